Background: an optimization exercise with open tools, aiming at small area, a short achievable clock period and few clock cycles per item. Do not read the settings as production practice. At most, simulation tests tie the RTL to the original design; equivalence was not proved. The runs stand in the order in which they began. Some may have run side by side, so a run need not build on the results above it, and the first need not be the original design. Some runs may be left out. An edit can pass the tests and still lose a function that they never use. For runs 2 to 10, 15, 19, 20, 22 and 24, only the layout was checked, not whether the RTL still works. Power and IR drop assume default switching activity.

File: design.v
module dense_layer #(
    parameter int NUM_INPUTS    = 4,
    parameter int NUM_OUTPUTS   = 4,
    parameter int FP_TOTAL_BITS = 16,
    parameter int FP_FRAC_BITS  = 8
) (
    input  logic                                                      clk,
    input  logic                                                      reset,
    input  logic                                                      start,
    input  logic [NUM_INPUTS-1:0][FP_TOTAL_BITS-1:0]                  input_vector,
    input  logic [NUM_OUTPUTS-1:0][NUM_INPUTS-1:0][FP_TOTAL_BITS-1:0] weight_matrix,
    input  logic [NUM_OUTPUTS-1:0][FP_TOTAL_BITS-1:0]                 bias_vector,
    output logic [NUM_OUTPUTS-1:0][FP_TOTAL_BITS-1:0]                 layer_out,
    output logic                                                      busy,
    output logic                                                      done
);
    localparam int W     = FP_TOTAL_BITS;
    localparam int PW    = 2 * W;
    localparam int ACC_W = PW + $clog2(NUM_INPUTS) + 1;
    localparam int IW    = (NUM_OUTPUTS > 1) ? $clog2(NUM_OUTPUTS) : 1;
    localparam int JW    = (NUM_INPUTS > 1) ? $clog2(NUM_INPUTS) : 1;
    localparam logic [IW-1:0] I_LAST = IW'(NUM_OUTPUTS - 1);
    localparam logic [JW-1:0] J_LAST = JW'(NUM_INPUTS - 1);
    localparam logic signed [ACC_W-1:0] SAT_MAX = {{(ACC_W-W+1){1'b0}}, {(W-1){1'b1}}};
    localparam logic signed [ACC_W-1:0] SAT_MIN = {{(ACC_W-W+1){1'b1}}, {(W-1){1'b0}}};
    typedef enum logic [1:0] {IDLE, MAC, WRITE, DONE} state_t;
    state_t                                             r_state;
    logic [NUM_INPUTS-1:0][W-1:0]                       r_x;
    logic [NUM_OUTPUTS-1:0][NUM_INPUTS-1:0][W-1:0]      r_w;
    logic [NUM_OUTPUTS-1:0][W-1:0]                      r_b;
    logic [NUM_OUTPUTS-1:0][W-1:0]                      r_out;
    logic signed [ACC_W-1:0]                            r_acc;
    logic [IW-1:0]                                      r_i;
    logic [JW-1:0]                                      r_j;
    logic                                               r_busy;
    logic                                               r_done;
    logic signed [PW-1:0]    w_prod;
    logic signed [ACC_W-1:0] w_prod_ext;
    logic signed [ACC_W-1:0] w_bias_ext;
    logic signed [ACC_W-1:0] w_sum;
    logic signed [ACC_W-1:0] w_shift;
    logic [W-1:0]            w_sat;
    always_comb begin
        w_prod     = $signed(r_x[r_j]) * $signed(r_w[r_i][r_j]);
        w_prod_ext = {{(ACC_W-PW){w_prod[PW-1]}}, w_prod};
        w_bias_ext = {{(ACC_W-W){r_b[r_i][W-1]}}, r_b[r_i]};
        w_sum      = r_acc + (w_bias_ext <<< FP_FRAC_BITS);
        w_shift    = w_sum >>> FP_FRAC_BITS;
        if (w_shift > SAT_MAX)
            w_sat = SAT_MAX[W-1:0];
        else if (w_shift < SAT_MIN)
            w_sat = SAT_MIN[W-1:0];
        else
            w_sat = w_shift[W-1:0];
    end
    always_ff @(posedge clk) begin
        if (!reset) begin
            r_state <= IDLE;
            r_x     <= '0;
            r_w     <= '0;
            r_b     <= '0;
            r_out   <= '0;
            r_acc   <= '0;
            r_i     <= '0;
            r_j     <= '0;
            r_busy  <= 1'b0;
            r_done  <= 1'b0;
        end else begin
            case (r_state)
                IDLE: begin
                    if (start) begin
                        r_x     <= input_vector;
                        r_w     <= weight_matrix;
                        r_b     <= bias_vector;
                        r_out   <= '0;
                        r_acc   <= '0;
                        r_i     <= '0;
                        r_j     <= '0;
                        r_busy  <= 1'b1;
                        r_state <= MAC;
                    end
                end
                MAC: begin
                    r_acc <= r_acc + w_prod_ext;
                    r_j   <= r_j + JW'(1);
                    if (r_j == J_LAST)
                        r_state <= WRITE;
                end
                WRITE: begin
                    r_out[r_i] <= w_sat;
                    r_acc      <= '0;
                    r_j        <= '0;
                    if (r_i != I_LAST) begin
                        r_i     <= r_i + IW'(1);
                        r_state <= MAC;
                    end else begin
                        r_done  <= 1'b1;
                        r_busy  <= 1'b0;
                        r_state <= DONE;
                    end
                end
                DONE: begin
                    r_done  <= 1'b0;
                    r_state <= IDLE;
                end
                default: r_state <= IDLE;
            endcase
        end
    end
    assign layer_out = r_out;
    assign busy      = r_busy;
    assign done      = r_done;
endmodule
File: run.sh
#!/bin/bash
# synth_recipe.tcl (not shown) runs the flow's synth.tcl, then flattens the netlist and writes it again
# the make line also repeats each setting of config.mk as NAME=value (left out here)
make -C /OpenROAD-flow-scripts/flow DESIGN_CONFIG=/design/flow/config.mk WORK_HOME=/design/flow/orfs CLKGATE_MAP_FILE= SYNTH_SCRIPT=/design/flow/synth_recipe.tcl finish
File: config.mk
export PLATFORM = sky130hd
export DESIGN_NAME = dense_layer
export DESIGN_NICKNAME = dense_layer
export VERILOG_FILES = /design/flow/design.v
export SDC_FILE = /design/flow/constraint.sdc
export NUM_CORES = 4
export LEC_CHECK = 0
export CAP_MARGIN = 20
export CORE_MARGIN = 2
export CORE_UTILIZATION = 40
export SLEW_MARGIN = 20
File: constraint.sdc
create_clock -name core_clock -period 10.0 [get_ports {clk}]
set_input_delay 2.0000 -clock core_clock [delete_from_list [all_inputs] [get_ports {clk}]]
set_output_delay 2.0000 -clock core_clock [all_outputs]
set_load 0.01 [all_outputs]
==> impl_metrics.sql, run 1 <==
INSERT INTO impl_metrics (metric_group, metric, value, unit) VALUES
('yosys', 'yosys_most_used_dff', 'dfxtp_1', ''),
('floorplan', 'ios', '453', ''),
('timing', 'tns', '0', 'ns'),
('outcome', 'status', 'no timing/DRC/antenna violations', ''),
('clock_network', 'cts-root-to-sink-buffers', '3', ''),
('yosys', 'post_synth_top_area_share', '29.2', '%'),
('timing', 'min_period_over_period', '85.6', '%'),
('critical_path', 'cp_data_required_time', '10.49', 'ns'),
('yosys', 'syn-instance-count', '3812', ''),
('pwr', 'share_seq_of_total_power', '28.7', '%'),
('timing', 'timing.fmax', '0.117', 'GHz'),
('clock_network', 'cts.repair.resized', '0', ''),
('finish', 'post-route-util', '49.0', '%'),
('clock_network', 'htreeDepth', '2', ''),
('floorplan', 'floorplan.initialDensity', '40.3', '%'),
('timing', 'grt_setup_unrepaired', 'false', ''),
('critical_path', 'timing.setup.critical_path_class', 'reg2reg', ''),
('route', 'drt-vias-per-instance', '5.19', ''),
('yosys', 'most_common_library_cells_after_synthesis', 'nand2_1, dfxtp_1, inv_1, a21boi_0, fa_1', ''),
('yosys', 'ys_top_cells_by_area', 'dfxtp_1, fa_1, nand2_1', ''),
('pwr', 'comb_power_share', '47.5', '%'),
('worst_hold_path', 'hold_class', 'reg2reg', ''),
('yosys', 'synth-async-reset-ratio', '0', '%'),
('floorplan', 'rows', '106', ''),
('global_route', 'global_route_wire_length_before_repair', '163000', 'um'),
('clock_network', 'clkTransAtPathRegs', '0.06', 'ns'),
('yosys', 'post_synth_num_cell_types', '71', ''),
('finish', 'design.final.nets', '4973', ''),
('finish', 'area.growth.synth_to_final', '21.4', '%'),
('pwr', 'power.ir.vdd_worst', '168', 'uV'),
('critical_path', 'maximum_fanout_along_the_worst_path', '47', ''),
('pwr', 'clock_power_share', '23.7', '%'),
('timing', 'final-hold-violation-count', '0', ''),
('route', 'drt_first_pass_iters', '6', ''),
('run', 'maxCapViolations', '0', ''),
('place', 'gp_congestion', '0.886', ''),
('place', 'port_buffers', '452', ''),
('global_route', 'globalRoute.totalOverflow', '0', ''),
('global_route', 'maximum_number_of_pins_on_one_net_before_global_route_repair', '268', ''),
('yosys', 'part_of_the_yosys_area_used_for_sequential_elements', '29.2', '%'),
('global_route', 'grt_usage', '24.2', '%'),
('critical_path', 'timing.critical_path.from_type', 'flop', ''),
('pwr', 'internal-power', '5080', 'uW'),
('critical_path', 'endpoint_kind', 'flop', ''),
('clock_network', 'cts_hold_buffers', '0', ''),
('yosys', 'post_synthesis_average_cell_area', '8.84', 'um2'),
('pwr', 'leakagePower', '0.0170', 'uW'),
('finish', 'post_route_cells_drive_above_1_share', '5.89', '%'),
('pwr', 'power.share.switching', '41.7', '%'),
('global_route', 'grt_pass1_vias', '28100', ''),
('route', 'drtIter0Drc', '1975', ''),
('timing', 'shortest_clock_period_the_worst_path_allows_after_layout', '8.56', 'ns'),
('timing', 'clock_skew', '0.0522', 'ns'),
('timing', 'worst_slew_margin_rel', '5.19', '%'),
('route', 'drc', '0', ''),
('pwr', 'total_power', '8720', 'uW'),
('floorplan', 'floorplan.die_area', '86600', 'um2'),
('yosys', 'synth-edff-count', '0', ''),
('clock_network', 'tritoncts.num_buffers', '54', ''),
('yosys', 'synth.cell_area', '33700', 'um2'),
('route', 'vias', '27300', ''),
('floorplan', 'chipHeight', '294', 'um'),
('global_route', 'number_of_antenna_violations_at_the_first_check_in_global_routing', '4', ''),
('critical_path', 'worstPathArrival', '9.05', 'ns'),
('route', 'postRouteAntennaNets', '0', ''),
('timing', 'tightestPinTransition', '1.42', 'ns'),
('timing', 'timing.final.max_slew_violations', '0', ''),
('timing', 'finalSetupViolCount', '0', ''),
('place', 'hpwl', '81400', 'um'),
('clock_network', 'cts.root.buffer_cell', 'clkbuf_16', ''),
('clock_network', 'clkLatencyLatePin', '0.62', 'ns'),
('finish', 'fill_cells', '8065', ''),
('yosys', 'synth_top_area_cell', 'dfxtp_1', ''),
('yosys', 'synthMostInstantiatedCell', 'nand2_1', ''),
('clock_network', 'clock_sink_count', '491', ''),
('yosys', 'synth.ff_latch_count', '491', ''),
('clock_network', 'post_cts_buffers', '0', ''),
('route', 'wirelength', '105000', 'um'),
('floorplan', 'core_region_area', '83600', 'um2'),
('pwr', 'power.density', '213', 'nW/um2'),
('route', 'post_drt_wl_per_cell', '19.9', 'um'),
('pwr', 'p_sw', '3630', 'uW'),
('yosys', 'ys.warnings.count', '1', ''),
('floorplan', 'die_width', '294', 'um'),
('clock_network', 'tritoncts', 'built', '');
## logic make-up (layout without fill, tap and decap cells)
family                   after synthesis  in the layout  share of synthesized area [%]
XOR/XNOR                              60             60                           1.56
AND/OR/NAND/NOR                     1356           1356                           16.2
buffers and inverters                617            980                           7.00
adder cells (fa/ha/maj)              453            453                           23.7
other                                  0              1                              0
AO/OA/AOI/OAI                        717            717                           15.5
multiplexers                         118            118                           6.79
flip-flops                           491            491                           29.2
## metal layers
layer	vias up	part of all wire [%]	track usage (%)
li1	13000	-	-
met1	13500	44	32.2
met2	605	49	42.1
met3	121	3.8	2.65
met4	4	2.4	5.91
met5	-	0.022	0
## final timing paths
path | end | slack, ns | startpoint | cells after the start
min reg2reg | r_out[46]$_SDFFE_PN0P_ | 0.46 | r_out[46]$_SDFFE_PN0P_ | 2
max | r_acc[25]$_SDFFE_PN0P_ | 1.44 | r_j[1]$_SDFFE_PN0P_ | 27
max reg2reg | r_acc[25]$_SDFFE_PN0P_ | 1.44 | r_j[1]$_SDFFE_PN0P_ | 27
min | r_out[46]$_SDFFE_PN0P_ | 0.46 | r_out[46]$_SDFFE_PN0P_ | 2
## cell usage in the layout (no fill, tap or decap), drive strengths merged, types with 5 or more instances in the layout
master,n
mux4,87
nor2,204
inv,400
o211ai,25
o21bai,7
fa,311
xnor2,41
nor4,7
a21boi,395
and3,6
a21o,25
ha,142
clkinv,13
o211a,5
or3,5
a21oi,52
a31oi,5
dfxtp,491
a221o,40
nor3,20
xor2,19
nand2,992
clkdlybuf4s50,451
o31ai,7
nand4,9
nand2b,11
nand3,40
a22oi,16
o21a,20
buf,32
o21ai,80
and2,24
a211oi,12
nor2b,21
mux2,15
mux2i,16
clkbuf,76
## registers in the layout, indices dropped and copies added (netlist names)
signal and count:
r_b 64, r_state 2, r_x 64, r_busy 1, r_j 2, r_out 64, r_w 256, r_acc 35
r_done 1, r_i 2
## worst max-delay path, stage by stage, from the launching register on
cell	delay, ns
dfxtp_4	0.83
buf_4	0.33
mux4_2	0.32
nor2_1	0.18
nor2_1	0.13
o21ai_1	0.25
buf_4	0.29
nor2_1	0.10
fa_1	0.54
inv_1	0.05
fa_1	0.49
fa_1	0.51
inv_1	0.05
fa_1	0.48
fa_1	0.56
inv_1	0.06
fa_1	0.52
inv_1	0.04
ha_1	0.36
a21o_1	0.19
a21o_1	0.17
a21o_1	0.17
a21o_1	0.17
a221oi_1	0.85
o21ai_0	0.27
a31oi_1	0.25
xor2_1	0.15
o21ai_0	0.08
## power by group through the flow
stage	logic, uW	clock network, uW	registers [uW]
finish	4150	2070	2500
global route	4700	2190	2540
CTS	4200	2110	2500
detailed placement	4170	0	2550
global placement	4150	0	2550
floorplan	2960	0	2440
## area by class of cell
| class | instances | area (um2) | area share (%) |
|---|---|---|---|
| multi-input combinational | 2704 | 21500 | 52.6 |
| clock buffer | 76 | 1580 | 3.87 |
| timing repair buffer | 483 | 4820 | 11.8 |
| antenna | 1 | 2.50 | 0.00612 |
| inverter | 399 | 1500 | 3.66 |
| clock inverter | 22 | 285 | 0.697 |
| tap | 1080 | 1350 | 3.30 |
| sequential | 491 | 9840 | 24.0 |
## per-stage QoR
| stage | hold slack [ns] | setup WS [ns] | instances | area, um2 |
|---|---|---|---|---|
| 5_1_grt | 0.479 | 0.985 | 5256 | 40900 |
| 3_3_place_gp | 0.443 | 1.55 | 5157 | 39000 |
| 6_report | 0.457 | 1.44 | 5256 | 40900 |
| 2_1_floorplan | 0.440 | 1.62 | 3812 | 33700 |
| 3_5_place_dp | 0.453 | 1.56 | 5157 | 39000 |
| 4_1_cts | 0.465 | 1.52 | 5255 | 40900 |
Testbench counts, summed over its fixed seeds: cycles 11,256, items 512.
## Run 2: large edit since run 1, in outline
design.v: 113 -> 3566 lines; modules unchanged: 0
  dense_layer: edited, 113 -> 3566 lines, shown in part
==> module dense_layer as of run 2, first 12 of 3566 lines <==
module dense_layer #(
    parameter int NUM_INPUTS    = 4,
    parameter int NUM_OUTPUTS   = 4,
    parameter int FP_TOTAL_BITS = 16,
    parameter int FP_FRAC_BITS  = 8
) (
    input  logic                                                      clk,
    input  logic                                                      reset,
    input  logic                                                      start,
    input  logic [NUM_INPUTS-1:0][FP_TOTAL_BITS-1:0]                  input_vector,
    input  logic [NUM_OUTPUTS-1:0][NUM_INPUTS-1:0][FP_TOTAL_BITS-1:0] weight_matrix,
    input  logic [NUM_OUTPUTS-1:0][FP_TOTAL_BITS-1:0]                 bias_vector,
--- a/config.mk
+++ b/config.mk
@@ -5,6 +5,7 @@
 export SDC_FILE = /design/flow/constraint.sdc
 export NUM_CORES = 4
 export LEC_CHECK = 0
+export ABC_AREA = 1
 export CAP_MARGIN = 20
 export CORE_MARGIN = 2
 export CORE_UTILIZATION = 40
==> run 2 against run 1 <==
Compared with the run above: via count up 20%; wire length rose by 43%; clock skew down 0.025 ns; worst hold slack worse by 0.046 ns; design area rose by 20%; critical path depth down 14; register-to-register slack improved by 2.6 ns; utilization fell by 1.1 points; synthesized area up 23%; flip-flop and latch count increased by 88.
==> impl_metrics.sql, run 2 <==
INSERT INTO impl_metrics (metric_group, metric, value, unit) VALUES
('worst_hold_path', 'min_delay_path_depth', '2', ''),
('place', 'hpwl', '121000', 'um'),
('clock_network', 'post_cts_buffers', '0', ''),
('critical_path', 'rr_startpoint', 'xr0[11]$_DFFE_PN_', ''),
('critical_path', 'timing.critical_path.from_type', 'flop', ''),
('clock_network', 'cts.repair.resized', '0', ''),
('clock_network', 'cts.root.buffer_cell', 'clkbuf_16', ''),
('finish', 'fill_cells', '10100', ''),
('yosys', 'post_synth_num_cell_types', '44', ''),
('timing', 'fin_worst_hold_slack', '0.410', 'ns'),
('global_route', 'global_route_wire_length_before_repair', '218000', 'um'),
('finish', 'final-seq-area', '12900', 'um2'),
('route', 'drc', '0', ''),
('clock_network', 'cts_hold_buffers', '0', ''),
('outcome', 'status', 'no timing/DRC/antenna violations', ''),
('yosys', 'part_of_the_yosys_area_used_for_sequential_elements', '31.1', '%'),
('timing', 'timing.fmax', '0.168', 'GHz'),
('yosys', 'synth-compound-area-share', '9.05', '%'),
('yosys', 'synth.cell_area', '41400', 'um2'),
('yosys', 'post_synth_and_or_nand_nor_area_fraction', '12.4', '%'),
('yosys', 'syn-instance-count', '4681', ''),
('route', 'drt_first_pass_iters', '6', ''),
('yosys', 'synthMostInstantiatedCell', 'nand2_1', ''),
('critical_path', 'endpoint_kind', 'flop', ''),
('route', 'drtIter0Drc', '3119', ''),
('timing', 'worst_slew_margin_rel', '19.6', '%'),
('clock_network', 'clkLatencyLatePin', '0.68', 'ns'),
('finish', 'post-route-util', '47.8', '%'),
('critical_path', 'cp_slowest_stage_delay', '1.11', 'ns'),
('critical_path', 'rrSetupSlack', '4.04', 'ns'),
('global_route', 'grt_pass1_vias', '32200', ''),
('finish', 'largest_register_ff_count', '126', ''),
('floorplan', 'floorplan.die_area', '106000', 'um2'),
('critical_path', 'worst-r2r-cell-count', '13', ''),
('critical_path', 'critPathTopFamily', 'adder cells', ''),
('yosys', 'ys.warnings.count', '1', ''),
('critical_path', 'crit_start', 'xr0[11]$_DFFE_PN_', ''),
('global_route', 'grt_usage', '28.2', '%'),
('timing', 'tightestPinTransition', '1.20', 'ns'),
('clock_network', 'tritoncts.num_buffers', '69', ''),
('yosys', 'synthAdderAreaFrac', '26.6', '%'),
('run', 'maxCapViolations', '0', ''),
('place', 'port_buffers', '452', ''),
('floorplan', 'chipHeight', '326', 'um'),
('timing', 'fin_ws', '4.04', 'ns'),
('yosys', 'post_synthesis_average_cell_area', '8.85', 'um2'),
('critical_path', 'worst_path_most_repeated_cell', 'fa_1', ''),
('yosys', 'largest_family_of_logic_cells_by_synthesized_area', 'adder cells', ''),
('route', 'post_drt_wl_per_cell', '23.4', 'um'),
('yosys', 'synth-edff-count', '128', ''),
('place', 'pre_cts_slack', '4.12', 'ns'),
('clock_network', 'htreeDepth', '3', ''),
('floorplan', 'core_region_area', '103000', 'um2'),
('global_route', 'globalRoute.totalOverflow', '0', ''),
('timing', 'tns', '0', 'ns'),
('finish', 'multi_input_area', '24500', 'um2'),
('timing', 'timing.final.max_slew_violations', '0', ''),
('yosys', 'ys_top_cells_by_area', 'fa_1, dfxtp_1, xor2_1', ''),
('clock_network', 'tritoncts', 'built', ''),
('floorplan', 'floorplan.initialDensity', '40.2', '%'),
('timing', 'shortest_clock_period_the_worst_path_allows_after_layout', '5.96', 'ns'),
('clock_network', 'clkTransAtPathRegs', '0.07', 'ns'),
('yosys', 'post_synth_top_area_share', '24.6', '%'),
('critical_path', 'worstReg2RegEnd', 'pipe1[63]$_DFF_P_', ''),
('clock_network', 'clock_sink_count', '579', ''),
('floorplan', 'ios', '453', ''),
('timing', 'finalSetupViolCount', '0', ''),
('timing', 'final-hold-violation-count', '0', ''),
('yosys', 'most_common_library_cells_after_synthesis', 'nand2_1, inv_1, fa_1, xor2_1, o22ai_1', ''),
('global_route', 'maximum_number_of_pins_on_one_net_before_global_route_repair', '90', ''),
('worst_hold_path', 'timing.hold.worst.start', 'wr1[49]$_DFF_P_', ''),
('route', 'postRouteAntennaNets', '0', ''),
('place', 'gp_congestion', '1.02', ''),
('critical_path', 'worstPathArrival', '6.49', 'ns'),
('finish', 'final_common_cell', 'nand2_1', ''),
('finish', 'area.growth.synth_to_final', '19.0', '%'),
('route', 'wirelength', '150000', 'um'),
('global_route', 'number_of_antenna_violations_at_the_first_check_in_global_routing', '3', ''),
('timing', 'clock_skew', '0.0276', 'ns'),
('worst_hold_path', 'hold-path-endpoint', 'wr0[49]$_DFF_P_', ''),
('clock_network', 'cts-root-to-sink-buffers', '3', ''),
('critical_path', 'path_cells', 'clkinv_1 -> o21ai_1 -> o22ai_1 -> xor2_1 -> fa_1 -> fa_1 -> inv_1 -> fa_1 -> inv_1 -> fa_1 -> fa_1 -> inv_1 -> fa_1', ''),
('yosys', 'yosys_most_used_dff', 'dfxtp_1', ''),
('critical_path', 'maximum_fanout_along_the_worst_path', '15', ''),
('worst_hold_path', 'hold_class', 'reg2reg', ''),
('yosys', 'post_synth_xor_area_fraction', '11.0', '%'),
('finish', 'register_name_with_the_most_flops', 'pipe1', ''),
('finish', 'post_route_cells_drive_above_1_share', '3.63', '%'),
('critical_path', 'crit_path_slowest_cell', 'o21ai_1', ''),
('yosys', 'synth-async-reset-ratio', '0', '%'),
('yosys', 'synth.ff_latch_count', '579', ''),
('floorplan', 'rows', '118', ''),
('route', 'vias', '32600', ''),
('critical_path', 'cp_data_required_time', '10.53', 'ns'),
('timing', 'min_period_over_period', '59.6', '%'),
('route', 'drt-vias-per-instance', '5.08', ''),
('finish', 'design.final.nets', '5947', ''),
('floorplan', 'die_width', '326', 'um'),
('finish', 'layout_common_cells', 'nand2_1, inv_1, fa_1, xor2_1, o22ai_1', ''),
('yosys', 'yosys-mux-area-fraction', '0', '%'),
('yosys', 'synth_top_area_cell', 'fa_1', ''),
('timing', 'grt_setup_unrepaired', 'false', ''),
('critical_path', 'critical_path.n_buffers_inverters', '4', ''),
('critical_path', 'timing.setup.critical_path_class', 'reg2reg', '');
-- run 2: stage by stage --
stage          instances  cell area [um2]
3_3_place_gp        6293            46900
4_1_cts             6420            49300
3_5_place_dp        6293            46900
2_1_floorplan       4681            41400
5_1_grt             6423            49300
6_report            6424            49300
-- run 2: how the worst max path moves through the flow --
stage | end | slack [ns] | cells after the start
final | pipe1[63]$_DFF_P_ | 4.04 | 13
after global placement | pipe1[63]$_DFF_P_ | 4.17 | 13
after global routing | pipe1[63]$_DFF_P_ | 3.83 | 13
after CTS | pipe1[63]$_DFF_P_ | 4.08 | 13
after floorplan | pipe1[63]$_DFF_P_ | 5.17 | 15
after detailed placement | pipe1[63]$_DFF_P_ | 4.12 | 13
-- run 2: metal layers --
layer | up-vias | global-route usage (%) | share of wire, % | routed length [um]
li1 | 15100 | - | - | -
met2 | 1568 | 43.9 | 44 | 66600
met3 | 273 | 5.53 | 8.3 | 12500
met1 | 15700 | 37.3 | 41 | 61800
met4 | 0 | 14.4 | 6.1 | 9120
met5 | - | 0 | 0 | 0
-- run 2: worst reg2reg max path, stage by stage (launching register included) --
cell,delay (ns)
edfxtp_1,0.52
clkinv_1,0.62
o21ai_1,1.12
o22ai_1,0.18
xor2_1,0.22
fa_1,0.55
fa_1,0.55
inv_1,0.05
fa_1,0.41
inv_1,0.11
fa_1,0.44
fa_1,0.52
inv_1,0.06
fa_1,0.46
-- run 2: layout make-up --
type                            count  area share [%]
Multi-Input combinational cell   3023            49.7
Sequential cell                   579            26.1
Timing Repair Buffer              475            9.53
Inverter                          837            6.39
Clock buffer                       99            4.11
Tap cell                         1380            3.50
Clock inverter                     28           0.647
Antenna cell                        3          0.0152
-- run 2: cells by family after synthesis --
kind of cell / after synthesis
buffers and inverters: 1079
adders and majority gates: 575
xor gates and xnor gates: 521
DFF: 579
and+or+nand+nor: 1311
AOI/OAI and AO/OA: 616
Power of run 2 is not shown: the default activity estimate is doubtful for this run.
==> run 3: changes to the inputs <==
--- a/design.v
+++ b/design.v
@@ -14,7 +14,7 @@
     output logic                                                      busy,
     output logic                                                      done
 );
-    localparam logic [2:0] C_LAST = 3'd4;
+    localparam logic [2:0] C_LAST = 3'd3;
     logic        r_busy, r_done;
     logic [2:0]  r_cnt;
     logic [15:0] xr0, xr1, xr2, xr3;
@@ -1644,7 +1644,6 @@
     logic c1539;
     logic s1540;
     logic c1541;
-    logic [125:0] pipe1;
     logic s1542;
     logic c1543;
     logic s1544;
@@ -3410,138 +3409,137 @@
     assign c1539 = (pp136 & pp272) | (pp136 & pp408) | (pp272 & pp408);
     assign s1540 = pp544 ^ c1419 ^ c1421;
     assign c1541 = (pp544 & c1419) | (pp544 & c1421) | (c1419 & c1421);
-    assign s1542 = pipe1[0] ^ pipe1[1];
-    assign c1543 = pipe1[0] & pipe1[1];
-    assign s1544 = pipe1[4] ^ pipe1[5] ^ pipe1[6];
-    assign c1545 = (pipe1[4] & pipe1[5]) | (pipe1[4] & pipe1[6]) | (pipe1[5] & pipe1[6]);
-    assign s1546 = pipe1[8] ^ pipe1[9] ^ pipe1[10];
-    assign c1547 = (pipe1[8] & pipe1[9]) | (pipe1[8] & pipe1[10]) | (pipe1[9] & pipe1[10]);
-    assign s1548 = pipe1[12] ^ pipe1[13] ^ pipe1[14];
-    assign c1549 = (pipe1[12] & pipe1[13]) | (pipe1[12] & pipe1[14]) | (pipe1[13] & pipe1[14]);
-    assign s1550 = pipe1[16] ^ pipe1[17] ^ pipe1[18];
-    assign c1551 = (pipe1[16] & pipe1[17]) | (pipe1[16] & pipe1[18]) | (pipe1[17] & pipe1[18]);
-    assign s1552 = pipe1[20] ^ pipe1[21] ^ pipe1[22];
-    assign c1553 = (pipe1[20] & pipe1[21]) | (pipe1[20] & pipe1[22]) | (pipe1[21] & pipe1[22]);
-    assign s1554 = pipe1[24] ^ pipe1[25] ^ pipe1[26];
-    assign c1555 = (pipe1[24] & pipe1[25]) | (pipe1[24] & pipe1[26]) | (pipe1[25] & pipe1[26]);
-    assign s1556 = pipe1[28] ^ pipe1[29] ^ pipe1[30];
-    assign c1557 = (pipe1[28] & pipe1[29]) | (pipe1[28] & pipe1[30]) | (pipe1[29] & pipe1[30]);
-    assign s1558 = pipe1[32] ^ pipe1[33] ^ pipe1[34];
-    assign c1559 = (pipe1[32] & pipe1[33]) | (pipe1[32] & pipe1[34]) | (pipe1[33] & pipe1[34]);
-    assign s1560 = pipe1[36] ^ pipe1[37] ^ pipe1[38];
-    assign c1561 = (pipe1[36] & pipe1[37]) | (pipe1[36] & pipe1[38]) | (pipe1[37] & pipe1[38]);
-    assign s1562 = pipe1[40] ^ pipe1[41] ^ pipe1[42];
-    assign c1563 = (pipe1[40] & pipe1[41]) | (pipe1[40] & pipe1[42]) | (pipe1[41] & pipe1[42]);
-    assign s1564 = pipe1[44] ^ pipe1[45] ^ pipe1[46];
-    assign c1565 = (pipe1[44] & pipe1[45]) | (pipe1[44] & pipe1[46]) | (pipe1[45] & pipe1[46]);
-    assign s1566 = pipe1[48] ^ pipe1[49] ^ pipe1[50];
-    assign c1567 = (pipe1[48] & pipe1[49]) | (pipe1[48] & pipe1[50]) | (pipe1[49] & pipe1[50]);
-    assign s1568 = pipe1[52] ^ pipe1[53] ^ pipe1[54];
-    assign c1569 = (pipe1[52] & pipe1[53]) | (pipe1[52] & pipe1[54]) | (pipe1[53] & pipe1[54]);
-    assign s1570 = pipe1[56] ^ pipe1[57] ^ pipe1[58];
-    assign c1571 = (pipe1[56] & pipe1[57]) | (pipe1[56] & pipe1[58]) | (pipe1[57] & pipe1[58]);
-    assign s1572 = pipe1[60] ^ pipe1[61] ^ pipe1[62];
-    assign c1573 = (pipe1[60] & pipe1[61]) | (pipe1[60] & pipe1[62]) | (pipe1[61] & pipe1[62]);
-    assign s1574 = pipe1[64] ^ pipe1[65] ^ pipe1[66];
-    assign c1575 = (pipe1[64] & pipe1[65]) | (pipe1[64] & pipe1[66]) | (pipe1[65] & pipe1[66]);
-    assign s1576 = pipe1[68] ^ pipe1[69] ^ pipe1[70];
-    assign c1577 = (pipe1[68] & pipe1[69]) | (pipe1[68] & pipe1[70]) | (pipe1[69] & pipe1[70]);
-    assign s1578 = pipe1[72] ^ pipe1[73] ^ pipe1[74];
-    assign c1579 = (pipe1[72] & pipe1[73]) | (pipe1[72] & pipe1[74]) | (pipe1[73] & pipe1[74]);
-    assign s1580 = pipe1[76] ^ pipe1[77] ^ pipe1[78];
-    assign c1581 = (pipe1[76] & pipe1[77]) | (pipe1[76] & pipe1[78]) | (pipe1[77] & pipe1[78]);
-    assign s1582 = pipe1[80] ^ pipe1[81] ^ pipe1[82];
-    assign c1583 = (pipe1[80] & pipe1[81]) | (pipe1[80] & pipe1[82]) | (pipe1[81] & pipe1[82]);
-    assign s1584 = pipe1[84] ^ pipe1[85] ^ pipe1[86];
-    assign c1585 = (pipe1[84] & pipe1[85]) | (pipe1[84] & pipe1[86]) | (pipe1[85] & pipe1[86]);
-    assign s1586 = pipe1[88] ^ pipe1[89] ^ pipe1[90];
-    assign c1587 = (pipe1[88] & pipe1[89]) | (pipe1[88] & pipe1[90]) | (pipe1[89] & pipe1[90]);
-    assign s1588 = pipe1[92] ^ pipe1[93] ^ pipe1[94];
-    assign c1589 = (pipe1[92] & pipe1[93]) | (pipe1[92] & pipe1[94]) | (pipe1[93] & pipe1[94]);
-    assign s1590 = pipe1[96] ^ pipe1[97] ^ pipe1[98];
-    assign c1591 = (pipe1[96] & pipe1[97]) | (pipe1[96] & pipe1[98]) | (pipe1[97] & pipe1[98]);
-    assign s1592 = pipe1[100] ^ pipe1[101] ^ pipe1[102];
-    assign c1593 = (pipe1[100] & pipe1[101]) | (pipe1[100] & pipe1[102]) | (pipe1[101] & pipe1[102]);
-    assign s1594 = pipe1[104] ^ pipe1[105] ^ pipe1[106];
-    assign c1595 = (pipe1[104] & pipe1[105]) | (pipe1[104] & pipe1[106]) | (pipe1[105] & pipe1[106]);
-    assign s1596 = pipe1[108] ^ pipe1[109] ^ pipe1[110];
-    assign c1597 = (pipe1[108] & pipe1[109]) | (pipe1[108] & pipe1[110]) | (pipe1[109] & pipe1[110]);
-    assign s1598 = pipe1[112] ^ pipe1[113] ^ pipe1[114];
-    assign c1599 = (pipe1[112] & pipe1[113]) | (pipe1[112] & pipe1[114]) | (pipe1[113] & pipe1[114]);
-    assign s1600 = pipe1[116] ^ pipe1[117] ^ pipe1[118];
-    assign c1601 = (pipe1[116] & pipe1[117]) | (pipe1[116] & pipe1[118]) | (pipe1[117] & pipe1[118]);
-    assign s1602 = pipe1[120] ^ pipe1[121] ^ pipe1[122];
-    assign c1603 = (pipe1[120] & pipe1[121]) | (pipe1[120] & pipe1[122]) | (pipe1[121] & pipe1[122]);
-    assign s1604 = 1'b1 ^ pipe1[124];
-    assign c1605 = 1'b1 & pipe1[124];
-    assign s1606 = pipe1[2] ^ pipe1[3];
-    assign c1607 = pipe1[2] & pipe1[3];
-    assign s1608 = pipe1[7] ^ c1543 ^ s1544;
-    assign c1609 = (pipe1[7] & c1543) | (pipe1[7] & s1544) | (c1543 & s1544);
-    assign s1610 = pipe1[11] ^ c1545 ^ s1546;
-    assign c1611 = (pipe1[11] & c1545) | (pipe1[11] & s1546) | (c1545 & s1546);
-    assign s1612 = pipe1[15] ^ c1547 ^ s1548;
-    assign c1613 = (pipe1[15] & c1547) | (pipe1[15] & s1548) | (c1547 & s1548);
-    assign s1614 = pipe1[19] ^ c1549 ^ s1550;
-    assign c1615 = (pipe1[19] & c1549) | (pipe1[19] & s1550) | (c1549 & s1550);
-    assign s1616 = pipe1[23] ^ c1551 ^ s1552;
-    assign c1617 = (pipe1[23] & c1551) | (pipe1[23] & s1552) | (c1551 & s1552);
-    assign s1618 = pipe1[27] ^ c1553 ^ s1554;
-    assign c1619 = (pipe1[27] & c1553) | (pipe1[27] & s1554) | (c1553 & s1554);
-    assign s1620 = pipe1[31] ^ c1555 ^ s1556;
-    assign c1621 = (pipe1[31] & c1555) | (pipe1[31] & s1556) | (c1555 & s1556);
-    assign s1622 = pipe1[35] ^ c1557 ^ s1558;
-    assign c1623 = (pipe1[35] & c1557) | (pipe1[35] & s1558) | (c1557 & s1558);
-    assign s1624 = pipe1[39] ^ c1559 ^ s1560;
-    assign c1625 = (pipe1[39] & c1559) | (pipe1[39] & s1560) | (c1559 & s1560);
-    assign s1626 = pipe1[43] ^ c1561 ^ s1562;
-    assign c1627 = (pipe1[43] & c1561) | (pipe1[43] & s1562) | (c1561 & s1562);
-    assign s1628 = pipe1[47] ^ c1563 ^ s1564;
-    assign c1629 = (pipe1[47] & c1563) | (pipe1[47] & s1564) | (c1563 & s1564);
-    assign s1630 = pipe1[51] ^ c1565 ^ s1566;
-    assign c1631 = (pipe1[51] & c1565) | (pipe1[51] & s1566) | (c1565 & s1566);
-    assign s1632 = pipe1[55] ^ c1567 ^ s1568;
-    assign c1633 = (pipe1[55] & c1567) | (pipe1[55] & s1568) | (c1567 & s1568);
-    assign s1634 = pipe1[59] ^ c1569 ^ s1570;
-    assign c1635 = (pipe1[59] & c1569) | (pipe1[59] & s1570) | (c1569 & s1570);
-    assign s1636 = pipe1[63] ^ c1571 ^ s1572;
-    assign c1637 = (pipe1[63] & c1571) | (pipe1[63] & s1572) | (c1571 & s1572);
-    assign s1638 = pipe1[67] ^ c1573 ^ s1574;
-    assign c1639 = (pipe1[67] & c1573) | (pipe1[67] & s1574) | (c1573 & s1574);
-    assign s1640 = pipe1[71] ^ c1575 ^ s1576;
-    assign c1641 = (pipe1[71] & c1575) | (pipe1[71] & s1576) | (c1575 & s1576);
-    assign s1642 = pipe1[75] ^ c1577 ^ s1578;
-    assign c1643 = (pipe1[75] & c1577) | (pipe1[75] & s1578) | (c1577 & s1578);
-    assign s1644 = pipe1[79] ^ c1579 ^ s1580;
-    assign c1645 = (pipe1[79] & c1579) | (pipe1[79] & s1580) | (c1579 & s1580);
-    assign s1646 = pipe1[83] ^ c1581 ^ s1582;
-    assign c1647 = (pipe1[83] & c1581) | (pipe1[83] & s1582) | (c1581 & s1582);
-    assign s1648 = pipe1[87] ^ c1583 ^ s1584;
-    assign c1649 = (pipe1[87] & c1583) | (pipe1[87] & s1584) | (c1583 & s1584);
-    assign s1650 = pipe1[91] ^ c1585 ^ s1586;
-    assign c1651 = (pipe1[91] & c1585) | (pipe1[91] & s1586) | (c1585 & s1586);
-    assign s1652 = pipe1[95] ^ c1587 ^ s1588;
-    assign c1653 = (pipe1[95] & c1587) | (pipe1[95] & s1588) | (c1587 & s1588);
-    assign s1654 = pipe1[99] ^ c1589 ^ s1590;
-    assign c1655 = (pipe1[99] & c1589) | (pipe1[99] & s1590) | (c1589 & s1590);
-    assign s1656 = pipe1[103] ^ c1591 ^ s1592;
-    assign c1657 = (pipe1[103] & c1591) | (pipe1[103] & s1592) | (c1591 & s1592);
-    assign s1658 = pipe1[107] ^ c1593 ^ s1594;
-    assign c1659 = (pipe1[107] & c1593) | (pipe1[107] & s1594) | (c1593 & s1594);
-    assign s1660 = pipe1[111] ^ c1595 ^ s1596;
-    assign c1661 = (pipe1[111] & c1595) | (pipe1[111] & s1596) | (c1595 & s1596);
-    assign s1662 = pipe1[115] ^ c1597 ^ s1598;
-    assign c1663 = (pipe1[115] & c1597) | (pipe1[115] & s1598) | (c1597 & s1598);
-    assign s1664 = pipe1[119] ^ c1599 ^ s1600;
-    assign c1665 = (pipe1[119] & c1599) | (pipe1[119] & s1600) | (c1599 & s1600);
-    assign s1666 = pipe1[123] ^ c1601 ^ s1602;
-    assign c1667 = (pipe1[123] & c1601) | (pipe1[123] & s1602) | (c1601 & s1602);
-    assign s1668 = pipe1[125] ^ c1603 ^ s1604;
-    assign c1669 = (pipe1[125] & c1603) | (pipe1[125] & s1604) | (c1603 & s1604);
+    assign s1542 = pp409 ^ b_neg3_0;
+    assign c1543 = pp409 & b_neg3_0;
+    assign s1544 = pp410 ^ c1257 ^ c1423;
+    assign c1545 = (pp410 & c1257) | (pp410 & c1423) | (c1257 & c1423);
+    assign s1546 = s1260 ^ c1425 ^ s1426;
+    assign c1547 = (s1260 & c1425) | (s1260 & s1426) | (c1425 & s1426);
+    assign s1548 = c1427 ^ c1429 ^ s1430;
+    assign c1549 = (c1427 & c1429) | (c1427 & s1430) | (c1429 & s1430);
+    assign s1550 = c1431 ^ c1433 ^ s1434;
+    assign c1551 = (c1431 & c1433) | (c1431 & s1434) | (c1433 & s1434);
+    assign s1552 = c1435 ^ c1437 ^ s1438;
+    assign c1553 = (c1435 & c1437) | (c1435 & s1438) | (c1437 & s1438);
+    assign s1554 = c1439 ^ c1441 ^ s1442;
+    assign c1555 = (c1439 & c1441) | (c1439 & s1442) | (c1441 & s1442);
+    assign s1556 = c1443 ^ c1445 ^ s1446;
+    assign c1557 = (c1443 & c1445) | (c1443 & s1446) | (c1445 & s1446);
+    assign s1558 = c1447 ^ c1449 ^ s1450;
+    assign c1559 = (c1447 & c1449) | (c1447 & s1450) | (c1449 & s1450);
+    assign s1560 = c1451 ^ c1453 ^ s1454;
+    assign c1561 = (c1451 & c1453) | (c1451 & s1454) | (c1453 & s1454);
+    assign s1562 = c1455 ^ c1457 ^ s1458;
+    assign c1563 = (c1455 & c1457) | (c1455 & s1458) | (c1457 & s1458);
+    assign s1564 = c1459 ^ c1461 ^ s1462;
+    assign c1565 = (c1459 & c1461) | (c1459 & s1462) | (c1461 & s1462);
+    assign s1566 = c1463 ^ c1465 ^ s1466;
+    assign c1567 = (c1463 & c1465) | (c1463 & s1466) | (c1465 & s1466);
+    assign s1568 = c1467 ^ c1469 ^ s1470;
+    assign c1569 = (c1467 & c1469) | (c1467 & s1470) | (c1469 & s1470);
+    assign s1570 = c1471 ^ c1473 ^ s1474;
+    assign c1571 = (c1471 & c1473) | (c1471 & s1474) | (c1473 & s1474);
+    assign s1572 = c1475 ^ c1477 ^ s1478;
+    assign c1573 = (c1475 & c1477) | (c1475 & s1478) | (c1477 & s1478);
+    assign s1574 = c1479 ^ c1481 ^ s1482;
+    assign c1575 = (c1479 & c1481) | (c1479 & s1482) | (c1481 & s1482);
+    assign s1576 = c1483 ^ c1485 ^ s1486;
+    assign c1577 = (c1483 & c1485) | (c1483 & s1486) | (c1485 & s1486);
+    assign s1578 = c1487 ^ c1489 ^ s1490;
+    assign c1579 = (c1487 & c1489) | (c1487 & s1490) | (c1489 & s1490);
+    assign s1580 = c1491 ^ c1493 ^ s1494;
+    assign c1581 = (c1491 & c1493) | (c1491 & s1494) | (c1493 & s1494);
+    assign s1582 = c1495 ^ c1497 ^ s1498;
+    assign c1583 = (c1495 & c1497) | (c1495 & s1498) | (c1497 & s1498);
+    assign s1584 = c1499 ^ c1501 ^ s1502;
+    assign c1585 = (c1499 & c1501) | (c1499 & s1502) | (c1501 & s1502);
+    assign s1586 = c1503 ^ c1505 ^ s1506;
+    assign c1587 = (c1503 & c1505) | (c1503 & s1506) | (c1505 & s1506);
+    assign s1588 = c1507 ^ c1509 ^ s1510;
+    assign c1589 = (c1507 & c1509) | (c1507 & s1510) | (c1509 & s1510);
+    assign s1590 = c1511 ^ c1513 ^ s1514;
+    assign c1591 = (c1511 & c1513) | (c1511 & s1514) | (c1513 & s1514);
+    assign s1592 = c1515 ^ c1517 ^ s1518;
+    assign c1593 = (c1515 & c1517) | (c1515 & s1518) | (c1517 & s1518);
+    assign s1594 = c1519 ^ c1521 ^ s1522;
+    assign c1595 = (c1519 & c1521) | (c1519 & s1522) | (c1521 & s1522);
+    assign s1596 = c1523 ^ c1525 ^ s1526;
+    assign c1597 = (c1523 & c1525) | (c1523 & s1526) | (c1525 & s1526);
+    assign s1598 = c1527 ^ c1529 ^ s1530;
+    assign c1599 = (c1527 & c1529) | (c1527 & s1530) | (c1529 & s1530);
+    assign s1600 = c1531 ^ c1533 ^ s1534;
+    assign c1601 = (c1531 & c1533) | (c1531 & s1534) | (c1533 & s1534);
+    assign s1602 = c1535 ^ c1537 ^ s1538;
+    assign c1603 = (c1535 & c1537) | (c1535 & s1538) | (c1537 & s1538);
+    assign s1604 = 1'b1 ^ c1539;
+    assign c1605 = 1'b1 & c1539;
+    assign s1606 = s1256 ^ s1422;
+    assign c1607 = s1256 & s1422;
+    assign s1608 = s1424 ^ c1543 ^ s1544;
+    assign c1609 = (s1424 & c1543) | (s1424 & s1544) | (c1543 & s1544);
+    assign s1610 = s1428 ^ c1545 ^ s1546;
+    assign c1611 = (s1428 & c1545) | (s1428 & s1546) | (c1545 & s1546);
+    assign s1612 = s1432 ^ c1547 ^ s1548;
+    assign c1613 = (s1432 & c1547) | (s1432 & s1548) | (c1547 & s1548);
+    assign s1614 = s1436 ^ c1549 ^ s1550;
+    assign c1615 = (s1436 & c1549) | (s1436 & s1550) | (c1549 & s1550);
+    assign s1616 = s1440 ^ c1551 ^ s1552;
+    assign c1617 = (s1440 & c1551) | (s1440 & s1552) | (c1551 & s1552);
+    assign s1618 = s1444 ^ c1553 ^ s1554;
+    assign c1619 = (s1444 & c1553) | (s1444 & s1554) | (c1553 & s1554);
+    assign s1620 = s1448 ^ c1555 ^ s1556;
+    assign c1621 = (s1448 & c1555) | (s1448 & s1556) | (c1555 & s1556);
+    assign s1622 = s1452 ^ c1557 ^ s1558;
+    assign c1623 = (s1452 & c1557) | (s1452 & s1558) | (c1557 & s1558);
+    assign s1624 = s1456 ^ c1559 ^ s1560;
+    assign c1625 = (s1456 & c1559) | (s1456 & s1560) | (c1559 & s1560);
+    assign s1626 = s1460 ^ c1561 ^ s1562;
+    assign c1627 = (s1460 & c1561) | (s1460 & s1562) | (c1561 & s1562);
+    assign s1628 = s1464 ^ c1563 ^ s1564;
+    assign c1629 = (s1464 & c1563) | (s1464 & s1564) | (c1563 & s1564);
+    assign s1630 = s1468 ^ c1565 ^ s1566;
+    assign c1631 = (s1468 & c1565) | (s1468 & s1566) | (c1565 & s1566);
+    assign s1632 = s1472 ^ c1567 ^ s1568;
+    assign c1633 = (s1472 & c1567) | (s1472 & s1568) | (c1567 & s1568);
+    assign s1634 = s1476 ^ c1569 ^ s1570;
+    assign c1635 = (s1476 & c1569) | (s1476 & s1570) | (c1569 & s1570);
+    assign s1636 = s1480 ^ c1571 ^ s1572;
+    assign c1637 = (s1480 & c1571) | (s1480 & s1572) | (c1571 & s1572);
+    assign s1638 = s1484 ^ c1573 ^ s1574;
+    assign c1639 = (s1484 & c1573) | (s1484 & s1574) | (c1573 & s1574);
+    assign s1640 = s1488 ^ c1575 ^ s1576;
+    assign c1641 = (s1488 & c1575) | (s1488 & s1576) | (c1575 & s1576);
+    assign s1642 = s1492 ^ c1577 ^ s1578;
+    assign c1643 = (s1492 & c1577) | (s1492 & s1578) | (c1577 & s1578);
+    assign s1644 = s1496 ^ c1579 ^ s1580;
+    assign c1645 = (s1496 & c1579) | (s1496 & s1580) | (c1579 & s1580);
+    assign s1646 = s1500 ^ c1581 ^ s1582;
+    assign c1647 = (s1500 & c1581) | (s1500 & s1582) | (c1581 & s1582);
+    assign s1648 = s1504 ^ c1583 ^ s1584;
+    assign c1649 = (s1504 & c1583) | (s1504 & s1584) | (c1583 & s1584);
+    assign s1650 = s1508 ^ c1585 ^ s1586;
+    assign c1651 = (s1508 & c1585) | (s1508 & s1586) | (c1585 & s1586);
+    assign s1652 = s1512 ^ c1587 ^ s1588;
+    assign c1653 = (s1512 & c1587) | (s1512 & s1588) | (c1587 & s1588);
+    assign s1654 = s1516 ^ c1589 ^ s1590;
+    assign c1655 = (s1516 & c1589) | (s1516 & s1590) | (c1589 & s1590);
+    assign s1656 = s1520 ^ c1591 ^ s1592;
+    assign c1657 = (s1520 & c1591) | (s1520 & s1592) | (c1591 & s1592);
+    assign s1658 = s1524 ^ c1593 ^ s1594;
+    assign c1659 = (s1524 & c1593) | (s1524 & s1594) | (c1593 & s1594);
+    assign s1660 = s1528 ^ c1595 ^ s1596;
+    assign c1661 = (s1528 & c1595) | (s1528 & s1596) | (c1595 & s1596);
+    assign s1662 = s1532 ^ c1597 ^ s1598;
+    assign c1663 = (s1532 & c1597) | (s1532 & s1598) | (c1597 & s1598);
+    assign s1664 = s1536 ^ c1599 ^ s1600;
+    assign c1665 = (s1536 & c1599) | (s1536 & s1600) | (c1599 & s1600);
+    assign s1666 = s1540 ^ c1601 ^ s1602;
+    assign c1667 = (s1540 & c1601) | (s1540 & s1602) | (c1601 & s1602);
+    assign s1668 = c1541 ^ c1603 ^ s1604;
+    assign c1669 = (c1541 & c1603) | (c1541 & s1604) | (c1603 & s1604);
     assign fa_a = {1'b1, c1605, c1667, c1665, c1663, c1661, c1659, c1657, c1655, c1653, c1651, c1649, c1647, c1645, c1643, c1641, c1639, c1637, c1635, c1633, c1631, c1629, c1627, c1625, c1623, c1621, c1619, c1617, c1615, c1613, c1611, c1609, c1607, s1542};
     assign fa_b = {1'b0, c1669, s1668, s1666, s1664, s1662, s1660, s1658, s1656, s1654, s1652, s1650, s1648, s1646, s1644, s1642, s1640, s1638, s1636, s1634, s1632, s1630, s1628, s1626, s1624, s1622, s1620, s1618, s1616, s1614, s1612, s1610, s1608, s1606};
     always_ff @(posedge clk) begin
-        pipe1 <= {c1541, c1539, s1540, s1538, c1537, c1535, s1536, s1534, c1533, c1531, s1532, s1530, c1529, c1527, s1528, s1526, c1525, c1523, s1524, s1522, c1521, c1519, s1520, s1518, c1517, c1515, s1516, s1514, c1513, c1511, s1512, s1510, c1509, c1507, s1508, s1506, c1505, c1503, s1504, s1502, c1501, c1499, s1500, s1498, c1497, c1495, s1496, s1494, c1493, c1491, s1492, s1490, c1489, c1487, s1488, s1486, c1485, c1483, s1484, s1482, c1481, c1479, s1480, s1478, c1477, c1475, s1476, s1474, c1473, c1471, s1472, s1470, c1469, c1467, s1468, s1466, c1465, c1463, s1464, s1462, c1461, c1459, s1460, s1458, c1457, c1455, s1456, s1454, c1453, c1451, s1452, s1450, c1449, c1447, s1448, s1446, c1445, c1443, s1444, s1442, c1441, c1439, s1440, s1438, c1437, c1435, s1436, s1434, c1433, c1431, s1432, s1430, c1429, c1427, s1428, s1426, c1425, s1260, s1424, c1423, c1257, pp410, s1422, s1256, b_neg3_0, pp409};
     end
     assign sum = fa_a + fa_b;
     always_comb begin
==> run 3 against run 2 <==
Compared with the run above: critical path depth up 17; cell count shrank 5.6%; design area fell by 7.3%; worst setup slack got worse by 3.4 ns; synthesized area shrank 7.0%; worst hold slack better by 0.0075 ns; flip-flop and latch count shrank 126; first-iteration DRC count up 7.5%; synthesized cell count fell by 4.9%; global-route usage increased by 0.78 points; largest cell class unchanged.
==> impl_metrics.sql, run 3 <==
INSERT INTO impl_metrics (metric_group, metric, value, unit) VALUES
('yosys', 'ys_top_cells_by_area', 'fa_1, dfxtp_1, xor2_1', ''),
('yosys', 'most_common_library_cells_after_synthesis', 'nand2_1, inv_1, fa_1, xor2_1, o22ai_1', ''),
('critical_path', 'timing.setup.critical_path_class', 'reg2reg', ''),
('outcome', 'status', 'no timing/DRC/antenna violations', ''),
('route', 'postRouteAntennaNets', '0', ''),
('timing', 'grt_setup_unrepaired', 'false', ''),
('finish', 'area.growth.synth_to_final', '18.6', '%'),
('clock_network', 'tritoncts.num_buffers', '48', ''),
('critical_path', 'crit_path_slowest_cell', 'edfxtp_1', ''),
('yosys', 'synth.cell_area', '38500', 'um2'),
('critical_path', 'crit_start', 'xr2[3]$_DFFE_PN_', ''),
('critical_path', 'critPathTopFamily', 'adder cells', ''),
('worst_hold_path', 'min_delay_path_depth', '2', ''),
('yosys', 'part_of_the_yosys_area_used_for_sequential_elements', '26.9', '%'),
('clock_network', 'cts.repair.resized', '0', ''),
('yosys', 'largest_family_of_logic_cells_by_synthesized_area', 'adder cells', ''),
('critical_path', 'rrSetupSlack', '0.67', 'ns'),
('timing', 'shortest_clock_period_the_worst_path_allows_after_layout', '9.33', 'ns'),
('yosys', 'post_synth_xor_area_fraction', '11.8', '%'),
('floorplan', 'floorplan.die_area', '98800', 'um2'),
('route', 'drc', '0', ''),
('place', 'hpwl', '116000', 'um'),
('global_route', 'grt_pass1_vias', '31300', ''),
('timing', 'tightestPinTransition', '1.10', 'ns'),
('worst_hold_path', 'hold_class', 'reg2reg', ''),
('critical_path', 'worst-r2r-cell-count', '30', ''),
('critical_path', 'cp_slowest_stage_delay', '0.92', 'ns'),
('clock_network', 'clkLatencyLatePin', '0.64', 'ns'),
('yosys', 'synthMostInstantiatedCell', 'nand2_1', ''),
('route', 'drtIter0Drc', '3352', ''),
('finish', 'final-seq-area', '10400', 'um2'),
('clock_network', 'cts_hold_buffers', '0', ''),
('route', 'detailroute.wirelength.met2', '65300', 'um'),
('finish', 'fill_cells', '9388', ''),
('yosys', 'synthAdderAreaFrac', '28.6', '%'),
('floorplan', 'ios', '453', ''),
('floorplan', 'core_region_area', '95300', 'um2'),
('yosys', 'post_synthesis_average_cell_area', '8.66', 'um2'),
('yosys', 'synth-async-reset-ratio', '0', '%'),
('global_route', 'globalRoute.totalOverflow', '0', ''),
('timing', 'timing.final.max_slew_violations', '0', ''),
('finish', 'final_common_cell', 'nand2_1', ''),
('timing', 'fin_worst_hold_slack', '0.418', 'ns'),
('critical_path', 'timing.critical_path.from_type', 'flop', ''),
('timing', 'clock_skew', '0.0185', 'ns'),
('finish', 'layout_common_cells', 'nand2_1, inv_1, fa_1, xor2_1, o22ai_1', ''),
('place', 'gp_congestion', '1.03', ''),
('critical_path', 'worst_path_most_repeated_cell', 'fa_1', ''),
('critical_path', 'cp_data_required_time', '10.37', 'ns'),
('yosys', 'synth_top_area_cell', 'fa_1', ''),
('timing', 'tns', '0', 'ns'),
('global_route', 'global_route_wire_length_before_repair', '209000', 'um'),
('critical_path', 'worstReg2RegEnd', 'r_out[62]$_DFFE_PP_', ''),
('route', 'post_drt_wl_per_cell', '23.7', 'um'),
('clock_network', 'htreeDepth', '2', ''),
('floorplan', 'chipHeight', '314', 'um'),
('clock_network', 'post_cts_buffers', '0', ''),
('finish', 'multi_input_area', '24400', 'um2'),
('yosys', 'yosys_most_used_dff', 'dfxtp_1', ''),
('finish', 'post-route-util', '48.0', '%'),
('critical_path', 'critical_path.n_buffers_inverters', '6', ''),
('timing', 'final-hold-violation-count', '0', ''),
('timing', 'timing.fmax', '0.107', 'GHz'),
('route', 'wirelength', '144000', 'um'),
('clock_network', 'cts.root.buffer_cell', 'clkbuf_16', ''),
('timing', 'worst_slew_margin_rel', '25.6', '%'),
('floorplan', 'rows', '113', ''),
('critical_path', 'maximum_fanout_along_the_worst_path', '15', ''),
('place', 'port_buffers', '452', ''),
('critical_path', 'endpoint_kind', 'flop', ''),
('floorplan', 'floorplan.initialDensity', '40.4', '%'),
('yosys', 'syn-instance-count', '4451', ''),
('route', 'drt_first_pass_iters', '6', ''),
('clock_network', 'tritoncts', 'built', ''),
('yosys', 'synth-compound-area-share', '10.3', '%'),
('worst_hold_path', 'timing.hold.worst.start', 'wr1[23]$_DFF_P_', ''),
('yosys', 'post_synth_and_or_nand_nor_area_fraction', '12.5', '%'),
('yosys', 'post_synth_top_area_share', '26.4', '%'),
('clock_network', 'clock_sink_count', '453', ''),
('clock_network', 'cts-root-to-sink-buffers', '3', ''),
('timing', 'finalSetupViolCount', '0', ''),
('route', 'met3_length', '13000', 'um'),
('route', 'drt-vias-per-instance', '5.22', ''),
('floorplan', 'die_width', '314', 'um'),
('global_route', 'number_of_antenna_violations_at_the_first_check_in_global_routing', '6', ''),
('run', 'maxCapViolations', '0', ''),
('route', 'top_layer', 'met5', ''),
('global_route', 'grt_usage', '28.9', '%'),
('route', 'vias', '31700', ''),
('yosys', 'post_synth_num_cell_types', '44', ''),
('yosys', 'synth-edff-count', '128', ''),
('route', 'met1_length', '56100', 'um'),
('yosys', 'synth.ff_latch_count', '453', ''),
('clock_network', 'clkTransAtPathRegs', '0.06', 'ns'),
('finish', 'design.final.nets', '5719', ''),
('yosys', 'ys.warnings.count', '1', ''),
('critical_path', 'setup.worst_path.end', 'r_out[62]$_DFFE_PP_', ''),
('critical_path', 'worstPathArrival', '9.70', 'ns'),
('finish', 'post_route_cells_drive_above_1_share', '3.29', '%'),
('global_route', 'maximum_number_of_pins_on_one_net_before_global_route_repair', '164', ''),
('yosys', 'yosys-mux-area-fraction', '0.0520', '%'),
('critical_path', 'timing.critical_path.depth', '30', ''),
('critical_path', 'rr_startpoint', 'xr2[3]$_DFFE_PN_', ''),
('timing', 'min_period_over_period', '93.3', '%');
## run 3: changes by cell type after synthesis, moves of 5 or more
cell	delta
a211oi_1	+5
a21o_1	+5
a21oi_1	+19
a31oi_1	-5
buf_2	-7
clkbuf_1	+14
dfxtp_1	-126
inv_1	-65
nand2_1	-80
nor2_1	+14
o21ai_0	+9
## run 3: area by class of cell
cell class / count / share of cell area [%]
Tap cell: 1265 / 3.46
Clock inverter: 17 / 0.353
Inverter: 767 / 6.32
Sequential cell: 453 / 22.7
Antenna cell: 2 / 0.0109
Multi-Input combinational cell: 2986 / 53.3
Timing Repair Buffer: 501 / 10.7
Clock buffer: 73 / 3.17
## run 3: cell families (layout without fill, tap and decap cells)
family,after synthesis,after routing
AO/OA/AOI/OAI,652,652
XOR/XNOR,518,518
adder cells (fa/ha/maj),575,575
buffers and inverters,1012,1358
flip-flops,453,453
multiplexers,2,2
other,0,2
AND/OR/NAND/NOR,1239,1239
## run 3: worst min-delay path by stage
| stage | end | slack [ns] |
|---|---|---|
| after floorplan | br2[0]$_DFF_P_ | 0.40 |
| after CTS | wr0[23]$_DFF_P_ | 0.42 |
| after global routing | br1[13]$_DFF_P_ | 0.44 |
| final | wr0[23]$_DFF_P_ | 0.42 |
| after global placement | br1[8]$_DFF_P_ | 0.41 |
| after detailed placement | br1[8]$_DFF_P_ | 0.41 |
## run 3: metrics by stage
stage | setup slack [ns] | instance area, um2 | std cells
floorplan | 2.15 | 38500 | 4451
global placement | 0.911 | 44100 | 5972
detailed placement | 0.967 | 44100 | 5972
CTS | 0.927 | 45700 | 6062
global route | 0.306 | 45700 | 6062
finish | 0.674 | 45700 | 6064
## run 3: tightest hold or removal path, delay by kind of cell, from the launching register on
kind          cells  cell delay (ns)
flops             1             0.30
simple gates      2             0.09
## run 3: layer usage
layer  up-vias  GRT usage (%)
li1      14500              -
met1     15300           37.0
met2      1539           45.6
met3       333           6.15
met4         6           16.4
met5         -              0
Power of run 3 is not shown: default switching activity piles up to over one toggle a cycle in this logic, so the estimate is an artifact.
==> run 4: changes to the inputs <==
==> design.v: back to that of run 2 <==
--- a/config.mk
+++ b/config.mk
@@ -9,4 +9,5 @@
 export CAP_MARGIN = 20
 export CORE_MARGIN = 2
 export CORE_UTILIZATION = 40
+export SETUP_SLACK_MARGIN = 5
 export SLEW_MARGIN = 20
==> run 4 against run 3 <==
Compared with the run above: die area is 7.4% higher; worst setup slack better by 4.4 ns; register-to-register slack better by 4.4 ns; fmax is 90% higher; cell count is 7.2% higher; utilization is 0.78 points higher; via count is 4.2% higher; synthesized area is 7.5% higher; still clean; global-route usage is 0.55 points lower; critical path depth is 19 lower; flip-flop and latch count is 126 higher.
==> impl_metrics.sql, run 4 <==
INSERT INTO impl_metrics (metric_group, metric, value, unit) VALUES
('timing', 'final-hold-violation-count', '0', ''),
('yosys', 'most_common_library_cells_after_synthesis', 'nand2_1, inv_1, fa_1, xor2_1, o22ai_1', ''),
('route', 'post_drt_wl_per_cell', '23.4', 'um'),
('worst_hold_path', 'min_delay_path_depth', '2', ''),
('outcome', 'status', 'no timing/DRC/antenna violations', ''),
('yosys', 'post_synthesis_average_cell_area', '8.85', 'um2'),
('yosys', 'synth.cell_area', '41400', 'um2'),
('route', 'drc', '0', ''),
('floorplan', 'ios', '453', ''),
('place', 'gp_congestion', '1.02', ''),
('clock_network', 'cts.root.buffer_cell', 'clkbuf_16', ''),
('route', 'postRouteAntennaNets', '0', ''),
('clock_network', 'tritoncts.num_buffers', '69', ''),
('place', 'hpwl', '121000', 'um'),
('timing', 'timing.final.max_slew_violations', '0', ''),
('place', 'port_buffers', '452', ''),
('finish', 'design.final.nets', '6027', ''),
('clock_network', 'clkLatencyLatePin', '0.67', 'ns'),
('timing', 'clock_skew', '0.0249', 'ns'),
('critical_path', 'worstPathArrival', '5.43', 'ns'),
('route', 'vias', '33000', ''),
('yosys', 'synthMostInstantiatedCell', 'nand2_1', ''),
('route', 'wirelength', '152000', 'um'),
('global_route', 'global_route_wire_length_before_repair', '220000', 'um'),
('floorplan', 'rows', '118', ''),
('clock_network', 'htreeDepth', '3', ''),
('critical_path', 'crit_start', 'xr2[5]$_DFFE_PN_', ''),
('finish', 'post_route_cells_drive_above_1_share', '6.15', '%'),
('timing', 'finalSetupViolCount', '0', ''),
('floorplan', 'die_width', '326', 'um'),
('global_route', 'grt_pass1_vias', '32500', ''),
('critical_path', 'timing.setup.critical_path_class', 'reg2reg', ''),
('floorplan', 'core_region_area', '103000', 'um2'),
('global_route', 'globalRoute.totalOverflow', '0', ''),
('run', 'maxCapViolations', '0', ''),
('timing', 'shortest_clock_period_the_worst_path_allows_after_layout', '4.91', 'ns'),
('clock_network', 'cts-root-to-sink-buffers', '3', ''),
('yosys', 'syn-instance-count', '4681', ''),
('timing', 'tightestPinTransition', '1.14', 'ns'),
('critical_path', 'endpoint_kind', 'flop', ''),
('yosys', 'synth-edff-count', '128', ''),
('floorplan', 'floorplan.initialDensity', '40.2', '%'),
('yosys', 'ys_top_cells_by_area', 'fa_1, dfxtp_1, xor2_1', ''),
('critical_path', 'maximum_fanout_along_the_worst_path', '15', ''),
('finish', 'area.growth.synth_to_final', '21.3', '%'),
('critical_path', 'timing.critical_path.from_type', 'flop', ''),
('route', 'drt_first_pass_iters', '6', ''),
('global_route', 'number_of_antenna_violations_at_the_first_check_in_global_routing', '3', ''),
('yosys', 'part_of_the_yosys_area_used_for_sequential_elements', '31.1', '%'),
('floorplan', 'chipHeight', '326', 'um'),
('timing', 'min_period_over_period', '49.1', '%'),
('yosys', 'post_synth_num_cell_types', '44', ''),
('global_route', 'maximum_number_of_pins_on_one_net_before_global_route_repair', '90', ''),
('critical_path', 'rr_startpoint', 'xr2[5]$_DFFE_PN_', ''),
('floorplan', 'floorplan.die_area', '106000', 'um2'),
('worst_hold_path', 'hold_class', 'reg2reg', ''),
('clock_network', 'clock_sink_count', '579', ''),
('route', 'drt-vias-per-instance', '5.07', ''),
('finish', 'layout_common_cells', 'nand2_1, inv_1, fa_1, xor2_1, o22ai_1', ''),
('timing', 'worst_slew_margin_rel', '23.6', '%'),
('clock_network', 'clkTransAtPathRegs', '0.07', 'ns'),
('yosys', 'synth-async-reset-ratio', '0', '%'),
('yosys', 'post_synth_top_area_share', '24.6', '%'),
('yosys', 'yosys_most_used_dff', 'dfxtp_1', ''),
('finish', 'final_common_cell', 'nand2_1', ''),
('timing', 'tns', '0', 'ns'),
('critical_path', 'worst-r2r-cell-count', '11', ''),
('timing', 'grt_setup_unrepaired', 'false', ''),
('clock_network', 'tritoncts', 'built', ''),
('finish', 'largest_register_ff_count', '126', ''),
('critical_path', 'cp_data_required_time', '10.52', 'ns'),
('worst_hold_path', 'timing.hold.worst.start', 'wr1[49]$_DFF_P_', ''),
('route', 'drtIter0Drc', '2803', ''),
('yosys', 'ys.warnings.count', '1', ''),
('finish', 'register_name_with_the_most_flops', 'pipe1', ''),
('finish', 'fill_cells', '10000', ''),
('global_route', 'grt_usage', '28.4', '%'),
('yosys', 'synth.ff_latch_count', '579', ''),
('timing', 'timing.fmax', '0.204', 'GHz'),
('yosys', 'synth_top_area_cell', 'fa_1', '');
==> run 4: layout make-up <==
cell class	instances	area (um2)	share of cell area, %
Timing Repair Buffer	554	5340	10.6
Sequential cell	579	12900	25.6
Clock buffer	99	2030	4.04
Tap cell	1380	1730	3.44
Clock inverter	28	319	0.635
Antenna cell	2	5.00	0.00996
Multi-Input combinational cell	3024	24700	49.2
Inverter	837	3210	6.38
==> run 4: critical path, stage by stage (launching register included) <==
cell and delay, ns:
edfxtp_1 0.60, nor2_1 0.34, inv_1 0.11, nand2_1 0.44, o22ai_1 0.17, xor2_1 0.20
fa_1 0.58, fa_1 0.54, fa_1 0.54, fa_1 0.66, inv_1 0.09, fa_1 0.48
==> run 4: cell families after synthesis <==
group                      synth area share (%)
AOI/OAI and AO/OA                          9.05
buffers and inverters                      9.85
adders and majority gates                  26.6
and+or+nand+nor                            12.4
DFF                                        31.1
xor gates and xnor gates                   11.0
==> run 4: metal layers <==
| layer | routed length, um | up-vias | track usage, % |
|---|---|---|---|
| met2 | 67500 | 1661 | 44.3 |
| met5 | 0 | - | 0 |
| met1 | 61600 | 15700 | 37.2 |
| met3 | 13500 | 289 | 6.00 |
| li1 | - | 15300 | - |
| met4 | 9290 | 0 | 14.7 |
==> run 4: timing repair <==
action	4_1_cts	5_1_grt
endpoints found under the setup margin	76	36
pin swaps	3	5
hold buffers	0	0
setup buffers	26	54
cloned	0	1
resized for setup	49	37
endpoints found under the hold margin	0	0
==> run 4: final timing paths <==
kind / end / slack [ns]
worst max-delay path: pipe1[51]$_DFF_P_ / 5.09
worst min-delay path: wr0[49]$_DFF_P_ / 0.41
worst max register to register: pipe1[51]$_DFF_P_ / 5.09
worst min register to register: wr0[49]$_DFF_P_ / 0.41
==> run 4: per-stage QoR <==
stage               hold WS, ns  instance area [um2]  util [%]  std cells  setup WS [ns]
finish                    0.412                50200      48.7       6503           5.09
global route              0.429                50200      48.7       6503           4.99
CTS                       0.417                49700      48.2       6446           4.94
detailed placement        0.408                46900      45.5       6293           4.12
global placement          0.407                46900      45.5       6293           4.17
floorplan                 0.346                41400         -       4681           5.17
Power of run 4 is not shown: the default activity estimate is doubtful for this run.
==> run 5: changes to the inputs <==
--- a/design.v
+++ b/design.v
@@ -1524,6 +1524,7 @@
     logic c1419;
     logic s1420;
     logic c1421;
+    logic [184:0] pipe1;
     logic s1422;
     logic c1423;
     logic s1424;
@@ -1644,7 +1645,6 @@
     logic c1539;
     logic s1540;
     logic c1541;
-    logic [125:0] pipe1;
     logic s1542;
     logic c1543;
     logic s1544;
@@ -3290,258 +3290,258 @@
     assign c1419 = (pp135 & pp271) | (pp135 & pp407) | (pp271 & pp407);
     assign s1420 = pp543 ^ 1'b1;
     assign c1421 = pp543 & 1'b1;
-    assign s1422 = b_neg1_0 ^ pp273 ^ b_neg2_0;
-    assign c1423 = (b_neg1_0 & pp273) | (b_neg1_0 & b_neg2_0) | (pp273 & b_neg2_0);
-    assign s1424 = pp2 ^ pp138 ^ pp274;
-    assign c1425 = (pp2 & pp138) | (pp2 & pp274) | (pp138 & pp274);
-    assign s1426 = pp426 ^ b_neg3_1 ^ s1060;
-    assign c1427 = (pp426 & b_neg3_1) | (pp426 & s1060) | (b_neg3_1 & s1060);
-    assign s1428 = s1062 ^ s1258;
-    assign c1429 = s1062 & s1258;
-    assign s1430 = s1064 ^ c1259 ^ c1261;
-    assign c1431 = (s1064 & c1259) | (s1064 & c1261) | (c1259 & c1261);
-    assign s1432 = s1262 ^ s1264 ^ s1266;
-    assign c1433 = (s1262 & s1264) | (s1262 & s1266) | (s1264 & s1266);
-    assign s1434 = c1263 ^ c1265 ^ c1267;
-    assign c1435 = (c1263 & c1265) | (c1263 & c1267) | (c1265 & c1267);
-    assign s1436 = s1268 ^ s1270 ^ s1272;
-    assign c1437 = (s1268 & s1270) | (s1268 & s1272) | (s1270 & s1272);
-    assign s1438 = c1269 ^ c1271 ^ c1273;
-    assign c1439 = (c1269 & c1271) | (c1269 & c1273) | (c1271 & c1273);
-    assign s1440 = s1274 ^ s1276 ^ s1278;
-    assign c1441 = (s1274 & s1276) | (s1274 & s1278) | (s1276 & s1278);
-    assign s1442 = c1275 ^ c1277 ^ c1279;
-    assign c1443 = (c1275 & c1277) | (c1275 & c1279) | (c1277 & c1279);
-    assign s1444 = s1280 ^ s1282 ^ s1284;
-    assign c1445 = (s1280 & s1282) | (s1280 & s1284) | (s1282 & s1284);
-    assign s1446 = c1281 ^ c1283 ^ c1285;
-    assign c1447 = (c1281 & c1283) | (c1281 & c1285) | (c1283 & c1285);
-    assign s1448 = s1286 ^ s1288 ^ s1290;
-    assign c1449 = (s1286 & s1288) | (s1286 & s1290) | (s1288 & s1290);
-    assign s1450 = c1287 ^ c1289 ^ c1291;
-    assign c1451 = (c1287 & c1289) | (c1287 & c1291) | (c1289 & c1291);
-    assign s1452 = s1292 ^ s1294 ^ s1296;
-    assign c1453 = (s1292 & s1294) | (s1292 & s1296) | (s1294 & s1296);
-    assign s1454 = c1293 ^ c1295 ^ c1297;
-    assign c1455 = (c1293 & c1295) | (c1293 & c1297) | (c1295 & c1297);
-    assign s1456 = s1298 ^ s1300 ^ s1302;
-    assign c1457 = (s1298 & s1300) | (s1298 & s1302) | (s1300 & s1302);
-    assign s1458 = c1299 ^ c1301 ^ c1303;
-    assign c1459 = (c1299 & c1301) | (c1299 & c1303) | (c1301 & c1303);
-    assign s1460 = s1304 ^ s1306 ^ s1308;
-    assign c1461 = (s1304 & s1306) | (s1304 & s1308) | (s1306 & s1308);
-    assign s1462 = c1305 ^ c1307 ^ c1309;
-    assign c1463 = (c1305 & c1307) | (c1305 & c1309) | (c1307 & c1309);
-    assign s1464 = s1310 ^ s1312 ^ s1314;
-    assign c1465 = (s1310 & s1312) | (s1310 & s1314) | (s1312 & s1314);
-    assign s1466 = c1311 ^ c1313 ^ c1315;
-    assign c1467 = (c1311 & c1313) | (c1311 & c1315) | (c1313 & c1315);
-    assign s1468 = s1316 ^ s1318 ^ s1320;
-    assign c1469 = (s1316 & s1318) | (s1316 & s1320) | (s1318 & s1320);
-    assign s1470 = c1317 ^ c1319 ^ c1321;
-    assign c1471 = (c1317 & c1319) | (c1317 & c1321) | (c1319 & c1321);
-    assign s1472 = s1322 ^ s1324 ^ s1326;
-    assign c1473 = (s1322 & s1324) | (s1322 & s1326) | (s1324 & s1326);
-    assign s1474 = c1323 ^ c1325 ^ c1327;
-    assign c1475 = (c1323 & c1325) | (c1323 & c1327) | (c1325 & c1327);
-    assign s1476 = s1328 ^ s1330 ^ s1332;
-    assign c1477 = (s1328 & s1330) | (s1328 & s1332) | (s1330 & s1332);
-    assign s1478 = c1329 ^ c1331 ^ c1333;
-    assign c1479 = (c1329 & c1331) | (c1329 & c1333) | (c1331 & c1333);
-    assign s1480 = s1334 ^ s1336 ^ s1338;
-    assign c1481 = (s1334 & s1336) | (s1334 & s1338) | (s1336 & s1338);
-    assign s1482 = c1335 ^ c1337 ^ c1339;
-    assign c1483 = (c1335 & c1337) | (c1335 & c1339) | (c1337 & c1339);
-    assign s1484 = s1340 ^ s1342 ^ s1344;
-    assign c1485 = (s1340 & s1342) | (s1340 & s1344) | (s1342 & s1344);
-    assign s1486 = c1341 ^ c1343 ^ c1345;
-    assign c1487 = (c1341 & c1343) | (c1341 & c1345) | (c1343 & c1345);
-    assign s1488 = s1346 ^ s1348 ^ s1350;
-    assign c1489 = (s1346 & s1348) | (s1346 & s1350) | (s1348 & s1350);
-    assign s1490 = c1347 ^ c1349 ^ c1351;
-    assign c1491 = (c1347 & c1349) | (c1347 & c1351) | (c1349 & c1351);
-    assign s1492 = s1352 ^ s1354 ^ s1356;
-    assign c1493 = (s1352 & s1354) | (s1352 & s1356) | (s1354 & s1356);
-    assign s1494 = c1353 ^ c1355 ^ c1357;
-    assign c1495 = (c1353 & c1355) | (c1353 & c1357) | (c1355 & c1357);
-    assign s1496 = s1358 ^ s1360 ^ s1362;
-    assign c1497 = (s1358 & s1360) | (s1358 & s1362) | (s1360 & s1362);
-    assign s1498 = c1359 ^ c1361 ^ c1363;
-    assign c1499 = (c1359 & c1361) | (c1359 & c1363) | (c1361 & c1363);
-    assign s1500 = s1364 ^ s1366 ^ s1368;
-    assign c1501 = (s1364 & s1366) | (s1364 & s1368) | (s1366 & s1368);
-    assign s1502 = c1365 ^ c1367 ^ c1369;
-    assign c1503 = (c1365 & c1367) | (c1365 & c1369) | (c1367 & c1369);
-    assign s1504 = s1370 ^ s1372 ^ s1374;
-    assign c1505 = (s1370 & s1372) | (s1370 & s1374) | (s1372 & s1374);
-    assign s1506 = c1371 ^ c1373 ^ c1375;
-    assign c1507 = (c1371 & c1373) | (c1371 & c1375) | (c1373 & c1375);
-    assign s1508 = s1376 ^ s1378 ^ s1380;
-    assign c1509 = (s1376 & s1378) | (s1376 & s1380) | (s1378 & s1380);
-    assign s1510 = c1377 ^ c1379 ^ c1381;
-    assign c1511 = (c1377 & c1379) | (c1377 & c1381) | (c1379 & c1381);
-    assign s1512 = s1382 ^ s1384 ^ s1386;
-    assign c1513 = (s1382 & s1384) | (s1382 & s1386) | (s1384 & s1386);
-    assign s1514 = c1383 ^ c1385 ^ c1387;
-    assign c1515 = (c1383 & c1385) | (c1383 & c1387) | (c1385 & c1387);
-    assign s1516 = s1388 ^ s1390 ^ s1392;
-    assign c1517 = (s1388 & s1390) | (s1388 & s1392) | (s1390 & s1392);
-    assign s1518 = c1389 ^ c1391 ^ c1393;
-    assign c1519 = (c1389 & c1391) | (c1389 & c1393) | (c1391 & c1393);
-    assign s1520 = s1394 ^ s1396 ^ s1398;
-    assign c1521 = (s1394 & s1396) | (s1394 & s1398) | (s1396 & s1398);
-    assign s1522 = c1395 ^ c1397 ^ c1399;
-    assign c1523 = (c1395 & c1397) | (c1395 & c1399) | (c1397 & c1399);
-    assign s1524 = s1400 ^ s1402 ^ s1404;
-    assign c1525 = (s1400 & s1402) | (s1400 & s1404) | (s1402 & s1404);
-    assign s1526 = c1401 ^ c1403 ^ c1405;
-    assign c1527 = (c1401 & c1403) | (c1401 & c1405) | (c1403 & c1405);
-    assign s1528 = s1406 ^ s1408 ^ s1410;
-    assign c1529 = (s1406 & s1408) | (s1406 & s1410) | (s1408 & s1410);
-    assign s1530 = c1407 ^ c1409 ^ c1411;
-    assign c1531 = (c1407 & c1409) | (c1407 & c1411) | (c1409 & c1411);
-    assign s1532 = s1412 ^ s1414 ^ s1416;
-    assign c1533 = (s1412 & s1414) | (s1412 & s1416) | (s1414 & s1416);
-    assign s1534 = c1255 ^ c1413 ^ c1415;
-    assign c1535 = (c1255 & c1413) | (c1255 & c1415) | (c1413 & c1415);
-    assign s1536 = c1417 ^ s1418 ^ s1420;
-    assign c1537 = (c1417 & s1418) | (c1417 & s1420) | (s1418 & s1420);
-    assign s1538 = pp136 ^ pp272 ^ pp408;
-    assign c1539 = (pp136 & pp272) | (pp136 & pp408) | (pp272 & pp408);
-    assign s1540 = pp544 ^ c1419 ^ c1421;
-    assign c1541 = (pp544 & c1419) | (pp544 & c1421) | (c1419 & c1421);
-    assign s1542 = pipe1[0] ^ pipe1[1];
-    assign c1543 = pipe1[0] & pipe1[1];
-    assign s1544 = pipe1[4] ^ pipe1[5] ^ pipe1[6];
-    assign c1545 = (pipe1[4] & pipe1[5]) | (pipe1[4] & pipe1[6]) | (pipe1[5] & pipe1[6]);
-    assign s1546 = pipe1[8] ^ pipe1[9] ^ pipe1[10];
-    assign c1547 = (pipe1[8] & pipe1[9]) | (pipe1[8] & pipe1[10]) | (pipe1[9] & pipe1[10]);
-    assign s1548 = pipe1[12] ^ pipe1[13] ^ pipe1[14];
-    assign c1549 = (pipe1[12] & pipe1[13]) | (pipe1[12] & pipe1[14]) | (pipe1[13] & pipe1[14]);
-    assign s1550 = pipe1[16] ^ pipe1[17] ^ pipe1[18];
-    assign c1551 = (pipe1[16] & pipe1[17]) | (pipe1[16] & pipe1[18]) | (pipe1[17] & pipe1[18]);
-    assign s1552 = pipe1[20] ^ pipe1[21] ^ pipe1[22];
-    assign c1553 = (pipe1[20] & pipe1[21]) | (pipe1[20] & pipe1[22]) | (pipe1[21] & pipe1[22]);
-    assign s1554 = pipe1[24] ^ pipe1[25] ^ pipe1[26];
-    assign c1555 = (pipe1[24] & pipe1[25]) | (pipe1[24] & pipe1[26]) | (pipe1[25] & pipe1[26]);
-    assign s1556 = pipe1[28] ^ pipe1[29] ^ pipe1[30];
-    assign c1557 = (pipe1[28] & pipe1[29]) | (pipe1[28] & pipe1[30]) | (pipe1[29] & pipe1[30]);
-    assign s1558 = pipe1[32] ^ pipe1[33] ^ pipe1[34];
-    assign c1559 = (pipe1[32] & pipe1[33]) | (pipe1[32] & pipe1[34]) | (pipe1[33] & pipe1[34]);
-    assign s1560 = pipe1[36] ^ pipe1[37] ^ pipe1[38];
-    assign c1561 = (pipe1[36] & pipe1[37]) | (pipe1[36] & pipe1[38]) | (pipe1[37] & pipe1[38]);
-    assign s1562 = pipe1[40] ^ pipe1[41] ^ pipe1[42];
-    assign c1563 = (pipe1[40] & pipe1[41]) | (pipe1[40] & pipe1[42]) | (pipe1[41] & pipe1[42]);
-    assign s1564 = pipe1[44] ^ pipe1[45] ^ pipe1[46];
-    assign c1565 = (pipe1[44] & pipe1[45]) | (pipe1[44] & pipe1[46]) | (pipe1[45] & pipe1[46]);
-    assign s1566 = pipe1[48] ^ pipe1[49] ^ pipe1[50];
-    assign c1567 = (pipe1[48] & pipe1[49]) | (pipe1[48] & pipe1[50]) | (pipe1[49] & pipe1[50]);
-    assign s1568 = pipe1[52] ^ pipe1[53] ^ pipe1[54];
-    assign c1569 = (pipe1[52] & pipe1[53]) | (pipe1[52] & pipe1[54]) | (pipe1[53] & pipe1[54]);
-    assign s1570 = pipe1[56] ^ pipe1[57] ^ pipe1[58];
-    assign c1571 = (pipe1[56] & pipe1[57]) | (pipe1[56] & pipe1[58]) | (pipe1[57] & pipe1[58]);
-    assign s1572 = pipe1[60] ^ pipe1[61] ^ pipe1[62];
-    assign c1573 = (pipe1[60] & pipe1[61]) | (pipe1[60] & pipe1[62]) | (pipe1[61] & pipe1[62]);
-    assign s1574 = pipe1[64] ^ pipe1[65] ^ pipe1[66];
-    assign c1575 = (pipe1[64] & pipe1[65]) | (pipe1[64] & pipe1[66]) | (pipe1[65] & pipe1[66]);
-    assign s1576 = pipe1[68] ^ pipe1[69] ^ pipe1[70];
-    assign c1577 = (pipe1[68] & pipe1[69]) | (pipe1[68] & pipe1[70]) | (pipe1[69] & pipe1[70]);
-    assign s1578 = pipe1[72] ^ pipe1[73] ^ pipe1[74];
-    assign c1579 = (pipe1[72] & pipe1[73]) | (pipe1[72] & pipe1[74]) | (pipe1[73] & pipe1[74]);
-    assign s1580 = pipe1[76] ^ pipe1[77] ^ pipe1[78];
-    assign c1581 = (pipe1[76] & pipe1[77]) | (pipe1[76] & pipe1[78]) | (pipe1[77] & pipe1[78]);
-    assign s1582 = pipe1[80] ^ pipe1[81] ^ pipe1[82];
-    assign c1583 = (pipe1[80] & pipe1[81]) | (pipe1[80] & pipe1[82]) | (pipe1[81] & pipe1[82]);
-    assign s1584 = pipe1[84] ^ pipe1[85] ^ pipe1[86];
-    assign c1585 = (pipe1[84] & pipe1[85]) | (pipe1[84] & pipe1[86]) | (pipe1[85] & pipe1[86]);
-    assign s1586 = pipe1[88] ^ pipe1[89] ^ pipe1[90];
-    assign c1587 = (pipe1[88] & pipe1[89]) | (pipe1[88] & pipe1[90]) | (pipe1[89] & pipe1[90]);
-    assign s1588 = pipe1[92] ^ pipe1[93] ^ pipe1[94];
-    assign c1589 = (pipe1[92] & pipe1[93]) | (pipe1[92] & pipe1[94]) | (pipe1[93] & pipe1[94]);
-    assign s1590 = pipe1[96] ^ pipe1[97] ^ pipe1[98];
-    assign c1591 = (pipe1[96] & pipe1[97]) | (pipe1[96] & pipe1[98]) | (pipe1[97] & pipe1[98]);
-    assign s1592 = pipe1[100] ^ pipe1[101] ^ pipe1[102];
-    assign c1593 = (pipe1[100] & pipe1[101]) | (pipe1[100] & pipe1[102]) | (pipe1[101] & pipe1[102]);
-    assign s1594 = pipe1[104] ^ pipe1[105] ^ pipe1[106];
-    assign c1595 = (pipe1[104] & pipe1[105]) | (pipe1[104] & pipe1[106]) | (pipe1[105] & pipe1[106]);
-    assign s1596 = pipe1[108] ^ pipe1[109] ^ pipe1[110];
-    assign c1597 = (pipe1[108] & pipe1[109]) | (pipe1[108] & pipe1[110]) | (pipe1[109] & pipe1[110]);
-    assign s1598 = pipe1[112] ^ pipe1[113] ^ pipe1[114];
-    assign c1599 = (pipe1[112] & pipe1[113]) | (pipe1[112] & pipe1[114]) | (pipe1[113] & pipe1[114]);
-    assign s1600 = pipe1[116] ^ pipe1[117] ^ pipe1[118];
-    assign c1601 = (pipe1[116] & pipe1[117]) | (pipe1[116] & pipe1[118]) | (pipe1[117] & pipe1[118]);
-    assign s1602 = pipe1[120] ^ pipe1[121] ^ pipe1[122];
-    assign c1603 = (pipe1[120] & pipe1[121]) | (pipe1[120] & pipe1[122]) | (pipe1[121] & pipe1[122]);
-    assign s1604 = 1'b1 ^ pipe1[124];
-    assign c1605 = 1'b1 & pipe1[124];
-    assign s1606 = pipe1[2] ^ pipe1[3];
-    assign c1607 = pipe1[2] & pipe1[3];
-    assign s1608 = pipe1[7] ^ c1543 ^ s1544;
-    assign c1609 = (pipe1[7] & c1543) | (pipe1[7] & s1544) | (c1543 & s1544);
-    assign s1610 = pipe1[11] ^ c1545 ^ s1546;
-    assign c1611 = (pipe1[11] & c1545) | (pipe1[11] & s1546) | (c1545 & s1546);
-    assign s1612 = pipe1[15] ^ c1547 ^ s1548;
-    assign c1613 = (pipe1[15] & c1547) | (pipe1[15] & s1548) | (c1547 & s1548);
-    assign s1614 = pipe1[19] ^ c1549 ^ s1550;
-    assign c1615 = (pipe1[19] & c1549) | (pipe1[19] & s1550) | (c1549 & s1550);
-    assign s1616 = pipe1[23] ^ c1551 ^ s1552;
-    assign c1617 = (pipe1[23] & c1551) | (pipe1[23] & s1552) | (c1551 & s1552);
-    assign s1618 = pipe1[27] ^ c1553 ^ s1554;
-    assign c1619 = (pipe1[27] & c1553) | (pipe1[27] & s1554) | (c1553 & s1554);
-    assign s1620 = pipe1[31] ^ c1555 ^ s1556;
-    assign c1621 = (pipe1[31] & c1555) | (pipe1[31] & s1556) | (c1555 & s1556);
-    assign s1622 = pipe1[35] ^ c1557 ^ s1558;
-    assign c1623 = (pipe1[35] & c1557) | (pipe1[35] & s1558) | (c1557 & s1558);
-    assign s1624 = pipe1[39] ^ c1559 ^ s1560;
-    assign c1625 = (pipe1[39] & c1559) | (pipe1[39] & s1560) | (c1559 & s1560);
-    assign s1626 = pipe1[43] ^ c1561 ^ s1562;
-    assign c1627 = (pipe1[43] & c1561) | (pipe1[43] & s1562) | (c1561 & s1562);
-    assign s1628 = pipe1[47] ^ c1563 ^ s1564;
-    assign c1629 = (pipe1[47] & c1563) | (pipe1[47] & s1564) | (c1563 & s1564);
-    assign s1630 = pipe1[51] ^ c1565 ^ s1566;
-    assign c1631 = (pipe1[51] & c1565) | (pipe1[51] & s1566) | (c1565 & s1566);
-    assign s1632 = pipe1[55] ^ c1567 ^ s1568;
-    assign c1633 = (pipe1[55] & c1567) | (pipe1[55] & s1568) | (c1567 & s1568);
-    assign s1634 = pipe1[59] ^ c1569 ^ s1570;
-    assign c1635 = (pipe1[59] & c1569) | (pipe1[59] & s1570) | (c1569 & s1570);
-    assign s1636 = pipe1[63] ^ c1571 ^ s1572;
-    assign c1637 = (pipe1[63] & c1571) | (pipe1[63] & s1572) | (c1571 & s1572);
-    assign s1638 = pipe1[67] ^ c1573 ^ s1574;
-    assign c1639 = (pipe1[67] & c1573) | (pipe1[67] & s1574) | (c1573 & s1574);
-    assign s1640 = pipe1[71] ^ c1575 ^ s1576;
-    assign c1641 = (pipe1[71] & c1575) | (pipe1[71] & s1576) | (c1575 & s1576);
-    assign s1642 = pipe1[75] ^ c1577 ^ s1578;
-    assign c1643 = (pipe1[75] & c1577) | (pipe1[75] & s1578) | (c1577 & s1578);
-    assign s1644 = pipe1[79] ^ c1579 ^ s1580;
-    assign c1645 = (pipe1[79] & c1579) | (pipe1[79] & s1580) | (c1579 & s1580);
-    assign s1646 = pipe1[83] ^ c1581 ^ s1582;
-    assign c1647 = (pipe1[83] & c1581) | (pipe1[83] & s1582) | (c1581 & s1582);
-    assign s1648 = pipe1[87] ^ c1583 ^ s1584;
-    assign c1649 = (pipe1[87] & c1583) | (pipe1[87] & s1584) | (c1583 & s1584);
-    assign s1650 = pipe1[91] ^ c1585 ^ s1586;
-    assign c1651 = (pipe1[91] & c1585) | (pipe1[91] & s1586) | (c1585 & s1586);
-    assign s1652 = pipe1[95] ^ c1587 ^ s1588;
-    assign c1653 = (pipe1[95] & c1587) | (pipe1[95] & s1588) | (c1587 & s1588);
-    assign s1654 = pipe1[99] ^ c1589 ^ s1590;
-    assign c1655 = (pipe1[99] & c1589) | (pipe1[99] & s1590) | (c1589 & s1590);
-    assign s1656 = pipe1[103] ^ c1591 ^ s1592;
-    assign c1657 = (pipe1[103] & c1591) | (pipe1[103] & s1592) | (c1591 & s1592);
-    assign s1658 = pipe1[107] ^ c1593 ^ s1594;
-    assign c1659 = (pipe1[107] & c1593) | (pipe1[107] & s1594) | (c1593 & s1594);
-    assign s1660 = pipe1[111] ^ c1595 ^ s1596;
-    assign c1661 = (pipe1[111] & c1595) | (pipe1[111] & s1596) | (c1595 & s1596);
-    assign s1662 = pipe1[115] ^ c1597 ^ s1598;
-    assign c1663 = (pipe1[115] & c1597) | (pipe1[115] & s1598) | (c1597 & s1598);
-    assign s1664 = pipe1[119] ^ c1599 ^ s1600;
-    assign c1665 = (pipe1[119] & c1599) | (pipe1[119] & s1600) | (c1599 & s1600);
-    assign s1666 = pipe1[123] ^ c1601 ^ s1602;
-    assign c1667 = (pipe1[123] & c1601) | (pipe1[123] & s1602) | (c1601 & s1602);
-    assign s1668 = pipe1[125] ^ c1603 ^ s1604;
-    assign c1669 = (pipe1[125] & c1603) | (pipe1[125] & s1604) | (c1603 & s1604);
+    assign s1422 = pipe1[0] ^ pipe1[1] ^ pipe1[2];
+    assign c1423 = (pipe1[0] & pipe1[1]) | (pipe1[0] & pipe1[2]) | (pipe1[1] & pipe1[2]);
+    assign s1424 = pipe1[6] ^ pipe1[7] ^ pipe1[8];
+    assign c1425 = (pipe1[6] & pipe1[7]) | (pipe1[6] & pipe1[8]) | (pipe1[7] & pipe1[8]);
+    assign s1426 = pipe1[11] ^ pipe1[12] ^ pipe1[13];
+    assign c1427 = (pipe1[11] & pipe1[12]) | (pipe1[11] & pipe1[13]) | (pipe1[12] & pipe1[13]);
+    assign s1428 = pipe1[14] ^ pipe1[15];
+    assign c1429 = pipe1[14] & pipe1[15];
+    assign s1430 = pipe1[17] ^ pipe1[18] ^ pipe1[19];
+    assign c1431 = (pipe1[17] & pipe1[18]) | (pipe1[17] & pipe1[19]) | (pipe1[18] & pipe1[19]);
+    assign s1432 = pipe1[20] ^ pipe1[21] ^ pipe1[22];
+    assign c1433 = (pipe1[20] & pipe1[21]) | (pipe1[20] & pipe1[22]) | (pipe1[21] & pipe1[22]);
+    assign s1434 = pipe1[23] ^ pipe1[24] ^ pipe1[25];
+    assign c1435 = (pipe1[23] & pipe1[24]) | (pipe1[23] & pipe1[25]) | (pipe1[24] & pipe1[25]);
+    assign s1436 = pipe1[26] ^ pipe1[27] ^ pipe1[28];
+    assign c1437 = (pipe1[26] & pipe1[27]) | (pipe1[26] & pipe1[28]) | (pipe1[27] & pipe1[28]);
+    assign s1438 = pipe1[29] ^ pipe1[30] ^ pipe1[31];
+    assign c1439 = (pipe1[29] & pipe1[30]) | (pipe1[29] & pipe1[31]) | (pipe1[30] & pipe1[31]);
+    assign s1440 = pipe1[32] ^ pipe1[33] ^ pipe1[34];
+    assign c1441 = (pipe1[32] & pipe1[33]) | (pipe1[32] & pipe1[34]) | (pipe1[33] & pipe1[34]);
+    assign s1442 = pipe1[35] ^ pipe1[36] ^ pipe1[37];
+    assign c1443 = (pipe1[35] & pipe1[36]) | (pipe1[35] & pipe1[37]) | (pipe1[36] & pipe1[37]);
+    assign s1444 = pipe1[38] ^ pipe1[39] ^ pipe1[40];
+    assign c1445 = (pipe1[38] & pipe1[39]) | (pipe1[38] & pipe1[40]) | (pipe1[39] & pipe1[40]);
+    assign s1446 = pipe1[41] ^ pipe1[42] ^ pipe1[43];
+    assign c1447 = (pipe1[41] & pipe1[42]) | (pipe1[41] & pipe1[43]) | (pipe1[42] & pipe1[43]);
+    assign s1448 = pipe1[44] ^ pipe1[45] ^ pipe1[46];
+    assign c1449 = (pipe1[44] & pipe1[45]) | (pipe1[44] & pipe1[46]) | (pipe1[45] & pipe1[46]);
+    assign s1450 = pipe1[47] ^ pipe1[48] ^ pipe1[49];
+    assign c1451 = (pipe1[47] & pipe1[48]) | (pipe1[47] & pipe1[49]) | (pipe1[48] & pipe1[49]);
+    assign s1452 = pipe1[50] ^ pipe1[51] ^ pipe1[52];
+    assign c1453 = (pipe1[50] & pipe1[51]) | (pipe1[50] & pipe1[52]) | (pipe1[51] & pipe1[52]);
+    assign s1454 = pipe1[53] ^ pipe1[54] ^ pipe1[55];
+    assign c1455 = (pipe1[53] & pipe1[54]) | (pipe1[53] & pipe1[55]) | (pipe1[54] & pipe1[55]);
+    assign s1456 = pipe1[56] ^ pipe1[57] ^ pipe1[58];
+    assign c1457 = (pipe1[56] & pipe1[57]) | (pipe1[56] & pipe1[58]) | (pipe1[57] & pipe1[58]);
+    assign s1458 = pipe1[59] ^ pipe1[60] ^ pipe1[61];
+    assign c1459 = (pipe1[59] & pipe1[60]) | (pipe1[59] & pipe1[61]) | (pipe1[60] & pipe1[61]);
+    assign s1460 = pipe1[62] ^ pipe1[63] ^ pipe1[64];
+    assign c1461 = (pipe1[62] & pipe1[63]) | (pipe1[62] & pipe1[64]) | (pipe1[63] & pipe1[64]);
+    assign s1462 = pipe1[65] ^ pipe1[66] ^ pipe1[67];
+    assign c1463 = (pipe1[65] & pipe1[66]) | (pipe1[65] & pipe1[67]) | (pipe1[66] & pipe1[67]);
+    assign s1464 = pipe1[68] ^ pipe1[69] ^ pipe1[70];
+    assign c1465 = (pipe1[68] & pipe1[69]) | (pipe1[68] & pipe1[70]) | (pipe1[69] & pipe1[70]);
+    assign s1466 = pipe1[71] ^ pipe1[72] ^ pipe1[73];
+    assign c1467 = (pipe1[71] & pipe1[72]) | (pipe1[71] & pipe1[73]) | (pipe1[72] & pipe1[73]);
+    assign s1468 = pipe1[74] ^ pipe1[75] ^ pipe1[76];
+    assign c1469 = (pipe1[74] & pipe1[75]) | (pipe1[74] & pipe1[76]) | (pipe1[75] & pipe1[76]);
+    assign s1470 = pipe1[77] ^ pipe1[78] ^ pipe1[79];
+    assign c1471 = (pipe1[77] & pipe1[78]) | (pipe1[77] & pipe1[79]) | (pipe1[78] & pipe1[79]);
+    assign s1472 = pipe1[80] ^ pipe1[81] ^ pipe1[82];
+    assign c1473 = (pipe1[80] & pipe1[81]) | (pipe1[80] & pipe1[82]) | (pipe1[81] & pipe1[82]);
+    assign s1474 = pipe1[83] ^ pipe1[84] ^ pipe1[85];
+    assign c1475 = (pipe1[83] & pipe1[84]) | (pipe1[83] & pipe1[85]) | (pipe1[84] & pipe1[85]);
+    assign s1476 = pipe1[86] ^ pipe1[87] ^ pipe1[88];
+    assign c1477 = (pipe1[86] & pipe1[87]) | (pipe1[86] & pipe1[88]) | (pipe1[87] & pipe1[88]);
+    assign s1478 = pipe1[89] ^ pipe1[90] ^ pipe1[91];
+    assign c1479 = (pipe1[89] & pipe1[90]) | (pipe1[89] & pipe1[91]) | (pipe1[90] & pipe1[91]);
+    assign s1480 = pipe1[92] ^ pipe1[93] ^ pipe1[94];
+    assign c1481 = (pipe1[92] & pipe1[93]) | (pipe1[92] & pipe1[94]) | (pipe1[93] & pipe1[94]);
+    assign s1482 = pipe1[95] ^ pipe1[96] ^ pipe1[97];
+    assign c1483 = (pipe1[95] & pipe1[96]) | (pipe1[95] & pipe1[97]) | (pipe1[96] & pipe1[97]);
+    assign s1484 = pipe1[98] ^ pipe1[99] ^ pipe1[100];
+    assign c1485 = (pipe1[98] & pipe1[99]) | (pipe1[98] & pipe1[100]) | (pipe1[99] & pipe1[100]);
+    assign s1486 = pipe1[101] ^ pipe1[102] ^ pipe1[103];
+    assign c1487 = (pipe1[101] & pipe1[102]) | (pipe1[101] & pipe1[103]) | (pipe1[102] & pipe1[103]);
+    assign s1488 = pipe1[104] ^ pipe1[105] ^ pipe1[106];
+    assign c1489 = (pipe1[104] & pipe1[105]) | (pipe1[104] & pipe1[106]) | (pipe1[105] & pipe1[106]);
+    assign s1490 = pipe1[107] ^ pipe1[108] ^ pipe1[109];
+    assign c1491 = (pipe1[107] & pipe1[108]) | (pipe1[107] & pipe1[109]) | (pipe1[108] & pipe1[109]);
+    assign s1492 = pipe1[110] ^ pipe1[111] ^ pipe1[112];
+    assign c1493 = (pipe1[110] & pipe1[111]) | (pipe1[110] & pipe1[112]) | (pipe1[111] & pipe1[112]);
+    assign s1494 = pipe1[113] ^ pipe1[114] ^ pipe1[115];
+    assign c1495 = (pipe1[113] & pipe1[114]) | (pipe1[113] & pipe1[115]) | (pipe1[114] & pipe1[115]);
+    assign s1496 = pipe1[116] ^ pipe1[117] ^ pipe1[118];
+    assign c1497 = (pipe1[116] & pipe1[117]) | (pipe1[116] & pipe1[118]) | (pipe1[117] & pipe1[118]);
+    assign s1498 = pipe1[119] ^ pipe1[120] ^ pipe1[121];
+    assign c1499 = (pipe1[119] & pipe1[120]) | (pipe1[119] & pipe1[121]) | (pipe1[120] & pipe1[121]);
+    assign s1500 = pipe1[122] ^ pipe1[123] ^ pipe1[124];
+    assign c1501 = (pipe1[122] & pipe1[123]) | (pipe1[122] & pipe1[124]) | (pipe1[123] & pipe1[124]);
+    assign s1502 = pipe1[125] ^ pipe1[126] ^ pipe1[127];
+    assign c1503 = (pipe1[125] & pipe1[126]) | (pipe1[125] & pipe1[127]) | (pipe1[126] & pipe1[127]);
+    assign s1504 = pipe1[128] ^ pipe1[129] ^ pipe1[130];
+    assign c1505 = (pipe1[128] & pipe1[129]) | (pipe1[128] & pipe1[130]) | (pipe1[129] & pipe1[130]);
+    assign s1506 = pipe1[131] ^ pipe1[132] ^ pipe1[133];
+    assign c1507 = (pipe1[131] & pipe1[132]) | (pipe1[131] & pipe1[133]) | (pipe1[132] & pipe1[133]);
+    assign s1508 = pipe1[134] ^ pipe1[135] ^ pipe1[136];
+    assign c1509 = (pipe1[134] & pipe1[135]) | (pipe1[134] & pipe1[136]) | (pipe1[135] & pipe1[136]);
+    assign s1510 = pipe1[137] ^ pipe1[138] ^ pipe1[139];
+    assign c1511 = (pipe1[137] & pipe1[138]) | (pipe1[137] & pipe1[139]) | (pipe1[138] & pipe1[139]);
+    assign s1512 = pipe1[140] ^ pipe1[141] ^ pipe1[142];
+    assign c1513 = (pipe1[140] & pipe1[141]) | (pipe1[140] & pipe1[142]) | (pipe1[141] & pipe1[142]);
+    assign s1514 = pipe1[143] ^ pipe1[144] ^ pipe1[145];
+    assign c1515 = (pipe1[143] & pipe1[144]) | (pipe1[143] & pipe1[145]) | (pipe1[144] & pipe1[145]);
+    assign s1516 = pipe1[146] ^ pipe1[147] ^ pipe1[148];
+    assign c1517 = (pipe1[146] & pipe1[147]) | (pipe1[146] & pipe1[148]) | (pipe1[147] & pipe1[148]);
+    assign s1518 = pipe1[149] ^ pipe1[150] ^ pipe1[151];
+    assign c1519 = (pipe1[149] & pipe1[150]) | (pipe1[149] & pipe1[151]) | (pipe1[150] & pipe1[151]);
+    assign s1520 = pipe1[152] ^ pipe1[153] ^ pipe1[154];
+    assign c1521 = (pipe1[152] & pipe1[153]) | (pipe1[152] & pipe1[154]) | (pipe1[153] & pipe1[154]);
+    assign s1522 = pipe1[155] ^ pipe1[156] ^ pipe1[157];
+    assign c1523 = (pipe1[155] & pipe1[156]) | (pipe1[155] & pipe1[157]) | (pipe1[156] & pipe1[157]);
+    assign s1524 = pipe1[158] ^ pipe1[159] ^ pipe1[160];
+    assign c1525 = (pipe1[158] & pipe1[159]) | (pipe1[158] & pipe1[160]) | (pipe1[159] & pipe1[160]);
+    assign s1526 = pipe1[161] ^ pipe1[162] ^ pipe1[163];
+    assign c1527 = (pipe1[161] & pipe1[162]) | (pipe1[161] & pipe1[163]) | (pipe1[162] & pipe1[163]);
+    assign s1528 = pipe1[164] ^ pipe1[165] ^ pipe1[166];
+    assign c1529 = (pipe1[164] & pipe1[165]) | (pipe1[164] & pipe1[166]) | (pipe1[165] & pipe1[166]);
+    assign s1530 = pipe1[167] ^ pipe1[168] ^ pipe1[169];
+    assign c1531 = (pipe1[167] & pipe1[168]) | (pipe1[167] & pipe1[169]) | (pipe1[168] & pipe1[169]);
+    assign s1532 = pipe1[170] ^ pipe1[171] ^ pipe1[172];
+    assign c1533 = (pipe1[170] & pipe1[171]) | (pipe1[170] & pipe1[172]) | (pipe1[171] & pipe1[172]);
+    assign s1534 = pipe1[173] ^ pipe1[174] ^ pipe1[175];
+    assign c1535 = (pipe1[173] & pipe1[174]) | (pipe1[173] & pipe1[175]) | (pipe1[174] & pipe1[175]);
+    assign s1536 = pipe1[176] ^ pipe1[177] ^ pipe1[178];
+    assign c1537 = (pipe1[176] & pipe1[177]) | (pipe1[176] & pipe1[178]) | (pipe1[177] & pipe1[178]);
+    assign s1538 = pipe1[179] ^ pipe1[180] ^ pipe1[181];
+    assign c1539 = (pipe1[179] & pipe1[180]) | (pipe1[179] & pipe1[181]) | (pipe1[180] & pipe1[181]);
+    assign s1540 = pipe1[182] ^ pipe1[183] ^ pipe1[184];
+    assign c1541 = (pipe1[182] & pipe1[183]) | (pipe1[182] & pipe1[184]) | (pipe1[183] & pipe1[184]);
+    assign s1542 = pipe1[3] ^ pipe1[4];
+    assign c1543 = pipe1[3] & pipe1[4];
+    assign s1544 = pipe1[9] ^ pipe1[10] ^ c1423;
+    assign c1545 = (pipe1[9] & pipe1[10]) | (pipe1[9] & c1423) | (pipe1[10] & c1423);
+    assign s1546 = pipe1[16] ^ c1425 ^ s1426;
+    assign c1547 = (pipe1[16] & c1425) | (pipe1[16] & s1426) | (c1425 & s1426);
+    assign s1548 = c1427 ^ c1429 ^ s1430;
+    assign c1549 = (c1427 & c1429) | (c1427 & s1430) | (c1429 & s1430);
+    assign s1550 = c1431 ^ c1433 ^ s1434;
+    assign c1551 = (c1431 & c1433) | (c1431 & s1434) | (c1433 & s1434);
+    assign s1552 = c1435 ^ c1437 ^ s1438;
+    assign c1553 = (c1435 & c1437) | (c1435 & s1438) | (c1437 & s1438);
+    assign s1554 = c1439 ^ c1441 ^ s1442;
+    assign c1555 = (c1439 & c1441) | (c1439 & s1442) | (c1441 & s1442);
+    assign s1556 = c1443 ^ c1445 ^ s1446;
+    assign c1557 = (c1443 & c1445) | (c1443 & s1446) | (c1445 & s1446);
+    assign s1558 = c1447 ^ c1449 ^ s1450;
+    assign c1559 = (c1447 & c1449) | (c1447 & s1450) | (c1449 & s1450);
+    assign s1560 = c1451 ^ c1453 ^ s1454;
+    assign c1561 = (c1451 & c1453) | (c1451 & s1454) | (c1453 & s1454);
+    assign s1562 = c1455 ^ c1457 ^ s1458;
+    assign c1563 = (c1455 & c1457) | (c1455 & s1458) | (c1457 & s1458);
+    assign s1564 = c1459 ^ c1461 ^ s1462;
+    assign c1565 = (c1459 & c1461) | (c1459 & s1462) | (c1461 & s1462);
+    assign s1566 = c1463 ^ c1465 ^ s1466;
+    assign c1567 = (c1463 & c1465) | (c1463 & s1466) | (c1465 & s1466);
+    assign s1568 = c1467 ^ c1469 ^ s1470;
+    assign c1569 = (c1467 & c1469) | (c1467 & s1470) | (c1469 & s1470);
+    assign s1570 = c1471 ^ c1473 ^ s1474;
+    assign c1571 = (c1471 & c1473) | (c1471 & s1474) | (c1473 & s1474);
+    assign s1572 = c1475 ^ c1477 ^ s1478;
+    assign c1573 = (c1475 & c1477) | (c1475 & s1478) | (c1477 & s1478);
+    assign s1574 = c1479 ^ c1481 ^ s1482;
+    assign c1575 = (c1479 & c1481) | (c1479 & s1482) | (c1481 & s1482);
+    assign s1576 = c1483 ^ c1485 ^ s1486;
+    assign c1577 = (c1483 & c1485) | (c1483 & s1486) | (c1485 & s1486);
+    assign s1578 = c1487 ^ c1489 ^ s1490;
+    assign c1579 = (c1487 & c1489) | (c1487 & s1490) | (c1489 & s1490);
+    assign s1580 = c1491 ^ c1493 ^ s1494;
+    assign c1581 = (c1491 & c1493) | (c1491 & s1494) | (c1493 & s1494);
+    assign s1582 = c1495 ^ c1497 ^ s1498;
+    assign c1583 = (c1495 & c1497) | (c1495 & s1498) | (c1497 & s1498);
+    assign s1584 = c1499 ^ c1501 ^ s1502;
+    assign c1585 = (c1499 & c1501) | (c1499 & s1502) | (c1501 & s1502);
+    assign s1586 = c1503 ^ c1505 ^ s1506;
+    assign c1587 = (c1503 & c1505) | (c1503 & s1506) | (c1505 & s1506);
+    assign s1588 = c1507 ^ c1509 ^ s1510;
+    assign c1589 = (c1507 & c1509) | (c1507 & s1510) | (c1509 & s1510);
+    assign s1590 = c1511 ^ c1513 ^ s1514;
+    assign c1591 = (c1511 & c1513) | (c1511 & s1514) | (c1513 & s1514);
+    assign s1592 = c1515 ^ c1517 ^ s1518;
+    assign c1593 = (c1515 & c1517) | (c1515 & s1518) | (c1517 & s1518);
+    assign s1594 = c1519 ^ c1521 ^ s1522;
+    assign c1595 = (c1519 & c1521) | (c1519 & s1522) | (c1521 & s1522);
+    assign s1596 = c1523 ^ c1525 ^ s1526;
+    assign c1597 = (c1523 & c1525) | (c1523 & s1526) | (c1525 & s1526);
+    assign s1598 = c1527 ^ c1529 ^ s1530;
+    assign c1599 = (c1527 & c1529) | (c1527 & s1530) | (c1529 & s1530);
+    assign s1600 = c1531 ^ c1533 ^ s1534;
+    assign c1601 = (c1531 & c1533) | (c1531 & s1534) | (c1533 & s1534);
+    assign s1602 = c1535 ^ c1537 ^ s1538;
+    assign c1603 = (c1535 & c1537) | (c1535 & s1538) | (c1537 & s1538);
+    assign s1604 = 1'b1 ^ c1539;
+    assign c1605 = 1'b1 & c1539;
+    assign s1606 = pipe1[5] ^ s1422;
+    assign c1607 = pipe1[5] & s1422;
+    assign s1608 = s1424 ^ c1543 ^ s1544;
+    assign c1609 = (s1424 & c1543) | (s1424 & s1544) | (c1543 & s1544);
+    assign s1610 = s1428 ^ c1545 ^ s1546;
+    assign c1611 = (s1428 & c1545) | (s1428 & s1546) | (c1545 & s1546);
+    assign s1612 = s1432 ^ c1547 ^ s1548;
+    assign c1613 = (s1432 & c1547) | (s1432 & s1548) | (c1547 & s1548);
+    assign s1614 = s1436 ^ c1549 ^ s1550;
+    assign c1615 = (s1436 & c1549) | (s1436 & s1550) | (c1549 & s1550);
+    assign s1616 = s1440 ^ c1551 ^ s1552;
+    assign c1617 = (s1440 & c1551) | (s1440 & s1552) | (c1551 & s1552);
+    assign s1618 = s1444 ^ c1553 ^ s1554;
+    assign c1619 = (s1444 & c1553) | (s1444 & s1554) | (c1553 & s1554);
+    assign s1620 = s1448 ^ c1555 ^ s1556;
+    assign c1621 = (s1448 & c1555) | (s1448 & s1556) | (c1555 & s1556);
+    assign s1622 = s1452 ^ c1557 ^ s1558;
+    assign c1623 = (s1452 & c1557) | (s1452 & s1558) | (c1557 & s1558);
+    assign s1624 = s1456 ^ c1559 ^ s1560;
+    assign c1625 = (s1456 & c1559) | (s1456 & s1560) | (c1559 & s1560);
+    assign s1626 = s1460 ^ c1561 ^ s1562;
+    assign c1627 = (s1460 & c1561) | (s1460 & s1562) | (c1561 & s1562);
+    assign s1628 = s1464 ^ c1563 ^ s1564;
+    assign c1629 = (s1464 & c1563) | (s1464 & s1564) | (c1563 & s1564);
+    assign s1630 = s1468 ^ c1565 ^ s1566;
+    assign c1631 = (s1468 & c1565) | (s1468 & s1566) | (c1565 & s1566);
+    assign s1632 = s1472 ^ c1567 ^ s1568;
+    assign c1633 = (s1472 & c1567) | (s1472 & s1568) | (c1567 & s1568);
+    assign s1634 = s1476 ^ c1569 ^ s1570;
+    assign c1635 = (s1476 & c1569) | (s1476 & s1570) | (c1569 & s1570);
+    assign s1636 = s1480 ^ c1571 ^ s1572;
+    assign c1637 = (s1480 & c1571) | (s1480 & s1572) | (c1571 & s1572);
+    assign s1638 = s1484 ^ c1573 ^ s1574;
+    assign c1639 = (s1484 & c1573) | (s1484 & s1574) | (c1573 & s1574);
+    assign s1640 = s1488 ^ c1575 ^ s1576;
+    assign c1641 = (s1488 & c1575) | (s1488 & s1576) | (c1575 & s1576);
+    assign s1642 = s1492 ^ c1577 ^ s1578;
+    assign c1643 = (s1492 & c1577) | (s1492 & s1578) | (c1577 & s1578);
+    assign s1644 = s1496 ^ c1579 ^ s1580;
+    assign c1645 = (s1496 & c1579) | (s1496 & s1580) | (c1579 & s1580);
+    assign s1646 = s1500 ^ c1581 ^ s1582;
+    assign c1647 = (s1500 & c1581) | (s1500 & s1582) | (c1581 & s1582);
+    assign s1648 = s1504 ^ c1583 ^ s1584;
+    assign c1649 = (s1504 & c1583) | (s1504 & s1584) | (c1583 & s1584);
+    assign s1650 = s1508 ^ c1585 ^ s1586;
+    assign c1651 = (s1508 & c1585) | (s1508 & s1586) | (c1585 & s1586);
+    assign s1652 = s1512 ^ c1587 ^ s1588;
+    assign c1653 = (s1512 & c1587) | (s1512 & s1588) | (c1587 & s1588);
+    assign s1654 = s1516 ^ c1589 ^ s1590;
+    assign c1655 = (s1516 & c1589) | (s1516 & s1590) | (c1589 & s1590);
+    assign s1656 = s1520 ^ c1591 ^ s1592;
+    assign c1657 = (s1520 & c1591) | (s1520 & s1592) | (c1591 & s1592);
+    assign s1658 = s1524 ^ c1593 ^ s1594;
+    assign c1659 = (s1524 & c1593) | (s1524 & s1594) | (c1593 & s1594);
+    assign s1660 = s1528 ^ c1595 ^ s1596;
+    assign c1661 = (s1528 & c1595) | (s1528 & s1596) | (c1595 & s1596);
+    assign s1662 = s1532 ^ c1597 ^ s1598;
+    assign c1663 = (s1532 & c1597) | (s1532 & s1598) | (c1597 & s1598);
+    assign s1664 = s1536 ^ c1599 ^ s1600;
+    assign c1665 = (s1536 & c1599) | (s1536 & s1600) | (c1599 & s1600);
+    assign s1666 = s1540 ^ c1601 ^ s1602;
+    assign c1667 = (s1540 & c1601) | (s1540 & s1602) | (c1601 & s1602);
+    assign s1668 = c1541 ^ c1603 ^ s1604;
+    assign c1669 = (c1541 & c1603) | (c1541 & s1604) | (c1603 & s1604);
     assign fa_a = {1'b1, c1605, c1667, c1665, c1663, c1661, c1659, c1657, c1655, c1653, c1651, c1649, c1647, c1645, c1643, c1641, c1639, c1637, c1635, c1633, c1631, c1629, c1627, c1625, c1623, c1621, c1619, c1617, c1615, c1613, c1611, c1609, c1607, s1542};
     assign fa_b = {1'b0, c1669, s1668, s1666, s1664, s1662, s1660, s1658, s1656, s1654, s1652, s1650, s1648, s1646, s1644, s1642, s1640, s1638, s1636, s1634, s1632, s1630, s1628, s1626, s1624, s1622, s1620, s1618, s1616, s1614, s1612, s1610, s1608, s1606};
     always_ff @(posedge clk) begin
-        pipe1 <= {c1541, c1539, s1540, s1538, c1537, c1535, s1536, s1534, c1533, c1531, s1532, s1530, c1529, c1527, s1528, s1526, c1525, c1523, s1524, s1522, c1521, c1519, s1520, s1518, c1517, c1515, s1516, s1514, c1513, c1511, s1512, s1510, c1509, c1507, s1508, s1506, c1505, c1503, s1504, s1502, c1501, c1499, s1500, s1498, c1497, c1495, s1496, s1494, c1493, c1491, s1492, s1490, c1489, c1487, s1488, s1486, c1485, c1483, s1484, s1482, c1481, c1479, s1480, s1478, c1477, c1475, s1476, s1474, c1473, c1471, s1472, s1470, c1469, c1467, s1468, s1466, c1465, c1463, s1464, s1462, c1461, c1459, s1460, s1458, c1457, c1455, s1456, s1454, c1453, c1451, s1452, s1450, c1449, c1447, s1448, s1446, c1445, c1443, s1444, s1442, c1441, c1439, s1440, s1438, c1437, c1435, s1436, s1434, c1433, c1431, s1432, s1430, c1429, c1427, s1428, s1426, c1425, s1260, s1424, c1423, c1257, pp410, s1422, s1256, b_neg3_0, pp409};
+        pipe1 <= {c1421, c1419, pp544, pp408, pp272, pp136, s1420, s1418, c1417, c1415, c1413, c1255, s1416, s1414, s1412, c1411, c1409, c1407, s1410, s1408, s1406, c1405, c1403, c1401, s1404, s1402, s1400, c1399, c1397, c1395, s1398, s1396, s1394, c1393, c1391, c1389, s1392, s1390, s1388, c1387, c1385, c1383, s1386, s1384, s1382, c1381, c1379, c1377, s1380, s1378, s1376, c1375, c1373, c1371, s1374, s1372, s1370, c1369, c1367, c1365, s1368, s1366, s1364, c1363, c1361, c1359, s1362, s1360, s1358, c1357, c1355, c1353, s1356, s1354, s1352, c1351, c1349, c1347, s1350, s1348, s1346, c1345, c1343, c1341, s1344, s1342, s1340, c1339, c1337, c1335, s1338, s1336, s1334, c1333, c1331, c1329, s1332, s1330, s1328, c1327, c1325, c1323, s1326, s1324, s1322, c1321, c1319, c1317, s1320, s1318, s1316, c1315, c1313, c1311, s1314, s1312, s1310, c1309, c1307, c1305, s1308, s1306, s1304, c1303, c1301, c1299, s1302, s1300, s1298, c1297, c1295, c1293, s1296, s1294, s1292, c1291, c1289, c1287, s1290, s1288, s1286, c1285, c1283, c1281, s1284, s1282, s1280, c1279, c1277, c1275, s1278, s1276, s1274, c1273, c1271, c1269, s1272, s1270, s1268, c1267, c1265, c1263, s1266, s1264, s1262, c1261, c1259, s1064, s1260, s1258, s1062, s1060, b_neg3_1, pp426, c1257, pp410, pp274, pp138, pp2, s1256, b_neg3_0, pp409, b_neg2_0, pp273, b_neg1_0};
     end
     assign sum = fa_a + fa_b;
     always_comb begin
==> run 5 against run 4 <==
Compared with the run above: global-route usage decreased by 1.0 points; critical path depth decreased by 2; count of clock-buffer cells in the layout increased by 4; wire length decreased by 0.34%; synthesized cell count increased by 2.1%; design area increased by 1.6%; synthesized area increased by 3.5%; die area increased by 3.4%; critical path type unchanged; via count increased by 0.84%; clock skew increased by 0.0074 ns; worst setup slack improved by 0.069 ns; cell count increased by 0.98%.
==> impl_metrics.sql, run 5 <==
INSERT INTO impl_metrics (metric_group, metric, value, unit) VALUES
('outcome', 'status', 'no timing/DRC/antenna violations', ''),
('clock_network', 'clock_sink_count', '638', ''),
('clock_network', 'htreeDepth', '3', ''),
('timing', 'timing.final.max_slew_violations', '0', ''),
('route', 'drt_first_pass_iters', '6', ''),
('route', 'vias', '33300', ''),
('critical_path', 'setup.worst_path.end', 'pipe1[118]$_DFF_P_', ''),
('worst_hold_path', 'hold_class', 'reg2reg', ''),
('place', 'pre_cts_slack', '4.63', 'ns'),
('floorplan', 'floorplan.initialDensity', '40.2', '%'),
('yosys', 'most_common_library_cells_after_synthesis', 'nand2_1, inv_1, fa_1, dfxtp_1, xor2_1', ''),
('critical_path', 'critPathTopFamily', 'adder cells', ''),
('critical_path', 'worst-r2r-cell-count', '9', ''),
('critical_path', 'path_cells', 'nor2_1 -> o21ai_1 -> o22ai_1 -> xor2_1 -> fa_1 -> fa_1 -> fa_1 -> inv_1 -> fa_1', ''),
('critical_path', 'critical_path.n_buffers_inverters', '1', ''),
('clock_network', 'tritoncts.num_buffers', '73', ''),
('yosys', 'synthMostInstantiatedCell', 'nand2_1', ''),
('yosys', 'synth.ff_latch_count', '638', ''),
('place', 'gp_congestion', '1.04', ''),
('route', 'postRouteAntennaNets', '0', ''),
('clock_network', 'tritoncts', 'built', ''),
('finish', 'area.growth.synth_to_final', '19.1', '%'),
('yosys', 'synth-edff-count', '128', ''),
('global_route', 'maximum_number_of_pins_on_one_net_before_global_route_repair', '99', ''),
('critical_path', 'timing.critical_path.depth', '9', ''),
('floorplan', 'rows', '120', ''),
('route', 'post_drt_wl_per_cell', '23.0', 'um'),
('global_route', 'global_route_wire_length_before_repair', '221000', 'um'),
('timing', 'min_period_over_period', '48.4', '%'),
('finish', 'register_name_with_the_most_flops', 'pipe1', ''),
('yosys', 'post_synth_top_area_share', '23.9', '%'),
('global_route', 'grt_pass1_vias', '33500', ''),
('critical_path', 'timing.critical_path.from_type', 'flop', ''),
('place', 'port_buffers', '452', ''),
('route', 'wirelength', '151000', 'um'),
('yosys', 'ys.warnings.count', '1', ''),
('critical_path', 'rr_startpoint', 'xr2[3]$_DFFE_PN_', ''),
('critical_path', 'crit_path_slowest_cell', 'o21ai_1', ''),
('route', 'drtIter0Drc', '3141', ''),
('timing', 'tightestPinTransition', '1.15', 'ns'),
('clock_network', 'cts_hold_buffers', '0', ''),
('timing', 'fin_ws', '5.16', 'ns'),
('timing', 'final-hold-violation-count', '0', ''),
('floorplan', 'core_region_area', '107000', 'um2'),
('critical_path', 'rrSetupSlack', '5.16', 'ns'),
('critical_path', 'endpoint_kind', 'flop', ''),
('place', 'hpwl', '121000', 'um'),
('clock_network', 'cts.root.buffer_cell', 'clkbuf_16', ''),
('yosys', 'synthAdderAreaFrac', '25.8', '%'),
('clock_network', 'cts-root-to-sink-buffers', '3', ''),
('finish', 'post-route-util', '47.9', '%'),
('run', 'maxCapViolations', '0', ''),
('finish', 'design.final.nets', '6064', ''),
('timing', 'timing.fmax', '0.207', 'GHz'),
('clock_network', 'clkLatencyLatePin', '0.68', 'ns'),
('finish', 'post_route_cells_drive_above_1_share', '4.46', '%'),
('yosys', 'post_synth_xor_area_fraction', '10.7', '%'),
('critical_path', 'crit_start', 'xr2[3]$_DFFE_PN_', ''),
('finish', 'layout_common_cells', 'nand2_1, inv_1, fa_1, xor2_1, dfxtp_1', ''),
('yosys', 'synth-compound-area-share', '8.93', '%'),
('floorplan', 'ios', '453', ''),
('timing', 'fin_worst_hold_slack', '0.409', 'ns'),
('yosys', 'ys_top_cells_by_area', 'fa_1, dfxtp_1, xor2_1', ''),
('yosys', 'synth.cell_area', '42900', 'um2'),
('yosys', 'yosys-mux-area-fraction', '0.0263', '%'),
('yosys', 'post_synth_num_cell_types', '41', ''),
('yosys', 'syn-instance-count', '4777', ''),
('floorplan', 'floorplan.die_area', '110000', 'um2'),
('yosys', 'part_of_the_yosys_area_used_for_sequential_elements', '32.8', '%'),
('global_route', 'globalRoute.totalOverflow', '0', ''),
('critical_path', 'cp_slowest_stage_delay', '0.92', 'ns'),
('floorplan', 'die_width', '331', 'um'),
('timing', 'finalSetupViolCount', '0', ''),
('yosys', 'yosys_most_used_dff', 'dfxtp_1', ''),
('route', 'drt-vias-per-instance', '5.07', ''),
('finish', 'largest_register_ff_count', '185', ''),
('global_route', 'number_of_antenna_violations_at_the_first_check_in_global_routing', '12', ''),
('yosys', 'largest_family_of_logic_cells_by_synthesized_area', 'adder cells', ''),
('critical_path', 'worst_path_most_repeated_cell', 'fa_1', ''),
('route', 'drc', '0', ''),
('finish', 'final_common_cell', 'nand2_1', ''),
('yosys', 'post_synth_and_or_nand_nor_area_fraction', '11.8', '%'),
('timing', 'tns', '0', 'ns'),
('timing', 'shortest_clock_period_the_worst_path_allows_after_layout', '4.84', 'ns'),
('clock_network', 'clkTransAtPathRegs', '0.06', 'ns'),
('critical_path', 'worstPathArrival', '5.40', 'ns'),
('critical_path', 'worstReg2RegEnd', 'pipe1[118]$_DFF_P_', ''),
('global_route', 'grt_usage', '27.4', '%'),
('critical_path', 'cp_data_required_time', '10.55', 'ns'),
('timing', 'grt_setup_unrepaired', 'false', ''),
('critical_path', 'maximum_fanout_along_the_worst_path', '15', ''),
('critical_path', 'timing.setup.critical_path_class', 'reg2reg', ''),
('timing', 'clock_skew', '0.0322', 'ns'),
('floorplan', 'chipHeight', '331', 'um'),
('yosys', 'synth_top_area_cell', 'fa_1', ''),
('timing', 'worst_slew_margin_rel', '23.1', '%'),
('yosys', 'synth-async-reset-ratio', '0', '%'),
('yosys', 'post_synthesis_average_cell_area', '8.97', 'um2');
run 5: cell count changes after synthesis, sizes merged, moves of 5 or more:
cell	before	now
dfxtp	451	510
inv	825	869
nand2	1127	1105
a21oi	39	51
a211oi	12	21
buf	46	54
nand3	62	54
nor2	104	110
clkbuf	196	191
run 5: how the worst min path moves through the flow:
stage,startpoint,to,slack [ns],depth (start not counted)
2_1_floorplan,xr3[3]$_DFFE_PN_,pipe1[12]$_DFF_P_,0.35,0
3_3_place_gp,wr3[59]$_DFF_P_,wr2[59]$_DFF_P_,0.41,2
3_5_place_dp,wr3[61]$_DFF_P_,wr2[61]$_DFF_P_,0.41,2
4_1_cts,wr1[18]$_DFF_P_,wr0[18]$_DFF_P_,0.41,2
5_1_grt,br3[6]$_DFF_P_,br2[6]$_DFF_P_,0.43,2
6_report,wr2[0]$_DFF_P_,wr1[0]$_DFF_P_,0.41,2
run 5: cell families after synthesis:
kind of cell             count (synthesis)
AND/OR/NAND/NOR                       1283
multiplexers                             1
adder cells (fa/ha/maj)                577
buffers and inverters                 1128
AO/OA/AOI/OAI                          628
XOR/XNOR                               522
flip-flops                             638
run 5: worst register-to-register path, stage by stage, from the launching register on:
cell and delay [ns]:
edfxtp_1 0.77, nor2_1 0.19, o21ai_1 0.92, o22ai_1 0.19
xor2_1 0.44, fa_1 0.57, fa_1 0.58, fa_1 0.57
inv_1 0.06, fa_1 0.46
run 5: what timing repair did:
item                                    in CTS  in global routing
gates resized for setup                      5                 18
pin swaps                                    0                  2
setup buffers                                0                 11
endpoints found under the setup margin      27                 50
run 5: area by class of cell:
cell class | instances | area [um2]
well taps | 1403 | 1760
multi-input cells | 3011 | 24600
fillers | 10400 | 55600
repair buffers | 493 | 4830
clock buffers | 103 | 2070
inverters | 883 | 3340
diodes | 5 | 12.5
clock inverters | 31 | 370
flip-flops and latches | 638 | 14100
run 5: per-stage QoR:
stage	instances	instance area, um2
after CTS	6550	50900
after detailed placement	6416	48400
after floorplan	4777	42900
after global placement	6416	48400
after global routing	6565	51000
final	6567	51000
run 5: routing by layer:
| metal | share of wire [%] | track usage (%) | vias to the layer above |
|---|---|---|---|
| li1 | - | - | 15400 |
| met1 | 40 | 34.7 | 16000 |
| met2 | 45 | 43.2 | 1546 |
| met3 | 9.3 | 6.52 | 328 |
| met4 | 6.1 | 15.0 | 6 |
| met5 | 0.026 | 0 | - |
Power of run 5 is not shown: default switching activity piles up to over one toggle a cycle in this logic, so the estimate is an artifact.
## Run 6: large edit since run 5, in outline
design.v: 3566 -> 2902 lines; modules unchanged: 0
  dense_layer: edited, 3566 -> 2883 lines, shown in part
  dl_fa: new, 10 lines
  dl_ha: new, 9 lines
==> module dense_layer, changes in run 6, first 6 of 3186 lines <==
@@ -17,7 +17,11 @@
     localparam logic [2:0] C_LAST = 3'd4;
     logic        r_busy, r_done;
     logic [2:0]  r_cnt;
-    logic [15:0] xr0, xr1, xr2, xr3;
+    logic [3:0][7:0] e_one, e_two, e_neg;    
==> module dl_fa as of run 6 <==
module dl_fa (
    input  logic a,
    input  logic b,
    input  logic c,
    output logic s,
    output logic co
);
    assign s  = a ^ b ^ c;
    assign co = (a & b) | (a & c) | (b & c);
endmodule
==> module dl_ha as of run 6 <==
module dl_ha (
    input  logic a,
    input  logic b,
    output logic s,
    output logic co
);
    assign s  = a ^ b;
    assign co = a & b;
endmodule
--- a/config.mk
+++ b/config.mk
@@ -11,3 +11,5 @@
 export CORE_UTILIZATION = 40
 export SETUP_SLACK_MARGIN = 5
 export SLEW_MARGIN = 20
+export SYNTH_HIERARCHICAL = 1
+export SYNTH_MINIMUM_KEEP_SIZE = 0
==> run 6 against run 5 <==
Compared with the run above: die area is 5.1% lower; first-iteration DRC count is 0.54% higher; global-route usage is 0.43 points higher; largest cell class unchanged.
==> impl_metrics.sql, run 6 <==
INSERT INTO impl_metrics (metric_group, metric, value, unit) VALUES
('outcome', 'status', 'no timing/DRC/antenna violations', ''),
('route', 'drc', '0', ''),
('timing', 'grt_setup_unrepaired', 'false', ''),
('route', 'drt-vias-per-instance', '5.24', ''),
('critical_path', 'maximum_fanout_along_the_worst_path', '15', ''),
('floorplan', 'core_region_area', '100000', 'um2'),
('yosys', 'syn-instance-count', '4091', ''),
('yosys', 'synth-compound-area-share', '8.41', '%'),
('yosys', 'ys.warnings.count', '7', ''),
('yosys', 'post_synth_and_or_nand_nor_area_fraction', '11.7', '%'),
('place', 'port_buffers', '452', ''),
('global_route', 'global_route_wire_length_before_repair', '209000', 'um'),
('floorplan', 'floorplan.die_area', '104000', 'um2'),
('clock_network', 'htreeDepth', '3', ''),
('floorplan', 'floorplan.initialDensity', '40.5', '%'),
('global_route', 'globalRoute.totalOverflow', '0', ''),
('yosys', 'yosys-mux-area-fraction', '0.775', '%'),
('yosys', 'ys_top_cells_by_area', 'fa_1, dfxtp_1, edfxtp_1', ''),
('yosys', 'synth.ff_latch_count', '611', ''),
('finish', 'layout_common_cells', 'nand2_1, fa_1, xor2_1, o22ai_1, clkdlybuf4s50_1', ''),
('critical_path', 'worstPathArrival', '5.02', 'ns'),
('yosys', 'post_synth_xor_area_fraction', '12.1', '%'),
('route', 'wirelength', '145000', 'um'),
('clock_network', 'cts_hold_buffers', '0', ''),
('run', 'maxCapViolations', '0', ''),
('critical_path', 'rrSetupSlack', '5.51', 'ns'),
('floorplan', 'die_width', '323', 'um'),
('timing', 'tns', '0', 'ns'),
('clock_network', 'clock_sink_count', '611', ''),
('clock_network', 'tritoncts', 'built', ''),
('yosys', 'yosys_most_used_dff', 'dfxtp_1', ''),
('yosys', 'most_common_library_cells_after_synthesis', 'nand2_1, fa_1, xor2_1, o22ai_1, dfxtp_1', ''),
('route', 'post_drt_wl_per_cell', '24.9', 'um'),
('finish', 'largest_register_ff_count', '126', ''),
('yosys', 'synth-async-reset-ratio', '0', '%'),
('global_route', 'maximum_number_of_pins_on_one_net_before_global_route_repair', '189', ''),
('global_route', 'grt_pass1_vias', '30700', ''),
('critical_path', 'endpoint_kind', 'flop', ''),
('yosys', 'post_synth_num_cell_types', '40', ''),
('timing', 'worst_slew_margin_rel', '25.3', '%'),
('worst_hold_path', 'hold_class', 'reg2reg', ''),
('clock_network', 'tritoncts.num_buffers', '73', ''),
('yosys', 'synth.cell_area', '40700', 'um2'),
('route', 'postRouteAntennaNets', '0', ''),
('yosys', 'post_synth_top_area_share', '26.2', '%'),
('floorplan', 'chipHeight', '323', 'um'),
('finish', 'final_common_cell', 'nand2_1', ''),
('yosys', 'post_synthesis_average_cell_area', '9.94', 'um2'),
('yosys', 'synth_top_area_cell', 'fa_1', ''),
('timing', 'tightestPinTransition', '1.12', 'ns'),
('floorplan', 'ios', '453', ''),
('yosys', 'part_of_the_yosys_area_used_for_sequential_elements', '34.0', '%'),
('finish', 'fill_cells', '9508', ''),
('clock_network', 'cts.root.buffer_cell', 'clkbuf_16', ''),
('timing', 'timing.final.max_slew_violations', '0', ''),
('timing', 'timing.fmax', '0.223', 'GHz'),
('critical_path', 'cp_data_required_time', '10.53', 'ns'),
('clock_network', 'post_cts_buffers', '0', ''),
('floorplan', 'rows', '116', ''),
('worst_hold_path', 'timing.hold.worst.start', 'wr2[54]$_DFF_P_', ''),
('route', 'drt_first_pass_iters', '6', ''),
('timing', 'min_period_over_period', '44.9', '%'),
('clock_network', 'clkLatencyLatePin', '0.68', 'ns'),
('route', 'drtIter0Drc', '3158', ''),
('critical_path', 'rr_startpoint', 'e_one[2]$_DFFE_PN_', ''),
('global_route', 'number_of_antenna_violations_at_the_first_check_in_global_routing', '5', ''),
('timing', 'final-hold-violation-count', '0', ''),
('yosys', 'synthAdderAreaFrac', '28.2', '%'),
('global_route', 'grt_usage', '27.8', '%'),
('critical_path', 'crit_start', 'e_one[2]$_DFFE_PN_', ''),
('place', 'hpwl', '115000', 'um'),
('yosys', 'synthMostInstantiatedCell', 'nand2_1', ''),
('critical_path', 'path_cells', 'inv_1 -> o22ai_1 -> xor2_1 -> fa_1 -> fa_1 -> fa_1 -> fa_1 -> fa_1 -> fa_1', ''),
('clock_network', 'cts-root-to-sink-buffers', '3', ''),
('place', 'gp_congestion', '1.04', ''),
('finish', 'post_route_cells_drive_above_1_share', '4.42', '%'),
('finish', 'area.growth.synth_to_final', '19.6', '%'),
('yosys', 'synth-edff-count', '160', ''),
('finish', 'design.final.nets', '5382', ''),
('clock_network', 'cts.repair.resized', '0', ''),
('yosys', 'largest_family_of_logic_cells_by_synthesized_area', 'adder cells', ''),
('critical_path', 'setup.worst_path.end', 'pipe1[83]$_DFF_P_', ''),
('critical_path', 'timing.critical_path.from_type', 'flop', ''),
('critical_path', 'crit_path_slowest_cell', 'fa_1', ''),
('clock_network', 'clkTransAtPathRegs', '0.06', 'ns'),
('timing', 'finalSetupViolCount', '0', ''),
('critical_path', 'worstReg2RegEnd', 'pipe1[83]$_DFF_P_', ''),
('finish', 'register_name_with_the_most_flops', 'pipe1', ''),
('critical_path', 'worst_path_most_repeated_cell', 'fa_1', ''),
('critical_path', 'timing.setup.critical_path_class', 'reg2reg', ''),
('timing', 'clock_skew', '0.0452', 'ns'),
('critical_path', 'cp_slowest_stage_delay', '0.59', 'ns'),
('timing', 'shortest_clock_period_the_worst_path_allows_after_layout', '4.49', 'ns'),
('critical_path', 'worst-r2r-cell-count', '9', ''),
('route', 'vias', '30500', '');
[run 6: changes by cell type in the layout (fill, tap and decap cells not counted), sizes merged, moves of 7 or more]
cell / previous run / this run
a211oi: 21 / 1
a21oi: 51 / 23
buf: 41 / 19
conb: 0 / 7
dfxtp: 510 / 451
edfxtp: 128 / 160
fa: 511 / 533
inv: 872 / 279
mux2: 1 / 28
nand2: 1105 / 1056
nand3: 54 / 45
o21ai: 67 / 37
xnor2: 12 / 38
xor2: 510 / 522
[run 6: logic make-up after synthesis]
logic type,Yosys count
other cells,1
mux,28
compound gates,555
simple gates,1223
flops,611
fa+ha+maj,596
buf+inv,517
xor+xnor,560
[run 6: layer usage]
layer	vias up	wire, um	global-route usage, %
li1	13900	-	-
met1	14800	57300	35.3
met2	1560	64900	43.6
met3	325	12900	6.43
met4	6	9980	16.2
met5	-	38	0
[run 6: layout make-up]
class                      instances  area (um2)  share of cell area [%]
multi-input combinational       2969       24900                    51.2
sequential                       611       13800                    28.5
timing repair buffer             471        4690                    9.66
clock buffer                      99        2070                    4.25
tap                             1357        1700                    3.49
inverter                         273        1030                    2.12
clock inverter                    37         390                   0.803
antenna                            2        5.00                  0.0103
[run 6: metrics by stage]
step | cell area, um2 | std cells | hold WS, ns | util, % | setup slack (ns)
2_1_floorplan | 40700 | 4097 | 0.346 | - | 5.14
3_3_place_gp | 46100 | 5679 | 0.406 | 45.9 | 5.62
3_5_place_dp | 46100 | 5679 | 0.408 | 45.9 | 5.57
4_1_cts | 48600 | 5815 | 0.417 | 48.4 | 5.50
5_1_grt | 48600 | 5819 | 0.434 | 48.4 | 5.31
6_report | 48600 | 5819 | 0.412 | 48.4 | 5.51
[run 6: how the worst min path moves through the flow]
stage                            end  slack [ns]  cells after the start
global route         br0[14]$_DFF_P_        0.43                      2
finish               wr1[54]$_DFF_P_        0.41                      2
global placement     wr2[13]$_DFF_P_        0.41                      2
detailed placement   wr2[34]$_DFF_P_        0.41                      2
CTS                   wr2[0]$_DFF_P_        0.42                      2
floorplan           pipe1[1]$_DFF_P_        0.35                      0
[run 6: Yosys stat by module, one instance, submodules excluded]
| module | area (um2) | cells inside | flip-flops and latches |
|---|---|---|---|
| dense_layer | 29600 | 3529 | 611 |
| dl_fa | 20.0 | 1 | 0 |
| dl_ha | 12.5 | 1 | 0 |
[run 6: critical path, delay by kind of cell, from the launching register on]
family	cells	cell delay (ns)
xor+xnor	1	0.26
fa+ha+maj	6	3.05
flops	1	0.41
compound gates	1	0.19
buf+inv	1	0.42
Power of run 6 is not shown: the default activity estimate is doubtful for this run.
==> run 7: changes to the inputs <==
--- a/design.v
+++ b/design.v
@@ -1499,6 +1499,7 @@
     logic c1419;
     logic s1420;
     logic c1421;
+    logic [184:0] pipe1;
     logic s1422;
     logic c1423;
     logic s1424;
@@ -1619,7 +1620,6 @@
     logic c1539;
     logic s1540;
     logic c1541;
-    logic [125:0] pipe1;
     logic s1542;
     logic c1543;
     logic s1544;
@@ -2731,134 +2731,134 @@
     dl_fa u_s1416 (.a(c1251), .b(c1253), .c(s1254), .s(s1416), .co(c1417));
     dl_fa u_s1418 (.a(pp135), .b(pp271), .c(pp407), .s(s1418), .co(c1419));
     dl_ha u_s1420 (.a(pp543), .b(1'b1), .s(s1420), .co(c1421));
-    dl_fa u_s1422 (.a(e_neg1[0]), .b(pp273), .c(e_neg2[0]), .s(s1422), .co(c1423));
-    dl_fa u_s1424 (.a(pp2), .b(pp138), .c(pp274), .s(s1424), .co(c1425));
-    dl_fa u_s1426 (.a(pp426), .b(e_neg3[1]), .c(s1060), .s(s1426), .co(c1427));
-    dl_ha u_s1428 (.a(s1062), .b(s1258), .s(s1428), .co(c1429));
-    dl_fa u_s1430 (.a(s1064), .b(c1259), .c(c1261), .s(s1430), .co(c1431));
-    dl_fa u_s1432 (.a(s1262), .b(s1264), .c(s1266), .s(s1432), .co(c1433));
-    dl_fa u_s1434 (.a(c1263), .b(c1265), .c(c1267), .s(s1434), .co(c1435));
-    dl_fa u_s1436 (.a(s1268), .b(s1270), .c(s1272), .s(s1436), .co(c1437));
-    dl_fa u_s1438 (.a(c1269), .b(c1271), .c(c1273), .s(s1438), .co(c1439));
-    dl_fa u_s1440 (.a(s1274), .b(s1276), .c(s1278), .s(s1440), .co(c1441));
-    dl_fa u_s1442 (.a(c1275), .b(c1277), .c(c1279), .s(s1442), .co(c1443));
-    dl_fa u_s1444 (.a(s1280), .b(s1282), .c(s1284), .s(s1444), .co(c1445));
-    dl_fa u_s1446 (.a(c1281), .b(c1283), .c(c1285), .s(s1446), .co(c1447));
-    dl_fa u_s1448 (.a(s1286), .b(s1288), .c(s1290), .s(s1448), .co(c1449));
-    dl_fa u_s1450 (.a(c1287), .b(c1289), .c(c1291), .s(s1450), .co(c1451));
-    dl_fa u_s1452 (.a(s1292), .b(s1294), .c(s1296), .s(s1452), .co(c1453));
-    dl_fa u_s1454 (.a(c1293), .b(c1295), .c(c1297), .s(s1454), .co(c1455));
-    dl_fa u_s1456 (.a(s1298), .b(s1300), .c(s1302), .s(s1456), .co(c1457));
-    dl_fa u_s1458 (.a(c1299), .b(c1301), .c(c1303), .s(s1458), .co(c1459));
-    dl_fa u_s1460 (.a(s1304), .b(s1306), .c(s1308), .s(s1460), .co(c1461));
-    dl_fa u_s1462 (.a(c1305), .b(c1307), .c(c1309), .s(s1462), .co(c1463));
-    dl_fa u_s1464 (.a(s1310), .b(s1312), .c(s1314), .s(s1464), .co(c1465));
-    dl_fa u_s1466 (.a(c1311), .b(c1313), .c(c1315), .s(s1466), .co(c1467));
-    dl_fa u_s1468 (.a(s1316), .b(s1318), .c(s1320), .s(s1468), .co(c1469));
-    dl_fa u_s1470 (.a(c1317), .b(c1319), .c(c1321), .s(s1470), .co(c1471));
-    dl_fa u_s1472 (.a(s1322), .b(s1324), .c(s1326), .s(s1472), .co(c1473));
-    dl_fa u_s1474 (.a(c1323), .b(c1325), .c(c1327), .s(s1474), .co(c1475));
-    dl_fa u_s1476 (.a(s1328), .b(s1330), .c(s1332), .s(s1476), .co(c1477));
-    dl_fa u_s1478 (.a(c1329), .b(c1331), .c(c1333), .s(s1478), .co(c1479));
-    dl_fa u_s1480 (.a(s1334), .b(s1336), .c(s1338), .s(s1480), .co(c1481));
-    dl_fa u_s1482 (.a(c1335), .b(c1337), .c(c1339), .s(s1482), .co(c1483));
-    dl_fa u_s1484 (.a(s1340), .b(s1342), .c(s1344), .s(s1484), .co(c1485));
-    dl_fa u_s1486 (.a(c1341), .b(c1343), .c(c1345), .s(s1486), .co(c1487));
-    dl_fa u_s1488 (.a(s1346), .b(s1348), .c(s1350), .s(s1488), .co(c1489));
-    dl_fa u_s1490 (.a(c1347), .b(c1349), .c(c1351), .s(s1490), .co(c1491));
-    dl_fa u_s1492 (.a(s1352), .b(s1354), .c(s1356), .s(s1492), .co(c1493));
-    dl_fa u_s1494 (.a(c1353), .b(c1355), .c(c1357), .s(s1494), .co(c1495));
-    dl_fa u_s1496 (.a(s1358), .b(s1360), .c(s1362), .s(s1496), .co(c1497));
-    dl_fa u_s1498 (.a(c1359), .b(c1361), .c(c1363), .s(s1498), .co(c1499));
-    dl_fa u_s1500 (.a(s1364), .b(s1366), .c(s1368), .s(s1500), .co(c1501));
-    dl_fa u_s1502 (.a(c1365), .b(c1367), .c(c1369), .s(s1502), .co(c1503));
-    dl_fa u_s1504 (.a(s1370), .b(s1372), .c(s1374), .s(s1504), .co(c1505));
-    dl_fa u_s1506 (.a(c1371), .b(c1373), .c(c1375), .s(s1506), .co(c1507));
-    dl_fa u_s1508 (.a(s1376), .b(s1378), .c(s1380), .s(s1508), .co(c1509));
-    dl_fa u_s1510 (.a(c1377), .b(c1379), .c(c1381), .s(s1510), .co(c1511));
-    dl_fa u_s1512 (.a(s1382), .b(s1384), .c(s1386), .s(s1512), .co(c1513));
-    dl_fa u_s1514 (.a(c1383), .b(c1385), .c(c1387), .s(s1514), .co(c1515));
-    dl_fa u_s1516 (.a(s1388), .b(s1390), .c(s1392), .s(s1516), .co(c1517));
-    dl_fa u_s1518 (.a(c1389), .b(c1391), .c(c1393), .s(s1518), .co(c1519));
-    dl_fa u_s1520 (.a(s1394), .b(s1396), .c(s1398), .s(s1520), .co(c1521));
-    dl_fa u_s1522 (.a(c1395), .b(c1397), .c(c1399), .s(s1522), .co(c1523));
-    dl_fa u_s1524 (.a(s1400), .b(s1402), .c(s1404), .s(s1524), .co(c1525));
-    dl_fa u_s1526 (.a(c1401), .b(c1403), .c(c1405), .s(s1526), .co(c1527));
-    dl_fa u_s1528 (.a(s1406), .b(s1408), .c(s1410), .s(s1528), .co(c1529));
-    dl_fa u_s1530 (.a(c1407), .b(c1409), .c(c1411), .s(s1530), .co(c1531));
-    dl_fa u_s1532 (.a(s1412), .b(s1414), .c(s1416), .s(s1532), .co(c1533));
-    dl_fa u_s1534 (.a(c1255), .b(c1413), .c(c1415), .s(s1534), .co(c1535));
-    dl_fa u_s1536 (.a(c1417), .b(s1418), .c(s1420), .s(s1536), .co(c1537));
-    dl_fa u_s1538 (.a(pp136), .b(pp272), .c(pp408), .s(s1538), .co(c1539));
-    dl_fa u_s1540 (.a(pp544), .b(c1419), .c(c1421), .s(s1540), .co(c1541));
-    dl_ha u_s1542 (.a(pipe1[0]), .b(pipe1[1]), .s(s1542), .co(c1543));
-    dl_fa u_s1544 (.a(pipe1[4]), .b(pipe1[5]), .c(pipe1[6]), .s(s1544), .co(c1545));
-    dl_fa u_s1546 (.a(pipe1[8]), .b(pipe1[9]), .c(pipe1[10]), .s(s1546), .co(c1547));
-    dl_fa u_s1548 (.a(pipe1[12]), .b(pipe1[13]), .c(pipe1[14]), .s(s1548), .co(c1549));
-    dl_fa u_s1550 (.a(pipe1[16]), .b(pipe1[17]), .c(pipe1[18]), .s(s1550), .co(c1551));
-    dl_fa u_s1552 (.a(pipe1[20]), .b(pipe1[21]), .c(pipe1[22]), .s(s1552), .co(c1553));
-    dl_fa u_s1554 (.a(pipe1[24]), .b(pipe1[25]), .c(pipe1[26]), .s(s1554), .co(c1555));
-    dl_fa u_s1556 (.a(pipe1[28]), .b(pipe1[29]), .c(pipe1[30]), .s(s1556), .co(c1557));
-    dl_fa u_s1558 (.a(pipe1[32]), .b(pipe1[33]), .c(pipe1[34]), .s(s1558), .co(c1559));
-    dl_fa u_s1560 (.a(pipe1[36]), .b(pipe1[37]), .c(pipe1[38]), .s(s1560), .co(c1561));
-    dl_fa u_s1562 (.a(pipe1[40]), .b(pipe1[41]), .c(pipe1[42]), .s(s1562), .co(c1563));
-    dl_fa u_s1564 (.a(pipe1[44]), .b(pipe1[45]), .c(pipe1[46]), .s(s1564), .co(c1565));
-    dl_fa u_s1566 (.a(pipe1[48]), .b(pipe1[49]), .c(pipe1[50]), .s(s1566), .co(c1567));
-    dl_fa u_s1568 (.a(pipe1[52]), .b(pipe1[53]), .c(pipe1[54]), .s(s1568), .co(c1569));
-    dl_fa u_s1570 (.a(pipe1[56]), .b(pipe1[57]), .c(pipe1[58]), .s(s1570), .co(c1571));
-    dl_fa u_s1572 (.a(pipe1[60]), .b(pipe1[61]), .c(pipe1[62]), .s(s1572), .co(c1573));
-    dl_fa u_s1574 (.a(pipe1[64]), .b(pipe1[65]), .c(pipe1[66]), .s(s1574), .co(c1575));
-    dl_fa u_s1576 (.a(pipe1[68]), .b(pipe1[69]), .c(pipe1[70]), .s(s1576), .co(c1577));
-    dl_fa u_s1578 (.a(pipe1[72]), .b(pipe1[73]), .c(pipe1[74]), .s(s1578), .co(c1579));
-    dl_fa u_s1580 (.a(pipe1[76]), .b(pipe1[77]), .c(pipe1[78]), .s(s1580), .co(c1581));
-    dl_fa u_s1582 (.a(pipe1[80]), .b(pipe1[81]), .c(pipe1[82]), .s(s1582), .co(c1583));
-    dl_fa u_s1584 (.a(pipe1[84]), .b(pipe1[85]), .c(pipe1[86]), .s(s1584), .co(c1585));
-    dl_fa u_s1586 (.a(pipe1[88]), .b(pipe1[89]), .c(pipe1[90]), .s(s1586), .co(c1587));
-    dl_fa u_s1588 (.a(pipe1[92]), .b(pipe1[93]), .c(pipe1[94]), .s(s1588), .co(c1589));
-    dl_fa u_s1590 (.a(pipe1[96]), .b(pipe1[97]), .c(pipe1[98]), .s(s1590), .co(c1591));
-    dl_fa u_s1592 (.a(pipe1[100]), .b(pipe1[101]), .c(pipe1[102]), .s(s1592), .co(c1593));
-    dl_fa u_s1594 (.a(pipe1[104]), .b(pipe1[105]), .c(pipe1[106]), .s(s1594), .co(c1595));
-    dl_fa u_s1596 (.a(pipe1[108]), .b(pipe1[109]), .c(pipe1[110]), .s(s1596), .co(c1597));
-    dl_fa u_s1598 (.a(pipe1[112]), .b(pipe1[113]), .c(pipe1[114]), .s(s1598), .co(c1599));
-    dl_fa u_s1600 (.a(pipe1[116]), .b(pipe1[117]), .c(pipe1[118]), .s(s1600), .co(c1601));
-    dl_fa u_s1602 (.a(pipe1[120]), .b(pipe1[121]), .c(pipe1[122]), .s(s1602), .co(c1603));
-    dl_ha u_s1604 (.a(1'b1), .b(pipe1[124]), .s(s1604), .co(c1605));
-    dl_ha u_s1606 (.a(pipe1[2]), .b(pipe1[3]), .s(s1606), .co(c1607));
-    dl_fa u_s1608 (.a(pipe1[7]), .b(c1543), .c(s1544), .s(s1608), .co(c1609));
-    dl_fa u_s1610 (.a(pipe1[11]), .b(c1545), .c(s1546), .s(s1610), .co(c1611));
-    dl_fa u_s1612 (.a(pipe1[15]), .b(c1547), .c(s1548), .s(s1612), .co(c1613));
-    dl_fa u_s1614 (.a(pipe1[19]), .b(c1549), .c(s1550), .s(s1614), .co(c1615));
-    dl_fa u_s1616 (.a(pipe1[23]), .b(c1551), .c(s1552), .s(s1616), .co(c1617));
-    dl_fa u_s1618 (.a(pipe1[27]), .b(c1553), .c(s1554), .s(s1618), .co(c1619));
-    dl_fa u_s1620 (.a(pipe1[31]), .b(c1555), .c(s1556), .s(s1620), .co(c1621));
-    dl_fa u_s1622 (.a(pipe1[35]), .b(c1557), .c(s1558), .s(s1622), .co(c1623));
-    dl_fa u_s1624 (.a(pipe1[39]), .b(c1559), .c(s1560), .s(s1624), .co(c1625));
-    dl_fa u_s1626 (.a(pipe1[43]), .b(c1561), .c(s1562), .s(s1626), .co(c1627));
-    dl_fa u_s1628 (.a(pipe1[47]), .b(c1563), .c(s1564), .s(s1628), .co(c1629));
-    dl_fa u_s1630 (.a(pipe1[51]), .b(c1565), .c(s1566), .s(s1630), .co(c1631));
-    dl_fa u_s1632 (.a(pipe1[55]), .b(c1567), .c(s1568), .s(s1632), .co(c1633));
-    dl_fa u_s1634 (.a(pipe1[59]), .b(c1569), .c(s1570), .s(s1634), .co(c1635));
-    dl_fa u_s1636 (.a(pipe1[63]), .b(c1571), .c(s1572), .s(s1636), .co(c1637));
-    dl_fa u_s1638 (.a(pipe1[67]), .b(c1573), .c(s1574), .s(s1638), .co(c1639));
-    dl_fa u_s1640 (.a(pipe1[71]), .b(c1575), .c(s1576), .s(s1640), .co(c1641));
-    dl_fa u_s1642 (.a(pipe1[75]), .b(c1577), .c(s1578), .s(s1642), .co(c1643));
-    dl_fa u_s1644 (.a(pipe1[79]), .b(c1579), .c(s1580), .s(s1644), .co(c1645));
-    dl_fa u_s1646 (.a(pipe1[83]), .b(c1581), .c(s1582), .s(s1646), .co(c1647));
-    dl_fa u_s1648 (.a(pipe1[87]), .b(c1583), .c(s1584), .s(s1648), .co(c1649));
-    dl_fa u_s1650 (.a(pipe1[91]), .b(c1585), .c(s1586), .s(s1650), .co(c1651));
-    dl_fa u_s1652 (.a(pipe1[95]), .b(c1587), .c(s1588), .s(s1652), .co(c1653));
-    dl_fa u_s1654 (.a(pipe1[99]), .b(c1589), .c(s1590), .s(s1654), .co(c1655));
-    dl_fa u_s1656 (.a(pipe1[103]), .b(c1591), .c(s1592), .s(s1656), .co(c1657));
-    dl_fa u_s1658 (.a(pipe1[107]), .b(c1593), .c(s1594), .s(s1658), .co(c1659));
-    dl_fa u_s1660 (.a(pipe1[111]), .b(c1595), .c(s1596), .s(s1660), .co(c1661));
-    dl_fa u_s1662 (.a(pipe1[115]), .b(c1597), .c(s1598), .s(s1662), .co(c1663));
-    dl_fa u_s1664 (.a(pipe1[119]), .b(c1599), .c(s1600), .s(s1664), .co(c1665));
-    dl_fa u_s1666 (.a(pipe1[123]), .b(c1601), .c(s1602), .s(s1666), .co(c1667));
-    dl_fa u_s1668 (.a(pipe1[125]), .b(c1603), .c(s1604), .s(s1668), .co(c1669));
+    dl_fa u_s1422 (.a(pipe1[0]), .b(pipe1[1]), .c(pipe1[2]), .s(s1422), .co(c1423));
+    dl_fa u_s1424 (.a(pipe1[6]), .b(pipe1[7]), .c(pipe1[8]), .s(s1424), .co(c1425));
+    dl_fa u_s1426 (.a(pipe1[11]), .b(pipe1[12]), .c(pipe1[13]), .s(s1426), .co(c1427));
+    dl_ha u_s1428 (.a(pipe1[14]), .b(pipe1[15]), .s(s1428), .co(c1429));
+    dl_fa u_s1430 (.a(pipe1[17]), .b(pipe1[18]), .c(pipe1[19]), .s(s1430), .co(c1431));
+    dl_fa u_s1432 (.a(pipe1[20]), .b(pipe1[21]), .c(pipe1[22]), .s(s1432), .co(c1433));
+    dl_fa u_s1434 (.a(pipe1[23]), .b(pipe1[24]), .c(pipe1[25]), .s(s1434), .co(c1435));
+    dl_fa u_s1436 (.a(pipe1[26]), .b(pipe1[27]), .c(pipe1[28]), .s(s1436), .co(c1437));
+    dl_fa u_s1438 (.a(pipe1[29]), .b(pipe1[30]), .c(pipe1[31]), .s(s1438), .co(c1439));
+    dl_fa u_s1440 (.a(pipe1[32]), .b(pipe1[33]), .c(pipe1[34]), .s(s1440), .co(c1441));
+    dl_fa u_s1442 (.a(pipe1[35]), .b(pipe1[36]), .c(pipe1[37]), .s(s1442), .co(c1443));
+    dl_fa u_s1444 (.a(pipe1[38]), .b(pipe1[39]), .c(pipe1[40]), .s(s1444), .co(c1445));
+    dl_fa u_s1446 (.a(pipe1[41]), .b(pipe1[42]), .c(pipe1[43]), .s(s1446), .co(c1447));
+    dl_fa u_s1448 (.a(pipe1[44]), .b(pipe1[45]), .c(pipe1[46]), .s(s1448), .co(c1449));
+    dl_fa u_s1450 (.a(pipe1[47]), .b(pipe1[48]), .c(pipe1[49]), .s(s1450), .co(c1451));
+    dl_fa u_s1452 (.a(pipe1[50]), .b(pipe1[51]), .c(pipe1[52]), .s(s1452), .co(c1453));
+    dl_fa u_s1454 (.a(pipe1[53]), .b(pipe1[54]), .c(pipe1[55]), .s(s1454), .co(c1455));
+    dl_fa u_s1456 (.a(pipe1[56]), .b(pipe1[57]), .c(pipe1[58]), .s(s1456), .co(c1457));
+    dl_fa u_s1458 (.a(pipe1[59]), .b(pipe1[60]), .c(pipe1[61]), .s(s1458), .co(c1459));
+    dl_fa u_s1460 (.a(pipe1[62]), .b(pipe1[63]), .c(pipe1[64]), .s(s1460), .co(c1461));
+    dl_fa u_s1462 (.a(pipe1[65]), .b(pipe1[66]), .c(pipe1[67]), .s(s1462), .co(c1463));
+    dl_fa u_s1464 (.a(pipe1[68]), .b(pipe1[69]), .c(pipe1[70]), .s(s1464), .co(c1465));
+    dl_fa u_s1466 (.a(pipe1[71]), .b(pipe1[72]), .c(pipe1[73]), .s(s1466), .co(c1467));
+    dl_fa u_s1468 (.a(pipe1[74]), .b(pipe1[75]), .c(pipe1[76]), .s(s1468), .co(c1469));
+    dl_fa u_s1470 (.a(pipe1[77]), .b(pipe1[78]), .c(pipe1[79]), .s(s1470), .co(c1471));
+    dl_fa u_s1472 (.a(pipe1[80]), .b(pipe1[81]), .c(pipe1[82]), .s(s1472), .co(c1473));
+    dl_fa u_s1474 (.a(pipe1[83]), .b(pipe1[84]), .c(pipe1[85]), .s(s1474), .co(c1475));
+    dl_fa u_s1476 (.a(pipe1[86]), .b(pipe1[87]), .c(pipe1[88]), .s(s1476), .co(c1477));
+    dl_fa u_s1478 (.a(pipe1[89]), .b(pipe1[90]), .c(pipe1[91]), .s(s1478), .co(c1479));
+    dl_fa u_s1480 (.a(pipe1[92]), .b(pipe1[93]), .c(pipe1[94]), .s(s1480), .co(c1481));
+    dl_fa u_s1482 (.a(pipe1[95]), .b(pipe1[96]), .c(pipe1[97]), .s(s1482), .co(c1483));
+    dl_fa u_s1484 (.a(pipe1[98]), .b(pipe1[99]), .c(pipe1[100]), .s(s1484), .co(c1485));
+    dl_fa u_s1486 (.a(pipe1[101]), .b(pipe1[102]), .c(pipe1[103]), .s(s1486), .co(c1487));
+    dl_fa u_s1488 (.a(pipe1[104]), .b(pipe1[105]), .c(pipe1[106]), .s(s1488), .co(c1489));
+    dl_fa u_s1490 (.a(pipe1[107]), .b(pipe1[108]), .c(pipe1[109]), .s(s1490), .co(c1491));
+    dl_fa u_s1492 (.a(pipe1[110]), .b(pipe1[111]), .c(pipe1[112]), .s(s1492), .co(c1493));
+    dl_fa u_s1494 (.a(pipe1[113]), .b(pipe1[114]), .c(pipe1[115]), .s(s1494), .co(c1495));
+    dl_fa u_s1496 (.a(pipe1[116]), .b(pipe1[117]), .c(pipe1[118]), .s(s1496), .co(c1497));
+    dl_fa u_s1498 (.a(pipe1[119]), .b(pipe1[120]), .c(pipe1[121]), .s(s1498), .co(c1499));
+    dl_fa u_s1500 (.a(pipe1[122]), .b(pipe1[123]), .c(pipe1[124]), .s(s1500), .co(c1501));
+    dl_fa u_s1502 (.a(pipe1[125]), .b(pipe1[126]), .c(pipe1[127]), .s(s1502), .co(c1503));
+    dl_fa u_s1504 (.a(pipe1[128]), .b(pipe1[129]), .c(pipe1[130]), .s(s1504), .co(c1505));
+    dl_fa u_s1506 (.a(pipe1[131]), .b(pipe1[132]), .c(pipe1[133]), .s(s1506), .co(c1507));
+    dl_fa u_s1508 (.a(pipe1[134]), .b(pipe1[135]), .c(pipe1[136]), .s(s1508), .co(c1509));
+    dl_fa u_s1510 (.a(pipe1[137]), .b(pipe1[138]), .c(pipe1[139]), .s(s1510), .co(c1511));
+    dl_fa u_s1512 (.a(pipe1[140]), .b(pipe1[141]), .c(pipe1[142]), .s(s1512), .co(c1513));
+    dl_fa u_s1514 (.a(pipe1[143]), .b(pipe1[144]), .c(pipe1[145]), .s(s1514), .co(c1515));
+    dl_fa u_s1516 (.a(pipe1[146]), .b(pipe1[147]), .c(pipe1[148]), .s(s1516), .co(c1517));
+    dl_fa u_s1518 (.a(pipe1[149]), .b(pipe1[150]), .c(pipe1[151]), .s(s1518), .co(c1519));
+    dl_fa u_s1520 (.a(pipe1[152]), .b(pipe1[153]), .c(pipe1[154]), .s(s1520), .co(c1521));
+    dl_fa u_s1522 (.a(pipe1[155]), .b(pipe1[156]), .c(pipe1[157]), .s(s1522), .co(c1523));
+    dl_fa u_s1524 (.a(pipe1[158]), .b(pipe1[159]), .c(pipe1[160]), .s(s1524), .co(c1525));
+    dl_fa u_s1526 (.a(pipe1[161]), .b(pipe1[162]), .c(pipe1[163]), .s(s1526), .co(c1527));
+    dl_fa u_s1528 (.a(pipe1[164]), .b(pipe1[165]), .c(pipe1[166]), .s(s1528), .co(c1529));
+    dl_fa u_s1530 (.a(pipe1[167]), .b(pipe1[168]), .c(pipe1[169]), .s(s1530), .co(c1531));
+    dl_fa u_s1532 (.a(pipe1[170]), .b(pipe1[171]), .c(pipe1[172]), .s(s1532), .co(c1533));
+    dl_fa u_s1534 (.a(pipe1[173]), .b(pipe1[174]), .c(pipe1[175]), .s(s1534), .co(c1535));
+    dl_fa u_s1536 (.a(pipe1[176]), .b(pipe1[177]), .c(pipe1[178]), .s(s1536), .co(c1537));
+    dl_fa u_s1538 (.a(pipe1[179]), .b(pipe1[180]), .c(pipe1[181]), .s(s1538), .co(c1539));
+    dl_fa u_s1540 (.a(pipe1[182]), .b(pipe1[183]), .c(pipe1[184]), .s(s1540), .co(c1541));
+    dl_ha u_s1542 (.a(pipe1[3]), .b(pipe1[4]), .s(s1542), .co(c1543));
+    dl_fa u_s1544 (.a(pipe1[9]), .b(pipe1[10]), .c(c1423), .s(s1544), .co(c1545));
+    dl_fa u_s1546 (.a(pipe1[16]), .b(c1425), .c(s1426), .s(s1546), .co(c1547));
+    dl_fa u_s1548 (.a(c1427), .b(c1429), .c(s1430), .s(s1548), .co(c1549));
+    dl_fa u_s1550 (.a(c1431), .b(c1433), .c(s1434), .s(s1550), .co(c1551));
+    dl_fa u_s1552 (.a(c1435), .b(c1437), .c(s1438), .s(s1552), .co(c1553));
+    dl_fa u_s1554 (.a(c1439), .b(c1441), .c(s1442), .s(s1554), .co(c1555));
+    dl_fa u_s1556 (.a(c1443), .b(c1445), .c(s1446), .s(s1556), .co(c1557));
+    dl_fa u_s1558 (.a(c1447), .b(c1449), .c(s1450), .s(s1558), .co(c1559));
+    dl_fa u_s1560 (.a(c1451), .b(c1453), .c(s1454), .s(s1560), .co(c1561));
+    dl_fa u_s1562 (.a(c1455), .b(c1457), .c(s1458), .s(s1562), .co(c1563));
+    dl_fa u_s1564 (.a(c1459), .b(c1461), .c(s1462), .s(s1564), .co(c1565));
+    dl_fa u_s1566 (.a(c1463), .b(c1465), .c(s1466), .s(s1566), .co(c1567));
+    dl_fa u_s1568 (.a(c1467), .b(c1469), .c(s1470), .s(s1568), .co(c1569));
+    dl_fa u_s1570 (.a(c1471), .b(c1473), .c(s1474), .s(s1570), .co(c1571));
+    dl_fa u_s1572 (.a(c1475), .b(c1477), .c(s1478), .s(s1572), .co(c1573));
+    dl_fa u_s1574 (.a(c1479), .b(c1481), .c(s1482), .s(s1574), .co(c1575));
+    dl_fa u_s1576 (.a(c1483), .b(c1485), .c(s1486), .s(s1576), .co(c1577));
+    dl_fa u_s1578 (.a(c1487), .b(c1489), .c(s1490), .s(s1578), .co(c1579));
+    dl_fa u_s1580 (.a(c1491), .b(c1493), .c(s1494), .s(s1580), .co(c1581));
+    dl_fa u_s1582 (.a(c1495), .b(c1497), .c(s1498), .s(s1582), .co(c1583));
+    dl_fa u_s1584 (.a(c1499), .b(c1501), .c(s1502), .s(s1584), .co(c1585));
+    dl_fa u_s1586 (.a(c1503), .b(c1505), .c(s1506), .s(s1586), .co(c1587));
+    dl_fa u_s1588 (.a(c1507), .b(c1509), .c(s1510), .s(s1588), .co(c1589));
+    dl_fa u_s1590 (.a(c1511), .b(c1513), .c(s1514), .s(s1590), .co(c1591));
+    dl_fa u_s1592 (.a(c1515), .b(c1517), .c(s1518), .s(s1592), .co(c1593));
+    dl_fa u_s1594 (.a(c1519), .b(c1521), .c(s1522), .s(s1594), .co(c1595));
+    dl_fa u_s1596 (.a(c1523), .b(c1525), .c(s1526), .s(s1596), .co(c1597));
+    dl_fa u_s1598 (.a(c1527), .b(c1529), .c(s1530), .s(s1598), .co(c1599));
+    dl_fa u_s1600 (.a(c1531), .b(c1533), .c(s1534), .s(s1600), .co(c1601));
+    dl_fa u_s1602 (.a(c1535), .b(c1537), .c(s1538), .s(s1602), .co(c1603));
+    dl_ha u_s1604 (.a(1'b1), .b(c1539), .s(s1604), .co(c1605));
+    dl_ha u_s1606 (.a(pipe1[5]), .b(s1422), .s(s1606), .co(c1607));
+    dl_fa u_s1608 (.a(s1424), .b(c1543), .c(s1544), .s(s1608), .co(c1609));
+    dl_fa u_s1610 (.a(s1428), .b(c1545), .c(s1546), .s(s1610), .co(c1611));
+    dl_fa u_s1612 (.a(s1432), .b(c1547), .c(s1548), .s(s1612), .co(c1613));
+    dl_fa u_s1614 (.a(s1436), .b(c1549), .c(s1550), .s(s1614), .co(c1615));
+    dl_fa u_s1616 (.a(s1440), .b(c1551), .c(s1552), .s(s1616), .co(c1617));
+    dl_fa u_s1618 (.a(s1444), .b(c1553), .c(s1554), .s(s1618), .co(c1619));
+    dl_fa u_s1620 (.a(s1448), .b(c1555), .c(s1556), .s(s1620), .co(c1621));
+    dl_fa u_s1622 (.a(s1452), .b(c1557), .c(s1558), .s(s1622), .co(c1623));
+    dl_fa u_s1624 (.a(s1456), .b(c1559), .c(s1560), .s(s1624), .co(c1625));
+    dl_fa u_s1626 (.a(s1460), .b(c1561), .c(s1562), .s(s1626), .co(c1627));
+    dl_fa u_s1628 (.a(s1464), .b(c1563), .c(s1564), .s(s1628), .co(c1629));
+    dl_fa u_s1630 (.a(s1468), .b(c1565), .c(s1566), .s(s1630), .co(c1631));
+    dl_fa u_s1632 (.a(s1472), .b(c1567), .c(s1568), .s(s1632), .co(c1633));
+    dl_fa u_s1634 (.a(s1476), .b(c1569), .c(s1570), .s(s1634), .co(c1635));
+    dl_fa u_s1636 (.a(s1480), .b(c1571), .c(s1572), .s(s1636), .co(c1637));
+    dl_fa u_s1638 (.a(s1484), .b(c1573), .c(s1574), .s(s1638), .co(c1639));
+    dl_fa u_s1640 (.a(s1488), .b(c1575), .c(s1576), .s(s1640), .co(c1641));
+    dl_fa u_s1642 (.a(s1492), .b(c1577), .c(s1578), .s(s1642), .co(c1643));
+    dl_fa u_s1644 (.a(s1496), .b(c1579), .c(s1580), .s(s1644), .co(c1645));
+    dl_fa u_s1646 (.a(s1500), .b(c1581), .c(s1582), .s(s1646), .co(c1647));
+    dl_fa u_s1648 (.a(s1504), .b(c1583), .c(s1584), .s(s1648), .co(c1649));
+    dl_fa u_s1650 (.a(s1508), .b(c1585), .c(s1586), .s(s1650), .co(c1651));
+    dl_fa u_s1652 (.a(s1512), .b(c1587), .c(s1588), .s(s1652), .co(c1653));
+    dl_fa u_s1654 (.a(s1516), .b(c1589), .c(s1590), .s(s1654), .co(c1655));
+    dl_fa u_s1656 (.a(s1520), .b(c1591), .c(s1592), .s(s1656), .co(c1657));
+    dl_fa u_s1658 (.a(s1524), .b(c1593), .c(s1594), .s(s1658), .co(c1659));
+    dl_fa u_s1660 (.a(s1528), .b(c1595), .c(s1596), .s(s1660), .co(c1661));
+    dl_fa u_s1662 (.a(s1532), .b(c1597), .c(s1598), .s(s1662), .co(c1663));
+    dl_fa u_s1664 (.a(s1536), .b(c1599), .c(s1600), .s(s1664), .co(c1665));
+    dl_fa u_s1666 (.a(s1540), .b(c1601), .c(s1602), .s(s1666), .co(c1667));
+    dl_fa u_s1668 (.a(c1541), .b(c1603), .c(s1604), .s(s1668), .co(c1669));
     assign fa_a = {1'b1, c1605, c1667, c1665, c1663, c1661, c1659, c1657, c1655, c1653, c1651, c1649, c1647, c1645, c1643, c1641, c1639, c1637, c1635, c1633, c1631, c1629, c1627, c1625, c1623, c1621, c1619, c1617, c1615, c1613, c1611, c1609, c1607, s1542};
     assign fa_b = {1'b0, c1669, s1668, s1666, s1664, s1662, s1660, s1658, s1656, s1654, s1652, s1650, s1648, s1646, s1644, s1642, s1640, s1638, s1636, s1634, s1632, s1630, s1628, s1626, s1624, s1622, s1620, s1618, s1616, s1614, s1612, s1610, s1608, s1606};
     always_ff @(posedge clk) begin
-        pipe1 <= {c1541, c1539, s1540, s1538, c1537, c1535, s1536, s1534, c1533, c1531, s1532, s1530, c1529, c1527, s1528, s1526, c1525, c1523, s1524, s1522, c1521, c1519, s1520, s1518, c1517, c1515, s1516, s1514, c1513, c1511, s1512, s1510, c1509, c1507, s1508, s1506, c1505, c1503, s1504, s1502, c1501, c1499, s1500, s1498, c1497, c1495, s1496, s1494, c1493, c1491, s1492, s1490, c1489, c1487, s1488, s1486, c1485, c1483, s1484, s1482, c1481, c1479, s1480, s1478, c1477, c1475, s1476, s1474, c1473, c1471, s1472, s1470, c1469, c1467, s1468, s1466, c1465, c1463, s1464, s1462, c1461, c1459, s1460, s1458, c1457, c1455, s1456, s1454, c1453, c1451, s1452, s1450, c1449, c1447, s1448, s1446, c1445, c1443, s1444, s1442, c1441, c1439, s1440, s1438, c1437, c1435, s1436, s1434, c1433, c1431, s1432, s1430, c1429, c1427, s1428, s1426, c1425, s1260, s1424, c1423, c1257, pp410, s1422, s1256, e_neg3[0], pp409};
+        pipe1 <= {c1421, c1419, pp544, pp408, pp272, pp136, s1420, s1418, c1417, c1415, c1413, c1255, s1416, s1414, s1412, c1411, c1409, c1407, s1410, s1408, s1406, c1405, c1403, c1401, s1404, s1402, s1400, c1399, c1397, c1395, s1398, s1396, s1394, c1393, c1391, c1389, s1392, s1390, s1388, c1387, c1385, c1383, s1386, s1384, s1382, c1381, c1379, c1377, s1380, s1378, s1376, c1375, c1373, c1371, s1374, s1372, s1370, c1369, c1367, c1365, s1368, s1366, s1364, c1363, c1361, c1359, s1362, s1360, s1358, c1357, c1355, c1353, s1356, s1354, s1352, c1351, c1349, c1347, s1350, s1348, s1346, c1345, c1343, c1341, s1344, s1342, s1340, c1339, c1337, c1335, s1338, s1336, s1334, c1333, c1331, c1329, s1332, s1330, s1328, c1327, c1325, c1323, s1326, s1324, s1322, c1321, c1319, c1317, s1320, s1318, s1316, c1315, c1313, c1311, s1314, s1312, s1310, c1309, c1307, c1305, s1308, s1306, s1304, c1303, c1301, c1299, s1302, s1300, s1298, c1297, c1295, c1293, s1296, s1294, s1292, c1291, c1289, c1287, s1290, s1288, s1286, c1285, c1283, c1281, s1284, s1282, s1280, c1279, c1277, c1275, s1278, s1276, s1274, c1273, c1271, c1269, s1272, s1270, s1268, c1267, c1265, c1263, s1266, s1264, s1262, c1261, c1259, s1064, s1260, s1258, s1062, s1060, e_neg3[1], pp426, c1257, pp410, pp274, pp138, pp2, s1256, e_neg3[0], pp409, e_neg2[0], pp273, e_neg1[0]};
     end
     assign sum = fa_a + fa_b;
     always_comb begin
==> run 7 against run 6 <==
Compared with the run above: die area rose by 3.3%; fmax barely moved; utilization fell by 0.25 points; critical endpoint is now r_out[58]$_DFFE_PP_; worst setup slack barely moved; non-clock buffer count rose by 9; global-route usage fell by 0.69 points; synthesized cell count rose by 2.7%.
==> impl_metrics.sql, run 7 <==
INSERT INTO impl_metrics (metric_group, metric, value, unit) VALUES
('outcome', 'status', 'no timing/DRC/antenna violations', ''),
('clock_network', 'clock_sink_count', '670', ''),
('route', 'drt_first_pass_iters', '5', ''),
('finish', 'area.growth.synth_to_final', '19.0', '%'),
('yosys', 'ys.warnings.count', '7', ''),
('critical_path', 'timing.critical_path.from_type', 'flop', ''),
('critical_path', 'critPathTopFamily', 'simple AND/OR/NAND/NOR gates', ''),
('clock_network', 'cts-root-to-sink-buffers', '3', ''),
('yosys', 'part_of_the_yosys_area_used_for_sequential_elements', '35.7', '%'),
('clock_network', 'htreeDepth', '3', ''),
('floorplan', 'floorplan.initialDensity', '40.5', '%'),
('timing', 'final-hold-violation-count', '0', ''),
('clock_network', 'clkLatencyLatePin', '0.67', 'ns'),
('timing', 'clock_skew', '0.0399', 'ns'),
('finish', 'instances_no_fill', '5957', ''),
('global_route', 'globalRoute.totalOverflow', '0', ''),
('critical_path', 'critical_path.n_buffers_inverters', '1', ''),
('worst_hold_path', 'hold_class', 'reg2reg', ''),
('yosys', 'post_synth_top_area_share', '25.4', '%'),
('critical_path', 'timing.setup.critical_path_class', 'reg2reg', ''),
('route', 'drt-vias-per-instance', '5.23', ''),
('global_route', 'grt_pass1_vias', '31800', ''),
('timing', 'timing.fmax', '0.223', 'GHz'),
('critical_path', 'path_cells', 'fa_1 -> fa_1 -> fa_1 -> ha_1 -> nand2_1 -> nor2_2 -> nand2_1 -> nand2_1 -> inv_1 -> nand2_1 -> nand2_1 -> nand3_1 -> nand2_1 -> xor2_1 -> nor2_2 -> nand3_1 -> nand2_1', ''),
('finish', 'fill_cells', '9797', ''),
('critical_path', 'crit_path_slowest_cell', 'fa_1', ''),
('floorplan', 'core_region_area', '104000', 'um2'),
('critical_path', 'endpoint_kind', 'flop', ''),
('critical_path', 'rrSetupSlack', '5.51', 'ns'),
('finish', 'multi_input_area', '25000', 'um2'),
('floorplan', 'die_width', '328', 'um'),
('critical_path', 'worst_path_most_repeated_cell', 'nand2_1', ''),
('yosys', 'synthAdderAreaFrac', '27.3', '%'),
('global_route', 'number_of_antenna_violations_at_the_first_check_in_global_routing', '9', ''),
('finish', 'register_name_with_the_most_flops', 'pipe1', ''),
('finish', 'layout_common_cells', 'nand2_1, fa_1, xor2_1, dfxtp_1, o22ai_1', ''),
('yosys', 'synth_top_area_cell', 'fa_1', ''),
('floorplan', 'ios', '453', ''),
('critical_path', 'maximum_fanout_along_the_worst_path', '15', ''),
('yosys', 'synth.ff_latch_count', '670', ''),
('floorplan', 'rows', '118', ''),
('route', 'post_drt_wl_per_cell', '24.6', 'um'),
('yosys', 'syn-instance-count', '4200', ''),
('global_route', 'global_route_wire_length_before_repair', '213000', 'um'),
('yosys', 'post_synth_xor_area_fraction', '11.7', '%'),
('yosys', 'yosys_most_used_dff', 'dfxtp_1', ''),
('route', 'vias', '31200', ''),
('global_route', 'grt_usage', '27.1', '%'),
('yosys', 'synth.cell_area', '42000', 'um2'),
('timing', 'worst_slew_margin_rel', '21.3', '%'),
('clock_network', 'tritoncts.num_buffers', '74', ''),
('yosys', 'yosys-mux-area-fraction', '0.750', '%'),
('place', 'port_buffers', '452', ''),
('route', 'drtIter0Drc', '2868', ''),
('timing', 'min_period_over_period', '44.9', '%'),
('place', 'gp_congestion', '1.01', ''),
('finish', 'post-route-util', '48.2', '%'),
('timing', 'grt_setup_unrepaired', 'false', ''),
('yosys', 'post_synth_and_or_nand_nor_area_fraction', '11.6', '%'),
('critical_path', 'worstPathArrival', '5.00', 'ns'),
('timing', 'timing.final.max_slew_violations', '0', ''),
('place', 'hpwl', '114000', 'um'),
('finish', 'post_route_cells_drive_above_1_share', '4.44', '%'),
('clock_network', 'cts.root.buffer_cell', 'clkbuf_16', ''),
('clock_network', 'cts.repair.resized', '0', ''),
('yosys', 'synth-compound-area-share', '8.08', '%'),
('route', 'drc', '0', ''),
('yosys', 'post_synth_num_cell_types', '37', ''),
('yosys', 'synthMostInstantiatedCell', 'nand2_1', ''),
('route', 'postRouteAntennaNets', '0', ''),
('finish', 'largest_register_ff_count', '185', ''),
('clock_network', 'clkTransAtPathRegs', '0.06', 'ns'),
('place', 'post-place-cells', '5820', ''),
('global_route', 'maximum_number_of_pins_on_one_net_before_global_route_repair', '163', ''),
('finish', 'final-seq-area', '15000', 'um2'),
('route', 'wirelength', '146000', 'um'),
('yosys', 'ys_top_cells_by_area', 'fa_1, dfxtp_1, edfxtp_1', ''),
('timing', 'shortest_clock_period_the_worst_path_allows_after_layout', '4.49', 'ns'),
('yosys', 'synth-edff-count', '160', ''),
('critical_path', 'cp_data_required_time', '10.50', 'ns'),
('timing', 'finalSetupViolCount', '0', ''),
('clock_network', 'post_cts_buffers', '0', ''),
('clock_network', 'tritoncts', 'built', ''),
('run', 'maxCapViolations', '0', ''),
('floorplan', 'chipHeight', '328', 'um'),
('yosys', 'most_common_library_cells_after_synthesis', 'nand2_1, fa_1, xor2_1, dfxtp_1, o22ai_1', ''),
('finish', 'final_common_cell', 'nand2_1', ''),
('floorplan', 'floorplan.die_area', '108000', 'um2'),
('yosys', 'post_synthesis_average_cell_area', '10.0', 'um2'),
('finish', 'design.final.nets', '5499', ''),
('timing', 'tightestPinTransition', '1.18', 'ns'),
('yosys', 'synth-async-reset-ratio', '0', '%'),
('critical_path', 'cp_slowest_stage_delay', '0.55', 'ns'),
('timing', 'tns', '0', 'ns'),
('clock_network', 'cts_hold_buffers', '0', ''),
('yosys', 'largest_family_of_logic_cells_by_synthesized_area', 'adder cells', '');
-- run 7: cell types whose count changed after synthesis, moves of 2 or more --
| cell | change |
|---|---|
| a21oi_1 | -3 |
| buf_1 | -3 |
| buf_6 | +3 |
| clkbuf_1 | +3 |
| dfxtp_1 | +59 |
| inv_1 | +19 |
| nand2_1 | +26 |
| nand2_2 | -2 |
| nor2_1 | +9 |
| nor2_2 | +2 |
| nor3_1 | -2 |
| o21ai_0 | +2 |
-- run 7: layer usage --
layer	share of wire, %	routed length (um)	vias up	track usage (%)
met1	40	58000	15200	34.6
met3	8.4	12300	338	5.77
met2	45	66300	1498	42.7
met5	0	0	-	0
li1	-	-	14200	-
met4	6.6	9730	0	15.8
-- run 7: metrics by stage --
| step | hold slack [ns] | area, um2 | worst slack (ns) |
|---|---|---|---|
| floorplan | 0.346 | 42000 | 5.31 |
| global placement | 0.407 | 47600 | 5.51 |
| detailed placement | 0.409 | 47600 | 5.49 |
| CTS | 0.421 | 50000 | 5.45 |
| global route | 0.431 | 50000 | 5.15 |
| finish | 0.418 | 50000 | 5.51 |
-- run 7: area by class of cell --
class,instances,area share (%)
antenna,3,0.0150
clock buffer,105,4.22
clock inverter,29,0.621
inverter,293,2.22
multi-input combinational,2997,50.0
sequential,670,30.0
tap,1380,3.45
timing repair buffer,480,9.47
-- run 7: cell families (layout without fill, tap and decap cells) --
kind of cell               after synthesis  in the layout
xor gates and xnor gates               561            561
buffers and inverters                  539            907
adders and majority gates              596            596
and+or+nand+nor                       1253           1253
other                                    1             10
AOI/OAI and AO/OA                      552            552
DFF                                    670            670
muxes                                   28             28
-- run 7: final timing paths --
| check | startpoint | end | depth (start not counted) |
|---|---|---|---|
| setup / recovery | pipe1[80]$_DFF_P_ | r_out[58]$_DFFE_PP_ | 17 |
| hold / removal | wr1[8]$_DFF_P_ | wr0[8]$_DFF_P_ | 2 |
| setup reg to reg | pipe1[80]$_DFF_P_ | r_out[58]$_DFFE_PP_ | 17 |
| hold reg to reg | wr1[8]$_DFF_P_ | wr0[8]$_DFF_P_ | 2 |
-- run 7: per-module statistics from Yosys, one instance, submodules excluded --
module / copies in the design / cells
dense_layer: 1 / 3638
dl_fa: 533 / 1
dl_ha: 29 / 1
-- run 7: worst min-delay path: stages (launching register included) --
cell and delay (ns):
dfxtp_1 0.30, nand2_1 0.04, nand2_1 0.05
Power of run 7 is left out: the tool's default activity adds up to more than one toggle a clock period on the data nets, which glitch-free logic cannot reach.
==> run 8: changes to the inputs <==
==> design.v: back to that of run 6 <==
==> flow/run.sh (new file) <==
#!/bin/bash
# Own flow: the standard layout (standard.sh, unchanged synthesis), with
#  - port buffers of the smallest buffer cell instead of the default delay cell,
#  - a larger setup repair margin, so timing repair works towards a shorter period.
# Every tool writes its full output under orfs/logs/; make's own output goes to flow.log here.
set -uo pipefail
MARGIN=$(cat flow/margin.txt 2>/dev/null || echo 5)
bash standard.sh finish \
  "BUFFER_PORTS_ARGS=-buffer_cell sky130_fd_sc_hd__buf_1" \
  "SETUP_SLACK_MARGIN=$MARGIN" > flow.log 2>&1
rc=$?
cp -r orfs/logs flow_logs 2>/dev/null || true
exit $rc
==> flow/margin.txt (new file) <==
6
==> standard.sh (new file) <==
#!/bin/bash
# synth_recipe.tcl (not shown) runs the flow's synth.tcl, then flattens the netlist and writes it again
# the make line also repeats each setting of config.mk as NAME=value (left out here)
make -C /OpenROAD-flow-scripts/flow DESIGN_CONFIG=/design/flow/config.mk WORK_HOME=/design/flow/orfs CLKGATE_MAP_FILE= SYNTH_SCRIPT=/design/flow/synth_recipe.tcl "${@:-finish}"
removed: run.sh
==> run 8 against run 7 <==
Compared with the run above: flip-flop and latch count fell by 59; synthesized area fell by 3.2%; die area fell by 3.2%; critical path depth fell by 7; design area fell by 0.98%; worst hold slack got worse by 0.0031 ns; cell count rose by 2.5%; fmax rose by 8.8%; register-to-register slack improved by 0.36 ns; non-clock buffer count rose by 285; synthesized cell count fell by 2.6%; sequential share of layout area fell by 2.0 points.
==> impl_metrics.sql, run 8 <==
INSERT INTO impl_metrics (metric_group, metric, value, unit) VALUES
('outcome', 'status', 'no timing/DRC/antenna violations', ''),
('route', 'drt-vias-per-instance', '5.27', ''),
('global_route', 'grt_usage', '28.1', '%'),
('global_route', 'number_of_antenna_violations_at_the_first_check_in_global_routing', '3', ''),
('route', 'drt_first_pass_iters', '5', ''),
('finish', 'post-route-util', '49.3', '%'),
('clock_network', 'tritoncts', 'built', ''),
('finish', 'layout_common_cells', 'nand2_1, xor2_1, fa_1, buf_1, dfxtp_1', ''),
('yosys', 'post_synth_top_area_share', '26.2', '%'),
('place', 'hpwl', '112000', 'um'),
('yosys', 'part_of_the_yosys_area_used_for_sequential_elements', '34.0', '%'),
('finish', 'fill_cells', '9421', ''),
('clock_network', 'clkTransAtPathRegs', '0.06', 'ns'),
('clock_network', 'tritoncts.num_buffers', '70', ''),
('yosys', 'synthAdderAreaFrac', '28.2', '%'),
('place', 'port_buffers', '452', ''),
('yosys', 'synth.ff_latch_count', '611', ''),
('finish', 'final-seq-area', '13900', 'um2'),
('yosys', 'synth-edff-count', '160', ''),
('yosys', 'largest_family_of_logic_cells_by_synthesized_area', 'adder cells', ''),
('yosys', 'yosys_most_used_dff', 'dfxtp_1', ''),
('timing', 'grt_setup_unrepaired', 'true', ''),
('route', 'wirelength', '148000', 'um'),
('yosys', 'synth-compound-area-share', '8.41', '%'),
('finish', 'final_common_cell', 'nand2_1', ''),
('timing', 'timing.final.max_slew_violations', '0', ''),
('finish', 'register_name_with_the_most_flops', 'pipe1', ''),
('timing', 'tightestPinTransition', '1.07', 'ns'),
('floorplan', 'floorplan.initialDensity', '40.5', '%'),
('worst_hold_path', 'hold_class', 'reg2reg', ''),
('yosys', 'most_common_library_cells_after_synthesis', 'nand2_1, fa_1, xor2_1, o22ai_1, dfxtp_1', ''),
('route', 'post_drt_wl_per_cell', '24.2', 'um'),
('finish', 'post_route_cells_drive_above_1_share', '15.7', '%'),
('global_route', 'globalRoute.totalOverflow', '0', ''),
('floorplan', 'chipHeight', '323', 'um'),
('finish', 'largest_register_ff_count', '126', ''),
('timing', 'clock_skew', '0.0502', 'ns'),
('floorplan', 'ios', '453', ''),
('yosys', 'synth_top_area_cell', 'fa_1', ''),
('yosys', 'syn-instance-count', '4091', ''),
('yosys', 'post_synth_xor_area_fraction', '12.1', '%'),
('clock_network', 'clock_sink_count', '611', ''),
('yosys', 'post_synth_and_or_nand_nor_area_fraction', '11.7', '%'),
('global_route', 'global_route.usage.met2', '44.2', '%'),
('route', 'drc', '0', ''),
('yosys', 'synth.cell_area', '40700', 'um2'),
('route', 'vias', '32200', ''),
('timing', 'shortest_clock_period_the_worst_path_allows_after_layout', '4.13', 'ns'),
('yosys', 'ys.warnings.count', '7', ''),
('global_route', 'met3_usage', '6.37', '%'),
('critical_path', 'maximum_fanout_along_the_worst_path', '5', ''),
('critical_path', 'cp_data_required_time', '10.58', 'ns'),
('yosys', 'synthMostInstantiatedCell', 'nand2_1', ''),
('global_route', 'maximum_number_of_pins_on_one_net_before_global_route_repair', '186', ''),
('timing', 'timing.fmax', '0.242', 'GHz'),
('timing', 'min_period_over_period', '41.3', '%'),
('finish', 'multi_input_area', '25700', 'um2'),
('global_route', 'highest_utilization_routing_layer_at_the_global_route_stage', 'met2', ''),
('clock_network', 'cts.root.buffer_cell', 'clkbuf_16', ''),
('floorplan', 'core_region_area', '100000', 'um2'),
('critical_path', 'worstPathArrival', '4.71', 'ns'),
('place', 'gp_congestion', '1.02', ''),
('critical_path', 'endpoint_kind', 'flop', ''),
('clock_network', 'cts-root-to-sink-buffers', '3', ''),
('global_route', 'groute.layer.met1.usage', '35.1', '%'),
('timing', 'finalSetupViolCount', '0', ''),
('yosys', 'post_synth_num_cell_types', '40', ''),
('finish', 'design.final.nets', '5675', ''),
('global_route', 'grt_pass1_vias', '32200', ''),
('critical_path', 'timing.critical_path.from_type', 'flop', ''),
('critical_path', 'timing.setup.critical_path_class', 'reg2reg', ''),
('route', 'postRouteAntennaNets', '0', ''),
('floorplan', 'rows', '116', ''),
('timing', 'final-hold-violation-count', '0', ''),
('yosys', 'synth-async-reset-ratio', '0', '%'),
('timing', 'tns', '0', 'ns'),
('global_route', 'global_route_wire_length_before_repair', '212000', 'um'),
('yosys', 'yosys-mux-area-fraction', '0.775', '%'),
('run', 'maxCapViolations', '0', ''),
('floorplan', 'die_width', '323', 'um'),
('yosys', 'ys_top_cells_by_area', 'fa_1, dfxtp_1, edfxtp_1', ''),
('timing', 'worst_slew_margin_rel', '28.6', '%'),
('clock_network', 'clkLatencyLatePin', '0.68', 'ns'),
('finish', 'area.growth.synth_to_final', '21.7', '%'),
('floorplan', 'floorplan.die_area', '104000', 'um2'),
('route', 'drtIter0Drc', '3380', ''),
('yosys', 'post_synthesis_average_cell_area', '9.94', 'um2'),
('clock_network', 'htreeDepth', '3', '');
==> run 8: cell count changes after synthesis, sizes merged, moves of 2 or more <==
cell    change
a21oi       +3
clkbuf      -3
dfxtp      -59
inv        -20
nand2      -23
nor2       -10
nor3        +2
o21ai       -3
==> run 8: worst paths after layout <==
| kind | startpoint | end | slack, ns | cells after the start |
|---|---|---|---|---|
| min reg2reg | wr3[43]$_DFF_P_ | wr2[43]$_DFF_P_ | 0.42 | 2 |
| min | wr3[43]$_DFF_P_ | wr2[43]$_DFF_P_ | 0.42 | 2 |
| max reg2reg | e_one[3]$_DFFE_PN_ | pipe1[47]$_DFF_P_ | 5.87 | 10 |
| max | e_one[3]$_DFFE_PN_ | pipe1[47]$_DFF_P_ | 5.87 | 10 |
==> run 8: layer usage <==
metal / up-vias / part of all wire, %
met5: - / 0
met4: 0 / 7.7
met3: 420 / 9.4
met2: 1763 / 44
met1: 15600 / 38
li1: 14400 / -
==> run 8: Yosys stat by module (local to each module, per instance) <==
module	times used	area, um2	cells	flip-flops and latches
dl_fa	533	20.0	1	0
dl_ha	29	12.5	1	0
dense_layer	1	29600	3529	611
==> run 8: cells by family after synthesis <==
group | Yosys count
AO/OA/AOI/OAI | 555
XOR/XNOR | 560
adder cells (fa/ha/maj) | 596
buffers and inverters | 517
flip-flops | 611
multiplexers | 28
other | 1
AND/OR/NAND/NOR | 1223
==> run 8: timing repair <==
action,CTS,global route
cloned,1,1
setup endpoints to repair,74,75
resized for setup,161,123
pin swaps,64,71
hold buffers,0,0
setup buffers,240,55
==> run 8: layout make-up <==
class | count | area share (%)
clock buffers | 95 | 3.91
well taps | 1357 | 3.43
diodes | 2 | 0.0101
repair buffers | 765 | 9.10
repair inverters | 1 | 0.0152
clock inverters | 32 | 0.905
flip-flops and latches | 611 | 28.0
multi-input cells | 2970 | 51.8
inverters | 273 | 2.79
==> run 8: critical path, stage by stage, from the launching register on <==
cell and delay (ns):
edfxtp_1 0.40, clkinvlp_4 0.20, buf_4 0.18, buf_4 0.14, o22ai_4 0.18, xor2_2 0.19
fa_2 0.51, fa_1 0.54, fa_2 0.64, fa_1 0.49, fa_2 0.57
==> run 8: stage by stage <==
stage                     std cells  setup WS [ns]  hold WS [ns]  cell area (um2)
final                          6106           5.87         0.415            49500
after global routing           6105           5.77         0.431            49500
after CTS                      6048           5.94         0.415            48300
after detailed placement       5680           5.56         0.408            43300
after global placement         5680           5.62         0.406            43300
after floorplan                4097           6.00         0.346            40700
Power of run 8 is not shown: the default activity estimate is doubtful for this run.
==> run 9: changes to the inputs <==
--- a/design.v
+++ b/design.v
@@ -25,8 +25,9 @@
     logic [3:0][15:0] wr0, wr1, wr2, wr3;
     logic [15:0] br0, br1, br2, br3;
     logic [15:0] w0_0, w0_1, w0_2, w0_3, b0r;
-    logic [3:0][15:0] r_out;
+    logic [15:0] r_out0, r_out1, r_out2;
     logic [33:0] fa_a, fa_b, sum;
+    logic [25:0] r_sum;
     logic [15:0] y;
     always_ff @(posedge clk) begin
         if (!reset) begin
@@ -1499,6 +1500,7 @@
     logic c1419;
     logic s1420;
     logic c1421;
+    logic [184:0] pipe1;
     logic s1422;
     logic c1423;
     logic s1424;
@@ -1619,7 +1621,6 @@
     logic c1539;
     logic s1540;
     logic c1541;
-    logic [125:0] pipe1;
     logic s1542;
     logic c1543;
     logic s1544;
@@ -2731,153 +2732,156 @@
     dl_fa u_s1416 (.a(c1251), .b(c1253), .c(s1254), .s(s1416), .co(c1417));
     dl_fa u_s1418 (.a(pp135), .b(pp271), .c(pp407), .s(s1418), .co(c1419));
     dl_ha u_s1420 (.a(pp543), .b(1'b1), .s(s1420), .co(c1421));
-    dl_fa u_s1422 (.a(e_neg1[0]), .b(pp273), .c(e_neg2[0]), .s(s1422), .co(c1423));
-    dl_fa u_s1424 (.a(pp2), .b(pp138), .c(pp274), .s(s1424), .co(c1425));
-    dl_fa u_s1426 (.a(pp426), .b(e_neg3[1]), .c(s1060), .s(s1426), .co(c1427));
-    dl_ha u_s1428 (.a(s1062), .b(s1258), .s(s1428), .co(c1429));
-    dl_fa u_s1430 (.a(s1064), .b(c1259), .c(c1261), .s(s1430), .co(c1431));
-    dl_fa u_s1432 (.a(s1262), .b(s1264), .c(s1266), .s(s1432), .co(c1433));
-    dl_fa u_s1434 (.a(c1263), .b(c1265), .c(c1267), .s(s1434), .co(c1435));
-    dl_fa u_s1436 (.a(s1268), .b(s1270), .c(s1272), .s(s1436), .co(c1437));
-    dl_fa u_s1438 (.a(c1269), .b(c1271), .c(c1273), .s(s1438), .co(c1439));
-    dl_fa u_s1440 (.a(s1274), .b(s1276), .c(s1278), .s(s1440), .co(c1441));
-    dl_fa u_s1442 (.a(c1275), .b(c1277), .c(c1279), .s(s1442), .co(c1443));
-    dl_fa u_s1444 (.a(s1280), .b(s1282), .c(s1284), .s(s1444), .co(c1445));
-    dl_fa u_s1446 (.a(c1281), .b(c1283), .c(c1285), .s(s1446), .co(c1447));
-    dl_fa u_s1448 (.a(s1286), .b(s1288), .c(s1290), .s(s1448), .co(c1449));
-    dl_fa u_s1450 (.a(c1287), .b(c1289), .c(c1291), .s(s1450), .co(c1451));
-    dl_fa u_s1452 (.a(s1292), .b(s1294), .c(s1296), .s(s1452), .co(c1453));
-    dl_fa u_s1454 (.a(c1293), .b(c1295), .c(c1297), .s(s1454), .co(c1455));
-    dl_fa u_s1456 (.a(s1298), .b(s1300), .c(s1302), .s(s1456), .co(c1457));
-    dl_fa u_s1458 (.a(c1299), .b(c1301), .c(c1303), .s(s1458), .co(c1459));
-    dl_fa u_s1460 (.a(s1304), .b(s1306), .c(s1308), .s(s1460), .co(c1461));
-    dl_fa u_s1462 (.a(c1305), .b(c1307), .c(c1309), .s(s1462), .co(c1463));
-    dl_fa u_s1464 (.a(s1310), .b(s1312), .c(s1314), .s(s1464), .co(c1465));
-    dl_fa u_s1466 (.a(c1311), .b(c1313), .c(c1315), .s(s1466), .co(c1467));
-    dl_fa u_s1468 (.a(s1316), .b(s1318), .c(s1320), .s(s1468), .co(c1469));
-    dl_fa u_s1470 (.a(c1317), .b(c1319), .c(c1321), .s(s1470), .co(c1471));
-    dl_fa u_s1472 (.a(s1322), .b(s1324), .c(s1326), .s(s1472), .co(c1473));
-    dl_fa u_s1474 (.a(c1323), .b(c1325), .c(c1327), .s(s1474), .co(c1475));
-    dl_fa u_s1476 (.a(s1328), .b(s1330), .c(s1332), .s(s1476), .co(c1477));
-    dl_fa u_s1478 (.a(c1329), .b(c1331), .c(c1333), .s(s1478), .co(c1479));
-    dl_fa u_s1480 (.a(s1334), .b(s1336), .c(s1338), .s(s1480), .co(c1481));
-    dl_fa u_s1482 (.a(c1335), .b(c1337), .c(c1339), .s(s1482), .co(c1483));
-    dl_fa u_s1484 (.a(s1340), .b(s1342), .c(s1344), .s(s1484), .co(c1485));
-    dl_fa u_s1486 (.a(c1341), .b(c1343), .c(c1345), .s(s1486), .co(c1487));
-    dl_fa u_s1488 (.a(s1346), .b(s1348), .c(s1350), .s(s1488), .co(c1489));
-    dl_fa u_s1490 (.a(c1347), .b(c1349), .c(c1351), .s(s1490), .co(c1491));
-    dl_fa u_s1492 (.a(s1352), .b(s1354), .c(s1356), .s(s1492), .co(c1493));
-    dl_fa u_s1494 (.a(c1353), .b(c1355), .c(c1357), .s(s1494), .co(c1495));
-    dl_fa u_s1496 (.a(s1358), .b(s1360), .c(s1362), .s(s1496), .co(c1497));
-    dl_fa u_s1498 (.a(c1359), .b(c1361), .c(c1363), .s(s1498), .co(c1499));
-    dl_fa u_s1500 (.a(s1364), .b(s1366), .c(s1368), .s(s1500), .co(c1501));
-    dl_fa u_s1502 (.a(c1365), .b(c1367), .c(c1369), .s(s1502), .co(c1503));
-    dl_fa u_s1504 (.a(s1370), .b(s1372), .c(s1374), .s(s1504), .co(c1505));
-    dl_fa u_s1506 (.a(c1371), .b(c1373), .c(c1375), .s(s1506), .co(c1507));
-    dl_fa u_s1508 (.a(s1376), .b(s1378), .c(s1380), .s(s1508), .co(c1509));
-    dl_fa u_s1510 (.a(c1377), .b(c1379), .c(c1381), .s(s1510), .co(c1511));
-    dl_fa u_s1512 (.a(s1382), .b(s1384), .c(s1386), .s(s1512), .co(c1513));
-    dl_fa u_s1514 (.a(c1383), .b(c1385), .c(c1387), .s(s1514), .co(c1515));
-    dl_fa u_s1516 (.a(s1388), .b(s1390), .c(s1392), .s(s1516), .co(c1517));
-    dl_fa u_s1518 (.a(c1389), .b(c1391), .c(c1393), .s(s1518), .co(c1519));
-    dl_fa u_s1520 (.a(s1394), .b(s1396), .c(s1398), .s(s1520), .co(c1521));
-    dl_fa u_s1522 (.a(c1395), .b(c1397), .c(c1399), .s(s1522), .co(c1523));
-    dl_fa u_s1524 (.a(s1400), .b(s1402), .c(s1404), .s(s1524), .co(c1525));
-    dl_fa u_s1526 (.a(c1401), .b(c1403), .c(c1405), .s(s1526), .co(c1527));
-    dl_fa u_s1528 (.a(s1406), .b(s1408), .c(s1410), .s(s1528), .co(c1529));
-    dl_fa u_s1530 (.a(c1407), .b(c1409), .c(c1411), .s(s1530), .co(c1531));
-    dl_fa u_s1532 (.a(s1412), .b(s1414), .c(s1416), .s(s1532), .co(c1533));
-    dl_fa u_s1534 (.a(c1255), .b(c1413), .c(c1415), .s(s1534), .co(c1535));
-    dl_fa u_s1536 (.a(c1417), .b(s1418), .c(s1420), .s(s1536), .co(c1537));
-    dl_fa u_s1538 (.a(pp136), .b(pp272), .c(pp408), .s(s1538), .co(c1539));
-    dl_fa u_s1540 (.a(pp544), .b(c1419), .c(c1421), .s(s1540), .co(c1541));
-    dl_ha u_s1542 (.a(pipe1[0]), .b(pipe1[1]), .s(s1542), .co(c1543));
-    dl_fa u_s1544 (.a(pipe1[4]), .b(pipe1[5]), .c(pipe1[6]), .s(s1544), .co(c1545));
-    dl_fa u_s1546 (.a(pipe1[8]), .b(pipe1[9]), .c(pipe1[10]), .s(s1546), .co(c1547));
-    dl_fa u_s1548 (.a(pipe1[12]), .b(pipe1[13]), .c(pipe1[14]), .s(s1548), .co(c1549));
-    dl_fa u_s1550 (.a(pipe1[16]), .b(pipe1[17]), .c(pipe1[18]), .s(s1550), .co(c1551));
-    dl_fa u_s1552 (.a(pipe1[20]), .b(pipe1[21]), .c(pipe1[22]), .s(s1552), .co(c1553));
-    dl_fa u_s1554 (.a(pipe1[24]), .b(pipe1[25]), .c(pipe1[26]), .s(s1554), .co(c1555));
-    dl_fa u_s1556 (.a(pipe1[28]), .b(pipe1[29]), .c(pipe1[30]), .s(s1556), .co(c1557));
-    dl_fa u_s1558 (.a(pipe1[32]), .b(pipe1[33]), .c(pipe1[34]), .s(s1558), .co(c1559));
-    dl_fa u_s1560 (.a(pipe1[36]), .b(pipe1[37]), .c(pipe1[38]), .s(s1560), .co(c1561));
-    dl_fa u_s1562 (.a(pipe1[40]), .b(pipe1[41]), .c(pipe1[42]), .s(s1562), .co(c1563));
-    dl_fa u_s1564 (.a(pipe1[44]), .b(pipe1[45]), .c(pipe1[46]), .s(s1564), .co(c1565));
-    dl_fa u_s1566 (.a(pipe1[48]), .b(pipe1[49]), .c(pipe1[50]), .s(s1566), .co(c1567));
-    dl_fa u_s1568 (.a(pipe1[52]), .b(pipe1[53]), .c(pipe1[54]), .s(s1568), .co(c1569));
-    dl_fa u_s1570 (.a(pipe1[56]), .b(pipe1[57]), .c(pipe1[58]), .s(s1570), .co(c1571));
-    dl_fa u_s1572 (.a(pipe1[60]), .b(pipe1[61]), .c(pipe1[62]), .s(s1572), .co(c1573));
-    dl_fa u_s1574 (.a(pipe1[64]), .b(pipe1[65]), .c(pipe1[66]), .s(s1574), .co(c1575));
-    dl_fa u_s1576 (.a(pipe1[68]), .b(pipe1[69]), .c(pipe1[70]), .s(s1576), .co(c1577));
-    dl_fa u_s1578 (.a(pipe1[72]), .b(pipe1[73]), .c(pipe1[74]), .s(s1578), .co(c1579));
-    dl_fa u_s1580 (.a(pipe1[76]), .b(pipe1[77]), .c(pipe1[78]), .s(s1580), .co(c1581));
-    dl_fa u_s1582 (.a(pipe1[80]), .b(pipe1[81]), .c(pipe1[82]), .s(s1582), .co(c1583));
-    dl_fa u_s1584 (.a(pipe1[84]), .b(pipe1[85]), .c(pipe1[86]), .s(s1584), .co(c1585));
-    dl_fa u_s1586 (.a(pipe1[88]), .b(pipe1[89]), .c(pipe1[90]), .s(s1586), .co(c1587));
-    dl_fa u_s1588 (.a(pipe1[92]), .b(pipe1[93]), .c(pipe1[94]), .s(s1588), .co(c1589));
-    dl_fa u_s1590 (.a(pipe1[96]), .b(pipe1[97]), .c(pipe1[98]), .s(s1590), .co(c1591));
-    dl_fa u_s1592 (.a(pipe1[100]), .b(pipe1[101]), .c(pipe1[102]), .s(s1592), .co(c1593));
-    dl_fa u_s1594 (.a(pipe1[104]), .b(pipe1[105]), .c(pipe1[106]), .s(s1594), .co(c1595));
-    dl_fa u_s1596 (.a(pipe1[108]), .b(pipe1[109]), .c(pipe1[110]), .s(s1596), .co(c1597));
-    dl_fa u_s1598 (.a(pipe1[112]), .b(pipe1[113]), .c(pipe1[114]), .s(s1598), .co(c1599));
-    dl_fa u_s1600 (.a(pipe1[116]), .b(pipe1[117]), .c(pipe1[118]), .s(s1600), .co(c1601));
-    dl_fa u_s1602 (.a(pipe1[120]), .b(pipe1[121]), .c(pipe1[122]), .s(s1602), .co(c1603));
-    dl_ha u_s1604 (.a(1'b1), .b(pipe1[124]), .s(s1604), .co(c1605));
-    dl_ha u_s1606 (.a(pipe1[2]), .b(pipe1[3]), .s(s1606), .co(c1607));
-    dl_fa u_s1608 (.a(pipe1[7]), .b(c1543), .c(s1544), .s(s1608), .co(c1609));
-    dl_fa u_s1610 (.a(pipe1[11]), .b(c1545), .c(s1546), .s(s1610), .co(c1611));
-    dl_fa u_s1612 (.a(pipe1[15]), .b(c1547), .c(s1548), .s(s1612), .co(c1613));
-    dl_fa u_s1614 (.a(pipe1[19]), .b(c1549), .c(s1550), .s(s1614), .co(c1615));
-    dl_fa u_s1616 (.a(pipe1[23]), .b(c1551), .c(s1552), .s(s1616), .co(c1617));
-    dl_fa u_s1618 (.a(pipe1[27]), .b(c1553), .c(s1554), .s(s1618), .co(c1619));
-    dl_fa u_s1620 (.a(pipe1[31]), .b(c1555), .c(s1556), .s(s1620), .co(c1621));
-    dl_fa u_s1622 (.a(pipe1[35]), .b(c1557), .c(s1558), .s(s1622), .co(c1623));
-    dl_fa u_s1624 (.a(pipe1[39]), .b(c1559), .c(s1560), .s(s1624), .co(c1625));
-    dl_fa u_s1626 (.a(pipe1[43]), .b(c1561), .c(s1562), .s(s1626), .co(c1627));
-    dl_fa u_s1628 (.a(pipe1[47]), .b(c1563), .c(s1564), .s(s1628), .co(c1629));
-    dl_fa u_s1630 (.a(pipe1[51]), .b(c1565), .c(s1566), .s(s1630), .co(c1631));
-    dl_fa u_s1632 (.a(pipe1[55]), .b(c1567), .c(s1568), .s(s1632), .co(c1633));
-    dl_fa u_s1634 (.a(pipe1[59]), .b(c1569), .c(s1570), .s(s1634), .co(c1635));
-    dl_fa u_s1636 (.a(pipe1[63]), .b(c1571), .c(s1572), .s(s1636), .co(c1637));
-    dl_fa u_s1638 (.a(pipe1[67]), .b(c1573), .c(s1574), .s(s1638), .co(c1639));
-    dl_fa u_s1640 (.a(pipe1[71]), .b(c1575), .c(s1576), .s(s1640), .co(c1641));
-    dl_fa u_s1642 (.a(pipe1[75]), .b(c1577), .c(s1578), .s(s1642), .co(c1643));
-    dl_fa u_s1644 (.a(pipe1[79]), .b(c1579), .c(s1580), .s(s1644), .co(c1645));
-    dl_fa u_s1646 (.a(pipe1[83]), .b(c1581), .c(s1582), .s(s1646), .co(c1647));
-    dl_fa u_s1648 (.a(pipe1[87]), .b(c1583), .c(s1584), .s(s1648), .co(c1649));
-    dl_fa u_s1650 (.a(pipe1[91]), .b(c1585), .c(s1586), .s(s1650), .co(c1651));
-    dl_fa u_s1652 (.a(pipe1[95]), .b(c1587), .c(s1588), .s(s1652), .co(c1653));
-    dl_fa u_s1654 (.a(pipe1[99]), .b(c1589), .c(s1590), .s(s1654), .co(c1655));
-    dl_fa u_s1656 (.a(pipe1[103]), .b(c1591), .c(s1592), .s(s1656), .co(c1657));
-    dl_fa u_s1658 (.a(pipe1[107]), .b(c1593), .c(s1594), .s(s1658), .co(c1659));
-    dl_fa u_s1660 (.a(pipe1[111]), .b(c1595), .c(s1596), .s(s1660), .co(c1661));
-    dl_fa u_s1662 (.a(pipe1[115]), .b(c1597), .c(s1598), .s(s1662), .co(c1663));
-    dl_fa u_s1664 (.a(pipe1[119]), .b(c1599), .c(s1600), .s(s1664), .co(c1665));
-    dl_fa u_s1666 (.a(pipe1[123]), .b(c1601), .c(s1602), .s(s1666), .co(c1667));
-    dl_fa u_s1668 (.a(pipe1[125]), .b(c1603), .c(s1604), .s(s1668), .co(c1669));
+    dl_fa u_s1422 (.a(pipe1[0]), .b(pipe1[1]), .c(pipe1[2]), .s(s1422), .co(c1423));
+    dl_fa u_s1424 (.a(pipe1[6]), .b(pipe1[7]), .c(pipe1[8]), .s(s1424), .co(c1425));
+    dl_fa u_s1426 (.a(pipe1[11]), .b(pipe1[12]), .c(pipe1[13]), .s(s1426), .co(c1427));
+    dl_ha u_s1428 (.a(pipe1[14]), .b(pipe1[15]), .s(s1428), .co(c1429));
+    dl_fa u_s1430 (.a(pipe1[17]), .b(pipe1[18]), .c(pipe1[19]), .s(s1430), .co(c1431));
+    dl_fa u_s1432 (.a(pipe1[20]), .b(pipe1[21]), .c(pipe1[22]), .s(s1432), .co(c1433));
+    dl_fa u_s1434 (.a(pipe1[23]), .b(pipe1[24]), .c(pipe1[25]), .s(s1434), .co(c1435));
+    dl_fa u_s1436 (.a(pipe1[26]), .b(pipe1[27]), .c(pipe1[28]), .s(s1436), .co(c1437));
+    dl_fa u_s1438 (.a(pipe1[29]), .b(pipe1[30]), .c(pipe1[31]), .s(s1438), .co(c1439));
+    dl_fa u_s1440 (.a(pipe1[32]), .b(pipe1[33]), .c(pipe1[34]), .s(s1440), .co(c1441));
+    dl_fa u_s1442 (.a(pipe1[35]), .b(pipe1[36]), .c(pipe1[37]), .s(s1442), .co(c1443));
+    dl_fa u_s1444 (.a(pipe1[38]), .b(pipe1[39]), .c(pipe1[40]), .s(s1444), .co(c1445));
+    dl_fa u_s1446 (.a(pipe1[41]), .b(pipe1[42]), .c(pipe1[43]), .s(s1446), .co(c1447));
+    dl_fa u_s1448 (.a(pipe1[44]), .b(pipe1[45]), .c(pipe1[46]), .s(s1448), .co(c1449));
+    dl_fa u_s1450 (.a(pipe1[47]), .b(pipe1[48]), .c(pipe1[49]), .s(s1450), .co(c1451));
+    dl_fa u_s1452 (.a(pipe1[50]), .b(pipe1[51]), .c(pipe1[52]), .s(s1452), .co(c1453));
+    dl_fa u_s1454 (.a(pipe1[53]), .b(pipe1[54]), .c(pipe1[55]), .s(s1454), .co(c1455));
+    dl_fa u_s1456 (.a(pipe1[56]), .b(pipe1[57]), .c(pipe1[58]), .s(s1456), .co(c1457));
+    dl_fa u_s1458 (.a(pipe1[59]), .b(pipe1[60]), .c(pipe1[61]), .s(s1458), .co(c1459));
+    dl_fa u_s1460 (.a(pipe1[62]), .b(pipe1[63]), .c(pipe1[64]), .s(s1460), .co(c1461));
+    dl_fa u_s1462 (.a(pipe1[65]), .b(pipe1[66]), .c(pipe1[67]), .s(s1462), .co(c1463));
+    dl_fa u_s1464 (.a(pipe1[68]), .b(pipe1[69]), .c(pipe1[70]), .s(s1464), .co(c1465));
+    dl_fa u_s1466 (.a(pipe1[71]), .b(pipe1[72]), .c(pipe1[73]), .s(s1466), .co(c1467));
+    dl_fa u_s1468 (.a(pipe1[74]), .b(pipe1[75]), .c(pipe1[76]), .s(s1468), .co(c1469));
+    dl_fa u_s1470 (.a(pipe1[77]), .b(pipe1[78]), .c(pipe1[79]), .s(s1470), .co(c1471));
+    dl_fa u_s1472 (.a(pipe1[80]), .b(pipe1[81]), .c(pipe1[82]), .s(s1472), .co(c1473));
+    dl_fa u_s1474 (.a(pipe1[83]), .b(pipe1[84]), .c(pipe1[85]), .s(s1474), .co(c1475));
+    dl_fa u_s1476 (.a(pipe1[86]), .b(pipe1[87]), .c(pipe1[88]), .s(s1476), .co(c1477));
+    dl_fa u_s1478 (.a(pipe1[89]), .b(pipe1[90]), .c(pipe1[91]), .s(s1478), .co(c1479));
+    dl_fa u_s1480 (.a(pipe1[92]), .b(pipe1[93]), .c(pipe1[94]), .s(s1480), .co(c1481));
+    dl_fa u_s1482 (.a(pipe1[95]), .b(pipe1[96]), .c(pipe1[97]), .s(s1482), .co(c1483));
+    dl_fa u_s1484 (.a(pipe1[98]), .b(pipe1[99]), .c(pipe1[100]), .s(s1484), .co(c1485));
+    dl_fa u_s1486 (.a(pipe1[101]), .b(pipe1[102]), .c(pipe1[103]), .s(s1486), .co(c1487));
+    dl_fa u_s1488 (.a(pipe1[104]), .b(pipe1[105]), .c(pipe1[106]), .s(s1488), .co(c1489));
+    dl_fa u_s1490 (.a(pipe1[107]), .b(pipe1[108]), .c(pipe1[109]), .s(s1490), .co(c1491));
+    dl_fa u_s1492 (.a(pipe1[110]), .b(pipe1[111]), .c(pipe1[112]), .s(s1492), .co(c1493));
+    dl_fa u_s1494 (.a(pipe1[113]), .b(pipe1[114]), .c(pipe1[115]), .s(s1494), .co(c1495));
+    dl_fa u_s1496 (.a(pipe1[116]), .b(pipe1[117]), .c(pipe1[118]), .s(s1496), .co(c1497));
+    dl_fa u_s1498 (.a(pipe1[119]), .b(pipe1[120]), .c(pipe1[121]), .s(s1498), .co(c1499));
+    dl_fa u_s1500 (.a(pipe1[122]), .b(pipe1[123]), .c(pipe1[124]), .s(s1500), .co(c1501));
+    dl_fa u_s1502 (.a(pipe1[125]), .b(pipe1[126]), .c(pipe1[127]), .s(s1502), .co(c1503));
+    dl_fa u_s1504 (.a(pipe1[128]), .b(pipe1[129]), .c(pipe1[130]), .s(s1504), .co(c1505));
+    dl_fa u_s1506 (.a(pipe1[131]), .b(pipe1[132]), .c(pipe1[133]), .s(s1506), .co(c1507));
+    dl_fa u_s1508 (.a(pipe1[134]), .b(pipe1[135]), .c(pipe1[136]), .s(s1508), .co(c1509));
+    dl_fa u_s1510 (.a(pipe1[137]), .b(pipe1[138]), .c(pipe1[139]), .s(s1510), .co(c1511));
+    dl_fa u_s1512 (.a(pipe1[140]), .b(pipe1[141]), .c(pipe1[142]), .s(s1512), .co(c1513));
+    dl_fa u_s1514 (.a(pipe1[143]), .b(pipe1[144]), .c(pipe1[145]), .s(s1514), .co(c1515));
+    dl_fa u_s1516 (.a(pipe1[146]), .b(pipe1[147]), .c(pipe1[148]), .s(s1516), .co(c1517));
+    dl_fa u_s1518 (.a(pipe1[149]), .b(pipe1[150]), .c(pipe1[151]), .s(s1518), .co(c1519));
+    dl_fa u_s1520 (.a(pipe1[152]), .b(pipe1[153]), .c(pipe1[154]), .s(s1520), .co(c1521));
+    dl_fa u_s1522 (.a(pipe1[155]), .b(pipe1[156]), .c(pipe1[157]), .s(s1522), .co(c1523));
+    dl_fa u_s1524 (.a(pipe1[158]), .b(pipe1[159]), .c(pipe1[160]), .s(s1524), .co(c1525));
+    dl_fa u_s1526 (.a(pipe1[161]), .b(pipe1[162]), .c(pipe1[163]), .s(s1526), .co(c1527));
+    dl_fa u_s1528 (.a(pipe1[164]), .b(pipe1[165]), .c(pipe1[166]), .s(s1528), .co(c1529));
+    dl_fa u_s1530 (.a(pipe1[167]), .b(pipe1[168]), .c(pipe1[169]), .s(s1530), .co(c1531));
+    dl_fa u_s1532 (.a(pipe1[170]), .b(pipe1[171]), .c(pipe1[172]), .s(s1532), .co(c1533));
+    dl_fa u_s1534 (.a(pipe1[173]), .b(pipe1[174]), .c(pipe1[175]), .s(s1534), .co(c1535));
+    dl_fa u_s1536 (.a(pipe1[176]), .b(pipe1[177]), .c(pipe1[178]), .s(s1536), .co(c1537));
+    dl_fa u_s1538 (.a(pipe1[179]), .b(pipe1[180]), .c(pipe1[181]), .s(s1538), .co(c1539));
+    dl_fa u_s1540 (.a(pipe1[182]), .b(pipe1[183]), .c(pipe1[184]), .s(s1540), .co(c1541));
+    dl_ha u_s1542 (.a(pipe1[3]), .b(pipe1[4]), .s(s1542), .co(c1543));
+    dl_fa u_s1544 (.a(pipe1[9]), .b(pipe1[10]), .c(c1423), .s(s1544), .co(c1545));
+    dl_fa u_s1546 (.a(pipe1[16]), .b(c1425), .c(s1426), .s(s1546), .co(c1547));
+    dl_fa u_s1548 (.a(c1427), .b(c1429), .c(s1430), .s(s1548), .co(c1549));
+    dl_fa u_s1550 (.a(c1431), .b(c1433), .c(s1434), .s(s1550), .co(c1551));
+    dl_fa u_s1552 (.a(c1435), .b(c1437), .c(s1438), .s(s1552), .co(c1553));
+    dl_fa u_s1554 (.a(c1439), .b(c1441), .c(s1442), .s(s1554), .co(c1555));
+    dl_fa u_s1556 (.a(c1443), .b(c1445), .c(s1446), .s(s1556), .co(c1557));
+    dl_fa u_s1558 (.a(c1447), .b(c1449), .c(s1450), .s(s1558), .co(c1559));
+    dl_fa u_s1560 (.a(c1451), .b(c1453), .c(s1454), .s(s1560), .co(c1561));
+    dl_fa u_s1562 (.a(c1455), .b(c1457), .c(s1458), .s(s1562), .co(c1563));
+    dl_fa u_s1564 (.a(c1459), .b(c1461), .c(s1462), .s(s1564), .co(c1565));
+    dl_fa u_s1566 (.a(c1463), .b(c1465), .c(s1466), .s(s1566), .co(c1567));
+    dl_fa u_s1568 (.a(c1467), .b(c1469), .c(s1470), .s(s1568), .co(c1569));
+    dl_fa u_s1570 (.a(c1471), .b(c1473), .c(s1474), .s(s1570), .co(c1571));
+    dl_fa u_s1572 (.a(c1475), .b(c1477), .c(s1478), .s(s1572), .co(c1573));
+    dl_fa u_s1574 (.a(c1479), .b(c1481), .c(s1482), .s(s1574), .co(c1575));
+    dl_fa u_s1576 (.a(c1483), .b(c1485), .c(s1486), .s(s1576), .co(c1577));
+    dl_fa u_s1578 (.a(c1487), .b(c1489), .c(s1490), .s(s1578), .co(c1579));
+    dl_fa u_s1580 (.a(c1491), .b(c1493), .c(s1494), .s(s1580), .co(c1581));
+    dl_fa u_s1582 (.a(c1495), .b(c1497), .c(s1498), .s(s1582), .co(c1583));
+    dl_fa u_s1584 (.a(c1499), .b(c1501), .c(s1502), .s(s1584), .co(c1585));
+    dl_fa u_s1586 (.a(c1503), .b(c1505), .c(s1506), .s(s1586), .co(c1587));
+    dl_fa u_s1588 (.a(c1507), .b(c1509), .c(s1510), .s(s1588), .co(c1589));
+    dl_fa u_s1590 (.a(c1511), .b(c1513), .c(s1514), .s(s1590), .co(c1591));
+    dl_fa u_s1592 (.a(c1515), .b(c1517), .c(s1518), .s(s1592), .co(c1593));
+    dl_fa u_s1594 (.a(c1519), .b(c1521), .c(s1522), .s(s1594), .co(c1595));
+    dl_fa u_s1596 (.a(c1523), .b(c1525), .c(s1526), .s(s1596), .co(c1597));
+    dl_fa u_s1598 (.a(c1527), .b(c1529), .c(s1530), .s(s1598), .co(c1599));
+    dl_fa u_s1600 (.a(c1531), .b(c1533), .c(s1534), .s(s1600), .co(c1601));
+    dl_fa u_s1602 (.a(c1535), .b(c1537), .c(s1538), .s(s1602), .co(c1603));
+    dl_ha u_s1604 (.a(1'b1), .b(c1539), .s(s1604), .co(c1605));
+    dl_ha u_s1606 (.a(pipe1[5]), .b(s1422), .s(s1606), .co(c1607));
+    dl_fa u_s1608 (.a(s1424), .b(c1543), .c(s1544), .s(s1608), .co(c1609));
+    dl_fa u_s1610 (.a(s1428), .b(c1545), .c(s1546), .s(s1610), .co(c1611));
+    dl_fa u_s1612 (.a(s1432), .b(c1547), .c(s1548), .s(s1612), .co(c1613));
+    dl_fa u_s1614 (.a(s1436), .b(c1549), .c(s1550), .s(s1614), .co(c1615));
+    dl_fa u_s1616 (.a(s1440), .b(c1551), .c(s1552), .s(s1616), .co(c1617));
+    dl_fa u_s1618 (.a(s1444), .b(c1553), .c(s1554), .s(s1618), .co(c1619));
+    dl_fa u_s1620 (.a(s1448), .b(c1555), .c(s1556), .s(s1620), .co(c1621));
+    dl_fa u_s1622 (.a(s1452), .b(c1557), .c(s1558), .s(s1622), .co(c1623));
+    dl_fa u_s1624 (.a(s1456), .b(c1559), .c(s1560), .s(s1624), .co(c1625));
+    dl_fa u_s1626 (.a(s1460), .b(c1561), .c(s1562), .s(s1626), .co(c1627));
+    dl_fa u_s1628 (.a(s1464), .b(c1563), .c(s1564), .s(s1628), .co(c1629));
+    dl_fa u_s1630 (.a(s1468), .b(c1565), .c(s1566), .s(s1630), .co(c1631));
+    dl_fa u_s1632 (.a(s1472), .b(c1567), .c(s1568), .s(s1632), .co(c1633));
+    dl_fa u_s1634 (.a(s1476), .b(c1569), .c(s1570), .s(s1634), .co(c1635));
+    dl_fa u_s1636 (.a(s1480), .b(c1571), .c(s1572), .s(s1636), .co(c1637));
+    dl_fa u_s1638 (.a(s1484), .b(c1573), .c(s1574), .s(s1638), .co(c1639));
+    dl_fa u_s1640 (.a(s1488), .b(c1575), .c(s1576), .s(s1640), .co(c1641));
+    dl_fa u_s1642 (.a(s1492), .b(c1577), .c(s1578), .s(s1642), .co(c1643));
+    dl_fa u_s1644 (.a(s1496), .b(c1579), .c(s1580), .s(s1644), .co(c1645));
+    dl_fa u_s1646 (.a(s1500), .b(c1581), .c(s1582), .s(s1646), .co(c1647));
+    dl_fa u_s1648 (.a(s1504), .b(c1583), .c(s1584), .s(s1648), .co(c1649));
+    dl_fa u_s1650 (.a(s1508), .b(c1585), .c(s1586), .s(s1650), .co(c1651));
+    dl_fa u_s1652 (.a(s1512), .b(c1587), .c(s1588), .s(s1652), .co(c1653));
+    dl_fa u_s1654 (.a(s1516), .b(c1589), .c(s1590), .s(s1654), .co(c1655));
+    dl_fa u_s1656 (.a(s1520), .b(c1591), .c(s1592), .s(s1656), .co(c1657));
+    dl_fa u_s1658 (.a(s1524), .b(c1593), .c(s1594), .s(s1658), .co(c1659));
+    dl_fa u_s1660 (.a(s1528), .b(c1595), .c(s1596), .s(s1660), .co(c1661));
+    dl_fa u_s1662 (.a(s1532), .b(c1597), .c(s1598), .s(s1662), .co(c1663));
+    dl_fa u_s1664 (.a(s1536), .b(c1599), .c(s1600), .s(s1664), .co(c1665));
+    dl_fa u_s1666 (.a(s1540), .b(c1601), .c(s1602), .s(s1666), .co(c1667));
+    dl_fa u_s1668 (.a(c1541), .b(c1603), .c(s1604), .s(s1668), .co(c1669));
     assign fa_a = {1'b1, c1605, c1667, c1665, c1663, c1661, c1659, c1657, c1655, c1653, c1651, c1649, c1647, c1645, c1643, c1641, c1639, c1637, c1635, c1633, c1631, c1629, c1627, c1625, c1623, c1621, c1619, c1617, c1615, c1613, c1611, c1609, c1607, s1542};
     assign fa_b = {1'b0, c1669, s1668, s1666, s1664, s1662, s1660, s1658, s1656, s1654, s1652, s1650, s1648, s1646, s1644, s1642, s1640, s1638, s1636, s1634, s1632, s1630, s1628, s1626, s1624, s1622, s1620, s1618, s1616, s1614, s1612, s1610, s1608, s1606};
     always_ff @(posedge clk) begin
-        pipe1 <= {c1541, c1539, s1540, s1538, c1537, c1535, s1536, s1534, c1533, c1531, s1532, s1530, c1529, c1527, s1528, s1526, c1525, c1523, s1524, s1522, c1521, c1519, s1520, s1518, c1517, c1515, s1516, s1514, c1513, c1511, s1512, s1510, c1509, c1507, s1508, s1506, c1505, c1503, s1504, s1502, c1501, c1499, s1500, s1498, c1497, c1495, s1496, s1494, c1493, c1491, s1492, s1490, c1489, c1487, s1488, s1486, c1485, c1483, s1484, s1482, c1481, c1479, s1480, s1478, c1477, c1475, s1476, s1474, c1473, c1471, s1472, s1470, c1469, c1467, s1468, s1466, c1465, c1463, s1464, s1462, c1461, c1459, s1460, s1458, c1457, c1455, s1456, s1454, c1453, c1451, s1452, s1450, c1449, c1447, s1448, s1446, c1445, c1443, s1444, s1442, c1441, c1439, s1440, s1438, c1437, c1435, s1436, s1434, c1433, c1431, s1432, s1430, c1429, c1427, s1428, s1426, c1425, s1260, s1424, c1423, c1257, pp410, s1422, s1256, e_neg3[0], pp409};
+        pipe1 <= {c1421, c1419, pp544, pp408, pp272, pp136, s1420, s1418, c1417, c1415, c1413, c1255, s1416, s1414, s1412, c1411, c1409, c1407, s1410, s1408, s1406, c1405, c1403, c1401, s1404, s1402, s1400, c1399, c1397, c1395, s1398, s1396, s1394, c1393, c1391, c1389, s1392, s1390, s1388, c1387, c1385, c1383, s1386, s1384, s1382, c1381, c1379, c1377, s1380, s1378, s1376, c1375, c1373, c1371, s1374, s1372, s1370, c1369, c1367, c1365, s1368, s1366, s1364, c1363, c1361, c1359, s1362, s1360, s1358, c1357, c1355, c1353, s1356, s1354, s1352, c1351, c1349, c1347, s1350, s1348, s1346, c1345, c1343, c1341, s1344, s1342, s1340, c1339, c1337, c1335, s1338, s1336, s1334, c1333, c1331, c1329, s1332, s1330, s1328, c1327, c1325, c1323, s1326, s1324, s1322, c1321, c1319, c1317, s1320, s1318, s1316, c1315, c1313, c1311, s1314, s1312, s1310, c1309, c1307, c1305, s1308, s1306, s1304, c1303, c1301, c1299, s1302, s1300, s1298, c1297, c1295, c1293, s1296, s1294, s1292, c1291, c1289, c1287, s1290, s1288, s1286, c1285, c1283, c1281, s1284, s1282, s1280, c1279, c1277, c1275, s1278, s1276, s1274, c1273, c1271, c1269, s1272, s1270, s1268, c1267, c1265, c1263, s1266, s1264, s1262, c1261, c1259, s1064, s1260, s1258, s1062, s1060, e_neg3[1], pp426, c1257, pp410, pp274, pp138, pp2, s1256, e_neg3[0], pp409, e_neg2[0], pp273, e_neg1[0]};
     end
     assign sum = fa_a + fa_b;
+    always_ff @(posedge clk) begin
+        if (r_busy)
+            r_sum <= sum[33:8];
+    end
     always_comb begin
-        if (sum[33:23] == {11{sum[33]}})
-            y = sum[23:8];
-        else if (sum[33])
+        if (r_sum[25:15] == {11{r_sum[25]}})
+            y = r_sum[15:0];
+        else if (r_sum[25])
             y = 16'h8000;
         else
             y = 16'h7fff;
     end
     always_ff @(posedge clk) begin
         if (r_busy) begin
-            r_out[0] <= r_out[1];
-            r_out[1] <= r_out[2];
-            r_out[2] <= r_out[3];
-            r_out[3] <= y;
+            r_out0 <= r_out1;
+            r_out1 <= r_out2;
+            r_out2 <= y;
         end
     end
-    assign layer_out = r_out;
+    assign layer_out = {y, r_out2, r_out1, r_out0};
     assign busy      = r_busy;
     assign done      = r_done;
 endmodule
==> flow/margin.txt (replaced) <==
6.3
==> run 9 against run 8 <==
Compared with the run above: still clean on timing, DRC and antenna; first-iteration DRC count down 5.0%; sequential share of layout area up 3.0 points; synthesized area up 2.6%; global-route usage down 1.8 points; critical endpoint is now layer_out[58]; largest cell class unchanged; highest routed layer is now met5.
==> impl_metrics.sql, run 9 <==
INSERT INTO impl_metrics (metric_group, metric, value, unit) VALUES
('outcome', 'status', 'no timing/DRC/antenna violations', ''),
('yosys', 'syn-instance-count', '4053', ''),
('global_route', 'maximum_number_of_pins_on_one_net_before_global_route_repair', '155', ''),
('yosys', 'synth.ff_latch_count', '680', ''),
('route', 'postRouteAntennaNets', '0', ''),
('floorplan', 'rows', '118', ''),
('floorplan', 'floorplan.initialDensity', '40.3', '%'),
('global_route', 'global_route.usage.met2', '41.5', '%'),
('finish', 'design.final.nets', '5583', ''),
('critical_path', 'timing.critical_path.from_type', 'flop', ''),
('floorplan', 'chipHeight', '327', 'um'),
('finish', 'final_area', '49500', 'um2'),
('clock_network', 'cts_hold_buffers', '0', ''),
('finish', 'largest_register_ff_count', '185', ''),
('floorplan', 'core_region_area', '103000', 'um2'),
('global_route', 'grt_pass1_vias', '31700', ''),
('clock_network', 'tritoncts', 'built', ''),
('clock_network', 'cts.root.buffer_cell', 'clkbuf_16', ''),
('place', 'place_area', '44300', 'um2'),
('yosys', 'post_synth_top_area_share', '25.6', '%'),
('global_route', 'groute.layer.met1.usage', '32.5', '%'),
('route', 'drt_first_pass_iters', '7', ''),
('finish', 'final_common_cell', 'nand2_1', ''),
('finish', 'area.growth.synth_to_final', '18.6', '%'),
('place', 'gp_congestion', '1.05', ''),
('critical_path', 'path_cells', 'nor4_2 -> nand3_1 -> o31ai_4 -> or2_4 -> nand2_1 -> clkbuf_2', ''),
('global_route', 'globalRoute.totalOverflow', '0', ''),
('yosys', 'post_synth_num_cell_types', '32', ''),
('critical_path', 'critical_path.n_buffers_inverters', '1', ''),
('timing', 'tns', '0', 'ns'),
('finish', 'layout_common_cells', 'nand2_1, xor2_1, fa_1, dfxtp_1, o22ai_1', ''),
('timing', 'worst_slew_margin_rel', '24.5', '%'),
('timing', 'grt_setup_unrepaired', 'true', ''),
('critical_path', 'endpoint_kind', 'output pin', ''),
('yosys', 'synth.cell_area', '41700', 'um2'),
('clock_network', 'clkLatencyLatePin', '0.70', 'ns'),
('timing', 'tightestPinTransition', '1.13', 'ns'),
('critical_path', 'timing.setup.critical_path_class', 'reg2out', ''),
('critical_path', 'maximum_fanout_along_the_worst_path', '8', ''),
('yosys', 'most_common_library_cells_after_synthesis', 'nand2_1, fa_1, xor2_1, dfxtp_1, o22ai_1', ''),
('route', 'wirelength', '145000', 'um'),
('yosys', 'synthMostInstantiatedCell', 'nand2_1', ''),
('yosys', 'ys_top_cells_by_area', 'fa_1, dfxtp_1, edfxtp_1', ''),
('worst_hold_path', 'hold_class', 'reg2reg', ''),
('finish', 'fill_cells', '9601', ''),
('place', 'hpwl', '109000', 'um'),
('timing', 'final-hold-violation-count', '0', ''),
('place', 'port_buffers', '452', ''),
('critical_path', 'critPathTopFamily', 'simple AND/OR/NAND/NOR gates', ''),
('yosys', 'post_synthesis_average_cell_area', '10.3', 'um2'),
('yosys', 'yosys_most_used_dff', 'dfxtp_1', ''),
('yosys', 'part_of_the_yosys_area_used_for_sequential_elements', '36.7', '%'),
('clock_network', 'tritoncts.num_buffers', '78', ''),
('critical_path', 'crit_path_slowest_cell', 'edfxtp_1', ''),
('clock_network', 'clock_sink_count', '680', ''),
('finish', 'register_name_with_the_most_flops', 'pipe1', ''),
('timing', 'clock_skew', '0.0660', 'ns'),
('timing', 'min_period_over_period', '41.1', '%'),
('floorplan', 'ios', '453', ''),
('global_route', 'global_route_wire_length_before_repair', '207000', 'um'),
('yosys', 'ys.warnings.count', '7', ''),
('global_route', 'met3_usage', '7.27', '%'),
('timing', 'finalSetupViolCount', '0', ''),
('clock_network', 'cts-root-to-sink-buffers', '3', ''),
('timing', 'shortest_clock_period_the_worst_path_allows_after_layout', '4.11', 'ns'),
('yosys', 'synth-async-reset-ratio', '0', '%'),
('clock_network', 'htreeDepth', '3', ''),
('timing', 'timing.final.max_slew_violations', '0', ''),
('yosys', 'synth-edff-count', '170', ''),
('route', 'drt-vias-per-instance', '5.29', ''),
('critical_path', 'cp_slowest_stage_delay', '0.40', 'ns'),
('clock_network', 'clkTransAtPathRegs', '0.06', 'ns'),
('critical_path', 'worstPathArrival', '2.11', 'ns'),
('route', 'vias', '32000', ''),
('floorplan', 'die_width', '327', 'um'),
('floorplan', 'floorplan.die_area', '107000', 'um2'),
('global_route', 'number_of_antenna_violations_at_the_first_check_in_global_routing', '7', ''),
('route', 'post_drt_wl_per_cell', '24.0', 'um'),
('finish', 'post_route_cells_drive_above_1_share', '11.4', '%'),
('global_route', 'highest_utilization_routing_layer_at_the_global_route_stage', 'met2', ''),
('critical_path', 'cp_data_required_time', '8.00', 'ns'),
('yosys', 'synth_top_area_cell', 'fa_1', ''),
('route', 'drc', '0', ''),
('timing', 'timing.fmax', '0.243', 'GHz'),
('global_route', 'grt_usage', '26.3', '%'),
('route', 'drtIter0Drc', '3211', ''),
('run', 'maxCapViolations', '0', '');
-- run 9: cell types whose count changed in the layout (fill, tap and decap cells not counted), sizes merged, moves of 18 or more --
cell      change
clkbuf       +27
nand3        -24
o21ai        +24
a21oi        +18
buf          -73
nand2        -83
dfxtp        +59
clkinvlp     -29
-- run 9: Yosys stat by module (local to each module, per instance) --
module,flops+latches,copies in the design,cell area (um2)
dl_fa,0,533,20.0
dense_layer,680,1,30700
dl_ha,0,29,12.5
-- run 9: cell families after synthesis --
kind of cell | Yosys count | share of synthesized area (%)
other | 1 | 0.00898
muxes | 28 | 0.755
AOI/OAI and AO/OA | 590 | 8.56
adders and majority gates | 596 | 27.5
buffers and inverters | 479 | 4.58
and+or+nand+nor | 1122 | 10.3
DFF | 680 | 36.7
xor gates and xnor gates | 557 | 11.7
-- run 9: final cells by class --
type / instances / area, um2 / area share [%]
multi-input combinational: 2901 / 24700 / 50.0
sequential: 680 / 15300 / 31.0
timing repair buffer: 701 / 3740 / 7.56
clock buffer: 113 / 2300 / 4.66
tap: 1380 / 1730 / 3.49
inverter: 234 / 1130 / 2.28
clock inverter: 32 / 487 / 0.983
timing repair inverter: 4 / 25.0 / 0.0506
antenna: 3 / 7.51 / 0.0152
-- run 9: stage by stage --
| step | hold slack [ns] | instances | utilization (%) | setup slack (ns) |
|---|---|---|---|---|
| after floorplan | 0.343 | 4059 | - | 6.39 |
| after global placement | 0.406 | 5665 | 42.8 | 5.94 |
| after detailed placement | 0.409 | 5665 | 42.8 | 5.78 |
| after CTS | 0.418 | 5960 | 46.9 | 5.84 |
| after global routing | 0.426 | 6047 | 47.8 | 5.74 |
| final | 0.411 | 6048 | 47.8 | 5.89 |
-- run 9: worst paths after layout --
path                  startpoint                  to  slack [ns]  cells after the start
max          r_sum[21]$_DFFE_PP_       layer_out[58]        5.89                      6
min              wr1[31]$_DFF_P_     wr0[31]$_DFF_P_        0.41                      2
max reg2reg   e_one[5]$_DFFE_PN_  pipe1[118]$_DFF_P_        6.21                      8
min reg2reg      wr1[31]$_DFF_P_     wr0[31]$_DFF_P_        0.41                      2
-- run 9: what timing repair did --
action                                  CTS  global route
endpoints found under the setup margin   52            54
pin swaps                                 4            50
setup buffers                           147            81
gates cloned                              3             3
gates resized for setup                  66            72
-- run 9: layer usage --
layer,wire length (um),vias up,part of all wire [%]
met2,64600,1971,45
met5,11,-,0.0076
met4,10400,2,7.2
met1,54400,15300,38
met3,15500,441,11
li1,-,14300,-
-- run 9: tightest hold or removal path, cell delays in order, from the launching register on --
cell and delay (ns):
dfxtp_1 0.29, nand2_1 0.05, nand2_1 0.04
Power of run 9 is not shown: default switching activity piles up to over one toggle a cycle in this logic, so the estimate is an artifact.
==> run 10: changes to the inputs <==
--- a/config.mk
+++ b/config.mk
@@ -9,6 +9,8 @@
 export CAP_MARGIN = 20
 export CORE_MARGIN = 2
 export CORE_UTILIZATION = 40
+export CTS_BUF_LIST = sky130_fd_sc_hd__clkbuf_8
+export CTS_CLUSTER_SIZE = 24
 export SETUP_SLACK_MARGIN = 5
 export SLEW_MARGIN = 20
 export SYNTH_HIERARCHICAL = 1
==> run 10 against run 9 <==
Compared with the run above: design area shrank 0.38%; still clean on timing, DRC and antenna; flip-flop and latch count is the same; utilization shrank 0.18 points; die area is the same; non-clock buffer count grew 11; synthesized area is the same; critical path type unchanged; synthesized cell count is the same; fmax shrank 3.7%; via count grew 0.64%; critical endpoint is now layer_out[56]; first-iteration DRC count shrank 2.1%.
==> impl_metrics.sql, run 10 <==
INSERT INTO impl_metrics (metric_group, metric, value, unit) VALUES
('outcome', 'status', 'no timing/DRC/antenna violations', ''),
('clock_network', 'htreeDepth', '3', ''),
('timing', 'final-hold-violation-count', '0', ''),
('yosys', 'ys_top_cells_by_area', 'fa_1, dfxtp_1, edfxtp_1', ''),
('place', 'port_buffers', '452', ''),
('timing', 'tns', '0', 'ns'),
('place', 'place_area', '44300', 'um2'),
('finish', 'register_name_with_the_most_flops', 'pipe1', ''),
('route', 'drc', '0', ''),
('timing', 'timing.fmax', '0.234', 'GHz'),
('critical_path', 'endpoint_kind', 'output pin', ''),
('timing', 'clock_skew', '0.115', 'ns'),
('critical_path', 'timing.critical_path.from_type', 'flop', ''),
('route', 'drt_first_pass_iters', '9', ''),
('route', 'wirelength', '145000', 'um'),
('yosys', 'synth.cell_area', '41700', 'um2'),
('clock_network', 'clock_sink_count', '680', ''),
('floorplan', 'chipHeight', '327', 'um'),
('floorplan', 'core_region_area', '103000', 'um2'),
('clock_network', 'tritoncts', 'built', ''),
('floorplan', 'die_width', '327', 'um'),
('critical_path', 'worstPathArrival', '2.27', 'ns'),
('timing', 'grt_setup_unrepaired', 'true', ''),
('critical_path', 'timing.setup.critical_path_class', 'reg2out', ''),
('route', 'post_drt_wl_per_cell', '23.7', 'um'),
('timing', 'tightestPinTransition', '1.15', 'ns'),
('finish', 'post_route_cells_drive_above_1_share', '12.9', '%'),
('finish', 'area.growth.synth_to_final', '18.1', '%'),
('global_route', 'grt_pass1_vias', '32000', ''),
('timing', 'min_period_over_period', '42.7', '%'),
('global_route', 'globalRoute.totalOverflow', '0', ''),
('finish', 'design.final.nets', '5630', ''),
('yosys', 'syn-instance-count', '4053', ''),
('critical_path', 'cp_data_required_time', '8.00', 'ns'),
('route', 'drtIter0Drc', '3142', ''),
('clock_network', 'clkLatencyLatePin', '0.87', 'ns'),
('place', 'hpwl', '109000', 'um'),
('yosys', 'most_common_library_cells_after_synthesis', 'nand2_1, fa_1, xor2_1, dfxtp_1, o22ai_1', ''),
('worst_hold_path', 'hold_class', 'reg2reg', ''),
('route', 'vias', '32200', ''),
('timing', 'fin_worst_hold_slack', '0.378', 'ns'),
('yosys', 'synth-edff-count', '170', ''),
('yosys', 'post_synthesis_average_cell_area', '10.3', 'um2'),
('clock_network', 'cts.root.buffer_cell', 'clkbuf_8', ''),
('global_route', 'maximum_number_of_pins_on_one_net_before_global_route_repair', '155', ''),
('route', 'drt-vias-per-instance', '5.26', ''),
('yosys', 'synth.ff_latch_count', '680', ''),
('floorplan', 'rows', '118', ''),
('timing', 'finalSetupViolCount', '0', ''),
('yosys', 'post_synth_top_area_share', '25.6', '%'),
('global_route', 'number_of_antenna_violations_at_the_first_check_in_global_routing', '10', ''),
('finish', 'layout_common_cells', 'nand2_1, xor2_1, fa_1, dfxtp_1, o22ai_1', ''),
('finish', 'final_area', '49300', 'um2'),
('yosys', 'synth_top_area_cell', 'fa_1', ''),
('floorplan', 'ios', '453', ''),
('finish', 'largest_register_ff_count', '185', ''),
('place', 'pre_cts_slack', '5.78', 'ns'),
('floorplan', 'floorplan.die_area', '107000', 'um2'),
('floorplan', 'floorplan.initialDensity', '40.3', '%'),
('yosys', 'yosys_most_used_dff', 'dfxtp_1', ''),
('timing', 'timing.final.max_slew_violations', '0', ''),
('place', 'gp_congestion', '1.05', ''),
('yosys', 'synth-async-reset-ratio', '0', '%'),
('clock_network', 'cts_hold_buffers', '0', ''),
('yosys', 'synthMostInstantiatedCell', 'nand2_1', ''),
('yosys', 'part_of_the_yosys_area_used_for_sequential_elements', '36.7', '%'),
('yosys', 'post_synth_num_cell_types', '32', ''),
('clock_network', 'cts-root-to-sink-buffers', '3', ''),
('yosys', 'ys.warnings.count', '7', ''),
('finish', 'final_common_cell', 'nand2_1', ''),
('run', 'maxCapViolations', '0', ''),
('critical_path', 'maximum_fanout_along_the_worst_path', '7', ''),
('clock_network', 'tritoncts.num_buffers', '116', ''),
('timing', 'fin_ws', '5.73', 'ns'),
('clock_network', 'clkTransAtPathRegs', '0.06', 'ns'),
('global_route', 'grt_usage', '26.5', '%'),
('global_route', 'global_route_wire_length_before_repair', '208000', 'um'),
('timing', 'shortest_clock_period_the_worst_path_allows_after_layout', '4.27', 'ns'),
('timing', 'worst_slew_margin_rel', '23.4', '%'),
('route', 'postRouteAntennaNets', '0', '');
-- run 10: critical path, stage by stage (launching register included) --
cell and delay, ns:
edfxtp_1 0.40, nor4_1 0.27, nand3_1 0.15, o31ai_4 0.11, buf_6 0.17, or2_4 0.18
nand2_1 0.08, clkbuf_2 0.13
-- run 10: worst paths after layout --
path	depth (start not counted)	slack, ns	endpoint	start
max	7	5.73	layer_out[56]	r_sum[16]$_DFFE_PP_
min	2	0.38	wr1[20]$_DFF_P_	wr2[20]$_DFF_P_
max reg2reg	9	6.26	pipe1[118]$_DFF_P_	e_one[5]$_DFFE_PN_
min reg2reg	2	0.38	wr1[20]$_DFF_P_	wr2[20]$_DFF_P_
-- run 10: kinds of logic after synthesis --
family	count (synthesis)	share of synthesized area [%]
and+or+nand+nor	1122	10.3
DFF	680	36.7
adders and majority gates	596	27.5
AOI/OAI and AO/OA	590	8.56
xor gates and xnor gates	557	11.7
buffers and inverters	479	4.58
muxes	28	0.755
other	1	0.00898
-- run 10: cell type report --
class,instances,area (um2)
inverters,234,1140
multi-input cells,2901,24800
repair inverters,2,15.0
clock inverters,73,457
flip-flops and latches,680,15300
fillers,9651,54200
diodes,6,15.0
repair buffers,712,3890
well taps,1380,1730
clock buffers,141,1940
-- run 10: Yosys stat by module, one instance, submodules excluded --
module       copies in the design  cell area [um2]  flip-flops and latches
dl_fa                         533             20.0                       0
dl_ha                          29             12.5                       0
dense_layer                     1            30700                     680
-- run 10: what timing repair did --
action,CTS,global route
setup buffers,148,91
pin swaps,4,50
gates resized for setup,67,116
gates cloned,3,1
endpoints found under the setup margin,54,62
hold endpoints to repair,0,0
-- run 10: routing by layer --
layer / track usage (%) / up-vias / share of wire [%]
met1: 32.5 / 15400 / 38
met5: 0 / - / 0.025
met2: 41.3 / 1950 / 44
li1: - / 14400 / -
met4: 15.7 / 6 / 7.1
met3: 8.22 / 463 / 11
-- run 10: metrics by stage --
step | instances | utilization, %
3_5_place_dp | 5665 | 42.8
2_1_floorplan | 4059 | -
3_3_place_gp | 5665 | 42.8
4_1_cts | 6030 | 46.5
5_1_grt | 6128 | 47.6
6_report | 6129 | 47.6
Power of run 10 is left out for the same reason.
==> run 11: changes to the inputs <==
--- a/design.v
+++ b/design.v
@@ -27,7 +27,8 @@
     logic [15:0] w0_0, w0_1, w0_2, w0_3, b0r;
     logic [15:0] r_out0, r_out1, r_out2;
     logic [33:0] fa_a, fa_b, sum;
-    logic [25:0] r_sum;
+    logic [15:0] r_sum;
+    logic        sat_hi, sat_lo, r_sat_hi, r_sat_lo;
     logic [15:0] y;
     always_ff @(posedge clk) begin
         if (!reset) begin
@@ -2862,18 +2863,16 @@
         pipe1 <= {c1421, c1419, pp544, pp408, pp272, pp136, s1420, s1418, c1417, c1415, c1413, c1255, s1416, s1414, s1412, c1411, c1409, c1407, s1410, s1408, s1406, c1405, c1403, c1401, s1404, s1402, s1400, c1399, c1397, c1395, s1398, s1396, s1394, c1393, c1391, c1389, s1392, s1390, s1388, c1387, c1385, c1383, s1386, s1384, s1382, c1381, c1379, c1377, s1380, s1378, s1376, c1375, c1373, c1371, s1374, s1372, s1370, c1369, c1367, c1365, s1368, s1366, s1364, c1363, c1361, c1359, s1362, s1360, s1358, c1357, c1355, c1353, s1356, s1354, s1352, c1351, c1349, c1347, s1350, s1348, s1346, c1345, c1343, c1341, s1344, s1342, s1340, c1339, c1337, c1335, s1338, s1336, s1334, c1333, c1331, c1329, s1332, s1330, s1328, c1327, c1325, c1323, s1326, s1324, s1322, c1321, c1319, c1317, s1320, s1318, s1316, c1315, c1313, c1311, s1314, s1312, s1310, c1309, c1307, c1305, s1308, s1306, s1304, c1303, c1301, c1299, s1302, s1300, s1298, c1297, c1295, c1293, s1296, s1294, s1292, c1291, c1289, c1287, s1290, s1288, s1286, c1285, c1283, c1281, s1284, s1282, s1280, c1279, c1277, c1275, s1278, s1276, s1274, c1273, c1271, c1269, s1272, s1270, s1268, c1267, c1265, c1263, s1266, s1264, s1262, c1261, c1259, s1064, s1260, s1258, s1062, s1060, e_neg3[1], pp426, c1257, pp410, pp274, pp138, pp2, s1256, e_neg3[0], pp409, e_neg2[0], pp273, e_neg1[0]};
     end
     assign sum = fa_a + fa_b;
+    assign sat_hi = (sum[33:23] != {11{sum[33]}}) & ~sum[33];
+    assign sat_lo = (sum[33:23] != {11{sum[33]}}) & sum[33];
     always_ff @(posedge clk) begin
-        if (r_busy)
-            r_sum <= sum[33:8];
-    end
-    always_comb begin
-        if (r_sum[25:15] == {11{r_sum[25]}})
-            y = r_sum[15:0];
-        else if (r_sum[25])
-            y = 16'h8000;
-        else
-            y = 16'h7fff;
+        if (r_busy) begin
+            r_sum    <= sum[23:8];
+            r_sat_hi <= sat_hi;
+            r_sat_lo <= sat_lo;
+        end
     end
+    assign y = r_sat_hi ? 16'h7fff : (r_sat_lo ? 16'h8000 : r_sum);
     always_ff @(posedge clk) begin
         if (r_busy) begin
             r_out0 <= r_out1;
--- a/config.mk
+++ b/config.mk
@@ -9,8 +9,6 @@
 export CAP_MARGIN = 20
 export CORE_MARGIN = 2
 export CORE_UTILIZATION = 40
-export CTS_BUF_LIST = sky130_fd_sc_hd__clkbuf_8
-export CTS_CLUSTER_SIZE = 24
 export SETUP_SLACK_MARGIN = 5
 export SLEW_MARGIN = 20
 export SYNTH_HIERARCHICAL = 1
==> run 11 against run 10 <==
Compared with the run above: critical path depth rose by 3; synthesized area rose by 0.14%; still clean on timing, DRC and antenna; highest routed layer unchanged; cell count rose by 0.69%; count of clock-buffer cells in the layout fell by 25; critical endpoint is now pipe1[100]$_DFF_P_.
==> impl_metrics.sql, run 11 <==
INSERT INTO impl_metrics (metric_group, metric, value, unit) VALUES
('global_route', 'grt_pass1_vias', '32300', ''),
('place', 'port_buffers', '452', ''),
('yosys', 'most_common_library_cells_after_synthesis', 'nand2_1, fa_1, xor2_1, dfxtp_1, o22ai_1', ''),
('place', 'post-place-cells', '5743', ''),
('finish', 'final_area', '50800', 'um2'),
('clock_network', 'tritoncts', 'built', ''),
('critical_path', 'maximum_fanout_along_the_worst_path', '5', ''),
('yosys', 'synth_top_area_cell', 'fa_1', ''),
('critical_path', 'critical_path.n_buffers_inverters', '3', ''),
('global_route', 'number_of_antenna_violations_at_the_first_check_in_global_routing', '11', ''),
('global_route', 'globalRoute.totalOverflow', '0', ''),
('timing', 'timing.final.max_slew_violations', '0', ''),
('critical_path', 'timing.setup.critical_path_class', 'reg2reg', ''),
('finish', 'layout_common_cells', 'nand2_1, xor2_1, dfxtp_1, fa_1, o22ai_1', ''),
('critical_path', 'crit_path_slowest_cell', 'fa_1', ''),
('floorplan', 'floorplan.die_area', '107000', 'um2'),
('critical_path', 'worst_path_most_repeated_cell', 'fa_2', ''),
('global_route', 'global_route_wire_length_before_repair', '214000', 'um'),
('floorplan', 'chipHeight', '327', 'um'),
('timing', 'finalSetupViolCount', '0', ''),
('global_route', 'grt_usage', '27.4', '%'),
('clock_network', 'cts-root-to-sink-buffers', '3', ''),
('route', 'drt_first_pass_iters', '5', ''),
('route', 'postRouteAntennaNets', '0', ''),
('yosys', 'synth.cell_area', '41800', 'um2'),
('route', 'drc', '0', ''),
('critical_path', 'timing.critical_path.from_type', 'flop', ''),
('yosys', 'post_synth_top_area_share', '25.5', '%'),
('critical_path', 'endpoint_kind', 'flop', ''),
('finish', 'area.growth.synth_to_final', '21.7', '%'),
('clock_network', 'clkLatencyLatePin', '0.67', 'ns'),
('clock_network', 'clkTransAtPathRegs', '0.06', 'ns'),
('floorplan', 'floorplan.initialDensity', '40.3', '%'),
('critical_path', 'worstPathArrival', '4.47', 'ns'),
('floorplan', 'die_width', '327', 'um'),
('finish', 'design.final.nets', '5709', ''),
('timing', 'tns', '0', 'ns'),
('route', 'drtIter0Drc', '3355', ''),
('global_route', 'maximum_number_of_pins_on_one_net_before_global_route_repair', '165', ''),
('route', 'vias', '32800', ''),
('yosys', 'synth-edff-count', '162', ''),
('floorplan', 'rows', '118', ''),
('critical_path', 'cp_data_required_time', '10.61', 'ns'),
('finish', 'final_common_cell', 'nand2_1', ''),
('route', 'wirelength', '150000', 'um'),
('timing', 'final-hold-violation-count', '0', ''),
('yosys', 'yosys_most_used_dff', 'dfxtp_1', ''),
('clock_network', 'cts.root.buffer_cell', 'clkbuf_16', ''),
('floorplan', 'ios', '453', ''),
('critical_path', 'critPathTopFamily', 'adder cells', ''),
('outcome', 'status', 'no timing/DRC/antenna violations', ''),
('yosys', 'ys.warnings.count', '7', ''),
('timing', 'timing.fmax', '0.259', 'GHz'),
('timing', 'clock_skew', '0.0362', 'ns'),
('yosys', 'syn-instance-count', '4129', ''),
('worst_hold_path', 'hold_class', 'reg2reg', ''),
('finish', 'instances_no_fill', '6171', ''),
('critical_path', 'cp_slowest_stage_delay', '0.59', 'ns'),
('timing', 'grt_setup_unrepaired', 'true', ''),
('timing', 'min_period_over_period', '38.6', '%'),
('timing', 'worst_slew_margin_rel', '21.2', '%'),
('timing', 'shortest_clock_period_the_worst_path_allows_after_layout', '3.86', 'ns'),
('clock_network', 'cts_hold_buffers', '0', ''),
('finish', 'post_route_cells_drive_above_1_share', '16.6', '%'),
('place', 'hpwl', '112000', 'um'),
('yosys', 'part_of_the_yosys_area_used_for_sequential_elements', '36.1', '%'),
('yosys', 'ys_top_cells_by_area', 'fa_1, dfxtp_1, edfxtp_1', ''),
('finish', 'register_name_with_the_most_flops', 'pipe1', ''),
('route', 'drt-vias-per-instance', '5.31', ''),
('clock_network', 'htreeDepth', '3', ''),
('place', 'gp_congestion', '1.06', ''),
('place', 'place_area', '44500', 'um2'),
('yosys', 'synth.ff_latch_count', '672', ''),
('clock_network', 'tritoncts.num_buffers', '76', ''),
('timing', 'tightestPinTransition', '1.18', 'ns'),
('route', 'post_drt_wl_per_cell', '24.3', 'um'),
('critical_path', 'path_cells', 'clkinvlp_4 -> buf_4 -> buf_4 -> o22ai_2 -> xor2_2 -> fa_2 -> fa_2 -> fa_1 -> fa_1 -> fa_2', ''),
('floorplan', 'core_region_area', '104000', 'um2'),
('run', 'maxCapViolations', '0', ''),
('yosys', 'post_synthesis_average_cell_area', '10.1', 'um2'),
('clock_network', 'clock_sink_count', '672', ''),
('finish', 'post-route-util', '49.1', '%'),
('finish', 'largest_register_ff_count', '185', ''),
('yosys', 'synthMostInstantiatedCell', 'nand2_1', ''),
('yosys', 'post_synth_num_cell_types', '32', ''),
('yosys', 'synth-async-reset-ratio', '0', '%');
## run 11: changes by cell type after synthesis, sizes merged, moves of 3 or more
cell	before	now
a21oi	42	27
clkbuf	154	170
a31oi	1	5
nor3	11	3
nand3	21	30
o21ai	61	43
nor2	106	125
nand2	973	1034
buf	91	73
xnor2	32	37
edfxtp	170	162
inv	234	271
nand4	6	3
## run 11: layer usage
metal | GRT usage [%] | part of all wire [%] | vias to the layer above
met1 | 34.3 | 38 | 15900
met2 | 43.4 | 45 | 1927
li1 | - | - | 14500
met4 | 15.8 | 7.1 | 6
met5 | 0 | 0.026 | -
met3 | 6.56 | 10 | 445
## run 11: worst paths after layout
check	slack, ns	endpoint	cells past startpoint	start
max	6.14	pipe1[100]$_DFF_P_	10	e_one[3]$_DFFE_PN_
min	0.41	wr1[61]$_DFF_P_	2	wr2[61]$_DFF_P_
max reg2reg	6.14	pipe1[100]$_DFF_P_	10	e_one[3]$_DFFE_PN_
min reg2reg	0.41	wr1[61]$_DFF_P_	2	wr2[61]$_DFF_P_
## run 11: timing repair
item,in CTS,in global routing
setup endpoints to repair,60,62
setup buffers,200,81
resized for setup,144,247
cloned,0,2
pin swaps,18,138
## run 11: cell type report
| class | count | area, um2 |
|---|---|---|
| clock inverter | 23 | 269 |
| antenna | 4 | 10.0 |
| fill | 9657 | 52800 |
| timing repair inverter | 2 | 15.0 |
| tap | 1380 | 1730 |
| timing repair buffer | 754 | 4300 |
| sequential | 672 | 15100 |
| inverter | 271 | 1290 |
| multi-input combinational | 2949 | 25800 |
| clock buffer | 116 | 2310 |
## run 11: worst register-to-register path, cell delays in order (launching register included)
cell        delay [ns]
edfxtp_1          0.40
clkinvlp_4        0.16
buf_4             0.16
buf_4             0.13
o22ai_2           0.23
xor2_2            0.21
fa_2              0.51
fa_2              0.38
fa_1              0.59
fa_1              0.47
fa_2              0.57
## run 11: metrics by stage
stage | hold slack [ns] | setup WS, ns
2_1_floorplan | 0.346 | 6.32
3_3_place_gp | 0.406 | 5.84
4_1_cts | 0.421 | 6.26
6_report | 0.414 | 6.14
3_5_place_dp | 0.409 | 6.04
5_1_grt | 0.433 | 6.04
## run 11: cell families (layout without fill, tap and decap cells)
logic type / count (synthesis) / count (layout) / share of synthesized area (%)
and+or+nand+nor: 1200 / 1200 / 11.1
DFF: 672 / 672 / 36.1
adders and majority gates: 596 / 596 / 27.4
xor gates and xnor gates: 560 / 560 / 11.7
AOI/OAI and AO/OA: 558 / 558 / 8.17
buffers and inverters: 514 / 1166 / 4.71
muxes: 28 / 28 / 0.754
other: 1 / 11 / 0.00897
## run 11: modules after synthesis, one instance, submodules excluded
module / flops+latches / cell area, um2 / cells inside
dl_ha: 0 / 12.5 / 1
dense_layer: 672 / 30800 / 3567
dl_fa: 0 / 20.0 / 1
Testbench counts for the RTL of run 11, summed over its fixed seeds: cycles 3,576, items 512.
Power of run 11 is left out for the same reason.
==> run 12: changes to the inputs <==
==> flow/margin.txt (replaced) <==
5
--- a/config.mk
+++ b/config.mk
@@ -9,6 +9,8 @@
 export CAP_MARGIN = 20
 export CORE_MARGIN = 2
 export CORE_UTILIZATION = 40
+export CTS_CLUSTER_DIAMETER = 150
+export CTS_CLUSTER_SIZE = 30
 export SETUP_SLACK_MARGIN = 5
 export SLEW_MARGIN = 20
 export SYNTH_HIERARCHICAL = 1
==> run 12 against run 11 <==
Compared with the run above: cell count fell by 6.0%; register-to-register slack worse by 0.13 ns; flip-flop and latch count stayed put; synthesized cell count did not move; utilization fell by 5.3 points; wire length fell by 5.4%; clock skew is 0.012 ns lower; global-route usage down 1.2 points; die area is the same; critical path type is now reg2out; highest routed layer unchanged.
==> impl_metrics.sql, run 12 <==
INSERT INTO impl_metrics (metric_group, metric, value, unit) VALUES
('route', 'wirelength', '142000', 'um'),
('timing', 'final-hold-violation-count', '0', ''),
('finish', 'layout_common_cells', 'nand2_1, fa_1, xor2_1, dfxtp_1, o22ai_1', ''),
('floorplan', 'ios', '453', ''),
('clock_network', 'tritoncts.num_buffers', '27', ''),
('yosys', 'ys.warnings.count', '7', ''),
('timing', 'timing.fmax', '0.245', 'GHz'),
('global_route', 'maximum_number_of_pins_on_one_net_before_global_route_repair', '108', ''),
('yosys', 'synth.cell_area', '41800', 'um2'),
('critical_path', 'worst-r2r-cell-count', '6', ''),
('timing', 'worst_slew_margin_rel', '24.8', '%'),
('clock_network', 'cts-root-to-sink-buffers', '3', ''),
('route', 'postRouteAntennaNets', '0', ''),
('floorplan', 'die_width', '327', 'um'),
('critical_path', 'crit_start', 'r_busy$_SDFF_PN0_', ''),
('route', 'vias', '30700', ''),
('global_route', 'globalRoute.totalOverflow', '0', ''),
('critical_path', 'path_cells', 'buf_4 -> buf_1', ''),
('floorplan', 'floorplan.initialDensity', '40.3', '%'),
('critical_path', 'cp_data_required_time', '8.00', 'ns'),
('clock_network', 'post_cts_buffers', '0', ''),
('timing', 'clock_skew', '0.0245', 'ns'),
('run', 'maxCapViolations', '0', ''),
('critical_path', 'cp_slowest_stage_delay', '0.68', 'ns'),
('finish', 'register_name_with_the_most_flops', 'pipe1', ''),
('yosys', 'ys_top_cells_by_area', 'fa_1, dfxtp_1, edfxtp_1', ''),
('floorplan', 'floorplan.die_area', '107000', 'um2'),
('finish', 'fill_cells', '10200', ''),
('outcome', 'status', 'no timing/DRC/antenna violations', ''),
('timing', 'finalSetupViolCount', '0', ''),
('global_route', 'grt_pass1_vias', '31000', ''),
('worst_hold_path', 'hold_class', 'reg2reg', ''),
('timing', 'shortest_clock_period_the_worst_path_allows_after_layout', '4.07', 'ns'),
('critical_path', 'maximum_fanout_along_the_worst_path', '67', ''),
('clock_network', 'cts.root.buffer_cell', 'clkbuf_16', ''),
('place', 'pre_cts_slack', '6.02', 'ns'),
('timing', 'min_period_over_period', '40.7', '%'),
('critical_path', 'setup.worst_path.end', 'busy', ''),
('floorplan', 'chipHeight', '327', 'um'),
('clock_network', 'clock_sink_count', '672', ''),
('finish', 'design.final.nets', '5379', ''),
('critical_path', 'endpoint_kind', 'output pin', ''),
('timing', 'fin_ws', '5.93', 'ns'),
('route', 'drt_first_pass_iters', '6', ''),
('yosys', 'part_of_the_yosys_area_used_for_sequential_elements', '36.1', '%'),
('critical_path', 'worstPathArrival', '2.07', 'ns'),
('place', 'hpwl', '113000', 'um'),
('timing', 'timing.final.max_slew_violations', '0', ''),
('place', 'port_buffers', '452', ''),
('route', 'drtIter0Drc', '2969', ''),
('clock_network', 'clkTransAtPathRegs', '0.12', 'ns'),
('clock_network', 'cts_hold_buffers', '0', ''),
('critical_path', 'rrSetupSlack', '6.01', 'ns'),
('yosys', 'synth-edff-count', '162', ''),
('critical_path', 'crit_path_slowest_cell', 'buf_4', ''),
('finish', 'final_common_cell', 'nand2_1', ''),
('clock_network', 'tritoncts', 'built', ''),
('yosys', 'synth_top_area_cell', 'fa_1', ''),
('yosys', 'yosys_most_used_dff', 'dfxtp_1', ''),
('clock_network', 'cts.repair.resized', '0', ''),
('floorplan', 'core_region_area', '104000', 'um2'),
('finish', 'largest_register_ff_count', '185', ''),
('yosys', 'most_common_library_cells_after_synthesis', 'nand2_1, fa_1, xor2_1, dfxtp_1, o22ai_1', ''),
('global_route', 'number_of_antenna_violations_at_the_first_check_in_global_routing', '10', ''),
('yosys', 'post_synthesis_average_cell_area', '10.1', 'um2'),
('yosys', 'synth.ff_latch_count', '672', ''),
('yosys', 'synthMostInstantiatedCell', 'nand2_1', ''),
('finish', 'post_route_cells_drive_above_1_share', '2.61', '%'),
('route', 'drt-vias-per-instance', '5.29', ''),
('worst_hold_path', 'min_delay_path_depth', '2', ''),
('yosys', 'syn-instance-count', '4129', ''),
('finish', 'post-route-util', '43.7', '%'),
('global_route', 'grt_usage', '26.2', '%'),
('yosys', 'synth-async-reset-ratio', '0', '%'),
('critical_path', 'rr_startpoint', 'e_neg[6]$_DFFE_PN_', ''),
('timing', 'tns', '0', 'ns'),
('clock_network', 'htreeDepth', '1', ''),
('critical_path', 'timing.critical_path.from_type', 'flop', ''),
('finish', 'instances_no_fill', '5801', ''),
('yosys', 'post_synth_top_area_share', '25.5', '%'),
('place', 'gp_congestion', '1.06', ''),
('finish', 'final-seq-area', '15100', 'um2'),
('floorplan', 'rows', '118', ''),
('clock_network', 'clkLatencyLatePin', '0.65', 'ns'),
('critical_path', 'timing.setup.critical_path_class', 'reg2out', ''),
('timing', 'grt_setup_unrepaired', 'false', ''),
('place', 'post-place-cells', '5747', ''),
('finish', 'multi_input_area', '24800', 'um2'),
('route', 'post_drt_wl_per_cell', '24.4', 'um'),
('finish', 'area.growth.synth_to_final', '8.42', '%'),
('critical_path', 'worstReg2RegEnd', 'pipe1[106]$_DFF_P_', ''),
('timing', 'tightestPinTransition', '1.13', 'ns'),
('yosys', 'post_synth_num_cell_types', '32', ''),
('global_route', 'global_route_wire_length_before_repair', '207000', 'um'),
('route', 'drc', '0', '');
-- run 12: cell counts after synthesis --
No cell type changed its count.
-- run 12: Yosys stat by module (local to each module, per instance) --
| module | flops+latches | area [um2] | times used |
|---|---|---|---|
| dl_ha | 0 | 12.5 | 29 |
| dense_layer | 672 | 30800 | 1 |
| dl_fa | 0 | 20.0 | 533 |
-- run 12: worst max-delay path: cells and delay by family, from the launching register on --
kind,cells,cell delay [ns]
buffers and inverters,2,0.90
flip-flops,1,0.49
-- run 12: cells by family after synthesis --
group | after synthesis | share of synthesized area, %
adders and majority gates | 596 | 27.4
xor gates and xnor gates | 560 | 11.7
buffers and inverters | 514 | 4.71
and+or+nand+nor | 1200 | 11.1
other | 1 | 0.00897
muxes | 28 | 0.754
AOI/OAI and AO/OA | 558 | 8.17
DFF | 672 | 36.1
-- run 12: layout make-up --
class                           instances  area share, %
Antenna cell                            7         0.0387
Clock buffer                           43           1.63
Clock inverter                          4          0.127
Inverter                              271           2.26
Multi-Input combinational cell       2949           54.7
Sequential cell                       672           33.3
Tap cell                             1380           3.81
Timing Repair Buffer                  475           4.19
-- run 12: worst min path at each step --
| stage | from | endpoint | slack, ns |
|---|---|---|---|
| finish | wr2[45]$_DFF_P_ | wr1[45]$_DFF_P_ | 0.42 |
| global route | wr2[45]$_DFF_P_ | wr1[45]$_DFF_P_ | 0.43 |
| CTS | wr2[54]$_DFF_P_ | wr1[54]$_DFF_P_ | 0.42 |
| detailed placement | wr3[24]$_DFF_P_ | wr2[24]$_DFF_P_ | 0.41 |
| global placement | wr1[21]$_DFF_P_ | wr0[21]$_DFF_P_ | 0.41 |
| floorplan | e_neg[8]$_DFFE_PN_ | pipe1[0]$_DFF_P_ | 0.35 |
-- run 12: per-stage QoR --
stage	hold slack, ns	cell area (um2)
5_1_grt	0.435	45300
3_5_place_dp	0.409	44500
3_3_place_gp	0.406	44500
4_1_cts	0.425	45300
2_1_floorplan	0.346	41800
6_report	0.425	45300
-- run 12: layer usage --
metal | vias up | track usage (%) | part of all wire, %
met5 | - | 0 | 0.024
met4 | 6 | 13.9 | 6.7
met3 | 311 | 6.43 | 9.7
met2 | 1611 | 40.9 | 44
met1 | 14900 | 33.7 | 39
li1 | 13800 | - | -
Power of run 12 is left out for the same reason.
==> run 13: changes to the inputs <==
--- a/config.mk
+++ b/config.mk
@@ -9,8 +9,6 @@
 export CAP_MARGIN = 20
 export CORE_MARGIN = 2
 export CORE_UTILIZATION = 40
-export CTS_CLUSTER_DIAMETER = 150
-export CTS_CLUSTER_SIZE = 30
 export SETUP_SLACK_MARGIN = 5
 export SLEW_MARGIN = 20
 export SYNTH_HIERARCHICAL = 1
==> run 13 against run 12 <==
Compared with the run above: design area increased by 3.7%; worst setup slack improved by 0.023 ns; flip-flop and latch count unchanged; first-iteration DRC count rose by 4.3%; cell count is 1.5% higher; register-to-register slack worse by 0.02 ns; fmax is 0.58% higher; die area stayed put; synthesized area stayed put; clock skew shrank 0.0010 ns; wire length rose by 1.3%; critical endpoint unchanged; largest cell class unchanged.
==> impl_metrics.sql, run 13 <==
INSERT INTO impl_metrics (metric_group, metric, value, unit) VALUES
('global_route', 'globalRoute.totalOverflow', '0', ''),
('floorplan', 'rows', '118', ''),
('worst_hold_path', 'hold_class', 'reg2reg', ''),
('yosys', 'ys.warnings.count', '7', ''),
('clock_network', 'htreeDepth', '3', ''),
('finish', 'fill_cells', '10000', ''),
('worst_hold_path', 'timing.hold.worst.start', 'wr1[20]$_DFF_P_', ''),
('global_route', 'maximum_number_of_pins_on_one_net_before_global_route_repair', '108', ''),
('finish', 'largest_register_ff_count', '185', ''),
('yosys', 'most_common_library_cells_after_synthesis', 'nand2_1, fa_1, xor2_1, dfxtp_1, o22ai_1', ''),
('yosys', 'syn-instance-count', '4129', ''),
('route', 'drtIter0Drc', '3096', ''),
('clock_network', 'clock_sink_count', '672', ''),
('yosys', 'synthMostInstantiatedCell', 'nand2_1', ''),
('finish', 'area.growth.synth_to_final', '12.4', '%'),
('global_route', 'global_route_wire_length_before_repair', '209000', 'um'),
('timing', 'finalSetupViolCount', '0', ''),
('yosys', 'synth_top_area_cell', 'fa_1', ''),
('floorplan', 'chipHeight', '327', 'um'),
('route', 'drt_first_pass_iters', '7', ''),
('critical_path', 'timing.setup.critical_path_class', 'reg2out', ''),
('timing', 'worst_slew_margin_rel', '23.9', '%'),
('yosys', 'yosys_most_used_dff', 'dfxtp_1', ''),
('clock_network', 'clkLatencyLatePin', '0.67', 'ns'),
('critical_path', 'rr_startpoint', 'e_neg[1]$_DFFE_PN_', ''),
('yosys', 'synth-edff-count', '162', ''),
('timing', 'timing.final.max_slew_violations', '0', ''),
('global_route', 'grt_usage', '26.7', '%'),
('yosys', 'post_synthesis_average_cell_area', '10.1', 'um2'),
('route', 'postRouteAntennaNets', '0', ''),
('yosys', 'post_synth_top_area_share', '25.5', '%'),
('finish', 'post_route_cells_drive_above_1_share', '4.35', '%'),
('clock_network', 'cts.repair.resized', '0', ''),
('finish', 'register_name_with_the_most_flops', 'pipe1', ''),
('yosys', 'synth.cell_area', '41800', 'um2'),
('clock_network', 'post_cts_buffers', '0', ''),
('finish', 'post-route-util', '45.3', '%'),
('clock_network', 'cts_hold_buffers', '0', ''),
('critical_path', 'timing.critical_path.from_type', 'flop', ''),
('critical_path', 'maximum_fanout_along_the_worst_path', '67', ''),
('critical_path', 'worstPathArrival', '2.05', 'ns'),
('timing', 'tns', '0', 'ns'),
('route', 'wirelength', '144000', 'um'),
('finish', 'final-seq-area', '15100', 'um2'),
('clock_network', 'tritoncts', 'built', ''),
('floorplan', 'core_region_area', '104000', 'um2'),
('critical_path', 'crit_start', 'r_busy$_SDFF_PN0_', ''),
('global_route', 'number_of_antenna_violations_at_the_first_check_in_global_routing', '10', ''),
('yosys', 'synth.ff_latch_count', '672', ''),
('global_route', 'grt_pass1_vias', '31500', ''),
('timing', 'clock_skew', '0.0234', 'ns'),
('outcome', 'status', 'no timing/DRC/antenna violations', ''),
('timing', 'final-hold-violation-count', '0', ''),
('timing', 'timing.fmax', '0.247', 'GHz'),
('yosys', 'part_of_the_yosys_area_used_for_sequential_elements', '36.1', '%'),
('floorplan', 'die_width', '327', 'um'),
('floorplan', 'floorplan.die_area', '107000', 'um2'),
('route', 'drc', '0', ''),
('route', 'drt-vias-per-instance', '5.28', ''),
('clock_network', 'clkTransAtPathRegs', '0.07', 'ns'),
('timing', 'min_period_over_period', '40.5', '%'),
('place', 'port_buffers', '452', ''),
('critical_path', 'endpoint_kind', 'output pin', ''),
('finish', 'design.final.nets', '5426', ''),
('place', 'gp_congestion', '1.06', ''),
('yosys', 'post_synth_num_cell_types', '32', ''),
('critical_path', 'cp_data_required_time', '8.00', 'ns'),
('clock_network', 'tritoncts.num_buffers', '74', ''),
('place', 'hpwl', '113000', 'um'),
('finish', 'final_common_cell', 'nand2_1', ''),
('timing', 'shortest_clock_period_the_worst_path_allows_after_layout', '4.05', 'ns'),
('timing', 'tightestPinTransition', '1.14', 'ns'),
('finish', 'multi_input_area', '24800', 'um2'),
('floorplan', 'floorplan.initialDensity', '40.3', '%'),
('clock_network', 'cts.root.buffer_cell', 'clkbuf_16', ''),
('run', 'maxCapViolations', '0', ''),
('floorplan', 'ios', '453', ''),
('yosys', 'synth-async-reset-ratio', '0', '%'),
('finish', 'layout_common_cells', 'nand2_1, fa_1, xor2_1, dfxtp_1, o22ai_1', ''),
('timing', 'grt_setup_unrepaired', 'false', ''),
('clock_network', 'cts-root-to-sink-buffers', '3', ''),
('yosys', 'ys_top_cells_by_area', 'fa_1, dfxtp_1, edfxtp_1', ''),
('route', 'post_drt_wl_per_cell', '24.4', 'um'),
('route', 'vias', '31100', '');
-- run 13: cell counts after synthesis --
Identical to the previous run, type by type.
-- run 13: modules after synthesis (local to each module, per instance) --
module / flip-flops and latches / cell area (um2)
dl_fa: 0 / 20.0
dl_ha: 0 / 12.5
dense_layer: 672 / 30800
-- run 13: kinds of logic after synthesis --
| family | synth area share [%] |
|---|---|
| AO/OA/AOI/OAI | 8.17 |
| XOR/XNOR | 11.7 |
| adder cells (fa/ha/maj) | 27.4 |
| buffers and inverters | 4.71 |
| flip-flops | 36.1 |
| multiplexers | 0.754 |
| other | 0.00897 |
| AND/OR/NAND/NOR | 11.1 |
-- run 13: layout make-up --
cell class              count  area share (%)
clock buffers              98            4.46
clock inverters            37           0.796
diodes                      7          0.0373
well taps                1380            3.67
inverters                 271            2.18
repair buffers            475            4.04
flip-flops and latches    672            32.1
multi-input cells        2949            52.7
-- run 13: critical path, cell delays in order, from the launching register on --
cell	delay, ns
dfxtp_4	0.47
buf_4	0.67
buf_1	0.22
-- run 13: worst paths after layout --
path	cells after the start	slack, ns	endpoint
worst max-delay path	2	5.95	busy
worst min-delay path	2	0.41	wr0[20]$_DFF_P_
worst max register to register	6	5.99	pipe1[127]$_DFF_P_
worst min register to register	2	0.41	wr0[20]$_DFF_P_
-- run 13: metrics by stage --
step / worst slack, ns / hold WS, ns / instance area, um2 / cells
floorplan: 5.28 / 0.346 / 41800 / 4135
global placement: 5.72 / 0.406 / 44500 / 5745
detailed placement: 6.02 / 0.409 / 44500 / 5747
CTS: 5.91 / 0.409 / 47000 / 5882
global route: 5.77 / 0.419 / 47000 / 5885
finish: 5.95 / 0.412 / 47000 / 5889
-- run 13: per-layer routing --
| metal | GRT usage, % | vias up | part of all wire [%] |
|---|---|---|---|
| met2 | 41.5 | 1685 | 45 |
| met5 | 0 | - | 0.028 |
| met1 | 33.7 | 15100 | 38 |
| met4 | 14.4 | 6 | 6.4 |
| met3 | 7.67 | 321 | 10 |
| li1 | - | 14000 | - |
Power of run 13 is left out for the same reason.
==> run 14: changes to the inputs <==
--- a/config.mk
+++ b/config.mk
@@ -9,6 +9,8 @@
 export CAP_MARGIN = 20
 export CORE_MARGIN = 2
 export CORE_UTILIZATION = 40
+export CTS_CLUSTER_DIAMETER = 120
+export CTS_CLUSTER_SIZE = 22
 export SETUP_SLACK_MARGIN = 5
 export SLEW_MARGIN = 20
 export SYNTH_HIERARCHICAL = 1
==> run 14 against run 13 <==
Compared with the run above: critical path depth did not move; clock skew rose by 0.020 ns; via count fell by 1.2%; die area did not move; non-clock buffer count did not move; wire length fell by 0.83%; worst hold slack improved by 0.0042 ns.
==> impl_metrics.sql, run 14 <==
INSERT INTO impl_metrics (metric_group, metric, value, unit) VALUES
('yosys', 'yosys-mux-area-fraction', '0.754', '%'),
('yosys', 'synth-async-reset-ratio', '0', '%'),
('floorplan', 'rows', '118', ''),
('critical_path', 'endpoint_kind', 'output pin', ''),
('place', 'pre_cts_slack', '6.02', 'ns'),
('finish', 'register_name_with_the_most_flops', 'pipe1', ''),
('global_route', 'globalRoute.totalOverflow', '0', ''),
('floorplan', 'floorplan.die_area', '107000', 'um2'),
('route', 'postRouteAntennaNets', '0', ''),
('yosys', 'post_synth_and_or_nand_nor_area_fraction', '11.1', '%'),
('route', 'wirelength', '143000', 'um'),
('clock_network', 'clkLatencyLatePin', '0.66', 'ns'),
('clock_network', 'cts.root.buffer_cell', 'clkbuf_16', ''),
('floorplan', 'chipHeight', '327', 'um'),
('floorplan', 'core_region_area', '104000', 'um2'),
('finish', 'post_route_cells_drive_above_1_share', '3.04', '%'),
('yosys', 'synth-compound-area-share', '8.17', '%'),
('clock_network', 'cts.repair.resized', '0', ''),
('route', 'drc', '0', ''),
('finish', 'post-route-util', '44.1', '%'),
('yosys', 'ys.warnings.count', '7', ''),
('place', 'place_area', '44500', 'um2'),
('place', 'port_buffers', '452', ''),
('yosys', 'part_of_the_yosys_area_used_for_sequential_elements', '36.1', '%'),
('timing', 'fin_ws', '5.95', 'ns'),
('yosys', 'ys_top_cells_by_area', 'fa_1, dfxtp_1, edfxtp_1', ''),
('critical_path', 'cp_data_required_time', '8.00', 'ns'),
('finish', 'final_common_cell', 'nand2_1', ''),
('clock_network', 'cts-root-to-sink-buffers', '3', ''),
('yosys', 'synth.ff_latch_count', '672', ''),
('clock_network', 'post_cts_buffers', '0', ''),
('timing', 'clock_skew', '0.0433', 'ns'),
('global_route', 'maximum_number_of_pins_on_one_net_before_global_route_repair', '108', ''),
('finish', 'layout_common_cells', 'nand2_1, fa_1, xor2_1, dfxtp_1, o22ai_1', ''),
('worst_hold_path', 'hold_class', 'reg2reg', ''),
('timing', 'grt_setup_unrepaired', 'false', ''),
('route', 'drt-vias-per-instance', '5.27', ''),
('floorplan', 'floorplan.initialDensity', '40.3', '%'),
('clock_network', 'cts_hold_buffers', '0', ''),
('critical_path', 'crit_path_slowest_cell', 'buf_4', ''),
('clock_network', 'tritoncts.num_buffers', '40', ''),
('global_route', 'grt_usage', '26.5', '%'),
('route', 'vias', '30700', ''),
('critical_path', 'cp_slowest_stage_delay', '0.68', 'ns'),
('clock_network', 'clkTransAtPathRegs', '0.09', 'ns'),
('timing', 'min_period_over_period', '40.5', '%'),
('timing', 'tns', '0', 'ns'),
('yosys', 'post_synth_xor_area_fraction', '11.7', '%'),
('yosys', 'post_synthesis_average_cell_area', '10.1', 'um2'),
('floorplan', 'die_width', '327', 'um'),
('finish', 'largest_register_ff_count', '185', ''),
('outcome', 'status', 'no timing/DRC/antenna violations', ''),
('timing', 'shortest_clock_period_the_worst_path_allows_after_layout', '4.05', 'ns'),
('timing', 'finalSetupViolCount', '0', ''),
('place', 'gp_congestion', '1.06', ''),
('yosys', 'syn-instance-count', '4129', ''),
('route', 'drtIter0Drc', '3069', ''),
('yosys', 'post_synth_top_area_share', '25.5', '%'),
('yosys', 'synthAdderAreaFrac', '27.4', '%'),
('yosys', 'most_common_library_cells_after_synthesis', 'nand2_1, fa_1, xor2_1, dfxtp_1, o22ai_1', ''),
('critical_path', 'rrSetupSlack', '5.97', 'ns'),
('global_route', 'number_of_antenna_violations_at_the_first_check_in_global_routing', '11', ''),
('critical_path', 'timing.critical_path.from_type', 'flop', ''),
('clock_network', 'tritoncts', 'built', ''),
('critical_path', 'path_cells', 'buf_4 -> buf_1', ''),
('finish', 'design.final.nets', '5392', ''),
('timing', 'final-hold-violation-count', '0', ''),
('floorplan', 'ios', '453', ''),
('place', 'hpwl', '113000', 'um'),
('global_route', 'grt_pass1_vias', '31300', ''),
('yosys', 'post_synth_num_cell_types', '32', ''),
('timing', 'tightestPinTransition', '1.11', 'ns'),
('yosys', 'synth-edff-count', '162', ''),
('finish', 'final_area', '45800', 'um2'),
('critical_path', 'critPathTopFamily', 'buffers and inverters', ''),
('critical_path', 'timing.setup.critical_path_class', 'reg2out', ''),
('finish', 'area.growth.synth_to_final', '9.47', '%'),
('route', 'post_drt_wl_per_cell', '24.5', 'um'),
('yosys', 'synth.cell_area', '41800', 'um2'),
('yosys', 'yosys_most_used_dff', 'dfxtp_1', ''),
('run', 'maxCapViolations', '0', ''),
('timing', 'timing.final.max_slew_violations', '0', ''),
('critical_path', 'worstPathArrival', '2.05', 'ns'),
('global_route', 'global_route_wire_length_before_repair', '208000', 'um'),
('timing', 'timing.fmax', '0.247', 'GHz'),
('clock_network', 'htreeDepth', '2', ''),
('yosys', 'synth_top_area_cell', 'fa_1', ''),
('critical_path', 'maximum_fanout_along_the_worst_path', '67', ''),
('timing', 'worst_slew_margin_rel', '25.8', '%'),
('critical_path', 'critical_path.n_buffers_inverters', '2', ''),
('yosys', 'largest_family_of_logic_cells_by_synthesized_area', 'adder cells', ''),
('clock_network', 'clock_sink_count', '672', ''),
('route', 'drt_first_pass_iters', '6', ''),
('yosys', 'synthMostInstantiatedCell', 'nand2_1', '');
-- run 14: cell counts after synthesis --
Identical to the previous run, type by type.
-- run 14: worst paths after layout --
check,start,endpoint,depth (start not counted)
max,r_busy$_SDFF_PN0_,busy,2
min,wr2[15]$_DFF_P_,wr1[15]$_DFF_P_,2
max reg2reg,e_neg[0]$_DFFE_PN_,pipe1[115]$_DFF_P_,6
min reg2reg,wr2[15]$_DFF_P_,wr1[15]$_DFF_P_,2
-- run 14: modules after synthesis (local to each module, per instance) --
module       cells inside  area [um2]  times used  flops+latches
dl_fa                   1        20.0         533              0
dense_layer          3567       30800           1            672
dl_ha                   1        12.5          29              0
-- run 14: kinds of logic (layout without fill, tap and decap cells) --
kind of cell | count (synthesis) | in the layout
compound gates | 558 | 558
buf+inv | 514 | 813
other cells | 1 | 13
flops | 672 | 672
simple gates | 1200 | 1200
mux | 28 | 28
xor+xnor | 560 | 560
fa+ha+maj | 596 | 596
-- run 14: area by class of cell --
class / count / area, um2
Fill cell: 10100 / 57900
Multi-Input combinational cell: 2949 / 24800
Sequential cell: 672 / 15100
Timing Repair Buffer: 475 / 1900
Tap cell: 1380 / 1730
Clock buffer: 56 / 1070
Inverter: 271 / 1020
Clock inverter: 11 / 166
Antenna cell: 6 / 15.0
-- run 14: tightest hold or removal path, delay by kind of cell, from the launching register on --
kind             cells  cell delay (ns)
AND/OR/NAND/NOR      2             0.10
flip-flops           1             0.31
-- run 14: stage by stage --
stage | instances | hold WS [ns]
floorplan | 4135 | 0.346
global placement | 5745 | 0.406
detailed placement | 5747 | 0.409
CTS | 5814 | 0.420
global route | 5818 | 0.441
finish | 5820 | 0.417
-- run 14: routing by layer --
layer / GRT usage [%] / up-vias / wire length, um
li1: - / 13900 / -
met1: 33.4 / 14900 / 55300
met2: 41.3 / 1618 / 63600
met3: 6.89 / 323 / 14100
met4: 14.9 / 10 / 9470
met5: 0 / - / 61
Power of run 14 is left out for the same reason.
==> run 15: too many edits to list; what changed since run 14 <==
design.v: 2905 -> 2881 lines; modules unchanged: 2
  dense_layer: edited, 2886 -> 2862 lines, shown in part
==> module dense_layer as of run 15, first 11 of 2862 lines <==
module dense_layer #(
    parameter int NUM_INPUTS    = 4,
    parameter int NUM_OUTPUTS   = 4,
    parameter int FP_TOTAL_BITS = 16,
    parameter int FP_FRAC_BITS  = 8
) (
    input  logic                                                      clk,
    input  logic                                                      reset,
    input  logic                                                      start,
    input  logic [NUM_INPUTS-1:0][FP_TOTAL_BITS-1:0]                  input_vector,
    input  logic [NUM_OUTPUTS-1:0][NUM_INPUTS-1:0][FP_TOTAL_BITS-1:0] weight_matrix,
--- a/config.mk
+++ b/config.mk
@@ -9,8 +9,6 @@
 export CAP_MARGIN = 20
 export CORE_MARGIN = 2
 export CORE_UTILIZATION = 40
-export CTS_CLUSTER_DIAMETER = 120
-export CTS_CLUSTER_SIZE = 22
 export SETUP_SLACK_MARGIN = 5
 export SLEW_MARGIN = 20
 export SYNTH_HIERARCHICAL = 1
==> run 15 against run 14 <==
Compared with the run above: utilization grew 1.0 points; non-clock buffer count decreased by 4; critical path depth unchanged; design area fell by 1.6%; worst hold slack worse by 0.0015 ns; worst setup slack worse by 0.41 ns; critical endpoint unchanged; largest cell class unchanged.
==> impl_metrics.sql, run 15 <==
INSERT INTO impl_metrics (metric_group, metric, value, unit) VALUES
('outcome', 'status', 'no timing/DRC/antenna violations', ''),
('floorplan', 'chipHeight', '321', 'um'),
('yosys', 'synth-async-reset-ratio', '0', '%'),
('yosys', 'post_synthesis_average_cell_area', '9.98', 'um2'),
('critical_path', 'rrSetupSlack', '5.55', 'ns'),
('yosys', 'synth.cell_area', '40100', 'um2'),
('clock_network', 'cts.root.buffer_cell', 'clkbuf_16', ''),
('yosys', 'ys_top_cells_by_area', 'fa_1, dfxtp_1, edfxtp_1', ''),
('floorplan', 'floorplan.initialDensity', '40.2', '%'),
('finish', 'design.final.nets', '5291', ''),
('yosys', 'synth_top_area_cell', 'fa_1', ''),
('floorplan', 'die_width', '321', 'um'),
('critical_path', 'cp_data_required_time', '8.00', 'ns'),
('finish', 'area.growth.synth_to_final', '12.3', '%'),
('finish', 'layout_common_cells', 'nand2_1, fa_1, xor2_1, o22ai_1, buf_1', ''),
('timing', 'grt_setup_unrepaired', 'false', ''),
('yosys', 'synth.ff_latch_count', '595', ''),
('global_route', 'global_route_wire_length_before_repair', '202000', 'um'),
('critical_path', 'cp_slowest_stage_delay', '0.80', 'ns'),
('place', 'gp_congestion', '1.01', ''),
('timing', 'tns', '0', 'ns'),
('global_route', 'number_of_antenna_violations_at_the_first_check_in_global_routing', '4', ''),
('timing', 'timing.final.max_slew_violations', '0', ''),
('clock_network', 'clkLatencyLatePin', '0.67', 'ns'),
('critical_path', 'worstReg2RegEnd', 'pipe1[39]$_DFF_P_', ''),
('global_route', 'grt_pass1_vias', '30500', ''),
('route', 'drt-vias-per-instance', '5.36', ''),
('yosys', 'part_of_the_yosys_area_used_for_sequential_elements', '33.8', '%'),
('finish', 'largest_register_ff_count', '108', ''),
('clock_network', 'cts-root-to-sink-buffers', '3', ''),
('finish', 'register_name_with_the_most_flops', 'pipe1', ''),
('yosys', 'post_synth_top_area_share', '26.8', '%'),
('clock_network', 'tritoncts', 'built', ''),
('place', 'hpwl', '108000', 'um'),
('floorplan', 'ios', '453', ''),
('timing', 'worst_slew_margin_rel', '20.6', '%'),
('clock_network', 'tritoncts.num_buffers', '68', ''),
('critical_path', 'rr_startpoint', 'e_one[14]$_DFFE_PN_', ''),
('critical_path', 'crit_path_slowest_cell', 'buf_4', ''),
('global_route', 'grt_usage', '26.7', '%'),
('timing', 'timing.fmax', '0.224', 'GHz'),
('finish', 'final-seq-area', '13500', 'um2'),
('clock_network', 'htreeDepth', '3', ''),
('critical_path', 'critPathTopFamily', 'buffers and inverters', ''),
('timing', 'finalSetupViolCount', '0', ''),
('floorplan', 'floorplan.die_area', '103000', 'um2'),
('worst_hold_path', 'timing.hold.worst.start', 'wr3[55]$_DFF_P_', ''),
('floorplan', 'core_region_area', '99700', 'um2'),
('place', 'port_buffers', '452', ''),
('route', 'postRouteAntennaNets', '0', ''),
('critical_path', 'timing.setup.critical_path_class', 'reg2out', ''),
('timing', 'shortest_clock_period_the_worst_path_allows_after_layout', '4.46', 'ns'),
('route', 'drtIter0Drc', '3122', ''),
('global_route', 'globalRoute.totalOverflow', '0', ''),
('yosys', 'synth-edff-count', '162', ''),
('route', 'vias', '30400', ''),
('worst_hold_path', 'hold_class', 'reg2reg', ''),
('critical_path', 'worst-r2r-cell-count', '8', ''),
('yosys', 'most_common_library_cells_after_synthesis', 'nand2_1, fa_1, xor2_1, o22ai_1, dfxtp_1', ''),
('clock_network', 'clkTransAtPathRegs', '0.06', 'ns'),
('run', 'maxCapViolations', '0', ''),
('route', 'post_drt_wl_per_cell', '24.4', 'um'),
('finish', 'post_route_cells_drive_above_1_share', '4.48', '%'),
('critical_path', 'path_cells', 'buf_4 -> buf_1', ''),
('timing', 'final-hold-violation-count', '0', ''),
('route', 'drt_first_pass_iters', '6', ''),
('floorplan', 'rows', '116', ''),
('finish', 'fill_cells', '9501', ''),
('finish', 'multi_input_area', '24600', 'um2'),
('finish', 'final_common_cell', 'nand2_1', ''),
('route', 'drc', '0', ''),
('yosys', 'syn-instance-count', '4015', ''),
('timing', 'tightestPinTransition', '1.19', 'ns'),
('critical_path', 'worstPathArrival', '2.46', 'ns'),
('timing', 'clock_skew', '0.0362', 'ns'),
('critical_path', 'maximum_fanout_along_the_worst_path', '69', ''),
('finish', 'antenna-diode-count', '0', ''),
('worst_hold_path', 'hold-path-endpoint', 'wr2[55]$_DFF_P_', ''),
('yosys', 'post_synth_num_cell_types', '34', ''),
('critical_path', 'endpoint_kind', 'output pin', ''),
('clock_network', 'post_cts_buffers', '0', ''),
('critical_path', 'timing.critical_path.from_type', 'flop', ''),
('yosys', 'yosys_most_used_dff', 'dfxtp_1', ''),
('clock_network', 'cts.repair.resized', '0', ''),
('route', 'wirelength', '138000', 'um'),
('timing', 'min_period_over_period', '44.6', '%'),
('clock_network', 'clock_sink_count', '595', ''),
('worst_hold_path', 'min_delay_path_depth', '2', ''),
('yosys', 'synthMostInstantiatedCell', 'nand2_1', ''),
('critical_path', 'critical_path.n_buffers_inverters', '2', ''),
('yosys', 'ys.warnings.count', '7', ''),
('global_route', 'maximum_number_of_pins_on_one_net_before_global_route_repair', '192', ''),
('clock_network', 'cts_hold_buffers', '0', '');
==> run 15: cells by family (layout without fill, tap and decap cells) <==
family | after synthesis | count (layout) | share of synthesized area [%]
mux | 28 | 28 | 0.787
flops | 595 | 595 | 33.8
simple gates | 1184 | 1184 | 11.5
other cells | 1 | 7 | 0.00935
buf+inv | 507 | 860 | 4.85
xor+xnor | 560 | 560 | 12.2
fa+ha+maj | 585 | 585 | 28.3
compound gates | 555 | 555 | 8.53
==> run 15: per-layer routing <==
layer | wire [um] | part of all wire, % | GRT usage (%) | vias to the layer above
li1 | - | - | - | 13600
met1 | 53600 | 39 | 33.9 | 14700
met2 | 62400 | 45 | 42.1 | 1791
met3 | 13300 | 9.6 | 6.19 | 362
met4 | 9190 | 6.6 | 15.0 | 2
met5 | 13 | 0.0094 | 0 | -
==> run 15: per-module statistics from Yosys (local to each module, per instance) <==
module | flip-flops and latches | copies in the design | cell area, um2 | cells inside
dense_layer | 595 | 1 | 29100 | 3461
dl_ha | 0 | 18 | 12.5 | 1
dl_fa | 0 | 536 | 20.0 | 1
==> run 15: worst register-to-register path: cells and delay by family, from the launching register on <==
kind / cells / cell delay, ns
adders and majority gates: 5 / 2.67
buffers and inverters: 1 / 0.68
AOI/OAI and AO/OA: 1 / 0.22
xor gates and xnor gates: 1 / 0.20
DFF: 1 / 0.55
==> run 15: metrics by stage <==
stage,area (um2),instances,worst slack (ns),hold WS (ns),util [%]
global placement,42600,5542,5.67,0.406,42.7
global route,45000,5672,5.40,0.429,45.2
floorplan,40100,4021,5.28,0.403,-
CTS,45000,5669,5.48,0.412,45.1
finish,45000,5672,5.54,0.415,45.2
detailed placement,42600,5544,5.69,0.407,42.7
==> run 15: final cells by class <==
class / count / area share, %
flip-flops and latches: 595 / 30.1
inverters: 264 / 2.23
clock inverters: 22 / 0.620
multi-input cells: 2919 / 54.7
well taps: 1298 / 3.61
clock buffers: 103 / 4.62
repair buffers: 471 / 4.17
==> run 15: worst max path at each step <==
stage / from / endpoint / slack, ns / cells after the start
floorplan: r_busy$_SDFF_PN0_ / e_neg[0]$_DFFE_PN_ / 5.28 / 2
global placement: e_one[14]$_DFFE_PN_ / pipe1[39]$_DFF_P_ / 5.67 / 8
detailed placement: e_one[14]$_DFFE_PN_ / pipe1[39]$_DFF_P_ / 5.69 / 8
CTS: r_busy$_SDFF_PN0_ / busy / 5.48 / 2
global route: r_busy$_SDFF_PN0_ / busy / 5.40 / 2
finish: r_busy$_SDFF_PN0_ / busy / 5.54 / 2
Power of run 15 is not shown: the default activity estimate is doubtful for this run.
==> run 16: changes to the inputs <==
--- a/design.v
+++ b/design.v
@@ -16,6 +16,8 @@
 );
     localparam logic [2:0] C_LAST = 3'd4;
     logic        r_busy, r_done;
+    logic        r_shift;    
+    logic        r_en;       
     logic [2:0]  r_cnt;
     logic [3:0][7:0] e_one, e_two, e_neg;    
     logic [7:0] e_one0, e_one1, e_one2, e_one3, e_two0, e_two1, e_two2, e_two3, e_neg0, e_neg1, e_neg2, e_neg3;
@@ -32,11 +34,15 @@
     logic [15:0] y;
     always_ff @(posedge clk) begin
         if (!reset) begin
-            r_busy <= 1'b0;
-            r_done <= 1'b0;
-            r_cnt  <= '0;
+            r_busy  <= 1'b0;
+            r_done  <= 1'b0;
+            r_cnt   <= '0;
+            r_shift <= 1'b0;
+            r_en    <= 1'b0;
         end else begin
-            r_done <= 1'b0;
+            r_done  <= 1'b0;
+            r_shift <= r_busy | (start & ~r_done);
+            r_en    <= r_busy & (r_cnt != C_LAST);
             if (r_busy) begin
                 r_cnt <= r_cnt + 3'd1;
                 if (r_cnt == C_LAST) begin
@@ -50,7 +56,7 @@
         end
     end
     always_ff @(posedge clk) begin
-        if (!r_busy) begin
+        if (!r_shift) begin
             for (int j = 0; j < 4; j++)
                 for (int k = 0; k < 8; k++) begin
                     e_neg[j][k] <= input_vector[j][2*k+1];
@@ -2842,7 +2848,7 @@
     assign sat_hi = (sum[33:23] != {11{sum[33]}}) & ~sum[33];
     assign sat_lo = (sum[33:23] != {11{sum[33]}}) & sum[33];
     always_ff @(posedge clk) begin
-        if (r_busy) begin
+        if (r_en) begin
             r_sum    <= sum[23:8];
             r_sat_hi <= sat_hi;
             r_sat_lo <= sat_lo;
@@ -2850,7 +2856,7 @@
     end
     assign y = r_sat_hi ? 16'h7fff : (r_sat_lo ? 16'h8000 : r_sum);
     always_ff @(posedge clk) begin
-        if (r_busy) begin
+        if (r_en) begin
             r_out0 <= r_out1;
             r_out1 <= r_out2;
             r_out2 <= y;
==> run 16 against run 15 <==
Compared with the run above: largest cell class unchanged; fmax grew 4.3%; first-iteration DRC count shrank 13%; register-to-register slack better by 0.17 ns; clock skew is 0.0077 ns higher; critical endpoint is now pipe1[9]$_DFF_P_; design area fell by 0.14%; cell count up 0.60%.
==> impl_metrics.sql, run 16 <==
INSERT INTO impl_metrics (metric_group, metric, value, unit) VALUES
('outcome', 'status', 'no timing/DRC/antenna violations', ''),
('yosys', 'most_common_library_cells_after_synthesis', 'nand2_1, fa_1, xor2_1, o22ai_1, dfxtp_1', ''),
('floorplan', 'die_width', '321', 'um'),
('yosys', 'post_synth_and_or_nand_nor_area_fraction', '11.7', '%'),
('timing', 'timing.final.max_slew_violations', '0', ''),
('route', 'drtIter0Drc', '2728', ''),
('clock_network', 'cts-root-to-sink-buffers', '3', ''),
('yosys', 'synth.ff_latch_count', '597', ''),
('timing', 'clock_skew', '0.0439', 'ns'),
('global_route', 'grt_pass1_vias', '30000', ''),
('yosys', 'synth-async-reset-ratio', '0', '%'),
('route', 'drc', '0', ''),
('floorplan', 'chipHeight', '321', 'um'),
('clock_network', 'tritoncts.num_buffers', '68', ''),
('finish', 'antenna-diode-count', '0', ''),
('finish', 'fill_cells', '9713', ''),
('timing', 'timing.fmax', '0.234', 'GHz'),
('timing', 'worst_slew_margin_rel', '22.3', '%'),
('route', 'drt_first_pass_iters', '7', ''),
('run', 'maxCapViolations', '0', ''),
('clock_network', 'clkTransAtPathRegs', '0.06', 'ns'),
('timing', 'tightestPinTransition', '1.17', 'ns'),
('finish', 'post_route_cells_drive_above_1_share', '3.72', '%'),
('critical_path', 'path_cells', 'inv_1 -> o22ai_1 -> xor2_1 -> fa_1 -> fa_1 -> fa_1 -> fa_1 -> fa_1', ''),
('yosys', 'post_synthesis_average_cell_area', '9.91', 'um2'),
('place', 'gp_congestion', '0.992', ''),
('critical_path', 'cp_data_required_time', '10.49', 'ns'),
('timing', 'grt_setup_unrepaired', 'false', ''),
('yosys', 'post_synth_top_area_share', '26.7', '%'),
('clock_network', 'htreeDepth', '3', ''),
('critical_path', 'cp_slowest_stage_delay', '0.56', 'ns'),
('finish', 'final_area', '45000', 'um2'),
('route', 'post_drt_wl_per_cell', '23.3', 'um'),
('global_route', 'maximum_number_of_pins_on_one_net_before_global_route_repair', '171', ''),
('critical_path', 'crit_path_slowest_cell', 'o22ai_1', ''),
('critical_path', 'timing.setup.critical_path_class', 'reg2reg', ''),
('place', 'post-place-cells', '5583', ''),
('timing', 'tns', '0', 'ns'),
('yosys', 'syn-instance-count', '4061', ''),
('yosys', 'largest_family_of_logic_cells_by_synthesized_area', 'adder cells', ''),
('clock_network', 'cts.root.buffer_cell', 'clkbuf_16', ''),
('floorplan', 'ios', '453', ''),
('route', 'vias', '30300', ''),
('clock_network', 'post_cts_buffers', '0', ''),
('place', 'hpwl', '105000', 'um'),
('timing', 'final-hold-violation-count', '0', ''),
('yosys', 'post_synth_xor_area_fraction', '12.2', '%'),
('finish', 'area.growth.synth_to_final', '11.8', '%'),
('critical_path', 'worst_path_most_repeated_cell', 'fa_1', ''),
('yosys', 'ys_top_cells_by_area', 'fa_1, dfxtp_1, edfxtp_1', ''),
('timing', 'finalSetupViolCount', '0', ''),
('finish', 'largest_register_ff_count', '108', ''),
('critical_path', 'maximum_fanout_along_the_worst_path', '9', ''),
('finish', 'register_name_with_the_most_flops', 'pipe1', ''),
('clock_network', 'clkLatencyLatePin', '0.66', 'ns'),
('critical_path', 'endpoint_kind', 'flop', ''),
('critical_path', 'critPathTopFamily', 'adder cells', ''),
('worst_hold_path', 'hold_class', 'reg2reg', ''),
('yosys', 'synthAdderAreaFrac', '28.2', '%'),
('timing', 'min_period_over_period', '42.8', '%'),
('critical_path', 'critical_path.n_buffers_inverters', '1', ''),
('finish', 'layout_common_cells', 'nand2_1, fa_1, xor2_1, o22ai_1, buf_1', ''),
('floorplan', 'floorplan.initialDensity', '40.3', '%'),
('route', 'met1_length', '52400', 'um'),
('floorplan', 'floorplan.die_area', '103000', 'um2'),
('yosys', 'synth.cell_area', '40200', 'um2'),
('floorplan', 'core_region_area', '99900', 'um2'),
('critical_path', 'worstPathArrival', '4.77', 'ns'),
('route', 'postRouteAntennaNets', '0', ''),
('route', 'top_layer', 'met4', ''),
('yosys', 'synth_top_area_cell', 'fa_1', ''),
('place', 'port_buffers', '452', ''),
('finish', 'multi_input_area', '24700', 'um2'),
('yosys', 'part_of_the_yosys_area_used_for_sequential_elements', '33.7', '%'),
('floorplan', 'rows', '116', ''),
('global_route', 'globalRoute.totalOverflow', '0', ''),
('global_route', 'number_of_antenna_violations_at_the_first_check_in_global_routing', '6', ''),
('yosys', 'synth-edff-count', '162', ''),
('finish', 'final-seq-area', '13600', 'um2'),
('route', 'met3_length', '13300', 'um'),
('yosys', 'synthMostInstantiatedCell', 'nand2_1', ''),
('yosys', 'synth-compound-area-share', '8.46', '%'),
('finish', 'final_common_cell', 'nand2_1', ''),
('global_route', 'grt_usage', '25.7', '%'),
('place', 'place_area', '42700', 'um2'),
('global_route', 'global_route_wire_length_before_repair', '195000', 'um'),
('route', 'detailroute.wirelength.met2', '58700', 'um'),
('finish', 'instances_no_fill', '5706', ''),
('critical_path', 'timing.critical_path.from_type', 'flop', ''),
('clock_network', 'tritoncts', 'built', ''),
('route', 'drt-vias-per-instance', '5.31', ''),
('yosys', 'post_synth_num_cell_types', '37', ''),
('yosys', 'yosys_most_used_dff', 'dfxtp_1', ''),
('finish', 'design.final.nets', '5328', ''),
('clock_network', 'cts_hold_buffers', '0', ''),
('route', 'wirelength', '133000', 'um'),
('timing', 'shortest_clock_period_the_worst_path_allows_after_layout', '4.28', 'ns'),
('yosys', 'yosys-mux-area-fraction', '0.784', '%'),
('clock_network', 'cts.repair.resized', '0', ''),
('clock_network', 'clock_sink_count', '597', ''),
('yosys', 'ys.warnings.count', '7', '');
## run 16: worst min-delay path: stages, from the launching register on
cell and delay [ns]:
dfxtp_1 0.30, nand2_1 0.05, nand2_1 0.05
## run 16: kinds of logic after synthesis
group / after synthesis
and+or+nand+nor: 1223
DFF: 597
xor gates and xnor gates: 561
adders and majority gates: 585
muxes: 28
other: 1
AOI/OAI and AO/OA: 554
buffers and inverters: 512
## run 16: path summary, 6_finish.rpt
path | cells after the start | slack [ns] | to | startpoint
setup / recovery | 8 | 5.72 | pipe1[9]$_DFF_P_ | wr0[32]$_DFF_P_
hold / removal | 2 | 0.42 | wr0[28]$_DFF_P_ | wr1[28]$_DFF_P_
hold reg to reg | 2 | 0.42 | wr0[28]$_DFF_P_ | wr1[28]$_DFF_P_
setup reg to reg | 8 | 5.72 | pipe1[9]$_DFF_P_ | wr0[32]$_DFF_P_
## run 16: stage by stage
step / setup WS, ns / utilization [%] / hold WS, ns
6_report: 5.72 / 45.0 / 0.416
5_1_grt: 5.66 / 45.0 / 0.437
4_1_cts: 5.57 / 45.0 / 0.421
3_5_place_dp: 5.59 / 42.8 / 0.409
3_3_place_gp: 5.56 / 42.7 / 0.407
2_1_floorplan: 6.17 / - / 0.399
## run 16: modules after synthesis, one instance, submodules excluded
module / flops+latches / cells inside / area (um2)
dense_layer: 597 / 3507 / 29300
dl_fa: 0 / 1 / 20.0
dl_ha: 0 / 1 / 12.5
## run 16: metal layers
layer,global-route usage (%),up-vias
met5,0,-
met4,14.1,0
met3,6.58,297
met2,39.2,1607
met1,33.3,14700
li1,-,13700
## run 16: area by class of cell
type | instances | share of cell area, %
clock buffer | 96 | 4.38
clock inverter | 26 | 0.604
inverter | 268 | 2.25
multi-input combinational | 2958 | 54.9
sequential | 597 | 30.2
tap | 1298 | 3.61
timing repair buffer | 463 | 4.02
Testbench counts for the RTL of run 16, summed over its fixed seeds: cycles 3,576, items 512.
Power of run 16 is not shown: the default activity estimate is doubtful for this run.
==> run 17: changes to the inputs <==
==> flow/margin.txt (replaced) <==
5.9
--- a/config.mk
+++ b/config.mk
@@ -9,6 +9,8 @@
 export CAP_MARGIN = 20
 export CORE_MARGIN = 2
 export CORE_UTILIZATION = 40
+export CTS_CLUSTER_DIAMETER = 120
+export CTS_CLUSTER_SIZE = 24
 export SETUP_SLACK_MARGIN = 5
 export SLEW_MARGIN = 20
 export SYNTH_HIERARCHICAL = 1
==> run 17 against run 16 <==
Compared with the run above: sequential share of layout area is essentially flat; non-clock buffer count is 97 higher; clock skew decreased by 0.0020 ns; utilization up 0.080 points; critical path depth is the same; critical endpoint is now pipe1[13]$_DFF_P_; largest cell class unchanged.
==> impl_metrics.sql, run 17 <==
INSERT INTO impl_metrics (metric_group, metric, value, unit) VALUES
('finish', 'register_name_with_the_most_flops', 'pipe1', ''),
('yosys', 'synth_top_area_cell', 'fa_1', ''),
('yosys', 'post_synth_top_area_share', '26.7', '%'),
('global_route', 'globalRoute.totalOverflow', '0', ''),
('critical_path', 'timing.critical_path.from_type', 'flop', ''),
('yosys', 'post_synth_xor_area_fraction', '12.2', '%'),
('timing', 'tightestPinTransition', '1.11', 'ns'),
('yosys', 'synthAdderAreaFrac', '28.2', '%'),
('finish', 'design.final.nets', '5392', ''),
('finish', 'layout_common_cells', 'nand2_1, fa_1, xor2_1, o22ai_1, buf_1', ''),
('worst_hold_path', 'hold_class', 'reg2reg', ''),
('clock_network', 'clkTransAtPathRegs', '0.09', 'ns'),
('route', 'drc', '0', ''),
('floorplan', 'floorplan.die_area', '103000', 'um2'),
('critical_path', 'cp_data_required_time', '10.51', 'ns'),
('yosys', 'synth.ff_latch_count', '597', ''),
('timing', 'grt_setup_unrepaired', 'true', ''),
('critical_path', 'worstPathArrival', '4.57', 'ns'),
('timing', 'clock_skew', '0.0419', 'ns'),
('clock_network', 'tritoncts', 'built', ''),
('finish', 'largest_register_ff_count', '108', ''),
('floorplan', 'floorplan.initialDensity', '40.3', '%'),
('yosys', 'yosys-mux-area-fraction', '0.784', '%'),
('run', 'maxCapViolations', '0', ''),
('finish', 'antenna-diode-count', '0', ''),
('finish', 'final_common_cell', 'nand2_1', ''),
('route', 'wirelength', '134000', 'um'),
('timing', 'timing.final.max_slew_violations', '0', ''),
('outcome', 'status', 'no timing/DRC/antenna violations', ''),
('yosys', 'post_synthesis_average_cell_area', '9.91', 'um2'),
('finish', 'post_route_cells_drive_above_1_share', '5.60', '%'),
('critical_path', 'timing.setup.critical_path_class', 'reg2reg', ''),
('place', 'port_buffers', '452', ''),
('critical_path', 'endpoint_kind', 'flop', ''),
('timing', 'min_period_over_period', '40.5', '%'),
('global_route', 'grt_pass1_vias', '29800', ''),
('yosys', 'synthMostInstantiatedCell', 'nand2_1', ''),
('yosys', 'post_synth_num_cell_types', '37', ''),
('floorplan', 'ios', '453', ''),
('floorplan', 'die_width', '321', 'um'),
('route', 'drt_first_pass_iters', '6', ''),
('clock_network', 'htreeDepth', '2', ''),
('timing', 'tns', '0', 'ns'),
('route', 'postRouteAntennaNets', '0', ''),
('timing', 'worst_slew_margin_rel', '26.0', '%'),
('yosys', 'part_of_the_yosys_area_used_for_sequential_elements', '33.7', '%'),
('yosys', 'synth-edff-count', '162', ''),
('route', 'vias', '30500', ''),
('clock_network', 'cts.root.buffer_cell', 'clkbuf_16', ''),
('yosys', 'most_common_library_cells_after_synthesis', 'nand2_1, fa_1, xor2_1, o22ai_1, dfxtp_1', ''),
('yosys', 'synth.cell_area', '40200', 'um2'),
('global_route', 'grt_usage', '25.5', '%'),
('route', 'drtIter0Drc', '2837', ''),
('clock_network', 'clock_sink_count', '597', ''),
('route', 'drt-vias-per-instance', '5.32', ''),
('place', 'gp_congestion', '0.992', ''),
('clock_network', 'cts-root-to-sink-buffers', '3', ''),
('yosys', 'synth-compound-area-share', '8.46', '%'),
('timing', 'timing.fmax', '0.247', 'GHz'),
('yosys', 'yosys_most_used_dff', 'dfxtp_1', ''),
('yosys', 'largest_family_of_logic_cells_by_synthesized_area', 'adder cells', ''),
('clock_network', 'tritoncts.num_buffers', '35', ''),
('floorplan', 'rows', '116', ''),
('critical_path', 'maximum_fanout_along_the_worst_path', '16', ''),
('timing', 'shortest_clock_period_the_worst_path_allows_after_layout', '4.05', 'ns'),
('place', 'hpwl', '105000', 'um'),
('timing', 'final-hold-violation-count', '0', ''),
('yosys', 'post_synth_and_or_nand_nor_area_fraction', '11.7', '%'),
('floorplan', 'core_region_area', '99900', 'um2'),
('global_route', 'number_of_antenna_violations_at_the_first_check_in_global_routing', '6', ''),
('global_route', 'maximum_number_of_pins_on_one_net_before_global_route_repair', '171', ''),
('route', 'post_drt_wl_per_cell', '23.3', 'um'),
('floorplan', 'chipHeight', '321', 'um'),
('global_route', 'global_route_wire_length_before_repair', '194000', 'um'),
('yosys', 'ys.warnings.count', '7', ''),
('finish', 'area.growth.synth_to_final', '12.0', '%'),
('clock_network', 'cts_hold_buffers', '0', ''),
('yosys', 'ys_top_cells_by_area', 'fa_1, dfxtp_1, edfxtp_1', ''),
('timing', 'finalSetupViolCount', '0', ''),
('yosys', 'syn-instance-count', '4061', ''),
('yosys', 'synth-async-reset-ratio', '0', '%'),
('clock_network', 'clkLatencyLatePin', '0.65', 'ns');
run 17: cell counts after synthesis:
Identical to the previous run, type by type.
run 17: per-stage QoR:
step | cell area (um2) | worst slack [ns] | cells | util (%) | hold slack (ns)
after floorplan | 40200 | 6.17 | 4067 | - | 0.399
after global placement | 42700 | 5.56 | 5580 | 42.7 | 0.407
after detailed placement | 42700 | 5.59 | 5583 | 42.8 | 0.409
after CTS | 43900 | 5.90 | 5652 | 44.0 | 0.420
after global routing | 45100 | 5.89 | 5744 | 45.1 | 0.440
final | 45100 | 5.95 | 5744 | 45.1 | 0.419
run 17: layer usage:
| metal | wire length [um] | global-route usage [%] | vias to the layer above |
|---|---|---|---|
| met2 | 59400 | 39.2 | 1599 |
| li1 | - | - | 13800 |
| met4 | 8800 | 14.4 | 0 |
| met3 | 12900 | 5.59 | 300 |
| met1 | 52600 | 33.4 | 14800 |
| met5 | 0 | 0 | - |
run 17: timing repair:
item                       in CTS  in global routing
resized for setup               2                 45
setup buffers                   6                 92
hold endpoints to repair        0                  0
setup endpoints to repair      11                 34
pin swaps                       0                  3
cloned                          0                  0
run 17: layout make-up:
type,count,area (um2)
fillers,9703,54800
well taps,1298,1620
clock inverters,13,198
multi-input cells,2958,24800
repair buffers,560,2820
inverters,268,1090
clock buffers,50,942
flip-flops and latches,597,13600
run 17: final timing paths:
| check | slack, ns | cells past startpoint | endpoint | from |
|---|---|---|---|---|
| worst max-delay path | 5.95 | 8 | pipe1[13]$_DFF_P_ | wr0[22]$_DFF_P_ |
| worst min-delay path | 0.42 | 2 | wr2[12]$_DFF_P_ | wr3[12]$_DFF_P_ |
| worst max register to register | 5.95 | 8 | pipe1[13]$_DFF_P_ | wr0[22]$_DFF_P_ |
| worst min register to register | 0.42 | 2 | wr2[12]$_DFF_P_ | wr3[12]$_DFF_P_ |
run 17: kinds of logic after synthesis:
logic type,Yosys count
AOI/OAI and AO/OA,554
xor gates and xnor gates,561
adders and majority gates,585
buffers and inverters,512
DFF,597
muxes,28
other,1
and+or+nand+nor,1223
run 17: Yosys stat by module, one instance, submodules excluded:
module       cells inside  area, um2
dense_layer          3507      29300
dl_fa                   1       20.0
dl_ha                   1       12.5
run 17: critical path: stages, from the launching register on:
cell and delay (ns):
dfxtp_1 0.32, inv_1 0.59, o22ai_1 0.19, xor2_1 0.20
fa_1 0.74, fa_1 0.50, fa_1 0.40, fa_1 0.56
fa_1 0.41
Power of run 17 is not shown: the default activity estimate is doubtful for this run.
==> run 18: changes to the inputs <==
==> flow/margin.txt (replaced) <==
6.1
==> run 18 against run 17 <==
Compared with the run above: fmax grew 1.5%; sequential share of layout area down 2.0 points; first-iteration DRC count up 5.0%; global-route usage grew 0.37 points; synthesized cell count unchanged; design area up 7.2%; non-clock buffer count up 202; wire length increased by 3.0%; utilization increased by 3.3 points; critical path type unchanged; worst setup slack gained 0.059 ns; synthesized area is the same; register-to-register slack improved by 0.06 ns.
==> impl_metrics.sql, run 18 <==
INSERT INTO impl_metrics (metric_group, metric, value, unit) VALUES
('yosys', 'synth_top_area_cell', 'fa_1', ''),
('timing', 'timing.final.max_slew_violations', '0', ''),
('timing', 'min_period_over_period', '39.9', '%'),
('clock_network', 'htreeDepth', '2', ''),
('finish', 'largest_register_ff_count', '108', ''),
('clock_network', 'clkLatencyLatePin', '0.66', 'ns'),
('yosys', 'most_common_library_cells_after_synthesis', 'nand2_1, fa_1, xor2_1, o22ai_1, dfxtp_1', ''),
('finish', 'register_name_with_the_most_flops', 'pipe1', ''),
('global_route', 'grt_usage', '25.9', '%'),
('floorplan', 'core_region_area', '99900', 'um2'),
('yosys', 'post_synthesis_average_cell_area', '9.91', 'um2'),
('critical_path', 'timing.setup.critical_path_class', 'reg2reg', ''),
('yosys', 'largest_family_of_logic_cells_by_synthesized_area', 'adder cells', ''),
('yosys', 'synth.cell_area', '40200', 'um2'),
('floorplan', 'rows', '116', ''),
('timing', 'clock_skew', '0.0451', 'ns'),
('critical_path', 'critPathTopFamily', 'adder cells', ''),
('worst_hold_path', 'hold_class', 'reg2reg', ''),
('floorplan', 'floorplan.die_area', '103000', 'um2'),
('route', 'vias', '31800', ''),
('floorplan', 'die_width', '321', 'um'),
('timing', 'final-hold-violation-count', '0', ''),
('yosys', 'synth-compound-area-share', '8.46', '%'),
('clock_network', 'clock_sink_count', '597', ''),
('critical_path', 'critical_path.n_buffers_inverters', '1', ''),
('finish', 'design.final.nets', '5605', ''),
('critical_path', 'cp_slowest_stage_delay', '0.65', 'ns'),
('place', 'hpwl', '105000', 'um'),
('timing', 'tns', '0', 'ns'),
('route', 'post_drt_wl_per_cell', '23.1', 'um'),
('yosys', 'synth.ff_latch_count', '597', ''),
('finish', 'area.growth.synth_to_final', '20.1', '%'),
('timing', 'timing.fmax', '0.250', 'GHz'),
('clock_network', 'clkTransAtPathRegs', '0.09', 'ns'),
('timing', 'shortest_clock_period_the_worst_path_allows_after_layout', '3.99', 'ns'),
('clock_network', 'cts-root-to-sink-buffers', '3', ''),
('clock_network', 'cts.root.buffer_cell', 'clkbuf_16', ''),
('yosys', 'ys.warnings.count', '7', ''),
('critical_path', 'endpoint_kind', 'flop', ''),
('worst_hold_path', 'hold-path-endpoint', 'wr2[12]$_DFF_P_', ''),
('floorplan', 'chipHeight', '321', 'um'),
('route', 'drt-vias-per-instance', '5.34', ''),
('critical_path', 'worstReg2RegEnd', 'pipe1[9]$_DFF_P_', ''),
('yosys', 'yosys-mux-area-fraction', '0.784', '%'),
('clock_network', 'tritoncts', 'built', ''),
('global_route', 'maximum_number_of_pins_on_one_net_before_global_route_repair', '171', ''),
('place', 'gp_congestion', '0.992', ''),
('finish', 'layout_common_cells', 'nand2_1, xor2_1, fa_1, o22ai_1, buf_1', ''),
('timing', 'finalSetupViolCount', '0', ''),
('yosys', 'post_synth_top_area_share', '26.7', '%'),
('worst_hold_path', 'timing.hold.worst.start', 'wr3[12]$_DFF_P_', ''),
('yosys', 'synth-async-reset-ratio', '0', '%'),
('global_route', 'number_of_antenna_violations_at_the_first_check_in_global_routing', '5', ''),
('clock_network', 'cts_hold_buffers', '0', ''),
('timing', 'worst_slew_margin_rel', '34.3', '%'),
('critical_path', 'timing.critical_path.from_type', 'flop', ''),
('finish', 'final_common_cell', 'nand2_1', ''),
('route', 'drtIter0Drc', '2978', ''),
('yosys', 'post_synth_and_or_nand_nor_area_fraction', '11.7', '%'),
('critical_path', 'worstPathArrival', '4.51', 'ns'),
('critical_path', 'rrSetupSlack', '6.01', 'ns'),
('critical_path', 'worst_path_most_repeated_cell', 'fa_1', ''),
('finish', 'antenna-diode-count', '0', ''),
('global_route', 'grt_pass1_vias', '30600', ''),
('global_route', 'global_route_wire_length_before_repair', '197000', 'um'),
('yosys', 'post_synth_num_cell_types', '37', ''),
('floorplan', 'ios', '453', ''),
('outcome', 'status', 'no timing/DRC/antenna violations', ''),
('place', 'port_buffers', '452', ''),
('finish', 'post_route_cells_drive_above_1_share', '14.2', '%'),
('route', 'postRouteAntennaNets', '0', ''),
('clock_network', 'tritoncts.num_buffers', '35', ''),
('route', 'wirelength', '138000', 'um'),
('critical_path', 'rr_startpoint', 'e_one[0]$_DFFE_PN_', ''),
('finish', 'fill_cells', '9394', ''),
('critical_path', 'crit_path_slowest_cell', 'fa_2', ''),
('route', 'drt_first_pass_iters', '8', ''),
('critical_path', 'path_cells', 'clkinvlp_4 -> o22ai_2 -> xor2_1 -> fa_2 -> fa_2 -> fa_1 -> fa_1 -> fa_1', ''),
('global_route', 'globalRoute.totalOverflow', '0', ''),
('timing', 'tightestPinTransition', '0.985', 'ns'),
('yosys', 'ys_top_cells_by_area', 'fa_1, dfxtp_1, edfxtp_1', ''),
('yosys', 'post_synth_xor_area_fraction', '12.2', '%'),
('timing', 'grt_setup_unrepaired', 'true', ''),
('critical_path', 'maximum_fanout_along_the_worst_path', '7', ''),
('yosys', 'part_of_the_yosys_area_used_for_sequential_elements', '33.7', '%'),
('yosys', 'synthMostInstantiatedCell', 'nand2_1', ''),
('critical_path', 'worst-r2r-cell-count', '8', ''),
('run', 'maxCapViolations', '0', ''),
('yosys', 'syn-instance-count', '4061', ''),
('yosys', 'yosys_most_used_dff', 'dfxtp_1', ''),
('yosys', 'synth-edff-count', '162', ''),
('worst_hold_path', 'min_delay_path_depth', '2', ''),
('yosys', 'synthAdderAreaFrac', '28.2', '%'),
('route', 'drc', '0', ''),
('critical_path', 'cp_data_required_time', '10.51', 'ns'),
('floorplan', 'floorplan.initialDensity', '40.3', '%');
==> run 18: what timing repair did <==
| action | 4_1_cts | 5_1_grt |
|---|---|---|
| setup buffers | 165 | 135 |
| gates cloned | 0 | 11 |
| pin swaps | 3 | 55 |
| endpoints found under the setup margin | 66 | 63 |
| gates resized for setup | 69 | 213 |
==> run 18: cell families after synthesis <==
logic type      Yosys count
xor+xnor                561
mux                      28
flops                   597
simple gates           1223
other cells               1
compound gates          554
buf+inv                 512
fa+ha+maj               585
==> run 18: worst max path at each step <==
stage	startpoint	depth (start not counted)	end	slack, ns
finish	e_one[0]$_DFFE_PN_	8	pipe1[9]$_DFF_P_	6.01
global route	e_one[4]$_DFFE_PN_	8	pipe1[22]$_DFF_P_	5.97
CTS	e_one[12]$_DFFE_PN_	8	pipe1[22]$_DFF_P_	6.06
detailed placement	e_neg[12]$_DFFE_PN_	6	pipe1[22]$_DFF_P_	5.59
global placement	e_neg[12]$_DFFE_PN_	6	pipe1[22]$_DFF_P_	5.56
floorplan	r_shift$_SDFF_PN0_	3	e_neg[0]$_DFFE_PN_	6.17
==> run 18: Yosys stat by module, one instance, submodules excluded <==
module / flip-flops and latches / cells / times used / cell area (um2)
dl_fa: 0 / 1 / 536 / 20.0
dl_ha: 0 / 1 / 18 / 12.5
dense_layer: 597 / 3507 / 1 / 29300
==> run 18: stage by stage <==
| step | utilization [%] | std cells | setup WS (ns) | hold WS (ns) | area [um2] |
|---|---|---|---|---|---|
| floorplan | - | 4067 | 6.17 | 0.399 | 40200 |
| global placement | 42.7 | 5580 | 5.56 | 0.407 | 42700 |
| detailed placement | 42.8 | 5583 | 5.59 | 0.409 | 42700 |
| CTS | 46.0 | 5811 | 6.06 | 0.420 | 45900 |
| global route | 48.4 | 5957 | 5.97 | 0.440 | 48300 |
| finish | 48.4 | 5957 | 6.01 | 0.419 | 48300 |
==> run 18: tightest hold or removal path, stage by stage (launching register included) <==
cell	delay, ns
dfxtp_1	0.31
nand2_1	0.04
nand2_1	0.05
==> run 18: layer usage <==
metal | GRT usage (%) | vias up | share of wire (%)
li1 | - | 14300 | -
met4 | 15.0 | 0 | 7.1
met5 | 0 | - | 0
met1 | 33.5 | 15300 | 38
met2 | 40.0 | 1845 | 44
met3 | 5.79 | 392 | 10
==> run 18: final cells by class <==
type	instances	area (um2)	area share [%]
clock buffer	50	942	1.95
sequential	597	13600	28.1
tap	1298	1620	3.36
timing repair inverter	11	80.1	0.166
inverter	268	1390	2.88
timing repair buffer	762	5140	10.6
multi-input combinational	2958	25300	52.4
clock inverter	13	198	0.409
Power of run 18 is not shown: the default activity estimate is doubtful for this run.
==> run 19: changes to the inputs <==
--- a/design.v
+++ b/design.v
@@ -1539,6 +1539,7 @@
     logic c1451;
     logic s1452;
     logic c1453;
+    logic [144:0] pipe1;
     logic s1454;
     logic c1455;
     logic s1456;
@@ -1613,7 +1614,6 @@
     logic c1525;
     logic s1526;
     logic c1527;
-    logic [107:0] pipe1;
     logic s1528;
     logic c1529;
     logic s1530;
@@ -1736,10 +1736,6 @@
     logic c1647;
     logic s1648;
     logic c1649;
-    logic s1650;
-    logic c1651;
-    logic s1652;
-    logic c1653;
     assign pp1 = (e_one0[0] & w0_0[0]) ^ e_neg0[0];
     assign pp2 = ((e_one0[0] & w0_0[1]) | (e_two0[0] & w0_0[0])) ^ e_neg0[0];
     assign pp3 = ((e_one0[0] & w0_0[2]) | (e_two0[0] & w0_0[1])) ^ e_neg0[0];
@@ -2739,110 +2735,108 @@
     dl_fa u_s1448 (.a(s1164), .b(s1166), .c(c1331), .s(s1448), .co(c1449));
     dl_fa u_s1450 (.a(c1167), .b(s1168), .c(c1333), .s(s1450), .co(c1451));
     dl_fa u_s1452 (.a(c1169), .b(s1170), .c(c1335), .s(s1452), .co(c1453));
-    dl_fa u_s1454 (.a(s1176), .b(c1339), .c(s1340), .s(s1454), .co(c1455));
-    dl_fa u_s1456 (.a(c1181), .b(s1182), .c(c1343), .s(s1456), .co(c1457));
-    dl_fa u_s1458 (.a(s1186), .b(c1345), .c(s1346), .s(s1458), .co(c1459));
-    dl_fa u_s1460 (.a(c1347), .b(s1348), .c(s1350), .s(s1460), .co(c1461));
-    dl_fa u_s1462 (.a(c1349), .b(c1351), .c(s1352), .s(s1462), .co(c1463));
-    dl_fa u_s1464 (.a(c1353), .b(c1355), .c(s1356), .s(s1464), .co(c1465));
-    dl_fa u_s1466 (.a(s1206), .b(s1208), .c(c1357), .s(s1466), .co(c1467));
-    dl_fa u_s1468 (.a(c1359), .b(s1360), .c(s1362), .s(s1468), .co(c1469));
-    dl_fa u_s1470 (.a(s1216), .b(c1361), .c(c1363), .s(s1470), .co(c1471));
-    dl_fa u_s1472 (.a(c1365), .b(c1367), .c(s1368), .s(s1472), .co(c1473));
-    dl_fa u_s1474 (.a(s1232), .b(c1369), .c(c1371), .s(s1474), .co(c1475));
-    dl_fa u_s1476 (.a(c1373), .b(s1374), .c(s1376), .s(s1476), .co(c1477));
-    dl_fa u_s1478 (.a(c1375), .b(c1377), .c(c1379), .s(s1478), .co(c1479));
-    dl_fa u_s1480 (.a(s1380), .b(s1382), .c(s1384), .s(s1480), .co(c1481));
-    dl_fa u_s1482 (.a(s1250), .b(s1252), .c(c1381), .s(s1482), .co(c1483));
-    dl_fa u_s1484 (.a(c1383), .b(c1385), .c(s1386), .s(s1484), .co(c1485));
-    dl_fa u_s1486 (.a(s1262), .b(c1387), .c(c1389), .s(s1486), .co(c1487));
-    dl_fa u_s1488 (.a(c1391), .b(s1392), .c(s1394), .s(s1488), .co(c1489));
-    dl_fa u_s1490 (.a(s1272), .b(c1393), .c(c1395), .s(s1490), .co(c1491));
-    dl_fa u_s1492 (.a(c1397), .b(s1398), .c(s1400), .s(s1492), .co(c1493));
-    dl_fa u_s1494 (.a(s1278), .b(s1280), .c(c1399), .s(s1494), .co(c1495));
-    dl_fa u_s1496 (.a(c1401), .b(c1403), .c(s1404), .s(s1496), .co(c1497));
-    dl_fa u_s1498 (.a(s1288), .b(c1405), .c(c1407), .s(s1498), .co(c1499));
-    dl_fa u_s1500 (.a(c1409), .b(s1410), .c(s1412), .s(s1500), .co(c1501));
-    dl_fa u_s1502 (.a(c1411), .b(c1413), .c(c1415), .s(s1502), .co(c1503));
-    dl_fa u_s1504 (.a(s1416), .b(s1418), .c(s1420), .s(s1504), .co(c1505));
-    dl_fa u_s1506 (.a(c1417), .b(c1419), .c(c1421), .s(s1506), .co(c1507));
-    dl_fa u_s1508 (.a(s1422), .b(s1424), .c(s1426), .s(s1508), .co(c1509));
-    dl_fa u_s1510 (.a(s1306), .b(s1308), .c(c1423), .s(s1510), .co(c1511));
-    dl_fa u_s1512 (.a(c1425), .b(c1427), .c(s1428), .s(s1512), .co(c1513));
-    dl_fa u_s1514 (.a(s1314), .b(c1429), .c(c1431), .s(s1514), .co(c1515));
-    dl_fa u_s1516 (.a(c1433), .b(c1435), .c(s1436), .s(s1516), .co(c1517));
-    dl_fa u_s1518 (.a(c1437), .b(c1439), .c(s1440), .s(s1518), .co(c1519));
-    dl_fa u_s1520 (.a(s1326), .b(s1328), .c(c1441), .s(s1520), .co(c1521));
-    dl_fa u_s1522 (.a(c1329), .b(s1330), .c(c1445), .s(s1522), .co(c1523));
-    dl_fa u_s1524 (.a(s1332), .b(c1447), .c(s1448), .s(s1524), .co(c1525));
-    dl_fa u_s1526 (.a(s1334), .b(c1449), .c(s1450), .s(s1526), .co(c1527));
-    dl_ha u_s1528 (.a(pipe1[23]), .b(pipe1[24]), .s(s1528), .co(c1529));
-    dl_ha u_s1530 (.a(pipe1[28]), .b(pipe1[29]), .s(s1530), .co(c1531));
-    dl_ha u_s1532 (.a(pipe1[32]), .b(pipe1[33]), .s(s1532), .co(c1533));
-    dl_ha u_s1534 (.a(pipe1[36]), .b(pipe1[37]), .s(s1534), .co(c1535));
-    dl_fa u_s1536 (.a(pipe1[40]), .b(pipe1[41]), .c(pipe1[42]), .s(s1536), .co(c1537));
-    dl_ha u_s1538 (.a(pipe1[43]), .b(pipe1[44]), .s(s1538), .co(c1539));
-    dl_fa u_s1540 (.a(pipe1[46]), .b(pipe1[47]), .c(pipe1[48]), .s(s1540), .co(c1541));
-    dl_ha u_s1542 (.a(pipe1[49]), .b(pipe1[50]), .s(s1542), .co(c1543));
-    dl_fa u_s1544 (.a(pipe1[51]), .b(pipe1[52]), .c(pipe1[53]), .s(s1544), .co(c1545));
-    dl_ha u_s1546 (.a(pipe1[54]), .b(pipe1[55]), .s(s1546), .co(c1547));
-    dl_fa u_s1548 (.a(pipe1[56]), .b(pipe1[57]), .c(pipe1[58]), .s(s1548), .co(c1549));
-    dl_fa u_s1550 (.a(pipe1[59]), .b(pipe1[60]), .c(pipe1[61]), .s(s1550), .co(c1551));
-    dl_fa u_s1552 (.a(pipe1[62]), .b(pipe1[63]), .c(pipe1[64]), .s(s1552), .co(c1553));
-    dl_ha u_s1554 (.a(pipe1[65]), .b(pipe1[66]), .s(s1554), .co(c1555));
-    dl_fa u_s1556 (.a(pipe1[67]), .b(pipe1[68]), .c(pipe1[69]), .s(s1556), .co(c1557));
-    dl_ha u_s1558 (.a(pipe1[71]), .b(pipe1[72]), .s(s1558), .co(c1559));
-    dl_fa u_s1560 (.a(pipe1[75]), .b(pipe1[76]), .c(pipe1[77]), .s(s1560), .co(c1561));
-    dl_fa u_s1562 (.a(pipe1[80]), .b(pipe1[81]), .c(pipe1[82]), .s(s1562), .co(c1563));
-    dl_ha u_s1564 (.a(pipe1[25]), .b(pipe1[26]), .s(s1564), .co(c1565));
-    dl_fa u_s1566 (.a(pipe1[30]), .b(pipe1[31]), .c(c1529), .s(s1566), .co(c1567));
-    dl_fa u_s1568 (.a(pipe1[34]), .b(pipe1[35]), .c(c1531), .s(s1568), .co(c1569));
-    dl_fa u_s1570 (.a(pipe1[38]), .b(pipe1[39]), .c(c1533), .s(s1570), .co(c1571));
-    dl_fa u_s1572 (.a(pipe1[45]), .b(c1535), .c(s1536), .s(s1572), .co(c1573));
-    dl_fa u_s1574 (.a(c1537), .b(c1539), .c(s1540), .s(s1574), .co(c1575));
-    dl_fa u_s1576 (.a(c1541), .b(c1543), .c(s1544), .s(s1576), .co(c1577));
-    dl_fa u_s1578 (.a(c1545), .b(c1547), .c(s1548), .s(s1578), .co(c1579));
-    dl_fa u_s1580 (.a(c1549), .b(c1551), .c(s1552), .s(s1580), .co(c1581));
-    dl_fa u_s1582 (.a(pipe1[70]), .b(c1553), .c(c1555), .s(s1582), .co(c1583));
-    dl_fa u_s1584 (.a(pipe1[73]), .b(pipe1[74]), .c(c1557), .s(s1584), .co(c1585));
-    dl_fa u_s1586 (.a(pipe1[78]), .b(pipe1[79]), .c(c1559), .s(s1586), .co(c1587));
-    dl_fa u_s1588 (.a(pipe1[83]), .b(pipe1[84]), .c(c1561), .s(s1588), .co(c1589));
-    dl_fa u_s1590 (.a(pipe1[85]), .b(pipe1[86]), .c(pipe1[87]), .s(s1590), .co(c1591));
-    dl_ha u_s1592 (.a(pipe1[88]), .b(pipe1[89]), .s(s1592), .co(c1593));
-    dl_fa u_s1594 (.a(pipe1[91]), .b(pipe1[92]), .c(pipe1[93]), .s(s1594), .co(c1595));
-    dl_ha u_s1596 (.a(pipe1[95]), .b(pipe1[96]), .s(s1596), .co(c1597));
-    dl_ha u_s1598 (.a(pipe1[5]), .b(pipe1[6]), .s(s1598), .co(c1599));
-    dl_ha u_s1600 (.a(pipe1[8]), .b(pipe1[9]), .s(s1600), .co(c1601));
-    dl_ha u_s1602 (.a(pipe1[10]), .b(pipe1[11]), .s(s1602), .co(c1603));
-    dl_ha u_s1604 (.a(pipe1[12]), .b(pipe1[13]), .s(s1604), .co(c1605));
-    dl_fa u_s1606 (.a(pipe1[14]), .b(pipe1[15]), .c(pipe1[16]), .s(s1606), .co(c1607));
-    dl_fa u_s1608 (.a(pipe1[17]), .b(pipe1[18]), .c(pipe1[19]), .s(s1608), .co(c1609));
-    dl_fa u_s1610 (.a(pipe1[20]), .b(pipe1[21]), .c(pipe1[22]), .s(s1610), .co(c1611));
-    dl_fa u_s1612 (.a(pipe1[27]), .b(s1528), .c(s1564), .s(s1612), .co(c1613));
-    dl_fa u_s1614 (.a(s1530), .b(c1565), .c(s1566), .s(s1614), .co(c1615));
-    dl_fa u_s1616 (.a(s1532), .b(c1567), .c(s1568), .s(s1616), .co(c1617));
-    dl_fa u_s1618 (.a(s1534), .b(c1569), .c(s1570), .s(s1618), .co(c1619));
-    dl_fa u_s1620 (.a(s1538), .b(c1571), .c(s1572), .s(s1620), .co(c1621));
-    dl_fa u_s1622 (.a(s1542), .b(c1573), .c(s1574), .s(s1622), .co(c1623));
-    dl_fa u_s1624 (.a(s1546), .b(c1575), .c(s1576), .s(s1624), .co(c1625));
-    dl_fa u_s1626 (.a(s1550), .b(c1577), .c(s1578), .s(s1626), .co(c1627));
-    dl_fa u_s1628 (.a(s1554), .b(c1579), .c(s1580), .s(s1628), .co(c1629));
-    dl_fa u_s1630 (.a(s1556), .b(c1581), .c(s1582), .s(s1630), .co(c1631));
-    dl_fa u_s1632 (.a(s1558), .b(c1583), .c(s1584), .s(s1632), .co(c1633));
-    dl_fa u_s1634 (.a(s1560), .b(c1585), .c(s1586), .s(s1634), .co(c1635));
-    dl_fa u_s1636 (.a(s1562), .b(c1587), .c(s1588), .s(s1636), .co(c1637));
-    dl_fa u_s1638 (.a(c1563), .b(c1589), .c(s1590), .s(s1638), .co(c1639));
-    dl_fa u_s1640 (.a(pipe1[90]), .b(c1591), .c(s1592), .s(s1640), .co(c1641));
-    dl_fa u_s1642 (.a(pipe1[94]), .b(c1593), .c(s1594), .s(s1642), .co(c1643));
-    dl_fa u_s1644 (.a(pipe1[97]), .b(c1595), .c(s1596), .s(s1644), .co(c1645));
-    dl_fa u_s1646 (.a(pipe1[98]), .b(pipe1[99]), .c(c1597), .s(s1646), .co(c1647));
-    dl_ha u_s1648 (.a(pipe1[100]), .b(pipe1[101]), .s(s1648), .co(c1649));
-    dl_fa u_s1650 (.a(pipe1[102]), .b(pipe1[103]), .c(pipe1[104]), .s(s1650), .co(c1651));
-    dl_ha u_s1652 (.a(pipe1[105]), .b(pipe1[106]), .s(s1652), .co(c1653));
-    assign fa_a = {1'b1, pipe1[107], c1651, c1649, c1647, c1645, c1643, c1641, c1639, c1637, c1635, c1633, c1631, c1629, c1627, c1625, c1623, c1621, c1619, c1617, c1615, c1613, c1611, c1609, c1607, c1605, c1603, c1601, c1599, pipe1[7], pipe1[4], pipe1[3], pipe1[2], pipe1[0]};
-    assign fa_b = {1'b0, c1653, s1652, s1650, s1648, s1646, s1644, s1642, s1640, s1638, s1636, s1634, s1632, s1630, s1628, s1626, s1624, s1622, s1620, s1618, s1616, s1614, s1612, s1610, s1608, s1606, s1604, s1602, s1600, s1598, 1'b0, 1'b0, 1'b0, pipe1[1]};
+    dl_ha u_s1454 (.a(pipe1[43]), .b(pipe1[44]), .s(s1454), .co(c1455));
+    dl_ha u_s1456 (.a(pipe1[50]), .b(pipe1[51]), .s(s1456), .co(c1457));
+    dl_fa u_s1458 (.a(pipe1[56]), .b(pipe1[57]), .c(pipe1[58]), .s(s1458), .co(c1459));
+    dl_ha u_s1460 (.a(pipe1[59]), .b(pipe1[60]), .s(s1460), .co(c1461));
+    dl_fa u_s1462 (.a(pipe1[64]), .b(pipe1[65]), .c(pipe1[66]), .s(s1462), .co(c1463));
+    dl_ha u_s1464 (.a(pipe1[67]), .b(pipe1[68]), .s(s1464), .co(c1465));
+    dl_fa u_s1466 (.a(pipe1[71]), .b(pipe1[72]), .c(pipe1[73]), .s(s1466), .co(c1467));
+    dl_ha u_s1468 (.a(pipe1[74]), .b(pipe1[75]), .s(s1468), .co(c1469));
+    dl_fa u_s1470 (.a(pipe1[78]), .b(pipe1[79]), .c(pipe1[80]), .s(s1470), .co(c1471));
+    dl_fa u_s1472 (.a(pipe1[81]), .b(pipe1[82]), .c(pipe1[83]), .s(s1472), .co(c1473));
+    dl_fa u_s1474 (.a(pipe1[86]), .b(pipe1[87]), .c(pipe1[88]), .s(s1474), .co(c1475));
+    dl_ha u_s1476 (.a(pipe1[89]), .b(pipe1[90]), .s(s1476), .co(c1477));
+    dl_fa u_s1478 (.a(pipe1[93]), .b(pipe1[94]), .c(pipe1[95]), .s(s1478), .co(c1479));
+    dl_ha u_s1480 (.a(pipe1[99]), .b(pipe1[100]), .s(s1480), .co(c1481));
+    dl_fa u_s1482 (.a(pipe1[105]), .b(pipe1[106]), .c(pipe1[107]), .s(s1482), .co(c1483));
+    dl_fa u_s1484 (.a(pipe1[27]), .b(pipe1[28]), .c(pipe1[29]), .s(s1484), .co(c1485));
+    dl_fa u_s1486 (.a(pipe1[33]), .b(pipe1[34]), .c(pipe1[35]), .s(s1486), .co(c1487));
+    dl_fa u_s1488 (.a(pipe1[38]), .b(pipe1[39]), .c(pipe1[40]), .s(s1488), .co(c1489));
+    dl_fa u_s1490 (.a(pipe1[45]), .b(pipe1[46]), .c(pipe1[47]), .s(s1490), .co(c1491));
+    dl_ha u_s1492 (.a(pipe1[48]), .b(pipe1[49]), .s(s1492), .co(c1493));
+    dl_fa u_s1494 (.a(pipe1[52]), .b(pipe1[53]), .c(pipe1[54]), .s(s1494), .co(c1495));
+    dl_fa u_s1496 (.a(pipe1[55]), .b(c1455), .c(s1456), .s(s1496), .co(c1497));
+    dl_fa u_s1498 (.a(pipe1[61]), .b(pipe1[62]), .c(pipe1[63]), .s(s1498), .co(c1499));
+    dl_fa u_s1500 (.a(c1457), .b(s1458), .c(s1460), .s(s1500), .co(c1501));
+    dl_fa u_s1502 (.a(pipe1[69]), .b(pipe1[70]), .c(c1459), .s(s1502), .co(c1503));
+    dl_fa u_s1504 (.a(c1461), .b(s1462), .c(s1464), .s(s1504), .co(c1505));
+    dl_fa u_s1506 (.a(pipe1[76]), .b(pipe1[77]), .c(c1463), .s(s1506), .co(c1507));
+    dl_fa u_s1508 (.a(c1465), .b(s1466), .c(s1468), .s(s1508), .co(c1509));
+    dl_fa u_s1510 (.a(pipe1[84]), .b(pipe1[85]), .c(c1467), .s(s1510), .co(c1511));
+    dl_fa u_s1512 (.a(c1469), .b(s1470), .c(s1472), .s(s1512), .co(c1513));
+    dl_fa u_s1514 (.a(pipe1[91]), .b(pipe1[92]), .c(c1471), .s(s1514), .co(c1515));
+    dl_fa u_s1516 (.a(c1473), .b(s1474), .c(s1476), .s(s1516), .co(c1517));
+    dl_fa u_s1518 (.a(pipe1[96]), .b(pipe1[97]), .c(pipe1[98]), .s(s1518), .co(c1519));
+    dl_fa u_s1520 (.a(c1475), .b(c1477), .c(s1478), .s(s1520), .co(c1521));
+    dl_fa u_s1522 (.a(pipe1[101]), .b(pipe1[102]), .c(pipe1[103]), .s(s1522), .co(c1523));
+    dl_fa u_s1524 (.a(pipe1[104]), .b(c1479), .c(s1480), .s(s1524), .co(c1525));
+    dl_fa u_s1526 (.a(pipe1[108]), .b(pipe1[109]), .c(pipe1[110]), .s(s1526), .co(c1527));
+    dl_fa u_s1528 (.a(pipe1[111]), .b(c1481), .c(s1482), .s(s1528), .co(c1529));
+    dl_fa u_s1530 (.a(pipe1[112]), .b(pipe1[113]), .c(pipe1[114]), .s(s1530), .co(c1531));
+    dl_fa u_s1532 (.a(pipe1[115]), .b(pipe1[116]), .c(c1483), .s(s1532), .co(c1533));
+    dl_fa u_s1534 (.a(pipe1[117]), .b(pipe1[118]), .c(pipe1[119]), .s(s1534), .co(c1535));
+    dl_ha u_s1536 (.a(pipe1[121]), .b(pipe1[122]), .s(s1536), .co(c1537));
+    dl_fa u_s1538 (.a(pipe1[125]), .b(pipe1[126]), .c(pipe1[127]), .s(s1538), .co(c1539));
+    dl_ha u_s1540 (.a(pipe1[130]), .b(pipe1[131]), .s(s1540), .co(c1541));
+    dl_ha u_s1542 (.a(pipe1[9]), .b(pipe1[10]), .s(s1542), .co(c1543));
+    dl_ha u_s1544 (.a(pipe1[13]), .b(pipe1[14]), .s(s1544), .co(c1545));
+    dl_ha u_s1546 (.a(pipe1[16]), .b(pipe1[17]), .s(s1546), .co(c1547));
+    dl_fa u_s1548 (.a(pipe1[19]), .b(pipe1[20]), .c(pipe1[21]), .s(s1548), .co(c1549));
+    dl_fa u_s1550 (.a(pipe1[23]), .b(pipe1[24]), .c(pipe1[25]), .s(s1550), .co(c1551));
+    dl_fa u_s1552 (.a(pipe1[30]), .b(pipe1[31]), .c(pipe1[32]), .s(s1552), .co(c1553));
+    dl_fa u_s1554 (.a(pipe1[36]), .b(pipe1[37]), .c(c1485), .s(s1554), .co(c1555));
+    dl_fa u_s1556 (.a(pipe1[41]), .b(pipe1[42]), .c(c1487), .s(s1556), .co(c1557));
+    dl_fa u_s1558 (.a(s1454), .b(c1489), .c(s1490), .s(s1558), .co(c1559));
+    dl_fa u_s1560 (.a(c1491), .b(c1493), .c(s1494), .s(s1560), .co(c1561));
+    dl_fa u_s1562 (.a(c1495), .b(c1497), .c(s1498), .s(s1562), .co(c1563));
+    dl_fa u_s1564 (.a(c1499), .b(c1501), .c(s1502), .s(s1564), .co(c1565));
+    dl_fa u_s1566 (.a(c1503), .b(c1505), .c(s1506), .s(s1566), .co(c1567));
+    dl_fa u_s1568 (.a(c1507), .b(c1509), .c(s1510), .s(s1568), .co(c1569));
+    dl_fa u_s1570 (.a(c1511), .b(c1513), .c(s1514), .s(s1570), .co(c1571));
+    dl_fa u_s1572 (.a(c1515), .b(c1517), .c(s1518), .s(s1572), .co(c1573));
+    dl_fa u_s1574 (.a(c1519), .b(c1521), .c(s1522), .s(s1574), .co(c1575));
+    dl_fa u_s1576 (.a(c1523), .b(c1525), .c(s1526), .s(s1576), .co(c1577));
+    dl_fa u_s1578 (.a(c1527), .b(c1529), .c(s1530), .s(s1578), .co(c1579));
+    dl_fa u_s1580 (.a(pipe1[120]), .b(c1531), .c(c1533), .s(s1580), .co(c1581));
+    dl_fa u_s1582 (.a(pipe1[123]), .b(pipe1[124]), .c(c1535), .s(s1582), .co(c1583));
+    dl_fa u_s1584 (.a(pipe1[128]), .b(pipe1[129]), .c(c1537), .s(s1584), .co(c1585));
+    dl_fa u_s1586 (.a(pipe1[132]), .b(pipe1[133]), .c(c1539), .s(s1586), .co(c1587));
+    dl_fa u_s1588 (.a(pipe1[134]), .b(pipe1[135]), .c(pipe1[136]), .s(s1588), .co(c1589));
+    dl_ha u_s1590 (.a(pipe1[137]), .b(pipe1[138]), .s(s1590), .co(c1591));
+    dl_ha u_s1592 (.a(pipe1[4]), .b(pipe1[5]), .s(s1592), .co(c1593));
+    dl_ha u_s1594 (.a(pipe1[7]), .b(pipe1[8]), .s(s1594), .co(c1595));
+    dl_fa u_s1596 (.a(pipe1[11]), .b(pipe1[12]), .c(s1542), .s(s1596), .co(c1597));
+    dl_fa u_s1598 (.a(pipe1[15]), .b(c1543), .c(s1544), .s(s1598), .co(c1599));
+    dl_fa u_s1600 (.a(pipe1[18]), .b(c1545), .c(s1546), .s(s1600), .co(c1601));
+    dl_fa u_s1602 (.a(pipe1[22]), .b(c1547), .c(s1548), .s(s1602), .co(c1603));
+    dl_fa u_s1604 (.a(pipe1[26]), .b(c1549), .c(s1550), .s(s1604), .co(c1605));
+    dl_fa u_s1606 (.a(s1484), .b(c1551), .c(s1552), .s(s1606), .co(c1607));
+    dl_fa u_s1608 (.a(s1486), .b(c1553), .c(s1554), .s(s1608), .co(c1609));
+    dl_fa u_s1610 (.a(s1488), .b(c1555), .c(s1556), .s(s1610), .co(c1611));
+    dl_fa u_s1612 (.a(s1492), .b(c1557), .c(s1558), .s(s1612), .co(c1613));
+    dl_fa u_s1614 (.a(s1496), .b(c1559), .c(s1560), .s(s1614), .co(c1615));
+    dl_fa u_s1616 (.a(s1500), .b(c1561), .c(s1562), .s(s1616), .co(c1617));
+    dl_fa u_s1618 (.a(s1504), .b(c1563), .c(s1564), .s(s1618), .co(c1619));
+    dl_fa u_s1620 (.a(s1508), .b(c1565), .c(s1566), .s(s1620), .co(c1621));
+    dl_fa u_s1622 (.a(s1512), .b(c1567), .c(s1568), .s(s1622), .co(c1623));
+    dl_fa u_s1624 (.a(s1516), .b(c1569), .c(s1570), .s(s1624), .co(c1625));
+    dl_fa u_s1626 (.a(s1520), .b(c1571), .c(s1572), .s(s1626), .co(c1627));
+    dl_fa u_s1628 (.a(s1524), .b(c1573), .c(s1574), .s(s1628), .co(c1629));
+    dl_fa u_s1630 (.a(s1528), .b(c1575), .c(s1576), .s(s1630), .co(c1631));
+    dl_fa u_s1632 (.a(s1532), .b(c1577), .c(s1578), .s(s1632), .co(c1633));
+    dl_fa u_s1634 (.a(s1534), .b(c1579), .c(s1580), .s(s1634), .co(c1635));
+    dl_fa u_s1636 (.a(s1536), .b(c1581), .c(s1582), .s(s1636), .co(c1637));
+    dl_fa u_s1638 (.a(s1538), .b(c1583), .c(s1584), .s(s1638), .co(c1639));
+    dl_fa u_s1640 (.a(s1540), .b(c1585), .c(s1586), .s(s1640), .co(c1641));
+    dl_fa u_s1642 (.a(c1541), .b(c1587), .c(s1588), .s(s1642), .co(c1643));
+    dl_fa u_s1644 (.a(pipe1[139]), .b(c1589), .c(s1590), .s(s1644), .co(c1645));
+    dl_fa u_s1646 (.a(pipe1[140]), .b(pipe1[141]), .c(c1591), .s(s1646), .co(c1647));
+    dl_ha u_s1648 (.a(pipe1[142]), .b(pipe1[143]), .s(s1648), .co(c1649));
+    assign fa_a = {1'b1, pipe1[144], c1647, c1645, c1643, c1641, c1639, c1637, c1635, c1633, c1631, c1629, c1627, c1625, c1623, c1621, c1619, c1617, c1615, c1613, c1611, c1609, c1607, c1605, c1603, c1601, c1599, c1597, c1595, c1593, pipe1[6], pipe1[3], pipe1[2], pipe1[0]};
+    assign fa_b = {1'b0, c1649, s1648, s1646, s1644, s1642, s1640, s1638, s1636, s1634, s1632, s1630, s1628, s1626, s1624, s1622, s1620, s1618, s1616, s1614, s1612, s1610, s1608, s1606, s1604, s1602, s1600, s1598, s1596, s1594, s1592, 1'b0, 1'b0, pipe1[1]};
     always_ff @(posedge clk) begin
-        pipe1 <= {c1337, c1453, s1336, c1527, s1452, c1451, s1526, c1525, s1524, c1523, s1522, c1521, s1446, s1520, c1519, s1444, c1443, s1518, c1517, s1442, s1516, c1515, s1438, s1514, c1513, c1511, s1434, s1432, s1512, s1510, c1509, c1507, s1430, s1508, s1506, c1505, c1503, s1504, s1502, c1501, c1499, s1500, s1498, c1497, c1495, s1414, s1496, s1494, c1493, c1491, s1408, s1406, s1492, s1490, c1489, c1487, s1402, s1488, s1486, c1485, c1483, s1396, s1484, s1482, c1481, c1479, s1390, s1388, s1480, s1478, c1477, c1475, s1476, s1474, c1473, s1378, s1472, c1471, s1372, s1370, s1470, c1469, c1467, s1366, s1364, s1468, s1466, c1465, s1464, c1463, s1358, s1462, c1461, s1354, s1460, c1459, s1458, c1457, s1456, s1344, c1455, s1342, c1341, s1454, s1338, s1172, s924, s548};
+        pipe1 <= {c1337, c1453, s1336, s1452, c1451, s1450, c1449, s1334, s1448, c1447, s1332, s1446, c1445, s1330, c1329, s1444, c1443, c1441, s1328, s1326, s1442, s1440, c1439, c1437, s1438, s1436, c1435, c1433, s1434, s1432, c1431, c1429, s1314, s1430, s1428, c1427, c1425, c1423, s1308, s1306, s1426, s1424, s1422, c1421, c1419, c1417, s1420, s1418, s1416, c1415, c1413, c1411, s1414, s1412, s1410, c1409, c1407, c1405, s1288, s1408, s1406, s1404, c1403, c1401, c1399, s1280, s1278, s1402, s1400, s1398, c1397, c1395, c1393, s1272, s1396, s1394, s1392, c1391, c1389, c1387, s1262, s1390, s1388, s1386, c1385, c1383, c1381, s1252, s1250, s1384, s1382, s1380, c1379, c1377, c1375, s1378, s1376, s1374, c1373, c1371, c1369, s1232, s1372, s1370, s1368, c1367, c1365, s1366, s1364, c1363, c1361, s1216, s1362, s1360, c1359, c1357, s1208, s1206, s1358, s1356, c1355, c1353, s1354, s1352, c1351, c1349, s1350, s1348, c1347, s1346, c1345, s1186, s1344, c1343, s1182, c1181, s1342, c1341, s1340, c1339, s1176, s1338, s1172, s924, s548};
     end
     assign sum = fa_a + fa_b;
     assign sat_hi = (sum[33:23] != {11{sum[33]}}) & ~sum[33];
==> flow/margin.txt (replaced) <==
5
==> run 19 against run 18 <==
Compared with the run above: design area shrank 7.7%; synthesized area rose by 1.9%; count of clock-buffer cells in the layout down 2; worst hold slack improved by 0.0073 ns; flip-flop and latch count up 37; wire length decreased by 1.9%; synthesized cell count up 1.1%; via count decreased by 4.6%; critical path type unchanged; critical endpoint is now r_sat_hi$_DFFE_PP_; highest routed layer is now met5.
==> impl_metrics.sql, run 19 <==
INSERT INTO impl_metrics (metric_group, metric, value, unit) VALUES
('outcome', 'status', 'no timing/DRC/antenna violations', ''),
('timing', 'worst_slew_margin_rel', '19.5', '%'),
('timing', 'shortest_clock_period_the_worst_path_allows_after_layout', '4.21', 'ns'),
('yosys', 'synthMostInstantiatedCell', 'nand2_1', ''),
('place', 'port_buffers', '452', ''),
('place', 'pre_cts_slack', '5.74', 'ns'),
('finish', 'register_name_with_the_most_flops', 'pipe1', ''),
('floorplan', 'die_width', '324', 'um'),
('timing', 'finalSetupViolCount', '0', ''),
('clock_network', 'clkTransAtPathRegs', '0.10', 'ns'),
('floorplan', 'core_region_area', '102000', 'um2'),
('route', 'wirelength', '135000', 'um'),
('yosys', 'yosys_most_used_dff', 'dfxtp_1', ''),
('finish', 'design.final.nets', '5338', ''),
('clock_network', 'cts-root-to-sink-buffers', '3', ''),
('route', 'drc', '0', ''),
('critical_path', 'endpoint_kind', 'flop', ''),
('clock_network', 'htreeDepth', '2', ''),
('worst_hold_path', 'hold-path-endpoint', 'br1[5]$_DFF_P_', ''),
('yosys', 'post_synth_top_area_share', '26.1', '%'),
('global_route', 'global_route_wire_length_before_repair', '197000', 'um'),
('timing', 'tightestPinTransition', '1.20', 'ns'),
('route', 'postRouteAntennaNets', '0', ''),
('timing', 'min_period_over_period', '42.1', '%'),
('finish', 'layout_common_cells', 'nand2_1, fa_1, xor2_1, o22ai_1, dfxtp_1', ''),
('yosys', 'synth.ff_latch_count', '634', ''),
('critical_path', 'cp_slowest_stage_delay', '0.54', 'ns'),
('floorplan', 'ios', '453', ''),
('yosys', 'ys.warnings.count', '7', ''),
('route', 'drt-vias-per-instance', '5.27', ''),
('route', 'vias', '30400', ''),
('yosys', 'part_of_the_yosys_area_used_for_sequential_elements', '34.9', '%'),
('critical_path', 'maximum_fanout_along_the_worst_path', '4', ''),
('yosys', 'synth-async-reset-ratio', '0', '%'),
('timing', 'fin_ws', '5.79', 'ns'),
('clock_network', 'clkLatencyLatePin', '0.62', 'ns'),
('timing', 'final-hold-violation-count', '0', ''),
('yosys', 'synth.cell_area', '41000', 'um2'),
('clock_network', 'tritoncts.num_buffers', '34', ''),
('place', 'hpwl', '106000', 'um'),
('worst_hold_path', 'hold_class', 'reg2reg', ''),
('yosys', 'ys_top_cells_by_area', 'fa_1, dfxtp_1, edfxtp_1', ''),
('worst_hold_path', 'timing.hold.worst.start', 'br2[5]$_DFF_P_', ''),
('timing', 'tns', '0', 'ns'),
('critical_path', 'worst-r2r-cell-count', '20', ''),
('timing', 'clock_skew', '0.0296', 'ns'),
('critical_path', 'worst_path_most_repeated_cell', 'nand2_1', ''),
('route', 'drt_first_pass_iters', '6', ''),
('global_route', 'grt_usage', '25.6', '%'),
('clock_network', 'clock_sink_count', '634', ''),
('finish', 'area.growth.synth_to_final', '8.82', '%'),
('critical_path', 'crit_start', 'pipe1[86]$_DFF_P_', ''),
('critical_path', 'rrSetupSlack', '5.79', 'ns'),
('global_route', 'grt_pass1_vias', '30100', ''),
('timing', 'timing.fmax', '0.238', 'GHz'),
('clock_network', 'cts.repair.resized', '0', ''),
('critical_path', 'cp_data_required_time', '10.38', 'ns'),
('critical_path', 'rr_startpoint', 'pipe1[86]$_DFF_P_', ''),
('finish', 'final_common_cell', 'nand2_1', ''),
('finish', 'largest_register_ff_count', '145', ''),
('worst_hold_path', 'min_delay_path_depth', '2', ''),
('yosys', 'synth_top_area_cell', 'fa_1', ''),
('floorplan', 'floorplan.die_area', '105000', 'um2'),
('clock_network', 'cts_hold_buffers', '0', ''),
('run', 'maxCapViolations', '0', ''),
('clock_network', 'cts.root.buffer_cell', 'clkbuf_16', ''),
('yosys', 'synth-edff-count', '162', ''),
('route', 'drtIter0Drc', '3046', ''),
('yosys', 'post_synthesis_average_cell_area', '9.98', 'um2'),
('global_route', 'maximum_number_of_pins_on_one_net_before_global_route_repair', '175', ''),
('critical_path', 'path_cells', 'fa_1 -> fa_1 -> fa_1 -> fa_1 -> ha_1 -> nand2_1 -> nor2_2 -> nand2_1 -> nor4_1 -> nand2_1 -> nand2_1 -> nand2_1 -> nand2_1 -> nand2_1 -> nand2_1 -> nand2_1 -> inv_1 -> nand3_2 -> nand2_1 -> inv_1', ''),
('yosys', 'syn-instance-count', '4105', ''),
('clock_network', 'tritoncts', 'built', ''),
('clock_network', 'post_cts_buffers', '0', ''),
('critical_path', 'timing.setup.critical_path_class', 'reg2reg', ''),
('global_route', 'globalRoute.totalOverflow', '0', ''),
('yosys', 'most_common_library_cells_after_synthesis', 'nand2_1, fa_1, xor2_1, o22ai_1, dfxtp_1', ''),
('critical_path', 'timing.critical_path.from_type', 'flop', ''),
('timing', 'timing.final.max_slew_violations', '0', ''),
('critical_path', 'worstPathArrival', '4.59', 'ns'),
('global_route', 'number_of_antenna_violations_at_the_first_check_in_global_routing', '6', ''),
('critical_path', 'crit_path_slowest_cell', 'fa_1', ''),
('yosys', 'post_synth_num_cell_types', '33', ''),
('timing', 'grt_setup_unrepaired', 'false', ''),
('critical_path', 'worstReg2RegEnd', 'r_sat_hi$_DFFE_PP_', ''),
('place', 'gp_congestion', '1.01', ''),
('floorplan', 'floorplan.initialDensity', '40.3', '%'),
('floorplan', 'rows', '117', ''),
('floorplan', 'chipHeight', '324', 'um'),
('finish', 'post_route_cells_drive_above_1_share', '2.64', '%'),
('finish', 'fill_cells', '9895', ''),
('route', 'post_drt_wl_per_cell', '23.5', 'um');
==> run 19: cell type report <==
type / instances / area [um2] / share of cell area [%]
Clock inverter: 7 / 98.8 / 0.222
Clock buffer: 48 / 925 / 2.07
Multi-Input combinational cell: 2956 / 24700 / 55.4
Inverter: 278 / 1050 / 2.36
Timing Repair Buffer: 463 / 1790 / 4.02
Antenna cell: 2 / 5.00 / 0.0112
Tap cell: 1368 / 1710 / 3.84
Sequential cell: 634 / 14300 / 32.1
==> run 19: through the flow <==
stage | utilization [%] | cells | instance area, um2 | hold WS (ns)
2_1_floorplan | - | 4111 | 41000 | 0.399
3_3_place_gp | 42.8 | 5699 | 43600 | 0.407
3_5_place_dp | 42.8 | 5699 | 43600 | 0.409
4_1_cts | 43.8 | 5754 | 44600 | 0.427
5_1_grt | 43.8 | 5756 | 44600 | 0.440
6_report | 43.8 | 5756 | 44600 | 0.426
==> run 19: logic make-up (layout without fill, tap and decap cells) <==
| group | after synthesis | after routing | share of synthesized area [%] |
|---|---|---|---|
| XOR/XNOR | 560 | 560 | 12.0 |
| flip-flops | 634 | 634 | 34.9 |
| adder cells (fa/ha/maj) | 584 | 584 | 27.6 |
| multiplexers | 28 | 28 | 0.769 |
| other | 1 | 9 | 0.00915 |
| buffers and inverters | 521 | 796 | 4.87 |
| AO/OA/AOI/OAI | 546 | 546 | 8.17 |
| AND/OR/NAND/NOR | 1231 | 1231 | 11.7 |
==> run 19: critical path, delay by kind of cell, from the launching register on <==
| family | cells | cell delay [ns] |
|---|---|---|
| adder cells (fa/ha/maj) | 5 | 2.29 |
| AND/OR/NAND/NOR | 13 | 1.27 |
| flip-flops | 1 | 0.33 |
| buffers and inverters | 2 | 0.10 |
==> run 19: routing by layer <==
metal  GRT usage, %  wire length, um  vias up
met4           14.6             8970        2
met2           39.4            59900     1521
met1           33.2            53300    14800
met5              0               11        -
met3           5.56            12900      290
li1               -                -    13700
==> run 19: worst max-delay path by stage <==
stage | end | slack, ns | depth (start not counted)
after CTS | r_sat_lo$_DFFE_PP_ | 5.73 | 19
after floorplan | r_sat_hi$_DFFE_PP_ | 6.14 | 19
final | r_sat_hi$_DFFE_PP_ | 5.79 | 20
after global routing | r_sat_lo$_DFFE_PP_ | 5.43 | 20
after detailed placement | r_sat_lo$_DFFE_PP_ | 5.74 | 19
after global placement | r_sat_hi$_DFFE_PP_ | 5.77 | 19
==> run 19: per-module statistics from Yosys, one instance, submodules excluded <==
| module | times used | flip-flops and latches | area, um2 | cells |
|---|---|---|---|---|
| dl_ha | 17 | 0 | 12.5 | 1 |
| dense_layer | 1 | 634 | 30100 | 3553 |
| dl_fa | 535 | 0 | 20.0 | 1 |
Power of run 19 is left out: the tool's default activity adds up to more than one toggle a clock period on the data nets, which glitch-free logic cannot reach.
==> run 20: changes to the inputs <==
--- a/config.mk
+++ b/config.mk
@@ -8,7 +8,7 @@
 export ABC_AREA = 1
 export CAP_MARGIN = 20
 export CORE_MARGIN = 2
-export CORE_UTILIZATION = 40
+export CORE_UTILIZATION = 50
 export CTS_CLUSTER_DIAMETER = 120
 export CTS_CLUSTER_SIZE = 24
 export SETUP_SLACK_MARGIN = 5
==> run 20 against run 19 <==
Compared with the run above: via count about the same; synthesized cell count unchanged; register-to-register slack got worse by 0.06 ns; synthesized area is the same; sequential share of layout area rose by 0.35 points; die area is 20% lower; largest cell class unchanged; critical path depth is 1 lower; cell count fell by 5.4%.
==> impl_metrics.sql, run 20 <==
INSERT INTO impl_metrics (metric_group, metric, value, unit) VALUES
('timing', 'grt_setup_unrepaired', 'false', ''),
('outcome', 'status', 'no timing/DRC/antenna violations', ''),
('global_route', 'grt_usage', '31.5', '%'),
('finish', 'register_name_with_the_most_flops', 'pipe1', ''),
('timing', 'timing.final.max_slew_violations', '0', ''),
('timing', 'min_period_over_period', '42.7', '%'),
('critical_path', 'critPathTopFamily', 'adder cells', ''),
('floorplan', 'ios', '453', ''),
('route', 'vias', '30400', ''),
('yosys', 'synth.ff_latch_count', '634', ''),
('finish', 'layout_common_cells', 'nand2_1, fa_1, xor2_1, o22ai_1, dfxtp_1', ''),
('critical_path', 'timing.critical_path.from_type', 'flop', ''),
('critical_path', 'worst-r2r-cell-count', '19', ''),
('yosys', 'ys_top_cells_by_area', 'fa_1, dfxtp_1, edfxtp_1', ''),
('critical_path', 'path_cells', 'fa_1 -> fa_1 -> fa_1 -> fa_1 -> ha_1 -> a21oi_1 -> nand2_1 -> inv_1 -> nand2_1 -> nand2_1 -> nand2_1 -> a21oi_1 -> nand3_1 -> nand2_1 -> nand2_1 -> inv_1 -> nand3_2 -> nand2_1 -> inv_1', ''),
('yosys', 'synth_top_area_cell', 'fa_1', ''),
('yosys', 'synth.cell_area', '41000', 'um2'),
('route', 'wirelength', '134000', 'um'),
('worst_hold_path', 'hold_class', 'reg2reg', ''),
('floorplan', 'rows', '104', ''),
('global_route', 'maximum_number_of_pins_on_one_net_before_global_route_repair', '135', ''),
('yosys', 'synth-edff-count', '162', ''),
('route', 'post_drt_wl_per_cell', '24.6', 'um'),
('critical_path', 'rrSetupSlack', '5.73', 'ns'),
('global_route', 'global_route.usage.met2', '48.3', '%'),
('yosys', 'syn-instance-count', '4105', ''),
('yosys', 'synthMostInstantiatedCell', 'nand2_1', ''),
('floorplan', 'die_width', '290', 'um'),
('yosys', 'most_common_library_cells_after_synthesis', 'nand2_1, fa_1, xor2_1, o22ai_1, dfxtp_1', ''),
('timing', 'clock_skew', '0.0366', 'ns'),
('yosys', 'ys.warnings.count', '7', ''),
('timing', 'finalSetupViolCount', '0', ''),
('place', 'gp_congestion', '1.01', ''),
('clock_network', 'clock_sink_count', '634', ''),
('worst_hold_path', 'timing.hold.worst.start', 'wr3[2]$_DFF_P_', ''),
('critical_path', 'endpoint_kind', 'flop', ''),
('clock_network', 'tritoncts.num_buffers', '31', ''),
('worst_hold_path', 'hold-path-endpoint', 'wr2[2]$_DFF_P_', ''),
('yosys', 'yosys_most_used_dff', 'dfxtp_1', ''),
('route', 'drtIter0Drc', '2826', ''),
('clock_network', 'cts-root-to-sink-buffers', '3', ''),
('global_route', 'met3_usage', '6.91', '%'),
('clock_network', 'clkLatencyLatePin', '0.67', 'ns'),
('clock_network', 'clkTransAtPathRegs', '0.10', 'ns'),
('route', 'drt_first_pass_iters', '9', ''),
('finish', 'final_common_cell', 'nand2_1', ''),
('critical_path', 'cp_slowest_stage_delay', '0.50', 'ns'),
('run', 'maxCapViolations', '0', ''),
('finish', 'area.growth.synth_to_final', '7.65', '%'),
('place', 'hpwl', '105000', 'um'),
('global_route', 'highest_utilization_routing_layer_at_the_global_route_stage', 'met2', ''),
('place', 'port_buffers', '452', ''),
('floorplan', 'floorplan.initialDensity', '50.7', '%'),
('finish', 'fill_cells', '7427', ''),
('critical_path', 'timing.setup.critical_path_class', 'reg2reg', ''),
('clock_network', 'cts.repair.resized', '0', ''),
('critical_path', 'maximum_fanout_along_the_worst_path', '6', ''),
('global_route', 'groute.layer.met1.usage', '41.0', '%'),
('critical_path', 'worst_path_most_repeated_cell', 'nand2_1', ''),
('global_route', 'globalRoute.totalOverflow', '0', ''),
('timing', 'tightestPinTransition', '1.19', 'ns'),
('clock_network', 'post_cts_buffers', '0', ''),
('critical_path', 'rr_startpoint', 'pipe1[105]$_DFF_P_', ''),
('global_route', 'grt_pass1_vias', '30200', ''),
('floorplan', 'chipHeight', '290', 'um'),
('route', 'drt-vias-per-instance', '5.57', ''),
('floorplan', 'core_region_area', '80800', 'um2'),
('clock_network', 'tritoncts', 'built', ''),
('clock_network', 'cts_hold_buffers', '0', ''),
('critical_path', 'worstReg2RegEnd', 'r_sat_hi$_DFFE_PP_', ''),
('finish', 'final-seq-area', '14300', 'um2'),
('floorplan', 'floorplan.die_area', '84300', 'um2'),
('global_route', 'number_of_antenna_violations_at_the_first_check_in_global_routing', '4', ''),
('timing', 'tns', '0', 'ns'),
('yosys', 'post_synth_top_area_share', '26.1', '%'),
('timing', 'final-hold-violation-count', '0', ''),
('worst_hold_path', 'min_delay_path_depth', '2', ''),
('clock_network', 'cts.root.buffer_cell', 'clkbuf_16', ''),
('finish', 'design.final.nets', '5336', ''),
('finish', 'post_route_cells_drive_above_1_share', '2.58', '%'),
('critical_path', 'crit_path_slowest_cell', 'fa_1', ''),
('critical_path', 'cp_data_required_time', '10.41', 'ns'),
('finish', 'multi_input_area', '24700', 'um2'),
('route', 'drc', '0', ''),
('yosys', 'part_of_the_yosys_area_used_for_sequential_elements', '34.9', '%'),
('finish', 'largest_register_ff_count', '145', ''),
('yosys', 'post_synth_num_cell_types', '33', ''),
('clock_network', 'htreeDepth', '1', ''),
('global_route', 'global_route_wire_length_before_repair', '197000', 'um'),
('critical_path', 'worstPathArrival', '4.68', 'ns'),
('yosys', 'synth-async-reset-ratio', '0', '%'),
('route', 'postRouteAntennaNets', '0', ''),
('yosys', 'post_synthesis_average_cell_area', '9.98', 'um2'),
('timing', 'timing.fmax', '0.234', 'GHz'),
('critical_path', 'critical_path.n_buffers_inverters', '3', ''),
('timing', 'shortest_clock_period_the_worst_path_allows_after_layout', '4.27', 'ns'),
('timing', 'worst_slew_margin_rel', '20.9', '%');
## run 20: changes by cell type in the layout (fill, tap and decap cells not counted), moves of 2 or more
cell	delta
clkinv_2	+2
diode_2	+2
clkbuf_16	-4
inv_12	-2
buf_4	+2
## run 20: cells by family after synthesis
family | Yosys count | synth area share, %
AO/OA/AOI/OAI | 546 | 8.17
other | 1 | 0.00915
AND/OR/NAND/NOR | 1231 | 11.7
XOR/XNOR | 560 | 12.0
buffers and inverters | 521 | 4.87
adder cells (fa/ha/maj) | 584 | 27.6
multiplexers | 28 | 0.769
flip-flops | 634 | 34.9
## run 20: how the worst max path moves through the flow
stage / start / endpoint / slack (ns) / cells after the start
after CTS: pipe1[105]$_DFF_P_ / r_sat_hi$_DFFE_PP_ / 5.71 / 19
final: pipe1[105]$_DFF_P_ / r_sat_hi$_DFFE_PP_ / 5.73 / 19
after detailed placement: pipe1[105]$_DFF_P_ / r_sat_hi$_DFFE_PP_ / 5.73 / 21
after global routing: pipe1[105]$_DFF_P_ / r_sat_hi$_DFFE_PP_ / 5.47 / 21
after floorplan: pipe1[64]$_DFF_P_ / r_sat_hi$_DFFE_PP_ / 6.14 / 19
after global placement: pipe1[105]$_DFF_P_ / r_sat_lo$_DFFE_PP_ / 5.79 / 19
## run 20: worst reg2reg max path, stage by stage, from the launching register on
cell and delay (ns):
dfxtp_1 0.34, fa_1 0.50, fa_1 0.41, fa_1 0.43, fa_1 0.47, ha_1 0.38, a21oi_1 0.30, nand2_1 0.13
inv_1 0.07, nand2_1 0.08, nand2_1 0.10, nand2_1 0.06, a21oi_1 0.30, nand3_1 0.13, nand2_1 0.07, nand2_1 0.04
inv_1 0.06, nand3_2 0.08, nand2_1 0.06, inv_1 0.04
## run 20: layout make-up
cell class                 count  share of cell area (%)
clock inverter                 7                   0.227
sequential                   634                    32.5
tap                         1060                    3.01
timing repair buffer         464                    4.05
multi-input combinational   2956                    56.0
clock buffer                  45                    1.88
inverter                     278                    2.38
antenna                        4                  0.0227
## run 20: layer usage
| metal | part of all wire (%) | vias to the layer above |
|---|---|---|
| li1 | - | 13700 |
| met1 | 38 | 14600 |
| met2 | 44 | 1649 |
| met3 | 10 | 340 |
| met4 | 7.4 | 2 |
| met5 | 0.0090 | - |
## run 20: metrics by stage
stage / worst slack (ns) / instances / util, % / area, um2 / hold slack [ns]
floorplan: 6.14 / 4111 / - / 41000 / 0.399
global placement: 5.79 / 5392 / 53.4 / 43200 / 0.406
detailed placement: 5.73 / 5392 / 53.4 / 43200 / 0.407
CTS: 5.71 / 5444 / 54.6 / 44100 / 0.420
global route: 5.47 / 5446 / 54.6 / 44100 / 0.440
finish: 5.73 / 5448 / 54.6 / 44100 / 0.417
## run 20: per-module statistics from Yosys (local to each module, per instance)
| module | copies in the design | cells |
|---|---|---|
| dense_layer | 1 | 3553 |
| dl_fa | 535 | 1 |
| dl_ha | 17 | 1 |
Power of run 20 is left out for the same reason.
==> run 21: changes to the inputs <==
==> design.v: back to that of run 16 <==
--- a/config.mk
+++ b/config.mk
@@ -8,10 +8,10 @@
 export ABC_AREA = 1
 export CAP_MARGIN = 20
 export CORE_MARGIN = 2
-export CORE_UTILIZATION = 50
+export CORE_UTILIZATION = 40
 export CTS_CLUSTER_DIAMETER = 120
 export CTS_CLUSTER_SIZE = 24
 export SETUP_SLACK_MARGIN = 5
-export SLEW_MARGIN = 20
+export SLEW_MARGIN = 60
 export SYNTH_HIERARCHICAL = 1
 export SYNTH_MINIMUM_KEEP_SIZE = 0
==> run 21 against run 20 <==
Compared with the run above: still clean on timing, DRC and antenna; critical path depth fell by 11; cell count rose by 5.0%; global-route usage fell by 6.0 points; clock skew rose by 0.010 ns; synthesized cell count fell by 1.1%; worst hold slack improved by 0.0041 ns; critical path type unchanged; critical endpoint is now pipe1[9]$_DFF_P_; largest cell class unchanged.
==> impl_metrics.sql, run 21 <==
INSERT INTO impl_metrics (metric_group, metric, value, unit) VALUES
('critical_path', 'critPathTopFamily', 'adder cells', ''),
('place', 'gp_congestion', '0.992', ''),
('critical_path', 'worstReg2RegEnd', 'pipe1[9]$_DFF_P_', ''),
('worst_hold_path', 'min_delay_path_depth', '2', ''),
('finish', 'area.growth.synth_to_final', '10.8', '%'),
('floorplan', 'chipHeight', '321', 'um'),
('critical_path', 'worst_path_most_repeated_cell', 'fa_1', ''),
('worst_hold_path', 'hold-path-endpoint', 'wr2[24]$_DFF_P_', ''),
('critical_path', 'path_cells', 'clkinv_1 -> o22ai_1 -> xor2_1 -> fa_1 -> fa_1 -> fa_1 -> fa_1 -> fa_1', ''),
('global_route', 'grt_pass1_vias', '29800', ''),
('critical_path', 'cp_data_required_time', '10.50', 'ns'),
('place', 'place_area', '43400', 'um2'),
('timing', 'worst_slew_margin_rel', '58.4', '%'),
('outcome', 'status', 'no timing/DRC/antenna violations', ''),
('yosys', 'synth-async-reset-ratio', '0', '%'),
('yosys', 'post_synthesis_average_cell_area', '9.91', 'um2'),
('finish', 'largest_register_ff_count', '108', ''),
('route', 'drt_first_pass_iters', '5', ''),
('critical_path', 'crit_path_slowest_cell', 'o22ai_1', ''),
('clock_network', 'clock_sink_count', '597', ''),
('route', 'vias', '30200', ''),
('critical_path', 'worstPathArrival', '4.85', 'ns'),
('floorplan', 'rows', '116', ''),
('route', 'drtIter0Drc', '2846', ''),
('worst_hold_path', 'timing.hold.worst.start', 'wr3[24]$_DFF_P_', ''),
('timing', 'finalSetupViolCount', '0', ''),
('yosys', 'synthMostInstantiatedCell', 'nand2_1', ''),
('critical_path', 'rr_startpoint', 'wr0[33]$_DFF_P_', ''),
('clock_network', 'cts.root.buffer_cell', 'clkbuf_16', ''),
('clock_network', 'cts.repair.resized', '0', ''),
('clock_network', 'cts-root-to-sink-buffers', '3', ''),
('yosys', 'yosys_most_used_dff', 'dfxtp_1', ''),
('timing', 'fin_worst_hold_slack', '0.421', 'ns'),
('timing', 'grt_setup_unrepaired', 'false', ''),
('run', 'maxCapViolations', '0', ''),
('clock_network', 'tritoncts', 'built', ''),
('critical_path', 'endpoint_kind', 'flop', ''),
('timing', 'tns', '0', 'ns'),
('critical_path', 'rrSetupSlack', '5.65', 'ns'),
('finish', 'layout_common_cells', 'nand2_1, fa_1, xor2_1, o22ai_1, buf_1', ''),
('route', 'wirelength', '133000', 'um'),
('route', 'drt-vias-per-instance', '5.28', ''),
('route', 'postRouteAntennaNets', '0', ''),
('finish', 'post-route-util', '44.7', '%'),
('clock_network', 'htreeDepth', '2', ''),
('floorplan', 'die_width', '321', 'um'),
('critical_path', 'critical_path.n_buffers_inverters', '1', ''),
('finish', 'design.final.nets', '5366', ''),
('yosys', 'syn-instance-count', '4061', ''),
('yosys', 'synth_top_area_cell', 'fa_1', ''),
('timing', 'shortest_clock_period_the_worst_path_allows_after_layout', '4.35', 'ns'),
('route', 'drc', '0', ''),
('clock_network', 'tritoncts.num_buffers', '36', ''),
('place', 'hpwl', '107000', 'um'),
('yosys', 'part_of_the_yosys_area_used_for_sequential_elements', '33.7', '%'),
('global_route', 'globalRoute.totalOverflow', '0', ''),
('place', 'port_buffers', '452', ''),
('clock_network', 'cts_hold_buffers', '0', ''),
('finish', 'final_common_cell', 'nand2_1', ''),
('critical_path', 'timing.setup.critical_path_class', 'reg2reg', ''),
('timing', 'timing.fmax', '0.230', 'GHz'),
('timing', 'tightestPinTransition', '0.618', 'ns'),
('route', 'post_drt_wl_per_cell', '23.3', 'um'),
('clock_network', 'post_cts_buffers', '0', ''),
('yosys', 'synth-edff-count', '162', ''),
('yosys', 'most_common_library_cells_after_synthesis', 'nand2_1, fa_1, xor2_1, o22ai_1, dfxtp_1', ''),
('yosys', 'ys_top_cells_by_area', 'fa_1, dfxtp_1, edfxtp_1', ''),
('global_route', 'global_route_wire_length_before_repair', '193000', 'um'),
('clock_network', 'clkLatencyLatePin', '0.64', 'ns'),
('global_route', 'number_of_antenna_violations_at_the_first_check_in_global_routing', '5', ''),
('floorplan', 'floorplan.die_area', '103000', 'um2'),
('finish', 'final_area', '44600', 'um2'),
('timing', 'timing.final.max_slew_violations', '0', ''),
('critical_path', 'maximum_fanout_along_the_worst_path', '16', ''),
('critical_path', 'timing.critical_path.from_type', 'flop', ''),
('global_route', 'maximum_number_of_pins_on_one_net_before_global_route_repair', '93', ''),
('worst_hold_path', 'hold_class', 'reg2reg', ''),
('global_route', 'grt_usage', '25.4', '%'),
('yosys', 'post_synth_top_area_share', '26.7', '%'),
('yosys', 'post_synth_num_cell_types', '37', ''),
('critical_path', 'worst-r2r-cell-count', '8', ''),
('critical_path', 'timing.critical_path.depth', '8', ''),
('yosys', 'synth.cell_area', '40200', 'um2'),
('finish', 'register_name_with_the_most_flops', 'pipe1', ''),
('finish', 'post_route_cells_drive_above_1_share', '5.43', '%'),
('timing', 'min_period_over_period', '43.5', '%'),
('timing', 'final-hold-violation-count', '0', ''),
('yosys', 'ys.warnings.count', '7', ''),
('timing', 'clock_skew', '0.0470', 'ns'),
('floorplan', 'floorplan.initialDensity', '40.3', '%'),
('critical_path', 'cp_slowest_stage_delay', '0.62', 'ns'),
('clock_network', 'clkTransAtPathRegs', '0.10', 'ns'),
('floorplan', 'core_region_area', '99900', 'um2'),
('yosys', 'synth.ff_latch_count', '597', ''),
('floorplan', 'ios', '453', '');
## run 21: worst reg2reg max path: stages, from the launching register on
cell,delay [ns]
dfxtp_1,0.43
clkinv_1,0.47
o22ai_1,0.63
xor2_1,0.29
fa_1,0.47
fa_1,0.53
fa_1,0.50
fa_1,0.47
fa_1,0.44
## run 21: cells by family (layout without fill, tap and decap cells)
group	Yosys count	count (layout)	synth area share, %
xor gates and xnor gates	561	561	12.2
DFF	597	597	33.7
AOI/OAI and AO/OA	554	554	8.46
muxes	28	28	0.784
and+or+nand+nor	1223	1223	11.7
adders and majority gates	585	585	28.2
other	1	10	0.00932
buffers and inverters	512	865	4.90
## run 21: worst max path at each step
stage,start,to,slack [ns]
floorplan,r_shift$_SDFF_PN0_,e_neg[0]$_DFFE_PN_,6.17
global route,wr0[33]$_DFF_P_,pipe1[9]$_DFF_P_,5.63
finish,wr0[33]$_DFF_P_,pipe1[9]$_DFF_P_,5.65
CTS,wr0[16]$_DFF_P_,pipe1[22]$_DFF_P_,5.90
detailed placement,wr0[16]$_DFF_P_,pipe1[22]$_DFF_P_,5.92
global placement,e_neg[12]$_DFFE_PN_,pipe1[22]$_DFF_P_,5.56
## run 21: layout make-up
type | instances | area (um2)
fillers | 9710 | 55300
multi-input cells | 2958 | 24800
flip-flops and latches | 597 | 13600
repair buffers | 533 | 2420
well taps | 1298 | 1620
inverters | 268 | 1020
clock buffers | 50 | 1010
clock inverters | 14 | 185
diodes | 3 | 7.51
## run 21: metal layers
layer	wire length, um	global-route usage (%)
met5	16	0
met4	7940	13.1
met3	12500	5.55
met2	59800	40.0
met1	52700	33.0
## run 21: Yosys stat by module, one instance, submodules excluded
module / flops+latches / area (um2)
dl_ha: 0 / 12.5
dl_fa: 0 / 20.0
dense_layer: 597 / 29300
## run 21: stage by stage
stage	setup slack, ns	instances
3_5_place_dp	5.92	5653
2_1_floorplan	6.17	4067
5_1_grt	5.63	5720
6_report	5.65	5721
4_1_cts	5.90	5717
3_3_place_gp	5.56	5580
Testbench counts for the RTL of run 21, summed over its fixed seeds: cycles 3,576, items 512.
Power of run 21 is not shown: the default activity estimate is doubtful for this run.
==> run 22: changes to the inputs <==
==> design.v: back to that of run 19 <==
==> run 22 against run 21 <==
Compared with the run above: fmax grew 1.9%; register-to-register slack gained 0.08 ns; wire length grew 1.9%; first-iteration DRC count grew 7.0%; flip-flop and latch count grew 37; critical path type unchanged; critical endpoint is now r_sat_hi$_DFFE_PP_; die area grew 1.9%; global-route usage grew 0.21 points; non-clock buffer count shrank 2; utilization shrank 0.11 points.
==> impl_metrics.sql, run 22 <==
INSERT INTO impl_metrics (metric_group, metric, value, unit) VALUES
('outcome', 'status', 'no timing/DRC/antenna violations', ''),
('worst_hold_path', 'min_delay_path_depth', '2', ''),
('finish', 'register_name_with_the_most_flops', 'pipe1', ''),
('route', 'drc', '0', ''),
('timing', 'tns', '0', 'ns'),
('critical_path', 'rr_startpoint', 'pipe1[86]$_DFF_P_', ''),
('finish', 'final_common_cell', 'nand2_1', ''),
('clock_network', 'cts.repair.resized', '0', ''),
('critical_path', 'timing.setup.critical_path_class', 'reg2reg', ''),
('floorplan', 'rows', '117', ''),
('yosys', 'most_common_library_cells_after_synthesis', 'nand2_1, fa_1, xor2_1, o22ai_1, dfxtp_1', ''),
('finish', 'fill_cells', '9867', ''),
('timing', 'finalSetupViolCount', '0', ''),
('yosys', 'post_synth_num_cell_types', '33', ''),
('global_route', 'number_of_antenna_violations_at_the_first_check_in_global_routing', '10', ''),
('yosys', 'part_of_the_yosys_area_used_for_sequential_elements', '34.9', '%'),
('timing', 'tightestPinTransition', '0.617', 'ns'),
('clock_network', 'htreeDepth', '2', ''),
('critical_path', 'worst-r2r-cell-count', '19', ''),
('yosys', 'synth-edff-count', '162', ''),
('floorplan', 'chipHeight', '324', 'um'),
('floorplan', 'core_region_area', '102000', 'um2'),
('place', 'port_buffers', '452', ''),
('floorplan', 'die_width', '324', 'um'),
('critical_path', 'endpoint_kind', 'flop', ''),
('critical_path', 'cp_data_required_time', '10.37', 'ns'),
('finish', 'final-seq-area', '14300', 'um2'),
('critical_path', 'rrSetupSlack', '5.73', 'ns'),
('global_route', 'globalRoute.totalOverflow', '0', ''),
('timing', 'final-hold-violation-count', '0', ''),
('yosys', 'ys.warnings.count', '7', ''),
('route', 'post_drt_wl_per_cell', '23.3', 'um'),
('yosys', 'yosys_most_used_dff', 'dfxtp_1', ''),
('yosys', 'synth.cell_area', '41000', 'um2'),
('route', 'postRouteAntennaNets', '0', ''),
('critical_path', 'maximum_fanout_along_the_worst_path', '4', ''),
('timing', 'worst_slew_margin_rel', '58.6', '%'),
('timing', 'timing.fmax', '0.234', 'GHz'),
('finish', 'design.final.nets', '5406', ''),
('route', 'detailroute.wirelength.met2', '60400', 'um'),
('route', 'drt-vias-per-instance', '5.24', ''),
('timing', 'clock_skew', '0.0262', 'ns'),
('route', 'wirelength', '136000', 'um'),
('place', 'gp_congestion', '1.01', ''),
('place', 'post-place-cells', '5765', ''),
('clock_network', 'clock_sink_count', '634', ''),
('run', 'maxCapViolations', '0', ''),
('finish', 'layout_common_cells', 'nand2_1, fa_1, xor2_1, o22ai_1, dfxtp_1', ''),
('yosys', 'synth-async-reset-ratio', '0', '%'),
('clock_network', 'tritoncts', 'built', ''),
('finish', 'instances_no_fill', '5827', ''),
('clock_network', 'tritoncts.num_buffers', '34', ''),
('route', 'met3_length', '13200', 'um'),
('yosys', 'synth_top_area_cell', 'fa_1', ''),
('timing', 'shortest_clock_period_the_worst_path_allows_after_layout', '4.27', 'ns'),
('clock_network', 'post_cts_buffers', '0', ''),
('finish', 'post_route_cells_drive_above_1_share', '5.68', '%'),
('clock_network', 'cts_hold_buffers', '0', ''),
('floorplan', 'ios', '453', ''),
('yosys', 'ys_top_cells_by_area', 'fa_1, dfxtp_1, edfxtp_1', ''),
('critical_path', 'timing.critical_path.from_type', 'flop', ''),
('timing', 'grt_setup_unrepaired', 'false', ''),
('place', 'hpwl', '108000', 'um'),
('finish', 'area.growth.synth_to_final', '10.6', '%'),
('floorplan', 'floorplan.die_area', '105000', 'um2'),
('critical_path', 'worstPathArrival', '4.64', 'ns'),
('worst_hold_path', 'timing.hold.worst.start', 'br3[10]$_DFF_P_', ''),
('yosys', 'syn-instance-count', '4105', ''),
('yosys', 'post_synth_top_area_share', '26.1', '%'),
('route', 'drtIter0Drc', '3045', ''),
('route', 'top_layer', 'met5', ''),
('yosys', 'synth.ff_latch_count', '634', ''),
('worst_hold_path', 'hold_class', 'reg2reg', ''),
('global_route', 'grt_usage', '25.6', '%'),
('route', 'drt_first_pass_iters', '7', ''),
('clock_network', 'cts-root-to-sink-buffers', '3', ''),
('global_route', 'global_route_wire_length_before_repair', '198000', 'um'),
('timing', 'timing.final.max_slew_violations', '0', ''),
('global_route', 'maximum_number_of_pins_on_one_net_before_global_route_repair', '93', ''),
('yosys', 'post_synthesis_average_cell_area', '9.98', 'um2'),
('critical_path', 'worstReg2RegEnd', 'r_sat_hi$_DFFE_PP_', ''),
('yosys', 'synthMostInstantiatedCell', 'nand2_1', ''),
('worst_hold_path', 'hold-path-endpoint', 'br2[10]$_DFF_P_', ''),
('clock_network', 'cts.root.buffer_cell', 'clkbuf_16', ''),
('route', 'vias', '30600', ''),
('floorplan', 'floorplan.initialDensity', '40.3', '%'),
('clock_network', 'clkLatencyLatePin', '0.62', 'ns'),
('timing', 'min_period_over_period', '42.7', '%'),
('finish', 'largest_register_ff_count', '145', ''),
('clock_network', 'clkTransAtPathRegs', '0.10', 'ns'),
('route', 'met1_length', '53100', 'um'),
('finish', 'multi_input_area', '24800', 'um2'),
('global_route', 'grt_pass1_vias', '30400', '');
## run 22: changes by cell type after synthesis, moves of 3 or more
cell / before / now
nand3_1: 32 / 25
dfxtp_1: 435 / 472
nor2_2: 3 / 11
a21oi_1: 27 / 22
nor2_1: 119 / 103
nand2_1: 1048 / 1063
nand3_2: 2 / 5
inv_2: 4 / 9
inv_1: 264 / 269
## run 22: area by class of cell
class / instances / area share (%)
antenna: 4 / 0.0221
timing repair buffer: 531 / 5.34
sequential: 634 / 31.6
clock inverter: 8 / 0.213
multi-input combinational: 2956 / 54.6
tap: 1368 / 3.78
inverter: 278 / 2.33
clock buffer: 48 / 2.09
## run 22: kinds of logic after synthesis
logic type      synth area share (%)
other cells                  0.00915
simple gates                    11.7
compound gates                  8.17
mux                            0.769
buf+inv                         4.87
xor+xnor                        12.0
fa+ha+maj                       27.6
flops                           34.9
## run 22: metrics by stage
stage	cell area, um2	util [%]	setup WS, ns	hold slack (ns)
final	45300	44.5	5.73	0.422
after floorplan	41000	-	6.14	0.399
after global routing	45300	44.5	5.39	0.447
after CTS	45300	44.5	5.75	0.423
after global placement	43600	42.8	5.77	0.407
after detailed placement	44200	43.5	5.77	0.409
## run 22: how the worst max path moves through the flow
stage	start	to	slack, ns	cells past startpoint
after CTS	pipe1[56]$_DFF_P_	r_sat_hi$_DFFE_PP_	5.75	19
after detailed placement	pipe1[64]$_DFF_P_	r_sat_hi$_DFFE_PP_	5.77	19
final	pipe1[86]$_DFF_P_	r_sat_hi$_DFFE_PP_	5.73	19
after floorplan	pipe1[64]$_DFF_P_	r_sat_hi$_DFFE_PP_	6.14	19
after global placement	pipe1[64]$_DFF_P_	r_sat_hi$_DFFE_PP_	5.77	19
after global routing	pipe1[86]$_DFF_P_	r_sat_hi$_DFFE_PP_	5.39	20
## run 22: routing by layer
metal | global-route usage [%] | vias to the layer above
met4 | 14.0 | 2
met2 | 40.1 | 1608
li1 | - | 13900
met3 | 5.23 | 302
met5 | 0 | -
met1 | 33.4 | 14800
## run 22: Yosys stat by module, one instance, submodules excluded
| module | times used | flip-flops and latches |
|---|---|---|
| dense_layer | 1 | 634 |
| dl_ha | 17 | 0 |
| dl_fa | 535 | 0 |
## run 22: worst max-delay path: stages, from the launching register on
cell and delay [ns]:
dfxtp_1 0.33, fa_1 0.50, fa_1 0.44, fa_1 0.55, fa_1 0.43, ha_1 0.35, nand2_1 0.16, inv_1 0.05
a21oi_1 0.22, nand2_1 0.11, a21oi_1 0.23, nand3_1 0.11, nand2_1 0.08, nand2_1 0.07, nand2_1 0.07, nand2_1 0.06
nor2_2 0.09, nand3_2 0.07, nand2_1 0.06, inv_1 0.03
Power of run 22 is left out: the tool's default activity adds up to more than one toggle a clock period on the data nets, which glitch-free logic cannot reach.
==> run 23: changes to the inputs <==
==> design.v: back to that of run 16 <==
--- a/config.mk
+++ b/config.mk
@@ -12,6 +12,6 @@
 export CTS_CLUSTER_DIAMETER = 120
 export CTS_CLUSTER_SIZE = 24
 export SETUP_SLACK_MARGIN = 5
-export SLEW_MARGIN = 60
+export SLEW_MARGIN = 20
 export SYNTH_HIERARCHICAL = 1
 export SYNTH_MINIMUM_KEEP_SIZE = 0
==> run 23 against run 22 <==
Compared with the run above: wire length shrank 2.1%; via count shrank 1.1%; worst setup slack gained 0.075 ns; count of clock-buffer cells in the layout grew 2; utilization shrank 0.61 points; critical path type unchanged; largest cell class unchanged.
==> impl_metrics.sql, run 23 <==
INSERT INTO impl_metrics (metric_group, metric, value, unit) VALUES
('worst_hold_path', 'hold_class', 'reg2reg', ''),
('critical_path', 'cp_data_required_time', '10.51', 'ns'),
('route', 'postRouteAntennaNets', '0', ''),
('critical_path', 'cp_slowest_stage_delay', '1.06', 'ns'),
('timing', 'finalSetupViolCount', '0', ''),
('floorplan', 'core_region_area', '99900', 'um2'),
('place', 'gp_congestion', '0.992', ''),
('critical_path', 'worst_path_most_repeated_cell', 'fa_1', ''),
('route', 'drc', '0', ''),
('timing', 'tns', '0', 'ns'),
('finish', 'fill_cells', '9802', ''),
('route', 'wirelength', '133000', 'um'),
('finish', 'final_common_cell', 'nand2_1', ''),
('critical_path', 'rr_startpoint', 'e_neg[3]$_DFFE_PN_', ''),
('clock_network', 'cts.root.buffer_cell', 'clkbuf_16', ''),
('finish', 'post_route_cells_drive_above_1_share', '2.48', '%'),
('finish', 'final-seq-area', '13600', 'um2'),
('place', 'place_area', '42700', 'um2'),
('floorplan', 'floorplan.initialDensity', '40.3', '%'),
('yosys', 'ys_top_cells_by_area', 'fa_1, dfxtp_1, edfxtp_1', ''),
('finish', 'layout_common_cells', 'nand2_1, fa_1, xor2_1, o22ai_1, buf_1', ''),
('global_route', 'grt_usage', '25.5', '%'),
('clock_network', 'cts_hold_buffers', '0', ''),
('clock_network', 'cts.repair.resized', '0', ''),
('place', 'port_buffers', '452', ''),
('timing', 'tightestPinTransition', '1.17', 'ns'),
('yosys', 'synth-async-reset-ratio', '0', '%'),
('clock_network', 'clkLatencyLatePin', '0.65', 'ns'),
('floorplan', 'rows', '116', ''),
('global_route', 'global_route_wire_length_before_repair', '194000', 'um'),
('route', 'drt-vias-per-instance', '5.35', ''),
('critical_path', 'crit_path_slowest_cell', 'edfxtp_1', ''),
('route', 'drt_first_pass_iters', '6', ''),
('finish', 'largest_register_ff_count', '108', ''),
('yosys', 'synth-edff-count', '162', ''),
('route', 'drtIter0Drc', '2699', ''),
('yosys', 'syn-instance-count', '4061', ''),
('place', 'pre_cts_slack', '5.59', 'ns'),
('floorplan', 'chipHeight', '321', 'um'),
('yosys', 'yosys_most_used_dff', 'dfxtp_1', ''),
('yosys', 'synth_top_area_cell', 'fa_1', ''),
('clock_network', 'htreeDepth', '2', ''),
('clock_network', 'cts-root-to-sink-buffers', '3', ''),
('global_route', 'number_of_antenna_violations_at_the_first_check_in_global_routing', '6', ''),
('place', 'hpwl', '105000', 'um'),
('global_route', 'grt_pass1_vias', '29700', ''),
('timing', 'clock_skew', '0.0415', 'ns'),
('timing', 'timing.fmax', '0.238', 'GHz'),
('critical_path', 'timing.setup.critical_path_class', 'reg2reg', ''),
('floorplan', 'ios', '453', ''),
('critical_path', 'critPathTopFamily', 'adder cells', ''),
('yosys', 'part_of_the_yosys_area_used_for_sequential_elements', '33.7', '%'),
('yosys', 'post_synth_top_area_share', '26.7', '%'),
('critical_path', 'path_cells', 'xnor2_1 -> fa_1 -> fa_1 -> fa_1 -> fa_1 -> fa_1', ''),
('floorplan', 'die_width', '321', 'um'),
('timing', 'fin_ws', '5.80', 'ns'),
('yosys', 'post_synthesis_average_cell_area', '9.91', 'um2'),
('worst_hold_path', 'timing.hold.worst.start', 'wr3[12]$_DFF_P_', ''),
('outcome', 'status', 'no timing/DRC/antenna violations', ''),
('run', 'maxCapViolations', '0', ''),
('yosys', 'ys.warnings.count', '7', ''),
('critical_path', 'worstPathArrival', '4.71', 'ns'),
('finish', 'area.growth.synth_to_final', '9.06', '%'),
('timing', 'worst_slew_margin_rel', '22.3', '%'),
('clock_network', 'tritoncts.num_buffers', '35', ''),
('timing', 'shortest_clock_period_the_worst_path_allows_after_layout', '4.20', 'ns'),
('worst_hold_path', 'min_delay_path_depth', '2', ''),
('yosys', 'synth.cell_area', '40200', 'um2'),
('floorplan', 'floorplan.die_area', '103000', 'um2'),
('global_route', 'maximum_number_of_pins_on_one_net_before_global_route_repair', '171', ''),
('critical_path', 'rrSetupSlack', '5.80', 'ns'),
('critical_path', 'endpoint_kind', 'flop', ''),
('critical_path', 'maximum_fanout_along_the_worst_path', '18', ''),
('critical_path', 'critical_path.n_buffers_inverters', '0', ''),
('finish', 'design.final.nets', '5295', ''),
('route', 'post_drt_wl_per_cell', '23.5', 'um'),
('critical_path', 'worst-r2r-cell-count', '6', ''),
('worst_hold_path', 'hold-path-endpoint', 'wr2[12]$_DFF_P_', ''),
('timing', 'grt_setup_unrepaired', 'false', ''),
('clock_network', 'tritoncts', 'built', ''),
('yosys', 'synth.ff_latch_count', '597', ''),
('clock_network', 'clock_sink_count', '597', ''),
('route', 'vias', '30200', ''),
('global_route', 'globalRoute.totalOverflow', '0', ''),
('yosys', 'most_common_library_cells_after_synthesis', 'nand2_1, fa_1, xor2_1, o22ai_1, dfxtp_1', ''),
('timing', 'min_period_over_period', '42.0', '%'),
('finish', 'final_area', '43900', 'um2'),
('finish', 'register_name_with_the_most_flops', 'pipe1', ''),
('clock_network', 'post_cts_buffers', '0', ''),
('yosys', 'post_synth_num_cell_types', '37', ''),
('finish', 'multi_input_area', '24700', 'um2'),
('yosys', 'synthMostInstantiatedCell', 'nand2_1', ''),
('timing', 'final-hold-violation-count', '0', ''),
('critical_path', 'worstReg2RegEnd', 'pipe1[13]$_DFF_P_', ''),
('clock_network', 'clkTransAtPathRegs', '0.09', 'ns'),
('critical_path', 'timing.critical_path.from_type', 'flop', ''),
('finish', 'antenna-diode-count', '0', ''),
('timing', 'timing.final.max_slew_violations', '0', '');
==> run 23: cell types whose count changed after synthesis, sizes merged, moves of 2 or more <==
cell and delta:
a21oi +5, buf +2, dfxtp -37, inv -10, nand2 -14, nand3 +4
nand3b -2, nand4 -2, nor2 +7, nor3 -2
==> run 23: routing by layer <==
metal	share of wire (%)	routed length [um]	up-vias	global-route usage (%)
li1	-	-	13600	-
met1	39	52400	14700	33.5
met2	44	58500	1609	39.2
met3	9.8	13000	293	5.50
met4	6.7	8870	0	14.4
met5	0	0	-	0
==> run 23: layout make-up <==
class	count	share of cell area (%)
Clock buffer	50	2.15
Sequential cell	597	30.9
Inverter	268	2.31
Multi-Input combinational cell	2958	56.3
Tap cell	1298	3.70
Clock inverter	13	0.451
Timing Repair Buffer	463	4.12
==> run 23: worst min-delay path: stages, from the launching register on <==
cell and delay (ns):
dfxtp_1 0.31, nand2_1 0.04, nand2_1 0.05
==> run 23: per-module statistics from Yosys (local to each module, per instance) <==
module | copies in the design | flops+latches
dl_fa | 536 | 0
dl_ha | 18 | 0
dense_layer | 1 | 597
==> run 23: kinds of logic (layout without fill, tap and decap cells) <==
kind of cell             after synthesis  in the layout  share of synthesized area [%]
multiplexers                          28             28                          0.784
AO/OA/AOI/OAI                        554            554                           8.46
XOR/XNOR                             561            561                           12.2
flip-flops                           597            597                           33.7
adder cells (fa/ha/maj)              585            585                           28.2
buffers and inverters                512            794                           4.90
AND/OR/NAND/NOR                     1223           1223                           11.7
other                                  1              7                        0.00932
==> run 23: worst max-delay path by stage <==
stage	start	slack (ns)	end	depth (start not counted)
floorplan	r_shift$_SDFF_PN0_	6.17	e_neg[0]$_DFFE_PN_	3
global placement	e_neg[12]$_DFFE_PN_	5.56	pipe1[22]$_DFF_P_	6
detailed placement	e_neg[12]$_DFFE_PN_	5.59	pipe1[22]$_DFF_P_	6
CTS	e_neg[12]$_DFFE_PN_	5.57	pipe1[22]$_DFF_P_	6
global route	pipe1[51]$_DFF_P_	5.69	r_sat_hi$_DFFE_PP_	17
finish	e_neg[3]$_DFFE_PN_	5.80	pipe1[13]$_DFF_P_	6
==> run 23: per-stage QoR <==
stage	cells	utilization [%]	hold WS, ns
4_1_cts	5646	43.9	0.420
5_1_grt	5647	43.9	0.440
3_3_place_gp	5580	42.7	0.407
2_1_floorplan	4067	-	0.399
3_5_place_dp	5583	42.8	0.409
6_report	5647	43.9	0.421
Testbench counts for the RTL of run 23, summed over its fixed seeds: cycles 3,576, items 512.
Power of run 23 is not shown: the default activity estimate is doubtful for this run.
## Run 24: large edit since run 23, in outline
design.v: 2887 -> 2942 lines; modules unchanged: 2
  dense_layer: edited, 2868 -> 2923 lines, shown in part
==> module dense_layer, changes in run 24, first 17 of 1605 lines <==
@@ -19,10 +19,9 @@
     logic        r_shift;    
     logic        r_en;       
     logic [2:0]  r_cnt;
-    logic [3:0][7:0] e_one, e_two, e_neg;    
-    logic [7:0] e_one0, e_one1, e_one2, e_one3, e_two0, e_two1, e_two2, e_two3, e_neg0, e_neg1, e_neg2, e_neg3;
+    logic [3:0][7:0] e_one, e_neg;
+    logic [7:0] e_one0, e_one1, e_one2, e_one3, e_neg0, e_neg1, e_neg2, e_neg3;
     assign {e_one3, e_one2, e_one1, e_one0} = e_one;
-    assign {e_two3, e_two2, e_two1, e_two0} = e_two;
     assign {e_neg3, e_neg2, e_neg1, e_neg0} = e_neg;
     logic [3:0][15:0] wr0, wr1, wr2, wr3;
     logic [15:0] br0, br1, br2, br3;
@@ -61,8 +60,6 @@
                 for (int k = 0; k < 8; k++) begin
                     e_neg[j][k] <= input_vector[j][2*k+1];
                     e_one[j][k] <= input_vector[j][2*k] ^ ((k > 0) ? input_vector[j][2*k-1] : 1'b0);
==> run 24 against run 23 <==
Compared with the run above: die area shrank 1.0%; worst setup slack lost 0.33 ns; global-route usage grew 1.1 points; design area shrank 0.17%; cell count shrank 0.37%; non-clock buffer count grew 30; synthesized cell count shrank 0.98%; via count is essentially flat; first-iteration DRC count grew 9.0%; flip-flop and latch count grew 5; sequential share of layout area shrank 0.45 points; critical path type unchanged.
==> impl_metrics.sql, run 24 <==
INSERT INTO impl_metrics (metric_group, metric, value, unit) VALUES
('global_route', 'number_of_antenna_violations_at_the_first_check_in_global_routing', '4', ''),
('route', 'drt_first_pass_iters', '6', ''),
('yosys', 'synth-async-reset-ratio', '0', '%'),
('yosys', 'synth.cell_area', '39800', 'um2'),
('timing', 'timing.final.max_slew_violations', '0', ''),
('yosys', 'synth-edff-count', '130', ''),
('critical_path', 'maximum_fanout_along_the_worst_path', '21', ''),
('finish', 'design.final.nets', '5282', ''),
('clock_network', 'cts.repair.resized', '0', ''),
('clock_network', 'post_cts_buffers', '0', ''),
('finish', 'post_route_cells_drive_above_1_share', '3.30', '%'),
('floorplan', 'die_width', '319', 'um'),
('floorplan', 'rows', '115', ''),
('timing', 'clock_skew', '0.0427', 'ns'),
('clock_network', 'clock_sink_count', '602', ''),
('outcome', 'status', 'no timing/DRC/antenna violations', ''),
('floorplan', 'chipHeight', '319', 'um'),
('global_route', 'grt_usage', '26.6', '%'),
('clock_network', 'tritoncts.num_buffers', '36', ''),
('finish', 'area.growth.synth_to_final', '10.0', '%'),
('yosys', 'ys_top_cells_by_area', 'fa_1, dfxtp_1, xor2_1', ''),
('yosys', 'syn-instance-count', '4021', ''),
('yosys', 'synth.ff_latch_count', '602', ''),
('yosys', 'ys.warnings.count', '7', ''),
('clock_network', 'cts.root.buffer_cell', 'clkbuf_16', ''),
('clock_network', 'cts_hold_buffers', '0', ''),
('timing', 'tns', '0', 'ns'),
('timing', 'min_period_over_period', '45.3', '%'),
('yosys', 'yosys_most_used_dff', 'dfxtp_1', ''),
('yosys', 'part_of_the_yosys_area_used_for_sequential_elements', '33.5', '%'),
('yosys', 'post_synthesis_average_cell_area', '9.90', 'um2'),
('route', 'post_drt_wl_per_cell', '24.4', 'um'),
('global_route', 'global_route_wire_length_before_repair', '200000', 'um'),
('route', 'drtIter0Drc', '2941', ''),
('floorplan', 'floorplan.die_area', '102000', 'um2'),
('critical_path', 'timing.setup.critical_path_class', 'reg2reg', ''),
('floorplan', 'core_region_area', '98600', 'um2'),
('timing', 'worst_slew_margin_rel', '23.5', '%'),
('finish', 'largest_register_ff_count', '145', ''),
('clock_network', 'cts-root-to-sink-buffers', '3', ''),
('yosys', 'most_common_library_cells_after_synthesis', 'nand2_1, xor2_1, fa_1, o22ai_1, dfxtp_1', ''),
('run', 'maxCapViolations', '0', ''),
('worst_hold_path', 'hold_class', 'reg2reg', ''),
('route', 'wirelength', '137000', 'um'),
('place', 'hpwl', '107000', 'um'),
('route', 'drc', '0', ''),
('timing', 'final-hold-violation-count', '0', ''),
('critical_path', 'timing.critical_path.from_type', 'flop', ''),
('clock_network', 'clkLatencyLatePin', '0.63', 'ns');
[run 24: logic make-up after synthesis]
| logic type | synth area share [%] |
|---|---|
| AND/OR/NAND/NOR | 11.3 |
| flip-flops | 33.5 |
| other | 0.00942 |
| AO/OA/AOI/OAI | 9.18 |
| XOR/XNOR | 12.8 |
| buffers and inverters | 4.75 |
| adder cells (fa/ha/maj) | 28.4 |
[run 24: per-module statistics from Yosys, one instance, submodules excluded]
module | cells | flip-flops and latches | area [um2]
dense_layer | 3469 | 602 | 28900
dl_ha | 1 | 0 | 12.5
dl_fa | 1 | 0 | 20.0
[run 24: critical path, stage by stage, from the launching register on]
cell,delay [ns]
edfxtp_1,1.04
a21oi_1,0.13
o21ai_1,0.29
buf_4,0.27
o22ai_1,0.10
xor2_1,0.63
fa_1,0.54
fa_1,0.46
fa_1,0.52
fa_1,0.43
[run 24: worst paths after layout]
| path | start | end | slack [ns] | cells past startpoint |
|---|---|---|---|---|
| hold reg to reg | wr2[16]$_DFF_P_ | wr1[16]$_DFF_P_ | 0.43 | 2 |
| setup reg to reg | e_neg[3]$_DFFE_PN_ | pipe1[120]$_DFF_P_ | 5.47 | 9 |
| hold / removal | wr2[16]$_DFF_P_ | wr1[16]$_DFF_P_ | 0.43 | 2 |
| setup / recovery | e_neg[3]$_DFFE_PN_ | pipe1[120]$_DFF_P_ | 5.47 | 9 |
[run 24: final cells by class]
| class | count | area, um2 | area share, % |
|---|---|---|---|
| Timing Repair Buffer | 493 | 2020 | 4.62 |
| Multi-Input combinational cell | 2932 | 24600 | 56.2 |
| Antenna cell | 2 | 5.00 | 0.0114 |
| Clock buffer | 50 | 985 | 2.25 |
| Inverter | 246 | 931 | 2.13 |
| Clock inverter | 14 | 255 | 0.583 |
| Tap cell | 1287 | 1610 | 3.68 |
| Sequential cell | 602 | 13400 | 30.5 |
[run 24: layer usage]
metal | GRT usage, % | vias up | wire (um)
li1 | - | 13600 | -
met3 | 7.17 | 402 | 14500
met5 | 0 | - | 31
met2 | 40.4 | 1731 | 59600
met1 | 33.4 | 14500 | 52500
met4 | 17.3 | 4 | 10700
[run 24: metrics by stage]
stage                     hold WS [ns]  setup WS [ns]  util [%]  std cells  cell area [um2]
after floorplan                  0.399           6.16         -       4027            39800
after global placement           0.406           5.39      43.1       5556            42500
after detailed placement         0.409           5.36      43.1       5557            42500
after CTS                        0.430           5.36      44.4       5621            43700
after global routing             0.445           5.35      44.4       5626            43800
final                            0.429           5.47      44.4       5626            43800
Power of run 24 is not shown: default switching activity piles up to over one toggle a cycle in this logic, so the estimate is an artifact.

[re-timing with driven ports]
The flow's constraints put no driver on any port. The routed layouts listed below were extracted and timed again, unchanged, in two steps.
Step 1 (the two cells are an assumption about what drives the block):
set clk [get_ports {clk}]
set_driving_cell -lib_cell sky130_fd_sc_hd__clkbuf_16 $clk
set_driving_cell -lib_cell sky130_fd_sc_hd__buf_2 [delete_from_list [all_inputs] $clk]
Step 2 times the ports against the registers' clock, not the clock port: input delays grow and output delays shrink by t, the midpoint of the rising clock arrivals with the driver on.
Three values: no drivers, after step 1, after step 2; two values: the first two.
run	t, ns	setup WS [ns]	worst slew at a driven data input, ns
run 1	0.670	1.438 / 1.438 / 1.438	0.10
run 2	0.738	4.042 / 4.042 / 4.042	0.09
run 3	0.700	0.674 / 0.674 / 0.674	0.07
run 4	0.734	5.089 / 5.089 / 5.089	0.09
run 5	0.736	5.158 / 5.158 / 5.158	0.09
run 6	0.727	5.506 / 5.506 / 5.506	0.11
run 7	0.723	5.506 / 5.506 / 5.506	0.11
run 8	0.726	5.868 / 5.868 / 5.868	0.08
run 9	0.744	5.888 / 5.810 / 6.210	0.09
run 10	0.879	5.732 / 5.661 / 6.255	0.09
run 11	0.718	6.144 / 6.144 / 6.144	0.08
run 12	0.710	5.925 / 5.854 / 6.011	0.08
run 13	0.730	5.949 / 5.872 / 5.992	0.08
run 14	0.712	5.948 / 5.876 / 5.967	0.08
run 15	0.719	5.538 / 5.468 / 5.552	0.07
run 16	0.708	5.724 / 5.724 / 5.724	0.08
run 17	0.708	5.946 / 5.946 / 5.946	0.08
run 18	0.710	6.005 / 6.005 / 6.005	0.08
run 19	0.675	5.791 / 5.791 / 5.791	0.09
run 20	0.724	5.730 / 5.730 / 5.730	0.08
run 21	0.691	5.649 / 5.649 / 5.649	0.09
run 22	0.681	5.728 / 5.728 / 5.728	0.09
run 23	0.707	5.803 / 5.803 / 5.803	0.07
run 24	0.678	5.469 / 5.469 / 5.469	0.08
After both steps setup and hold are still met in every run listed.
